Source: an optimization exercise on an open RTL-to-GDS flow (aim: small area and a short achievable clock period). Production flows keep margins and buffers that such runs may drop. RTL that was checked went through simulation tests only; none was proved equivalent to the original. The runs stand in the order in which they began. Some may have run side by side, so a run need not build on the results above it, and the first need not be the original design. Not every run is shown, and edits may drop behaviour that the tests do not exercise. Only the layout flow was run in runs 3 to 17 and 22; the RTL was not checked for function there. Power is estimated from default activity; no workload was simulated.

`flow/run.sh`:
```
#!/bin/bash
# synth_recipe.tcl (not shown) runs the flow's synth.tcl, then flattens the netlist and writes it again
# the make line also repeats each setting of config.mk as NAME=value (left out here)
make -C /OpenROAD-flow-scripts/flow DESIGN_CONFIG=/design/flow/config.mk WORK_HOME=/design/flow/orfs CLKGATE_MAP_FILE= SYNTH_SCRIPT=/design/flow/synth_recipe.tcl finish
```
`flow/config.mk`:
```
export PLATFORM = sky130hd
export DESIGN_NAME = btb_top
export DESIGN_NICKNAME = btb_top
export VERILOG_FILES = /design/flow/design.v
export SDC_FILE = /design/flow/constraint.sdc
export NUM_CORES = 4
export LEC_CHECK = 0
export CAP_MARGIN = 20
export CORE_MARGIN = 2
export CORE_UTILIZATION = 40
export SETUP_SLACK_MARGIN = 0.3
export SLEW_MARGIN = 20
```
`flow/constraint.sdc`:
```
create_clock -name core_clock -period 7.0 [get_ports {CLK}]
set_input_delay 1.4000 -clock core_clock [delete_from_list [all_inputs] [get_ports {CLK}]]
set_output_delay 1.4000 -clock core_clock [all_outputs]
set_load 0.01 [all_outputs]
```
`flow/design.v`:
```
module btb_top (
    input  logic        CLK,
    input  logic        RST,
    input  logic        lookup_en,
    input  logic [31:0] lookup_pc,
    output logic        pred_hit,
    output logic        pred_taken,
    output logic [31:0] pred_target,
    input  logic        update_en,
    input  logic [31:0] update_pc,
    input  logic        update_taken,
    input  logic [31:0] update_target,
    input  logic        update_mispredict,
    input  logic        flush_all,
    output logic [15:0] lookup_count,
    output logic [15:0] mispredict_count
);
    branch_target_predictor #(.ENTRIES(16), .CNT_W(2), .STAT_W(16)) u_btb (
        .CLK(CLK),
        .RST(RST),
        .lookup_en(lookup_en),
        .lookup_pc(lookup_pc),
        .pred_hit(pred_hit),
        .pred_taken(pred_taken),
        .pred_target(pred_target),
        .update_en(update_en),
        .update_pc(update_pc),
        .update_taken(update_taken),
        .update_target(update_target),
        .update_mispredict(update_mispredict),
        .flush_all(flush_all),
        .lookup_count(lookup_count),
        .mispredict_count(mispredict_count)
    );
endmodule

module branch_target_predictor #(
    parameter int ENTRIES = 16,
    parameter int CNT_W   = 2,
    parameter int STAT_W  = 32
) (
    input  logic              CLK,
    input  logic              RST,
    input  logic              lookup_en,
    input  logic [31:0]       lookup_pc,
    output logic              pred_hit,
    output logic              pred_taken,
    output logic [31:0]       pred_target,
    input  logic              update_en,
    input  logic [31:0]       update_pc,
    input  logic              update_taken,
    input  logic [31:0]       update_target,
    input  logic              update_mispredict,
    input  logic              flush_all,
    output logic [STAT_W-1:0] lookup_count,
    output logic [STAT_W-1:0] mispredict_count
);
    localparam int IDX_W = $clog2(ENTRIES);
    localparam int TAG_W = 32 - IDX_W - 2;
    localparam logic [CNT_W-1:0] CNT_WEAK = CNT_W'(1) << (CNT_W - 1);
    logic [ENTRIES-1:0] valid;
    logic [TAG_W-1:0]   tags    [ENTRIES];
    logic [31:0]        targets [ENTRIES];
    logic [CNT_W-1:0]   cnts    [ENTRIES];
    logic [IDX_W-1:0] lk_idx;
    logic [TAG_W-1:0] lk_tag;
    logic [IDX_W-1:0] up_idx;
    logic [TAG_W-1:0] up_tag;
    logic             up_hit;
    assign lk_idx = lookup_pc[IDX_W+1:2];
    assign lk_tag = lookup_pc[31:IDX_W+2];
    assign up_idx = update_pc[IDX_W+1:2];
    assign up_tag = update_pc[31:IDX_W+2];
    always_comb begin
        pred_hit    = valid[lk_idx] && (tags[lk_idx] == lk_tag);
        pred_taken  = pred_hit && cnts[lk_idx][CNT_W-1];
        pred_target = pred_hit ? targets[lk_idx] : '0;
    end
    assign up_hit = valid[up_idx] && (tags[up_idx] == up_tag);
    always_ff @(posedge CLK or posedge RST) begin
        if (RST) begin
            valid <= '0;
            for (int unsigned i = 0; i < ENTRIES; i++) begin
                tags[i]    <= '0;
                targets[i] <= '0;
                cnts[i]    <= '0;
            end
        end else if (flush_all) begin
            valid <= '0;
        end else if (update_en) begin
            if (up_hit) begin
                if (update_taken) begin
                    if (cnts[up_idx] != '1)
                        cnts[up_idx] <= cnts[up_idx] + CNT_W'(1);
                    targets[up_idx] <= update_target;
                end else if (cnts[up_idx] != '0) begin
                    cnts[up_idx] <= cnts[up_idx] - CNT_W'(1);
                end
            end else if (update_taken) begin
                valid[up_idx]   <= 1'b1;
                tags[up_idx]    <= up_tag;
                targets[up_idx] <= update_target;
                cnts[up_idx]    <= CNT_WEAK;
            end
        end
    end
    always_ff @(posedge CLK or posedge RST) begin
        if (RST) begin
            lookup_count     <= '0;
            mispredict_count <= '0;
        end else begin
            if (lookup_en && (lookup_count != '1))
                lookup_count <= lookup_count + STAT_W'(1);
            if (update_en && update_mispredict && (mispredict_count != '1))
                mispredict_count <= mispredict_count + STAT_W'(1);
        end
    end
endmodule
```
==> impl_results.md, run 1 <==
* Commonest non-fill, non-tap cell in the layout: dfrtp_1
* WP data arrival at ~5.3 ns
* Sequential Power Share at 0.473
* Routed WL per cell at approximately 31 um
* Switch share at 0.2729
* DRC viols at 0
* CTS Hold Bufs at 0
* Achievable Freq at ~150 MHz
* Setup Viol. Count Final at 0
* Most frequent cell on the critical path: buf_4
* Internal at 0.01098 W
* Io pins at 169
* CP cell instances: buf_8 > buf_4 > nor4bb_4 > buf_4 > buf_4 > a22o_1 > a211oi_1 > nand3_1 > o22ai_2 > xor2_1 > nand2_1 > nor4_4 > buf_4 > nand4_1 > buf_4 > buf_12 > buf_12 > nor2_1 > clkdlybuf4s50_1
* Outcome: complete, no violations
* Post-DRT Antenna Nets at 0
* Chip Width at roughly 350 um
* Syn Inst Count at approximately 4000
* Total Routing Usage GR at 0.2843
* Clock Path Buffers at 3
* Buf/Inv on CP at 9
* Async SR Flop Fraction at 1.000
* Rel. slew slack at 0.3008
* CTS clk-pin slew, worst paths at about 0.06 ns
* Synthesized net count at 4078
* Share of cells above drive strength 1 at 0.3586
* Gp weighted congestion at just over 0.9
* Worst slew pin tran at roughly 1.0 ns
* Largest net degree at the start of global routing at 160
* Port bufs at around 160
* Setup TNS at 0 ns
* Post-DP HPWL at 109500 um
* Root buffer cell: clkbuf_16
* Post-synthesis sequential area ratio at 0.5139
* WS Path Type: primary input to primary output
* Pleak at around 26 nW
* Hold Vio Cnt, Final at 0
* H-tree depth at 3
* CP Depth at 19
* Period utilization at 0.9569
* RSZ-0062 raised after global routing: yes
* Critical path required time at 5.60 ns
* Vias at approximately 37000
* Crit end category: primary output
* Pins Over Slew Limit at 0
* Worst vdd ir at between 200 and 250 uV
* Slowest Stage Delay on Critical Path at ~0.55 ns
* HP Class: flop to flop
* WHS Path Cells at 1
* CTS tree: done
* First-pass GRT wire length at between 200000 and 300000 um
* Post-synth EDFFs at 0
* Num rows at around 130
* Switching pwr at approximately 0.0041 W
* WL final at between 150000 and 200000 um
* CTS Buf Count at 110
* Slowest cell on crit path: clkdlybuf4s50_1
* Initial Utilization at 0.4033
* Register-to-Register Path Depth at 11
* Most frequent cells in the layout: dfrtp_1, mux2_2, a22oi_1
* Final Net Count at 4214
* Vias in the first global route at 36856
* Area grow syn2layout at 17.24%
* Clk pwr share at 0.389
* Logic gate share of total power at 0.138
* Max cap viols at 0
* DRT Pass-1 Iters at 8
* Post-Syn Area at slightly below 50000 sq um
* Initial antenna violation count at 12
* Grt ovf at 0
* Die ar. at between 100000 and 150000 sq um
* Crit path time final at 6.698 ns
* Core box area at around 120000 sq um
* Clock latency on the worst-skew pair at between 0.7 and 0.8 ns
* Cell variety after synth at 85
* Syn avg cell area at 12.37 sq um
* Yosys warnings at 4
* Setup Skew at 0.06251 ns
* # clock sinks at around 1000
* P per Cell Area at about 260 nW/um^2
* Primary FF master, synth: dfrtp_1
* Crit path max fanout at 18
* CP top delay family: buffers and inverters
* Post-Route Utilization at 0.4728
* Die Y-Extent at between 300 and 400 um
* Total chip power at ~0.015 W
* Vias per cell at around 6.4
* Synth Register Bits at a little over 1000
* Iteration-0 DRC Markers at 4539
* Worst Setup Start Kind: primary input
-- layout make-up --
class | count | area, sq um
Multi-Input combinational cell | 2538 | 22430
Antenna cell | 7 | 17.52
Sequential cell | 1008 | 25220
Clock buffer | 165 | 3209
Tap cell | 1625 | 2033
Fill cell | 11126 | 64170
Timing Repair Buffer | 411 | 4080
Inverter | 35 | 135.1
Clock inverter | 32 | 415.4
-- final timing paths --
path,start,endpoint,slack [ns]
setup / recovery,lookup_pc[5],pred_target[21],0.30
hold / removal,u_btb.lookup_count[11]$_DFFE_PP0P_,u_btb.lookup_count[11]$_DFFE_PP0P_,0.49
setup reg to reg,u_btb.tags[0][9]$_DFFE_PP0P_,u_btb.tags[5][2]$_DFFE_PP0P_,2.12
hold reg to reg,u_btb.lookup_count[11]$_DFFE_PP0P_,u_btb.lookup_count[11]$_DFFE_PP0P_,0.49
max in group asynchronous,RST,u_btb.targets[7][0]$_DFFE_PP0P_,4.37
min in group asynchronous,RST,u_btb.tags[12][5]$_DFFE_PP0P_,1.19
-- metrics by stage --
step,instance area [sq um],instances,setup slack (ns),hold WS [ns]
2_1_floorplan,49090,3968,-8.290,0.4721
3_3_place_gp,53570,5603,-0.2598,0.4831
3_5_place_dp,53570,5603,-0.2635,0.4902
4_1_cts,57430,5814,0.3058,0.5037
5_1_grt,57530,5816,0.2666,0.5133
6_report,57550,5821,0.3015,0.4949
-- worst register-to-register path, cell delays in order (launching register included) --
cell	delay, ns
dfrtp_1	0.52
nand2b_1	0.21
o2111ai_1	0.23
a2111oi_0	0.37
a31oi_1	0.33
a21oi_1	0.60
nand4_1	0.40
nor4_4	0.53
nand2_2	0.37
and2_2	0.59
buf_12	0.31
mux2_2	0.28
-- synthesized netlist by cell type, types with 8 or more instances --
| cell | n | area (sq um) |
|---|---|---|
| dfrtp_1 | 1008 | 25220 |
| mux2_2 | 932 | 10500 |
| clkbuf_1 | 237 | 889.6 |
| a22oi_1 | 231 | 1734 |
| nand3_1 | 158 | 790.8 |
| nor2_1 | 133 | 499.2 |
| a221oi_1 | 99 | 867.1 |
| a22o_1 | 99 | 867.1 |
| nand2_1 | 98 | 367.9 |
| a21oi_1 | 82 | 410.4 |
| o22ai_1 | 67 | 419.2 |
| mux2i_1 | 63 | 630.6 |
| buf_2 | 61 | 305.3 |
| buf_1 | 50 | 187.7 |
| o21ai_0 | 48 | 240.2 |
| mux2_4 | 40 | 600.6 |
| xnor2_1 | 36 | 315.3 |
| a222oi_1 | 35 | 350.3 |
| inv_1 | 32 | 120.1 |
| a31oi_1 | 30 | 187.7 |
| xor2_1 | 30 | 262.8 |
| nand4_1 | 29 | 181.4 |
| buf_4 | 24 | 180.2 |
| nor3_1 | 24 | 120.1 |
| and3_1 | 22 | 137.6 |
| a32oi_1 | 19 | 166.4 |
| nor2b_1 | 16 | 100.1 |
| o2111ai_1 | 16 | 140.1 |
| nand2b_1 | 15 | 93.84 |
| buf_6 | 14 | 157.7 |
| nor4_1 | 13 | 81.33 |
| a211oi_1 | 12 | 90.09 |
| mux4_2 | 11 | 247.7 |
| o211ai_1 | 11 | 82.58 |
| o2bb2ai_1 | 11 | 96.34 |
| a311oi_1 | 10 | 87.58 |
| nor3_2 | 10 | 100.1 |
| a32o_1 | 9 | 90.09 |
| and2_1 | 8 | 50.05 |
-- logic make-up (layout without fill, tap and decap cells) --
kind of cell,Yosys count,in the layout,share of synthesized area
fa+ha+maj,7,7,0.001784
xor+xnor,66,66,0.01178
compound gates,833,833,0.1289
other cells,0,7,0
mux,1047,1047,0.2442
buf+inv,422,643,0.03783
simple gates,585,585,0.06171
flops,1008,1008,0.5139
-- state kept, by name, indices dropped and copies added (netlist names) --
name	count
u_btb.cnts	32
u_btb.lookup_count	16
u_btb.mispredict_count	16
u_btb.tags	416
u_btb.targets	512
u_btb.valid	16
-- layer usage --
layer / part of all wire / track usage / vias up
met1: 0.41 / 0.3886 / 19468
met5: 0.00053 / 0 / -
met2: 0.44 / 0.4332 / 2048
li1: - / - / 15303
met3: 0.092 / 0.06360 / 504
met4: 0.051 / 0.1252 / 14
-- repair_timing --
item | 4_1_cts | 5_1_grt
gates cloned | 2 | 0
endpoints found under the setup margin | 34 | 32
pin swaps | 6 | 7
gates resized for setup | 27 | 28
setup buffers | 12 | 0
-- power groups by stage --
stage	clock network [W]	logic [W]	registers, W
final	0.00587	0.00209	0.00715
after CTS	0.00594	0.00206	0.00712
after global routing	0.00618	0.00223	0.00723
after floorplan	0	0.00136	0.00710
after global placement	0	0.00200	0.00719
after detailed placement	0	0.00204	0.00722
==> run 2, diff against run 1 <==
--- a/flow/design.v
+++ b/flow/design.v
@@ -68,4 +68,5 @@
     logic [TAG_W-1:0] up_tag;
     logic             up_hit;
+    logic             up_act;
     assign lk_idx = lookup_pc[IDX_W+1:2];
     assign lk_tag = lookup_pc[31:IDX_W+2];
@@ -78,28 +79,30 @@
     end
     assign up_hit = valid[up_idx] && (tags[up_idx] == up_tag);
+    assign up_act = update_en && !flush_all;
     always_ff @(posedge CLK or posedge RST) begin
-        if (RST) begin
+        if (RST)
             valid <= '0;
-            for (int unsigned i = 0; i < ENTRIES; i++) begin
-                tags[i]    <= '0;
-                targets[i] <= '0;
-                cnts[i]    <= '0;
-            end
-        end else if (flush_all) begin
+        else if (flush_all)
             valid <= '0;
-        end else if (update_en) begin
+        else if (update_en && update_taken)
+            valid[up_idx] <= 1'b1;
+    end
+    always_ff @(posedge CLK) begin
+        if (up_act && update_taken) begin
+            tags[up_idx]    <= up_tag;
+            targets[up_idx] <= update_target;
+        end
+    end
+    always_ff @(posedge CLK) begin
+        if (up_act) begin
             if (up_hit) begin
                 if (update_taken) begin
                     if (cnts[up_idx] != '1)
                         cnts[up_idx] <= cnts[up_idx] + CNT_W'(1);
-                    targets[up_idx] <= update_target;
                 end else if (cnts[up_idx] != '0) begin
                     cnts[up_idx] <= cnts[up_idx] - CNT_W'(1);
                 end
             end else if (update_taken) begin
-                valid[up_idx]   <= 1'b1;
-                tags[up_idx]    <= up_tag;
-                targets[up_idx] <= update_target;
-                cnts[up_idx]    <= CNT_WEAK;
+                cnts[up_idx] <= CNT_WEAK;
             end
         end
==> run 2 against run 1 <==
Still clean. Worst hold slack worse by 0.0013 ns. Sequential cell count unchanged. Maximum frequency up 3.0%. Register-to-register slack better by 1.0 ns. Cell count down 34%. Via count down 40%. Synthesized cell count down 47%. Core utilization down 0.13 points. Wire length down 37%. Count of clock-buffer cells in the layout down 27. Highest routed layer unchanged.
==> impl_results.md, run 2 <==
* Outcome: complete, no violations
* Buf/Inv on CP at 5 (-4)
* Vias per cell at 5.897 (-8.1%)
* RSZ-0062 raised after global routing: no
* Commonest non-fill, non-tap cell in the layout: edfxtp_1
* Port bufs at 164 (unchanged)
* Async SR Flop Fraction at 0.04762 (-0.9524)
* Met3 track utilization from global routing at 0.03717 (-0.02643)
* Area grow syn2layout at 16.51%
* Iteration-0 DRC Markers at 2483 (-45%)
* Post-DP HPWL at 65520 um (-40%)
* Period utilization at 0.9288 (-0.02811)
* Cell variety after synth at 73 (-14%)
* Worst Setup Start Kind: primary input
* Critical path required time at 5.60 ns (about the same)
* Clock latency on the worst-skew pair at 0.69 ns (-0.08 ns)
* Pleak at 16.29 nW (-37%)
* Vias at 22546 (-40%)
* Core box area at 107500 sq um (-12%)
* H-tree depth at 3 (unchanged)
* Ranking of synthesized cells by area: edfxtp_1, mux4_2, dfrtp_1, mux2i_1, xnor2_1
* Reg with most FFs: u_btb.targets
* Die ar. at 111400 sq um (-11%)
* Post-DRT Antenna Nets at 0 (unchanged)
* Gp weighted congestion at 0.8597 (-8.0%)
* CTS Buf Count at 106 (-3.6%)
* Synth Register Bits at 1008 (unchanged)
* GR Layer Usage met2 at 0.3420 (-0.09118)
* Worst vdd ir at 217.5 uV (-8.4%)
* Top cells by count, synth: edfxtp_1, mux4_2, mux2i_1
* CTS Hold Bufs at 0 (unchanged)
* Fin cells at 3823 (-34%)
* Yosys warnings at 1 (-3)
* Clock Path Buffers at 3 (unchanged)
* CP cell instances: buf_12 > buf_12 > buf_4 > mux4_2 > mux4_2 > xnor2_1 > nand4_1 > nor3_2 > buf_12 > and3_1 > clkdlybuf4s50_1
* Slowest cell on crit path: clkdlybuf4s50_1
* Routed WL per cell at 29.92 um (-4.1%)
* Syn Inst Count at 2098 (-47%)
* Hold Vio Cnt, Final at 0 (unchanged)
* Setup bufs post-CTS at 0 (-12)
* Slowest Stage Delay on Critical Path at 0.55 ns (about the same)
* Pins Over Slew Limit at 0 (unchanged)
* Biggest regs: u_btb.targets (512), u_btb.tags (416), u_btb.cnts (32)
* Crit end category: primary output
* Post-synthesis sequential area ratio at 0.6903 (+0.1765)
* Initial antenna violation count at 11 (-1)
* Crit path max fanout at 34 (+16)
* WL final at 114400 um (-37%)
* Met1 Usage GRT at 0.2856 (-0.1029)
* Post-Place Setup Slack at 0.2625 ns (+0.5260 ns)
* Setup TNS at 0 ns (unchanged)
* Achievable Freq at 153.8 MHz (+3.0%)
* Largest net degree at the start of global routing at 93 (-42%)
* GR peak layer: met2
* WP data arrival at 5.10 ns (-0.20 ns)
* Synth top area share at 0.6627 (+0.1488)
* Worst slew pin tran at 1.001 ns (-0.04391 ns)
* Most frequent cell on the critical path: buf_12
* Share of cells above drive strength 1 at 0.2712 (-0.08737)
* CTS tree: done
* Die Y-Extent at 333.8 um (-5.8%)
* Setup WS post-layout at 0.4983 ns (+0.1968 ns)
* CTS clk-pin slew, worst paths at 0.05 ns (about the same)
* Setup Viol. Count Final at 0 (unchanged)
* Primary FF master, synth: edfxtp_1
* # clock sinks at 1008 (unchanged)
* CP top delay family: buffers and inverters
* Root buffer cell: clkbuf_16
* Inst Count DP at 3624 (-35%)
* Most frequent cells in the layout: edfxtp_1, mux4_2, clkdlybuf4s50_1
* Setup Skew at 0.05438 ns (-0.008128 ns)
* DRT Pass-1 Iters at 5 (-3)
* Grt ovf at 0 (unchanged)
* Synthesized net count at 2208 (-46%)
* Crit path time final at 6.502 ns (-0.1968 ns)
* R2r setup slk at 3.12 ns (+1.00 ns)
* Largest register FFs at 512 (unchanged)
* DRC viols at 0 (unchanged)
* HP Class: flop to flop
* Num rows at 120 (-6.3%)
* Total Routing Usage GR at 0.2066 (-0.07772)
* Count leader, synth: edfxtp_1
* Chip Width at 333.8 um (-5.8%)
* Initial Utilization at 0.4046 (+0.001353)
* Syn avg cell area at 20.73 sq um (+68%)
* WS Path Type: primary input to primary output
* P per Cell Area at 260.5 nW/um^2 (-0.75%)
* Io pins at 169 (unchanged)
* Yosys top cell by area: edfxtp_1
* Post-Syn Area at 43500 sq um (-11%)
* Max cap viols at 0 (unchanged)
* Filler cells at 8869 (-20%)
* Vias in the first global route at 23775 (-35%)
* First-pass GRT wire length at 167200 um (-37%)
* Rel. slew slack at 0.3310 (+0.03016)
* Post-synth EDFFs at 960 (+960)
* Final Net Count at 2441 (-42%)
-- run 2: cell count changes after synthesis, sizes merged, moves of 183 or more --
cell and change:
edfxtp +960, mux4 +374, a22oi -219, dfrtp -960
mux2 -953, clkbuf -183
-- run 2: cell type report --
type,instances,area (sq um),area share
Timing Repair Buffer,245,2545,0.05021
Multi-Input combinational cell,945,12900,0.2545
Tap cell,1403,1755,0.03464
Sequential cell,1008,30030,0.5925
Clock buffer,138,2835,0.05594
Inverter,25,95.09,0.001876
Clock inverter,58,523.0,0.01032
Antenna cell,1,2.502,0.00004937
-- run 2: final timing paths --
check / startpoint / to / cells after the start
worst min register to register: u_btb.mispredict_count[6]$_DFFE_PP0P_ / u_btb.mispredict_count[6]$_DFFE_PP0P_ / 1
worst max register to register: u_btb.tags[11][24]$_DFFE_PP_ / u_btb.cnts[14][1]$_DFFE_PP_ / 9
worst min-delay path: u_btb.mispredict_count[6]$_DFFE_PP0P_ / u_btb.mispredict_count[6]$_DFFE_PP0P_ / 1
worst max-delay path: lookup_pc[2] / pred_target[29] / 11
max in group asynchronous: RST / u_btb.valid[2]$_DFFE_PP0P_ / 2
min in group asynchronous: RST / u_btb.lookup_count[14]$_DFFE_PP0P_ / 2
-- run 2: cells by family after synthesis --
kind of cell	synth area share
flops	0.6903
fa+ha+maj	0.002013
compound gates	0.01979
simple gates	0.03196
xor+xnor	0.01732
buf+inv	0.01645
mux	0.2221
-- run 2: per-layer routing --
metal  part of all wire  wire (um)
met2               0.50      56850
met4              0.022       2553
met5            0.00085         97
met3              0.063       7156
met1               0.42      47720
-- run 2: what timing repair did --
item | 4_1_cts | 5_1_grt
setup endpoints to repair | 4 | 19
pin swaps | 3 | 3
gates resized for setup | 4 | 1
gates cloned | 1 | 0
-- run 2: per-stage QoR --
stage / utilization / power, W / cell area, sq um / hold WS (ns)
6_report: 0.4715 / 0.01320 / 50680 / 0.4936
5_1_grt: 0.4714 / 0.01363 / 50680 / 0.5249
4_1_cts: 0.4711 / 0.01332 / 50650 / 0.5001
3_5_place_dp: 0.4394 / 0.007898 / 47230 / 0.4763
3_3_place_gp: 0.4394 / 0.007875 / 47230 / 0.4796
2_1_floorplan: - / 0.007453 / 43500 / 0.4735
-- run 2: power breakdown --
| group | internal, W | switching [W] |
|---|---|---|
| Sequential | 0.00669 | 0.0000661 |
| Clock | 0.00311 | 0.00232 |
| Combinational | 0.000480 | 0.000538 |
==> run 3, diff against run 2 <==
--- a/flow/design.v
+++ b/flow/design.v
@@ -73,8 +73,24 @@
     assign up_idx = update_pc[IDX_W+1:2];
     assign up_tag = update_pc[31:IDX_W+2];
+    logic [ENTRIES-1:0] lk_sel;
+    logic [TAG_W-1:0]   rd_tag;
+    logic [31:0]        rd_target;
+    logic               rd_valid;
+    logic               rd_cnt;
     always_comb begin
-        pred_hit    = valid[lk_idx] && (tags[lk_idx] == lk_tag);
-        pred_taken  = pred_hit && cnts[lk_idx][CNT_W-1];
-        pred_target = pred_hit ? targets[lk_idx] : '0;
+        rd_tag    = '0;
+        rd_target = '0;
+        rd_valid  = 1'b0;
+        rd_cnt    = 1'b0;
+        for (int i = 0; i < ENTRIES; i++) begin
+            lk_sel[i] = (lk_idx == IDX_W'(i));
+            rd_tag    = rd_tag    | ({TAG_W{lk_sel[i]}} & tags[i]);
+            rd_target = rd_target | ({32{lk_sel[i]}} & targets[i]);
+            rd_valid  = rd_valid  | (lk_sel[i] & valid[i]);
+            rd_cnt    = rd_cnt    | (lk_sel[i] & cnts[i][CNT_W-1]);
+        end
+        pred_hit    = rd_valid && (rd_tag == lk_tag);
+        pred_taken  = pred_hit && rd_cnt;
+        pred_target = pred_hit ? rd_target : '0;
     end
     assign up_hit = valid[up_idx] && (tags[up_idx] == up_tag);
--- a/flow/config.mk
+++ b/flow/config.mk
@@ -8,5 +8,5 @@
 export CAP_MARGIN = 20
 export CORE_MARGIN = 2
-export CORE_UTILIZATION = 40
-export SETUP_SLACK_MARGIN = 0.3
+export CORE_UTILIZATION = 55
+export SETUP_SLACK_MARGIN = 2.0
 export SLEW_MARGIN = 20
==> run 3 against run 2 <==
Power barely moved. Sequential power barely moved. Sequential share of layout area shrank 0.23 points. Die area fell by 29%. Core utilization up 20 points. Non-clock buffer count is 182 higher. Critical path type unchanged.
==> impl_results.md, run 3 <==
* Iteration-0 DRC Markers at 4177 (+68%)
* Crit end category: primary output
* WP data arrival at 4.88 ns (-0.22 ns)
* Filler cells at 5287 (-40%)
* Gp weighted congestion at 1.003 (+17%)
* Fin cells at 4022 (+5.2%)
* Total Routing Usage GR at 0.3680 (+0.1614)
* Max cap viols at 0 (unchanged)
* Grt ovf at 0 (unchanged)
* WL final at 146700 um (+28%)
* Die ar. at 79460 sq um (-29%)
* CTS Hold Bufs at 0 (unchanged)
* Synth top area share at 0.6787 (+0.01603)
* Cell variety after synth at 88 (+21%)
* Yosys top cell by area: edfxtp_1
* Core box area at 76200 sq um (-29%)
* Rel. slew slack at 0.1892 (-0.1418)
* Setup Viol. Count Final at 0 (unchanged)
* Pins Over Slew Limit at 0 (unchanged)
* Top cells by count, synth: edfxtp_1, a22oi_1, mux4_2
* Multi-input gate area at 11960 sq um (-7.2%)
* Vias per cell at 7.060 (+20%)
* WS Path Type: primary input to primary output
* # clock sinks at 1008 (unchanged)
* Final instance area at 50880 sq um (+0.39%)
* RSZ-0062 raised after global routing: yes
* Syn Inst Count at 2529 (+21%)
* HP Class: flop to flop
* CTS clk-pin slew, worst paths at 0.06 ns (about the same)
* CTS tree: done
* Port bufs at 164 (unchanged)
* Share of cells above drive strength 1 at 0.2225 (-0.04867)
* Achievable Freq at 159.3 MHz (+3.6%)
* DRT Pass-1 Iters at 8 (+3)
* Vias in the first global route at 27581 (+16%)
* Period utilization at 0.8970 (-0.03185)
* Routed WL per cell at 36.48 um (+22%)
* Die Y-Extent at 281.9 um (-16%)
* Chip Width at 281.9 um (-16%)
* Inst Count DP at 3775 (+4.2%)
* Vias at 28394 (+26%)
* Reg area at 30030 sq um (unchanged)
* Post-synth EDFFs at 960 (unchanged)
* Largest net degree at the start of global routing at 59 (-37%)
* Worst Setup Start Kind: primary input
* Post-Syn Area at 42470 sq um (-2.4%)
* Critical path required time at 5.60 ns (about the same)
* Num rows at 101 (-16%)
* Post-synthesis sequential area ratio at 0.7070 (+0.01670)
* DRC viols at 0 (unchanged)
* Ranking of synthesized cells by area: edfxtp_1, mux4_2, a22oi_1, dfrtp_1, mux2i_1
* Final Net Count at 3010 (+23%)
* Crit path time final at 6.279 ns (-0.2229 ns)
* Initial antenna violation count at 13 (+2)
* Count leader, synth: edfxtp_1
* Reg with most FFs: u_btb.targets
* Crit path max fanout at 25 (-26%)
* Hold Vio Cnt, Final at 0 (unchanged)
* Area post-placement at 46740 sq um (-1.0%)
* Worst slew pin tran at 1.213 ns (+0.2122 ns)
* Clock Path Buffers at 3 (unchanged)
* H-tree depth at 3 (unchanged)
* First-pass GRT wire length at 203900 um (+22%)
* Worst vdd ir at 238.5 uV (+9.7%)
* Async SR Flop Fraction at 0.04762 (unchanged)
* Largest register FFs at 512 (unchanged)
* Io pins at 169 (unchanged)
* Primary FF master, synth: edfxtp_1
* Root buffer cell: clkbuf_16
* Setup Skew at 0.03041 ns (-0.02397 ns)
* Register-to-Register Path Depth at 9 (unchanged)
* Biggest regs: u_btb.targets (512), u_btb.tags (416), u_btb.cnts (32)
* Area grow syn2layout at 19.80%
* Outcome: complete, no violations
* Yosys warnings at 1 (unchanged)
* CTS Buf Count at 104 (-1.9%)
* Pleak at 17.01 nW (+4.4%)
* P per Cell Area at 259.6 nW/um^2 (-0.35%)
* Synth Register Bits at 1008 (unchanged)
* Most frequent cells in the layout: edfxtp_1, a22oi_1, buf_4
* Post-DP HPWL at 86090 um (+31%)
* Syn avg cell area at 16.79 sq um (-19%)
* Commonest non-fill, non-tap cell in the layout: edfxtp_1
* Post-DRT Antenna Nets at 0 (unchanged)
* Synthesized net count at 2639 (+20%)
* Initial Utilization at 0.5574 (+0.1527)
* Clock latency on the worst-skew pair at 0.69 ns (about the same)
* WHS Path Cells at 1 (unchanged)
-- run 3: path summary, 6_finish.rpt --
check | end | startpoint | slack (ns)
max | pred_target[9] | lookup_pc[4] | 0.72
max in group asynchronous | u_btb.valid[0]$_DFFE_PP0P_ | RST | 5.31
min reg2reg | u_btb.mispredict_count[14]$_DFFE_PP0P_ | u_btb.mispredict_count[14]$_DFFE_PP0P_ | 0.50
min | u_btb.mispredict_count[14]$_DFFE_PP0P_ | u_btb.mispredict_count[14]$_DFFE_PP0P_ | 0.50
max reg2reg | u_btb.cnts[8][1]$_DFFE_PP_ | u_btb.tags[9][0]$_DFFE_PP_ | 2.95
min in group asynchronous | u_btb.lookup_count[15]$_DFFE_PP0P_ | RST | 1.19
-- run 3: per-layer routing --
metal  wire (um)  GRT usage  vias up
li1            -          -    11318
met1       54890     0.4991    14599
met2       67750     0.5709     2000
met3       15770    0.07690      469
met4        8246     0.1822        8
met5          52          0        -
-- run 3: what timing repair did --
item	in CTS	in global routing
cloned	6	1
gates resized for setup	220	23
setup buffers	28	14
pin swaps	20	14
setup endpoints to repair	54	78
-- run 3: logic make-up after synthesis --
| kind of cell | after synthesis | share of synthesized area |
|---|---|---|
| XOR/XNOR | 97 | 0.02000 |
| adder cells (fa/ha/maj) | 7 | 0.002062 |
| AO/OA/AOI/OAI | 604 | 0.1128 |
| AND/OR/NAND/NOR | 417 | 0.05279 |
| buffers and inverters | 187 | 0.02318 |
| multiplexers | 209 | 0.08210 |
| flip-flops | 1008 | 0.7070 |
-- run 3: power breakdown --
group          internal (W)  switching, W
clock network       0.00301       0.00233
logic              0.000461      0.000658
registers           0.00669     0.0000679
total                0.0102       0.00305
-- run 3: area by class of cell --
cell class,instances,share of cell area
diodes,8,0.0003934
clock buffers,137,0.05358
clock inverters,53,0.01065
inverters,25,0.001869
multi-input cells,1334,0.2351
flip-flops and latches,1008,0.5902
well taps,1030,0.02533
repair buffers,427,0.08287
-- run 3: metrics by stage --
step | utilization | setup TNS (ns) | setup WS, ns | total power (W) | hold WS [ns]
6_report | 0.6677 | 0 | 0.7212 | 0.01321 | 0.4998
5_1_grt | 0.6675 | 0 | 0.7189 | 0.01352 | 0.5174
4_1_cts | 0.6645 | 0 | 0.8686 | 0.01320 | 0.4974
3_5_place_dp | 0.6134 | -3.546 | -0.1578 | 0.007920 | 0.4886
2_1_floorplan | - | 0 | 1.190 | 0.007376 | 0.4707
3_3_place_gp | 0.6134 | -5.029 | -0.1966 | 0.007902 | 0.4810
-- run 3: critical path, cell delays in order --
cell and delay [ns]:
buf_16 0.18, buf_6 0.16, nor4_4 0.05, buf_4 0.17
buf_4 0.17, buf_4 0.17, a22oi_2 0.23, o2111ai_2 0.18
a221oi_4 0.35, buf_4 0.18, xor2_1 0.14, nand4_1 0.25
nor4_4 0.34, buf_6 0.17, buf_12 0.16, buf_6 0.12
buf_6 0.12, o21a_1 0.13, buf_2 0.13
==> run 4, diff against run 3 <==
--- a/flow/config.mk
+++ b/flow/config.mk
@@ -8,5 +8,5 @@
 export CAP_MARGIN = 20
 export CORE_MARGIN = 2
-export CORE_UTILIZATION = 55
-export SETUP_SLACK_MARGIN = 2.0
+export CORE_UTILIZATION = 40
+export SETUP_SLACK_MARGIN = 3.0
 export SLEW_MARGIN = 20
==> run 4 against run 3 <==
Still clean. Via count is 1.3% higher. Register-to-register slack gained 0.55 ns. Worst hold slack improved by 0.0041 ns. Global-route usage is 9.0 points lower. First-iteration DRC count increased by 7.2%. Cell count grew 9.9%. Area after synthesis stayed put. Sequential share of layout area fell by 2.2 points. Worst setup slack worse by 0.026 ns.
==> impl_results.md, run 4 <==
* Outcome: complete, no violations
* Cell variety after synth at 88 (unchanged)
* Worst slew pin tran at 0.9241 ns (-0.2893 ns)
* Period utilization at 0.9007 (+0.003734)
* Gp weighted congestion at 0.9753 (-2.8%)
* Hold Path Sink: u_btb.mispredict_count[7]$_DFFE_PP0P_
* Setup Skew at 0.05520 ns (+0.02480 ns)
* Core box area at 105300 sq um (+38%)
* Syn avg cell area at 16.79 sq um (unchanged)
* First-pass GRT wire length at 214100 um (+5.0%)
* Internal at 0.01051 W (+3.5%)
* CTS clk-pin slew, worst paths at 0.06 ns (about the same)
* Post-Route Utilization at 0.5020 (-0.1657)
* Register-to-Register Path Depth at 11 (+2)
* WP data arrival at 4.90 ns (+0.02 ns)
* Largest net degree at the start of global routing at 59 (unchanged)
* Largest family of logic cells by synthesized area: compound AO/OA/AOI/OAI gates
* DRT Pass-1 Iters at 8 (unchanged)
* Routed WL per cell at 34.77 um (-4.7%)
* Primary FF master, synth: edfxtp_1
* Post-Place Setup Slack at 0.04711 ns (+0.2049 ns)
* HP Class: flop to flop
* Io pins at 169 (unchanged)
* Synth top area share at 0.6787 (unchanged)
* Pins Over Slew Limit at 0 (unchanged)
* Share of cells above drive strength 1 at 0.2582 (+0.03566)
* Post-synthesis adder-cell area fraction at 0.002062 (unchanged)
* Rel. slew slack at 0.3840 (+0.1948)
* Vias at 28765 (+1.3%)
* Yosys top cell by area: edfxtp_1
* Initial antenna violation count at 9 (-4)
* Reg with most FFs: u_btb.targets
* Logic gate share of total power at 0.089 (+0.004)
* Worst Hold Launch: u_btb.mispredict_count[7]$_DFFE_PP0P_
* Grt ovf at 0 (unchanged)
* Synthesized net count at 2639 (unchanged)
* Vias per cell at 6.505 (-7.9%)
* R2r setup slk at 3.50 ns (+0.55 ns)
* Count leader, synth: edfxtp_1
* Biggest regs: u_btb.targets (512), u_btb.tags (416), u_btb.cnts (32)
* Worst vdd ir at 219.5 uV (-8.0%)
* P per Cell Area at 257.9 nW/um^2 (-0.65%)
* CTS Buf Count at 104 (unchanged)
* Post-Syn Area at 42470 sq um (unchanged)
* Commonest non-fill, non-tap cell in the layout: edfxtp_1
* Post-synthesis sequential area ratio at 0.7070 (unchanged)
* Synth Register Bits at 1008 (unchanged)
* Setup WS post-layout at 0.6951 ns (-0.02614 ns)
* Critical path required time at 5.60 ns (about the same)
* Async SR Flop Fraction at 0.04762 (unchanged)
* Post-synth EDFFs at 960 (unchanged)
* Fin cells at 4422 (+9.9%)
* Ranking of synthesized cells by area: edfxtp_1, mux4_2, a22oi_1, dfrtp_1, mux2i_1
* Area share of xor/xnor cells in the synthesized design at 0.02000 (unchanged)
* DRC viols at 0 (unchanged)
* Reg2Reg Launch Point: u_btb.tags[15][18]$_DFFE_PP_
* WHS Path Cells at 1 (unchanged)
* Die ar. at 108800 sq um (+37%)
* Reg2reg end: u_btb.cnts[4][0]$_DFFE_PP_
* Clock Path Buffers at 3 (unchanged)
* Post-DP HPWL at 89530 um (+4.0%)
* Area grow syn2layout at 24.43%
* Syn Inst Count at 2529 (unchanged)
* Setup TNS at 0 ns (unchanged)
* Crit end category: primary output
* Yosys warnings at 1 (unchanged)
* CTS tree: done
* Initial Utilization at 0.4035 (-0.1539)
* Vias in the first global route at 28201 (+2.2%)
* # clock sinks at 1008 (unchanged)
* Final Net Count at 3058 (+1.6%)
* Top cells by count, synth: edfxtp_1, a22oi_1, mux4_2
* Sequential Power Share at 0.495 (-0.016)
* WS Path Type: primary input to primary output
* Setup Viol. Count Final at 0 (unchanged)
* Post-synthesis compound-gate area fraction at 0.1128 (unchanged)
* Max cap viols at 0 (unchanged)
* Worst Setup Start Kind: primary input
* Clk pwr share at 0.416 (+0.012)
* Port bufs at 164 (unchanged)
* Die Y-Extent at 329.9 um (+17%)
* Crit path time final at 6.305 ns (+0.02614 ns)
* RSZ-0062 raised after global routing: yes
* Inst Count DP at 4121 (+9.2%)
* Clock latency on the worst-skew pair at 0.69 ns (about the same)
* Largest register FFs at 512 (unchanged)
* Total Routing Usage GR at 0.2781 (-0.08993)
* Root buffer cell: clkbuf_16
* Iteration-0 DRC Markers at 4477 (+7.2%)
* Achievable Freq at 158.6 MHz (-0.42%)
* Switch share at 0.2288 (-0.002243)
* Num rows at 119 (+18%)
* H-tree depth at 3 (unchanged)
* Crit path max fanout at 7 (-72%)
* Switching pwr at 0.003119 W (+2.2%)
* Chip Width at 329.9 um (+17%)
* Pleak at 17.60 nW (+3.5%)
* WL final at 153700 um (+4.8%)
* Post-DRT Antenna Nets at 0 (unchanged)
* Simple-gate share of the synthesized area at 0.05279 (unchanged)
* Hold Vio Cnt, Final at 0 (unchanged)
* Mux contribution to synthesized area at 0.08210 (unchanged)
* Most frequent cells in the layout: edfxtp_1, a22oi_1, buf_4
-- run 4: cell counts after synthesis --
Identical to the previous run, type by type.
-- run 4: how the worst max path moves through the flow --
stage | from | end | slack [ns] | cells after the start
6_report | lookup_pc[2] | pred_target[22] | 0.70 | 17
5_1_grt | lookup_pc[2] | pred_target[22] | 0.69 | 17
4_1_cts | lookup_pc[3] | pred_target[22] | 0.82 | 18
3_5_place_dp | lookup_pc[4] | pred_target[13] | 0.05 | 15
3_3_place_gp | lookup_pc[5] | pred_target[13] | 0.02 | 15
2_1_floorplan | lookup_pc[5] | pred_target[22] | 1.65 | 12
-- run 4: critical path: stages --
cell and delay, ns:
buf_12 0.11, bufbuf_16 0.30, and4b_4 0.24, buf_4 0.20
a222oi_1 0.39, and3_1 0.23, nand3_1 0.14, xor2_2 0.23
nor4_2 0.19, buf_4 0.16, nand4_1 0.14, nor4_4 0.35
buf_12 0.20, buf_12 0.12, buf_16 0.13, o21a_1 0.17
buf_2 0.15
-- run 4: cells by family (layout without fill, tap and decap cells) --
logic type               count (synthesis)  after routing
AO/OA/AOI/OAI                          604            604
XOR/XNOR                                97             97
adder cells (fa/ha/maj)                  7              7
buffers and inverters                  187            683
flip-flops                            1008           1008
multiplexers                           209            209
other                                    0              6
AND/OR/NAND/NOR                        417            417
-- run 4: repair_timing --
| item | 4_1_cts | 5_1_grt |
|---|---|---|
| hold buffers | 0 | 0 |
| resized for setup | 271 | 87 |
| setup buffers | 69 | 26 |
| pin swaps | 39 | 28 |
| cloned | 15 | 2 |
| endpoints found under the hold margin | 0 | 0 |
| setup endpoints to repair | 500 | 412 |
-- run 4: through the flow --
| step | cell area, sq um | hold slack, ns | total power, W |
|---|---|---|---|
| final | 52850 | 0.5039 | 0.01363 |
| after global routing | 52840 | 0.5119 | 0.01397 |
| after CTS | 52300 | 0.5072 | 0.01362 |
| after detailed placement | 47150 | 0.4968 | 0.007918 |
| after global placement | 47150 | 0.4823 | 0.007896 |
| after floorplan | 42680 | 0.4707 | 0.007386 |
-- run 4: per-layer routing --
layer  share of wire  global-route usage  wire [um]  vias to the layer above
met5         0.00052                   0         80                        -
met4           0.054              0.1324       8297                       12
met3            0.12             0.07236      18770                      491
met2            0.45              0.4271      69770                     2174
met1            0.37              0.3700      56830                    14667
li1                -                   -          -                    11421
-- run 4: power groups by stage --
stage	registers, W	logic [W]	clock network (W)
2_1_floorplan	0.00688	0.000507	0
4_1_cts	0.00675	0.00116	0.00572
3_5_place_dp	0.00688	0.00104	0
6_report	0.00675	0.00121	0.00567
5_1_grt	0.00676	0.00125	0.00595
3_3_place_gp	0.00687	0.00103	0
-- run 4: cell type report --
| type | count | area (sq um) |
|---|---|---|
| clock inverter | 51 | 664.4 |
| timing repair buffer | 475 | 5116 |
| clock buffer | 132 | 2811 |
| inverter | 25 | 100.1 |
| tap | 1391 | 1740 |
| sequential | 1008 | 30030 |
| fill | 8533 | 52420 |
| antenna | 6 | 15.01 |
| multi-input combinational | 1334 | 12370 |
==> run 5, diff against run 4 <==
--- a/flow/design.v
+++ b/flow/design.v
@@ -74,23 +74,14 @@
     assign up_tag = update_pc[31:IDX_W+2];
     logic [ENTRIES-1:0] lk_sel;
-    logic [TAG_W-1:0]   rd_tag;
-    logic [31:0]        rd_target;
-    logic               rd_valid;
-    logic               rd_cnt;
     always_comb begin
-        rd_tag    = '0;
-        rd_target = '0;
-        rd_valid  = 1'b0;
-        rd_cnt    = 1'b0;
+        pred_hit    = 1'b0;
+        pred_taken  = 1'b0;
+        pred_target = '0;
         for (int i = 0; i < ENTRIES; i++) begin
-            lk_sel[i] = (lk_idx == IDX_W'(i));
-            rd_tag    = rd_tag    | ({TAG_W{lk_sel[i]}} & tags[i]);
-            rd_target = rd_target | ({32{lk_sel[i]}} & targets[i]);
-            rd_valid  = rd_valid  | (lk_sel[i] & valid[i]);
-            rd_cnt    = rd_cnt    | (lk_sel[i] & cnts[i][CNT_W-1]);
+            lk_sel[i]   = (lk_idx == IDX_W'(i)) && valid[i] && (tags[i] == lk_tag);
+            pred_hit    = pred_hit | lk_sel[i];
+            pred_taken  = pred_taken | (lk_sel[i] & cnts[i][CNT_W-1]);
+            pred_target = pred_target | ({32{lk_sel[i]}} & targets[i]);
         end
-        pred_hit    = rd_valid && (rd_tag == lk_tag);
-        pred_taken  = pred_hit && rd_cnt;
-        pred_target = pred_hit ? rd_target : '0;
     end
     assign up_hit = valid[up_idx] && (tags[up_idx] == up_tag);
--- a/flow/config.mk
+++ b/flow/config.mk
@@ -9,4 +9,4 @@
 export CORE_MARGIN = 2
 export CORE_UTILIZATION = 40
-export SETUP_SLACK_MARGIN = 3.0
+export SETUP_SLACK_MARGIN = 0.3
 export SLEW_MARGIN = 20
==> run 5 against run 4 <==
Design area shrank 3.1%. Largest power group unchanged. Still clean on timing, DRC and antenna. Worst hold slack lost 0.0064 ns. Clock skew shrank 0.027 ns. Critical path depth shrank 6. Non-clock buffer count shrank 174. Count of clock-buffer cells in the layout shrank 10. Sequential share of layout area grew 1.8 points. Worst setup slack lost 0.36 ns. Cell count shrank 0.57%. First-iteration DRC count shrank 29%. Via count shrank 6.7%.
==> impl_results.md, run 5 <==
* First-pass GRT wire length at 202800 um (-5.3%)
* Setup Viol. Count Final at 0 (unchanged)
* Pins Over Slew Limit at 0 (unchanged)
* Achievable Freq at 149.9 MHz (-5.5%)
* Vias in the first global route at 26769 (-5.1%)
* WL final at 145100 um (-5.6%)
* Post-Route Utilization at 0.4765 (-0.02556)
* Area grow syn2layout at 17.75%
* Clock latency on the worst-skew pair at 0.69 ns (about the same)
* Hold Vio Cnt, Final at 0 (unchanged)
* WP data arrival at 5.27 ns (+0.37 ns)
* Largest register FFs at 512 (unchanged)
* HP Class: flop to flop
* Total Routing Usage GR at 0.2569 (-0.02119)
* Commonest non-fill, non-tap cell in the layout: edfxtp_1
* Ranking of synthesized cells by area: edfxtp_1, xnor2_1, mux4_2, a22o_1, a221oi_1
* Setup Skew at 0.02856 ns (-0.02664 ns)
* Die Y-Extent at 333.8 um (+1.2%)
* Syn Inst Count at 2645 (+4.6%)
* Post-DP HPWL at 92570 um (+3.4%)
* P per Cell Area at 256.7 nW/um^2 (-0.47%)
* Clock Path Buffers at 3 (unchanged)
* Post-DRT Antenna Nets at 0 (unchanged)
* Outcome: complete, no violations
* Worst vdd ir at 231.8 uV (+5.6%)
* Share of cells above drive strength 1 at 0.1498 (-0.1084)
* RSZ-0062 raised after global routing: no
* Async SR Flop Fraction at 0.04762 (unchanged)
* DRC viols at 0 (unchanged)
* Io pins at 169 (unchanged)
* Syn avg cell area at 16.45 sq um (-2.1%)
* Iteration-0 DRC Markers at 3192 (-29%)
* Core box area at 107500 sq um (+2.1%)
* Crit end category: primary output
* # clock sinks at 1008 (unchanged)
* Initial Utilization at 0.4047 (+0.001199)
* Port bufs at 164 (unchanged)
* Synth Register Bits at 1008 (unchanged)
* CTS tree: done
* Rel. slew slack at 0.2604 (-0.1236)
* DRT Pass-1 Iters at 7 (-1)
* Top cells by count, synth: edfxtp_1, xnor2_1, nand4_1
* Yosys top cell by area: edfxtp_1
* WS Path Type: primary input to primary output
* Vias at 26843 (-6.7%)
* Chip Width at 333.8 um (+1.2%)
* Hold Worst Slack at 0.4974 ns (-0.006445 ns)
* Yosys warnings at 1 (unchanged)
* Worst Setup Start Kind: primary input
* Period utilization at 0.9527 (+0.05202)
* Vias per cell at 6.105 (-6.2%)
* Gp weighted congestion at 0.9622 (-1.3%)
* Synthesized net count at 2755 (+4.4%)
* Worst slew pin tran at 1.106 ns (+0.1819 ns)
* H-tree depth at 3 (unchanged)
* Critical path required time at 5.60 ns (about the same)
* Die ar. at 111400 sq um (+2.4%)
* Biggest regs: u_btb.targets (512), u_btb.tags (416), u_btb.cnts (32)
* Crit path max fanout at 28 (+21)
* Setup TNS at 0 ns (unchanged)
* Reg with most FFs: u_btb.targets
* Cell variety after synth at 67 (-24%)
* Num rows at 120 (+0.84%)
* Grt ovf at 0 (unchanged)
* Post-synthesis sequential area ratio at 0.6903 (-0.01676)
* Post-Syn Area at 43500 sq um (+2.4%)
* Most frequent cells in the layout: edfxtp_1, xnor2_1, clkdlybuf4s50_1
* Largest net degree at the start of global routing at 68 (+15%)
* Final Net Count at 3016 (-1.4%)
* Crit path time final at 6.669 ns (+0.3641 ns)
* Count leader, synth: edfxtp_1
* Max cap viols at 0 (unchanged)
* Post-synth EDFFs at 960 (unchanged)
* CTS clk-pin slew, worst paths at 0.06 ns (about the same)
* Pleak at 16.06 nW (-8.7%)
* Initial antenna violation count at 5 (-4)
* CTS Buf Count at 106 (+1.9%)
* Primary FF master, synth: edfxtp_1
* Root buffer cell: clkbuf_16
* Routed WL per cell at 33.00 um (-5.1%)
* Synth top area share at 0.6627 (-0.01609)
-- run 5: cell count changes after synthesis, moves of 24 or more --
| cell | change |
|---|---|
| xnor2_1 | +385 |
| a22oi_1 | -242 |
| nand4_1 | +112 |
| a221oi_1 | +74 |
| a22o_1 | +67 |
| nand3_1 | -47 |
| clkbuf_1 | +34 |
| o21a_1 | -33 |
| nor2_1 | -29 |
| mux2i_1 | +27 |
| nor4_1 | +27 |
| a32oi_1 | -25 |
| mux4_2 | -25 |
| buf_1 | -24 |
-- run 5: layer usage --
metal,GRT usage,routed length (um),share of wire,vias up
li1,-,-,-,11150
met1,0.3417,57620,0.40,13940
met2,0.4094,67570,0.47,1455
met3,0.04662,12570,0.087,290
met4,0.1221,7309,0.050,8
met5,0,46,0.00032,-
-- run 5: where the power goes --
group,internal [W],switching [W],total (W)
clock network,0.00305,0.00240,0.00545
logic,0.000381,0.000563,0.000944
registers,0.00668,0.0000688,0.00675
total,0.0101,0.00303,0.0131
-- run 5: what timing repair did --
action,in CTS,in global routing
endpoints found under the setup margin,1,0
setup buffers,0,0
resized for setup,1,0
hold buffers,0,0
-- run 5: per-stage QoR --
step           total power, W  instance area (sq um)  setup slack (ns)  cells
2_1_floorplan        0.007332                  43500             1.126   2645
3_3_place_gp         0.007796                  47860            0.3091   4201
3_5_place_dp         0.007811                  47860            0.2753   4201
4_1_cts               0.01320                  51210            0.3715   4394
5_1_grt               0.01349                  51220            0.3048   4395
6_report              0.01315                  51220            0.3310   4397
-- run 5: worst paths after layout --
path                                                         start                            endpoint  slack [ns]  depth (start not counted)
worst max-delay path                                 lookup_pc[31]                     pred_target[14]        0.33                         11
worst min-delay path            u_btb.lookup_count[15]$_DFFE_PP0P_  u_btb.lookup_count[15]$_DFFE_PP0P_        0.50                          1
worst max register to register        u_btb.tags[11][10]$_DFFE_PP_          u_btb.cnts[3][1]$_DFFE_PP_        3.10                          9
worst min register to register  u_btb.lookup_count[15]$_DFFE_PP0P_  u_btb.lookup_count[15]$_DFFE_PP0P_        0.50                          1
max in group asynchronous                                      RST          u_btb.valid[6]$_DFFE_PP0P_        5.27                          2
min in group asynchronous                                      RST  u_btb.lookup_count[11]$_DFFE_PP0P_        1.20                          2
-- run 5: cell type report --
type	instances	area, sq um
Tap cell	1403	1755
Sequential cell	1008	30030
Multi-Input combinational cell	1464	12880
Clock inverter	71	625.6
Timing Repair Buffer	301	3103
Inverter	25	95.09
Antenna cell	3	7.507
Fill cell	9080	56280
Clock buffer	122	2723
-- run 5: kinds of logic (layout without fill, tap and decap cells) --
family,count (synthesis),after routing,share of synthesized area
flip-flops,1008,1008,0.6903
XOR/XNOR,477,477,0.09603
AND/OR/NAND/NOR,395,395,0.04956
AO/OA/AOI/OAI,392,392,0.07564
multiplexers,193,193,0.06773
buffers and inverters,173,519,0.01875
adder cells (fa/ha/maj),7,7,0.002013
other,0,3,0
-- run 5: worst max-delay path, cell delays in order --
cell             delay, ns
clkdlybuf4s50_1       0.78
xnor2_1               0.36
nand4_1               0.11
nor4_1                0.54
nand2_1               0.19
nor4_2                0.46
buf_12                0.29
a22o_1                0.19
a221oi_1              0.05
nand4_1               0.22
clkdlybuf4s50_1       0.59
==> run 6, diff against run 5 <==
--- a/flow/config.mk
+++ b/flow/config.mk
@@ -8,5 +8,5 @@
 export CAP_MARGIN = 20
 export CORE_MARGIN = 2
-export CORE_UTILIZATION = 40
-export SETUP_SLACK_MARGIN = 0.3
+export CORE_UTILIZATION = 55
+export SETUP_SLACK_MARGIN = 2.0
 export SLEW_MARGIN = 20
==> run 6 against run 5 <==
Still clean on timing, DRC and antenna. Die area is 27% lower. Sequential power about the same. Count of clock-buffer cells in the layout is 5 higher. Sequential cell count unchanged. Register-to-register slack lost 0.03 ns. Critical path type unchanged. Largest power group unchanged.
==> impl_results.md, run 6 <==
* Outcome: complete, no violations
* Largest net degree at the start of global routing at 71 (+4.4%)
* RSZ-0062 raised after global routing: yes
* CP Depth at 14 (+3)
* Hold Vio Cnt, Final at 0 (unchanged)
* First-pass GRT wire length at 223200 um (+10%)
* Syn Inst Count at 2645 (unchanged)
* Final Net Count at 3291 (+9.1%)
* Vias per cell at 6.824 (+12%)
* Rel. slew slack at 0.2582 (-0.002202)
* Num rows at 103 (-14%)
* P per Cell Area at 235.8 nW/um^2 (-8.2%)
* Initial antenna violation count at 8 (+3)
* Reg2Reg Launch Point: u_btb.tags[9][10]$_DFFE_PP_
* Die ar. at 81360 sq um (-27%)
* Area share of xor/xnor cells in the synthesized design at 0.09603 (unchanged)
* Async SR Flop Fraction at 0.04762 (unchanged)
* Reg with most FFs: u_btb.targets
* Syn avg cell area at 16.45 sq um (unchanged)
* Switching pwr at 0.003099 W (+2.3%)
* Achievable Freq at 185.7 MHz (+24%)
* Hold Worst Slack at 0.4917 ns (-0.005741 ns)
* Period utilization at 0.7693 (-0.1834)
* Cell variety after synth at 67 (unchanged)
* Post-Syn Area at 43500 sq um (unchanged)
* Mux contribution to synthesized area at 0.06773 (unchanged)
* Most frequent cells in the layout: edfxtp_1, xnor2_1, buf_4
* Total chip power at 0.01345 W (+2.3%)
* Port bufs at 164 (unchanged)
* Setup crit end: pred_target[13]
* Top cells by count, synth: edfxtp_1, xnor2_1, nand4_1
* Area grow syn2layout at 31.11%
* Critical path required time at 5.60 ns (about the same)
* Crit path time final at 5.385 ns (-1.284 ns)
* R2r setup slk at 3.07 ns (-0.03 ns)
* CTS Hold Bufs at 0 (unchanged)
* Post-DRT Antenna Nets at 0 (unchanged)
* Logic gate share of total power at 0.085 (+0.013)
* CTS Buf Count at 101 (-4.7%)
* Grt ovf at 0 (unchanged)
* CTS tree: done
* WL final at 163600 um (+13%)
* DRC viols at 0 (unchanged)
* Worst vdd ir at 226.3 uV (-2.4%)
* Post-synthesis compound-gate area fraction at 0.07564 (unchanged)
* Filler cells at 4893 (-46%)
* Ranking of synthesized cells by area: edfxtp_1, xnor2_1, mux4_2, a22o_1, a221oi_1
* Worst Setup Start Kind: primary input
* Reg2reg end: u_btb.cnts[2][1]$_DFFE_PP_
* Switch share at 0.2305 (about the same)
* Internal at 0.01035 W (+2.3%)
* H-tree depth at 3 (unchanged)
* CP top delay family: simple AND/OR/NAND/NOR gates
* Total Routing Usage GR at 0.3979 (+0.1411)
* Post-synth EDFFs at 960 (unchanged)
* Post-DP HPWL at 90450 um (-2.3%)
* Biggest regs: u_btb.targets (512), u_btb.tags (416), u_btb.cnts (32)
* Routed WL per cell at 37.88 um (+15%)
* Fin cells at 4320 (-1.8%)
* Synthesized net count at 2755 (unchanged)
* Setup Skew at 0.03279 ns (+0.004222 ns)
* Simple-gate share of the synthesized area at 0.04956 (unchanged)
* Register-to-Register Path Depth at 9 (unchanged)
* Inst Count DP at 3856 (-8.2%)
* Vias in the first global route at 28312 (+5.8%)
* Worst slew pin tran at 1.103 ns (-0.003400 ns)
* Chip Width at 285.2 um (-15%)
* Post-synthesis sequential area ratio at 0.6903 (unchanged)
* WS Path Type: primary input to primary output
* WP data arrival at 3.99 ns (-1.28 ns)
* Share of cells above drive strength 1 at 0.3017 (+0.1519)
* Max cap viols at 0 (unchanged)
* Crit end category: primary output
* Synth Register Bits at 1008 (unchanged)
* Setup Viol. Count Final at 0 (unchanged)
* Die Y-Extent at 285.2 um (-15%)
* Setup TNS at 0 ns (unchanged)
* Gp weighted congestion at 1.020 (+6.0%)
* Count leader, synth: edfxtp_1
* Root buffer cell: clkbuf_16
* Core box area at 78610 sq um (-27%)
* Clk pwr share at 0.413 (-0.002)
* HP Class: flop to flop
* CP cell instances: buf_8 > buf_12 > xnor2_1 > nand4_1 > nor4_2 > nand2_1 > nor4_4 > buf_6 > buf_12 > buf_16 > a22o_1 > a221oi_2 > nand4_1 > buf_2
* Yosys warnings at 1 (unchanged)
* Buf/Inv on CP at 6 (+3)
* Pleak at 19.59 nW (+22%)
* Slowest cell on crit path: xnor2_1
* Clock latency on the worst-skew pair at 0.68 ns (about the same)
* # clock sinks at 1008 (unchanged)
* Primary FF master, synth: edfxtp_1
* Commonest non-fill, non-tap cell in the layout: edfxtp_1
* CTS clk-pin slew, worst paths at 0.06 ns (about the same)
* Sequential Power Share at 0.502 (-0.012)
* Post-synthesis adder-cell area fraction at 0.002013 (unchanged)
* Iteration-0 DRC Markers at 4611 (+44%)
* Largest family of logic cells by synthesized area: XOR/XNOR gates
* Synth top area share at 0.6627 (unchanged)
* Yosys top cell by area: edfxtp_1
* DRT Pass-1 Iters at 8 (+1)
* Largest register FFs at 512 (unchanged)
* Crit path from: lookup_pc[14]
* Io pins at 169 (unchanged)
* Vias at 29478 (+9.8%)
* Slowest Stage Delay on Critical Path at 0.35 ns (-0.43 ns)
* Crit path max fanout at 17 (-39%)
* Initial Utilization at 0.5534 (+0.1487)
* Clock Path Buffers at 3 (unchanged)
* Pins Over Slew Limit at 0 (unchanged)
[run 6: cell counts after synthesis]
Identical to the previous run, type by type.
[run 6: final cells by class]
type	instances	area, sq um	area share
Sequential cell	1008	30030	0.5265
Multi-Input combinational cell	1464	14910	0.2614
Timing Repair Buffer	581	7308	0.1281
Clock buffer	127	2665	0.04673
Tap cell	1050	1314	0.02303
Clock inverter	60	703.2	0.01233
Inverter	25	95.09	0.001667
Antenna cell	5	12.51	0.0002194
[run 6: cells by family after synthesis]
family,Yosys count
AOI/OAI and AO/OA,392
xor gates and xnor gates,477
adders and majority gates,7
buffers and inverters,173
DFF,1008
muxes,193
and+or+nand+nor,395
[run 6: per-layer routing]
layer	share of wire	up-vias	GRT usage
li1	-	11735	-
met1	0.36	15038	0.5324
met2	0.46	2231	0.6062
met3	0.12	468	0.08984
met4	0.067	6	0.2284
met5	0.00020	-	0
[run 6: timing repair]
action                     CTS  global route
gates resized for setup    696            71
cloned                      44             1
setup endpoints to repair   82            82
setup buffers              200            27
pin swaps                  156            72
[run 6: power by group through the flow]
stage                     sequential [W]  combinational, W  clock [W]
after floorplan                  0.00688          0.000460          0
after global placement           0.00687          0.000929          0
after detailed placement         0.00688          0.000938          0
after CTS                        0.00675           0.00109    0.00554
after global routing             0.00676           0.00118    0.00580
final                            0.00676           0.00114    0.00555
[run 6: worst min path at each step]
stage | startpoint | endpoint | slack, ns | cells past startpoint
after floorplan | u_btb.valid[11]$_DFFE_PP0P_ | u_btb.valid[11]$_DFFE_PP0P_ | 0.47 | 1
after global placement | u_btb.mispredict_count[9]$_DFFE_PP0P_ | u_btb.mispredict_count[9]$_DFFE_PP0P_ | 0.47 | 1
after detailed placement | u_btb.mispredict_count[9]$_DFFE_PP0P_ | u_btb.mispredict_count[9]$_DFFE_PP0P_ | 0.48 | 1
after CTS | u_btb.mispredict_count[9]$_DFFE_PP0P_ | u_btb.mispredict_count[9]$_DFFE_PP0P_ | 0.49 | 1
after global routing | u_btb.lookup_count[15]$_DFFE_PP0P_ | u_btb.lookup_count[15]$_DFFE_PP0P_ | 0.51 | 1
final | u_btb.mispredict_count[9]$_DFFE_PP0P_ | u_btb.mispredict_count[9]$_DFFE_PP0P_ | 0.49 | 1
[run 6: per-stage QoR]
stage | worst slack, ns | utilization | area (sq um)
after floorplan | 1.142 | - | 43780
after global placement | 0.3540 | 0.6061 | 47650
after detailed placement | 0.3545 | 0.6061 | 47650
after CTS | 1.667 | 0.7154 | 56240
after global routing | 1.585 | 0.7254 | 57030
final | 1.615 | 0.7255 | 57030
==> run 7, diff against run 6 <==
--- a/flow/config.mk
+++ b/flow/config.mk
@@ -11,2 +11,3 @@
 export SETUP_SLACK_MARGIN = 2.0
 export SLEW_MARGIN = 20
+export TNS_END_PERCENT = 20
==> run 7 against run 6 <==
Sequential cell count stayed put. Via count down 0.30%. Register-to-register slack worse by 0.07 ns. Core utilization is 0.96 points lower. Critical path type unchanged. Sequential power hardly changed.
==> impl_results.md, run 7 <==
* Outcome: complete, no violations
* Worst vdd ir at 223.7 uV (-1.1%)
* Period utilization at 0.7884 (+0.01911)
* Vias per cell at 6.864 (+0.59%)
* Most frequent cell on the critical path: buf_12
* RSZ-0062 raised after global routing: yes
* Crit end category: primary output
* Hold Worst Slack at 0.4991 ns (+0.007429 ns)
* Clock latency on the worst-skew pair at 0.69 ns (about the same)
* Core box area at 78610 sq um (unchanged)
* Area grow syn2layout at 29.37%
* CTS Buf Count at 103 (+2.0%)
* Num rows at 103 (unchanged)
* Share of cells above drive strength 1 at 0.2838 (-0.01792)
* Pins Over Slew Limit at 0 (unchanged)
* Commonest non-fill, non-tap cell in the layout: edfxtp_1
* Post-Syn Area at 43500 sq um (unchanged)
* Reg2reg end: u_btb.cnts[4][0]$_DFFE_PP_
* CTS tree: done
* Iteration-0 DRC Markers at 4522 (-1.9%)
* Setup Skew at 0.03061 ns (-0.002179 ns)
* DRC viols at 0 (unchanged)
* Setup crit end: pred_target[25]
* CP Depth at 12 (-2)
* Initial Utilization at 0.5534 (unchanged)
* Post-synth EDFFs at 960 (unchanged)
* Pleak at 19.22 nW (-1.9%)
* Root buffer cell: clkbuf_16
* Largest net degree at the start of global routing at 69 (-2.8%)
* Routed WL per cell at 38.14 um (+0.68%)
* Syn Inst Count at 2645 (unchanged)
* P per Cell Area at 239.4 nW/um^2 (+1.6%)
* Reg with most FFs: u_btb.targets
* Post-DP HPWL at 90850 um (+0.43%)
* Post-DRT Antenna Nets at 0 (unchanged)
* Post-Route Utilization at 0.7159 (-0.009581)
* CTS Hold Bufs at 0 (unchanged)
* Worst Setup Start Kind: primary input
* DRT Pass-1 Iters at 5 (-3)
* Synthesized net count at 2755 (unchanged)
* Primary FF master, synth: edfxtp_1
* Crit path time final at 5.519 ns (+0.1338 ns)
* Syn avg cell area at 16.45 sq um (unchanged)
* Rel. slew slack at 0.1467 (-0.1115)
* Filler cells at 5017 (+2.5%)
* Post-synthesis sequential area ratio at 0.6903 (unchanged)
* Buf/Inv on CP at 6 (unchanged)
* Vias at 29390 (-0.30%)
* Setup Viol. Count Final at 0 (unchanged)
* Max cap viols at 0 (unchanged)
* Chip Width at 285.2 um (unchanged)
* Die Y-Extent at 285.2 um (unchanged)
* Crit path max fanout at 12 (-5)
* Reg area at 30030 sq um (unchanged)
* Port bufs at 164 (unchanged)
* Yosys top cell by area: edfxtp_1
* Crit path from: lookup_pc[23]
* Synth Register Bits at 1008 (unchanged)
* Biggest regs: u_btb.targets (512), u_btb.tags (416), u_btb.cnts (32)
* Clock Path Buffers at 3 (unchanged)
* WL final at 163300 um (-0.21%)
* Ranking of synthesized cells by area: edfxtp_1, xnor2_1, mux4_2, a22o_1, a221oi_1
* Io pins at 169 (unchanged)
* First-pass GRT wire length at 221300 um (-0.85%)
* Cell variety after synth at 67 (unchanged)
* Slowest Stage Delay on Critical Path at 0.47 ns (+0.12 ns)
* Die ar. at 81360 sq um (unchanged)
* Achievable Freq at 181.2 MHz (-2.4%)
* CP cell instances: buf_4 > buf_12 > xnor2_1 > nand4_1 > nor4_4 > buf_12 > buf_16 > buf_12 > a22o_1 > a221oi_1 > nand4_1 > buf_2
* Async SR Flop Fraction at 0.04762 (unchanged)
* R2r setup slk at 3.00 ns (-0.07 ns)
* Top cells by count, synth: edfxtp_1, xnor2_1, nand4_1
* Grt ovf at 0 (unchanged)
* Reg2Reg Launch Point: u_btb.tags[11][24]$_DFFE_PP_
* Vias in the first global route at 28127 (-0.65%)
* Gp weighted congestion at 0.9836 (-3.6%)
* # clock sinks at 1008 (unchanged)
* H-tree depth at 3 (unchanged)
* Setup TNS at 0 ns (unchanged)
* WP data arrival at 4.12 ns (+0.13 ns)
* Register-to-Register Path Depth at 9 (unchanged)
* CP top delay family: buffers and inverters
* Hold Vio Cnt, Final at 0 (unchanged)
* Initial antenna violation count at 7 (-1)
* Total Routing Usage GR at 0.3928 (-0.005148)
* Yosys warnings at 1 (unchanged)
* Multi-input gate area at 14760 sq um (-0.96%)
* Largest register FFs at 512 (unchanged)
* HP Class: flop to flop
* Slowest cell on crit path: xnor2_1
* Critical path required time at 5.60 ns (about the same)
* Synth top area share at 0.6627 (unchanged)
* Count leader, synth: edfxtp_1
* WS Path Type: primary input to primary output
* Most frequent cells in the layout: edfxtp_1, xnor2_1, buf_4
* Final Net Count at 3252 (-1.2%)
* CTS clk-pin slew, worst paths at 0.06 ns (about the same)
* Worst slew pin tran at 1.268 ns (+0.1657 ns)
-- run 7: cell count changes in the layout (fill, tap and decap cells not counted), moves of 7 or more --
cell             delta
buf_12             -19
clkbuf_16          +12
buf_2              -13
buf_6              -19
buf_16             -19
a221oi_1           +24
a221oi_2           -23
clkdlybuf4s15_2     +7
-- run 7: kinds of logic after synthesis --
kind of cell               after synthesis  synth area share
AOI/OAI and AO/OA                      392           0.07564
and+or+nand+nor                        395           0.04956
DFF                                   1008            0.6903
muxes                                  193           0.06773
adders and majority gates                7          0.002013
buffers and inverters                  173           0.01875
xor gates and xnor gates               477           0.09603
-- run 7: power by group --
group / switching, W / total (W) / internal, W / leakage (nW)
registers: 0.0000741 / 0.00676 / 0.00668 / 9.27
logic: 0.000632 / 0.00113 / 0.000493 / 8.27
clock network: 0.00242 / 0.00559 / 0.00318 / 1.68
total: 0.00313 / 0.0135 / 0.0104 / 19.2
-- run 7: worst min-delay path by stage --
stage	start	end	slack [ns]	cells past startpoint
after global placement	u_btb.mispredict_count[9]$_DFFE_PP0P_	u_btb.mispredict_count[9]$_DFFE_PP0P_	0.48	1
final	u_btb.lookup_count[12]$_DFFE_PP0P_	u_btb.lookup_count[12]$_DFFE_PP0P_	0.50	1
after CTS	u_btb.mispredict_count[9]$_DFFE_PP0P_	u_btb.mispredict_count[9]$_DFFE_PP0P_	0.49	1
after detailed placement	u_btb.mispredict_count[9]$_DFFE_PP0P_	u_btb.mispredict_count[9]$_DFFE_PP0P_	0.48	1
after global routing	u_btb.mispredict_count[9]$_DFFE_PP0P_	u_btb.mispredict_count[9]$_DFFE_PP0P_	0.51	1
after floorplan	u_btb.valid[11]$_DFFE_PP0P_	u_btb.valid[11]$_DFFE_PP0P_	0.47	1
-- run 7: what timing repair did --
item                                    in CTS  in global routing
resized for setup                          622                114
pin swaps                                  105                 60
cloned                                      42                  7
endpoints found under the setup margin      35                 70
endpoints found under the hold margin        0                  0
setup buffers                              140                 39
-- run 7: cell type report --
class | instances | area share
Clock buffer | 130 | 0.04960
Antenna cell | 4 | 0.0001778
Sequential cell | 1008 | 0.5335
Multi-Input combinational cell | 1464 | 0.2623
Timing Repair Buffer | 540 | 0.1179
Clock inverter | 61 | 0.01145
Tap cell | 1050 | 0.02334
Inverter | 25 | 0.001690
-- run 7: through the flow --
stage	std cells	setup slack [ns]	total power (W)	area, sq um
2_1_floorplan	2645	1.142	0.007332	43510
3_3_place_gp	3859	0.3510	0.007800	47550
3_5_place_dp	3859	0.3502	0.007816	47550
4_1_cts	4232	1.606	0.01342	55270
5_1_grt	4278	1.518	0.01377	56270
6_report	4282	1.481	0.01348	56280
-- run 7: layer usage --
metal / routed length [um] / track usage / vias to the layer above
li1: - / - / 11655
met1: 59970 / 0.5337 / 15033
met2: 74790 / 0.6056 / 2226
met3: 17910 / 0.08456 / 470
met4: 10590 / 0.1969 / 6
met5: 34 / 0 / -
==> run 8, diff against run 7 <==
--- a/flow/design.v
+++ b/flow/design.v
@@ -73,15 +73,19 @@
     assign up_idx = update_pc[IDX_W+1:2];
     assign up_tag = update_pc[31:IDX_W+2];
-    logic [ENTRIES-1:0] lk_sel;
+    logic [ENTRIES-1:0] lk_dec;
+    logic [31:0]        rd_target;
+    logic               rd_cnt;
     always_comb begin
-        pred_hit    = 1'b0;
-        pred_taken  = 1'b0;
-        pred_target = '0;
+        pred_hit  = 1'b0;
+        rd_cnt    = 1'b0;
+        rd_target = '0;
         for (int i = 0; i < ENTRIES; i++) begin
-            lk_sel[i]   = (lk_idx == IDX_W'(i)) && valid[i] && (tags[i] == lk_tag);
-            pred_hit    = pred_hit | lk_sel[i];
-            pred_taken  = pred_taken | (lk_sel[i] & cnts[i][CNT_W-1]);
-            pred_target = pred_target | ({32{lk_sel[i]}} & targets[i]);
+            lk_dec[i] = (lk_idx == IDX_W'(i));
+            pred_hit  = pred_hit | (lk_dec[i] && valid[i] && (tags[i] == lk_tag));
+            rd_cnt    = rd_cnt | (lk_dec[i] & cnts[i][CNT_W-1]);
+            rd_target = rd_target | ({32{lk_dec[i]}} & targets[i]);
         end
+        pred_taken  = pred_hit & rd_cnt;
+        pred_target = {32{pred_hit}} & rd_target;
     end
     assign up_hit = valid[up_idx] && (tags[up_idx] == up_tag);
--- a/flow/config.mk
+++ b/flow/config.mk
@@ -11,3 +11,2 @@
 export SETUP_SLACK_MARGIN = 2.0
 export SLEW_MARGIN = 20
-export TNS_END_PERCENT = 20
==> run 8 against run 7 <==
Count of clock-buffer cells in the layout shrank 5. Largest cell class unchanged. Combinational power grew 4%. Wire length shrank 7.7%. Design area shrank 5.9%. Worst hold slack lost 0.0089 ns. Synthesized cell count grew 2.9%. Global-route usage shrank 2.6 points. Critical path type unchanged. Worst setup slack gained 0.0065 ns.
==> impl_results.md, run 8 <==
* Pins Over Slew Limit at 0 (unchanged)
* Largest net degree at the start of global routing at 68 (-1.4%)
* Worst vdd ir at 238.6 uV (+6.7%)
* Vias at 27973 (-4.8%)
* Num rows at 103 (unchanged)
* Logic gate share of total power at 0.089 (+0.006)
* GR Layer Usage met2 at 0.5771 (-0.02859)
* CP cell instances: clkdlybuf4s15_2 > buf_6 > xnor2_1 > nand4_1 > nor4_2 > nand4_1 > nand4_1 > nor4_4 > buf_6 > buf_12 > buf_16 > buf_12 > a31oi_4 > buf_6
* Buf/Inv on CP at 7 (+1)
* Primary FF master, synth: edfxtp_1
* Switch share at 0.2372 (+0.005293)
* DRC viols at 0 (unchanged)
* Internal at 0.01006 W (-2.8%)
* Fin cells at 4163 (-2.8%)
* Top cells by count, synth: edfxtp_1, xor2_1, xnor2_1
* Vias in the first global route at 27017 (-3.9%)
* GR peak layer: met2
* Ranking of synthesized cells by area: edfxtp_1, xor2_1, mux4_2, xnor2_1, dfrtp_1
* DRT Pass-1 Iters at 6 (+1)
* Post-synth EDFFs at 960 (unchanged)
* Reg area at 30030 sq um (unchanged)
* Post-DP HPWL at 95850 um (+5.5%)
* Total chip power at 0.01319 W (-2.1%)
* Setup TNS at 0 ns (unchanged)
* Outcome: complete, no violations
* Port bufs at 164 (unchanged)
* Routed WL per cell at 36.20 um (-5.1%)
* Clock latency on the worst-skew pair at 0.69 ns (about the same)
* Largest register FFs at 512 (unchanged)
* Yosys warnings at 1 (unchanged)
* CTS tree: done
* RSZ-0062 raised after global routing: yes
* CP top delay family: buffers and inverters
* Io pins at 169 (unchanged)
* Crit path max fanout at 6 (-6)
* Worst Setup Start Kind: primary input
* Share of cells above drive strength 1 at 0.2281 (-0.05562)
* Clock Path Buffers at 3 (unchanged)
* Hold Vio Cnt, Final at 0 (unchanged)
* Core box area at 79000 sq um (+0.49%)
* Gp weighted congestion at 0.9885 (+0.50%)
* Commonest non-fill, non-tap cell in the layout: edfxtp_1
* Area grow syn2layout at 20.69%
* Reg with most FFs: u_btb.targets
* Die Y-Extent at 286.5 um (+0.44%)
* Met3 track utilization from global routing at 0.06590 (-0.01866)
* WL final at 150700 um (-7.7%)
* Pleak at 17.37 nW (-9.6%)
* Iteration-0 DRC Markers at 3969 (-12%)
* Post-synthesis sequential area ratio at 0.6842 (-0.006081)
* Chip Width at 286.5 um (+0.44%)
* Total Routing Usage GR at 0.3671 (-0.02573)
* Async SR Flop Fraction at 0.04762 (unchanged)
* CTS Hold Bufs at 0 (unchanged)
* Biggest regs: u_btb.targets (512), u_btb.tags (416), u_btb.cnts (32)
* H-tree depth at 3 (unchanged)
* Synthesized net count at 2833 (+2.8%)
* Setup Viol. Count Final at 0 (unchanged)
* Synth Register Bits at 1008 (unchanged)
* HP Class: flop to flop
* P per Cell Area at 249.0 nW/um^2 (+4.0%)
* Clk pwr share at 0.399 (-0.016)
* Critical path required time at 5.60 ns (about the same)
* Max cap viols at 0 (unchanged)
* Synth top area share at 0.6568 (-0.005837)
* Setup Skew at 0.03016 ns (-0.0004469 ns)
* WS Path Type: primary input to primary output
* Switching pwr at 0.003128 W (about the same)
* Worst slew pin tran at 1.053 ns (-0.2148 ns)
* Crit end category: primary output
* Final Net Count at 3145 (-3.3%)
* Achievable Freq at 181.4 MHz (+0.12%)
* Multi-input gate area at 14650 sq um (-0.81%)
* Syn avg cell area at 16.12 sq um (-2.0%)
* WP data arrival at 4.11 ns (about the same)
* Grt ovf at 0 (unchanged)
* Syn Inst Count at 2723 (+2.9%)
* CTS Buf Count at 101 (-1.9%)
* Count leader, synth: edfxtp_1
* Rel. slew slack at 0.2977 (+0.1510)
* First-pass GRT wire length at 208800 um (-5.6%)
* Post-Syn Area at 43890 sq um (+0.89%)
* Yosys top cell by area: edfxtp_1
* Most frequent cells in the layout: edfxtp_1, xor2_1, xnor2_1
* Vias per cell at 6.719 (-2.1%)
* Die ar. at 82070 sq um (+0.87%)
* Crit path time final at 5.513 ns (-0.006470 ns)
* Cell variety after synth at 67 (unchanged)
* Period utilization at 0.7875 (-0.0009243)
* Post-DRT Antenna Nets at 0 (unchanged)
* Met1 Usage GRT at 0.4907 (-0.04299)
* Filler cells at 5381 (+7.3%)
* Inst Count DP at 3925 (+1.7%)
* Root buffer cell: clkbuf_16
* # clock sinks at 1008 (unchanged)
* Sequential Power Share at 0.512 (+0.011)
* Slowest cell on crit path: nor4_2
* Initial Utilization at 0.5556 (+0.002186)
* Initial antenna violation count at 9 (+2)
* Slowest Stage Delay on Critical Path at 0.40 ns (-0.07 ns)
* CTS clk-pin slew, worst paths at 0.06 ns (about the same)
==> run 8: changes by cell type in the layout (fill, tap and decap cells not counted), sizes merged, moves of 19 or more <==
cell	delta
buf	-150
nand4	-62
xor2	+255
and3	+26
mux2i	-19
nor4	+52
a221oi	-51
a31oi	+31
a22o	-51
xnor2	-254
a22oi	+85
==> run 8: area by class of cell <==
cell class              instances  share of cell area
clock inverters                55            0.009212
flip-flops and latches       1008              0.5669
clock buffers                 125             0.05088
diodes                          1          0.00004724
inverters                      29            0.002197
multi-input cells            1527              0.2765
well taps                    1050             0.02480
repair buffers                368             0.06945
==> run 8: power groups by stage <==
| stage | logic [W] | registers [W] | clock network, W |
|---|---|---|---|
| 6_report | 0.00117 | 0.00676 | 0.00526 |
| 5_1_grt | 0.00122 | 0.00676 | 0.00552 |
| 4_1_cts | 0.00114 | 0.00675 | 0.00527 |
| 3_5_place_dp | 0.00107 | 0.00688 | 0 |
| 3_3_place_gp | 0.00106 | 0.00687 | 0 |
| 2_1_floorplan | 0.000522 | 0.00688 | 0 |
==> run 8: kinds of logic (layout without fill, tap and decap cells) <==
kind of cell | Yosys count | after routing | share of synthesized area
buf+inv | 188 | 577 | 0.01959
other cells | 0 | 1 | 0
flops | 1008 | 1008 | 0.6842
simple gates | 441 | 441 | 0.05568
fa+ha+maj | 7 | 7 | 0.001995
compound gates | 413 | 413 | 0.07483
mux | 188 | 188 | 0.06833
xor+xnor | 478 | 478 | 0.09539
==> run 8: routing by layer <==
metal / vias to the layer above / wire, um
met5: - / 88
met4: 14 / 9100
met3: 328 / 14420
met2: 1716 / 71600
met1: 14445 / 55480
li1: 11470 / -
==> run 8: final timing paths <==
check / from / cells past startpoint / slack, ns / endpoint
min in group asynchronous: RST / 2 / 1.18 / u_btb.lookup_count[2]$_DFFE_PP0P_
setup reg to reg: u_btb.tags[14][18]$_DFFE_PP_ / 9 / 3.02 / u_btb.cnts[1][0]$_DFFE_PP_
hold / removal: u_btb.mispredict_count[8]$_DFFE_PP0P_ / 1 / 0.49 / u_btb.mispredict_count[8]$_DFFE_PP0P_
max in group asynchronous: RST / 2 / 5.32 / u_btb.valid[9]$_DFFE_PP0P_
setup / recovery: lookup_pc[12] / 14 / 1.49 / pred_target[8]
hold reg to reg: u_btb.mispredict_count[8]$_DFFE_PP0P_ / 1 / 0.49 / u_btb.mispredict_count[8]$_DFFE_PP0P_
==> run 8: timing repair <==
action | CTS | global route
gates resized for setup | 504 | 67
setup buffers | 31 | 21
pin swaps | 41 | 19
setup endpoints to repair | 58 | 94
cloned | 5 | 0
==> run 8: per-stage QoR <==
stage	util	setup slack, ns	hold WS [ns]	instance area [sq um]
floorplan	-	1.434	0.4789	43940
CTS	0.6642	1.560	0.4989	52470
global route	0.6705	1.469	0.5152	52970
global placement	0.6015	0.4154	0.4755	47520
finish	0.6705	1.487	0.4902	52970
detailed placement	0.6021	0.4240	0.4907	47560
==> run 9, diff against run 8 <==
--- a/flow/config.mk
+++ b/flow/config.mk
@@ -9,4 +9,4 @@
 export CORE_MARGIN = 2
 export CORE_UTILIZATION = 55
-export SETUP_SLACK_MARGIN = 2.0
+export SETUP_SLACK_MARGIN = 3.0
 export SLEW_MARGIN = 20
==> run 9 against run 8 <==
Still clean. Clock power increased by 8.2%. Design area grew 2.7%. Register-to-register slack improved by 0.37 ns. Core utilization rose by 1.8 points. First-iteration DRC count grew 11%. Highest routed layer unchanged.
==> impl_results.md, run 9 <==
* Outcome: complete, no violations
* WHS Path Cells at 1 (unchanged)
* RSZ-0062 raised after global routing: yes
* Initial antenna violation count at 5 (-4)
* Post-DRT Antenna Nets at 0 (unchanged)
* Clock Path Buffers at 3 (unchanged)
* HP Class: flop to flop
* DRT Pass-1 Iters at 6 (unchanged)
* Count leader, synth: edfxtp_1
* Die ar. at 82070 sq um (unchanged)
* Worst Hold Launch: u_btb.mispredict_count[8]$_DFFE_PP0P_
* Total Routing Usage GR at 0.3797 (+0.01265)
* Filler cells at 5283 (-1.8%)
* Worst vdd ir at 216.5 uV (-9.2%)
* Internal at 0.01050 W (+4.3%)
* Worst Setup Start Kind: primary input
* Iteration-0 DRC Markers at 4393 (+11%)
* CP cell instances: clkdlybuf4s15_2 > xor2_1 > nor4_2 > nand4_1 > nor4_2 > buf_4 > nand4_1 > nand4_1 > nor4_4 > buf_12 > buf_16 > buf_12 > a31oi_4 > buf_2
* Root buffer cell: clkbuf_16
* Switch share at 0.2345 (-0.002741)
* Setup Viol. Count Final at 0 (unchanged)
* Total chip power at 0.01371 W (+4.0%)
* Most frequent cells in the layout: edfxtp_1, xor2_1, buf_4
* Crit end category: primary output
* Crit path max fanout at 8 (+2)
* Synth top area share at 0.6568 (unchanged)
* Final Net Count at 3201 (+1.8%)
* Setup Skew at 0.02773 ns (-0.002431 ns)
* Crit path time final at 5.560 ns (+0.04738 ns)
* Area grow syn2layout at 23.92%
* Register-to-Register Path Depth at 11 (+2)
* Routed WL per cell at 37.09 um (+2.5%)
* CTS clk-pin slew, worst paths at 0.06 ns (about the same)
* Gp weighted congestion at 1.023 (+3.5%)
* Slowest Stage Delay on Critical Path at 0.32 ns (-0.08 ns)
* First-pass GRT wire length at 215800 um (+3.4%)
* Syn Inst Count at 2723 (unchanged)
* Achievable Freq at 179.9 MHz (-0.85%)
* CTS Hold Bufs at 0 (unchanged)
* Pins Over Slew Limit at 0 (unchanged)
* Commonest non-fill, non-tap cell in the layout: edfxtp_1
* Async SR Flop Fraction at 0.04762 (unchanged)
* # clock sinks at 1008 (unchanged)
* Reg with most FFs: u_btb.targets
* Die Y-Extent at 286.5 um (unchanged)
* WS Path Type: primary input to primary output
* Hold Path Sink: u_btb.mispredict_count[8]$_DFFE_PP0P_
* Most frequent cell on the critical path: nand4_1
* Port bufs at 164 (unchanged)
* Syn avg cell area at 16.12 sq um (unchanged)
* Setup TNS at 0 ns (unchanged)
* Synthesized net count at 2833 (unchanged)
* Hold Vio Cnt, Final at 0 (unchanged)
* P per Cell Area at 252.1 nW/um^2 (+1.2%)
* Max cap viols at 0 (unchanged)
* Primary FF master, synth: edfxtp_1
* Sequential Power Share at 0.493 (-0.019)
* Worst slew pin tran at 1.178 ns (+0.1243 ns)
* Num rows at 103 (unchanged)
* Switching pwr at 0.003215 W (+2.8%)
* Grt ovf at 0 (unchanged)
* CTS Buf Count at 102 (+0.99%)
* Slowest cell on crit path: nor4_2
* Vias in the first global route at 27968 (+3.5%)
* WP data arrival at 4.16 ns (+0.05 ns)
* CTS tree: done
* Vias at 28864 (+3.2%)
* Logic gate share of total power at 0.093 (+0.004)
* Largest net degree at the start of global routing at 59 (-13%)
* Post-synth EDFFs at 960 (unchanged)
* DRC viols at 0 (unchanged)
* Period utilization at 0.7943 (+0.006769)
* Post-Syn Area at 43890 sq um (unchanged)
* WL final at 156900 um (+4.1%)
* Biggest regs: u_btb.targets (512), u_btb.tags (416), u_btb.cnts (32)
* Initial Utilization at 0.5556 (unchanged)
* H-tree depth at 3 (unchanged)
* Io pins at 169 (unchanged)
* Largest register FFs at 512 (unchanged)
* Yosys warnings at 1 (unchanged)
* Post-DP HPWL at 96780 um (+0.97%)
* Yosys top cell by area: edfxtp_1
* Core box area at 79000 sq um (unchanged)
* Pleak at 18.06 nW (+4.0%)
* Cell variety after synth at 67 (unchanged)
* Critical path required time at 5.60 ns (about the same)
* Clock latency on the worst-skew pair at 0.67 ns (-0.02 ns)
* Chip Width at 286.5 um (unchanged)
* Rel. slew slack at 0.2149 (-0.08285)
* Synth Register Bits at 1008 (unchanged)
* Share of cells above drive strength 1 at 0.2539 (+0.02578)
* Post-synthesis sequential area ratio at 0.6842 (unchanged)
* Clk pwr share at 0.415 (+0.016)
* Vias per cell at 6.824 (+1.6%)
* R2r setup slk at 3.39 ns (+0.37 ns)
* Ranking of synthesized cells by area: edfxtp_1, xor2_1, mux4_2, xnor2_1, dfrtp_1
* Reg2Reg Launch Point: u_btb.tags[15][18]$_DFFE_PP_
* Top cells by count, synth: edfxtp_1, xor2_1, xnor2_1
* Reg2reg end: u_btb.cnts[7][1]$_DFFE_PP_
run 9: cell counts after synthesis:
No cell type changed its count.
run 9: power groups by stage:
stage	Clock, W	Combinational [W]	Sequential [W]
floorplan	0	0.000579	0.00688
global placement	0	0.00108	0.00687
detailed placement	0	0.00109	0.00688
CTS	0.00572	0.00119	0.00675
global route	0.00597	0.00130	0.00676
finish	0.00569	0.00127	0.00676
run 9: what timing repair did:
item,CTS,global route
pin swaps,59,58
setup buffers,52,27
resized for setup,436,175
cloned,12,2
endpoints found under the setup margin,203,305
run 9: layer usage:
layer | vias to the layer above | track usage | part of all wire
met4 | 6 | 0.2065 | 0.067
met3 | 460 | 0.06876 | 0.10
met1 | 14750 | 0.5083 | 0.36
met2 | 2065 | 0.5957 | 0.46
li1 | 11583 | - | -
met5 | - | 0 | 0.00026
run 9: logic make-up (layout without fill, tap and decap cells):
group           count (synthesis)  after routing  share of synthesized area
compound gates                413            413                    0.07483
xor+xnor                      478            478                    0.09539
fa+ha+maj                       7              7                   0.001995
simple gates                  441            442                    0.05568
mux                           188            188                    0.06833
flops                        1008           1008                     0.6842
other cells                     0              2                          0
buf+inv                       188            642                    0.01959
run 9: worst max-delay path: cells and delay by family:
kind / cells / cell delay (ns)
AOI/OAI and AO/OA: 1 / 0.14
xor gates and xnor gates: 1 / 0.24
and+or+nand+nor: 6 / 1.26
buffers and inverters: 6 / 1.09
run 9: worst max-delay path by stage:
stage | from | to
2_1_floorplan | lookup_pc[2] | pred_target[3]
3_3_place_gp | lookup_pc[5] | pred_target[27]
3_5_place_dp | lookup_pc[5] | pred_target[27]
4_1_cts | lookup_pc[7] | pred_target[27]
5_1_grt | lookup_pc[23] | pred_target[6]
6_report | lookup_pc[23] | pred_target[6]
run 9: final cells by class:
class | count | area, sq um | area share
sequential | 1008 | 30030 | 0.5521
clock inverter | 69 | 840.8 | 0.01546
tap | 1050 | 1314 | 0.02415
clock buffer | 122 | 2679 | 0.04925
timing repair buffer | 422 | 4474 | 0.08226
multi-input combinational | 1528 | 14920 | 0.2743
inverter | 29 | 131.4 | 0.002415
antenna | 2 | 5.005 | 0.00009202
run 9: metrics by stage:
stage / worst slack, ns / utilization / hold WS [ns] / std cells / area, sq um
2_1_floorplan: 2.613 / - / 0.4789 / 2723 / 45050
3_3_place_gp: 0.4129 / 0.6088 / 0.4735 / 3944 / 48100
3_5_place_dp: 0.4031 / 0.6089 / 0.4830 / 3944 / 48100
4_1_cts: 1.443 / 0.6765 / 0.4917 / 4199 / 53440
5_1_grt: 1.390 / 0.6884 / 0.5235 / 4228 / 54380
6_report: 1.440 / 0.6885 / 0.4975 / 4230 / 54390
==> run 10, diff against run 9 <==
--- a/flow/config.mk
+++ b/flow/config.mk
@@ -9,4 +9,6 @@
 export CORE_MARGIN = 2
 export CORE_UTILIZATION = 55
-export SETUP_SLACK_MARGIN = 3.0
+export CTS_BUF_LIST = sky130_fd_sc_hd__clkbuf_8
+export CTS_CLUSTER_SIZE = 30
+export SETUP_SLACK_MARGIN = 2.0
 export SLEW_MARGIN = 20
==> run 10 against run 9 <==
Worst hold slack got worse by 0.0082 ns. First-iteration DRC count fell by 17%. Register-to-register slack got worse by 0.38 ns. Die area did not move. Non-clock buffer count fell by 62. Critical endpoint is now pred_target[5]. Largest cell class unchanged.
==> impl_results.md, run 10 <==
* Hold Worst Slack at 0.4893 ns (-0.008206 ns)
* Syn avg cell area at 16.12 sq um (unchanged)
* Routed WL per cell at 35.64 um (-3.9%)
* Hold Path Sink: u_btb.mispredict_count[8]$_DFFE_PP0P_
* Clock Path Buffers at 3 (unchanged)
* Reg area at 30030 sq um (unchanged)
* Final Net Count at 3200 (-0.031%)
* Yosys top cell by area: edfxtp_1
* Pleak at 17.54 nW (-2.9%)
* R2r setup slk at 3.01 ns (-0.38 ns)
* Total Routing Usage GR at 0.3710 (-0.008685)
* H-tree depth at 4 (+1)
* Root buffer cell: clkbuf_8
* Post-Route Utilization at 0.6653 (-0.02317)
* Rel. slew slack at 0.2808 (+0.06594)
* CTS clk-pin slew, worst paths at 0.05 ns (about the same)
* Worst Setup Start Kind: primary input
* Crit path time final at 5.527 ns (-0.03290 ns)
* Outcome: complete, no violations
* Yosys warnings at 1 (unchanged)
* Setup Viol. Count Final at 0 (unchanged)
* CTS tree: done
* Largest register FFs at 512 (unchanged)
* Syn Inst Count at 2723 (unchanged)
* Die Y-Extent at 286.5 um (unchanged)
* Worst vdd ir at 219.6 uV (+1.4%)
* Largest net degree at the start of global routing at 68 (+15%)
* CP cell instances: buf_12 > buf_4 > xor2_2 > nor4_4 > buf_4 > nand4_1 > nor4_1 > nand4_1 > nand4_1 > nor4_4 > buf_6 > buf_12 > buf_16 > buf_6 > a31oi_4 > buf_6
* Reg with most FFs: u_btb.targets
* Crit end category: primary output
* Chip Width at 286.5 um (unchanged)
* Vias in the first global route at 27720 (-0.89%)
* Worst Hold Launch: u_btb.mispredict_count[8]$_DFFE_PP0P_
* Port bufs at 164 (unchanged)
* Hold Vio Cnt, Final at 0 (unchanged)
* Achievable Freq at 180.9 MHz (+0.60%)
* Top cells by count, synth: edfxtp_1, xor2_1, xnor2_1
* WS Path Type: primary input to primary output
* Critical path required time at 5.60 ns (about the same)
* Biggest regs: u_btb.targets (512), u_btb.tags (416), u_btb.cnts (32)
* Clock latency on the worst-skew pair at 0.86 ns (+0.19 ns)
* Reg2reg end: u_btb.cnts[1][1]$_DFFE_PP_
* Max cap viols at 0 (unchanged)
* Post-synth EDFFs at 960 (unchanged)
* CTS Hold Bufs at 0 (unchanged)
* Ranking of synthesized cells by area: edfxtp_1, xor2_1, mux4_2, xnor2_1, dfrtp_1
* CTS Buf Count at 164 (+61%)
* Commonest non-fill, non-tap cell in the layout: edfxtp_1
* Area grow syn2layout at 19.75%
* DRC viols at 0 (unchanged)
* Vias at 28291 (-2.0%)
* Gp weighted congestion at 0.9885 (-3.4%)
* Post-synthesis sequential area ratio at 0.6842 (unchanged)
* Vias per cell at 6.638 (-2.7%)
* Share of cells above drive strength 1 at 0.2355 (-0.01842)
* Core box area at 79000 sq um (unchanged)
* Initial Utilization at 0.5556 (unchanged)
* Num rows at 103 (unchanged)
* Synth top area share at 0.6568 (unchanged)
* Pins Over Slew Limit at 0 (unchanged)
* Synth Register Bits at 1008 (unchanged)
* Synthesized net count at 2833 (unchanged)
* RSZ-0062 raised after global routing: yes
* WP data arrival at 4.13 ns (-0.03 ns)
* HP Class: flop to flop
* # clock sinks at 1008 (unchanged)
* WHS Path Cells at 1 (unchanged)
* Buf/Inv on CP at 8 (+2)
* Setup Skew at 0.05451 ns (+0.02678 ns)
* Die ar. at 82070 sq um (unchanged)
* Register-to-Register Path Depth at 9 (-2)
* Iteration-0 DRC Markers at 3658 (-17%)
* Setup WS post-layout at 1.473 ns (+0.03290 ns)
* Slowest Stage Delay on Critical Path at 0.35 ns (+0.03 ns)
* Filler cells at 5538 (+4.8%)
* Post-Place Setup Slack at 0.4240 ns (+0.02089 ns)
* Multi-input gate area at 14480 sq um (-2.9%)
* CP top delay family: simple AND/OR/NAND/NOR gates
* DRT Pass-1 Iters at 6 (unchanged)
* Most frequent cells in the layout: edfxtp_1, xor2_1, clkbuf_8
* Io pins at 169 (unchanged)
* Area post-placement at 47560 sq um (-1.1%)
* Crit path max fanout at 8 (unchanged)
* Grt ovf at 0 (unchanged)
* Final instance area at 52560 sq um (-3.4%)
* Cell variety after synth at 67 (unchanged)
* P per Cell Area at 243.4 nW/um^2 (-3.5%)
* Initial antenna violation count at 13 (+8)
* Count leader, synth: edfxtp_1
* WL final at 151900 um (-3.2%)
* Period utilization at 0.7896 (-0.004700)
* Reg2Reg Launch Point: u_btb.tags[15][18]$_DFFE_PP_
* Async SR Flop Fraction at 0.04762 (unchanged)
* First-pass GRT wire length at 210200 um (-2.6%)
* Post-DRT Antenna Nets at 0 (unchanged)
* Post-Syn Area at 43890 sq um (unchanged)
* Setup TNS at 0 ns (unchanged)
* Post-DP HPWL at 95850 um (-0.96%)
* Primary FF master, synth: edfxtp_1
* Worst slew pin tran at 1.079 ns (-0.09891 ns)
* Slowest cell on crit path: nor4_4
## run 10: worst reg2reg max path, cell delays in order, from the launching register on
cell and delay (ns):
edfxtp_1 0.48, mux2i_1 0.20, o221ai_1 0.38, or4_1 0.60, and3_1 0.24, or4_1 0.49, nor4_2 0.41, nand4_1 0.26
a2bb2oi_4 0.48, nor2_1 0.18
## run 10: area by class of cell
| class | count | area share |
|---|---|---|
| Sequential cell | 1008 | 0.5713 |
| Clock inverter | 120 | 0.01416 |
| Timing Repair Buffer | 360 | 0.06816 |
| Multi-Input combinational cell | 1527 | 0.2756 |
| Tap cell | 1050 | 0.02500 |
| Inverter | 29 | 0.002214 |
| Clock buffer | 166 | 0.04347 |
| Antenna cell | 2 | 0.00009522 |
## run 10: per-layer routing
layer / wire, um / global-route usage / up-vias
met4: 9557 / 0.2143 / 16
met5: 105 / 0 / -
met3: 14420 / 0.07862 / 404
li1: - / - / 11607
met2: 71260 / 0.5770 / 1784
met1: 56540 / 0.4882 / 14480
## run 10: how the worst max path moves through the flow
| stage | startpoint | depth (start not counted) | endpoint |
|---|---|---|---|
| 5_1_grt | lookup_pc[26] | 15 | pred_target[5] |
| 2_1_floorplan | update_pc[3] | 6 | u_btb.tags[13][0]$_DFFE_PP_ |
| 6_report | lookup_pc[24] | 16 | pred_target[5] |
| 3_3_place_gp | lookup_pc[24] | 12 | pred_target[25] |
| 4_1_cts | lookup_pc[17] | 15 | pred_target[23] |
| 3_5_place_dp | lookup_pc[24] | 12 | pred_target[25] |
## run 10: logic make-up (layout without fill, tap and decap cells)
logic type | Yosys count | count (layout) | share of synthesized area
flops | 1008 | 1008 | 0.6842
xor+xnor | 478 | 478 | 0.09539
simple gates | 441 | 441 | 0.05568
compound gates | 413 | 413 | 0.07483
mux | 188 | 188 | 0.06833
buf+inv | 188 | 675 | 0.01959
fa+ha+maj | 7 | 7 | 0.001995
other cells | 0 | 2 | 0
## run 10: per-stage QoR
step / std cells / total power, W
2_1_floorplan: 2723 / 0.007403
3_3_place_gp: 3923 / 0.007930
3_5_place_dp: 3925 / 0.007951
4_1_cts: 4243 / 0.01280
5_1_grt: 4262 / 0.01314
6_report: 4262 / 0.01279
## run 10: power breakdown
| group | total [W] | switching (W) | internal, W | leakage (nW) |
|---|---|---|---|---|
| Clock | 0.00487 | 0.00244 | 0.00243 | 1.77 |
| Sequential | 0.00676 | 0.0000711 | 0.00669 | 9.28 |
| Combinational | 0.00117 | 0.000718 | 0.000449 | 6.49 |
## run 10: timing repair
item,CTS,global route
setup endpoints to repair,39,94
cloned,7,0
endpoints found under the hold margin,0,0
pin swaps,34,9
resized for setup,489,63
setup buffers,25,17
==> run 11, diff against run 10 <==
==> flow/flow/run.sh (new file) <==
#!/bin/bash
bash standard.sh > standard.log 2>&1
==> flow/standard.sh (new file) <==
#!/bin/bash
# synth_recipe.tcl (not shown) runs the flow's synth.tcl, then flattens the netlist and writes it again
# the make line also repeats each setting of config.mk as NAME=value (left out here)
make -C /OpenROAD-flow-scripts/flow DESIGN_CONFIG=/design/flow/config.mk WORK_HOME=/design/flow/orfs CLKGATE_MAP_FILE= SYNTH_SCRIPT=/design/flow/synth_recipe.tcl "${@:-finish}"
--- a/flow/config.mk
+++ b/flow/config.mk
@@ -9,6 +9,4 @@
 export CORE_MARGIN = 2
 export CORE_UTILIZATION = 55
-export CTS_BUF_LIST = sky130_fd_sc_hd__clkbuf_8
-export CTS_CLUSTER_SIZE = 30
 export SETUP_SLACK_MARGIN = 2.0
 export SLEW_MARGIN = 20
removed: flow/run.sh
==> run 11 against run 10 <==
Still clean. First-iteration DRC count increased by 8.5%. Area after synthesis did not move. Design area up 0.78%. Clock skew down 0.024 ns. Worst hold slack improved by 0.00088 ns. Largest cell class unchanged. Largest power group unchanged.
==> impl_results.md, run 11 <==
* Outcome: complete, no violations
* Setup TNS at 0 ns (unchanged)
* RSZ-0062 raised after global routing: yes
* Register-to-Register Path Depth at 9 (unchanged)
* Synth top area share at 0.6568 (unchanged)
* R2r setup slk at 3.02 ns (about the same)
* Setup crit end: pred_target[8]
* Largest register FFs at 512 (unchanged)
* WL final at 150700 um (-0.79%)
* Worst Setup Start Kind: primary input
* Gp weighted congestion at 0.9885 (unchanged)
* CTS clk-pin slew, worst paths at 0.06 ns (about the same)
* HP Class: flop to flop
* Setup WS post-layout at 1.487 ns (+0.01448 ns)
* Top cells by count, synth: edfxtp_1, xor2_1, xnor2_1
* Max cap viols at 0 (unchanged)
* Primary FF master, synth: edfxtp_1
* H-tree depth at 3 (-1)
* Area post-placement at 47560 sq um (unchanged)
* Syn Inst Count at 2723 (unchanged)
* Period utilization at 0.7875 (-0.002069)
* DRT Pass-1 Iters at 6 (unchanged)
* Core box area at 79000 sq um (unchanged)
* First-pass GRT wire length at 208800 um (-0.69%)
* Die Y-Extent at 286.5 um (unchanged)
* Yosys top cell by area: edfxtp_1
* Filler cells at 5381 (-2.8%)
* Synthesized net count at 2833 (unchanged)
* Post-synthesis sequential area ratio at 0.6842 (unchanged)
* Io pins at 169 (unchanged)
* Achievable Freq at 181.4 MHz (+0.26%)
* Vias per cell at 6.719 (+1.2%)
* Ranking of synthesized cells by area: edfxtp_1, xor2_1, mux4_2, xnor2_1, dfrtp_1
* Die ar. at 82070 sq um (unchanged)
* Share of cells above drive strength 1 at 0.2281 (-0.007365)
* P per Cell Area at 249.0 nW/um^2 (+2.3%)
* Cell variety after synth at 67 (unchanged)
* Reg2Reg Launch Point: u_btb.tags[14][18]$_DFFE_PP_
* Crit path time final at 5.513 ns (-0.01448 ns)
* Post-Syn Area at 43890 sq um (unchanged)
* Setup Skew at 0.03016 ns (-0.02435 ns)
* Initial antenna violation count at 9 (-4)
* Worst vdd ir at 238.6 uV (+8.6%)
* Pleak at 17.37 nW (-0.96%)
* Post-DP HPWL at 95850 um (unchanged)
* Area grow syn2layout at 20.69%
* Rel. slew slack at 0.2977 (+0.01691)
* Iteration-0 DRC Markers at 3969 (+8.5%)
* Hold Vio Cnt, Final at 0 (unchanged)
* Worst Hold Launch: u_btb.mispredict_count[8]$_DFFE_PP0P_
* Most frequent cells in the layout: edfxtp_1, xor2_1, xnor2_1
* CTS tree: done
* Worst slew pin tran at 1.053 ns (-0.02537 ns)
* Clock Path Buffers at 3 (unchanged)
* WP data arrival at 4.11 ns (-0.02 ns)
* Yosys warnings at 1 (unchanged)
* Vias at 27973 (-1.1%)
* Reg with most FFs: u_btb.targets
* Final instance area at 52970 sq um (+0.78%)
* Port bufs at 164 (unchanged)
* Post-Route Utilization at 0.6705 (+0.005179)
* Crit path from: lookup_pc[12]
* Count leader, synth: edfxtp_1
* Root buffer cell: clkbuf_16
* Final Net Count at 3145 (-1.7%)
* WS Path Type: primary input to primary output
* DRC viols at 0 (unchanged)
* Chip Width at 286.5 um (unchanged)
* Critical path required time at 5.60 ns (about the same)
* Initial Utilization at 0.5556 (unchanged)
* Post-synth EDFFs at 960 (unchanged)
* Reg2reg end: u_btb.cnts[1][0]$_DFFE_PP_
* Largest net degree at the start of global routing at 68 (unchanged)
* Async SR Flop Fraction at 0.04762 (unchanged)
* Biggest regs: u_btb.targets (512), u_btb.tags (416), u_btb.cnts (32)
* Grt ovf at 0 (unchanged)
* Routed WL per cell at 36.20 um (+1.6%)
* Crit end category: primary output
* Total Routing Usage GR at 0.3671 (-0.003965)
* Commonest non-fill, non-tap cell in the layout: edfxtp_1
* # clock sinks at 1008 (unchanged)
* Vias in the first global route at 27017 (-2.5%)
* Clock latency on the worst-skew pair at 0.69 ns (-0.17 ns)
* Synth Register Bits at 1008 (unchanged)
* Syn avg cell area at 16.12 sq um (unchanged)
* Pins Over Slew Limit at 0 (unchanged)
* Setup Viol. Count Final at 0 (unchanged)
* Post-DRT Antenna Nets at 0 (unchanged)
* CTS Buf Count at 101 (-38%)
* Post-Place Setup Slack at 0.4240 ns (unchanged)
* Num rows at 103 (unchanged)
* Crit path max fanout at 6 (-2)
* Total chip power at 0.01319 W (+3.1%)
-- run 11: cell count changes in the layout (fill, tap and decap cells not counted), sizes merged --
cell and delta:
clkdlybuf4s15 +2, diode -1, bufbuf -2, clkinvlp -1
buf +6, inv -71, clkbuf -39, clkinv +7
-- run 11: stage by stage --
step	cells	hold WS [ns]
floorplan	2723	0.4789
global placement	3923	0.4755
detailed placement	3925	0.4907
CTS	4141	0.4989
global route	4162	0.5152
finish	4163	0.4902
-- run 11: worst min-delay path by stage --
stage                                                  endpoint  slack [ns]  cells past startpoint
after floorplan                     u_btb.valid[13]$_DFFE_PP0P_        0.48                      2
after global placement    u_btb.mispredict_count[8]$_DFFE_PP0P_        0.48                      1
after detailed placement  u_btb.mispredict_count[8]$_DFFE_PP0P_        0.49                      1
after CTS                 u_btb.mispredict_count[8]$_DFFE_PP0P_        0.50                      1
after global routing      u_btb.mispredict_count[6]$_DFFE_PP0P_        0.52                      1
final                     u_btb.mispredict_count[8]$_DFFE_PP0P_        0.49                      1
-- run 11: routing by layer --
layer / GRT usage / part of all wire / up-vias / wire length (um)
met5: 0 / 0.00058 / - / 88
met3: 0.06590 / 0.096 / 328 / 14420
li1: - / - / 11470 / -
met1: 0.4907 / 0.37 / 14445 / 55480
met4: 0.1997 / 0.060 / 14 / 9100
met2: 0.5771 / 0.48 / 1716 / 71600
-- run 11: cell type report --
type,count,area (sq um),share of cell area
multi-input combinational,1527,14650,0.2765
clock buffer,125,2695,0.05088
timing repair buffer,368,3679,0.06945
antenna,1,2.502,0.00004724
inverter,29,116.4,0.002197
tap,1050,1314,0.02480
sequential,1008,30030,0.5669
clock inverter,55,488.0,0.009212
-- run 11: cells by family after synthesis --
kind of cell               share of synthesized area
and+or+nand+nor                              0.05568
xor gates and xnor gates                     0.09539
muxes                                        0.06833
AOI/OAI and AO/OA                            0.07483
adders and majority gates                   0.001995
DFF                                           0.6842
buffers and inverters                        0.01959
-- run 11: repair_timing --
| item | in CTS | in global routing |
|---|---|---|
| setup buffers | 31 | 21 |
| gates cloned | 5 | 0 |
| endpoints found under the setup margin | 58 | 94 |
| resized for setup | 504 | 67 |
| pin swaps | 41 | 19 |
| hold buffers | 0 | 0 |
-- run 11: worst max-delay path, stage by stage --
cell and delay [ns]:
clkdlybuf4s15_2 0.31, buf_6 0.21, xnor2_1 0.22, nand4_1 0.23, nor4_2 0.40, nand4_1 0.16, nand4_1 0.23, nor4_4 0.08
buf_6 0.13, buf_12 0.13, buf_16 0.15, buf_12 0.13, a31oi_4 0.18, buf_6 0.13
-- run 11: power by group --
part / leakage [nW] / total, W / internal, W / switching, W
combinational: 6.53 / 0.00117 / 0.000453 / 0.000722
clock: 1.56 / 0.00526 / 0.00292 / 0.00234
sequential: 9.28 / 0.00676 / 0.00669 / 0.0000706
==> run 12, diff against run 11 <==
==> flow/flow/run.sh (replaced) <==
#!/bin/bash
bash standard.sh MATCH_CELL_FOOTPRINT=0 finish > standard.log 2>&1
--- a/flow/config.mk
+++ b/flow/config.mk
@@ -9,4 +9,4 @@
 export CORE_MARGIN = 2
 export CORE_UTILIZATION = 55
-export SETUP_SLACK_MARGIN = 2.0
+export SETUP_SLACK_MARGIN = 3.0
 export SLEW_MARGIN = 20
==> run 12 against run 11 <==
Still clean. Core utilization grew 1.6 points. Critical path depth is the same. Sequential cell count is the same. Count of clock-buffer cells in the layout grew 6. Cell count grew 1.3%. Die area is the same. Clock skew shrank 0.014 ns. Sequential power is essentially flat. Maximum frequency grew 0.58%. Worst setup slack gained 0.032 ns. Sequential share of layout area shrank 1.3 points. Critical endpoint is now pred_target[0].
==> impl_results.md, run 12 <==
* Outcome: complete, no violations
* Yosys top cell by area: edfxtp_1
* Synthesized net count at 2833 (unchanged)
* CP top delay family: simple AND/OR/NAND/NOR gates
* CTS tree: done
* HP Class: flop to flop
* Iteration-0 DRC Markers at 3925 (-1.1%)
* Pleak at 18.00 nW (+3.6%)
* Commonest non-fill, non-tap cell in the layout: edfxtp_1
* H-tree depth at 3 (unchanged)
* Port bufs at 164 (unchanged)
* Syn Inst Count at 2723 (unchanged)
* Final Net Count at 3186 (+1.3%)
* CTS Buf Count at 103 (+2.0%)
* Cell variety after synth at 67 (unchanged)
* Synth Register Bits at 1008 (unchanged)
* CTS Hold Bufs at 0 (unchanged)
* Post-Syn Area at 43890 sq um (unchanged)
* Top cells by count, synth: edfxtp_1, xor2_1, xnor2_1
* Period utilization at 0.7829 (-0.004576)
* Vias in the first global route at 27478 (+1.7%)
* Slowest cell on crit path: nor4_4
* Clock Path Buffers at 3 (unchanged)
* First-pass GRT wire length at 212300 um (+1.7%)
* Die Y-Extent at 286.5 um (unchanged)
* CTS clk-pin slew, worst paths at 0.06 ns (about the same)
* Gp weighted congestion at 1.018 (+2.9%)
* Setup Viol. Count Final at 0 (unchanged)
* DRT Pass-1 Iters at 7 (+1)
* Total Routing Usage GR at 0.3736 (+0.006568)
* WS Path Type: primary input to primary output
* Io pins at 169 (unchanged)
* Setup Skew at 0.01572 ns (-0.01444 ns)
* Core box area at 79000 sq um (unchanged)
* Buf/Inv on CP at 6 (-1)
* Multi-input gate area at 14930 sq um (+2.0%)
* Setup TNS at 0 ns (unchanged)
* Slowest Stage Delay on Critical Path at 0.36 ns (-0.04 ns)
* Ranking of synthesized cells by area: edfxtp_1, xor2_1, mux4_2, xnor2_1, dfrtp_1
* Chip Width at 286.5 um (unchanged)
* Biggest regs: u_btb.targets (512), u_btb.tags (416), u_btb.cnts (32)
* WL final at 155400 um (+3.1%)
* Die ar. at 82070 sq um (unchanged)
* Worst slew pin tran at 1.101 ns (+0.04777 ns)
* P per Cell Area at 251.9 nW/um^2 (+1.2%)
* Share of cells above drive strength 1 at 0.2517 (+0.02351)
* Rel. slew slack at 0.2647 (-0.03305)
* Count leader, synth: edfxtp_1
* DRC viols at 0 (unchanged)
* Largest net degree at the start of global routing at 59 (-13%)
* Routed WL per cell at 36.86 um (+1.8%)
* Largest register FFs at 512 (unchanged)
* Initial Utilization at 0.5556 (unchanged)
* Grt ovf at 0 (unchanged)
* Syn avg cell area at 16.12 sq um (unchanged)
* Root buffer cell: clkbuf_16
* Post-Route Utilization at 0.6862 (+0.01571)
* Metal-1 WL at 57160 um (+3.0%)
* Synth top area share at 0.6568 (unchanged)
* Crit end category: primary output
* Pins Over Slew Limit at 0 (unchanged)
* RSZ-0062 raised after global routing: yes
* Post-synth EDFFs at 960 (unchanged)
* Initial antenna violation count at 10 (+1)
* Crit path max fanout at 8 (+2)
* Post-DP HPWL at 96010 um (+0.17%)
* Num rows at 103 (unchanged)
* # clock sinks at 1008 (unchanged)
* Most frequent cells in the layout: edfxtp_1, xor2_1, buf_4
* WP data arrival at 4.08 ns (-0.03 ns)
* Post-synthesis sequential area ratio at 0.6842 (unchanged)
* Post-DRT Antenna Nets at 0 (unchanged)
* Crit path time final at 5.481 ns (-0.03203 ns)
* Routed length on met3 at 15660 um (+8.6%)
* Worst vdd ir at 290.0 uV (+22%)
* CP cell instances: buf_12 > buf_8 > xor2_4 > nor4_4 > nand4_1 > nor4_1 > nand4_1 > nand4_1 > nor4_4 > buf_12 > buf_16 > a31oi_4 > buf_6 > buf_6
* Vias per cell at 6.770 (+0.76%)
* Hold Vio Cnt, Final at 0 (unchanged)
* Critical path required time at 5.60 ns (about the same)
* Met2 routed WL at 72010 um (+0.57%)
* Area grow syn2layout at 23.51%
* Clock latency on the worst-skew pair at 0.69 ns (about the same)
* Worst Setup Start Kind: primary input
* Total chip power at 0.01366 W (+3.5%)
* Max cap viols at 0 (unchanged)
* Async SR Flop Fraction at 0.04762 (unchanged)
* Vias at 28544 (+2.0%)
* Achievable Freq at 182.5 MHz (+0.58%)
* Yosys warnings at 1 (unchanged)
* Most frequent cell on the critical path: nand4_1
* Reg with most FFs: u_btb.targets
* Primary FF master, synth: edfxtp_1
* Reg area at 30030 sq um (unchanged)
* Max Used Layer: met5
* Filler cells at 5320 (-1.1%)
==> run 12: cell counts after synthesis <==
Identical to the previous run, type by type.
==> run 12: through the flow <==
stage	area (sq um)	setup WS (ns)	hold WS (ns)	cells
2_1_floorplan	44860	2.613	0.4789	2723
3_3_place_gp	47740	0.4369	0.4759	3928
3_5_place_dp	47770	0.4105	0.4801	3929
4_1_cts	52880	1.613	0.4897	4168
5_1_grt	54200	1.560	0.5221	4213
6_report	54210	1.520	0.4840	4216
==> run 12: path summary, 6_finish.rpt <==
check                                                      start                                    end  slack [ns]  cells past startpoint
setup / recovery                                   lookup_pc[31]                         pred_target[0]        1.52                     14
hold / removal             u_btb.mispredict_count[8]$_DFFE_PP0P_  u_btb.mispredict_count[8]$_DFFE_PP0P_        0.48                      1
setup reg to reg                      u_btb.tags[7][8]$_DFFE_PP_             u_btb.cnts[0][1]$_DFFE_PP_        3.34                     11
hold reg to reg            u_btb.mispredict_count[8]$_DFFE_PP0P_  u_btb.mispredict_count[8]$_DFFE_PP0P_        0.48                      1
max in group asynchronous                                    RST            u_btb.valid[12]$_DFFE_PP0P_        5.33                      2
min in group asynchronous                                    RST     u_btb.lookup_count[14]$_DFFE_PP0P_        1.17                      2
==> run 12: cell families (layout without fill, tap and decap cells) <==
logic type / Yosys count / after routing / synth area share
AO/OA/AOI/OAI: 413 / 413 / 0.07483
XOR/XNOR: 478 / 478 / 0.09539
adder cells (fa/ha/maj): 7 / 7 / 0.001995
buffers and inverters: 188 / 627 / 0.01959
flip-flops: 1008 / 1008 / 0.6842
multiplexers: 188 / 188 / 0.06833
other: 0 / 3 / 0
AND/OR/NAND/NOR: 441 / 442 / 0.05568
==> run 12: metal layers <==
metal,track usage,up-vias
met3,0.06129,408
met4,0.2171,12
met1,0.5002,14628
li1,-,11560
met2,0.5841,1936
met5,0,-
==> run 12: report_power, final <==
part | leakage, nW | switching, W | internal (W) | total (W)
Combinational | 7.04 | 0.000763 | 0.000512 | 0.00127
Clock | 1.69 | 0.00237 | 0.00325 | 0.00563
Sequential | 9.28 | 0.0000694 | 0.00669 | 0.00675
Total | 18.0 | 0.00321 | 0.0104 | 0.0137
==> run 12: area by class of cell <==
cell class,count,share of cell area
repair buffers,406,0.07967
well taps,1050,0.02423
multi-input cells,1528,0.2755
clock inverters,61,0.01214
diodes,3,0.0001385
inverters,29,0.002562
flip-flops and latches,1008,0.5539
clock buffers,131,0.05182
==> run 12: repair_timing <==
action | CTS | global route
cloned | 12 | 4
gates resized for setup | 380 | 204
pin swaps | 54 | 67
setup buffers | 35 | 41
setup endpoints to repair | 306 | 329
==> run 13, diff against run 12 <==
--- a/flow/config.mk
+++ b/flow/config.mk
@@ -9,4 +9,4 @@
 export CORE_MARGIN = 2
 export CORE_UTILIZATION = 55
-export SETUP_SLACK_MARGIN = 3.0
+export SETUP_SLACK_MARGIN = 2.0
 export SLEW_MARGIN = 20
==> run 13 against run 12 <==
Still clean. Design area down 3.3%. First-iteration DRC count up 1.2%. Core utilization down 2.3 points. Worst hold slack better by 0.0059 ns. Worst setup slack better by 0.18 ns. Count of clock-buffer cells in the layout down 6. Die area unchanged. Wire length down 3.5%. Via count down 2.9%. Area after synthesis unchanged. Critical path type unchanged. Largest cell class unchanged.
==> impl_results.md, run 13 <==
* Biggest regs: u_btb.targets (512), u_btb.tags (416), u_btb.cnts (32)
* First-pass GRT wire length at 207300 um (-2.4%)
* Yosys warnings at 1 (unchanged)
* Num rows at 103 (unchanged)
* RSZ-0062 raised after global routing: yes
* Port bufs at 164 (unchanged)
* Cell variety after synth at 67 (unchanged)
* WHS Path Cells at 1 (unchanged)
* Largest net degree at the start of global routing at 68 (+15%)
* Setup Skew at 0.02278 ns (+0.007060 ns)
* Root buffer cell: clkbuf_16
* Most frequent cells in the layout: edfxtp_1, xor2_1, xnor2_1
* CP top delay family: simple AND/OR/NAND/NOR gates
* Period utilization at 0.7567 (-0.02624)
* Post-synth EDFFs at 960 (unchanged)
* Post-DP HPWL at 95850 um (-0.17%)
* Iteration-0 DRC Markers at 3972 (+1.2%)
* Routed WL per cell at 36.17 um (-1.9%)
* Final instance area at 52400 sq um (-3.3%)
* Area post-placement at 47560 sq um (-0.43%)
* Register-to-Register Path Depth at 9 (-2)
* Rel. slew slack at 0.2954 (+0.03070)
* Synthesized net count at 2833 (unchanged)
* Setup Viol. Count Final at 0 (unchanged)
* CP cell instances: clkbuf_2 > buf_4 > xnor2_2 > nand4_1 > nor4_4 > nand4_1 > nand4_1 > nor4_4 > buf_6 > clkbuf_16 > a31oi_4 > buf_6
* Die ar. at 82070 sq um (unchanged)
* Post-DRT Antenna Nets at 0 (unchanged)
* Pins Over Slew Limit at 0 (unchanged)
* WP data arrival at 3.90 ns (-0.18 ns)
* Post-synthesis sequential area ratio at 0.6842 (unchanged)
* Ranking of synthesized cells by area: edfxtp_1, xor2_1, mux4_2, xnor2_1, dfrtp_1
* Final Net Count at 3125 (-1.9%)
* Crit path time final at 5.297 ns (-0.1837 ns)
* Vias per cell at 6.685 (-1.3%)
* Commonest non-fill, non-tap cell in the layout: edfxtp_1
* Crit end category: primary output
* Post-Syn Area at 43890 sq um (unchanged)
* Synth Register Bits at 1008 (unchanged)
* Max cap viols at 0 (unchanged)
* Slowest cell on crit path: buf_4
* Most frequent cell on the critical path: nand4_1
* Pleak at 17.21 nW (-4.4%)
* HP Class: flop to flop
* H-tree depth at 3 (unchanged)
* Slowest Stage Delay on Critical Path at 0.31 ns (-0.05 ns)
* CP Depth at 12 (-2)
* DRT Pass-1 Iters at 6 (-1)
* Grt ovf at 0 (unchanged)
* CTS clk-pin slew, worst paths at 0.06 ns (about the same)
* Async SR Flop Fraction at 0.04762 (unchanged)
* DRC viols at 0 (unchanged)
* Core box area at 79000 sq um (unchanged)
* CTS Buf Count at 101 (-1.9%)
* Post-Route Utilization at 0.6633 (-0.02289)
* Worst Hold Launch: u_btb.mispredict_count[8]$_DFFE_PP0P_
* Die Y-Extent at 286.5 um (unchanged)
* Yosys top cell by area: edfxtp_1
* WL final at 149900 um (-3.5%)
* Worst vdd ir at 237.8 uV (-18%)
* Worst slew pin tran at 1.057 ns (-0.04425 ns)
* Worst Setup Start Kind: primary input
* Gp weighted congestion at 0.9885 (-2.9%)
* Hold Worst Slack at 0.4899 ns (+0.005878 ns)
* Largest register FFs at 512 (unchanged)
* Clock Path Buffers at 3 (unchanged)
* Syn avg cell area at 16.12 sq um (unchanged)
* Buf/Inv on CP at 5 (-1)
* P per Cell Area at 251.6 nW/um^2 (-0.13%)
* Setup TNS at 0 ns (unchanged)
* Crit path max fanout at 10 (+2)
* Achievable Freq at 188.8 MHz (+3.5%)
* Fin cells at 4145 (-1.7%)
* Initial antenna violation count at 9 (-1)
* Synth top area share at 0.6568 (unchanged)
* Chip Width at 286.5 um (unchanged)
* WS Path Type: primary input to primary output
* Vias in the first global route at 26896 (-2.1%)
* Area grow syn2layout at 19.39%
* Vias at 27711 (-2.9%)
* Share of cells above drive strength 1 at 0.2180 (-0.03368)
* Reg with most FFs: u_btb.targets
* # clock sinks at 1008 (unchanged)
* Syn Inst Count at 2723 (unchanged)
* Critical path required time at 5.60 ns (about the same)
* Inst Count DP at 3925 (-0.10%)
* Count leader, synth: edfxtp_1
* Initial Utilization at 0.5556 (unchanged)
* Crit path from: lookup_pc[12]
* Hold Vio Cnt, Final at 0 (unchanged)
* Reg2Reg Launch Point: u_btb.tags[15][25]$_DFFE_PP_
* Io pins at 169 (unchanged)
* Outcome: complete, no violations
* Top cells by count, synth: edfxtp_1, xor2_1, xnor2_1
* Primary FF master, synth: edfxtp_1
* CTS tree: done
* Clock latency on the worst-skew pair at 0.68 ns (about the same)
* Total Routing Usage GR at 0.3642 (-0.009384)
run 13: cell counts after synthesis:
No cell type changed its count.
run 13: power breakdown:
part / switching, W / total, W / internal, W / leakage (nW)
Sequential: 0.0000708 / 0.00676 / 0.00669 / 9.28
Clock: 0.00234 / 0.00526 / 0.00292 / 1.56
Combinational: 0.000717 / 0.00117 / 0.000452 / 6.37
Total: 0.00312 / 0.0132 / 0.0101 / 17.2
run 13: final timing paths:
check | slack, ns | to
max in group asynchronous | 5.30 | u_btb.valid[2]$_DFFE_PP0P_
worst min-delay path | 0.49 | u_btb.mispredict_count[8]$_DFFE_PP0P_
worst min register to register | 0.49 | u_btb.mispredict_count[8]$_DFFE_PP0P_
worst max-delay path | 1.70 | pred_target[4]
min in group asynchronous | 1.19 | u_btb.lookup_count[2]$_DFFE_PP0P_
worst max register to register | 2.98 | u_btb.cnts[0][1]$_DFFE_PP_
run 13: through the flow:
stage,total power [W],setup slack [ns]
6_report,0.01318,1.703
5_1_grt,0.01349,1.629
4_1_cts,0.01316,1.782
3_5_place_dp,0.007951,0.4240
3_3_place_gp,0.007930,0.4154
2_1_floorplan,0.007403,1.434
run 13: cell type report:
type | count | area (sq um)
sequential | 1008 | 30030
fill | 5469 | 26600
multi-input combinational | 1527 | 14470
timing repair buffer | 348 | 3283
clock buffer | 125 | 2695
tap | 1050 | 1314
clock inverter | 55 | 488.0
inverter | 29 | 116.4
antenna | 3 | 7.507
run 13: cell families after synthesis:
group	synth area share
muxes	0.06833
DFF	0.6842
AOI/OAI and AO/OA	0.07483
xor gates and xnor gates	0.09539
and+or+nand+nor	0.05568
adders and majority gates	0.001995
buffers and inverters	0.01959
run 13: routing by layer:
layer | wire (um) | up-vias | track usage
met5 | 61 | - | 0
met4 | 9043 | 8 | 0.1954
met3 | 12690 | 328 | 0.06033
met2 | 71140 | 1635 | 0.5733
met1 | 57010 | 14314 | 0.4911
li1 | - | 11426 | -
run 13: what timing repair did:
action	in CTS	in global routing
pin swaps	48	9
setup endpoints to repair	58	94
endpoints found under the hold margin	0	0
resized for setup	351	60
hold buffers	0	0
setup buffers	11	20
cloned	5	1
==> run 14, diff against run 13 <==
==> flow/flow/run.sh (replaced) <==
#!/bin/bash
# Standard layout, with the sizer free to change footprints and the lookup
# pins grouped on one edge and the update pins on the opposite one.
F=$(cd "$(dirname "$0")" && pwd)
bash standard.sh MATCH_CELL_FOOTPRINT=0 PRE_IO_PLACEMENT_TCL=$F/pins.tcl finish > standard.log 2>&1
==> flow/flow/pins.tcl (new file) <==
set lk {}
for {set i 2} {$i < 32} {incr i} { lappend lk "lookup_pc\[$i\]" }
for {set i 0} {$i < 32} {incr i} { lappend lk "pred_target\[$i\]" }
lappend lk pred_hit pred_taken
set up {}
for {set i 0} {$i < 32} {incr i} { lappend up "update_pc\[$i\]" "update_target\[$i\]" }
lappend up update_en update_taken flush_all
set_io_pin_constraint -pin_names $lk -region left:*
set_io_pin_constraint -pin_names $up -region right:*
==> run 14 against run 13 <==
Critical path depth up 2. Combinational power hardly changed. Worst setup slack got worse by 0.22 ns. Global-route usage up 2.1 points. Maximum frequency shrank 4.0%. Sequential power about the same. Area after synthesis unchanged. Non-clock buffer count is 30 higher. Critical path type unchanged. Critical endpoint is now pred_taken.
==> impl_results.md, run 14 <==
* Grt ovf at 0 (unchanged)
* Worst slew pin tran at 1.041 ns (-0.01615 ns)
* Post-DP HPWL at 103100 um (+7.6%)
* DRC viols at 0 (unchanged)
* Largest net degree at the start of global routing at 59 (-13%)
* Setup TNS at 0 ns (unchanged)
* Ranking of synthesized cells by area: edfxtp_1, xor2_1, mux4_2, xnor2_1, dfrtp_1
* Share of cells above drive strength 1 at 0.2182 (about the same)
* GR Layer Usage met2 at 0.5687 (-0.004589)
* Synth Register Bits at 1008 (unchanged)
* Setup Viol. Count Final at 0 (unchanged)
* Post-synth EDFFs at 960 (unchanged)
* Worst vdd ir at 246.1 uV (+3.5%)
* Initial Utilization at 0.5556 (unchanged)
* Port bufs at 164 (unchanged)
* Vias per cell at 6.813 (+1.9%)
* Async SR Flop Fraction at 0.04762 (unchanged)
* Setup Skew at 0.02207 ns (-0.0007104 ns)
* Cell variety after synth at 67 (unchanged)
* Chip Width at 286.5 um (unchanged)
* Inst Count DP at 3932 (+0.18%)
* Count leader, synth: edfxtp_1
* Syn Inst Count at 2723 (unchanged)
* Area grow syn2layout at 20.37%
* Worst Setup Start Kind: primary input
* WL final at 158500 um (+5.7%)
* Initial antenna violation count at 46 (+37)
* Crit path time final at 5.519 ns (+0.2218 ns)
* Met3 track utilization from global routing at 0.09762 (+0.03728)
* Period utilization at 0.7884 (+0.03169)
* Num rows at 103 (unchanged)
* Max cap viols at 0 (unchanged)
* First-pass GRT wire length at 217100 um (+4.8%)
* DRT Pass-1 Iters at 8 (+2)
* RSZ-0062 raised after global routing: yes
* Outcome: complete, no violations
* Iteration-0 DRC Markers at 4476 (+13%)
* CTS Buf Count at 104 (+3.0%)
* Post-synthesis sequential area ratio at 0.6842 (unchanged)
* Vias at 28634 (+3.3%)
* Commonest non-fill, non-tap cell in the layout: edfxtp_1
* Io pins at 169 (unchanged)
* Syn avg cell area at 16.12 sq um (unchanged)
* Die Y-Extent at 286.5 um (unchanged)
* H-tree depth at 3 (unchanged)
* Total Routing Usage GR at 0.3857 (+0.02142)
* Routed WL per cell at 37.71 um (+4.3%)
* Post-DRT Antenna Nets at 0 (unchanged)
* WS Path Type: primary input to primary output
* Achievable Freq at 181.2 MHz (-4.0%)
* Rel. slew slack at 0.3039 (+0.008590)
* CTS clk-pin slew, worst paths at 0.06 ns (about the same)
* CTS tree: done
* Pins Over Slew Limit at 0 (unchanged)
* Critical path required time at 5.60 ns (about the same)
* GR peak layer: met2
* WP data arrival at 4.12 ns (+0.22 ns)
* Final Net Count at 3158 (+1.1%)
* # clock sinks at 1008 (unchanged)
* Largest register FFs at 512 (unchanged)
* Primary FF master, synth: edfxtp_1
* Clock Path Buffers at 3 (unchanged)
* Hold Vio Cnt, Final at 0 (unchanged)
* Die ar. at 82070 sq um (unchanged)
* Crit end category: primary output
* Gp weighted congestion at 1.021 (+3.3%)
* Most frequent cells in the layout: edfxtp_1, xor2_1, xnor2_1
* Hold Worst Slack at 0.4920 ns (+0.002050 ns)
* Met1 Usage GRT at 0.5416 (+0.05051)
* Crit path max fanout at 8 (-2)
* P per Cell Area at 251.3 nW/um^2 (-0.13%)
* Reg with most FFs: u_btb.targets
* Synthesized net count at 2833 (unchanged)
* Core box area at 79000 sq um (unchanged)
* Yosys top cell by area: edfxtp_1
* Fin cells at 4203 (+1.4%)
* Top cells by count, synth: edfxtp_1, xor2_1, xnor2_1
* Pleak at 17.39 nW (+1.0%)
* Vias in the first global route at 27444 (+2.0%)
* Root buffer cell: clkbuf_16
* Clock latency on the worst-skew pair at 0.70 ns (+0.02 ns)
* HP Class: flop to flop
* Biggest regs: u_btb.targets (512), u_btb.tags (416), u_btb.cnts (32)
* Synth top area share at 0.6568 (unchanged)
* Post-Syn Area at 43890 sq um (unchanged)
* Yosys warnings at 1 (unchanged)
[run 14: cell count changes in the layout (fill, tap and decap cells not counted), sizes merged]
cell / change
clkinv: -4
buf: +29
bufinv: +1
dlymetal6s2s: +3
diode: +24
clkbuf: +4
inv: +1
[run 14: worst paths after layout]
path | depth (start not counted) | end | from | slack [ns]
min | 1 | u_btb.mispredict_count[8]$_DFFE_PP0P_ | u_btb.mispredict_count[8]$_DFFE_PP0P_ | 0.49
min in group asynchronous | 2 | u_btb.mispredict_count[8]$_DFFE_PP0P_ | RST | 1.17
max reg2reg | 10 | u_btb.cnts[15][1]$_DFFE_PP_ | u_btb.tags[6][8]$_DFFE_PP_ | 3.09
max | 14 | pred_taken | lookup_pc[31] | 1.48
max in group asynchronous | 2 | u_btb.mispredict_count[2]$_DFFE_PP0P_ | RST | 5.34
min reg2reg | 1 | u_btb.mispredict_count[8]$_DFFE_PP0P_ | u_btb.mispredict_count[8]$_DFFE_PP0P_ | 0.49
[run 14: area by class of cell]
cell class / instances / area, sq um
Clock buffer: 131 / 2704
Multi-Input combinational cell: 1527 / 14330
Antenna cell: 27 / 67.56
Timing Repair Buffer: 378 / 3790
Sequential cell: 1008 / 30030
Fill cell: 5473 / 26170
Clock inverter: 53 / 483.0
Tap cell: 1050 / 1314
Inverter: 29 / 115.1
[run 14: repair_timing]
action	in CTS	in global routing
cloned	8	1
setup buffers	41	10
endpoints found under the setup margin	38	44
pin swaps	47	15
hold buffers	0	0
endpoints found under the hold margin	0	0
gates resized for setup	365	43
[run 14: routing by layer]
layer,vias to the layer above,share of wire
met1,14720,0.37
met4,32,0.053
met2,2008,0.44
li1,11523,-
met3,351,0.13
met5,-,0.0013
[run 14: critical path, stage by stage]
cell and delay [ns]:
dlymetal6s2s_1 0.14, buf_8 0.16, buf_4 0.20, xor2_1 0.18, nor4_2 0.36, buf_4 0.20, nand4_1 0.27, nand4_1 0.26
nor4_4 0.06, buf_6 0.15, buf_12 0.14, buf_6 0.15, a31oi_4 0.23, buf_2 0.18
[run 14: logic make-up (layout without fill, tap and decap cells)]
kind of cell / count (synthesis) / after routing / share of synthesized area
flip-flops: 1008 / 1008 / 0.6842
AND/OR/NAND/NOR: 441 / 441 / 0.05568
buffers and inverters: 188 / 591 / 0.01959
other: 0 / 27 / 0
AO/OA/AOI/OAI: 413 / 413 / 0.07483
adder cells (fa/ha/maj): 7 / 7 / 0.001995
multiplexers: 188 / 188 / 0.06833
XOR/XNOR: 478 / 478 / 0.09539
[run 14: through the flow]
stage	cell area, sq um	total power, W	util	setup slack (ns)
finish	52830	0.01327	0.6687	1.481
global route	52760	0.01356	0.6679	1.492
global placement	47680	0.007928	0.6036	0.4916
CTS	52440	0.01324	0.6639	1.590
floorplan	43940	0.007403	-	1.434
detailed placement	47680	0.007949	0.6036	0.4164
[run 14: report_power, final]
part | leakage (nW) | total (W) | internal [W] | switching, W
sequential | 9.28 | 0.00676 | 0.00669 | 0.0000710
clock | 1.55 | 0.00533 | 0.00295 | 0.00237
combinational | 6.56 | 0.00119 | 0.000467 | 0.000725
total | 17.4 | 0.0133 | 0.0101 | 0.00317
==> run 15, diff against run 14 <==
--- a/flow/design.v
+++ b/flow/design.v
@@ -73,19 +73,24 @@
     assign up_idx = update_pc[IDX_W+1:2];
     assign up_tag = update_pc[31:IDX_W+2];
-    logic [ENTRIES-1:0] lk_dec;
+    logic [ENTRIES-1:0] lk_sel;
+    logic [TAG_W-1:0]   rd_tag;
     logic [31:0]        rd_target;
+    logic               rd_valid;
     logic               rd_cnt;
     always_comb begin
-        pred_hit  = 1'b0;
+        rd_tag    = '0;
+        rd_target = '0;
+        rd_valid  = 1'b0;
         rd_cnt    = 1'b0;
-        rd_target = '0;
         for (int i = 0; i < ENTRIES; i++) begin
-            lk_dec[i] = (lk_idx == IDX_W'(i));
-            pred_hit  = pred_hit | (lk_dec[i] && valid[i] && (tags[i] == lk_tag));
-            rd_cnt    = rd_cnt | (lk_dec[i] & cnts[i][CNT_W-1]);
-            rd_target = rd_target | ({32{lk_dec[i]}} & targets[i]);
+            lk_sel[i] = (lk_idx == IDX_W'(i));
+            rd_tag    = rd_tag    | ({TAG_W{lk_sel[i]}} & tags[i]);
+            rd_target = rd_target | ({32{lk_sel[i]}} & targets[i]);
+            rd_valid  = rd_valid  | (lk_sel[i] & valid[i]);
+            rd_cnt    = rd_cnt    | (lk_sel[i] & cnts[i][CNT_W-1]);
         end
-        pred_taken  = pred_hit & rd_cnt;
-        pred_target = {32{pred_hit}} & rd_target;
+        pred_hit    = rd_valid && (rd_tag == lk_tag);
+        pred_taken  = pred_hit && rd_cnt;
+        pred_target = pred_hit ? rd_target : '0;
     end
     assign up_hit = valid[up_idx] && (tags[up_idx] == up_tag);
==> flow/flow/run.sh (replaced) <==
#!/bin/bash
bash standard.sh MATCH_CELL_FOOTPRINT=0 finish > standard.log 2>&1
removed: flow/flow/pins.tcl
==> run 15 against run 14 <==
Power fell by 0.46%. Non-clock buffer count is 41 higher. First-iteration DRC count shrank 7.1%. Register-to-register slack worse by 0.04 ns. Clock power about the same. Cell count down 4.6%. Count of clock-buffer cells in the layout is 6 higher. Critical path depth rose by 6. Via count decreased by 1.1%. Die area fell by 3.2%. Worst hold slack improved by 0.0064 ns. Synthesized cell count decreased by 7.1%. Critical path type unchanged. Largest cell class unchanged. Largest power group unchanged. Highest routed layer unchanged.
==> impl_results.md, run 15 <==
* Total Routing Usage GR at 0.3671 (-0.01862)
* Period utilization at 0.8843 (+0.09591)
* Post-Place Setup Slack at -0.1578 ns (-0.5741 ns)
* Rel. slew slack at 0.1769 (-0.1271)
* Primary FF master, synth: edfxtp_1
* Worst Setup Start Kind: primary input
* Post-synth EDFFs at 960 (unchanged)
* Met3 track utilization from global routing at 0.07657 (-0.02105)
* Pleak at 16.98 nW (-2.4%)
* Ranking of synthesized cells by area: edfxtp_1, mux4_2, a22oi_1, dfrtp_1, mux2i_1
* Commonest non-fill, non-tap cell in the layout: edfxtp_1
* CP cell instances: buf_12 > buf_12 > buf_12 > nor4bb_4 > buf_4 > buf_12 > buf_16 > a22oi_2 > nand4_1 > nor3_2 > buf_4 > xnor2_2 > nor4_1 > nand4_1 > nor4_4 > buf_12 > buf_16 > buf_6 > o21a_1 > clkbuf_2
* Slowest Stage Delay on Critical Path at 0.39 ns (+0.03 ns)
* Io pins at 169 (unchanged)
* Slowest cell on crit path: nor4_4
* CTS Buf Count at 104 (unchanged)
* WS Path Type: primary input to primary output
* Worst slew pin tran at 1.232 ns (+0.1909 ns)
* Post-DRT Antenna Nets at 0 (unchanged)
* Core box area at 76200 sq um (-3.5%)
* Chip Width at 281.9 um (-1.6%)
* Iteration-0 DRC Markers at 4160 (-7.1%)
* Die Y-Extent at 281.9 um (-1.6%)
* # clock sinks at 1008 (unchanged)
* DRC viols at 0 (unchanged)
* Yosys warnings at 1 (unchanged)
* Outcome: complete, no violations
* H-tree depth at 3 (unchanged)
* Setup WS post-layout at 0.8100 ns (-0.6714 ns)
* CTS clk-pin slew, worst paths at 0.06 ns (about the same)
* Share of cells above drive strength 1 at 0.2211 (+0.002932)
* RSZ-0062 raised after global routing: yes
* CTS tree: done
* Most frequent cells in the layout: edfxtp_1, a22oi_1, buf_4
* Port bufs at 164 (unchanged)
* Initial antenna violation count at 8 (-83%)
* Yosys top cell by area: edfxtp_1
* HP Class: flop to flop
* Crit path max fanout at 11 (+3)
* Initial Utilization at 0.5574 (+0.001794)
* Clock Path Buffers at 3 (unchanged)
* Max cap viols at 0 (unchanged)
* DRT Pass-1 Iters at 6 (-2)
* Syn Inst Count at 2529 (-7.1%)
* Crit end category: primary output
* Reg with most FFs: u_btb.targets
* Async SR Flop Fraction at 0.04762 (unchanged)
* Area grow syn2layout at 19.72%
* Num rows at 101 (-1.9%)
* Cell variety after synth at 88 (+31%)
* Fin cells at 4010 (-4.6%)
* Biggest regs: u_btb.targets (512), u_btb.tags (416), u_btb.cnts (32)
* Gp weighted congestion at 1.003 (-1.7%)
* Achievable Freq at 161.6 MHz (-11%)
* Most frequent cell on the critical path: buf_12
* Setup Viol. Count Final at 0 (unchanged)
* Hold Vio Cnt, Final at 0 (unchanged)
* Routed WL per cell at 36.57 um (-3.0%)
* Largest net degree at the start of global routing at 59 (unchanged)
* WL final at 146600 um (-7.5%)
* Final Net Count at 3002 (-4.9%)
* Largest register FFs at 512 (unchanged)
* Grt ovf at 0 (unchanged)
* Top cells by count, synth: edfxtp_1, a22oi_1, mux4_2
* Critical path required time at 5.60 ns (about the same)
* GR peak layer: met2
* Vias per cell at 7.059 (+3.6%)
* Pins Over Slew Limit at 0 (unchanged)
* Post-Route Utilization at 0.6673 (-0.001440)
* Crit path time final at 6.190 ns (+0.6714 ns)
* WP data arrival at 4.79 ns (+0.67 ns)
* Clock latency on the worst-skew pair at 0.69 ns (about the same)
* Post-synthesis sequential area ratio at 0.7070 (+0.02284)
* CTS Hold Bufs at 0 (unchanged)
* Synthesized net count at 2639 (-6.8%)
* GR Layer Usage met2 at 0.5669 (-0.001845)
* Synth top area share at 0.6787 (+0.02192)
* Total chip power at 0.01321 W (-0.46%)
* Inst Count DP at 3775 (-4.0%)
* Hold Worst Slack at 0.4984 ns (+0.006444 ns)
* Post-Syn Area at 42470 sq um (-3.2%)
* Met1 Usage GRT at 0.4981 (-0.04351)
* P per Cell Area at 259.9 nW/um^2 (+3.4%)
* Post-DP HPWL at 86090 um (-17%)
* Vias in the first global route at 27475 (+0.11%)
* Synth Register Bits at 1008 (unchanged)
* Die ar. at 79460 sq um (-3.2%)
* Setup Skew at 0.03867 ns (+0.01659 ns)
* Worst vdd ir at 238.1 uV (-3.3%)
* First-pass GRT wire length at 203200 um (-6.4%)
* Syn avg cell area at 16.79 sq um (+4.2%)
* Vias at 28307 (-1.1%)
* Root buffer cell: clkbuf_16
* Count leader, synth: edfxtp_1
[run 15: area by class of cell]
type                       instances  area, sq um
sequential                      1008        30030
fill                            5290        25350
multi-input combinational       1334        11980
timing repair buffer             419         4180
clock buffer                     137         2726
tap                             1030         1289
clock inverter                    53        541.8
inverter                          25        95.09
antenna                            4        10.01
[run 15: through the flow]
| step | TNS (ns) | area, sq um |
|---|---|---|
| after floorplan | 0 | 42530 |
| after global placement | -5.029 | 46740 |
| after detailed placement | -3.546 | 46740 |
| after CTS | 0 | 50420 |
| after global routing | 0 | 50840 |
| final | 0 | 50850 |
[run 15: logic make-up after synthesis]
group	synth area share
compound gates	0.1128
mux	0.08210
flops	0.7070
fa+ha+maj	0.002062
buf+inv	0.02318
simple gates	0.05279
xor+xnor	0.02000
[run 15: where the power goes]
| group | internal [W] | switching [W] | leakage (nW) |
|---|---|---|---|
| Sequential | 0.00669 | 0.0000677 | 9.28 |
| Clock | 0.00301 | 0.00233 | 1.59 |
| Combinational | 0.000460 | 0.000657 | 6.11 |
[run 15: worst max-delay path, delay by kind of cell]
| kind | cells | cell delay [ns] |
|---|---|---|
| buf+inv | 11 | 1.65 |
| simple gates | 6 | 1.35 |
| compound gates | 2 | 0.19 |
| xor+xnor | 1 | 0.13 |
[run 15: path summary, 6_finish.rpt]
| kind | startpoint | end | slack, ns | cells after the start |
|---|---|---|---|---|
| setup / recovery | lookup_pc[3] | pred_target[30] | 0.81 | 20 |
| hold / removal | u_btb.mispredict_count[4]$_DFFE_PP0P_ | u_btb.mispredict_count[4]$_DFFE_PP0P_ | 0.50 | 1 |
| setup reg to reg | u_btb.tags[6][18]$_DFFE_PP_ | u_btb.cnts[8][1]$_DFFE_PP_ | 3.05 | 9 |
| hold reg to reg | u_btb.mispredict_count[4]$_DFFE_PP0P_ | u_btb.mispredict_count[4]$_DFFE_PP0P_ | 0.50 | 1 |
| max in group asynchronous | RST | u_btb.mispredict_count[2]$_DFFE_PP0P_ | 5.30 | 2 |
| min in group asynchronous | RST | u_btb.lookup_count[15]$_DFFE_PP0P_ | 1.19 | 2 |
[run 15: metal layers]
| metal | vias up | part of all wire |
|---|---|---|
| met5 | - | 0.00047 |
| met3 | 444 | 0.11 |
| met1 | 14559 | 0.37 |
| li1 | 11296 | - |
| met2 | 1998 | 0.46 |
| met4 | 10 | 0.055 |
[run 15: what timing repair did]
item | in CTS | in global routing
gates cloned | 5 | 3
setup endpoints to repair | 54 | 94
pin swaps | 18 | 23
setup buffers | 16 | 17
gates resized for setup | 169 | 40
==> run 16, diff against run 15 <==
--- a/flow/design.v
+++ b/flow/design.v
@@ -73,24 +73,19 @@
     assign up_idx = update_pc[IDX_W+1:2];
     assign up_tag = update_pc[31:IDX_W+2];
-    logic [ENTRIES-1:0] lk_sel;
-    logic [TAG_W-1:0]   rd_tag;
+    logic [ENTRIES-1:0] lk_dec;
     logic [31:0]        rd_target;
-    logic               rd_valid;
     logic               rd_cnt;
     always_comb begin
-        rd_tag    = '0;
+        pred_hit  = 1'b0;
+        rd_cnt    = 1'b0;
         rd_target = '0;
-        rd_valid  = 1'b0;
-        rd_cnt    = 1'b0;
         for (int i = 0; i < ENTRIES; i++) begin
-            lk_sel[i] = (lk_idx == IDX_W'(i));
-            rd_tag    = rd_tag    | ({TAG_W{lk_sel[i]}} & tags[i]);
-            rd_target = rd_target | ({32{lk_sel[i]}} & targets[i]);
-            rd_valid  = rd_valid  | (lk_sel[i] & valid[i]);
-            rd_cnt    = rd_cnt    | (lk_sel[i] & cnts[i][CNT_W-1]);
+            lk_dec[i] = (lk_idx == IDX_W'(i));
+            pred_hit  = pred_hit | (lk_dec[i] && valid[i] && (tags[i] == lk_tag));
+            rd_cnt    = rd_cnt | (lk_dec[i] & cnts[i][CNT_W-1]);
+            rd_target = rd_target | ({32{lk_dec[i]}} & targets[i]);
         end
-        pred_hit    = rd_valid && (rd_tag == lk_tag);
-        pred_taken  = pred_hit && rd_cnt;
-        pred_target = pred_hit ? rd_target : '0;
+        pred_taken  = pred_hit & rd_cnt;
+        pred_target = {32{pred_hit}} & rd_target;
     end
     assign up_hit = valid[up_idx] && (tags[up_idx] == up_tag);
--- a/flow/config.mk
+++ b/flow/config.mk
@@ -8,5 +8,5 @@
 export CAP_MARGIN = 20
 export CORE_MARGIN = 2
-export CORE_UTILIZATION = 55
+export CORE_UTILIZATION = 68
 export SETUP_SLACK_MARGIN = 2.0
 export SLEW_MARGIN = 20
==> run 16 against run 15 <==
Still clean on timing, DRC and antenna. Core utilization up 15 points. Cell count down 0.50%. First-iteration DRC count up 29%. Die area down 16%. Register-to-register slack worse by 0.11 ns. Sequential power about the same. Global-route usage up 8.6 points. Clock skew down 0.014 ns. Non-clock buffer count down 30. Design area up 2.9%. Sequential share of layout area down 1.6 points. Critical path depth down 7. Critical endpoint unchanged.
==> impl_results.md, run 16 <==
* Initial Utilization at 0.6845 (+0.1272)
* Setup TNS at 0 ns (unchanged)
* Fin cells at 3990 (-0.50%)
* Vias in the first global route at 28540 (+3.9%)
* RSZ-0062 raised after global routing: yes
* Setup crit end: pred_target[30]
* Most frequent cells in the layout: edfxtp_1, xor2_1, xnor2_1
* Syn Inst Count at 2723 (+7.7%)
* Pins Over Slew Limit at 0 (unchanged)
* Critical path required time at 5.60 ns (about the same)
* Post-synthesis adder-cell area fraction at 0.001996 (-0.00006661)
* Crit path time final at 5.525 ns (-0.6651 ns)
* Reg2Reg Launch Point: u_btb.tags[7][25]$_DFFE_PP_
* Crit path from: lookup_pc[20]
* DRC viols at 0 (unchanged)
* Clock latency on the worst-skew pair at 0.67 ns (-0.02 ns)
* Total Routing Usage GR at 0.4530 (+0.08591)
* Root buffer cell: clkbuf_16
* Die Y-Extent at 258.1 um (-8.5%)
* Max cap viols at 0 (unchanged)
* Gp weighted congestion at 1.070 (+6.7%)
* Async SR Flop Fraction at 0.04762 (unchanged)
* Reg with most FFs: u_btb.targets
* Initial antenna violation count at 4 (-4)
* Crit path max fanout at 8 (-3)
* Area grow syn2layout at 19.17%
* CTS Buf Count at 99 (-4.8%)
* Reg2reg end: u_btb.cnts[0][1]$_DFFE_PP_
* # clock sinks at 1008 (unchanged)
* Biggest regs: u_btb.targets (512), u_btb.tags (416), u_btb.cnts (32)
* Yosys warnings at 1 (unchanged)
* Vias per cell at 7.424 (+5.2%)
* R2r setup slk at 2.94 ns (-0.11 ns)
* Io pins at 169 (unchanged)
* Worst Setup Start Kind: primary input
* Register-to-Register Path Depth at 10 (+1)
* Synthesized net count at 2833 (+7.4%)
* Rel. slew slack at 0.2185 (+0.04162)
* Post-DRT Antenna Nets at 0 (unchanged)
* Post-synth EDFFs at 960 (unchanged)
* WS Path Type: primary input to primary output
* WL final at 152100 um (+3.7%)
* Iteration-0 DRC Markers at 5372 (+29%)
* WP data arrival at 4.12 ns (-0.67 ns)
* Final Net Count at 3164 (+5.4%)
* Routed WL per cell at 38.13 um (+4.3%)
* Area share of xor/xnor cells in the synthesized design at 0.09539 (+0.07538)
* Post-synthesis sequential area ratio at 0.6842 (-0.02284)
* Achievable Freq at 181.0 MHz (+12%)
* Cell variety after synth at 67 (-24%)
* Port bufs at 164 (unchanged)
* First-pass GRT wire length at 210500 um (+3.5%)
* Inst Count DP at 3744 (-0.82%)
* Primary FF master, synth: edfxtp_1
* H-tree depth at 3 (unchanged)
* Post-synthesis compound-gate area fraction at 0.07483 (-0.03800)
* Worst slew pin tran at 1.169 ns (-0.06317 ns)
* DRT Pass-1 Iters at 6 (unchanged)
* Clock Path Buffers at 3 (unchanged)
* Num rows at 93 (-7.9%)
* Mux contribution to synthesized area at 0.06833 (-0.01377)
* CTS tree: done
* Post-Route Utilization at 0.8157 (+0.1485)
* Post-Syn Area at 43890 sq um (+3.3%)
* Count leader, synth: edfxtp_1
* Simple-gate share of the synthesized area at 0.05568 (+0.002885)
* Ranking of synthesized cells by area: edfxtp_1, xor2_1, mux4_2, xnor2_1, dfrtp_1
* Pleak at 17.35 nW (+2.2%)
* Chip Width at 258.1 um (-8.5%)
* Syn avg cell area at 16.12 sq um (-4.0%)
* Hold Vio Cnt, Final at 0 (unchanged)
* Outcome: complete, no violations
* CTS clk-pin slew, worst paths at 0.06 ns (about the same)
* Total chip power at 0.01310 W (-0.86%)
* Yosys top cell by area: edfxtp_1
* P per Cell Area at 250.5 nW/um^2 (-3.6%)
* Synth Register Bits at 1008 (unchanged)
* Period utilization at 0.7893 (-0.09502)
* Die ar. at 66590 sq um (-16%)
* Worst vdd ir at 350.1 uV (+47%)
* HP Class: flop to flop
* Synth top area share at 0.6568 (-0.02192)
* Share of cells above drive strength 1 at 0.2147 (-0.006361)
* Commonest non-fill, non-tap cell in the layout: edfxtp_1
* Top cells by count, synth: edfxtp_1, xor2_1, xnor2_1
* Core box area at 64120 sq um (-16%)
* Largest register FFs at 512 (unchanged)
* Setup Skew at 0.02492 ns (-0.01374 ns)
* Largest family of logic cells by synthesized area: XOR/XNOR gates
* Largest net degree at the start of global routing at 59 (unchanged)
* Crit end category: primary output
* Setup Viol. Count Final at 0 (unchanged)
* Vias at 29622 (+4.6%)
* Grt ovf at 0 (unchanged)
* Post-DP HPWL at 89760 um (+4.3%)
## run 16: logic make-up (layout without fill, tap and decap cells)
kind of cell | after synthesis | count (layout)
flip-flops | 1008 | 1008
XOR/XNOR | 478 | 478
AND/OR/NAND/NOR | 441 | 441
AO/OA/AOI/OAI | 413 | 413
multiplexers | 188 | 188
buffers and inverters | 188 | 599
adder cells (fa/ha/maj) | 7 | 7
other | 0 | 1
## run 16: layer usage
layer	part of all wire	global-route usage	wire length, um	vias up
li1	-	-	-	11495
met1	0.32	0.5919	49340	14530
met2	0.46	0.7105	70580	2937
met3	0.13	0.08117	19350	654
met4	0.084	0.2954	12840	6
met5	0.00024	0	36	-
## run 16: report_power, final
group          total, W  switching [W]  internal (W)
clock network   0.00515        0.00234       0.00281
logic           0.00119       0.000727      0.000464
registers       0.00676      0.0000719       0.00668
total            0.0131        0.00314       0.00996
## run 16: worst min-delay path by stage
stage | startpoint | end | slack [ns] | cells after the start
global route | u_btb.mispredict_count[8]$_DFFE_PP0P_ | u_btb.mispredict_count[8]$_DFFE_PP0P_ | 0.51 | 1
CTS | u_btb.mispredict_count[6]$_DFFE_PP0P_ | u_btb.mispredict_count[6]$_DFFE_PP0P_ | 0.49 | 1
global placement | u_btb.mispredict_count[8]$_DFFE_PP0P_ | u_btb.mispredict_count[8]$_DFFE_PP0P_ | 0.47 | 1
finish | u_btb.mispredict_count[8]$_DFFE_PP0P_ | u_btb.mispredict_count[8]$_DFFE_PP0P_ | 0.49 | 1
detailed placement | u_btb.mispredict_count[6]$_DFFE_PP0P_ | u_btb.mispredict_count[6]$_DFFE_PP0P_ | 0.48 | 1
floorplan | u_btb.valid[13]$_DFFE_PP0P_ | u_btb.valid[13]$_DFFE_PP0P_ | 0.48 | 2
## run 16: repair_timing
action                     in CTS  in global routing
resized for setup             314                 64
setup buffers                  44                  9
hold buffers                    0                  0
pin swaps                      51                 11
setup endpoints to repair      34                 82
cloned                         10                  0
## run 16: critical path, stage by stage
cell and delay (ns):
clkbuf_2 0.17, buf_4 0.22, xnor2_1 0.55, nand4_1 0.19, nor4_2 0.21, nand4_1 0.26
nand4_1 0.23, nor4_4 0.07, buf_8 0.16, buf_12 0.16, buf_12 0.14, a31oi_4 0.19
buf_6 0.14
## run 16: area by class of cell
class	count	area (sq um)
diodes	1	2.502
flip-flops and latches	1008	30030
clock buffers	128	2679
multi-input cells	1527	14110
clock inverters	53	389.1
inverters	29	120.1
well taps	855	1070
repair buffers	389	3901
fillers	3188	11810
## run 16: per-stage QoR
| step | hold slack, ns | setup WS [ns] | cell area (sq um) |
|---|---|---|---|
| finish | 0.4881 | 1.475 | 52300 |
| global route | 0.5081 | 1.521 | 52300 |
| CTS | 0.4907 | 1.638 | 51880 |
| detailed placement | 0.4786 | 0.2685 | 47480 |
| global placement | 0.4734 | 0.1933 | 47430 |
| floorplan | 0.4789 | 1.434 | 43940 |
==> run 17, diff against run 16 <==
--- a/flow/config.mk
+++ b/flow/config.mk
@@ -8,5 +8,6 @@
 export CAP_MARGIN = 20
 export CORE_MARGIN = 2
-export CORE_UTILIZATION = 68
+export CORE_UTILIZATION = 55
+export PLACE_DENSITY = 0.8
 export SETUP_SLACK_MARGIN = 2.0
 export SLEW_MARGIN = 20
==> run 17 against run 16 <==
Core utilization decreased by 15 points. Die area grew 23%. Sequential power about the same. Largest power group unchanged. Critical path type unchanged. Critical endpoint is now pred_target[6]. Maximum frequency grew 1.7%. Sequential share of layout area down 0.42 points. Design area increased by 0.74%. Clock power increased by 8.3%. Wire length increased by 2.5%.
==> impl_results.md, run 17 <==
* Post-Syn Area at 43890 sq um (unchanged)
* Vias in the first global route at 28209 (-1.2%)
* Ranking of synthesized cells by area: edfxtp_1, xor2_1, mux4_2, xnor2_1, dfrtp_1
* Syn avg cell area at 16.12 sq um (unchanged)
* Num rows at 103 (+11%)
* Worst vdd ir at 271.7 uV (-22%)
* Final instance area at 52690 sq um (+0.74%)
* Setup TNS at 0 ns (unchanged)
* Setup Viol. Count Final at 0 (unchanged)
* CTS clk-pin slew, worst paths at 0.06 ns (about the same)
* HP Class: flop to flop
* CP cell instances: clkbuf_2 > xnor2_1 > buf_4 > nand4_1 > nor4_2 > buf_4 > nand4_1 > buf_4 > nand4_1 > nor4_4 > buf_12 > buf_12 > buf_12 > a31oi_4 > buf_6
* Worst Hold Launch: u_btb.lookup_count[15]$_DFFE_PP0P_
* Max cap viols at 0 (unchanged)
* Pins Over Slew Limit at 0 (unchanged)
* Routed WL per cell at 37.35 um (-2.0%)
* Post-DP HPWL at 98080 um (+9.3%)
* Cell variety after synth at 67 (unchanged)
* Post-synth EDFFs at 960 (unchanged)
* Pleak at 17.38 nW (+0.13%)
* Largest net degree at the start of global routing at 54 (-8.5%)
* P per Cell Area at 256.5 nW/um^2 (+2.4%)
* Synthesized net count at 2833 (unchanged)
* Gp weighted congestion at 1.059 (-1.0%)
* Crit path from: lookup_pc[15]
* Grt ovf at 0 (unchanged)
* Synth Register Bits at 1008 (unchanged)
* Period utilization at 0.7757 (-0.01356)
* WS Path Type: primary input to primary output
* Die Y-Extent at 286.5 um (+11%)
* Initial Utilization at 0.5556 (-0.1290)
* Root buffer cell: clkbuf_16
* Initial antenna violation count at 7 (+3)
* Io pins at 169 (unchanged)
* Vias per cell at 6.987 (-5.9%)
* Synth top area share at 0.6568 (unchanged)
* Post-DRT Antenna Nets at 0 (unchanged)
* Worst slew pin tran at 1.182 ns (+0.01382 ns)
* Largest register FFs at 512 (unchanged)
* DRC viols at 0 (unchanged)
* Area grow syn2layout at 20.05%
* Fin cells at 4177 (+4.7%)
* CTS Buf Count at 101 (+2.0%)
* Slowest Stage Delay on Critical Path at 0.37 ns (-0.18 ns)
* Final Net Count at 3149 (-0.47%)
* Rel. slew slack at 0.2093 (-0.009240)
* Commonest non-fill, non-tap cell in the layout: edfxtp_1
* Top cells by count, synth: edfxtp_1, xor2_1, xnor2_1
* First-pass GRT wire length at 216000 um (+2.6%)
* Worst Setup Start Kind: primary input
* Vias at 29183 (-1.5%)
* Hold Worst Slack at 0.5036 ns (+0.01553 ns)
* Total Routing Usage GR at 0.3776 (-0.07535)
* Achievable Freq at 184.2 MHz (+1.7%)
* Crit end category: primary output
* Post-synthesis sequential area ratio at 0.6842 (unchanged)
* Iteration-0 DRC Markers at 4863 (-9.5%)
* DRT Pass-1 Iters at 6 (unchanged)
* Setup Skew at 0.02857 ns (+0.003642 ns)
* Most frequent cells in the layout: edfxtp_1, xor2_1, buf_4
* WL final at 156000 um (+2.5%)
* Clock Path Buffers at 3 (unchanged)
* Async SR Flop Fraction at 0.04762 (unchanged)
* Critical path required time at 5.60 ns (about the same)
* Area post-placement at 47770 sq um (+0.61%)
* Crit path max fanout at 5 (-3)
* Count leader, synth: edfxtp_1
* Reg with most FFs: u_btb.targets
* CTS tree: done
* # clock sinks at 1008 (unchanged)
* CTS Hold Bufs at 0 (unchanged)
* Slowest cell on crit path: nor4_2
* WP data arrival at 4.03 ns (-0.09 ns)
* Setup WS post-layout at 1.570 ns (+0.09493 ns)
* Inst Count DP at 3949 (+5.5%)
* RSZ-0062 raised after global routing: yes
* Biggest regs: u_btb.targets (512), u_btb.tags (416), u_btb.cnts (32)
* Syn Inst Count at 2723 (unchanged)
* Die ar. at 82070 sq um (+23%)
* Hold Vio Cnt, Final at 0 (unchanged)
* Primary FF master, synth: edfxtp_1
* Clock latency on the worst-skew pair at 0.68 ns (about the same)
* Crit path time final at 5.430 ns (-0.09493 ns)
* Port bufs at 164 (unchanged)
* H-tree depth at 3 (unchanged)
* Yosys warnings at 1 (unchanged)
* Yosys top cell by area: edfxtp_1
* Post-Place Setup Slack at 0.3506 ns (+0.08215 ns)
* Chip Width at 286.5 um (+11%)
* Share of cells above drive strength 1 at 0.2224 (+0.007658)
* Reg2Reg Launch Point: u_btb.tags[15][7]$_DFFE_PP_
* Core box area at 79000 sq um (+23%)
* Outcome: complete, no violations
[run 17: cell counts after synthesis]
No cell type changed its count.
[run 17: final cells by class]
type | instances | area [sq um]
Antenna cell | 2 | 5.005
Clock buffer | 118 | 2631
Clock inverter | 71 | 783.3
Fill cell | 5189 | 26310
Inverter | 29 | 115.1
Multi-Input combinational cell | 1527 | 14280
Sequential cell | 1008 | 30030
Tap cell | 1050 | 1314
Timing Repair Buffer | 372 | 3536
[run 17: worst paths after layout]
path                                                      endpoint  slack [ns]  cells after the start
worst max-delay path                                pred_target[6]        1.57                     15
worst min-delay path            u_btb.lookup_count[15]$_DFFE_PP0P_        0.50                      1
worst max register to register          u_btb.cnts[0][1]$_DFFE_PP_        3.06                     10
worst min register to register  u_btb.lookup_count[15]$_DFFE_PP0P_        0.50                      1
max in group asynchronous              u_btb.valid[14]$_DFFE_PP0P_        5.30                      2
min in group asynchronous        u_btb.lookup_count[7]$_DFFE_PP0P_        1.17                      2
[run 17: critical path: cells and delay by family]
kind                      cells  cell delay, ns
buffers and inverters         8            1.31
xor gates and xnor gates      1            0.19
and+or+nand+nor               5            0.93
AOI/OAI and AO/OA             1            0.17
[run 17: cells by family (layout without fill, tap and decap cells)]
logic type               after synthesis  in the layout  share of synthesized area
AND/OR/NAND/NOR                      441            441                    0.05568
adder cells (fa/ha/maj)                7              7                   0.001995
flip-flops                          1008           1008                     0.6842
AO/OA/AOI/OAI                        413            413                    0.07483
multiplexers                         188            188                    0.06833
buffers and inverters                188            590                    0.01959
XOR/XNOR                             478            478                    0.09539
other                                  0              2                          0
[run 17: per-layer routing]
| layer | GRT usage | routed length, um | part of all wire | vias to the layer above |
|---|---|---|---|---|
| li1 | - | - | - | 11464 |
| met1 | 0.5088 | 55070 | 0.35 | 14648 |
| met2 | 0.5898 | 72080 | 0.46 | 2598 |
| met3 | 0.08140 | 19670 | 0.13 | 461 |
| met4 | 0.1819 | 9125 | 0.058 | 12 |
| met5 | 0 | 74 | 0.00047 | - |
[run 17: timing repair]
item	CTS	global route
gates resized for setup	362	35
endpoints found under the hold margin	0	0
pin swaps	45	11
setup buffers	28	4
setup endpoints to repair	34	62
gates cloned	4	0
[run 17: stage by stage]
step,util,power [W]
floorplan,-,0.007403
global placement,0.6047,0.007929
detailed placement,0.6047,0.007954
CTS,0.6639,0.01345
global route,0.6669,0.01379
finish,0.6670,0.01351
[run 17: where the power goes]
| part | switching (W) | internal (W) |
|---|---|---|
| clock network | 0.00245 | 0.00313 |
| registers | 0.0000700 | 0.00668 |
| logic | 0.000726 | 0.000451 |
==> run 18, diff against run 17 <==
--- a/flow/design.v
+++ b/flow/design.v
@@ -89,5 +89,15 @@
         pred_target = {32{pred_hit}} & rd_target;
     end
-    assign up_hit = valid[up_idx] && (tags[up_idx] == up_tag);
+    logic [TAG_W-1:0] up_rd_tag;
+    logic             up_rd_valid;
+    always_comb begin
+        up_rd_tag   = '0;
+        up_rd_valid = 1'b0;
+        for (int i = 0; i < ENTRIES; i++) begin
+            up_rd_tag   = up_rd_tag   | ({TAG_W{up_idx == IDX_W'(i)}} & tags[i]);
+            up_rd_valid = up_rd_valid | ((up_idx == IDX_W'(i)) & valid[i]);
+        end
+    end
+    assign up_hit = up_rd_valid && (up_rd_tag == up_tag);
     assign up_act = update_en && !flush_all;
     always_ff @(posedge CLK or posedge RST) begin
@@ -105,17 +115,24 @@
         end
     end
+    logic [CNT_W-1:0] up_cnt;
+    logic [CNT_W-1:0] up_cnt_nxt;
+    logic             up_cnt_we;
+    always_comb begin
+        up_cnt = '0;
+        for (int i = 0; i < ENTRIES; i++)
+            up_cnt = up_cnt | ({CNT_W{up_idx == IDX_W'(i)}} & cnts[i]);
+        up_cnt_we  = up_act && (up_hit || update_taken);
+        up_cnt_nxt = up_cnt;
+        if (!up_hit)
+            up_cnt_nxt = CNT_WEAK;
+        else if (update_taken) begin
+            if (up_cnt != '1)
+                up_cnt_nxt = up_cnt + CNT_W'(1);
+        end else if (up_cnt != '0)
+            up_cnt_nxt = up_cnt - CNT_W'(1);
+    end
     always_ff @(posedge CLK) begin
-        if (up_act) begin
-            if (up_hit) begin
-                if (update_taken) begin
-                    if (cnts[up_idx] != '1)
-                        cnts[up_idx] <= cnts[up_idx] + CNT_W'(1);
-                end else if (cnts[up_idx] != '0) begin
-                    cnts[up_idx] <= cnts[up_idx] - CNT_W'(1);
-                end
-            end else if (update_taken) begin
-                cnts[up_idx] <= CNT_WEAK;
-            end
-        end
+        if (up_cnt_we)
+            cnts[up_idx] <= up_cnt_nxt;
     end
     always_ff @(posedge CLK or posedge RST) begin
==> flow/flow/run.sh (replaced) <==
#!/bin/bash
bash standard.sh MATCH_CELL_FOOTPRINT=0 'CTS_ARGS=-sink_clustering_enable -repair_clock_nets -sink_clustering_size 30 -sink_clustering_max_diameter 100 -buf_list sky130_fd_sc_hd__clkbuf_16 -dont_use_dummy_load' 'BUFFER_PORTS_ARGS=-buffer_cell sky130_fd_sc_hd__buf_1' finish > standard.log 2>&1
--- a/flow/config.mk
+++ b/flow/config.mk
@@ -9,5 +9,4 @@
 export CORE_MARGIN = 2
 export CORE_UTILIZATION = 55
-export PLACE_DENSITY = 0.8
 export SETUP_SLACK_MARGIN = 2.0
 export SLEW_MARGIN = 20
==> run 18 against run 17 <==
Non-clock buffer count is 54 lower. Cell count decreased by 2.9%. Combinational power decreased by 11%. Power is 21% lower. Still clean. Critical endpoint is now pred_target[7]. Worst hold slack got worse by 0.010 ns. Count of clock-buffer cells in the layout decreased by 75. Critical path type unchanged. Sequential power about the same. Clock skew is 0.071 ns higher. Global-route usage rose by 1.4 points. Area after synthesis decreased by 1.6%.
==> impl_results.md, run 18 <==
* Setup Viol. Count Final at 0 (unchanged)
* Commonest non-fill, non-tap cell in the layout: edfxtp_1
* Worst Setup Start Kind: primary input
* Chip Width at 284.3 um (-0.78%)
* Io pins at 169 (unchanged)
* Initial Utilization at 0.5567 (+0.001143)
* Most frequent cells in the layout: edfxtp_1, xor2_1, xnor2_1
* Die ar. at 80800 sq um (-1.6%)
* Count leader, synth: edfxtp_1
* Clock latency on the worst-skew pair at 0.65 ns (-0.03 ns)
* Routed WL per cell at 39.67 um (+6.2%)
* Syn avg cell area at 15.19 sq um (-5.7%)
* Setup TNS at 0 ns (unchanged)
* CTS Hold Bufs at 0 (unchanged)
* Yosys warnings at 1 (unchanged)
* Synth top area share at 0.6673 (+0.01052)
* Largest net degree at the start of global routing at 59 (+9.3%)
* Vias per cell at 7.082 (+1.4%)
* Post-DP HPWL at 103100 um (+5.2%)
* WS Path Type: primary input to primary output
* Pins Over Slew Limit at 0 (unchanged)
* Clock Path Buffers at 3 (unchanged)
* CTS Buf Count at 43 (-57%)
* Period utilization at 0.7924 (+0.01673)
* Post-Route Utilization at 0.6122 (-0.05478)
* Die Y-Extent at 284.3 um (-0.78%)
* Crit end category: primary output
* CP cell instances: clkbuf_2 > buf_6 > xor2_1 > nor4_2 > buf_4 > nand4_1 > nor4_2 > buf_4 > nand4_1 > nand4_1 > nor4_2 > buf_12 > a31oi_1 > buf_2
* CTS clk-pin slew, worst paths at 0.10 ns (+0.04 ns)
* Primary FF master, synth: edfxtp_1
* Worst slew pin tran at 1.161 ns (-0.02096 ns)
* Yosys top cell by area: edfxtp_1
* # clock sinks at 1008 (unchanged)
* WP data arrival at 4.15 ns (+0.12 ns)
* Slowest Stage Delay on Critical Path at 0.44 ns (+0.07 ns)
* GR Layer Usage met2 at 0.6057 (+0.01594)
* Reg with most FFs: u_btb.targets
* Grt ovf at 0 (unchanged)
* Pleak at 14.88 nW (-14%)
* Post-DRT Antenna Nets at 0 (unchanged)
* Post-Syn Area at 43200 sq um (-1.6%)
* Met3 track utilization from global routing at 0.08291 (+0.001506)
* HP Class: flop to flop
* Synth Register Bits at 1008 (unchanged)
* Hold Vio Cnt, Final at 0 (unchanged)
* Critical path required time at 5.60 ns (about the same)
* WL final at 160800 um (+3.1%)
* Post-synthesis sequential area ratio at 0.6951 (+0.01096)
* CP top delay family: buffers and inverters
* Slowest cell on crit path: xor2_1
* Max cap viols at 0 (unchanged)
* Biggest regs: u_btb.targets (512), u_btb.tags (416), u_btb.cnts (32)
* Syn Inst Count at 2843 (+4.4%)
* Total Routing Usage GR at 0.3918 (+0.01423)
* Setup Skew at 0.09960 ns (+0.07104 ns)
* Reg area at 30030 sq um (unchanged)
* CTS tree: done
* Crit path max fanout at 34 (+29)
* Iteration-0 DRC Markers at 4969 (+2.2%)
* Share of cells above drive strength 1 at 0.1256 (-0.09678)
* Vias at 28710 (-1.6%)
* P per Cell Area at 225.0 nW/um^2 (-12%)
* Met1 Usage GRT at 0.5249 (+0.01603)
* Buf/Inv on CP at 6 (-2)
* GR peak layer: met2
* Crit path time final at 5.547 ns (+0.1171 ns)
* Achievable Freq at 180.3 MHz (-2.1%)
* H-tree depth at 2 (-1)
* Core box area at 77590 sq um (-1.8%)
* Worst vdd ir at 340.4 uV (+25%)
* DRT Pass-1 Iters at 6 (unchanged)
* Final Net Count at 3121 (-0.89%)
* Root buffer cell: clkbuf_16
* Top cells by count, synth: edfxtp_1, xor2_1, xnor2_1
* Area grow syn2layout at 9.967%
* Ranking of synthesized cells by area: edfxtp_1, xor2_1, xnor2_1, dfrtp_1, a22oi_1
* Largest register FFs at 512 (unchanged)
* Outcome: complete, no violations
* Synthesized net count at 2953 (+4.2%)
* Async SR Flop Fraction at 0.04762 (unchanged)
* RSZ-0062 raised after global routing: yes
* Port bufs at 164 (unchanged)
* First-pass GRT wire length at 219600 um (+1.7%)
* Multi-input gate area at 13020 sq um (-8.8%)
* Gp weighted congestion at 1.175 (+11%)
* DRC viols at 0 (unchanged)
* Initial antenna violation count at 11 (+4)
* Cell variety after synth at 79 (+18%)
* Post-synth EDFFs at 960 (unchanged)
* Vias in the first global route at 27041 (-4.1%)
* Filler cells at 5951 (+15%)
* Rel. slew slack at 0.2238 (+0.01457)
* Num rows at 102 (-0.97%)
run 18: timing repair:
action,in CTS,in global routing
setup buffers,4,15
setup endpoints to repair,98,80
cloned,0,0
pin swaps,7,6
gates resized for setup,87,57
run 18: power by group:
| part | internal, W | switching (W) |
|---|---|---|
| clock | 0.00111 | 0.00180 |
| combinational | 0.000315 | 0.000738 |
| sequential | 0.00667 | 0.0000599 |
| total | 0.00809 | 0.00260 |
run 18: layout make-up:
| class | count | share of cell area |
|---|---|---|
| diodes | 5 | 0.0002634 |
| clock buffers | 43 | 0.02265 |
| inverters | 11 | 0.0008955 |
| multi-input cells | 1629 | 0.2740 |
| flip-flops and latches | 1008 | 0.6321 |
| well taps | 1040 | 0.02739 |
| repair buffers | 318 | 0.04264 |
run 18: worst paths after layout:
check,from,end,slack [ns],depth (start not counted)
min reg2reg,u_btb.mispredict_count[3]$_DFFE_PP0P_,u_btb.mispredict_count[3]$_DFFE_PP0P_,0.49,1
max in group asynchronous,RST,u_btb.lookup_count[1]$_DFFE_PP0P_,5.63,2
max reg2reg,u_btb.tags[2][9]$_DFFE_PP_,u_btb.cnts[0][1]$_DFFE_PP_,3.30,8
min,u_btb.mispredict_count[3]$_DFFE_PP0P_,u_btb.mispredict_count[3]$_DFFE_PP0P_,0.49,1
max,lookup_pc[22],pred_target[7],1.45,14
min in group asynchronous,RST,u_btb.mispredict_count[7]$_DFFE_PP0P_,0.88,2
run 18: routing by layer:
| metal | share of wire | vias up |
|---|---|---|
| li1 | - | 11614 |
| met1 | 0.37 | 14565 |
| met2 | 0.46 | 2116 |
| met3 | 0.11 | 401 |
| met4 | 0.065 | 14 |
| met5 | 0.00051 | - |
run 18: stage by stage:
stage / setup slack, ns / std cells / hold WS, ns / cell area, sq um / power, W
finish: 1.453 / 4054 / 0.4934 / 47500 / 0.01069
global route: 1.465 / 4051 / 0.5221 / 47500 / 0.01090
CTS: 1.553 / 4034 / 0.5038 / 47100 / 0.01062
detailed placement: 0.7107 / 3987 / 0.4837 / 45610 / 0.007841
global placement: 0.7430 / 3987 / 0.4724 / 45610 / 0.007821
floorplan: 0.3240 / 2843 / 0.4769 / 43220 / 0.007359
run 18: kinds of logic after synthesis:
family,count (synthesis),share of synthesized area
AO/OA/AOI/OAI,631,0.1149
multiplexers,40,0.01083
adder cells (fa/ha/maj),8,0.002259
buffers and inverters,206,0.02230
AND/OR/NAND/NOR,493,0.06193
XOR/XNOR,457,0.09266
flip-flops,1008,0.6951
run 18: worst register-to-register path, stage by stage (launching register included):
cell	delay, ns
edfxtp_1	0.44
nand2_1	0.08
o21ai_0	0.06
o21ai_0	0.83
a31o_1	0.26
nand4_1	0.11
or4_1	0.73
o41a_4	0.67
nor2_1	0.24
==> run 19, diff against run 18 <==
==> flow/flow/run.sh (replaced) <==
#!/bin/bash
bash standard.sh MATCH_CELL_FOOTPRINT=0 'CTS_ARGS=-sink_clustering_enable -repair_clock_nets -sink_clustering_size 16 -sink_clustering_max_diameter 80 -buf_list sky130_fd_sc_hd__clkbuf_8 -dont_use_dummy_load' 'BUFFER_PORTS_ARGS=-buffer_cell sky130_fd_sc_hd__buf_1' finish > standard.log 2>&1
==> run 19 against run 18 <==
Sequential power hardly changed. Cell count is 0.89% higher. Register-to-register slack gained 0.02 ns. Still clean. Combinational power is essentially flat. Sequential cell count stayed put. Clock power is 4% lower. Design area down 0.17%. Die area did not move. Critical path depth down 4. Power down 1.0%. Wire length is 0.45% higher. Sequential share of layout area increased by 0.11 points.
==> impl_results.md, run 19 <==
* Crit path time final at 5.509 ns (-0.03761 ns)
* Io pins at 169 (unchanged)
* Setup TNS at 0 ns (unchanged)
* Iteration-0 DRC Markers at 4955 (-0.28%)
* Setup Viol. Count Final at 0 (unchanged)
* Top cells by count, synth: edfxtp_1, xor2_1, xnor2_1
* Post-synthesis compound-gate area fraction at 0.1149 (unchanged)
* Core box area at 77590 sq um (unchanged)
* Simple-gate share of the synthesized area at 0.06193 (unchanged)
* Reg2Reg Launch Point: u_btb.tags[2][9]$_DFFE_PP_
* P per Cell Area at 223.1 nW/um^2 (-0.84%)
* Post-DP HPWL at 103100 um (unchanged)
* Achievable Freq at 181.5 MHz (+0.68%)
* Grt ovf at 0 (unchanged)
* Vias in the first global route at 27348 (+1.1%)
* Largest net degree at the start of global routing at 59 (unchanged)
* Largest family of logic cells by synthesized area: compound AO/OA/AOI/OAI gates
* CTS clk-pin slew, worst paths at 0.10 ns (about the same)
* Area grow syn2layout at 9.776%
* Die ar. at 80800 sq um (unchanged)
* Post-synth EDFFs at 960 (unchanged)
* Post-synthesis sequential area ratio at 0.6951 (unchanged)
* Initial Utilization at 0.5567 (unchanged)
* Reg with most FFs: u_btb.targets
* DRT Pass-1 Iters at 7 (+1)
* WHS Path Cells at 1 (unchanged)
* Commonest non-fill, non-tap cell in the layout: edfxtp_1
* CTS Buf Count at 74 (+72%)
* Pins Over Slew Limit at 0 (unchanged)
* WP data arrival at 4.11 ns (-0.04 ns)
* Share of cells above drive strength 1 at 0.1338 (+0.008170)
* Post-Syn Area at 43200 sq um (unchanged)
* Total Routing Usage GR at 0.3946 (+0.002789)
* RSZ-0062 raised after global routing: yes
* Initial antenna violation count at 15 (+4)
* Hold Vio Cnt, Final at 0 (unchanged)
* Root buffer cell: clkbuf_8
* First-pass GRT wire length at 220700 um (+0.48%)
* Area share of xor/xnor cells in the synthesized design at 0.09266 (unchanged)
* Reg2reg end: u_btb.cnts[10][1]$_DFFE_PP_
* Outcome: complete, no violations
* Synth top area share at 0.6673 (unchanged)
* Rel. slew slack at 0.2217 (-0.002097)
* Syn avg cell area at 15.19 sq um (unchanged)
* Die Y-Extent at 284.3 um (unchanged)
* CTS tree: done
* CTS Hold Bufs at 0 (unchanged)
* Worst slew pin tran at 1.165 ns (+0.003139 ns)
* Worst vdd ir at 211.7 uV (-38%)
* Vias at 28984 (+0.95%)
* Final Net Count at 3154 (+1.1%)
* Most frequent cells in the layout: edfxtp_1, xor2_1, xnor2_1
* Clock latency on the worst-skew pair at 0.71 ns (+0.06 ns)
* Cell variety after synth at 79 (unchanged)
* Crit path max fanout at 34 (unchanged)
* Gp weighted congestion at 1.175 (unchanged)
* Register-to-Register Path Depth at 8 (unchanged)
* Post-synthesis adder-cell area fraction at 0.002259 (unchanged)
* Max cap viols at 0 (unchanged)
* Primary FF master, synth: edfxtp_1
* HP Class: flop to flop
* H-tree depth at 3 (+1)
* Synthesized net count at 2953 (unchanged)
* WS Path Type: primary input to primary output
* Count leader, synth: edfxtp_1
* Clock Path Buffers at 3 (unchanged)
* Syn Inst Count at 2843 (unchanged)
* Mux contribution to synthesized area at 0.01083 (unchanged)
* Post-DRT Antenna Nets at 0 (unchanged)
* Period utilization at 0.7871 (-0.005373)
* Vias per cell at 7.087 (about the same)
* Setup crit end: pred_target[0]
* Yosys top cell by area: edfxtp_1
* Hold Worst Slack at 0.4922 ns (-0.001189 ns)
* Yosys warnings at 1 (unchanged)
* # clock sinks at 1008 (unchanged)
* Ranking of synthesized cells by area: edfxtp_1, xor2_1, xnor2_1, dfrtp_1, a22oi_1
* R2r setup slk at 3.32 ns (+0.02 ns)
* Async SR Flop Fraction at 0.04762 (unchanged)
* Port bufs at 164 (unchanged)
* Critical path required time at 5.60 ns (about the same)
* Crit end category: primary output
* Routed WL per cell at 39.50 um (-0.43%)
* Num rows at 102 (unchanged)
* Chip Width at 284.3 um (unchanged)
* Crit path from: lookup_pc[12]
* Largest register FFs at 512 (unchanged)
* WL final at 161500 um (+0.45%)
* Pleak at 14.89 nW (about the same)
* Biggest regs: u_btb.targets (512), u_btb.tags (416), u_btb.cnts (32)
* Setup Skew at 0.05341 ns (-0.04619 ns)
* Synth Register Bits at 1008 (unchanged)
* DRC viols at 0 (unchanged)
* Worst Setup Start Kind: primary input
==> run 19: cell families after synthesis <==
family	count (synthesis)
xor gates and xnor gates	457
muxes	40
AOI/OAI and AO/OA	631
and+or+nand+nor	493
adders and majority gates	8
DFF	1008
buffers and inverters	206
==> run 19: worst min-delay path by stage <==
stage,startpoint,to
finish,u_btb.mispredict_count[3]$_DFFE_PP0P_,u_btb.mispredict_count[3]$_DFFE_PP0P_
global route,u_btb.lookup_count[6]$_DFFE_PP0P_,u_btb.lookup_count[6]$_DFFE_PP0P_
CTS,u_btb.mispredict_count[6]$_DFFE_PP0P_,u_btb.mispredict_count[6]$_DFFE_PP0P_
detailed placement,u_btb.mispredict_count[6]$_DFFE_PP0P_,u_btb.mispredict_count[6]$_DFFE_PP0P_
global placement,u_btb.mispredict_count[6]$_DFFE_PP0P_,u_btb.mispredict_count[6]$_DFFE_PP0P_
floorplan,u_btb.valid[7]$_DFFE_PP0P_,u_btb.valid[7]$_DFFE_PP0P_
==> run 19: repair_timing <==
action,in CTS,in global routing
pin swaps,5,7
endpoints found under the setup margin,98,66
gates resized for setup,67,75
setup buffers,3,18
==> run 19: power by group <==
part | internal [W] | total, W | switching (W)
Clock | 0.000952 | 0.00280 | 0.00185
Sequential | 0.00667 | 0.00673 | 0.0000600
Combinational | 0.000313 | 0.00105 | 0.000736
==> run 19: layout make-up <==
cell class,count,area [sq um]
antenna,8,20.02
tap,1040,1301
clock buffer,74,1018
fill,5963,30170
timing repair buffer,320,2024
sequential,1008,30030
inverter,11,42.54
multi-input combinational,1629,12990
==> run 19: per-layer routing <==
layer  vias up  global-route usage  routed length (um)
met3       447             0.08965               17790
met5         -                   0                  83
met1     14664              0.5247               59360
met2      2185              0.5996               72670
met4        14              0.2314               11640
li1      11674                   -                   -
==> run 19: metrics by stage <==
stage	cell area [sq um]	total power [W]	utilization	setup WS, ns	instances
after floorplan	43220	0.007359	-	0.3240	2843
after global placement	45610	0.007821	0.5878	0.7430	3987
after detailed placement	45610	0.007841	0.5878	0.7107	3987
after CTS	46990	0.01052	0.6055	1.560	4064
after global routing	47410	0.01080	0.6110	1.472	4086
final	47420	0.01058	0.6111	1.491	4090
==> run 19: critical path: stages <==
cell and delay, ns:
clkbuf_2 0.25, xnor2_1 0.65, nand4_1 0.33, nor4_1 0.33
nand4_1 0.18, nand4_1 0.20, nor4_2 0.07, buf_12 0.19
a31oi_2 0.24, clkbuf_2 0.18
==> run 20, diff against run 19 <==
--- a/flow/config.mk
+++ b/flow/config.mk
@@ -9,4 +9,4 @@
 export CORE_MARGIN = 2
 export CORE_UTILIZATION = 55
-export SETUP_SLACK_MARGIN = 2.0
+export SETUP_SLACK_MARGIN = 1.5
 export SLEW_MARGIN = 20
==> run 20 against run 19 <==
Largest cell class unchanged. First-iteration DRC count increased by 1.3%. Non-clock buffer count decreased by 18. Clock power about the same. Combinational power about the same.
==> impl_results.md, run 20 <==
* Clock Path Buffers at 3 (unchanged)
* Port bufs at 164 (unchanged)
* Cell variety after synth at 79 (unchanged)
* Io pins at 169 (unchanged)
* Grt ovf at 0 (unchanged)
* DRC viols at 0 (unchanged)
* Yosys top cell by area: edfxtp_1
* Reg2Reg Launch Point: u_btb.tags[9][16]$_DFFE_PP_
* Crit path time final at 5.609 ns (+0.09954 ns)
* Hold Path Sink: u_btb.mispredict_count[10]$_DFFE_PP0P_
* Core box area at 77590 sq um (unchanged)
* Ranking of synthesized cells by area: edfxtp_1, xor2_1, xnor2_1, dfrtp_1, a22oi_1
* RSZ-0062 raised after global routing: no
* CTS Hold Bufs at 0 (unchanged)
* Area grow syn2layout at 9.274%
* Post-Place Setup Slack at 0.9869 ns (+0.2762 ns)
* Register-to-Register Path Depth at 8 (unchanged)
* Initial antenna violation count at 12 (-3)
* Die Y-Extent at 284.3 um (unchanged)
* Reg with most FFs: u_btb.targets
* Clock latency on the worst-skew pair at 0.71 ns (about the same)
* DRT Pass-1 Iters at 7 (unchanged)
* Outcome: complete, no violations
* Share of cells above drive strength 1 at 0.1167 (-0.01706)
* Pleak at 14.70 nW (-1.3%)
* Setup WS post-layout at 1.391 ns (-0.09954 ns)
* Hold Vio Cnt, Final at 0 (unchanged)
* Synthesized net count at 2953 (unchanged)
* Worst slew pin tran at 1.319 ns (+0.1548 ns)
* Most frequent cells in the layout: edfxtp_1, xor2_1, xnor2_1
* Syn Inst Count at 2843 (unchanged)
* WP data arrival at 4.21 ns (+0.10 ns)
* Top cells by count, synth: edfxtp_1, xor2_1, xnor2_1
* Vias at 28865 (-0.41%)
* Pins Over Slew Limit at 0 (unchanged)
* Primary FF master, synth: edfxtp_1
* WS Path Type: primary input to primary output
* Chip Width at 284.3 um (unchanged)
* Num rows at 102 (unchanged)
* Async SR Flop Fraction at 0.04762 (unchanged)
* Crit path max fanout at 34 (unchanged)
* CTS Buf Count at 74 (unchanged)
* HP Class: flop to flop
* Post-Syn Area at 43200 sq um (unchanged)
* Root buffer cell: clkbuf_8
* Critical path required time at 5.60 ns (about the same)
* WL final at 159700 um (-1.2%)
* P per Cell Area at 223.2 nW/um^2 (about the same)
* Vias per cell at 7.089 (about the same)
* WHS Path Cells at 1 (unchanged)
* Setup TNS at 0 ns (unchanged)
* Worst Hold Launch: u_btb.mispredict_count[10]$_DFFE_PP0P_
* # clock sinks at 1008 (unchanged)
* Achievable Freq at 178.3 MHz (-1.8%)
* Max cap viols at 0 (unchanged)
* Period utilization at 0.8013 (+0.01422)
* Post-DP HPWL at 103400 um (+0.25%)
* Die ar. at 80800 sq um (unchanged)
* Post-DRT Antenna Nets at 0 (unchanged)
* Total Routing Usage GR at 0.3905 (-0.004171)
* Reg2reg end: u_btb.cnts[11][0]$_DFFE_PP_
* Gp weighted congestion at 1.068 (-9.1%)
* Vias in the first global route at 27197 (-0.55%)
* H-tree depth at 3 (unchanged)
* Total chip power at 0.01053 W (-0.42%)
* CTS tree: done
* Count leader, synth: edfxtp_1
* R2r setup slk at 3.28 ns (-0.04 ns)
* Commonest non-fill, non-tap cell in the layout: edfxtp_1
* Initial Utilization at 0.5567 (unchanged)
* Setup Viol. Count Final at 0 (unchanged)
* Setup Skew at 0.06077 ns (+0.007355 ns)
* CTS clk-pin slew, worst paths at 0.10 ns (about the same)
* Worst vdd ir at 186.6 uV (-12%)
* Syn avg cell area at 15.19 sq um (unchanged)
* Final Net Count at 3136 (-0.57%)
* Rel. slew slack at 0.1166 (-0.1052)
* Worst Setup Start Kind: primary input
* Largest net degree at the start of global routing at 59 (unchanged)
* Synth Register Bits at 1008 (unchanged)
* Post-synth EDFFs at 960 (unchanged)
* Biggest regs: u_btb.targets (512), u_btb.tags (416), u_btb.cnts (32)
* Routed WL per cell at 39.21 um (-0.73%)
* Yosys warnings at 1 (unchanged)
* Synth top area share at 0.6673 (unchanged)
* Crit end category: primary output
* Largest register FFs at 512 (unchanged)
* Iteration-0 DRC Markers at 5017 (+1.3%)
* First-pass GRT wire length at 218600 um (-0.95%)
* Post-synthesis sequential area ratio at 0.6951 (unchanged)
-- run 20: what timing repair did --
action / 4_1_cts / 5_1_grt
pin swaps: 3 / 11
gates resized for setup: 60 / 42
setup endpoints to repair: 34 / 34
setup buffers: 0 / 6
-- run 20: critical path, stage by stage --
cell     delay, ns
buf_1         0.13
buf_6         0.18
xnor2_1       0.49
nand4_1       0.36
nor4_4        0.45
nand4_1       0.15
nand4_1       0.21
nor4_2        0.10
buf_12        0.18
a31oi_1       0.27
buf_1         0.19
-- run 20: worst max-delay path by stage --
stage / from / to / slack [ns] / cells after the start
floorplan: update_pc[2] / u_btb.tags[8][0]$_DFFE_PP_ / 0.08 / 7
CTS: lookup_pc[23] / pred_target[16] / 1.48 / 12
detailed placement: lookup_pc[2] / pred_target[16] / 0.99 / 11
global route: lookup_pc[29] / pred_target[28] / 1.50 / 12
finish: lookup_pc[23] / pred_target[28] / 1.39 / 11
global placement: lookup_pc[27] / pred_target[16] / 0.99 / 11
-- run 20: area by class of cell --
cell class | instances | area, sq um
fill | 6008 | 30390
sequential | 1008 | 30030
multi-input combinational | 1629 | 12970
timing repair buffer | 302 | 1826
tap | 1040 | 1301
clock buffer | 74 | 1018
inverter | 11 | 42.54
antenna | 8 | 20.02
-- run 20: power by group --
group	internal (W)	switching, W	total [W]
Combinational	0.000308	0.000727	0.00104
Clock	0.000953	0.00182	0.00277
Sequential	0.00667	0.0000607	0.00673
Total	0.00793	0.00261	0.0105
-- run 20: cells by family (layout without fill, tap and decap cells) --
kind of cell,count (synthesis),in the layout,synth area share
and+or+nand+nor,493,493,0.06193
muxes,40,40,0.01083
DFF,1008,1008,0.6951
AOI/OAI and AO/OA,631,631,0.1149
buffers and inverters,206,387,0.02230
adders and majority gates,8,8,0.002259
other,0,8,0
xor gates and xnor gates,457,457,0.09266
-- run 20: stage by stage --
step	area [sq um]	util	hold slack [ns]	cells
after CTS	46860	0.6039	0.5034	4058
after global placement	45550	0.5870	0.4717	3984
after global routing	47190	0.6082	0.5252	4066
after detailed placement	45550	0.5870	0.4873	3984
after floorplan	43220	-	0.4769	2843
final	47200	0.6083	0.5024	4072
-- run 20: layer usage --
metal	GRT usage	wire length, um	part of all wire
met2	0.6015	72600	0.45
met5	0	69	0.00043
met1	0.5280	58960	0.37
met4	0.2176	10700	0.067
met3	0.07191	17320	0.11
==> run 21, diff against run 20 <==
==> flow/flow/run.sh (replaced) <==
#!/bin/bash
F=$(cd "$(dirname "$0")" && pwd)
bash standard.sh MATCH_CELL_FOOTPRINT=0 'CTS_ARGS=-sink_clustering_enable -repair_clock_nets -sink_clustering_size 16 -sink_clustering_max_diameter 80 -buf_list sky130_fd_sc_hd__clkbuf_8 -dont_use_dummy_load' 'BUFFER_PORTS_ARGS=-buffer_cell sky130_fd_sc_hd__buf_1' PRE_IO_PLACEMENT_TCL=$F/pins.tcl finish > standard.log 2>&1
==> flow/flow/pins.tcl (new file) <==
set lk {}
for {set i 2} {$i < 32} {incr i} { lappend lk "lookup_pc\[$i\]" }
for {set i 0} {$i < 32} {incr i} { lappend lk "pred_target\[$i\]" }
lappend lk pred_hit pred_taken
set up {}
for {set i 0} {$i < 32} {incr i} { lappend up "update_pc\[$i\]" "update_target\[$i\]" }
lappend up update_en update_taken flush_all
set_io_pin_constraint -pin_names $lk -region left:*
set_io_pin_constraint -pin_names $up -region right:*
--- a/flow/config.mk
+++ b/flow/config.mk
@@ -9,4 +9,4 @@
 export CORE_MARGIN = 2
 export CORE_UTILIZATION = 55
-export SETUP_SLACK_MARGIN = 1.5
+export SETUP_SLACK_MARGIN = 2.0
 export SLEW_MARGIN = 20
==> run 21 against run 20 <==
Still clean on timing, DRC and antenna. Die area unchanged. Non-clock buffer count is 38 higher. Clock power hardly changed. Via count increased by 4.4%. Worst setup slack improved by 0.13 ns. Core utilization increased by 1.8 points. Clock skew down 0.0026 ns. Count of clock-buffer cells in the layout is 1 lower. Critical endpoint is now pred_target[21]. Highest routed layer unchanged.
==> impl_results.md, run 21 <==
* Outcome: complete, no violations
* CTS Hold Bufs at 0 (unchanged)
* Crit path from: lookup_pc[20]
* Port bufs at 164 (unchanged)
* WL final at 173200 um (+8.5%)
* Root buffer cell: clkbuf_8
* Synth top area share at 0.6673 (unchanged)
* Yosys warnings at 1 (unchanged)
* Die Y-Extent at 284.3 um (unchanged)
* Final instance area at 48610 sq um (+3.0%)
* Initial Utilization at 0.5567 (unchanged)
* Worst Hold Launch: u_btb.lookup_count[15]$_DFFE_PP0P_
* Share of cells above drive strength 1 at 0.1640 (+0.04727)
* Total chip power at 0.01061 W (+0.68%)
* Commonest non-fill, non-tap cell in the layout: edfxtp_1
* Grt ovf at 0 (unchanged)
* Worst Setup Start Kind: primary input
* Chip Width at 284.3 um (unchanged)
* HP Class: flop to flop
* Io pins at 169 (unchanged)
* Setup Skew at 0.05813 ns (-0.002638 ns)
* Reg with most FFs: u_btb.targets
* R2r setup slk at 3.42 ns (+0.14 ns)
* Num rows at 102 (unchanged)
* Setup TNS at 0 ns (unchanged)
* CTS tree: done
* Vias in the first global route at 27380 (+0.67%)
* Largest net degree at the start of global routing at 58 (-1.7%)
* Final Net Count at 3173 (+1.2%)
* Slowest Stage Delay on Critical Path at 0.73 ns (+0.24 ns)
* Worst vdd ir at 202.9 uV (+8.7%)
* Total Routing Usage GR at 0.4184 (+0.02790)
* CTS clk-pin slew, worst paths at 0.10 ns (about the same)
* Yosys top cell by area: edfxtp_1
* Vias per cell at 7.283 (+2.7%)
* Top cells by count, synth: edfxtp_1, xor2_1, xnor2_1
* Syn avg cell area at 15.19 sq um (unchanged)
* Gp weighted congestion at 1.043 (-2.4%)
* CP cell instances: buf_2 > buf_4 > xor2_1 > nor4_1 > nand4_1 > nand4_1 > nor4_4 > buf_6 > clkbuf_16 > a31oi_4 > buf_2
* Core box area at 77590 sq um (unchanged)
* Largest register FFs at 512 (unchanged)
* Ranking of synthesized cells by area: edfxtp_1, xor2_1, xnor2_1, dfrtp_1, a22oi_1
* Reg2Reg Launch Point: u_btb.tags[9][16]$_DFFE_PP_
* H-tree depth at 3 (unchanged)
* Crit end category: primary output
* WHS Path Cells at 1 (unchanged)
* First-pass GRT wire length at 230100 um (+5.3%)
* Post-DP HPWL at 114500 um (+11%)
* Synthesized net count at 2953 (unchanged)
* Hold Vio Cnt, Final at 0 (unchanged)
* Inst Count DP at 3992 (+0.20%)
* Period utilization at 0.7824 (-0.01888)
* Syn Inst Count at 2843 (unchanged)
* Area post-placement at 45670 sq um (+0.27%)
* Count leader, synth: edfxtp_1
* Most frequent cells in the layout: edfxtp_1, xor2_1, a22oi_1
* Crit path time final at 5.477 ns (-0.1322 ns)
* Post-DRT Antenna Nets at 0 (unchanged)
* Crit path max fanout at 8 (-76%)
* CTS Buf Count at 73 (-1.4%)
* DRC viols at 0 (unchanged)
* Synth Register Bits at 1008 (unchanged)
* Iteration-0 DRC Markers at 6009 (+20%)
* Setup Viol. Count Final at 0 (unchanged)
* WP data arrival at 4.08 ns (-0.13 ns)
* Critical path required time at 5.60 ns (about the same)
* DRT Pass-1 Iters at 9 (+2)
* Max cap viols at 0 (unchanged)
* Rel. slew slack at 0.2561 (+0.1395)
* Post-Syn Area at 43200 sq um (unchanged)
* Area grow syn2layout at 12.52%
* Post-synth EDFFs at 960 (unchanged)
* Fin cells at 4137 (+1.6%)
* Slowest cell on crit path: nor4_1
* CP top delay family: simple AND/OR/NAND/NOR gates
* Clock Path Buffers at 3 (unchanged)
* Buf/Inv on CP at 5 (+1)
* RSZ-0062 raised after global routing: yes
* Register-to-Register Path Depth at 9 (+1)
* Worst slew pin tran at 1.116 ns (-0.2034 ns)
* Post-synthesis sequential area ratio at 0.6951 (unchanged)
* # clock sinks at 1008 (unchanged)
* Die ar. at 80800 sq um (unchanged)
* Primary FF master, synth: edfxtp_1
* Achievable Freq at 182.6 MHz (+2.4%)
* Clock latency on the worst-skew pair at 0.72 ns (about the same)
* Pins Over Slew Limit at 0 (unchanged)
* Hold Path Sink: u_btb.lookup_count[15]$_DFFE_PP0P_
* Routed WL per cell at 41.88 um (+6.8%)
* Reg2reg end: u_btb.cnts[7][1]$_DFFE_PP_
* Vias at 30128 (+4.4%)
* Async SR Flop Fraction at 0.04762 (unchanged)
* Post-Route Utilization at 0.6264 (+0.01808)
* Pleak at 15.34 nW (+4.4%)
* WS Path Type: primary input to primary output
* Cell variety after synth at 79 (unchanged)
* Biggest regs: u_btb.targets (512), u_btb.tags (416), u_btb.cnts (32)
* Initial antenna violation count at 59 (+47)
* P per Cell Area at 218.2 nW/um^2 (-2.2%)
## run 21: cell counts after synthesis
No cell type changed its count.
## run 21: per-stage QoR
step | worst slack (ns) | hold WS (ns)
floorplan | 0.3240 | 0.4769
global placement | 0.8688 | 0.4697
detailed placement | 0.9127 | 0.4914
CTS | 1.579 | 0.5052
global route | 1.584 | 0.5279
finish | 1.523 | 0.5050
## run 21: kinds of logic (layout without fill, tap and decap cells)
group | count (synthesis) | count (layout) | share of synthesized area
compound gates | 631 | 631 | 0.1149
xor+xnor | 457 | 457 | 0.09266
fa+ha+maj | 8 | 8 | 0.002259
buf+inv | 206 | 424 | 0.02230
flops | 1008 | 1008 | 0.6951
mux | 40 | 40 | 0.01083
other cells | 0 | 36 | 0
simple gates | 493 | 493 | 0.06193
## run 21: what timing repair did
| item | 4_1_cts | 5_1_grt |
|---|---|---|
| gates resized for setup | 102 | 220 |
| endpoints found under the setup margin | 82 | 98 |
| gates cloned | 0 | 4 |
| pin swaps | 15 | 45 |
| setup buffers | 2 | 29 |
## run 21: worst max-delay path by stage
stage                             endpoint  slack, ns  depth (start not counted)
3_5_place_dp                    pred_taken       0.91                         10
2_1_floorplan  u_btb.tags[11][0]$_DFFE_PP_       0.32                          5
3_3_place_gp                    pred_taken       0.87                         11
6_report                   pred_target[21]       1.52                         11
4_1_cts                    pred_target[11]       1.58                         11
5_1_grt                    pred_target[21]       1.58                         12
## run 21: per-layer routing
layer | share of wire | vias up | global-route usage
met5 | 0.0017 | - | 0
met4 | 0.063 | 48 | 0.2142
met3 | 0.16 | 474 | 0.1512
met2 | 0.42 | 2663 | 0.5920
met1 | 0.36 | 15195 | 0.5703
li1 | - | 11748 | -
## run 21: cell type report
class | instances | area, sq um
Sequential cell | 1008 | 30030
Fill cell | 5815 | 28990
Multi-Input combinational cell | 1629 | 13640
Timing Repair Buffer | 340 | 2500
Tap cell | 1040 | 1301
Clock buffer | 73 | 1005
Antenna cell | 36 | 90.09
Inverter | 11 | 41.29
## run 21: report_power, final
| part | total, W | internal [W] | leakage (nW) | switching, W |
|---|---|---|---|---|
| Combinational | 0.00110 | 0.000347 | 5.49 | 0.000753 |
| Clock | 0.00278 | 0.000940 | 0.525 | 0.00184 |
| Sequential | 0.00673 | 0.00667 | 9.33 | 0.0000632 |
| Total | 0.0106 | 0.00795 | 15.3 | 0.00265 |
==> run 22, diff against run 21 <==
--- a/flow/design.v
+++ b/flow/design.v
@@ -73,19 +73,15 @@
     assign up_idx = update_pc[IDX_W+1:2];
     assign up_tag = update_pc[31:IDX_W+2];
-    logic [ENTRIES-1:0] lk_dec;
-    logic [31:0]        rd_target;
-    logic               rd_cnt;
+    logic [ENTRIES-1:0] lk_sel;
     always_comb begin
-        pred_hit  = 1'b0;
-        rd_cnt    = 1'b0;
-        rd_target = '0;
+        pred_hit    = 1'b0;
+        pred_taken  = 1'b0;
+        pred_target = '0;
         for (int i = 0; i < ENTRIES; i++) begin
-            lk_dec[i] = (lk_idx == IDX_W'(i));
-            pred_hit  = pred_hit | (lk_dec[i] && valid[i] && (tags[i] == lk_tag));
-            rd_cnt    = rd_cnt | (lk_dec[i] & cnts[i][CNT_W-1]);
-            rd_target = rd_target | ({32{lk_dec[i]}} & targets[i]);
+            lk_sel[i]   = (lk_idx == IDX_W'(i)) && valid[i] && (tags[i] == lk_tag);
+            pred_hit    = pred_hit | lk_sel[i];
+            pred_taken  = pred_taken | (lk_sel[i] & cnts[i][CNT_W-1]);
+            pred_target = pred_target | ({32{lk_sel[i]}} & targets[i]);
         end
-        pred_taken  = pred_hit & rd_cnt;
-        pred_target = {32{pred_hit}} & rd_target;
     end
     logic [TAG_W-1:0] up_rd_tag;
==> flow/flow/run.sh (replaced) <==
#!/bin/bash
bash standard.sh MATCH_CELL_FOOTPRINT=0 'CTS_ARGS=-sink_clustering_enable -repair_clock_nets -sink_clustering_size 16 -sink_clustering_max_diameter 80 -buf_list sky130_fd_sc_hd__clkbuf_8 -dont_use_dummy_load' 'BUFFER_PORTS_ARGS=-buffer_cell sky130_fd_sc_hd__buf_1' finish > standard.log 2>&1
removed: flow/flow/pins.tcl
==> run 22 against run 21 <==
Design area grew 5.1%. Global-route usage rose by 0.68 points. Area after synthesis hardly changed. Wire length grew 1.6%. Die area barely moved. Critical endpoint is now pred_target[18].
==> impl_results.md, run 22 <==
* WP data arrival at 4.08 ns (about the same)
* Critical path required time at 5.60 ns (about the same)
* Vias per cell at 7.245 (-0.51%)
* Ranking of synthesized cells by area: edfxtp_1, xnor2_1, a221oi_1, a22o_1, dfrtp_1
* Initial Utilization at 0.5572 (about the same)
* DRT Pass-1 Iters at 8 (-1)
* Clock Path Buffers at 3 (unchanged)
* Post-Place Setup Slack at 0.9762 ns (+0.06350 ns)
* Syn avg cell area at 15.46 sq um (+1.8%)
* Largest register FFs at 512 (unchanged)
* Top cells by count, synth: edfxtp_1, xnor2_1, nand4_1
* Worst Setup Start Kind: primary input
* Biggest regs: u_btb.targets (512), u_btb.tags (416), u_btb.cnts (32)
* Post-synth EDFFs at 960 (unchanged)
* Reg with most FFs: u_btb.targets
* CTS Buf Count at 73 (unchanged)
* Commonest non-fill, non-tap cell in the layout: edfxtp_1
* Die ar. at 80870 sq um (about the same)
* # clock sinks at 1008 (unchanged)
* Setup Skew at 0.07956 ns (+0.02143 ns)
* Iteration-0 DRC Markers at 5409 (-10%)
* Worst Hold Launch: u_btb.lookup_count[10]$_DFFE_PP0P_
* Post-DP HPWL at 103900 um (-9.2%)
* Worst slew pin tran at 1.186 ns (+0.06996 ns)
* Chip Width at 284.4 um (about the same)
* Crit path from: lookup_pc[14]
* Area grow syn2layout at 18.17%
* Vias at 29995 (-0.44%)
* Multi-input gate area at 14470 sq um (+6.1%)
* H-tree depth at 3 (unchanged)
* CTS clk-pin slew, worst paths at 0.10 ns (about the same)
* Syn Inst Count at 2796 (-1.7%)
* Hold Vio Cnt, Final at 0 (unchanged)
* Post-synthesis sequential area ratio at 0.6945 (about the same)
* Largest net degree at the start of global routing at 59 (+1.7%)
* Max cap viols at 0 (unchanged)
* Worst vdd ir at 192.3 uV (-5.2%)
* Vias in the first global route at 28099 (+2.6%)
* WS Path Type: primary input to primary output
* Most frequent cells in the layout: edfxtp_1, xnor2_1, nand4_1
* Gp weighted congestion at 1.039 (-0.34%)
* Synthesized net count at 2906 (-1.6%)
* Core box area at 77590 sq um (unchanged)
* Pins Over Slew Limit at 0 (unchanged)
* Final instance area at 51090 sq um (+5.1%)
* Synth Register Bits at 1008 (unchanged)
* Die Y-Extent at 284.4 um (about the same)
* Root buffer cell: clkbuf_8
* Filler cells at 5518 (-5.1%)
* Grt ovf at 0 (unchanged)
* Num rows at 102 (unchanged)
* Reg2Reg Launch Point: u_btb.tags[14][12]$_DFFE_PP_
* Final Net Count at 3203 (+0.95%)
* CTS tree: done
* Hold Worst Slack at 0.5044 ns (-0.0006270 ns)
* Area post-placement at 46030 sq um (+0.78%)
* Period utilization at 0.7833 (+0.0008914)
* Slowest cell on crit path: nor4_4
* Crit path max fanout at 17 (+9)
* HP Class: flop to flop
* Setup WS post-layout at 1.517 ns (-0.006240 ns)
* CTS Hold Bufs at 0 (unchanged)
* Primary FF master, synth: edfxtp_1
* Post-Syn Area at 43240 sq um (about the same)
* Rel. slew slack at 0.2075 (-0.04852)
* Yosys top cell by area: edfxtp_1
* Count leader, synth: edfxtp_1
* Initial antenna violation count at 13 (-78%)
* Outcome: complete, no violations
* Setup Viol. Count Final at 0 (unchanged)
* First-pass GRT wire length at 233800 um (+1.6%)
* Crit path time final at 5.483 ns (+0.006240 ns)
* RSZ-0062 raised after global routing: yes
* Routed WL per cell at 42.51 um (+1.5%)
* CP cell instances: clkbuf_4 > clkbuf_16 > xnor2_2 > nand4_1 > nor4_4 > nand2_2 > nor4_4 > buf_4 > clkbuf_16 > a221oi_1 > nand4_1 > buf_2
* Clock latency on the worst-skew pair at 0.77 ns (+0.05 ns)
* Async SR Flop Fraction at 0.04762 (unchanged)
* Total Routing Usage GR at 0.4252 (+0.006818)
* Crit end category: primary output
* Slowest Stage Delay on Critical Path at 0.42 ns (-0.31 ns)
* Cell variety after synth at 81 (+2.5%)
* Io pins at 169 (unchanged)
* Achievable Freq at 182.4 MHz (-0.11%)
* Synth top area share at 0.6668 (about the same)
* Pleak at 16.38 nW (+6.8%)
* DRC viols at 0 (unchanged)
* Post-DRT Antenna Nets at 0 (unchanged)
* Yosys warnings at 1 (unchanged)
* WL final at 176000 um (+1.6%)
* Share of cells above drive strength 1 at 0.2135 (+0.04952)
* Reg area at 30030 sq um (unchanged)
* Port bufs at 164 (unchanged)
* P per Cell Area at 207.1 nW/um^2 (-5.1%)
* Setup TNS at 0 ns (unchanged)
-- run 22: cell families after synthesis --
kind of cell             count (synthesis)  share of synthesized area
flip-flops                            1008                     0.6945
XOR/XNOR                               461                    0.09339
AND/OR/NAND/NOR                        495                    0.06480
AO/OA/AOI/OAI                          566                     0.1076
multiplexers                            45                    0.01337
buffers and inverters                  213                    0.02408
adder cells (fa/ha/maj)                  8                   0.002257
-- run 22: repair_timing --
item,in CTS,in global routing
resized for setup,427,117
pin swaps,85,70
setup endpoints to repair,98,90
setup buffers,53,11
cloned,39,7
-- run 22: where the power goes --
group / total (W) / leakage [nW] / internal [W] / switching [W]
Combinational: 0.00105 / 6.54 / 0.000360 / 0.000693
Sequential: 0.00673 / 9.32 / 0.00667 / 0.0000683
Clock: 0.00280 / 0.525 / 0.000940 / 0.00186
-- run 22: cell type report --
cell class	instances	area share
antenna	9	0.0004408
clock buffer	73	0.01966
inverter	26	0.001935
multi-input combinational	1575	0.2832
sequential	1008	0.5877
tap	1040	0.02547
timing repair buffer	409	0.08160
-- run 22: critical path: cells and delay by family --
kind	cells	cell delay (ns)
AND/OR/NAND/NOR	5	1.19
buffers and inverters	5	1.01
XOR/XNOR	1	0.31
AO/OA/AOI/OAI	1	0.13
-- run 22: through the flow --
step           cells    util  total power, W
6_report        4140  0.6585         0.01058
5_1_grt         4134  0.6583         0.01078
4_1_cts         4113  0.6470         0.01050
3_5_place_dp    3948  0.5932        0.007759
3_3_place_gp    3948  0.5932        0.007744
2_1_floorplan   2796       -        0.007318
-- run 22: final timing paths --
kind | end | slack (ns) | cells after the start
max in group asynchronous | u_btb.lookup_count[13]$_DFFE_PP0P_ | 5.73 | 2
setup reg to reg | u_btb.cnts[10][1]$_DFFE_PP_ | 3.31 | 9
hold reg to reg | u_btb.lookup_count[10]$_DFFE_PP0P_ | 0.50 | 1
hold / removal | u_btb.lookup_count[10]$_DFFE_PP0P_ | 0.50 | 1
min in group asynchronous | u_btb.mispredict_count[1]$_DFFE_PP0P_ | 0.78 | 2
setup / recovery | pred_target[18] | 1.52 | 12
-- run 22: metal layers --
layer | GRT usage | up-vias | share of wire
met5 | 0 | - | 0.00045
li1 | - | 11710 | -
met2 | 0.6560 | 2501 | 0.45
met1 | 0.5531 | 15228 | 0.34
met4 | 0.2601 | 10 | 0.078
met3 | 0.09502 | 546 | 0.12
==> run 23, diff against run 22 <==
--- a/flow/design.v
+++ b/flow/design.v
@@ -73,15 +73,19 @@
     assign up_idx = update_pc[IDX_W+1:2];
     assign up_tag = update_pc[31:IDX_W+2];
-    logic [ENTRIES-1:0] lk_sel;
+    logic [ENTRIES-1:0] lk_dec;
+    logic [31:0]        rd_target;
+    logic               rd_cnt;
     always_comb begin
-        pred_hit    = 1'b0;
-        pred_taken  = 1'b0;
-        pred_target = '0;
+        pred_hit  = 1'b0;
+        rd_cnt    = 1'b0;
+        rd_target = '0;
         for (int i = 0; i < ENTRIES; i++) begin
-            lk_sel[i]   = (lk_idx == IDX_W'(i)) && valid[i] && (tags[i] == lk_tag);
-            pred_hit    = pred_hit | lk_sel[i];
-            pred_taken  = pred_taken | (lk_sel[i] & cnts[i][CNT_W-1]);
-            pred_target = pred_target | ({32{lk_sel[i]}} & targets[i]);
+            lk_dec[i] = (lk_idx == IDX_W'(i));
+            pred_hit  = pred_hit | (lk_dec[i] && valid[i] && (tags[i] == lk_tag));
+            rd_cnt    = rd_cnt | (lk_dec[i] & cnts[i][CNT_W-1]);
+            rd_target = rd_target | ({32{lk_dec[i]}} & targets[i]);
         end
+        pred_taken  = pred_hit & rd_cnt;
+        pred_target = {32{pred_hit}} & rd_target;
     end
     logic [TAG_W-1:0] up_rd_tag;
--- a/flow/config.mk
+++ b/flow/config.mk
@@ -8,5 +8,5 @@
 export CAP_MARGIN = 20
 export CORE_MARGIN = 2
-export CORE_UTILIZATION = 55
+export CORE_UTILIZATION = 45
 export SETUP_SLACK_MARGIN = 2.0
 export SLEW_MARGIN = 20
==> run 23 against run 22 <==
Worst hold slack got worse by 0.0017 ns. Core utilization decreased by 14 points. Sequential power about the same. Combinational power increased by 7%. Critical path type unchanged. Highest routed layer unchanged.
==> impl_results.md, run 23 <==
* Iteration-0 DRC Markers at 4525 (-16%)
* Reg with most FFs: u_btb.targets
* Inst Count DP at 4236 (+7.3%)
* Count leader, synth: edfxtp_1
* HP Class: flop to flop
* Area grow syn2layout at 13.90%
* Setup TNS at 0 ns (unchanged)
* Io pins at 169 (unchanged)
* Grt ovf at 0 (unchanged)
* Largest register FFs at 512 (unchanged)
* Ranking of synthesized cells by area: edfxtp_1, xor2_1, xnor2_1, dfrtp_1, a22oi_1
* Async SR Flop Fraction at 0.04762 (unchanged)
* Reg2reg end: u_btb.cnts[12][0]$_DFFE_PP_
* Biggest regs: u_btb.targets (512), u_btb.tags (416), u_btb.cnts (32)
* Post-synthesis sequential area ratio at 0.6951 (about the same)
* Yosys warnings at 1 (unchanged)
* H-tree depth at 3 (unchanged)
* Yosys top cell by area: edfxtp_1
* GR Layer Usage met2 at 0.5383 (-0.1178)
* Clock Path Buffers at 3 (unchanged)
* WP data arrival at 4.14 ns (+0.06 ns)
* Gp weighted congestion at 1.039 (about the same)
* Post-synth EDFFs at 960 (unchanged)
* Die ar. at 98490 sq um (+22%)
* Initial antenna violation count at 14 (+1)
* Top cells by count, synth: edfxtp_1, xor2_1, xnor2_1
* Initial Utilization at 0.4547 (-0.1025)
* RSZ-0062 raised after global routing: yes
* Crit path from: lookup_pc[14]
* CTS tree: done
* Worst Setup Start Kind: primary input
* Synth top area share at 0.6673 (about the same)
* Worst slew pin tran at 1.100 ns (-0.08540 ns)
* Post-Route Utilization at 0.5178 (-0.1406)
* Die Y-Extent at 313.8 um (+10%)
* Met3 track utilization from global routing at 0.07296 (-0.02206)
* Max cap viols at 0 (unchanged)
* Post-Syn Area at 43200 sq um (about the same)
* Cell variety after synth at 79 (-2.5%)
* CTS clk-pin slew, worst paths at 0.07 ns (-0.03 ns)
* Chip Width at 313.8 um (+10%)
* WL final at 172800 um (-1.8%)
* R2r setup slk at 3.26 ns (-0.05 ns)
* Met1 Usage GRT at 0.4619 (-0.09126)
* Post-DRT Antenna Nets at 0 (unchanged)
* Pleak at 15.42 nW (-5.9%)
* Rel. slew slack at 0.2664 (+0.05881)
* Core box area at 95010 sq um (+22%)
* Fin cells at 4338 (+4.8%)
* DRC viols at 0 (unchanged)
* Commonest non-fill, non-tap cell in the layout: edfxtp_1
* # clock sinks at 1008 (unchanged)
* Setup Viol. Count Final at 0 (unchanged)
* Most frequent cells in the layout: edfxtp_1, xor2_1, a22oi_1
* Total chip power at 0.01070 W (+1.1%)
* Routed WL per cell at 39.84 um (-6.3%)
* Hold Worst Slack at 0.5027 ns (-0.001684 ns)
* Crit path time final at 5.541 ns (+0.05774 ns)
* Vias per cell at 6.692 (-7.6%)
* Setup Skew at 0.06331 ns (-0.01625 ns)
* CTS Buf Count at 75 (+2.7%)
* Worst vdd ir at 184.8 uV (-3.9%)
* P per Cell Area at 217.4 nW/um^2 (+5.0%)
* Synthesized net count at 2953 (+1.6%)
* Syn Inst Count at 2843 (+1.7%)
* Crit path max fanout at 12 (-5)
* Synth Register Bits at 1008 (unchanged)
* Vias at 29029 (-3.2%)
* Post-DP HPWL at 111100 um (+6.9%)
* Achievable Freq at 180.5 MHz (-1.0%)
* Largest net degree at the start of global routing at 73 (+24%)
* Vias in the first global route at 27670 (-1.5%)
* Syn avg cell area at 15.19 sq um (-1.7%)
* Clock latency on the worst-skew pair at 0.75 ns (-0.02 ns)
* Pins Over Slew Limit at 0 (unchanged)
* Register-to-Register Path Depth at 8 (-1)
* Critical path required time at 5.60 ns (about the same)
* Setup crit end: pred_target[8]
* Num rows at 113 (+11%)
* GR peak layer: met2
* Reg2Reg Launch Point: u_btb.tags[9][16]$_DFFE_PP_
* Hold Vio Cnt, Final at 0 (unchanged)
* DRT Pass-1 Iters at 7 (-1)
* Final Net Count at 3179 (-0.75%)
* First-pass GRT wire length at 233600 um (about the same)
* Outcome: complete, no violations
* Crit end category: primary output
* Root buffer cell: clkbuf_8
* WS Path Type: primary input to primary output
* Period utilization at 0.7915 (+0.008249)
* Port bufs at 164 (unchanged)
* Primary FF master, synth: edfxtp_1
* Total Routing Usage GR at 0.3459 (-0.07933)
* Share of cells above drive strength 1 at 0.1673 (-0.04626)
-- run 23: cell types whose count changed in the layout (fill, tap and decap cells not counted), moves of 26 or more --
cell       previous run  this run
xor2_1               26       255
xnor2_1             310       142
a22oi_1              61       148
nand4_1             151        83
xnor2_2              82        30
nor4_1                9        51
buf_12               55        22
and3_1               14        44
xnor2_4              35         5
a22o_1              147       118
a31oi_4               0        29
a221oi_2             29         1
clkbuf_16            30         4
-- run 23: worst min path at each step --
stage | from | endpoint | cells past startpoint
after CTS | u_btb.mispredict_count[6]$_DFFE_PP0P_ | u_btb.mispredict_count[6]$_DFFE_PP0P_ | 1
final | u_btb.mispredict_count[15]$_DFFE_PP0P_ | u_btb.mispredict_count[15]$_DFFE_PP0P_ | 1
after global routing | u_btb.lookup_count[12]$_DFFE_PP0P_ | u_btb.lookup_count[12]$_DFFE_PP0P_ | 1
after detailed placement | u_btb.mispredict_count[15]$_DFFE_PP0P_ | u_btb.mispredict_count[15]$_DFFE_PP0P_ | 1
after global placement | u_btb.lookup_count[9]$_DFFE_PP0P_ | u_btb.lookup_count[9]$_DFFE_PP0P_ | 1
after floorplan | u_btb.valid[7]$_DFFE_PP0P_ | u_btb.valid[7]$_DFFE_PP0P_ | 1
-- run 23: through the flow --
step	cell area, sq um	setup slack, ns
2_1_floorplan	43220	0.3240
3_3_place_gp	46150	0.7118
3_5_place_dp	46170	0.6527
4_1_cts	48820	1.560
5_1_grt	49190	1.485
6_report	49200	1.459
-- run 23: repair_timing --
item,4_1_cts,5_1_grt
pin swaps,36,14
endpoints found under the setup margin,98,98
hold buffers,0,0
setup buffers,14,4
cloned,2,1
resized for setup,292,51
-- run 23: cell families after synthesis --
logic type,share of synthesized area
DFF,0.6951
AOI/OAI and AO/OA,0.1149
and+or+nand+nor,0.06193
xor gates and xnor gates,0.09266
buffers and inverters,0.02230
muxes,0.01083
adders and majority gates,0.002259
-- run 23: worst max-delay path, stage by stage --
cell and delay [ns]:
clkbuf_2 0.18, buf_4 0.26, xnor2_2 0.41, nand4_1 0.24
nor4_2 0.34, nand4_1 0.20, nand4_1 0.25, nor4_4 0.07
buf_6 0.18, buf_12 0.18, a31oi_4 0.17, buf_6 0.13
buf_6 0.09
-- run 23: power by group --
part           switching (W)  internal (W)
Sequential         0.0000630       0.00667
Combinational       0.000781      0.000340
Clock                0.00188      0.000965
-- run 23: metal layers --
metal	wire, um	up-vias
li1	-	11713
met1	66080	14974
met2	79370	1971
met3	17070	355
met4	10190	16
met5	98	-
-- run 23: layout make-up --
type	count	area [sq um]
Inverter	11	42.54
Timing Repair Buffer	344	2660
Clock buffer	75	1032
Antenna cell	6	15.01
Sequential cell	1008	30030
Fill cell	7896	45810
Tap cell	1265	1583
Multi-Input combinational cell	1629	13840
==> run 24, diff against run 23 <==
--- a/flow/config.mk
+++ b/flow/config.mk
@@ -8,5 +8,5 @@
 export CAP_MARGIN = 20
 export CORE_MARGIN = 2
-export CORE_UTILIZATION = 45
+export CORE_UTILIZATION = 62
 export SETUP_SLACK_MARGIN = 2.0
 export SLEW_MARGIN = 20
==> run 24 against run 23 <==
Area after synthesis unchanged. Register-to-register slack improved by 0.02 ns. Worst hold slack got worse by 0.0012 ns. Cell count is 7.2% lower. Global-route usage increased by 9.2 points. Non-clock buffer count grew 21. Wire length decreased by 7.7%. Sequential cell count is the same. Core utilization up 20 points. First-iteration DRC count grew 34%. Critical path type unchanged. Sequential power about the same.
==> impl_results.md, run 24 <==
* Chip Width at 268.0 um (-15%)
* Clock latency on the worst-skew pair at 0.71 ns (-0.04 ns)
* Clk pwr share at 0.259 (-0.007)
* Port bufs at 164 (unchanged)
* CTS Hold Bufs at 0 (unchanged)
* DRC viols at 0 (unchanged)
* Gp weighted congestion at 1.080 (+3.9%)
* Logic gate share of total power at 0.107 (+0.002)
* P per Cell Area at 215.4 nW/um^2 (-0.91%)
* Syn avg cell area at 15.19 sq um (unchanged)
* Inst Count DP at 3879 (-8.4%)
* Io pins at 169 (unchanged)
* Share of cells above drive strength 1 at 0.1876 (+0.02036)
* Root buffer cell: clkbuf_8
* Most frequent cells in the layout: edfxtp_1, xor2_1, buf_4
* Grt ovf at 0 (unchanged)
* Biggest regs: u_btb.targets (512), u_btb.tags (416), u_btb.cnts (32)
* Total Routing Usage GR at 0.4382 (+0.09234)
* Switching pwr at 0.002637 W (-3.2%)
* Worst slew pin tran at 1.168 ns (+0.06774 ns)
* Worst Setup Start Kind: primary input
* First-pass GRT wire length at 214500 um (-8.2%)
* Ranking of synthesized cells by area: edfxtp_1, xor2_1, xnor2_1, dfrtp_1, a22oi_1
* # clock sinks at 1008 (unchanged)
* Switch share at 0.2485 (-0.006213)
* HP Class: flop to flop
* Register-to-Register Path Depth at 9 (+1)
* Vias in the first global route at 27438 (-0.84%)
* Crit path max fanout at 8 (-4)
* Vias per cell at 7.441 (+11%)
* Post-DRT Antenna Nets at 0 (unchanged)
* Setup Skew at 0.03976 ns (-0.02355 ns)
* Post-DP HPWL at 100800 um (-9.3%)
* CTS Buf Count at 73 (-2.7%)
* Reg with most FFs: u_btb.targets
* CP cell instances: buf_6 > buf_12 > buf_6 > buf_4 > xor2_2 > nor4_1 > nand4_1 > nand4_1 > nor4_4 > buf_6 > clkbuf_16 > a31oi_4 > buf_2
* Post-synth EDFFs at 960 (unchanged)
* Post-Syn Area at 43200 sq um (unchanged)
* Total chip power at 0.01061 W (-0.78%)
* Crit path from: lookup_pc[11]
* Synth Register Bits at 1008 (unchanged)
* WL final at 159600 um (-7.7%)
* Yosys top cell by area: edfxtp_1
* Async SR Flop Fraction at 0.04762 (unchanged)
* Slowest Stage Delay on Critical Path at 0.65 ns (+0.24 ns)
* Commonest non-fill, non-tap cell in the layout: edfxtp_1
* Pins Over Slew Limit at 0 (unchanged)
* WS Path Type: primary input to primary output
* CTS tree: done
* RSZ-0062 raised after global routing: yes
* Post-synthesis sequential area ratio at 0.6951 (unchanged)
* Largest net degree at the start of global routing at 56 (-23%)
* Initial antenna violation count at 13 (-1)
* Slowest cell on crit path: nor4_1
* Pleak at 15.57 nW (+0.99%)
* Primary FF master, synth: edfxtp_1
* CP Depth at 13 (unchanged)
* Sequential Power Share at 0.634 (+0.005)
* Most frequent cell on the critical path: buf_6
* DRT Pass-1 Iters at 9 (+2)
* Period utilization at 0.7616 (-0.02993)
* Initial Utilization at 0.6276 (+0.1730)
* Routed WL per cell at 39.64 um (-0.50%)
* Top cells by count, synth: edfxtp_1, xor2_1, xnor2_1
* Critical path required time at 5.60 ns (about the same)
* Outcome: complete, no violations
* H-tree depth at 3 (unchanged)
* Reg2Reg Launch Point: u_btb.tags[10][16]$_DFFE_PP_
* Vias at 29958 (+3.2%)
* Iteration-0 DRC Markers at 6065 (+34%)
* Fin cells at 4026 (-7.2%)
* Internal at 0.007975 W (about the same)
* Core box area at 68830 sq um (-28%)
* Synthesized net count at 2953 (unchanged)
* Metal-1 WL at 54640 um (-17%)
* Die ar. at 71800 sq um (-27%)
* WP data arrival at 3.93 ns (-0.21 ns)
* Num rows at 96 (-15%)
* Clock Path Buffers at 3 (unchanged)
* Syn Inst Count at 2843 (unchanged)
* Hold Vio Cnt, Final at 0 (unchanged)
* Achievable Freq at 187.6 MHz (+3.9%)
* Synth top area share at 0.6673 (unchanged)
* Max cap viols at 0 (unchanged)
* Crit path time final at 5.331 ns (-0.2095 ns)
* Worst vdd ir at 268.1 uV (+45%)
* Setup Viol. Count Final at 0 (unchanged)
* Area grow syn2layout at 14.05%
* Setup TNS at 0 ns (unchanged)
* Die Y-Extent at 268.0 um (-15%)
* Cell variety after synth at 79 (unchanged)
* Buf/Inv on CP at 7 (+1)
* Largest register FFs at 512 (unchanged)
* Filler cells at 4434 (-44%)
* Final Net Count at 3198 (+0.60%)
* Crit end category: primary output
* Hold Worst Slack at 0.5015 ns (-0.001224 ns)
* CP top delay family: simple AND/OR/NAND/NOR gates
* Met2 routed WL at 71480 um (-9.9%)
* Rel. slew slack at 0.2212 (-0.04516)
* WHS Path Cells at 1 (unchanged)
* Worst Hold Launch: u_btb.mispredict_count[3]$_DFFE_PP0P_
* Routed length on met3 at 20810 um (+22%)
* Max Used Layer: met5
* Yosys warnings at 1 (unchanged)
* CTS clk-pin slew, worst paths at 0.10 ns (+0.03 ns)
* Count leader, synth: edfxtp_1
-- run 24: worst paths after layout --
kind                                                               end  slack [ns]
worst min register to register   u_btb.mispredict_count[3]$_DFFE_PP0P_        0.50
min in group asynchronous       u_btb.mispredict_count[10]$_DFFE_PP0P_        0.80
worst max register to register             u_btb.cnts[13][0]$_DFFE_PP_        3.28
max in group asynchronous           u_btb.lookup_count[10]$_DFFE_PP0P_        5.71
worst min-delay path             u_btb.mispredict_count[3]$_DFFE_PP0P_        0.50
worst max-delay path                                   pred_target[22]        1.67
-- run 24: timing repair --
item / 4_1_cts / 5_1_grt
setup buffers: 19 / 43
pin swaps: 18 / 45
endpoints found under the setup margin: 82 / 98
resized for setup: 265 / 173
cloned: 2 / 1
-- run 24: area by class of cell --
class / count / area, sq um / share of cell area
sequential: 1008 / 30030 / 0.6095
tap: 931 / 1165 / 0.02364
timing repair buffer: 365 / 2745 / 0.05572
multi-input combinational: 1629 / 14250 / 0.2893
antenna: 9 / 22.52 / 0.0004571
clock buffer: 73 / 1005 / 0.02039
inverter: 11 / 48.80 / 0.0009904
-- run 24: kinds of logic after synthesis --
group | count (synthesis) | synth area share
xor+xnor | 457 | 0.09266
flops | 1008 | 0.6951
simple gates | 493 | 0.06193
compound gates | 631 | 0.1149
buf+inv | 206 | 0.02230
mux | 40 | 0.01083
fa+ha+maj | 8 | 0.002259
-- run 24: power groups by stage --
| stage | logic, W | clock network, W | registers [W] |
|---|---|---|---|
| 6_report | 0.00114 | 0.00274 | 0.00673 |
| 5_1_grt | 0.00116 | 0.00291 | 0.00674 |
| 2_1_floorplan | 0.000490 | 0 | 0.00687 |
| 3_5_place_dp | 0.000962 | 0 | 0.00686 |
| 4_1_cts | 0.00102 | 0.00273 | 0.00673 |
| 3_3_place_gp | 0.000947 | 0 | 0.00686 |
-- run 24: through the flow --
step / worst slack (ns) / instance area [sq um] / util
after floorplan: 0.3240 / 43220 / -
after global placement: 0.8257 / 45470 / 0.6607
after detailed placement: 0.7881 / 45470 / 0.6607
after CTS: 1.691 / 47820 / 0.6947
after global routing: 1.712 / 49250 / 0.7156
final: 1.669 / 49270 / 0.7158
-- run 24: layer usage --
layer / vias up / track usage
met5: - / 0
met4: 14 / 0.2781
met3: 537 / 0.1061
met2: 2764 / 0.6596
met1: 14921 / 0.5786
li1: 11722 / -
==> run 25, diff against run 24 <==
--- a/flow/config.mk
+++ b/flow/config.mk
@@ -8,5 +8,5 @@
 export CAP_MARGIN = 20
 export CORE_MARGIN = 2
-export CORE_UTILIZATION = 62
-export SETUP_SLACK_MARGIN = 2.0
+export CORE_UTILIZATION = 55
+export SETUP_SLACK_MARGIN = 0.5
 export SLEW_MARGIN = 20
==> run 25 against run 24 <==
Still clean on timing, DRC and antenna. Register-to-register slack worse by 0.06 ns. Maximum frequency fell by 13%. Sequential power hardly changed. Wire length about the same. First-iteration DRC count shrank 17%. Sequential share of layout area rose by 3.5 points. Critical path depth down 2. Die area is 13% higher. Synthesized cell count unchanged. Global-route usage shrank 4.8 points. Critical path type unchanged. Largest power group unchanged. Highest routed layer unchanged.
==> impl_results.md, run 25 <==
* Fin cells at 4062 (+0.89%)
* R2r setup slk at 3.22 ns (-0.06 ns)
* Worst slew pin tran at 1.296 ns (+0.1279 ns)
* Max Used Layer: met5
* Inst Count DP at 3984 (+2.7%)
* CP top delay family: simple AND/OR/NAND/NOR gates
* Primary FF master, synth: edfxtp_1
* Worst Hold Launch: u_btb.mispredict_count[10]$_DFFE_PP0P_
* CTS tree: done
* Async SR Flop Fraction at 0.04762 (unchanged)
* Setup Viol. Count Final at 0 (unchanged)
* Iteration-0 DRC Markers at 5015 (-17%)
* Crit path time final at 6.123 ns (+0.7916 ns)
* Setup Skew at 0.06622 ns (+0.02647 ns)
* RSZ-0062 raised after global routing: no
* Met2 routed WL at 72200 um (+1.0%)
* WL final at 159500 um (about the same)
* Clk pwr share at 0.264 (+0.005)
* Initial Utilization at 0.5567 (-0.07092)
* WP data arrival at 4.72 ns (+0.79 ns)
* Vias per cell at 7.083 (-4.8%)
* Hold Path Sink: u_btb.mispredict_count[10]$_DFFE_PP0P_
* Synth Register Bits at 1008 (unchanged)
* Crit end category: primary output
* Worst Setup Start Kind: primary input
* DRC viols at 0 (unchanged)
* Total chip power at 0.01051 W (-0.92%)
* Synthesized net count at 2953 (unchanged)
* Hold Vio Cnt, Final at 0 (unchanged)
* Most frequent cells in the layout: edfxtp_1, xor2_1, xnor2_1
* Period utilization at 0.8747 (+0.1131)
* Port bufs at 164 (unchanged)
* Final instance area at 46580 sq um (-5.5%)
* Ranking of synthesized cells by area: edfxtp_1, xor2_1, xnor2_1, dfrtp_1, a22oi_1
* Pleak at 14.48 nW (-7.0%)
* Num rows at 102 (+6.3%)
* Vias in the first global route at 27106 (-1.2%)
* Post-Route Utilization at 0.6003 (-0.1156)
* Gp weighted congestion at 1.068 (-1.1%)
* Critical path required time at 5.60 ns (about the same)
* Initial antenna violation count at 11 (-2)
* Max cap viols at 0 (unchanged)
* Metal-1 WL at 58980 um (+7.9%)
* Area grow syn2layout at 7.826%
* Syn avg cell area at 15.19 sq um (unchanged)
* Die ar. at 80800 sq um (+13%)
* Io pins at 169 (unchanged)
* Worst vdd ir at 187.6 uV (-30%)
* Yosys warnings at 1 (unchanged)
* First-pass GRT wire length at 218300 um (+1.7%)
* Reg with most FFs: u_btb.targets
* H-tree depth at 3 (unchanged)
* Grt ovf at 0 (unchanged)
* Pins Over Slew Limit at 0 (unchanged)
* CTS Hold Bufs at 0 (unchanged)
* Count leader, synth: edfxtp_1
* P per Cell Area at 225.7 nW/um^2 (+4.8%)
* Slowest cell on crit path: nor4_1
* CP cell instances: buf_1 > nand2_1 > nor3_2 > nand4_1 > nor4_1 > nand4_1 > nand4_1 > nor4_2 > buf_12 > a31oi_1 > buf_1
* CTS resizes at 0 (-100%)
* Achievable Freq at 163.3 MHz (-13%)
* Register-to-Register Path Depth at 8 (-1)
* Top cells by count, synth: edfxtp_1, xor2_1, xnor2_1
* Syn Inst Count at 2843 (unchanged)
* Die Y-Extent at 284.3 um (+6.1%)
* Yosys top cell by area: edfxtp_1
* HP Class: flop to flop
* Buf/Inv on CP at 3 (-4)
* Reg2reg end: u_btb.cnts[14][0]$_DFFE_PP_
* Largest register FFs at 512 (unchanged)
* # clock sinks at 1008 (unchanged)
* Clock latency on the worst-skew pair at 0.72 ns (about the same)
* Outcome: complete, no violations
* Core box area at 77590 sq um (+13%)
* Internal at 0.007915 W (-0.76%)
* Synth top area share at 0.6673 (unchanged)
* Cell variety after synth at 79 (unchanged)
* DRT Pass-1 Iters at 9 (unchanged)
* Rel. slew slack at 0.1321 (-0.08905)
* Biggest regs: u_btb.targets (512), u_btb.tags (416), u_btb.cnts (32)
* WS Path Type: primary input to primary output
* Setup TNS at 0 ns (unchanged)
* Post-Syn Area at 43200 sq um (unchanged)
* Largest net degree at the start of global routing at 59 (+5.4%)
* Switching pwr at 0.002599 W (-1.4%)
* CTS clk-pin slew, worst paths at 0.10 ns (about the same)
* Final Net Count at 3130 (-2.1%)
* Reg2Reg Launch Point: u_btb.tags[7][9]$_DFFE_PP_
* Most frequent cell on the critical path: nand4_1
* WHS Path Cells at 1 (unchanged)
* Clock Path Buffers at 3 (unchanged)
* Post-DRT Antenna Nets at 0 (unchanged)
* Total Routing Usage GR at 0.3902 (-0.04795)
* Root buffer cell: clkbuf_8
* Logic gate share of total power at 0.096 (-0.011)
* Vias at 28773 (-4.0%)
* Commonest non-fill, non-tap cell in the layout: edfxtp_1
* Post-synthesis sequential area ratio at 0.6951 (unchanged)
* Crit path max fanout at 34 (+26)
* Routed WL per cell at 39.26 um (-0.95%)
* Switch share at 0.2472 (-0.001255)
* Setup bufs post-CTS at 0 (-19)
* Chip Width at 284.3 um (+6.1%)
* Area post-placement at 45550 sq um (+0.17%)
* Slowest Stage Delay on Critical Path at 0.69 ns (+0.04 ns)
* Post-synth EDFFs at 960 (unchanged)
* Post-DP HPWL at 103400 um (+2.6%)
* Routed length on met3 at 17580 um (-16%)
* Sequential Power Share at 0.640 (+0.006)
* CTS Buf Count at 74 (+1.4%)
* Share of cells above drive strength 1 at 0.09211 (-0.09551)
## run 25: cell counts after synthesis
No cell type changed its count.
## run 25: stage by stage
| step | hold WS [ns] | setup WS [ns] |
|---|---|---|
| 3_3_place_gp | 0.4717 | 0.9917 |
| 4_1_cts | 0.5034 | 0.9664 |
| 2_1_floorplan | 0.4769 | 0.08401 |
| 3_5_place_dp | 0.4873 | 0.9869 |
| 5_1_grt | 0.5252 | 0.8541 |
| 6_report | 0.5023 | 0.8771 |
## run 25: cell families (layout without fill, tap and decap cells)
family	count (synthesis)	count (layout)	share of synthesized area
muxes	40	40	0.01083
AOI/OAI and AO/OA	631	631	0.1149
xor gates and xnor gates	457	457	0.09266
adders and majority gates	8	8	0.002259
DFF	1008	1008	0.6951
buffers and inverters	206	381	0.02230
other	0	4	0
and+or+nand+nor	493	493	0.06193
## run 25: layout make-up
type | count | area [sq um]
Sequential cell | 1008 | 30030
Timing Repair Buffer | 296 | 1703
Inverter | 11 | 42.54
Fill cell | 6092 | 31020
Multi-Input combinational cell | 1629 | 12470
Clock buffer | 74 | 1018
Antenna cell | 4 | 10.01
Tap cell | 1040 | 1301
## run 25: worst max path at each step
stage	slack (ns)	to	cells after the start	startpoint
after detailed placement	0.99	pred_target[16]	11	lookup_pc[2]
final	0.88	pred_target[3]	11	lookup_pc[2]
after global placement	0.99	pred_target[16]	11	lookup_pc[27]
after CTS	0.97	pred_target[16]	11	lookup_pc[2]
after global routing	0.85	pred_target[16]	11	lookup_pc[21]
after floorplan	0.08	u_btb.tags[8][0]$_DFFE_PP_	7	update_pc[2]
## run 25: routing by layer
layer  global-route usage  up-vias
met1               0.5286    14629
met2               0.6011     2086
li1                     -    11629
met4               0.2141       14
met3              0.07263      415
met5                    0        -
## run 25: power groups by stage
stage | Combinational, W | Sequential (W) | Clock, W
after detailed placement | 0.000978 | 0.00686 | 0
after global routing | 0.00104 | 0.00674 | 0.00298
after global placement | 0.000964 | 0.00686 | 0
final | 0.00101 | 0.00673 | 0.00278
after CTS | 0.000982 | 0.00673 | 0.00279
after floorplan | 0.000490 | 0.00687 | 0
==> run 26, diff against run 25 <==
==> flow/flow/run.sh (replaced) <==
#!/bin/bash
bash standard.sh MATCH_CELL_FOOTPRINT=0 'CTS_ARGS=-sink_clustering_enable -repair_clock_nets -sink_clustering_size 16 -sink_clustering_max_diameter 80 -buf_list sky130_fd_sc_hd__clkbuf_8 -dont_use_dummy_load' 'BUFFER_PORTS_ARGS=-buffer_cell sky130_fd_sc_hd__buf_1' 'GLOBAL_PLACEMENT_ARGS=-timing_driven_net_weight_max 5 -timing_driven_nets_percentage 20' finish > standard.log 2>&1
--- a/flow/config.mk
+++ b/flow/config.mk
@@ -9,4 +9,4 @@
 export CORE_MARGIN = 2
 export CORE_UTILIZATION = 55
-export SETUP_SLACK_MARGIN = 0.5
+export SETUP_SLACK_MARGIN = 2.0
 export SLEW_MARGIN = 20
==> run 26 against run 25 <==
Power up 1.2%. Sequential share of layout area down 3.3 points. Global-route usage increased by 0.90 points. Die area unchanged. Clock skew is 0.013 ns lower. Core utilization grew 3.2 points. Via count is 2.3% higher. Sequential power is essentially flat. Combinational power rose by 12%. Largest cell class unchanged. Largest power group unchanged.
==> impl_results.md, run 26 <==
* Clock Path Buffers at 3 (unchanged)
* WP data arrival at 4.03 ns (-0.69 ns)
* Vias in the first global route at 27444 (+1.2%)
* Iteration-0 DRC Markers at 4872 (-2.9%)
* Root buffer cell: clkbuf_8
* Synth top area share at 0.6673 (unchanged)
* Initial antenna violation count at 11 (unchanged)
* Post-synthesis sequential area ratio at 0.6951 (unchanged)
* Area grow syn2layout at 13.64%
* Hold Vio Cnt, Final at 0 (unchanged)
* RSZ-0062 raised after global routing: yes
* Total Routing Usage GR at 0.3992 (+0.008969)
* CTS Hold Bufs at 0 (unchanged)
* Commonest non-fill, non-tap cell in the layout: edfxtp_1
* Reg area at 30030 sq um (unchanged)
* Synthesized net count at 2953 (unchanged)
* Internal at 0.007984 W (+0.87%)
* First-pass GRT wire length at 223000 um (+2.2%)
* Chip Width at 284.3 um (unchanged)
* Grt ovf at 0 (unchanged)
* Clk pwr share at 0.262 (-0.002)
* Cell variety after synth at 79 (unchanged)
* DRC viols at 0 (unchanged)
* Clock latency on the worst-skew pair at 0.69 ns (-0.03 ns)
* Fin cells at 4110 (+1.2%)
* Ranking of synthesized cells by area: edfxtp_1, xor2_1, xnor2_1, dfrtp_1, a22oi_1
* Filler cells at 5760 (-5.4%)
* Num rows at 102 (unchanged)
* Pins Over Slew Limit at 0 (unchanged)
* Worst slew pin tran at 1.096 ns (-0.1997 ns)
* WHS Path Cells at 1 (unchanged)
* Switch share at 0.2501 (+0.002825)
* Yosys top cell by area: edfxtp_1
* Register-to-Register Path Depth at 8 (unchanged)
* Crit end category: primary output
* Post-Place Setup Slack at 0.9611 ns (-0.02583 ns)
* Die Y-Extent at 284.3 um (unchanged)
* Achievable Freq at 184.2 MHz (+13%)
* Setup WS post-layout at 1.570 ns (+0.6930 ns)
* Setup Viol. Count Final at 0 (unchanged)
* Synth Register Bits at 1008 (unchanged)
* Logic gate share of total power at 0.106 (+0.010)
* Sequential Power Share at 0.632 (-0.008)
* Multi-input gate area at 13910 sq um (+12%)
* H-tree depth at 3 (unchanged)
* Syn Inst Count at 2843 (unchanged)
* P per Cell Area at 216.9 nW/um^2 (-3.9%)
* Initial Utilization at 0.5567 (unchanged)
* Vias per cell at 7.163 (+1.1%)
* Primary FF master, synth: edfxtp_1
* Post-DP HPWL at 105400 um (+1.9%)
* HP Class: flop to flop
* Critical path required time at 5.60 ns (about the same)
* Worst vdd ir at 222.5 uV (+19%)
* Crit path max fanout at 8 (-76%)
* Share of cells above drive strength 1 at 0.1690 (+0.07689)
* Vias at 29439 (+2.3%)
* Final Net Count at 3177 (+1.5%)
* Outcome: complete, no violations
* Pleak at 15.52 nW (+7.1%)
* Worst Setup Start Kind: primary input
* Post-Syn Area at 43200 sq um (unchanged)
* DRT Pass-1 Iters at 9 (unchanged)
* Rel. slew slack at 0.2690 (+0.1369)
* Biggest regs: u_btb.targets (512), u_btb.tags (416), u_btb.cnts (32)
* Hold Worst Slack at 0.5062 ns (+0.003880 ns)
* CTS tree: done
* Largest register FFs at 512 (unchanged)
* Inst Count DP at 3984 (unchanged)
* Die ar. at 80800 sq um (unchanged)
* Io pins at 169 (unchanged)
* Syn avg cell area at 15.19 sq um (unchanged)
* Period utilization at 0.7757 (-0.09900)
* Routed WL per cell at 40.47 um (+3.1%)
* WS Path Type: primary input to primary output
* Top cells by count, synth: edfxtp_1, xor2_1, xnor2_1
* Switching pwr at 0.002662 W (+2.4%)
* Count leader, synth: edfxtp_1
* # clock sinks at 1008 (unchanged)
* Post-synth EDFFs at 960 (unchanged)
* Crit path time final at 5.430 ns (-0.6930 ns)
* Gp weighted congestion at 1.084 (+1.5%)
* Post-DRT Antenna Nets at 0 (unchanged)
* Core box area at 77590 sq um (unchanged)
* Max cap viols at 0 (unchanged)
* CTS Buf Count at 74 (unchanged)
* Setup Skew at 0.05321 ns (-0.01301 ns)
* Reg with most FFs: u_btb.targets
* Largest net degree at the start of global routing at 58 (-1.7%)
* Yosys warnings at 1 (unchanged)
* Async SR Flop Fraction at 0.04762 (unchanged)
* Most frequent cells in the layout: edfxtp_1, xor2_1, a22oi_1
* Setup TNS at 0 ns (unchanged)
* Post-Route Utilization at 0.6327 (+0.03238)
* WL final at 166300 um (+4.3%)
* Port bufs at 164 (unchanged)
* CTS clk-pin slew, worst paths at 0.10 ns (about the same)
==> run 26: cell counts after synthesis <==
Identical to the previous run, type by type.
==> run 26: path summary, 6_finish.rpt <==
check	startpoint	end	slack, ns
setup reg to reg	u_btb.tags[2][9]$_DFFE_PP_	u_btb.cnts[12][1]$_DFFE_PP_	3.36
hold / removal	u_btb.mispredict_count[3]$_DFFE_PP0P_	u_btb.mispredict_count[3]$_DFFE_PP0P_	0.51
max in group asynchronous	RST	u_btb.valid[0]$_DFFE_PP0P_	5.66
min in group asynchronous	RST	u_btb.mispredict_count[7]$_DFFE_PP0P_	0.81
setup / recovery	lookup_pc[11]	pred_target[28]	1.57
hold reg to reg	u_btb.mispredict_count[3]$_DFFE_PP0P_	u_btb.mispredict_count[3]$_DFFE_PP0P_	0.51
==> run 26: layout make-up <==
cell class / count / area share
Inverter: 11 / 0.0008666
Sequential cell: 1008 / 0.6117
Tap cell: 1040 / 0.02651
Multi-Input combinational cell: 1629 / 0.2834
Clock buffer: 74 / 0.02075
Timing Repair Buffer: 343 / 0.05653
Antenna cell: 5 / 0.0002549
==> run 26: cells by family after synthesis <==
kind of cell / Yosys count / share of synthesized area
XOR/XNOR: 457 / 0.09266
AO/OA/AOI/OAI: 631 / 0.1149
multiplexers: 40 / 0.01083
buffers and inverters: 206 / 0.02230
adder cells (fa/ha/maj): 8 / 0.002259
AND/OR/NAND/NOR: 493 / 0.06193
flip-flops: 1008 / 0.6951
==> run 26: power by group through the flow <==
stage	logic (W)	registers (W)	clock network, W
after floorplan	0.000490	0.00687	0
after global placement	0.000964	0.00686	0
after detailed placement	0.000982	0.00686	0
after CTS	0.00101	0.00673	0.00279
after global routing	0.00116	0.00674	0.00297
final	0.00113	0.00673	0.00278
==> run 26: per-layer routing <==
layer / vias up / wire length [um] / GRT usage / part of all wire
met5: - / 88 / 0 / 0.00053
met4: 14 / 11270 / 0.2308 / 0.068
met3: 427 / 18800 / 0.07970 / 0.11
met2: 2255 / 75150 / 0.6048 / 0.45
met1: 15046 / 61020 / 0.5415 / 0.37
li1: 11697 / - / - / -
==> run 26: worst max-delay path, stage by stage <==
cell and delay, ns:
buf_4 0.17, xnor2_1 0.48, nand4_1 0.36, nor4_4 0.49
nand4_1 0.14, nand4_1 0.18, nor4_4 0.09, buf_12 0.16
buf_16 0.16, a31oi_2 0.21, clkbuf_2 0.17
==> run 26: timing repair <==
action	in CTS	in global routing
resized for setup	125	284
endpoints found under the setup margin	71	82
pin swaps	15	29
setup buffers	8	32
cloned	0	7
endpoints found under the hold margin	0	0
==> run 26: per-stage QoR <==
step,instance area (sq um),power [W]
after floorplan,43220,0.007359
after global placement,45610,0.007820
after detailed placement,45620,0.007844
after CTS,47230,0.01053
after global routing,49080,0.01086
final,49090,0.01065
==> run 27, diff against run 26 <==
==> flow/flow/run.sh (replaced) <==
#!/bin/bash
F=$(cd "$(dirname "$0")" && pwd)
bash standard.sh MATCH_CELL_FOOTPRINT=0 'CTS_ARGS=-sink_clustering_enable -repair_clock_nets -sink_clustering_size 16 -sink_clustering_max_diameter 80 -buf_list sky130_fd_sc_hd__clkbuf_8 -dont_use_dummy_load' 'BUFFER_PORTS_ARGS=-buffer_cell sky130_fd_sc_hd__buf_1' PRE_IO_PLACEMENT_TCL=$F/pins.tcl finish > standard.log 2>&1
==> flow/flow/pins.tcl (new file) <==
# Lookup pins go to the middle third of each edge, closest to the core's centre.
set die [[ord::get_db_block] getDieArea]
set w [expr {[$die xMax] / 1000.0}]
set h [expr {[$die yMax] / 1000.0}]
set xa [expr {$w / 3.0}]
set xb [expr {2.0 * $w / 3.0}]
set ya [expr {$h / 3.0}]
set yb [expr {2.0 * $h / 3.0}]
proc names {pfx lo hi} {
  set r {}
  for {set i $lo} {$i <= $hi} {incr i} { lappend r "$pfx\[$i\]" }
  return $r
}
set_io_pin_constraint -pin_names [names lookup_pc 2 16] -region left:$ya-$yb
set_io_pin_constraint -pin_names [names lookup_pc 17 31] -region bottom:$xa-$xb
set_io_pin_constraint -pin_names [concat [names pred_target 0 15] pred_hit] -region right:$ya-$yb
set_io_pin_constraint -pin_names [concat [names pred_target 16 31] pred_taken] -region top:$xa-$xb
==> run 27 against run 26 <==
Critical path depth rose by 3. Register-to-register slack improved by 0.18 ns. Still clean. Power barely moved. Non-clock buffer count rose by 9. Count of clock-buffer cells in the layout did not move. Sequential share of layout area rose by 0.52 points.
==> impl_results.md, run 27 <==
* Initial antenna violation count at 33 (+22)
* Reg2reg end: u_btb.cnts[4][0]$_DFFE_PP_
* Rel. slew slack at 0.1998 (-0.06922)
* Grt ovf at 0 (unchanged)
* GR Layer Usage met2 at 0.6085 (+0.003780)
* Post-DP HPWL at 114800 um (+9.0%)
* Synthesized net count at 2953 (unchanged)
* Chip Width at 284.3 um (unchanged)
* Period utilization at 0.8072 (+0.03153)
* Biggest regs: u_btb.targets (512), u_btb.tags (416), u_btb.cnts (32)
* Most frequent cells in the layout: edfxtp_1, xor2_1, xnor2_1
* Post-Place Setup Slack at 0.8946 ns (-0.06641 ns)
* Die ar. at 80800 sq um (unchanged)
* Primary FF master, synth: edfxtp_1
* Pins Over Slew Limit at 0 (unchanged)
* Io pins at 169 (unchanged)
* Worst Setup Start Kind: primary input
* R2r setup slk at 3.54 ns (+0.18 ns)
* Crit path from: lookup_pc[23]
* Largest net degree at the start of global routing at 54 (-6.9%)
* HP Class: flop to flop
* Vias at 30025 (+2.0%)
* WS Path Type: primary input to primary output
* Gp weighted congestion at 1.063 (-1.9%)
* Post-Route Utilization at 0.6274 (-0.005305)
* Clock Path Buffers at 3 (unchanged)
* Port bufs at 164 (unchanged)
* Crit path max fanout at 5 (-3)
* Crit end category: primary output
* First-pass GRT wire length at 233800 um (+4.8%)
* Initial Utilization at 0.5567 (unchanged)
* Synth top area share at 0.6673 (unchanged)
* Multi-input gate area at 13560 sq um (-2.6%)
* H-tree depth at 3 (unchanged)
* Routed WL per cell at 42.30 um (+4.5%)
* CP top delay family: simple AND/OR/NAND/NOR gates
* Achievable Freq at 177.0 MHz (-3.9%)
* Setup Viol. Count Final at 0 (unchanged)
* Crit path time final at 5.651 ns (+0.2207 ns)
* CP cell instances: buf_8 > buf_8 > buf_8 > xnor2_4 > nand4_1 > nor4_4 > nand4_1 > nand4_1 > nor4_4 > buf_12 > buf_16 > a31oi_4 > buf_6 > buf_6
* Die Y-Extent at 284.3 um (unchanged)
* Total Routing Usage GR at 0.4247 (+0.02550)
* Async SR Flop Fraction at 0.04762 (unchanged)
* Worst vdd ir at 179.7 uV (-19%)
* Met3 track utilization from global routing at 0.1502 (+0.07055)
* Filler cells at 5890 (+2.3%)
* GR peak layer: met2
* Post-synth EDFFs at 960 (unchanged)
* Sequential Power Share at 0.632 (about the same)
* Reg with most FFs: u_btb.targets
* Area grow syn2layout at 12.69%
* Switch share at 0.2532 (+0.003192)
* WP data arrival at 4.25 ns (+0.22 ns)
* Iteration-0 DRC Markers at 5924 (+22%)
* DRC viols at 0 (unchanged)
* CTS clk-pin slew, worst paths at 0.10 ns (about the same)
* Pleak at 15.34 nW (-1.1%)
* Switching pwr at 0.002697 W (+1.3%)
* # clock sinks at 1008 (unchanged)
* Critical path required time at 5.60 ns (about the same)
* Slowest Stage Delay on Critical Path at 0.56 ns (+0.07 ns)
* Num rows at 102 (unchanged)
* RSZ-0062 raised after global routing: yes
* Commonest non-fill, non-tap cell in the layout: edfxtp_1
* CTS tree: done
* Top cells by count, synth: edfxtp_1, xor2_1, xnor2_1
* Vias in the first global route at 27446 (+0.0073%)
* Largest register FFs at 512 (unchanged)
* Worst slew pin tran at 1.200 ns (+0.1038 ns)
* Hold Vio Cnt, Final at 0 (unchanged)
* DRT Pass-1 Iters at 10 (+1)
* Count leader, synth: edfxtp_1
* Setup crit end: pred_taken
* Met1 Usage GRT at 0.6062 (+0.06472)
* Syn avg cell area at 15.19 sq um (unchanged)
* CP Depth at 14 (+3)
* Share of cells above drive strength 1 at 0.1640 (-0.005049)
* Clk pwr share at 0.264 (+0.002)
* WL final at 174900 um (+5.2%)
* Post-DRT Antenna Nets at 0 (unchanged)
* Setup TNS at 0 ns (unchanged)
* Post-synthesis sequential area ratio at 0.6951 (unchanged)
* Ranking of synthesized cells by area: edfxtp_1, xor2_1, xnor2_1, dfrtp_1, a22oi_1
* Total chip power at 0.01065 W (about the same)
* Root buffer cell: clkbuf_8
* Yosys top cell by area: edfxtp_1
* P per Cell Area at 218.7 nW/um^2 (+0.87%)
* Yosys warnings at 1 (unchanged)
* Logic gate share of total power at 0.104 (-0.002)
* Syn Inst Count at 2843 (unchanged)
* Setup Skew at 0.04945 ns (-0.003758 ns)
* Buf/Inv on CP at 7 (+3)
* Slowest cell on crit path: nor4_4
* Core box area at 77590 sq um (unchanged)
* Reg area at 30030 sq um (unchanged)
* Cell variety after synth at 79 (unchanged)
* Register-to-Register Path Depth at 7 (-1)
* Max cap viols at 0 (unchanged)
* Reg2Reg Launch Point: u_btb.tags[0][6]$_DFFE_PP_
* Clock latency on the worst-skew pair at 0.72 ns (+0.03 ns)
* Setup WS post-layout at 1.349 ns (-0.2207 ns)
* Final Net Count at 3186 (+0.28%)
* Internal at 0.007951 W (-0.40%)
* Hold Worst Slack at 0.4969 ns (-0.009311 ns)
* Post-Syn Area at 43200 sq um (unchanged)
* CTS Buf Count at 74 (unchanged)
* Outcome: complete, no violations
* Synth Register Bits at 1008 (unchanged)
* Vias per cell at 7.261 (+1.4%)
[run 27: area by class of cell]
type	instances	area share
Tap cell	1040	0.02673
Antenna cell	21	0.001080
Timing Repair Buffer	352	0.05495
Sequential cell	1008	0.6169
Multi-Input combinational cell	1629	0.2785
Inverter	11	0.0009510
Clock buffer	74	0.02092
[run 27: repair_timing]
item	in CTS	in global routing
setup buffers	15	15
gates resized for setup	246	71
hold buffers	0	0
gates cloned	3	0
pin swaps	19	14
endpoints found under the setup margin	97	98
[run 27: power groups by stage]
stage,logic (W),registers [W],clock network (W)
after detailed placement,0.000983,0.00686,0
after global placement,0.000968,0.00686,0
after CTS,0.00103,0.00673,0.00279
after floorplan,0.000490,0.00687,0
after global routing,0.00113,0.00674,0.00299
final,0.00111,0.00673,0.00281
[run 27: metrics by stage]
stage                     instances  cell area (sq um)
after floorplan                2843              43220
after global placement         4006              45750
after detailed placement       4006              45750
after CTS                      4098              48060
after global routing           4123              48650
final                          4135              48680
[run 27: worst min path at each step]
stage / start / end / cells after the start
2_1_floorplan: u_btb.valid[7]$_DFFE_PP0P_ / u_btb.valid[7]$_DFFE_PP0P_ / 1
3_3_place_gp: u_btb.mispredict_count[8]$_DFFE_PP0P_ / u_btb.mispredict_count[8]$_DFFE_PP0P_ / 1
3_5_place_dp: u_btb.mispredict_count[8]$_DFFE_PP0P_ / u_btb.mispredict_count[8]$_DFFE_PP0P_ / 1
4_1_cts: u_btb.mispredict_count[8]$_DFFE_PP0P_ / u_btb.mispredict_count[8]$_DFFE_PP0P_ / 1
5_1_grt: u_btb.mispredict_count[8]$_DFFE_PP0P_ / u_btb.mispredict_count[8]$_DFFE_PP0P_ / 1
6_report: u_btb.lookup_count[6]$_DFFE_PP0P_ / u_btb.lookup_count[6]$_DFFE_PP0P_ / 1
[run 27: cells by family after synthesis]
logic type / after synthesis / share of synthesized area
and+or+nand+nor: 493 / 0.06193
buffers and inverters: 206 / 0.02230
adders and majority gates: 8 / 0.002259
xor gates and xnor gates: 457 / 0.09266
DFF: 1008 / 0.6951
muxes: 40 / 0.01083
AOI/OAI and AO/OA: 631 / 0.1149
[run 27: per-layer routing]
layer  share of wire  wire [um]  up-vias
met5         0.00061        107        -
met4           0.041       7221       16
met3            0.16      27130      363
met2            0.43      74450     2529
met1            0.38      65990    15383
li1                -          -    11734
==> run 28, diff against run 27 <==
==> flow/flow/run.sh (replaced) <==
#!/bin/bash
bash standard.sh MATCH_CELL_FOOTPRINT=0 'CTS_ARGS=-sink_clustering_enable -repair_clock_nets -sink_clustering_size 16 -sink_clustering_max_diameter 80 -buf_list sky130_fd_sc_hd__clkbuf_8 -dont_use_dummy_load' 'BUFFER_PORTS_ARGS=-buffer_cell sky130_fd_sc_hd__buf_1' 'GLOBAL_PLACEMENT_ARGS=-timing_driven_net_weight_max 20 -timing_driven_nets_percentage 50' finish > standard.log 2>&1
removed: flow/flow/pins.tcl
==> run 28 against run 27 <==
Design area down 2.9%. Critical path type unchanged. Still clean on timing, DRC and antenna. Non-clock buffer count decreased by 38. Maximum frequency is 1.9% higher.
==> impl_results.md, run 28 <==
* Max cap viols at 0 (unchanged)
* First-pass GRT wire length at 251900 um (+7.7%)
* RSZ-0062 raised after global routing: yes
* Root buffer cell: clkbuf_8
* HP Class: flop to flop
* Top cells by count, synth: edfxtp_1, xor2_1, xnor2_1
* Worst Setup Start Kind: primary input
* Cell variety after synth at 79 (unchanged)
* Async SR Flop Fraction at 0.04762 (unchanged)
* Outcome: complete, no violations
* Most frequent cells in the layout: edfxtp_1, xor2_1, xnor2_1
* Initial antenna violation count at 8 (-76%)
* Setup TNS at 0 ns (unchanged)
* CTS Buf Count at 75 (+1.4%)
* Synth top area share at 0.6673 (unchanged)
* Syn Inst Count at 2843 (unchanged)
* WL final at 189700 um (+8.4%)
* # clock sinks at 1008 (unchanged)
* Yosys warnings at 1 (unchanged)
* Post-synth EDFFs at 960 (unchanged)
* Clock Path Buffers at 3 (unchanged)
* DRT Pass-1 Iters at 20 (+10)
* P per Cell Area at 222.0 nW/um^2 (+1.5%)
* Final Net Count at 3149 (-1.2%)
* Yosys top cell by area: edfxtp_1
* Post-DP HPWL at 131000 um (+14%)
* Largest register FFs at 512 (unchanged)
* Achievable Freq at 180.3 MHz (+1.9%)
* Biggest regs: u_btb.targets (512), u_btb.tags (416), u_btb.cnts (32)
* Post-Syn Area at 43200 sq um (unchanged)
* Total Routing Usage GR at 0.4611 (+0.03636)
* Reg with most FFs: u_btb.targets
* CTS tree: done
* Crit end category: primary output
* H-tree depth at 3 (unchanged)
* Vias in the first global route at 28878 (+5.2%)
* Commonest non-fill, non-tap cell in the layout: edfxtp_1
* Period utilization at 0.7925 (-0.01469)
* Max Used Layer: met5
* Crit path max fanout at 34 (+29)
* Worst vdd ir at 236.9 uV (+32%)
* Synthesized net count at 2953 (unchanged)
* Share of cells above drive strength 1 at 0.1284 (-0.03554)
* DRC viols at 0 (unchanged)
* Port bufs at 164 (unchanged)
* Chip Width at 284.3 um (unchanged)
* Post-Route Utilization at 0.6090 (-0.01838)
* Clock latency on the worst-skew pair at 0.73 ns (about the same)
* Die ar. at 80800 sq um (unchanged)
* Hold Vio Cnt, Final at 0 (unchanged)
* Critical path required time at 5.60 ns (about the same)
* Post-DRT Antenna Nets at 0 (unchanged)
* Core box area at 77590 sq um (unchanged)
* Routed length on met3 at 25780 um (-5.0%)
* Synth Register Bits at 1008 (unchanged)
* Io pins at 169 (unchanged)
* Grt ovf at 0 (unchanged)
* Metal-1 WL at 64030 um (-3.0%)
* CTS clk-pin slew, worst paths at 0.09 ns (about the same)
* Primary FF master, synth: edfxtp_1
* Pleak at 14.85 nW (-3.2%)
* Initial Utilization at 0.5567 (unchanged)
* Gp weighted congestion at 1.146 (+7.8%)
* Count leader, synth: edfxtp_1
* WS Path Type: primary input to primary output
* Worst slew pin tran at 1.094 ns (-0.1058 ns)
* Setup Skew at 0.08027 ns (+0.03082 ns)
* Vias per cell at 7.571 (+4.3%)
* Vias at 30935 (+3.0%)
* Routed WL per cell at 46.42 um (+9.7%)
* Num rows at 102 (unchanged)
* Area grow syn2layout at 9.387%
* WP data arrival at 4.15 ns (-0.10 ns)
* Die Y-Extent at 284.3 um (unchanged)
* Setup Viol. Count Final at 0 (unchanged)
* Pins Over Slew Limit at 0 (unchanged)
* Rel. slew slack at 0.2704 (+0.07055)
* Syn avg cell area at 15.19 sq um (unchanged)
* Post-synthesis sequential area ratio at 0.6951 (unchanged)
* Iteration-0 DRC Markers at 6077 (+2.6%)
* Met2 routed WL at 82800 um (+11%)
* Crit path time final at 5.548 ns (-0.1028 ns)
* Largest net degree at the start of global routing at 63 (+17%)
* Ranking of synthesized cells by area: edfxtp_1, xor2_1, xnor2_1, dfrtp_1, a22oi_1
## run 28: cell counts after synthesis
No cell type changed its count.
## run 28: critical path, cell delays in order
cell and delay, ns:
clkbuf_2 0.29, buf_4 0.39, xor2_1 0.13, nor4_2 0.57
nand4_1 0.31, nand4_1 0.28, nor4_4 0.07, buf_12 0.18
a31oi_4 0.18, buf_4 0.14, clkbuf_2 0.13
## run 28: layout make-up
cell class              count  area, sq um
fillers                  5753        30340
flip-flops and latches   1008        30030
clock buffers              75         1032
inverters                  11        42.54
well taps                1040         1301
diodes                      9        22.52
repair buffers            314         2006
multi-input cells        1629        12820
## run 28: worst paths after layout
path	start	end	slack [ns]	cells past startpoint
worst max-delay path	lookup_pc[23]	pred_target[25]	1.45	11
min in group asynchronous	RST	u_btb.mispredict_count[1]$_DFFE_PP0P_	0.79	2
worst min-delay path	u_btb.mispredict_count[3]$_DFFE_PP0P_	u_btb.mispredict_count[3]$_DFFE_PP0P_	0.49	1
worst max register to register	u_btb.tags[10][16]$_DFFE_PP_	u_btb.cnts[10][0]$_DFFE_PP_	3.38	9
max in group asynchronous	RST	u_btb.valid[1]$_DFFE_PP0P_	5.69	2
worst min register to register	u_btb.mispredict_count[3]$_DFFE_PP0P_	u_btb.mispredict_count[3]$_DFFE_PP0P_	0.49	1
## run 28: logic make-up after synthesis
family,Yosys count,share of synthesized area
xor gates and xnor gates,457,0.09266
and+or+nand+nor,493,0.06193
DFF,1008,0.6951
AOI/OAI and AO/OA,631,0.1149
adders and majority gates,8,0.002259
buffers and inverters,206,0.02230
muxes,40,0.01083
## run 28: routing by layer
| layer | global-route usage | up-vias |
|---|---|---|
| li1 | - | 11669 |
| met1 | 0.5830 | 15326 |
| met2 | 0.6959 | 3145 |
| met3 | 0.1381 | 789 |
| met4 | 0.2972 | 6 |
| met5 | 0 | - |
## run 28: power by group
group,internal (W),total [W],switching (W)
clock network,0.000962,0.00276,0.00180
registers,0.00667,0.00675,0.0000867
logic,0.000312,0.000975,0.000664
total,0.00794,0.0105,0.00255
## run 28: what timing repair did
action / 4_1_cts / 5_1_grt
setup endpoints to repair: 50 / 98
hold buffers: 0 / 0
pin swaps: 21 / 2
resized for setup: 115 / 17
setup buffers: 7 / 2
## run 28: through the flow
stage | worst slack, ns | instance area (sq um) | hold slack [ns] | instances | total power, W
after floorplan | 0.3240 | 43220 | 0.4769 | 2843 | 0.007359
after global placement | 0.9337 | 45620 | 0.4696 | 3992 | 0.007770
after detailed placement | 0.9767 | 45630 | 0.4806 | 3992 | 0.007795
after CTS | 1.648 | 47090 | 0.4977 | 4074 | 0.01043
after global routing | 1.522 | 47240 | 0.5229 | 4080 | 0.01071
final | 1.452 | 47250 | 0.4949 | 4086 | 0.01049
==> run 29, diff against run 28 <==
==> flow/flow/run.sh (replaced) <==
#!/bin/bash
bash standard.sh MATCH_CELL_FOOTPRINT=0 'CTS_ARGS=-sink_clustering_enable -repair_clock_nets -sink_clustering_size 16 -sink_clustering_max_diameter 80 -buf_list sky130_fd_sc_hd__clkbuf_8 -dont_use_dummy_load' 'BUFFER_PORTS_ARGS=-buffer_cell sky130_fd_sc_hd__buf_1' 'GLOBAL_PLACEMENT_ARGS=-timing_driven_net_weight_max 10 -timing_driven_nets_percentage 30' finish > standard.log 2>&1
==> run 29 against run 28 <==
Still clean. Area after synthesis unchanged. First-iteration DRC count down 19%. Power increased by 0.73%. Critical path type unchanged. Sequential cell count stayed put. Sequential power barely moved. Clock skew is 0.0097 ns higher. Clock power hardly changed. Core utilization increased by 0.32 points. Largest power group unchanged. Design area is 0.53% higher.
==> impl_results.md, run 29 <==
* Fin cells at 4072 (-0.34%)
* Crit path max fanout at 34 (unchanged)
* Yosys top cell by area: edfxtp_1
* Port bufs at 164 (unchanged)
* Biggest regs: u_btb.targets (512), u_btb.tags (416), u_btb.cnts (32)
* Post-Route Utilization at 0.6122 (+0.003241)
* Primary FF master, synth: edfxtp_1
* Setup Skew at 0.09001 ns (+0.009747 ns)
* Filler cells at 5905 (+2.6%)
* Vias per cell at 7.258 (-4.1%)
* Die Y-Extent at 284.3 um (unchanged)
* # clock sinks at 1008 (unchanged)
* Slowest Stage Delay on Critical Path at 0.63 ns (+0.06 ns)
* Post-DRT Antenna Nets at 0 (unchanged)
* Crit path time final at 5.390 ns (-0.1579 ns)
* R2r setup slk at 3.37 ns (about the same)
* Syn Inst Count at 2843 (unchanged)
* DRC viols at 0 (unchanged)
* H-tree depth at 3 (unchanged)
* Crit end category: primary output
* WL final at 167700 um (-12%)
* Core box area at 77590 sq um (unchanged)
* Routed WL per cell at 41.18 um (-11%)
* Post-DP HPWL at 109400 um (-17%)
* Share of cells above drive strength 1 at 0.1344 (+0.005952)
* Achievable Freq at 185.5 MHz (+2.9%)
* Hold Vio Cnt, Final at 0 (unchanged)
* Most frequent cell on the critical path: nand4_1
* CTS clk-pin slew, worst paths at 0.10 ns (about the same)
* Gp weighted congestion at 1.064 (-7.2%)
* Slowest cell on crit path: xnor2_1
* Die ar. at 80800 sq um (unchanged)
* Post-synth EDFFs at 960 (unchanged)
* Largest register FFs at 512 (unchanged)
* Simple-gate share of the synthesized area at 0.06193 (unchanged)
* WP data arrival at 3.99 ns (-0.16 ns)
* Root buffer cell: clkbuf_8
* CTS Hold Bufs at 0 (unchanged)
* Pleak at 14.88 nW (+0.17%)
* Vias in the first global route at 27627 (-4.3%)
* WHS Path Cells at 1 (unchanged)
* Total Routing Usage GR at 0.4082 (-0.05285)
* CTS tree: done
* Rel. slew slack at 0.2575 (-0.01289)
* Largest net degree at the start of global routing at 80 (+27%)
* RSZ-0062 raised after global routing: yes
* Cell variety after synth at 79 (unchanged)
* Final instance area at 47500 sq um (+0.53%)
* Count leader, synth: edfxtp_1
* Area share of xor/xnor cells in the synthesized design at 0.09266 (unchanged)
* Io pins at 169 (unchanged)
* Outcome: complete, no violations
* Post-Syn Area at 43200 sq um (unchanged)
* Initial Utilization at 0.5567 (unchanged)
* Post-synthesis adder-cell area fraction at 0.002259 (unchanged)
* Most frequent cells in the layout: edfxtp_1, xor2_1, xnor2_1
* Vias at 29554 (-4.5%)
* Commonest non-fill, non-tap cell in the layout: edfxtp_1
* Mux contribution to synthesized area at 0.01083 (unchanged)
* Syn avg cell area at 15.19 sq um (unchanged)
* Clock latency on the worst-skew pair at 0.75 ns (+0.02 ns)
* Setup TNS at 0 ns (unchanged)
* Ranking of synthesized cells by area: edfxtp_1, xor2_1, xnor2_1, dfrtp_1, a22oi_1
* Reg with most FFs: u_btb.targets
* P per Cell Area at 222.5 nW/um^2 (+0.20%)
* Chip Width at 284.3 um (unchanged)
* Grt ovf at 0 (unchanged)
* WS Path Type: primary input to primary output
* Area grow syn2layout at 9.970%
* Pins Over Slew Limit at 0 (unchanged)
* Hold Path Sink: u_btb.lookup_count[15]$_DFFE_PP0P_
* Worst slew pin tran at 1.114 ns (+0.01933 ns)
* Iteration-0 DRC Markers at 4922 (-19%)
* Synth top area share at 0.6673 (unchanged)
* CTS Buf Count at 75 (unchanged)
* Inst Count DP at 3979 (-0.33%)
* Reg2reg end: u_btb.cnts[15][0]$_DFFE_PP_
* Period utilization at 0.7700 (-0.02256)
* Synthesized net count at 2953 (unchanged)
* Post-synthesis sequential area ratio at 0.6951 (unchanged)
* Top cells by count, synth: edfxtp_1, xor2_1, xnor2_1
* Worst vdd ir at 246.2 uV (+4.0%)
* Synth Register Bits at 1008 (unchanged)
* Num rows at 102 (unchanged)
* Register-to-Register Path Depth at 9 (unchanged)
* Worst Hold Launch: u_btb.lookup_count[15]$_DFFE_PP0P_
* Post-synthesis compound-gate area fraction at 0.1149 (unchanged)
* DRT Pass-1 Iters at 8 (-60%)
* Clock Path Buffers at 3 (unchanged)
* Largest family of logic cells by synthesized area: compound AO/OA/AOI/OAI gates
* HP Class: flop to flop
* Worst Setup Start Kind: primary input
* Initial antenna violation count at 11 (+3)
* Async SR Flop Fraction at 0.04762 (unchanged)
* First-pass GRT wire length at 227700 um (-9.6%)
* Area post-placement at 45640 sq um (about the same)
* Max cap viols at 0 (unchanged)
* Reg2Reg Launch Point: u_btb.tags[8][16]$_DFFE_PP_
* Final Net Count at 3141 (-0.25%)
* Critical path required time at 5.60 ns (about the same)
* CP cell instances: buf_1 > buf_4 > xnor2_1 > nand4_1 > nor4_1 > nand4_1 > nand4_1 > nor4_2 > buf_12 > a31oi_2 > buf_2
* Setup Viol. Count Final at 0 (unchanged)
* Yosys warnings at 1 (unchanged)
[run 29: cell counts after synthesis]
Identical to the previous run, type by type.
[run 29: power breakdown]
group | total [W] | switching, W | internal, W
clock | 0.00279 | 0.00183 | 0.000964
sequential | 0.00673 | 0.0000675 | 0.00667
combinational | 0.00105 | 0.000727 | 0.000318
total | 0.0106 | 0.00262 | 0.00795
[run 29: worst max path at each step]
stage | cells past startpoint | slack, ns | from | end
6_report | 11 | 1.61 | lookup_pc[10] | pred_target[29]
5_1_grt | 11 | 1.63 | lookup_pc[28] | pred_target[29]
4_1_cts | 12 | 1.76 | lookup_pc[25] | pred_target[4]
3_5_place_dp | 12 | 1.01 | lookup_pc[18] | pred_target[16]
3_3_place_gp | 12 | 0.96 | lookup_pc[18] | pred_target[12]
2_1_floorplan | 5 | 0.32 | update_en | u_btb.tags[11][0]$_DFFE_PP_
[run 29: metal layers]
layer / vias up / routed length (um) / GRT usage
li1: 11631 / - / -
met3: 473 / 19830 / 0.08146
met5: - / 71 / 0
met4: 12 / 11360 / 0.2275
met2: 2523 / 75580 / 0.6226
met1: 14915 / 60840 / 0.5537
[run 29: critical path, delay by kind of cell]
family / cells / cell delay [ns]
buffers and inverters: 4 / 0.67
AND/OR/NAND/NOR: 5 / 1.01
AO/OA/AOI/OAI: 1 / 0.22
XOR/XNOR: 1 / 0.63
[run 29: what timing repair did]
item,CTS,global route
pin swaps,14,13
gates resized for setup,150,22
setup endpoints to repair,98,91
gates cloned,0,1
setup buffers,10,4
[run 29: final cells by class]
class	count	area (sq um)	area share
Sequential cell	1008	30030	0.6321
Multi-Input combinational cell	1629	13020	0.2740
Timing Repair Buffer	306	2074	0.04367
Tap cell	1040	1301	0.02739
Clock buffer	75	1032	0.02173
Inverter	11	42.54	0.0008955
Antenna cell	3	7.507	0.0001580
[run 29: cell families after synthesis]
family	Yosys count
DFF	1008
AOI/OAI and AO/OA	631
and+or+nand+nor	493
xor gates and xnor gates	457
buffers and inverters	206
muxes	40
adders and majority gates	8
[run 29: through the flow]
stage | setup slack, ns | total power (W) | hold slack, ns
2_1_floorplan | 0.3240 | 0.007359 | 0.4769
3_5_place_dp | 1.010 | 0.007835 | 0.4862
5_1_grt | 1.632 | 0.01081 | 0.5151
6_report | 1.610 | 0.01057 | 0.5019
4_1_cts | 1.763 | 0.01053 | 0.5043
3_3_place_gp | 0.9583 | 0.007816 | 0.4713
==> run 30, diff against run 29 <==
==> flow/flow/run.sh (replaced) <==
#!/bin/bash
bash standard.sh MATCH_CELL_FOOTPRINT=0 'CTS_ARGS=-sink_clustering_enable -repair_clock_nets -sink_clustering_size 12 -sink_clustering_max_diameter 60 -buf_list sky130_fd_sc_hd__clkbuf_8 -dont_use_dummy_load' 'BUFFER_PORTS_ARGS=-buffer_cell sky130_fd_sc_hd__buf_1' 'GLOBAL_PLACEMENT_ARGS=-timing_driven_net_weight_max 10 -timing_driven_nets_percentage 30' finish > standard.log 2>&1
--- a/flow/config.mk
+++ b/flow/config.mk
@@ -9,4 +9,4 @@
 export CORE_MARGIN = 2
 export CORE_UTILIZATION = 55
-export SETUP_SLACK_MARGIN = 2.0
+export SETUP_SLACK_MARGIN = 2.5
 export SLEW_MARGIN = 20
==> run 30 against run 29 <==
Area after synthesis stayed put. Non-clock buffer count is 59 higher. Core utilization is 2.5 points higher. Clock power is 12% higher. Synthesized cell count stayed put. Critical path type unchanged. Largest power group unchanged. Critical path depth is 2 higher. Worst setup slack worse by 0.070 ns. Maximum frequency is 1.3% lower. Cell count is 2.1% higher. Combinational power is 9% higher. Highest routed layer unchanged. Via count is 3.2% higher. Sequential power hardly changed.
==> impl_results.md, run 30 <==
* Die ar. at 80800 sq um (unchanged)
* Io pins at 169 (unchanged)
* Slowest cell on crit path: nor4_1
* Multi-input gate area at 13880 sq um (+6.7%)
* Post-DP HPWL at 111700 um (+2.1%)
* Reg area at 30030 sq um (unchanged)
* Post-synthesis compound-gate area fraction at 0.1149 (unchanged)
* First-pass GRT wire length at 236900 um (+4.0%)
* Setup Viol. Count Final at 0 (unchanged)
* Syn Inst Count at 2843 (unchanged)
* DRT Pass-1 Iters at 8 (unchanged)
* Yosys warnings at 1 (unchanged)
* Final instance area at 49410 sq um (+4.0%)
* Chip Width at 284.3 um (unchanged)
* Clock latency on the worst-skew pair at 0.77 ns (+0.02 ns)
* Pins Over Slew Limit at 0 (unchanged)
* Root buffer cell: clkbuf_8
* Vias per cell at 7.333 (+1.0%)
* Commonest non-fill, non-tap cell in the layout: edfxtp_1
* Crit path from: lookup_pc[9]
* HP Class: flop to flop
* Hold Vio Cnt, Final at 0 (unchanged)
* Synth top area share at 0.6673 (unchanged)
* Period utilization at 0.7800 (+0.01005)
* Crit end category: primary output
* Setup TNS at 0 ns (unchanged)
* Simple-gate share of the synthesized area at 0.06193 (unchanged)
* Share of cells above drive strength 1 at 0.1832 (+0.04879)
* Ranking of synthesized cells by area: edfxtp_1, xor2_1, xnor2_1, dfrtp_1, a22oi_1
* Post-synthesis sequential area ratio at 0.6951 (unchanged)
* Largest family of logic cells by synthesized area: compound AO/OA/AOI/OAI gates
* CP cell instances: buf_2 > buf_12 > buf_4 > xor2_1 > nor4_1 > nand4_1 > nand4_1 > nor4_4 > buf_12 > buf_8 > buf_12 > a31oi_4 > buf_6
* Area share of xor/xnor cells in the synthesized design at 0.09266 (unchanged)
* Vias at 30497 (+3.2%)
* WL final at 175200 um (+4.5%)
* CTS Buf Count at 98 (+31%)
* Initial Utilization at 0.5567 (unchanged)
* Worst slew pin tran at 1.124 ns (+0.01049 ns)
* Top cells by count, synth: edfxtp_1, xor2_1, xnor2_1
* Initial antenna violation count at 14 (+3)
* Pleak at 15.69 nW (+5.5%)
* Async SR Flop Fraction at 0.04762 (unchanged)
* WP data arrival at 4.06 ns (+0.07 ns)
* Reg2reg end: u_btb.cnts[15][1]$_DFFE_PP_
* Crit path max fanout at 6 (-82%)
* Post-DRT Antenna Nets at 0 (unchanged)
* Total Routing Usage GR at 0.4277 (+0.01953)
* CTS tree: done
* Area post-placement at 46000 sq um (+0.80%)
* Max cap viols at 0 (unchanged)
* Most frequent cells in the layout: edfxtp_1, xor2_1, buf_4
* Grt ovf at 0 (unchanged)
* Achievable Freq at 183.1 MHz (-1.3%)
* Reg2Reg Launch Point: u_btb.tags[11][5]$_DFFE_PP_
* Primary FF master, synth: edfxtp_1
* Cell variety after synth at 79 (unchanged)
* Post-synthesis adder-cell area fraction at 0.002259 (unchanged)
* H-tree depth at 3 (unchanged)
* # clock sinks at 1008 (unchanged)
* R2r setup slk at 3.15 ns (-0.22 ns)
* CTS clk-pin slew, worst paths at 0.08 ns (-0.02 ns)
* Num rows at 102 (unchanged)
* Iteration-0 DRC Markers at 5245 (+6.6%)
* Vias in the first global route at 28557 (+3.4%)
* Register-to-Register Path Depth at 9 (unchanged)
* Die Y-Extent at 284.3 um (unchanged)
* Post-Syn Area at 43200 sq um (unchanged)
* Synthesized net count at 2953 (unchanged)
* Routed WL per cell at 42.13 um (+2.3%)
* Mux contribution to synthesized area at 0.01083 (unchanged)
* Setup Skew at 0.08533 ns (-0.004679 ns)
* Worst vdd ir at 217.7 uV (-12%)
* Filler cells at 5693 (-3.6%)
* WS Path Type: primary input to primary output
* Synth Register Bits at 1008 (unchanged)
* Largest register FFs at 512 (unchanged)
* Area grow syn2layout at 14.38%
* Critical path required time at 5.60 ns (about the same)
* Rel. slew slack at 0.2505 (-0.006995)
* CTS Hold Bufs at 0 (unchanged)
* Largest net degree at the start of global routing at 49 (-39%)
* Gp weighted congestion at 1.081 (+1.6%)
* RSZ-0062 raised after global routing: yes
* Setup crit end: pred_target[0]
* Outcome: complete, no violations
* DRC viols at 0 (unchanged)
* Worst Setup Start Kind: primary input
* Reg with most FFs: u_btb.targets
* Yosys top cell by area: edfxtp_1
* Port bufs at 164 (unchanged)
* Final Net Count at 3224 (+2.6%)
* Most frequent cell on the critical path: buf_12
* Core box area at 77590 sq um (unchanged)
* Clock Path Buffers at 3 (unchanged)
* Crit path time final at 5.460 ns (+0.07035 ns)
* Slowest Stage Delay on Critical Path at 0.83 ns (+0.20 ns)
* Post-synth EDFFs at 960 (unchanged)
* Biggest regs: u_btb.targets (512), u_btb.tags (416), u_btb.cnts (32)
* Count leader, synth: edfxtp_1
* Syn avg cell area at 15.19 sq um (unchanged)
* P per Cell Area at 222.6 nW/um^2 (about the same)
run 30: cells by family after synthesis:
logic type | Yosys count
fa+ha+maj | 8
mux | 40
compound gates | 631
simple gates | 493
xor+xnor | 457
buf+inv | 206
flops | 1008
run 30: where the power goes:
part / total [W] / internal [W] / switching (W)
registers: 0.00674 / 0.00667 / 0.0000684
clock network: 0.00313 / 0.00124 / 0.00188
logic: 0.00114 / 0.000363 / 0.000772
total: 0.0110 / 0.00827 / 0.00272
run 30: how the worst min path moves through the flow:
stage | to | startpoint | cells after the start | slack, ns
2_1_floorplan | u_btb.valid[7]$_DFFE_PP0P_ | u_btb.valid[7]$_DFFE_PP0P_ | 1 | 0.48
3_3_place_gp | u_btb.mispredict_count[8]$_DFFE_PP0P_ | u_btb.mispredict_count[8]$_DFFE_PP0P_ | 1 | 0.47
3_5_place_dp | u_btb.mispredict_count[6]$_DFFE_PP0P_ | u_btb.mispredict_count[6]$_DFFE_PP0P_ | 1 | 0.48
4_1_cts | u_btb.mispredict_count[6]$_DFFE_PP0P_ | u_btb.mispredict_count[6]$_DFFE_PP0P_ | 1 | 0.49
5_1_grt | u_btb.mispredict_count[6]$_DFFE_PP0P_ | u_btb.mispredict_count[6]$_DFFE_PP0P_ | 1 | 0.51
6_report | u_btb.mispredict_count[6]$_DFFE_PP0P_ | u_btb.mispredict_count[6]$_DFFE_PP0P_ | 1 | 0.49
run 30: per-layer routing:
layer,track usage,part of all wire,vias up
li1,-,-,11815
met1,0.5627,0.36,15408
met2,0.6534,0.44,2631
met3,0.1065,0.12,623
met4,0.2429,0.078,20
met5,0,0.00072,-
run 30: what timing repair did:
action	CTS	global route
setup buffers	30	30
endpoints found under the setup margin	98	98
gates resized for setup	256	88
pin swaps	57	31
cloned	2	2
run 30: area by class of cell:
| class | instances | area share |
|---|---|---|
| Timing Repair Buffer | 365 | 0.05637 |
| Tap cell | 1040 | 0.02634 |
| Sequential cell | 1008 | 0.6078 |
| Antenna cell | 7 | 0.0003545 |
| Inverter | 11 | 0.0008610 |
| Clock buffer | 98 | 0.02730 |
| Multi-Input combinational cell | 1630 | 0.2810 |
run 30: stage by stage:
step	total power, W	cells	util	hold slack, ns	setup WS [ns]
3_3_place_gp	0.007825	3990	0.5928	0.4707	0.4819
4_1_cts	0.01093	4120	0.6282	0.4876	1.720
5_1_grt	0.01125	4154	0.6366	0.5084	1.647
6_report	0.01100	4159	0.6368	0.4884	1.540
2_1_floorplan	0.007383	2843	-	0.4769	1.807
3_5_place_dp	0.007844	3990	0.5928	0.4759	0.5958
run 30: critical path: cells and delay by family:
family / cells / cell delay [ns]
xor gates and xnor gates: 1 / 0.19
and+or+nand+nor: 4 / 1.30
buffers and inverters: 7 / 0.97
AOI/OAI and AO/OA: 1 / 0.17
==> run 31, diff against run 30 <==
--- a/flow/config.mk
+++ b/flow/config.mk
@@ -9,4 +9,4 @@
 export CORE_MARGIN = 2
 export CORE_UTILIZATION = 55
-export SETUP_SLACK_MARGIN = 2.5
+export SETUP_SLACK_MARGIN = 2.0
 export SLEW_MARGIN = 20
==> run 31 against run 30 <==
Design area is 3.1% lower. Sequential share of layout area is 2.0 points higher. Non-clock buffer count is 61 lower. Count of clock-buffer cells in the layout is 1 higher. Area after synthesis stayed put. Worst setup slack better by 0.062 ns. Wire length is 4.1% lower. Register-to-register slack better by 0.29 ns. Clock skew is 0.0036 ns lower. Largest power group unchanged.
==> impl_results.md, run 31 <==
* Routed WL per cell at 41.02 um (-2.6%)
* Post-DP HPWL at 109400 um (-2.0%)
* Reg with most FFs: u_btb.targets
* Primary FF master, synth: edfxtp_1
* Max cap viols at 0 (unchanged)
* Syn avg cell area at 15.19 sq um (unchanged)
* Vias in the first global route at 27895 (-2.3%)
* Area grow syn2layout at 10.79%
* Setup Viol. Count Final at 0 (unchanged)
* Top cells by count, synth: edfxtp_1, xor2_1, xnor2_1
* Io pins at 169 (unchanged)
* Crit path time final at 5.398 ns (-0.06172 ns)
* Reg2reg end: u_btb.cnts[15][0]$_DFFE_PP_
* Ranking of synthesized cells by area: edfxtp_1, xor2_1, xnor2_1, dfrtp_1, a22oi_1
* Outcome: complete, no violations
* Post-Syn Area at 43200 sq um (unchanged)
* Post-synth EDFFs at 960 (unchanged)
* Final Net Count at 3163 (-1.9%)
* Commonest non-fill, non-tap cell in the layout: edfxtp_1
* Worst slew pin tran at 1.134 ns (+0.009479 ns)
* Total Routing Usage GR at 0.4087 (-0.01902)
* Grt ovf at 0 (unchanged)
* HP Class: flop to flop
* Rel. slew slack at 0.2442 (-0.006319)
* H-tree depth at 3 (unchanged)
* Worst Hold Launch: u_btb.lookup_count[9]$_DFFE_PP0P_
* Die Y-Extent at 284.3 um (unchanged)
* Most frequent cells in the layout: edfxtp_1, xor2_1, xnor2_1
* Yosys top cell by area: edfxtp_1
* Largest net degree at the start of global routing at 80 (+63%)
* Count leader, synth: edfxtp_1
* Iteration-0 DRC Markers at 4990 (-4.9%)
* Multi-input gate area at 13050 sq um (-6.0%)
* R2r setup slk at 3.44 ns (+0.29 ns)
* Num rows at 102 (unchanged)
* Pleak at 15.06 nW (-4.0%)
* Critical path required time at 5.60 ns (about the same)
* Initial antenna violation count at 8 (-6)
* Reg area at 30030 sq um (unchanged)
* Vias per cell at 7.253 (-1.1%)
* Hold Vio Cnt, Final at 0 (unchanged)
* Port bufs at 164 (unchanged)
* Reg2Reg Launch Point: u_btb.tags[8][16]$_DFFE_PP_
* First-pass GRT wire length at 228400 um (-3.6%)
* Post-synthesis sequential area ratio at 0.6951 (unchanged)
* Gp weighted congestion at 1.064 (-1.5%)
* CTS tree: done
* WP data arrival at 4.00 ns (-0.06 ns)
* DRT Pass-1 Iters at 9 (+1)
* Synth top area share at 0.6673 (unchanged)
* Chip Width at 284.3 um (unchanged)
* Clock Path Buffers at 3 (unchanged)
* Largest register FFs at 512 (unchanged)
* Pins Over Slew Limit at 0 (unchanged)
* CTS Buf Count at 99 (+1.0%)
* Hold Worst Slack at 0.4970 ns (+0.008556 ns)
* Period utilization at 0.7712 (-0.008817)
* Yosys warnings at 1 (unchanged)
* Root buffer cell: clkbuf_8
* Register-to-Register Path Depth at 9 (unchanged)
* Post-DRT Antenna Nets at 0 (unchanged)
* Initial Utilization at 0.5567 (unchanged)
* DRC viols at 0 (unchanged)
* P per Cell Area at 228.5 nW/um^2 (+2.7%)
* RSZ-0062 raised after global routing: yes
* Synthesized net count at 2953 (unchanged)
* WL final at 168000 um (-4.1%)
* CTS clk-pin slew, worst paths at 0.08 ns (about the same)
* Filler cells at 5887 (+3.4%)
* Vias at 29699 (-2.6%)
* Biggest regs: u_btb.targets (512), u_btb.tags (416), u_btb.cnts (32)
* WS Path Type: primary input to primary output
* Setup Skew at 0.08176 ns (-0.003578 ns)
* Area post-placement at 45640 sq um (-0.79%)
* Crit path max fanout at 34 (+28)
* Die ar. at 80800 sq um (unchanged)
* Synth Register Bits at 1008 (unchanged)
* Final instance area at 47860 sq um (-3.1%)
* Cell variety after synth at 79 (unchanged)
* Worst Setup Start Kind: primary input
* Clock latency on the worst-skew pair at 0.78 ns (about the same)
* Syn Inst Count at 2843 (unchanged)
* Achievable Freq at 185.2 MHz (+1.1%)
* Worst vdd ir at 242.3 uV (+11%)
* Crit end category: primary output
* WHS Path Cells at 1 (unchanged)
* Hold Path Sink: u_btb.lookup_count[9]$_DFFE_PP0P_
* # clock sinks at 1008 (unchanged)
* Setup TNS at 0 ns (unchanged)
* Core box area at 77590 sq um (unchanged)
* Share of cells above drive strength 1 at 0.1413 (-0.04190)
* Async SR Flop Fraction at 0.04762 (unchanged)
## run 31: cell counts after synthesis
No cell type changed its count.
## run 31: final cells by class
type | count | area share
timing repair buffer | 304 | 0.04303
tap | 1040 | 0.02719
sequential | 1008 | 0.6275
antenna | 4 | 0.0002092
inverter | 11 | 0.0008889
multi-input combinational | 1629 | 0.2728
clock buffer | 99 | 0.02847
## run 31: what timing repair did
action / CTS / global route
hold buffers: 0 / 0
pin swaps: 13 / 13
endpoints found under the hold margin: 0 / 0
endpoints found under the setup margin: 98 / 98
cloned: 0 / 0
setup buffers: 10 / 3
resized for setup: 149 / 27
## run 31: worst max path at each step
stage	to	start	slack, ns	depth (start not counted)
after global placement	pred_target[12]	lookup_pc[18]	0.96	12
final	pred_target[0]	lookup_pc[23]	1.60	11
after floorplan	u_btb.tags[11][0]$_DFFE_PP_	update_en	0.32	5
after global routing	pred_target[29]	lookup_pc[19]	1.58	11
after detailed placement	pred_target[16]	lookup_pc[18]	1.01	12
after CTS	pred_target[4]	lookup_pc[25]	1.76	12
## run 31: critical path: stages
cell and delay (ns):
clkbuf_2 0.16, buf_6 0.21, xnor2_1 0.30, nand4_1 0.35, nor4_4 0.45, nand4_1 0.19
nand4_1 0.21, nor4_4 0.06, buf_12 0.19, a31oi_4 0.23, clkbuf_2 0.17
## run 31: kinds of logic after synthesis
kind of cell             count (synthesis)  share of synthesized area
AND/OR/NAND/NOR                        493                    0.06193
XOR/XNOR                               457                    0.09266
AO/OA/AOI/OAI                          631                     0.1149
buffers and inverters                  206                    0.02230
flip-flops                            1008                     0.6951
adder cells (fa/ha/maj)                  8                   0.002259
multiplexers                            40                    0.01083
## run 31: layer usage
layer  share of wire  up-vias  wire, um  global-route usage
li1                -    11684         -                   -
met2            0.45     2496     75370              0.6243
met1            0.36    14998     61300              0.5510
met3            0.12      513     19450             0.08668
met4           0.070        8     11790              0.2253
met5         0.00027        -        46                   0
## run 31: where the power goes
part | switching (W) | internal (W)
Combinational | 0.000726 | 0.000318
Sequential | 0.0000674 | 0.00667
Clock | 0.00190 | 0.00125
Total | 0.00270 | 0.00824
## run 31: through the flow
stage	utilization	cells	total power, W	setup WS, ns
after floorplan	-	2843	0.007359	0.3240
after global placement	0.5880	3979	0.007816	0.9583
after detailed placement	0.5881	3979	0.007835	1.010
after CTS	0.6143	4088	0.01090	1.763
after global routing	0.6167	4093	0.01120	1.579
final	0.6168	4095	0.01094	1.602
==> run 32, diff against run 31 <==
--- a/flow/config.mk
+++ b/flow/config.mk
@@ -9,4 +9,5 @@
 export CORE_MARGIN = 2
 export CORE_UTILIZATION = 55
+export GPL_ROUTABILITY_DRIVEN = 0
 export SETUP_SLACK_MARGIN = 2.0
 export SLEW_MARGIN = 20
==> run 32 against run 31 <==
Still clean on timing, DRC and antenna. Cell count grew 0.78%. Die area did not move. First-iteration DRC count grew 20%. Count of clock-buffer cells in the layout down 2. Critical path depth up 1. Global-route usage decreased by 0.73 points. Synthesized cell count stayed put. Combinational power increased by 5%. Clock power hardly changed. Maximum frequency is essentially flat. Wire length shrank 0.74%. Highest routed layer unchanged.
==> impl_results.md, run 32 <==
* Async SR Flop Fraction at 0.04762 (unchanged)
* Share of cells above drive strength 1 at 0.1649 (+0.02362)
* Count leader, synth: edfxtp_1
* CP top delay family: simple AND/OR/NAND/NOR gates
* Outcome: complete, no violations
* Crit path time final at 5.403 ns (+0.004930 ns)
* Core box area at 77590 sq um (unchanged)
* Most frequent cell on the critical path: nand4_1
* Setup TNS at 0 ns (unchanged)
* CTS Buf Count at 97 (-2.0%)
* Vias per cell at 7.338 (+1.2%)
* CTS tree: done
* Largest net degree at the start of global routing at 66 (-18%)
* # clock sinks at 1008 (unchanged)
* Synth top area share at 0.6673 (unchanged)
* Post-synthesis sequential area ratio at 0.6951 (unchanged)
* DRC viols at 0 (unchanged)
* Largest register FFs at 512 (unchanged)
* Post-DP HPWL at 101700 um (-7.0%)
* Cell variety after synth at 79 (unchanged)
* Syn avg cell area at 15.19 sq um (unchanged)
* P per Cell Area at 223.8 nW/um^2 (-2.1%)
* CP cell instances: buf_8 > buf_8 > xnor2_4 > nand4_1 > nor4_4 > nand4_1 > nand4_1 > nor4_4 > buf_6 > buf_12 > a31oi_4 > buf_6
* Port bufs at 164 (unchanged)
* Die Y-Extent at 284.3 um (unchanged)
* RSZ-0062 raised after global routing: yes
* Yosys warnings at 1 (unchanged)
* Achievable Freq at 185.1 MHz (about the same)
* Slowest cell on crit path: nand4_1
* Initial antenna violation count at 15 (+7)
* Iteration-0 DRC Markers at 5964 (+20%)
* Area grow syn2layout at 13.49%
* Filler cells at 5814 (-1.2%)
* WS Path Type: primary input to primary output
* Die ar. at 80800 sq um (unchanged)
* Biggest regs: u_btb.targets (512), u_btb.tags (416), u_btb.cnts (32)
* Post-DRT Antenna Nets at 0 (unchanged)
* Hold Worst Slack at 0.4933 ns (-0.003695 ns)
* Ranking of synthesized cells by area: edfxtp_1, xor2_1, xnor2_1, dfrtp_1, a22oi_1
* Setup Skew at 0.05365 ns (-0.02810 ns)
* Post-synth EDFFs at 960 (unchanged)
* Setup Viol. Count Final at 0 (unchanged)
* Vias in the first global route at 28475 (+2.1%)
* Multi-input gate area at 13600 sq um (+4.2%)
* Final Net Count at 3193 (+0.95%)
* Worst slew pin tran at 1.257 ns (+0.1236 ns)
* Worst vdd ir at 161.7 uV (-33%)
* Commonest non-fill, non-tap cell in the layout: edfxtp_1
* Clock Path Buffers at 3 (unchanged)
* Primary FF master, synth: edfxtp_1
* Pins Over Slew Limit at 0 (unchanged)
* Num rows at 102 (unchanged)
* Rel. slew slack at 0.1590 (-0.08514)
* Inst Count DP at 3972 (-0.18%)
* H-tree depth at 3 (unchanged)
* Synthesized net count at 2953 (unchanged)
* Worst Setup Start Kind: primary input
* Top cells by count, synth: edfxtp_1, xor2_1, xnor2_1
* Reg area at 30030 sq um (unchanged)
* Period utilization at 0.7719 (about the same)
* Grt ovf at 0 (unchanged)
* Fin cells at 4127 (+0.78%)
* Yosys top cell by area: edfxtp_1
* Most frequent cells in the layout: edfxtp_1, xor2_1, xnor2_1
* Total Routing Usage GR at 0.4015 (-0.007256)
* Chip Width at 284.3 um (unchanged)
* DRT Pass-1 Iters at 8 (-1)
* Initial Utilization at 0.5567 (unchanged)
* Slowest Stage Delay on Critical Path at 0.42 ns (-0.03 ns)
* Buf/Inv on CP at 5 (+1)
* WP data arrival at 4.00 ns (about the same)
* Routed WL per cell at 40.39 um (-1.5%)
* Syn Inst Count at 2843 (unchanged)
* Hold Vio Cnt, Final at 0 (unchanged)
* Reg with most FFs: u_btb.targets
* Io pins at 169 (unchanged)
* Root buffer cell: clkbuf_8
* HP Class: flop to flop
* Post-Route Utilization at 0.6318 (+0.01506)
* Max cap viols at 0 (unchanged)
* WL final at 166700 um (-0.74%)
* CTS clk-pin slew, worst paths at 0.08 ns (about the same)
* Synth Register Bits at 1008 (unchanged)
* Pleak at 15.49 nW (+2.9%)
* First-pass GRT wire length at 225800 um (-1.1%)
* Crit path max fanout at 8 (-76%)
* Post-Syn Area at 43200 sq um (unchanged)
* Critical path required time at 5.60 ns (about the same)
* Clock latency on the worst-skew pair at 0.74 ns (-0.04 ns)
* Vias at 30283 (+2.0%)
* Crit end category: primary output
[run 32: cell counts after synthesis]
Identical to the previous run, type by type.
[run 32: final timing paths]
kind	from	endpoint	slack, ns	cells after the start
hold reg to reg	u_btb.mispredict_count[3]$_DFFE_PP0P_	u_btb.mispredict_count[3]$_DFFE_PP0P_	0.49	1
setup / recovery	lookup_pc[23]	pred_target[7]	1.60	12
hold / removal	u_btb.mispredict_count[3]$_DFFE_PP0P_	u_btb.mispredict_count[3]$_DFFE_PP0P_	0.49	1
min in group asynchronous	RST	u_btb.mispredict_count[8]$_DFFE_PP0P_	0.77	2
setup reg to reg	u_btb.tags[3][11]$_DFFE_PP_	u_btb.cnts[14][0]$_DFFE_PP_	3.38	10
max in group asynchronous	RST	u_btb.valid[9]$_DFFE_PP0P_	5.71	2
[run 32: power by group]
group          switching (W)  internal (W)  leakage, nW
sequential         0.0000668       0.00667         9.33
clock                0.00192       0.00123        0.697
combinational       0.000737      0.000349         5.46
[run 32: cell families after synthesis]
kind of cell	count (synthesis)	synth area share
DFF	1008	0.6951
AOI/OAI and AO/OA	631	0.1149
and+or+nand+nor	493	0.06193
xor gates and xnor gates	457	0.09266
buffers and inverters	206	0.02230
muxes	40	0.01083
adders and majority gates	8	0.002259
[run 32: metal layers]
layer,vias up,wire (um),share of wire,GRT usage
met5,-,112,0.00067,0
met2,2745,71680,0.43,0.5917
met1,15081,58970,0.35,0.5283
met3,709,21820,0.13,0.1193
met4,16,14130,0.085,0.2421
li1,11732,-,-,-
[run 32: layout make-up]
type | count | share of cell area
antenna | 6 | 0.0003062
tap | 1040 | 0.02654
multi-input combinational | 1629 | 0.2774
inverter | 11 | 0.0009187
timing repair buffer | 336 | 0.05515
clock buffer | 97 | 0.02723
sequential | 1008 | 0.6125
[run 32: timing repair]
item / in CTS / in global routing
hold endpoints to repair: 0 / 0
resized for setup: 263 / 88
gates cloned: 5 / 3
setup endpoints to repair: 69 / 98
hold buffers: 0 / 0
pin swaps: 50 / 16
setup buffers: 34 / 10
[run 32: stage by stage]
step           instance area (sq um)  setup slack, ns  total power [W]
3_5_place_dp                   45530           0.9155         0.007800
4_1_cts                        48310            1.875          0.01090
2_1_floorplan                  43220           0.3240         0.007359
5_1_grt                        49020            1.642          0.01122
6_report                       49030            1.597          0.01097
3_3_place_gp                   45520           0.9436         0.007783
==> run 33, diff against run 32 <==
--- a/flow/config.mk
+++ b/flow/config.mk
@@ -8,6 +8,5 @@
 export CAP_MARGIN = 20
 export CORE_MARGIN = 2
-export CORE_UTILIZATION = 55
-export GPL_ROUTABILITY_DRIVEN = 0
+export CORE_UTILIZATION = 58
 export SETUP_SLACK_MARGIN = 2.0
 export SLEW_MARGIN = 20
==> run 33 against run 32 <==
Still clean on timing, DRC and antenna. Synthesized cell count is the same. Combinational power shrank 6%. Wire length grew 0.73%. Sequential power is essentially flat. Sequential cell count is the same. Power shrank 0.34%. Count of clock-buffer cells in the layout grew 3. Global-route usage grew 3.0 points. Critical path type unchanged. Highest routed layer unchanged.
==> impl_results.md, run 33 <==
* Outcome: complete, no violations
* WP data arrival at 4.31 ns (+0.31 ns)
* Post-DP HPWL at 109200 um (+7.3%)
* Post-Syn Area at 43200 sq um (unchanged)
* Ranking of synthesized cells by area: edfxtp_1, xor2_1, xnor2_1, dfrtp_1, a22oi_1
* HP Class: flop to flop
* Total Routing Usage GR at 0.4319 (+0.03046)
* Max cap viols at 0 (unchanged)
* Count leader, synth: edfxtp_1
* Syn Inst Count at 2843 (unchanged)
* Worst vdd ir at 253.4 uV (+57%)
* Final instance area at 47510 sq um (-3.1%)
* Most frequent cells in the layout: edfxtp_1, xor2_1, xnor2_1
* Reg area at 30030 sq um (unchanged)
* Syn avg cell area at 15.19 sq um (unchanged)
* Hold Worst Slack at 0.4966 ns (+0.003354 ns)
* Post-synth EDFFs at 960 (unchanged)
* WHS Path Cells at 1 (unchanged)
* Post-DRT Antenna Nets at 0 (unchanged)
* Post-synthesis sequential area ratio at 0.6951 (unchanged)
* CTS Buf Count at 100 (+3.1%)
* R2r setup slk at 3.30 ns (-0.08 ns)
* Final Net Count at 3162 (-0.97%)
* Commonest non-fill, non-tap cell in the layout: edfxtp_1
* Routed WL per cell at 41.71 um (+3.3%)
* Filler cells at 5329 (-8.3%)
* Num rows at 100 (-2.0%)
* CTS Hold Bufs at 0 (unchanged)
* Core box area at 74070 sq um (-4.5%)
* CP top delay family: simple AND/OR/NAND/NOR gates
* Share of cells above drive strength 1 at 0.1361 (-0.02882)
* Worst Setup Start Kind: primary input
* Fin cells at 4026 (-2.4%)
* Vias at 29975 (-1.0%)
* Worst slew pin tran at 1.111 ns (-0.1464 ns)
* Vias per cell at 7.445 (+1.5%)
* RSZ-0062 raised after global routing: yes
* Rel. slew slack at 0.2594 (+0.1003)
* Initial Utilization at 0.5832 (+0.02648)
* Setup Viol. Count Final at 0 (unchanged)
* Area post-placement at 45470 sq um (-0.13%)
* Reg2reg end: u_btb.cnts[13][0]$_DFFE_PP_
* Iteration-0 DRC Markers at 5655 (-5.2%)
* CTS tree: done
* Crit end category: primary output
* Hold Vio Cnt, Final at 0 (unchanged)
* Period utilization at 0.8163 (+0.04438)
* P per Cell Area at 230.2 nW/um^2 (+2.8%)
* Primary FF master, synth: edfxtp_1
* Crit path max fanout at 34 (+26)
* Vias in the first global route at 28389 (-0.30%)
* Achievable Freq at 175.0 MHz (-5.4%)
* GR peak layer: met2
* Grt ovf at 0 (unchanged)
* Reg2Reg Launch Point: u_btb.tags[2][17]$_DFFE_PP_
* Synthesized net count at 2953 (unchanged)
* Crit path time final at 5.714 ns (+0.3106 ns)
* Clock Path Buffers at 3 (unchanged)
* Inst Count DP at 3914 (-1.5%)
* Io pins at 169 (unchanged)
* H-tree depth at 3 (unchanged)
* Hold Path Sink: u_btb.mispredict_count[8]$_DFFE_PP0P_
* Largest register FFs at 512 (unchanged)
* First-pass GRT wire length at 228000 um (+0.95%)
* Top cells by count, synth: edfxtp_1, xor2_1, xnor2_1
* Yosys top cell by area: edfxtp_1
* Met3 track utilization from global routing at 0.1036 (-0.01574)
* Setup TNS at 0 ns (unchanged)
* Clock latency on the worst-skew pair at 0.72 ns (-0.02 ns)
* Die Y-Extent at 276.9 um (-2.6%)
* Initial antenna violation count at 11 (-4)
* DRC viols at 0 (unchanged)
* Root buffer cell: clkbuf_8
* Largest net degree at the start of global routing at 60 (-9.1%)
* Pins Over Slew Limit at 0 (unchanged)
* Slowest cell on crit path: nor4_1
* Setup Skew at 0.06548 ns (+0.01183 ns)
* Cell variety after synth at 79 (unchanged)
* CP cell instances: clkbuf_2 > buf_4 > xor2_1 > nor4_1 > nand4_1 > nand4_1 > nor4_4 > buf_12 > a31oi_1 > buf_4 > buf_1
* DRT Pass-1 Iters at 10 (+2)
* Port bufs at 164 (unchanged)
* Async SR Flop Fraction at 0.04762 (unchanged)
* GR Layer Usage met2 at 0.6553 (+0.06356)
* Total chip power at 0.01094 W (-0.34%)
* Register-to-Register Path Depth at 9 (-1)
* WL final at 167900 um (+0.73%)
* Slowest Stage Delay on Critical Path at 0.83 ns (+0.41 ns)
* Biggest regs: u_btb.targets (512), u_btb.tags (416), u_btb.cnts (32)
* Gp weighted congestion at between 1 and 1.5
* Worst Hold Launch: u_btb.mispredict_count[8]$_DFFE_PP0P_
* Reg with most FFs: u_btb.targets
* Synth top area share at 0.6673 (unchanged)
* Yosys warnings at 1 (unchanged)
* CTS clk-pin slew, worst paths at 0.08 ns (about the same)
* Buf/Inv on CP at 5 (unchanged)
* Met1 Usage GRT at 0.5632 (+0.03489)
* Die ar. at 76680 sq um (-5.1%)
* Chip Width at 276.9 um (-2.6%)
* Multi-input gate area at 12920 sq um (-5.0%)
* CP Depth at 11 (-1)
* Area grow syn2layout at 9.987%
* WS Path Type: primary input to primary output
* Pleak at 15.03 nW (-3.0%)
* # clock sinks at 1008 (unchanged)
* Synth Register Bits at 1008 (unchanged)
* Critical path required time at 5.60 ns (about the same)
[run 33: logic make-up (layout without fill, tap and decap cells)]
logic type | Yosys count | in the layout | share of synthesized area
AOI/OAI and AO/OA | 631 | 631 | 0.1149
xor gates and xnor gates | 457 | 457 | 0.09266
adders and majority gates | 8 | 8 | 0.002259
buffers and inverters | 206 | 413 | 0.02230
DFF | 1008 | 1008 | 0.6951
muxes | 40 | 40 | 0.01083
other | 0 | 7 | 0
and+or+nand+nor | 493 | 493 | 0.06193
[run 33: power breakdown]
group          total [W]  internal, W  switching, W
clock            0.00317      0.00126       0.00191
sequential       0.00674      0.00667     0.0000673
combinational    0.00103     0.000308      0.000719
[run 33: what timing repair did]
action	in CTS	in global routing
gates resized for setup	106	34
pin swaps	7	12
endpoints found under the hold margin	0	0
setup buffers	1	4
endpoints found under the setup margin	82	98
[run 33: worst max-delay path by stage]
stage	start	end	slack (ns)
6_report	lookup_pc[25]	pred_target[18]	1.29
4_1_cts	lookup_pc[11]	pred_target[18]	1.48
3_5_place_dp	lookup_pc[25]	pred_target[20]	0.91
3_3_place_gp	lookup_pc[9]	pred_target[18]	0.86
5_1_grt	lookup_pc[11]	pred_target[18]	1.37
2_1_floorplan	update_en	u_btb.tags[11][0]$_DFFE_PP_	0.32
[run 33: cell type report]
type,count,share of cell area
tap,969,0.02552
sequential,1008,0.6320
timing repair buffer,302,0.04027
inverter,11,0.0008954
antenna,7,0.0003687
multi-input combinational,1629,0.2720
clock buffer,100,0.02897
[run 33: routing by layer]
layer  wire length (um)  up-vias
met3              21440      652
met4              13890        8
met2              75020     2841
met5                 56        -
met1              57530    14795
li1                   -    11679
[run 33: per-stage QoR]
stage | worst slack, ns | utilization
after floorplan | 0.3240 | -
after global routing | 1.367 | 0.6413
after CTS | 1.479 | 0.6385
final | 1.286 | 0.6414
after global placement | 0.8643 | 0.6134
after detailed placement | 0.9095 | 0.6139
==> run 34, diff against run 33 <==
--- a/flow/config.mk
+++ b/flow/config.mk
@@ -8,5 +8,5 @@
 export CAP_MARGIN = 20
 export CORE_MARGIN = 2
-export CORE_UTILIZATION = 58
-export SETUP_SLACK_MARGIN = 2.0
+export CORE_UTILIZATION = 55
+export SETUP_SLACK_MARGIN = 1.8
 export SLEW_MARGIN = 20
==> run 34 against run 33 <==
Still clean on timing, DRC and antenna. First-iteration DRC count decreased by 8.8%. Design area decreased by 0.18%. Die area increased by 5.4%. Combinational power about the same. Global-route usage decreased by 2.2 points.
==> impl_results.md, run 34 <==
* Top cells by count, synth: edfxtp_1, xor2_1, xnor2_1
* Vias per cell at 7.270 (-2.4%)
* Critical path required time at 5.60 ns (about the same)
* Core box area at 77590 sq um (+4.8%)
* Biggest regs: u_btb.targets (512), u_btb.tags (416), u_btb.cnts (32)
* Slowest Stage Delay on Critical Path at 0.44 ns (-0.39 ns)
* Achievable Freq at 178.1 MHz (+1.7%)
* Ranking of synthesized cells by area: edfxtp_1, xor2_1, xnor2_1, dfrtp_1, a22oi_1
* Num rows at 102 (+2.0%)
* Clock Path Buffers at 3 (unchanged)
* Vias in the first global route at 28123 (-0.94%)
* First-pass GRT wire length at 229300 um (+0.59%)
* Switching pwr at 0.002677 W (-0.64%)
* Yosys top cell by area: edfxtp_1
* Synthesized net count at 2953 (unchanged)
* Root buffer cell: clkbuf_8
* Most frequent cells in the layout: edfxtp_1, xor2_1, xnor2_1
* Port bufs at 164 (unchanged)
* Initial antenna violation count at 12 (+1)
* Vias at 29786 (-0.63%)
* Area grow syn2layout at 9.790%
* Switch share at 0.2461 (-0.0003159)
* Total chip power at 0.01088 W (-0.51%)
* Setup WS post-layout at 1.384 ns (+0.09816 ns)
* Inst Count DP at 3991 (+2.0%)
* HP Class: flop to flop
* CTS tree: done
* Io pins at 169 (unchanged)
* Chip Width at 284.3 um (+2.7%)
* Grt ovf at 0 (unchanged)
* Synth top area share at 0.6673 (unchanged)
* Hold Vio Cnt, Final at 0 (unchanged)
* Worst slew pin tran at 1.175 ns (+0.06381 ns)
* Setup TNS at 0 ns (unchanged)
* Share of cells above drive strength 1 at 0.1286 (-0.007499)
* RSZ-0062 raised after global routing: yes
* Post-Route Utilization at 0.6112 (-0.03022)
* CTS clk-pin slew, worst paths at 0.08 ns (about the same)
* Slowest cell on crit path: nand4_1
* Initial Utilization at 0.5567 (-0.02648)
* WL final at 167200 um (-0.43%)
* Pins Over Slew Limit at 0 (unchanged)
* Syn Inst Count at 2843 (unchanged)
* Post-DRT Antenna Nets at 0 (unchanged)
* Fin cells at 4097 (+1.8%)
* Sequential Power Share at 0.619 (+0.003)
* Logic gate share of total power at 0.094 (about the same)
* Most frequent cell on the critical path: nand4_1
* Count leader, synth: edfxtp_1
* Post-DP HPWL at 109600 um (+0.36%)
* Max cap viols at 0 (unchanged)
* Cell variety after synth at 79 (unchanged)
* Pleak at 14.93 nW (-0.63%)
* Largest net degree at the start of global routing at 60 (unchanged)
* Worst vdd ir at 213.0 uV (-16%)
* Crit end category: primary output
* Gp weighted congestion at 1.054 (-2.6%)
* Synth Register Bits at 1008 (unchanged)
* Die Y-Extent at 284.3 um (+2.7%)
* Commonest non-fill, non-tap cell in the layout: edfxtp_1
* Outcome: complete, no violations
* H-tree depth at 3 (unchanged)
* Setup Skew at 0.05870 ns (-0.006779 ns)
* WP data arrival at 4.22 ns (-0.09 ns)
* Syn avg cell area at 15.19 sq um (unchanged)
* Die ar. at 80800 sq um (+5.4%)
* Iteration-0 DRC Markers at 5155 (-8.8%)
* Setup Viol. Count Final at 0 (unchanged)
* Post-Place Setup Slack at 1.038 ns (+0.1286 ns)
* CTS Hold Bufs at 0 (unchanged)
* Buf/Inv on CP at 3 (-2)
* Clk pwr share at 0.287 (-0.003)
* Final Net Count at 3161 (-0.032%)
* Filler cells at 5877 (+10%)
* CTS Buf Count at 97 (-3.0%)
* Async SR Flop Fraction at 0.04762 (unchanged)
* Clock latency on the worst-skew pair at 0.77 ns (+0.05 ns)
* Post-Syn Area at 43200 sq um (unchanged)
* # clock sinks at 1008 (unchanged)
* DRC viols at 0 (unchanged)
* Worst Setup Start Kind: primary input
* Routed WL per cell at 40.81 um (-2.2%)
* Yosys warnings at 1 (unchanged)
* Reg with most FFs: u_btb.targets
* Crit path max fanout at 34 (unchanged)
* Rel. slew slack at 0.2126 (-0.04681)
* Post-synth EDFFs at 960 (unchanged)
* CP top delay family: simple AND/OR/NAND/NOR gates
* P per Cell Area at 229.4 nW/um^2 (-0.34%)
* Internal at 0.008202 W (-0.47%)
* Period utilization at 0.8023 (-0.01402)
* Crit path time final at 5.616 ns (-0.09816 ns)
* Multi-input gate area at 12810 sq um (-0.89%)
* Largest register FFs at 512 (unchanged)
* Post-synthesis sequential area ratio at 0.6951 (unchanged)
* Total Routing Usage GR at 0.4097 (-0.02222)
* Primary FF master, synth: edfxtp_1
* CP cell instances: buf_1 > xor2_1 > nor4_1 > nand4_1 > nor4_2 > nand4_1 > nand4_1 > nor4_2 > buf_12 > a31oi_2 > clkbuf_2
* Reg area at 30030 sq um (unchanged)
* WS Path Type: primary input to primary output
* DRT Pass-1 Iters at 8 (-2)
## run 34: cell counts after synthesis
Identical to the previous run, type by type.
## run 34: cell families (layout without fill, tap and decap cells)
logic type | after synthesis | in the layout | share of synthesized area
buf+inv | 206 | 412 | 0.02230
fa+ha+maj | 8 | 8 | 0.002259
other cells | 0 | 8 | 0
flops | 1008 | 1008 | 0.6951
simple gates | 493 | 493 | 0.06193
xor+xnor | 457 | 457 | 0.09266
compound gates | 631 | 631 | 0.1149
mux | 40 | 40 | 0.01083
## run 34: per-layer routing
metal / up-vias / global-route usage / part of all wire
met3: 507 / 0.08114 / 0.11
li1: 11680 / - / -
met2: 2514 / 0.6170 / 0.44
met4: 14 / 0.2259 / 0.069
met5: - / 0 / 0.00055
met1: 15071 / 0.5641 / 0.37
## run 34: per-stage QoR
stage                     cell area, sq um  hold WS, ns
after global placement               45660       0.4711
after detailed placement             45660       0.4820
after global routing                 47410       0.5160
after CTS                            47340       0.4967
after floorplan                      43220       0.4769
final                                47430       0.4921
## run 34: path summary, 6_finish.rpt
kind / slack (ns) / cells after the start / endpoint / startpoint
worst max-delay path: 1.38 / 11 / pred_target[0] / lookup_pc[31]
worst min-delay path: 0.49 / 1 / u_btb.mispredict_count[3]$_DFFE_PP0P_ / u_btb.mispredict_count[3]$_DFFE_PP0P_
worst max register to register: 3.26 / 8 / u_btb.cnts[13][0]$_DFFE_PP_ / u_btb.tags[8][21]$_DFFE_PP_
worst min register to register: 0.49 / 1 / u_btb.mispredict_count[3]$_DFFE_PP0P_ / u_btb.mispredict_count[3]$_DFFE_PP0P_
max in group asynchronous: 5.69 / 2 / u_btb.valid[14]$_DFFE_PP0P_ / RST
min in group asynchronous: 0.75 / 2 / u_btb.mispredict_count[3]$_DFFE_PP0P_ / RST
## run 34: power by group through the flow
stage / Sequential [W] / Clock (W) / Combinational [W]
floorplan: 0.00687 / 0 / 0.000490
global placement: 0.00686 / 0 / 0.000960
detailed placement: 0.00686 / 0 / 0.000971
CTS: 0.00673 / 0.00312 / 0.000988
global route: 0.00674 / 0.00334 / 0.00105
finish: 0.00673 / 0.00312 / 0.00102
## run 34: timing repair
| action | 4_1_cts | 5_1_grt |
|---|---|---|
| endpoints found under the setup margin | 34 | 50 |
| pin swaps | 7 | 5 |
| hold endpoints to repair | 0 | 0 |
| gates cloned | 0 | 0 |
| setup buffers | 1 | 0 |
| resized for setup | 92 | 14 |
## run 34: layout make-up
cell class,instances,area share
repair buffers,304,0.03992
clock buffers,97,0.02815
flip-flops and latches,1008,0.6332
diodes,8,0.0004221
multi-input cells,1629,0.2700
inverters,11,0.0008970
well taps,1040,0.02744

re-timing with driven ports:
No port has a modelled driver above. Below, the same layouts with a new extraction and two added sets of constraints. Step 1, drivers: a clkbuf_16 drives CLK and a buf_2 each remaining input, both assumed. Step 2 moves the port delays by t, midway between the first and last clock arrival at a register: inputs arrive t later, outputs are due t later. That takes back most of the time a late clock gives input paths. a / b / c = no drivers / after step 1 / after step 2; a / b = the first two.
run | t, ns | slack for setup (ns) | hold WS [ns] | worst setup path at the end
run 1 | 0.810 | 0.302 / 0.216 / -0.058 | 0.495 / 0.495 / 0.495 | input to register
run 2 | 0.730 | 0.498 / 0.425 / 0.425 | 0.494 / 0.494 / 0.494 | input to output
run 3 | 0.748 | 0.721 / 0.540 / 0.540 | 0.500 / 0.500 / 0.500 | input to output
run 4 | 0.736 | 0.695 / 0.628 / 0.628 | 0.504 / 0.504 / 0.504 | input to output
run 5 | 0.753 | 0.331 / 0.308 / 0.308 | 0.497 / 0.497 / 0.497 | input to output
run 6 | 0.736 | 1.615 / 1.559 / 1.341 | 0.492 / 0.492 / 0.492 | input to register
run 7 | 0.758 | 1.481 / 1.396 / 1.087 | 0.499 / 0.499 / 0.499 | input to register
run 8 | 0.744 | 1.487 / 1.457 / 1.390 | 0.490 / 0.490 / 0.490 | input to register
run 9 | 0.743 | 1.440 / 1.414 / 1.414 | 0.498 / 0.498 / 0.498 | input to output
run 10 | 0.901 | 1.473 / 1.423 / 1.171 | 0.489 / 0.489 / 0.489 | input to register
run 11 | 0.744 | 1.487 / 1.457 / 1.390 | 0.490 / 0.490 / 0.490 | input to register
run 12 | 0.744 | 1.519 / 1.471 / 1.471 | 0.484 / 0.484 / 0.484 | input to output
run 13 | 0.744 | 1.703 / 1.623 / 1.331 | 0.490 / 0.490 / 0.490 | input to register
run 14 | 0.748 | 1.481 / 1.312 / 1.312 | 0.492 / 0.492 / 0.492 | input to output
run 15 | 0.743 | 0.810 / 0.599 / 0.599 | 0.498 / 0.498 / 0.498 | input to output
run 16 | 0.737 | 1.475 / 1.445 / 1.353 | 0.488 / 0.488 / 0.488 | input to register
run 17 | 0.761 | 1.570 / 1.480 / 1.414 | 0.504 / 0.504 / 0.504 | input to register
run 18 | 0.672 | 1.453 / 1.427 / 1.336 | 0.493 / 0.493 / 0.493 | input to register
run 19 | 0.780 | 1.491 / 1.462 / 1.236 | 0.492 / 0.492 / 0.492 | input to register
run 20 | 0.764 | 1.391 / 1.366 / 0.863 | 0.502 / 0.502 / 0.502 | input to register
run 21 | 0.772 | 1.523 / 1.371 / 1.216 | 0.505 / 0.505 / 0.505 | input to register
run 22 | 0.797 | 1.517 / 1.423 / 1.310 | 0.504 / 0.504 / 0.504 | input to register
run 23 | 0.797 | 1.459 / 1.342 / 1.129 | 0.503 / 0.503 / 0.503 | input to register
run 24 | 0.776 | 1.669 / 1.586 / 1.190 | 0.501 / 0.501 / 0.501 | input to register
run 25 | 0.766 | 0.877 / 0.788 / 0.788 | 0.502 / 0.502 / 0.502 | input to output
run 26 | 0.763 | 1.570 / 1.525 / 1.313 | 0.506 / 0.506 / 0.506 | input to register
run 27 | 0.762 | 1.349 / 1.308 / 1.250 | 0.497 / 0.497 / 0.497 | input to register
run 28 | 0.779 | 1.452 / 1.420 / 1.362 | 0.495 / 0.495 / 0.495 | input to register
run 29 | 0.774 | 1.610 / 1.577 / 1.259 | 0.502 / 0.502 / 0.502 | input to register
run 30 | 0.804 | 1.540 / 1.515 / 1.515 | 0.488 / 0.488 / 0.488 | input to output
run 31 | 0.786 | 1.602 / 1.576 / 1.243 | 0.497 / 0.497 / 0.497 | input to register
run 32 | 0.790 | 1.597 / 1.556 / 1.315 | 0.493 / 0.493 / 0.493 | input to register
run 33 | 0.788 | 1.286 / 1.259 / 1.210 | 0.497 / 0.497 / 0.497 | input to register
run 34 | 0.792 | 1.384 / 1.319 / 1.076 | 0.492 / 0.492 / 0.492 | input to register
With both steps, setup timing fails in run 1, where it was met with ideal ports. The setup slack of run 20, which loses most, moves by -0.025 ns with the drivers and by -0.528 ns with both steps.
